This is an optimization exercise on Yosys and OpenROAD, whose aim is small area, a short achievable clock period and few clock cycles per item, not a production implementation. Where RTL was checked, it was by simulation tests only, not by an equivalence proof against the original. Runs are listed by start time; runs that overlapped did not see each other's results, and the first one shown may already differ from the original design. Some runs may be left out. An edit can pass the tests and still lose a function that they never use. Only the layout flow was run in runs 3 to 7, 9, 15, 17 and 18; the RTL was not checked for function there.

===== flow/run.sh =====
#!/bin/bash
# synth_recipe.tcl (not shown) runs the flow's synth.tcl, then flattens the netlist and writes it again
# the make line also repeats each setting of config.mk as NAME=value (left out here)
make -C /OpenROAD-flow-scripts/flow DESIGN_CONFIG=/design/flow/config.mk WORK_HOME=/design/flow/orfs CLKGATE_MAP_FILE= SYNTH_SCRIPT=/design/flow/synth_recipe.tcl finish

===== flow/config.mk =====
export PLATFORM = sky130hd
export DESIGN_NAME = chien_search
export DESIGN_NICKNAME = chien_search
export VERILOG_FILES = /design/flow/design.v
export SDC_FILE = /design/flow/constraint.sdc
export NUM_CORES = 4
export LEC_CHECK = 0
export CAP_MARGIN = 20
export CORE_MARGIN = 2
export CORE_UTILIZATION = 40
export SLEW_MARGIN = 20

===== flow/constraint.sdc =====
create_clock -name core_clock -period 5.0 [get_ports {clk_i}]
set_input_delay 1.0000 -clock core_clock [delete_from_list [all_inputs] [get_ports {clk_i}]]
set_output_delay 1.0000 -clock core_clock [all_outputs]
set_load 0.01 [all_outputs]

===== flow/design.v =====
`timescale 1ns/10ps
module gf_mul (
    input  logic [9:0] a_i,
    input  logic [9:0] b_i,
    output logic [9:0] p_o
);
    localparam int GF_W = 10;
    localparam logic [GF_W:0] GF_POLY = 11'h409;
    logic [GF_W-1:0] acc;
    logic [GF_W-1:0] shf;
    always_comb begin
        acc = '0;
        shf = a_i;
        for (int i = 0; i < GF_W; i++) begin
            if (b_i[i]) begin
                acc = acc ^ shf;
            end
            shf = {shf[GF_W-2:0], 1'b0} ^ (shf[GF_W-1] ? GF_POLY[GF_W-1:0] : '0);
        end
    end
    assign p_o = acc;
endmodule
`timescale 1ns/10ps
module chien_lane #(
    parameter int LANES    = 4,
    parameter int LANE_IDX = 0
) (
    input  logic         clk_i,
    input  logic         rst_ni,
    input  logic         load_i,
    input  logic         step_i,
    input  logic [119:0] sigma_i,
    output logic [9:0]   sum_o
);
    localparam int GF_W = 10;
    localparam int GF_T = 11;
    localparam int GF_ORD = 1023;
    localparam logic [GF_W:0] GF_POLY = 11'h409;
    function automatic logic [GF_W-1:0] gf_alpha_pow(input int e);
        int n;
        logic [GF_W:0] v;
        n = e % GF_ORD;
        if (n < 0) begin
            n = n + GF_ORD;
        end
        v = 1;
        for (int k = 0; k < GF_ORD; k++) begin
            if (k < n) begin
                v = v << 1;
                if (v[GF_W]) begin
                    v = v ^ GF_POLY;
                end
            end
        end
        gf_alpha_pow = v[GF_W-1:0];
    endfunction
    logic [GF_W-1:0] term_q [0:GF_T];
    logic [GF_W-1:0] mul_a [1:GF_T];
    logic [GF_W-1:0] mul_b [1:GF_T];
    logic [GF_W-1:0] mul_p [1:GF_T];
    for (genvar j = 1; j <= GF_T; j++) begin : g_term
        localparam logic [GF_W-1:0] LOAD_W = gf_alpha_pow(-j * LANE_IDX);
        localparam logic [GF_W-1:0] STEP_W = gf_alpha_pow(-j * LANES);
        assign mul_a[j] = load_i ? sigma_i[GF_W*j +: GF_W] : term_q[j];
        assign mul_b[j] = load_i ? LOAD_W : STEP_W;
        gf_mul u_mul (
            .a_i (mul_a[j]),
            .b_i (mul_b[j]),
            .p_o (mul_p[j])
        );
    end
    always_ff @(posedge clk_i) begin
        if (load_i) begin
            term_q[0] <= sigma_i[0 +: GF_W];
            for (int k = 1; k <= GF_T; k++) begin
                term_q[k] <= mul_p[k];
            end
        end else if (step_i) begin
            for (int k = 1; k <= GF_T; k++) begin
                term_q[k] <= mul_p[k];
            end
        end
    end
    always_comb begin
        sum_o = term_q[0];
        for (int k = 1; k <= GF_T; k++) begin
            sum_o = sum_o ^ term_q[k];
        end
    end
endmodule
`timescale 1ns/10ps
module batch_counter #(
    parameter int LANES  = 4,
    parameter int CW_LEN = 544
) (
    input  logic               clk_i,
    input  logic               rst_ni,
    input  logic               clear_i,
    input  logic               advance_i,
    output logic [9:0] batch_idx_o,
    output logic               last_batch_o
);
    localparam int NUM_BATCH = (CW_LEN + LANES - 1) / LANES;
    logic [9:0] idx_q;
    always_ff @(posedge clk_i or negedge rst_ni) begin
        if (!rst_ni) begin
            idx_q <= '0;
        end else if (clear_i) begin
            idx_q <= '0;
        end else if (advance_i && !last_batch_o) begin
            idx_q <= idx_q + 1'b1;
        end
    end
    assign batch_idx_o  = idx_q;
    assign last_batch_o = (idx_q == 10'(NUM_BATCH - 1));
endmodule
`timescale 1ns/10ps
module scan_ctrl (
    input  logic clk_i,
    input  logic rst_ni,
    input  logic start_req_i,
    input  logic busy_i,
    input  logic last_batch_i,
    output logic start_ack_o,
    output logic sigma_capture_o,
    output logic load_o,
    output logic step_o,
    output logic clear_o,
    output logic done_o
);
    localparam logic [2:0] IDLE  = 3'd0;
    localparam logic [2:0] ACK   = 3'd1;
    localparam logic [2:0] LOAD  = 3'd2;
    localparam logic [2:0] SCAN  = 3'd3;
    localparam logic [2:0] DRAIN = 3'd4;
    localparam logic [2:0] DONE  = 3'd5;
    logic [2:0] state_q;
    logic [2:0] state_d;
    always_ff @(posedge clk_i or negedge rst_ni) begin
        if (!rst_ni) begin
            state_q <= IDLE;
        end else begin
            state_q <= state_d;
        end
    end
    always_comb begin
        state_d         = state_q;
        sigma_capture_o = 1'b0;
        clear_o         = 1'b0;
        load_o          = 1'b0;
        step_o          = 1'b0;
        case (state_q)
            IDLE: begin
                if (start_req_i) begin
                    sigma_capture_o = 1'b1;
                    clear_o         = 1'b1;
                    state_d         = ACK;
                end
            end
            ACK: begin
                if (!start_req_i) begin
                    state_d = LOAD;
                end
            end
            LOAD: begin
                load_o  = 1'b1;
                state_d = SCAN;
            end
            SCAN: begin
                step_o = !busy_i;
                if (!busy_i && last_batch_i) begin
                    state_d = DRAIN;
                end
            end
            DRAIN: begin
                if (!busy_i) begin
                    state_d = DONE;
                end
            end
            DONE: begin
                state_d = IDLE;
            end
            default: begin
                state_d = IDLE;
            end
        endcase
    end
    assign start_ack_o = (state_q == ACK);
    assign done_o      = (state_q == DONE);
endmodule
`timescale 1ns/10ps
module root_serializer #(
    parameter int LANES  = 4,
    parameter int CW_LEN = 544
) (
    input  logic                 clk_i,
    input  logic                 rst_ni,
    input  logic                 capture_i,
    input  logic                 root_ack_i,
    input  logic                 clear_i,
    input  logic [LANES-1:0]     zero_i,
    input  logic [9:0]   batch_idx_i,
    output logic                 busy_o,
    output logic                 root_req_o,
    output logic [9:0]   root_pos_o,
    output logic [3:0] root_count_o
);
    localparam int LW = (LANES > 1) ? $clog2(LANES) : 1;
    logic [LANES-1:0] pend_q;
    logic [LANES-1:0] in_range;
    logic [9:0]          base_q;
    logic             req_q;
    logic             wait_q;
    logic [9:0]          pos_q;
    logic [9:0]          pos_next;
    logic [3:0]        cnt_q;
    logic [LW-1:0]    sel;
    logic             any_pend;
    logic             launch;
    always_comb begin
        for (int m = 0; m < LANES; m++) begin
            in_range[m] = (int'(batch_idx_i) * LANES + m) < CW_LEN;
        end
    end
    always_comb begin
        sel = '0;
        for (int k = LANES - 1; k >= 0; k--) begin
            if (pend_q[k]) begin
                sel = LW'(k);
            end
        end
    end
    assign any_pend = |pend_q;
    assign launch   = any_pend && !req_q && !wait_q && !root_ack_i;
    assign pos_next = 10'(CW_LEN - 1 - (int'(base_q) * LANES + int'(sel)));
    always_ff @(posedge clk_i or negedge rst_ni) begin
        if (!rst_ni) begin
            pend_q <= '0;
            req_q  <= 1'b0;
            wait_q <= 1'b0;
            cnt_q  <= '0;
        end else begin
            if (capture_i) begin
                pend_q <= zero_i & in_range;
            end else if (req_q && root_ack_i) begin
                pend_q[sel] <= 1'b0;
            end
            if (req_q) begin
                if (root_ack_i) begin
                    req_q  <= 1'b0;
                    wait_q <= 1'b1;
                    cnt_q  <= cnt_q + 1'b1;
                end
            end else if (wait_q) begin
                if (!root_ack_i) begin
                    wait_q <= 1'b0;
                end
            end else if (launch) begin
                req_q <= 1'b1;
            end
            if (clear_i) begin
                cnt_q <= '0;
            end
        end
    end
    always_ff @(posedge clk_i) begin
        if (capture_i) begin
            base_q <= batch_idx_i;
        end
        if (launch) begin
            pos_q <= pos_next;
        end
    end
    assign busy_o       = any_pend || req_q || wait_q;
    assign root_req_o   = req_q;
    assign root_pos_o   = pos_q;
    assign root_count_o = cnt_q;
endmodule
`timescale 1ns/10ps
module chien_search #(
    parameter int LANES  = 4,
    parameter int CW_LEN = 544
) (
    input  logic                 clk_i,
    input  logic                 rst_ni,
    input  logic                 start_req_i,
    input  logic                 root_ack_i,
    input  logic [119:0]         sigma_i,
    output logic                 start_ack_o,
    output logic                 root_req_o,
    output logic                 done_o,
    output logic [9:0]           root_pos_o,
    output logic [3:0]           root_count_o
);
    logic       sigma_capture;
    logic       load;
    logic       step;
    logic       clear;
    logic       busy;
    logic       last_batch;
    logic [9:0]    batch_idx;
    logic [119:0]     sigma_q;
    logic [9:0]   lane_sum [0:LANES-1];
    logic [LANES-1:0] zero_vec;
    always_ff @(posedge clk_i) begin
        if (sigma_capture) begin
            sigma_q <= sigma_i;
        end
    end
    scan_ctrl u_ctrl (
        .clk_i           (clk_i),
        .rst_ni          (rst_ni),
        .start_req_i     (start_req_i),
        .busy_i          (busy),
        .last_batch_i    (last_batch),
        .start_ack_o     (start_ack_o),
        .sigma_capture_o (sigma_capture),
        .load_o          (load),
        .step_o          (step),
        .clear_o         (clear),
        .done_o          (done_o)
    );
    batch_counter #(.LANES(LANES), .CW_LEN(CW_LEN)) u_cnt (
        .clk_i        (clk_i),
        .rst_ni       (rst_ni),
        .clear_i      (clear),
        .advance_i    (step),
        .batch_idx_o  (batch_idx),
        .last_batch_o (last_batch)
    );
    for (genvar m = 0; m < LANES; m++) begin : g_lane
        chien_lane #(.LANES(LANES), .LANE_IDX(m)) u_lane (
            .clk_i   (clk_i),
            .rst_ni  (rst_ni),
            .load_i  (load),
            .step_i  (step),
            .sigma_i (sigma_q),
            .sum_o   (lane_sum[m])
        );
        assign zero_vec[m] = (lane_sum[m] == '0);
    end
    root_serializer #(.LANES(LANES), .CW_LEN(CW_LEN)) u_ser (
        .clk_i        (clk_i),
        .rst_ni       (rst_ni),
        .capture_i    (step),
        .root_ack_i   (root_ack_i),
        .clear_i      (clear),
        .zero_i       (zero_vec),
        .batch_idx_i  (batch_idx),
        .busy_o       (busy),
        .root_req_o   (root_req_o),
        .root_pos_o   (root_pos_o),
        .root_count_o (root_count_o)
    );
endmodule

==> reports/qor.yml, run 1 <==
cts_tree: "built"
cts.sinks: 611
slowest_stage: "or3b_4"
timing.critical_path.max_delay_family: "simple AND/OR/NAND/NOR gates"
fillers: 10600
drtIter0Drc: 2751
num_rows: 122
final_area_sq_um: 49100
maxSlewHeadroom_pct: 39.6
synth_area_leaders: "edfxtp_1 (40%), xnor2_1 (29%), xor2_1 (11%)"
die_w_um: 338
max_stage_delay_ns: 0.66
yosys_warnings: 38
ys_async_sr_fraction_pct: 3.76
cp_max_fo: 141
status: "finished clean"
port_buffers: 140
synth.avg_cell_area_sq_um: 10.3
die_y_um: 338
clockRootBuffer: "clkbuf_16"
grt_max_degree: 142
fmax_mhz: 282
post_cts_buffers: 0
yosysTopAreaCell: "edfxtp_1"
synth-edff-count: 588
timing.reg2reg.setup_slack_ns: 1.45
insertion_delay_ns: 0.69
critical_path_class: "reg2reg"
dr.pass1.iters: 6
gp_congestion: 0.914
hp-class: "in2async"
wire_per_inst_um: 22.2
grt_setup_unrepaired: "false"
timing.rr.start: "u_ctrl.state_q[1]$_DFFE_PN0P_"
core_area_sq_um: 111000
cts_resized: 0
synthesis.area_sq_um: 44500
synth.top_cell.area_share_pct: 39.7
dp_slack_ns: 1.45
netlist_instances: 4313
critical_path_buf_inv_count: 1
cts_hold_buf: 0
grt_pass1_vias: 29000
boundaryPins: 141
setup_viol: 0
worstSetupEndpoint: "g_lane[3].u_lane.term_q[9][5]$_DFFE_PP_"
arrival_ns: 3.95
layout.nets: 4369
path_cells: "or3b_4 -> inv_16 -> nand2_1 -> o211ai_2 -> xor3_1 -> o21ai_0 -> xnor2_1"
vias: 29200
crit_cells: 7
hold_slack_ns: 0.334
final.min_clock_period_ns: 3.55
post-route-period-util_pct: 70.9
drtAntennaViolNets: 0
synth_nets: 4448
synthFlopType: "edfxtp_1"
die_area_sq_um: 114000
path_clk_slew_ns: 0.06
routed_via_density: 5.05
numCtsBuffers: 77
tightest_slew_ns: 0.902
grt_pass1_wl_um: 191000
maxCapViolCount: 0
seq_area_frac_synth_pct: 41.0
fin_ws_ns: 1.45
end_kind: "register"
cp_data_required_time_ns: 5.41
drc_errors: 0
start_util_pct: 40.3
drive_gt1_share_pct: 5.03
drv_slew: 0
place_area_sq_um: 46700
reg2reg_depth: 7
area_growth_pct: 10.4
synth-seq-cells: 611
rr_endpoint: "g_lane[3].u_lane.term_q[9][5]$_DFFE_PP_"
startpoint: "u_ctrl.state_q[1]$_DFFE_PN0P_"
grt_use_total_pct: 22.4
grt.overflow.total: 0
hpwlAfterDp_um: 96000
synth_cell_types: 67
hold_viol: 0
wl_um: 128000
critPathLaunchType: "register"
cts.htree.levels: 3
antenna_found_initial: 1
clock_skew_ns: 0.0348
fin_setup_tns_ns: 0
n_antenna_cell: 0
cts_max_path_buffers: 3
[cell usage after synthesis, types with 3 or more instances]
library cell / number
a21boi_0: 6
xnor3_1: 3
clkbuf_1: 229
mux2i_1: 10
a21oi_1: 252
o21ai_1: 24
buf_6: 12
a21oi_2: 24
nand4_1: 6
xor2_2: 3
buf_2: 64
xnor2_1: 1498
a21o_1: 5
ha_1: 11
inv_1: 13
a21oi_4: 9
buf_1: 13
and2_1: 8
o31ai_1: 5
nor2_2: 6
mux2i_4: 5
o21ai_0: 236
nor2_1: 278
mux2i_2: 6
edfxtp_1: 588
nand3_1: 16
nand2_1: 312
dfrtp_1: 23
xor2_1: 568
a21boi_1: 5
buf_4: 8
nand2b_1: 5
a21boi_2: 3
xor3_1: 3
o21bai_1: 5
nor4_1: 6
o21ai_2: 4
xnor2_2: 4
[cell usage in the layout (no fill, tap or decap), drive strengths merged, types with 6 or more instances in the layout]
master         synthesis  layout
clkbuf               229     100
inv                   13      15
nand4                  6       6
nor4                   6       6
clkdlybuf4s50          0     139
ha                    11      11
clkinv                 1      28
nand3                 16      16
buf                   98      30
xnor2               1502    1502
nor2                 285     285
a21oi                285     285
nand2                313     313
o21ai                264     264
mux2i                 21      21
edfxtp               588     588
xor2                 571     571
and2                   8       8
dfrtp                 23      23
o21bai                 6       6
a21boi                16      16
[worst min-delay path by stage]
stage,start,endpoint,cells past startpoint
global placement,sigma_q[1]$_DFFE_PP_,g_lane[2].u_lane.term_q[0][1]$_DFFE_PN_,0
global route,rst_ni,u_ser.pend_q[2]$_DFFE_PN0P_,1
detailed placement,sigma_q[5]$_DFFE_PP_,g_lane[2].u_lane.term_q[0][5]$_DFFE_PN_,0
CTS,rst_ni,u_ser.pend_q[2]$_DFFE_PN0P_,1
floorplan,sigma_q[0]$_DFFE_PP_,g_lane[2].u_lane.term_q[0][0]$_DFFE_PN_,0
finish,rst_ni,u_ser.pend_q[2]$_DFFE_PN0P_,1
[stage by stage]
step	util, %	instances
final	44.5	5779
after floorplan	-	4313
after global placement	42.3	5643
after global routing	44.5	5779
after detailed placement	42.3	5643
after CTS	44.5	5779
[sequential cells by signal (all words and copies together) (netlist names)]
name and flops:
u_ser.base_q 8, u_cnt.idx_q 10, u_ser.pend_q 4, u_ctrl.state_q 3
u_ser.wait_q 1, u_ser.req_q 1, u_ser.cnt_q 4, u_ser.pos_q 10
sigma_q 120, g_lane.u_lane.term_q 450
[metal layers]
layer | track usage [%] | share of wire (%) | up-vias
li1 | - | - | 13900
met5 | 0 | 0.010 | -
met3 | 2.78 | 4.9 | 179
met2 | 37.2 | 48 | 797
met1 | 30.3 | 44 | 14300
met4 | 7.36 | 3.1 | 2
[layout make-up]
class / count / area, sq um / area share [%]
flip-flops and latches: 611 / 18200 / 37.1
clock buffers: 100 / 2040 / 4.16
multi-input cells: 3361 / 24800 / 50.5
inverters: 14 / 68.8 / 0.140
clock inverters: 36 / 369 / 0.751
repair buffers: 169 / 1760 / 3.59
well taps: 1488 / 1860 / 3.79
[kinds of logic (layout without fill, tap and decap cells)]
group	count (synthesis)	count (layout)	share of synthesized area, %
XOR/XNOR	2079	2079	41.2
AND/OR/NAND/NOR	656	656	5.92
flip-flops	611	611	41.0
AO/OA/AOI/OAI	591	591	7.48
buffers and inverters	341	319	3.35
multiplexers	23	23	0.714
adder cells (fa/ha/maj)	12	12	0.332
Testbench counts, summed over its fixed seeds: cycles 43,067, items 256.
Power of run 1 is not shown: default switching activity piles up to over one toggle a cycle in this logic, so the estimate is an artifact.
--- run 2: outline of the changes from run 1 ---
flow/design.v: 355 -> 2691 lines; modules unchanged: 0
  gf_mul: edited, 21 -> 396 lines
  chien_lane: edited, 67 -> 2026 lines, shown in part
  batch_counter: edited, 25 -> 26 lines
  scan_ctrl: edited, 73 -> 35 lines
  root_serializer: edited, 87 -> 123 lines
  chien_search: edited, 76 -> 79 lines
==> module gf_mul as of run 2 <==
module gf_mul (
    input  logic [119:0] t_i,
    output logic [119:0] p_o
);
    logic [389:120] x;
    assign x[120] = t_i[55] ^ t_i[56];
    assign x[121] = t_i[54] ^ x[120];
    assign x[122] = t_i[57] ^ t_i[58];
    assign x[123] = t_i[91] ^ t_i[93];
    assign x[124] = t_i[53] ^ x[121];
    assign x[125] = t_i[59] ^ x[122];
    assign x[126] = t_i[90] ^ t_i[92];
    assign x[127] = t_i[50] ^ t_i[51];
    assign x[128] = t_i[52] ^ x[124];
    assign x[129] = t_i[72] ^ t_i[74];
    assign x[130] = t_i[76] ^ t_i[78];
    assign x[131] = t_i[94] ^ t_i[95];
    assign x[132] = t_i[104] ^ t_i[106];
    assign x[133] = t_i[10] ^ t_i[16];
    assign x[134] = t_i[24] ^ t_i[25];
    assign x[135] = t_i[26] ^ t_i[27];
    assign x[136] = t_i[30] ^ t_i[31];
    assign x[137] = t_i[47] ^ t_i[48];
    assign x[138] = t_i[70] ^ t_i[75];
    assign x[139] = t_i[71] ^ t_i[73];
    assign x[140] = t_i[77] ^ t_i[79];
    assign x[141] = t_i[96] ^ x[123];
    assign x[142] = t_i[97] ^ x[131];
    assign x[143] = t_i[103] ^ t_i[105];
    assign x[144] = t_i[107] ^ t_i[109];
    assign x[145] = t_i[108] ^ x[132];
    assign x[146] = t_i[11] ^ t_i[17];
    assign x[147] = t_i[12] ^ t_i[18];
    assign x[148] = t_i[13] ^ t_i[19];
    assign x[149] = t_i[23] ^ t_i[29];
    assign x[150] = t_i[32] ^ t_i[36];
    assign x[151] = t_i[35] ^ x[136];
    assign x[152] = t_i[38] ^ t_i[39];
    assign x[153] = t_i[49] ^ x[137];
    assign x[154] = t_i[60] ^ t_i[63];
    assign x[155] = t_i[61] ^ t_i[64];
    assign x[156] = t_i[82] ^ t_i[84];
    assign x[157] = t_i[83] ^ t_i[85];
    assign x[158] = t_i[100] ^ t_i[102];
    assign x[159] = x[127] ^ x[128];
    assign x[160] = x[129] ^ x[130];
    assign x[161] = x[133] ^ x[148];
    assign x[162] = x[138] ^ x[140];
    assign x[163] = t_i[14] ^ x[146];
    assign x[164] = t_i[15] ^ x[147];
    assign x[165] = t_i[20] ^ t_i[21];
    assign x[166] = t_i[22] ^ t_i[28];
    assign x[167] = t_i[33] ^ t_i[37];
    assign x[168] = t_i[40] ^ x[153];
    assign x[169] = t_i[45] ^ t_i[46];
    assign x[170] = t_i[62] ^ t_i[65];
    assign x[171] = t_i[67] ^ t_i[68];
    assign x[172] = t_i[69] ^ x[155];
    assign x[173] = t_i[80] ^ t_i[87];
    assign x[174] = t_i[81] ^ t_i[86];
    assign x[175] = t_i[88] ^ t_i[89];
    assign x[176] = t_i[89] ^ x[156];
    assign x[177] = t_i[98] ^ x[141];
    assign x[178] = t_i[99] ^ x[142];
    assign x[179] = t_i[101] ^ x[143];
    assign x[180] = t_i[20] ^ x[134];
    assign x[181] = t_i[25] ^ t_i[29];
    assign x[182] = t_i[27] ^ x[149];
    assign x[183] = t_i[30] ^ t_i[34];
    assign x[184] = t_i[34] ^ x[151];
    assign x[185] = t_i[37] ^ x[152];
    assign x[186] = t_i[41] ^ t_i[42];
    assign x[187] = t_i[43] ^ t_i[44];
    assign x[188] = t_i[63] ^ t_i[66];
    assign x[189] = t_i[64] ^ x[154];
    assign x[190] = t_i[74] ^ x[139];
    assign x[191] = t_i[75] ^ x[130];
    assign x[192] = t_i[76] ^ x[162];
    assign x[193] = t_i[77] ^ x[139];
    assign x[194] = t_i[84] ^ x[174];
    assign x[195] = t_i[88] ^ x[157];
    assign x[196] = t_i[94] ^ x[126];
    assign x[197] = t_i[101] ^ x[145];
    assign x[198] = t_i[110] ^ t_i[113];
    assign x[199] = t_i[111] ^ t_i[116];
    assign x[200] = t_i[112] ^ t_i[115];
    assign x[201] = t_i[114] ^ t_i[117];
    assign x[202] = t_i[118] ^ t_i[119];
    assign x[203] = x[123] ^ x[126];
    assign x[204] = x[125] ^ x[127];
    assign x[205] = x[125] ^ x[128];
    assign x[206] = x[126] ^ x[178];
    assign x[207] = x[135] ^ x[149];
    assign x[208] = x[135] ^ x[165];
    assign x[209] = x[144] ^ x[158];
    assign x[210] = x[133] ^ x[163];
    assign x[211] = x[146] ^ x[164];
    assign x[212] = x[147] ^ x[161];
    assign x[213] = t_i[10] ^ x[163];
    assign x[214] = t_i[11] ^ x[164];
    assign x[215] = t_i[12] ^ x[161];
    assign x[216] = t_i[13] ^ x[163];
    assign x[217] = t_i[14] ^ x[164];
    assign x[218] = t_i[15] ^ x[161];
    assign x[219] = t_i[28] ^ t_i[29];
    assign x[220] = x[219] ^ x[180];
    assign x[221] = t_i[26] ^ x[165];
    assign x[222] = x[181] ^ x[221];
    assign x[223] = t_i[22] ^ x[208];
    assign x[224] = t_i[21] ^ t_i[22];
    assign x[225] = x[134] ^ x[224];
    assign x[226] = x[182] ^ x[225];
    assign x[227] = t_i[23] ^ t_i[26];
    assign x[228] = x[166] ^ x[134];
    assign x[229] = x[227] ^ x[228];
    assign x[230] = x[207] ^ x[180];
    assign x[231] = t_i[28] ^ x[134];
    assign x[232] = x[208] ^ x[231];
    assign x[233] = t_i[21] ^ x[166];
    assign x[234] = x[135] ^ x[181];
    assign x[235] = x[233] ^ x[234];
    assign x[236] = x[166] ^ x[207];
    assign x[237] = t_i[24] ^ t_i[28];
    assign x[238] = x[237] ^ x[182];
    assign x[239] = t_i[33] ^ t_i[39];
    assign x[240] = x[239] ^ x[184];
    assign x[241] = x[150] ^ x[184];
    assign x[242] = x[167] ^ x[150];
    assign x[243] = x[151] ^ x[242];
    assign x[244] = t_i[35] ^ x[150];
    assign x[245] = x[185] ^ x[244];
    assign x[246] = t_i[36] ^ x[167];
    assign x[247] = x[152] ^ x[246];
    assign x[248] = x[183] ^ x[185];
    assign x[249] = x[152] ^ x[151];
    assign x[250] = t_i[39] ^ x[150];
    assign x[251] = x[136] ^ x[250];
    assign x[252] = t_i[32] ^ t_i[31];
    assign x[253] = x[167] ^ x[252];
    assign x[254] = t_i[32] ^ t_i[33];
    assign x[255] = t_i[38] ^ x[183];
    assign x[256] = x[254] ^ x[255];
    assign x[257] = t_i[47] ^ x[169];
    assign x[258] = t_i[46] ^ x[137];
    assign x[259] = x[169] ^ x[168];
    assign x[260] = t_i[41] ^ t_i[46];
    assign x[261] = x[260] ^ x[168];
    assign x[262] = x[186] ^ x[168];
    assign x[263] = t_i[48] ^ t_i[49];
    assign x[264] = t_i[43] ^ x[186];
    assign x[265] = x[263] ^ x[264];
    assign x[266] = t_i[49] ^ t_i[42];
    assign x[267] = x[187] ^ x[266];
    assign x[268] = t_i[45] ^ x[187];
    assign x[269] = t_i[44] ^ x[169];
    assign x[270] = t_i[50] ^ x[121];
    assign x[271] = x[125] ^ x[270];
    assign x[272] = x[120] ^ x[204];
    assign x[273] = t_i[52] ^ t_i[56];
    assign x[274] = x[273] ^ x[204];
    assign x[275] = t_i[57] ^ x[159];
    assign x[276] = x[122] ^ x[159];
    assign x[277] = x[125] ^ x[159];
    assign x[278] = t_i[51] ^ x[205];
    assign x[279] = x[125] ^ x[124];
    assign x[280] = t_i[67] ^ x[170];
    assign x[281] = x[188] ^ x[280];
    assign x[282] = t_i[66] ^ x[171];
    assign x[283] = x[189] ^ x[282];
    assign x[284] = t_i[65] ^ x[171];
    assign x[285] = x[172] ^ x[284];
    assign x[286] = t_i[69] ^ x[154];
    assign x[287] = x[171] ^ x[286];
    assign x[288] = t_i[68] ^ t_i[60];
    assign x[289] = x[288] ^ x[172];
    assign x[290] = t_i[69] ^ t_i[60];
    assign x[291] = t_i[61] ^ x[170];
    assign x[292] = x[290] ^ x[291];
    assign x[293] = t_i[61] ^ t_i[62];
    assign x[294] = x[188] ^ x[293];
    assign x[295] = t_i[67] ^ t_i[62];
    assign x[296] = x[295] ^ x[189];
    assign x[297] = t_i[65] ^ t_i[68];
    assign x[298] = x[154] ^ x[155];
    assign x[299] = x[297] ^ x[298];
    assign x[300] = t_i[66] ^ x[170];
    assign x[301] = x[172] ^ x[300];
    assign x[302] = x[129] ^ x[192];
    assign x[303] = x[193] ^ x[191];
    assign x[304] = x[140] ^ x[160];
    assign x[305] = t_i[70] ^ t_i[73];
    assign x[306] = x[305] ^ x[160];
    assign x[307] = x[162] ^ x[190];
    assign x[308] = t_i[71] ^ x[138];
    assign x[309] = x[160] ^ x[308];
    assign x[310] = t_i[72] ^ x[139];
    assign x[311] = x[310] ^ x[192];
    assign x[312] = x[160] ^ x[193];
    assign x[313] = t_i[73] ^ t_i[78];
    assign x[314] = x[129] ^ x[313];
    assign x[315] = x[162] ^ x[314];
    assign x[316] = t_i[79] ^ x[190];
    assign x[317] = x[191] ^ x[316];
    assign x[318] = x[173] ^ x[176];
    assign x[319] = t_i[81] ^ x[195];
    assign x[320] = t_i[86] ^ x[176];
    assign x[321] = t_i[80] ^ x[157];
    assign x[322] = x[176] ^ x[321];
    assign x[323] = x[157] ^ x[194];
    assign x[324] = t_i[85] ^ t_i[86];
    assign x[325] = t_i[87] ^ x[156];
    assign x[326] = x[324] ^ x[325];
    assign x[327] = t_i[86] ^ x[173];
    assign x[328] = x[195] ^ x[327];
    assign x[329] = t_i[87] ^ x[175];
    assign x[330] = x[194] ^ x[329];
    assign x[331] = t_i[82] ^ t_i[85];
    assign x[332] = x[173] ^ x[175];
    assign x[333] = x[331] ^ x[332];
    assign x[334] = t_i[83] ^ x[174];
    assign x[335] = x[175] ^ x[334];
    assign x[336] = t_i[92] ^ x[142];
    assign x[337] = x[177] ^ x[336];
    assign x[338] = t_i[96] ^ t_i[98];
    assign x[339] = t_i[93] ^ x[338];
    assign x[340] = x[339] ^ x[206];
    assign x[341] = x[177] ^ x[178];
    assign x[342] = t_i[99] ^ t_i[90];
    assign x[343] = x[123] ^ x[342];
    assign x[344] = t_i[91] ^ x[196];
    assign x[345] = t_i[95] ^ x[203];
    assign x[346] = x[196] ^ x[141];
    assign x[347] = x[203] ^ x[142];
    assign x[348] = x[131] ^ x[126];
    assign x[349] = x[348] ^ x[177];
    assign x[350] = x[141] ^ x[206];
    assign x[351] = t_i[102] ^ t_i[105];
    assign x[352] = x[144] ^ x[132];
    assign x[353] = x[351] ^ x[352];
    assign x[354] = t_i[106] ^ t_i[107];
    assign x[355] = t_i[108] ^ x[143];
    assign x[356] = x[354] ^ x[355];
    assign x[357] = x[144] ^ x[145];
    assign x[358] = x[158] ^ x[145];
    assign x[359] = t_i[100] ^ x[144];
    assign x[360] = x[179] ^ x[359];
    assign x[361] = x[158] ^ x[197];
    assign x[362] = x[209] ^ x[179];
    assign x[363] = t_i[102] ^ t_i[103];
    assign x[364] = x[363] ^ x[197];
    assign x[365] = t_i[104] ^ x[143];
    assign x[366] = x[209] ^ x[365];
    assign x[367] = x[145] ^ x[179];
    assign x[368] = t_i[112] ^ t_i[119];
    assign x[369] = x[199] ^ x[368];
    assign x[370] = t_i[112] ^ t_i[113];
    assign x[371] = t_i[117] ^ x[370];
    assign x[372] = t_i[114] ^ t_i[118];
    assign x[373] = x[198] ^ x[372];
    assign x[374] = t_i[114] ^ t_i[116];
    assign x[375] = x[200] ^ x[374];
    assign x[376] = t_i[115] ^ t_i[116];
    assign x[377] = t_i[117] ^ x[198];
    assign x[378] = x[376] ^ x[377];
    assign x[379] = t_i[118] ^ x[199];
    assign x[380] = x[201] ^ x[379];
    assign x[381] = t_i[117] ^ x[200];
    assign x[382] = x[202] ^ x[381];
    assign x[383] = t_i[113] ^ t_i[116];
    assign x[384] = x[202] ^ x[383];
    assign x[385] = t_i[119] ^ t_i[110];
    assign x[386] = x[201] ^ x[385];
    assign x[387] = t_i[118] ^ t_i[115];
    assign x[388] = t_i[110] ^ t_i[111];
    assign x[389] = x[387] ^ x[388];
    assign p_o[0] = t_i[0];
    assign p_o[1] = t_i[1];
    assign p_o[2] = t_i[2];
    assign p_o[3] = t_i[3];
    assign p_o[4] = t_i[4];
    assign p_o[5] = t_i[5];
    assign p_o[6] = t_i[6];
    assign p_o[7] = t_i[7];
    assign p_o[8] = t_i[8];
    assign p_o[9] = t_i[9];
    assign p_o[10] = x[210];
    assign p_o[11] = x[211];
    assign p_o[12] = x[212];
    assign p_o[13] = x[161];
    assign p_o[14] = x[213];
    assign p_o[15] = x[214];
    assign p_o[16] = x[215];
    assign p_o[17] = x[216];
    assign p_o[18] = x[217];
    assign p_o[19] = x[218];
    assign p_o[20] = x[220];
    assign p_o[21] = x[222];
    assign p_o[22] = x[223];
    assign p_o[23] = x[226];
    assign p_o[24] = x[229];
    assign p_o[25] = x[230];
    assign p_o[26] = x[232];
    assign p_o[27] = x[235];
    assign p_o[28] = x[236];
    assign p_o[29] = x[238];
    assign p_o[30] = x[240];
    assign p_o[31] = x[241];
    assign p_o[32] = x[243];
    assign p_o[33] = x[245];
    assign p_o[34] = x[247];
    assign p_o[35] = x[248];
    assign p_o[36] = x[249];
    assign p_o[37] = x[251];
    assign p_o[38] = x[253];
    assign p_o[39] = x[256];
    assign p_o[40] = x[257];
    assign p_o[41] = x[258];
    assign p_o[42] = x[153];
    assign p_o[43] = x[259];
    assign p_o[44] = x[261];
    assign p_o[45] = x[262];
    assign p_o[46] = x[265];
    assign p_o[47] = x[267];
    assign p_o[48] = x[268];
    assign p_o[49] = x[269];
    assign p_o[50] = x[271];
    assign p_o[51] = x[272];
    assign p_o[52] = x[274];
    assign p_o[53] = x[159];
    assign p_o[54] = x[275];
    assign p_o[55] = x[276];
    assign p_o[56] = x[277];
    assign p_o[57] = x[278];
    assign p_o[58] = x[205];
    assign p_o[59] = x[279];
    assign p_o[60] = x[281];
    assign p_o[61] = x[283];
    assign p_o[62] = x[285];
    assign p_o[63] = x[287];
    assign p_o[64] = x[289];
    assign p_o[65] = x[292];
    assign p_o[66] = x[294];
    assign p_o[67] = x[296];
    assign p_o[68] = x[299];
    assign p_o[69] = x[301];
    assign p_o[70] = x[302];
    assign p_o[71] = x[303];
    assign p_o[72] = x[304];
    assign p_o[73] = x[306];
    assign p_o[74] = x[307];
    assign p_o[75] = x[309];
    assign p_o[76] = x[311];
    assign p_o[77] = x[312];
    assign p_o[78] = x[315];
    assign p_o[79] = x[317];
    assign p_o[80] = x[318];
    assign p_o[81] = x[319];
    assign p_o[82] = x[320];
    assign p_o[83] = x[322];
    assign p_o[84] = x[323];
    assign p_o[85] = x[326];
    assign p_o[86] = x[328];
    assign p_o[87] = x[330];
    assign p_o[88] = x[333];
    assign p_o[89] = x[335];
    assign p_o[90] = x[337];
    assign p_o[91] = x[340];
    assign p_o[92] = x[341];
    assign p_o[93] = x[343];
    assign p_o[94] = x[344];
    assign p_o[95] = x[345];
    assign p_o[96] = x[346];
    assign p_o[97] = x[347];
    assign p_o[98] = x[349];
    assign p_o[99] = x[350];
    assign p_o[100] = x[353];
    assign p_o[101] = x[356];
    assign p_o[102] = x[357];
    assign p_o[103] = x[358];
    assign p_o[104] = x[360];
    assign p_o[105] = x[361];
    assign p_o[106] = x[362];
    assign p_o[107] = x[364];
    assign p_o[108] = x[366];
    assign p_o[109] = x[367];
    assign p_o[110] = x[369];
    assign p_o[111] = x[371];
    assign p_o[112] = x[373];
    assign p_o[113] = x[375];
    assign p_o[114] = x[378];
    assign p_o[115] = x[380];
    assign p_o[116] = x[382];
    assign p_o[117] = x[384];
    assign p_o[118] = x[386];
    assign p_o[119] = x[389];
endmodule
==> module chien_lane as of run 2, first 48 of 2026 lines <==
module chien_lane (
    input  logic [119:0]  t_i,
    output logic [15:0]   zero_o
);
    logic [2123:120] x;
    assign x[120] = t_i[1] ^ t_i[101];
    assign x[121] = t_i[11] ^ t_i[111];
    assign x[122] = t_i[4] ^ t_i[104];
    assign x[123] = t_i[2] ^ t_i[102];
    assign x[124] = t_i[3] ^ t_i[103];
    assign x[125] = t_i[14] ^ t_i[114];
    assign x[126] = t_i[0] ^ t_i[6];
    assign x[127] = t_i[10] ^ t_i[110];
    assign x[128] = t_i[12] ^ t_i[112];
    assign x[129] = t_i[13] ^ t_i[113];
    assign x[130] = t_i[7] ^ t_i[107];
    assign x[131] = t_i[15] ^ t_i[115];
    assign x[132] = t_i[90] ^ t_i[93];
    assign x[133] = t_i[5] ^ t_i[8];
    assign x[134] = t_i[72] ^ t_i[79];
    assign x[135] = t_i[17] ^ t_i[117];
    assign x[136] = t_i[92] ^ t_i[95];
    assign x[137] = t_i[16] ^ t_i[116];
    assign x[138] = t_i[18] ^ t_i[118];
    assign x[139] = t_i[22] ^ t_i[25];
    assign x[140] = t_i[20] ^ t_i[23];
    assign x[141] = t_i[62] ^ t_i[69];
    assign x[142] = t_i[32] ^ t_i[39];
    assign x[143] = t_i[42] ^ t_i[49];
    assign x[144] = t_i[26] ^ t_i[76];
    assign x[145] = t_i[35] ^ t_i[44];
    assign x[146] = t_i[52] ^ t_i[59];
    assign x[147] = t_i[74] ^ t_i[85];
    assign x[148] = t_i[75] ^ t_i[86];
    assign x[149] = t_i[91] ^ t_i[94];
    assign x[150] = t_i[9] ^ t_i[109];
    assign x[151] = t_i[19] ^ t_i[119];
    assign x[152] = t_i[46] ^ t_i[96];
    assign x[153] = t_i[82] ^ t_i[89];
    assign x[154] = t_i[84] ^ t_i[87];
    assign x[155] = t_i[100] ^ x[124];
    assign x[156] = t_i[105] ^ t_i[108];
    assign x[157] = t_i[21] ^ t_i[24];
    assign x[158] = t_i[51] ^ t_i[58];
    assign x[159] = t_i[56] ^ t_i[106];
    assign x[160] = t_i[71] ^ t_i[78];
    assign x[161] = t_i[36] ^ t_i[45];
    assign x[162] = t_i[50] ^ t_i[57];
==> module batch_counter as of run 2 <==
module batch_counter #(
    parameter int NUM_BATCH = 34,
    parameter int BW        = 6
) (
    input  logic       clk_i,
    input  logic       rst_ni,
    input  logic       load_i,
    input  logic       advance_i,
    output logic [BW-1:0] batch_o,
    output logic       first_batch_o,
    output logic       last_batch_o
);
    logic [BW-1:0] cnt_q;
    always_ff @(posedge clk_i or negedge rst_ni) begin
        if (!rst_ni) begin
            cnt_q <= '0;
        end else if (load_i) begin
            cnt_q <= BW'(NUM_BATCH - 1);
        end else if (advance_i) begin
            cnt_q <= cnt_q - 1'b1;
        end
    end
    assign batch_o      = cnt_q;
    assign first_batch_o = (cnt_q == BW'(NUM_BATCH - 1));
    assign last_batch_o  = (cnt_q == '0);
endmodule
==> module scan_ctrl as of run 2 <==
module scan_ctrl (
    input  logic clk_i,
    input  logic rst_ni,
    input  logic start_req_i,
    input  logic free_i,         
    input  logic last_batch_i,
    output logic start_ack_o,
    output logic load_o,
    output logic adv_o,
    output logic run_o
);
    logic ack_q;
    logic run_q;
    assign adv_o  = run_q && free_i;
    assign load_o = start_req_i && !ack_q && (!run_q || (adv_o && last_batch_i));
    always_ff @(posedge clk_i or negedge rst_ni) begin
        if (!rst_ni) begin
            ack_q <= 1'b0;
            run_q <= 1'b0;
        end else begin
            if (load_o) begin
                ack_q <= 1'b1;
            end else if (!start_req_i) begin
                ack_q <= 1'b0;
            end
            if (load_o) begin
                run_q <= 1'b1;
            end else if (adv_o && last_batch_i) begin
                run_q <= 1'b0;
            end
        end
    end
    assign start_ack_o = ack_q;
    assign run_o       = run_q;
endmodule
==> module root_serializer as of run 2 <==
module root_serializer #(
    parameter int LANES = 16,
    parameter int DEPTH = 4
) (
    input  logic                 clk_i,
    input  logic                 rst_ni,
    input  logic                 adv_i,        
    input  logic [LANES-1:0]     zero_i,
    input  logic [9-$clog2(LANES):0] batch_i,  
    input  logic                 first_i,      
    input  logic                 last_i,       
    input  logic                 root_ack_i,
    output logic                 free_o,
    output logic                 root_req_o,
    output logic [9:0]           root_pos_o,
    output logic                 done_o,
    output logic [3:0]           root_count_o
);
    localparam int LW = $clog2(LANES);
    localparam int HW = 10 - LW;
    localparam int DW = $clog2(DEPTH);
    logic [LANES-1:0] hit_q;
    logic [HW-1:0]    hb_q;
    logic             hlast_q;
    logic             mpend_q;
    logic [LANES-1:0] low;
    logic [LW-1:0]    sel;
    logic             push_root;
    logic             push;
    logic             full;
    logic [10:0]      push_data;
    logic [LANES-1:0] hit_after;
    logic             mpend_after;
    always_comb begin
        sel = '0;
        for (int k = LANES - 1; k >= 0; k--) begin
            if (hit_q[k]) begin
                sel = LW'(k);
            end
        end
    end
    assign low = hit_q & ~(hit_q - 1'b1);
    assign push_root   = !mpend_q && (hit_q != '0);
    assign push        = (mpend_q || (hit_q != '0)) && !full;
    assign push_data   = mpend_q ? {1'b1, 10'd0}
                       : {1'b0, sel[LW-1] ? hb_q - 1'b1 : hb_q, sel[LW-1], ~sel[LW-2:0]};
    assign hit_after   = (push && push_root) ? (hit_q & ~low) : hit_q;
    assign mpend_after = mpend_q && !push;
    assign free_o      = (hit_after == '0) && !mpend_after;
    always_ff @(posedge clk_i or negedge rst_ni) begin
        if (!rst_ni) begin
            hit_q   <= '0;
            hlast_q <= 1'b0;
            mpend_q <= 1'b0;
        end else begin
            mpend_q <= mpend_after || (hlast_q && hit_after == '0);
            if (adv_i) begin
                hit_q   <= zero_i & ~({LANES{first_i}} & {{(LANES/2){1'b0}}, {(LANES/2){1'b1}}})
                                  & ~({LANES{last_i}}  & {{(LANES/2){1'b1}}, {(LANES/2){1'b0}}});
                hlast_q <= last_i;
            end else begin
                hit_q   <= hit_after;
                hlast_q <= hlast_q && (hit_after != '0);
            end
        end
    end
    always_ff @(posedge clk_i) begin
        if (adv_i) begin
            hb_q <= batch_i;
        end
    end
    logic [10:0]   mem_q [0:DEPTH-1];
    logic [DW-1:0] wp_q;
    logic [DW-1:0] rp_q;
    logic [DW:0]   cnt_q;
    logic [10:0]   head;
    logic          hvalid;
    logic          pop;
    logic          req_q;
    logic [3:0]    rc_q;
    assign full   = (cnt_q == (DW+1)'(DEPTH));
    assign hvalid = (cnt_q != '0);
    assign head   = mem_q[rp_q];
    assign done_o = hvalid && head[10];
    assign pop    = done_o || (req_q && root_ack_i);
    always_ff @(posedge clk_i) begin
        if (push) begin
            mem_q[wp_q] <= push_data;
        end
    end
    always_ff @(posedge clk_i or negedge rst_ni) begin
        if (!rst_ni) begin
            wp_q  <= '0;
            rp_q  <= '0;
            cnt_q <= '0;
            req_q <= 1'b0;
            rc_q  <= '0;
        end else begin
            if (push) begin
                wp_q <= wp_q + 1'b1;
            end
            if (pop) begin
                rp_q <= rp_q + 1'b1;
            end
            cnt_q <= cnt_q + (DW+1)'(push) - (DW+1)'(pop);
            if (req_q) begin
                if (root_ack_i) begin
                    req_q <= 1'b0;
                end
            end else if (hvalid && !head[10] && !root_ack_i) begin
                req_q <= 1'b1;
            end
            if (done_o) begin
                rc_q <= '0;
            end else if (req_q && root_ack_i) begin
                rc_q <= rc_q + 1'b1;
            end
        end
    end
    assign root_req_o   = req_q;
    assign root_pos_o   = head[9:0];
    assign root_count_o = rc_q;
endmodule
==> module chien_search as of run 2 <==
module chien_search #(
    parameter int LANES = 16,
    parameter int DEPTH = 4
) (
    input  logic                 clk_i,
    input  logic                 rst_ni,
    input  logic                 start_req_i,
    input  logic                 root_ack_i,
    input  logic [119:0]         sigma_i,
    output logic                 start_ack_o,
    output logic                 root_req_o,
    output logic                 done_o,
    output logic [9:0]           root_pos_o,
    output logic [3:0]           root_count_o
);
    localparam int CW_LEN = 544;
    localparam int NUM_BATCH = CW_LEN / LANES + 1;
    localparam int LW = $clog2(LANES);
    logic       load;
    logic       adv;
    logic       run;
    logic       free;
    logic       first_batch;
    logic       last_batch;
    logic [9-LW:0] batch;
    logic [119:0]     term_q;
    logic [119:0]     term_step;
    logic [LANES-1:0] zero_vec;
    scan_ctrl u_ctrl (
        .clk_i        (clk_i),
        .rst_ni       (rst_ni),
        .start_req_i  (start_req_i),
        .free_i       (free),
        .last_batch_i (last_batch),
        .start_ack_o  (start_ack_o),
        .load_o       (load),
        .adv_o        (adv),
        .run_o        (run)
    );
    batch_counter #(.NUM_BATCH(NUM_BATCH), .BW(10-LW)) u_cnt (
        .clk_i        (clk_i),
        .rst_ni       (rst_ni),
        .load_i       (load),
        .advance_i    (adv),
        .batch_o       (batch),
        .first_batch_o (first_batch),
        .last_batch_o  (last_batch)
    );
    gf_mul u_step (
        .t_i (term_q),
        .p_o (term_step)
    );
    always_ff @(posedge clk_i) begin
        if (load) begin
            term_q <= sigma_i;
        end else if (adv) begin
            term_q <= term_step;
        end
    end
    chien_lane u_lanes (
        .t_i    (term_q),
        .zero_o (zero_vec)
    );
    root_serializer #(.LANES(LANES), .DEPTH(DEPTH)) u_ser (
        .clk_i        (clk_i),
        .rst_ni       (rst_ni),
        .adv_i        (adv),
        .zero_i       (zero_vec),
        .batch_i      (batch),
        .first_i      (first_batch),
        .last_i       (last_batch),
        .root_ack_i   (root_ack_i),
        .free_o       (free),
        .root_req_o   (root_req_o),
        .root_pos_o   (root_pos_o),
        .done_o       (done_o),
        .root_count_o (root_count_o)
    );
endmodule
--- a/flow/config.mk
+++ b/flow/config.mk
@@ -7,5 +7,5 @@
 export LEC_CHECK = 0
 export CAP_MARGIN = 20
 export CORE_MARGIN = 2
-export CORE_UTILIZATION = 40
+export CORE_UTILIZATION = 25
 export SLEW_MARGIN = 20
==> run 2 against run 1 <==
Net effect:
- sequential cell count is 403 lower
- clock skew is 0.0056 ns higher
- critical path depth is 3 higher
==> reports/qor.yml, run 2 <==
grt_pass1_wl_um: 254000  # +33%
critical_path_class: "reg2reg"
synth_nets: 3183  # -28%
routed_via_density: 4.88  # -3.5%
yosysTopAreaCell: "xnor2_1"
cts_max_path_buffers: 3  # unchanged
tightest_slew_ns: 1.29  # +0.385 ns
cp_data_required_time_ns: 5.50  # +0.09 ns
status: "finished clean"
holdPathEnd: "u_ser.mpend_q$_DFF_PN0_"
arrival_ns: 4.98  # +1.03 ns
drt-met1-wl_um: 79000  # +39%
synthFlopType: "edfxtp_1"
ys_async_sr_fraction_pct: 18.3  # +15 points
cts_resized: 0  # unchanged
drtIter0Drc: 3482  # +27%
end_kind: "register"
maxSlewHeadroom_pct: 13.7  # -26 points
grt_max_degree: 79  # -44%
synth-seq-cells: 208  # -66%
insertion_delay_ns: 0.63  # -0.06 ns
rr_endpoint: "u_ser.hit_q[3]$_DFF_PN0_"
drv_slew: 0  # unchanged
grt.overflow.total: 0  # unchanged
core_area_sq_um: 119000  # +8.1%
drc_errors: 0  # unchanged
yosys_warnings: 4  # -89%
hold_slack_ns: 0.494  # +0.160 ns
grt_use_total_pct: 32.0  # +9.6 points
wl_met3_um: 18500  # +190%
cts.htree.levels: 1  # -2
cts.sinks: 208  # -66%
synth_area_leaders: "xnor2_1 (49%), edfxtp_1 (17%), xor2_1 (14%)"
timing.rr.start: "term_q[39]$_DFFE_PP_"
critPathLaunchType: "register"
hold_viol: 0  # unchanged
synthTopCellsByCount: "xnor2_1 (1679), xor2_1 (491), edfxtp_1 (170), buf_2 (95), nand2_1 (87)"
seq_area_frac_synth_pct: 20.2  # -21 points
num_rows: 127  # +4.1%
timing.reg2reg.setup_slack_ns: 0.53  # -0.93 ns
largest_reg_flops: 120  # -73%
synth.most_common_cell: "xnor2_1"
met2_length_um: 81800  # +34%
numCtsBuffers: 25  # -68%
maxCapViolCount: 0  # unchanged
wire_per_inst_um: 38.3  # +73%
path_clk_slew_ns: 0.06  # about the same
dr.pass1.iters: 6  # unchanged
synth-edff-count: 170  # -71%
post_cts_buffers: 0  # unchanged
die_y_um: 350  # +3.8%
reg2reg_depth: 10  # +3
gp_congestion: 1.12  # +23%
start_util_pct: 25.1  # -15 points
post-route-period-util_pct: 89.5  # +19 points
grt_setup_unrepaired: "false"
wl_um: 200000  # +56%
cts_tree: "built"
clockRootBuffer: "clkbuf_16"
hold_depth: 2
antenna_found_initial: 4  # +3
cts_hold_buf: 0  # unchanged
netlist_instances: 3048  # -29%
cp_max_fo: 7  # -95%
fin_setup_tns_ns: 0  # unchanged
mostFrequentLayoutCell: "xnor2_1"
boundaryPins: 141  # unchanged
grt_pass1_vias: 24800  # -14%
synthesis.area_sq_um: 30000  # -33%
reg.largest.list: "term_q: 120 flops, u_ser.mem_q: 44 flops, u_ser.hit_q: 16 flops"
top_register: "term_q"
drive_gt1_share_pct: 18.6  # +14 points
hp-class: "reg2reg"
layout_common_cells: "xnor2_1 (1655), buf_4 (521), xor2_1 (487), edfxtp_1 (170), clkdlybuf4s50_1 (139)"
synth_cell_types: 60  # -10%
setup_viol: 0  # unchanged
hpwlAfterDp_um: 169000  # +76%
synth.avg_cell_area_sq_um: 9.84  # -4.6%
vias: 25400  # -13%
area_growth_pct: 25.5
layout.nets: 3713  # -15%
min_from: "u_ser.hlast_q$_DFF_PN0_"
port_buffers: 140  # unchanged
drtAntennaViolNets: 0  # unchanged
die_area_sq_um: 123000  # +7.8%
clock_skew_ns: 0.0404  # +0.00564 ns
final.min_clock_period_ns: 4.47  # +0.927 ns
synth.top_cell.area_share_pct: 49.0  # +9.3 points
fmax_mhz: 223  # -21%
routed.top_layer: "met5"
die_w_um: 350  # +3.8%
## run 2: cell types whose count changed after synthesis, moves of 200 or more
cell      change
nor2_1      -251
edfxtp_1    -418
nand2_1     -225
clkbuf_1    -200
o21ai_0     -229
a21oi_1     -244
## run 2: per-layer routing
| metal | vias to the layer above | global-route usage [%] |
|---|---|---|
| met3 | 543 | 6.40 |
| met4 | 6 | 25.8 |
| li1 | 10700 | - |
| met1 | 12500 | 40.8 |
| met2 | 1650 | 46.9 |
| met5 | - | 0 |
## run 2: worst max path at each step
stage / from / cells past startpoint / to
after global placement: term_q[5]$_DFFE_PP_ / 12 / u_ser.hit_q[15]$_DFF_PN0_
after detailed placement: u_ser.hit_q[2]$_DFF_PN0_ / 10 / term_q[15]$_DFFE_PP_
after global routing: u_ser.hit_q[2]$_DFF_PN0_ / 10 / term_q[88]$_DFFE_PP_
after CTS: term_q[5]$_DFFE_PP_ / 12 / u_ser.hit_q[15]$_DFF_PN0_
after floorplan: u_ser.hit_q[0]$_DFF_PN0_ / 11 / term_q[100]$_DFFE_PP_
final: term_q[39]$_DFFE_PP_ / 10 / u_ser.hit_q[3]$_DFF_PN0_
## run 2: worst max-delay path, stage by stage, from the launching register on
cell and delay [ns]:
edfxtp_1 0.78, xnor2_4 0.84, buf_4 0.26, buf_4 0.12, xor2_1 0.53, buf_4 0.32, xnor2_1 0.17, xnor3_1 0.25
nor4_1 0.59, nand3_1 0.21, o32ai_1 0.25
## run 2: layout make-up
type	count	area [sq um]
diodes	1	2.50
flip-flops and latches	208	6060
well taps	1612	2020
clock inverters	17	171
clock buffers	28	637
multi-input cells	2657	23300
repair buffers	667	5430
fillers	12700	81800
inverters	19	71.3
## run 2: cells by family after synthesis
group	count (synthesis)	share of synthesized area (%)
XOR/XNOR	2233	67.2
AND/OR/NAND/NOR	230	3.88
flip-flops	208	20.2
buffers and inverters	183	3.29
AO/OA/AOI/OAI	128	2.49
multiplexers	54	2.44
adder cells (fa/ha/maj)	12	0.521
## run 2: stage by stage
stage,cells,setup WS (ns),utilization (%),cell area [sq um]
2_1_floorplan,3048,0.628,-,30000
3_3_place_gp,5163,0.826,30.8,36800
3_5_place_dp,5163,0.873,30.8,36800
4_1_cts,5208,0.829,31.5,37600
5_1_grt,5208,0.601,31.5,37600
6_report,5209,0.525,31.5,37700
Testbench counts for the RTL of run 2, summed over its fixed seeds: cycles 9,269, items 256.
Power of run 2 is left out for the same reason.
==> run 3, diff against run 2 <==
--- a/flow/design.v
+++ b/flow/design.v
@@ -398,7 +398,7 @@
 `timescale 1ns/10ps
 module chien_lane (
     input  logic [119:0]  t_i,
-    output logic [15:0]   zero_o
+    output logic [159:0]  sum_o
 );
     logic [2123:120] x;
     assign x[120] = t_i[1] ^ t_i[101];
@@ -2405,22 +2405,166 @@
     assign x[2121] = x[2117] ^ x[2118];
     assign x[2122] = x[2119] ^ x[2120];
     assign x[2123] = x[2121] ^ x[2122];
-    assign zero_o[0] = ~(x[726] | x[737] | x[751] | x[762] | x[773] | x[786] | x[799] | x[815] | x[826] | x[837]);
-    assign zero_o[1] = ~(x[850] | x[862] | x[879] | x[891] | x[904] | x[916] | x[926] | x[941] | x[952] | x[969]);
-    assign zero_o[2] = ~(x[980] | x[990] | x[1001] | x[1011] | x[1022] | x[1033] | x[1043] | x[1053] | x[1063] | x[1075]);
-    assign zero_o[3] = ~(x[1082] | x[1092] | x[1100] | x[1107] | x[1119] | x[1128] | x[1138] | x[1148] | x[1158] | x[1170]);
-    assign zero_o[4] = ~(x[1178] | x[1187] | x[1195] | x[1205] | x[1213] | x[1223] | x[1230] | x[1240] | x[1247] | x[1254]);
-    assign zero_o[5] = ~(x[1262] | x[1269] | x[1275] | x[1281] | x[1289] | x[1297] | x[1305] | x[1313] | x[1321] | x[1329]);
-    assign zero_o[6] = ~(x[1336] | x[1341] | x[1347] | x[1353] | x[1360] | x[1367] | x[1372] | x[1378] | x[1385] | x[1393]);
-    assign zero_o[7] = ~(x[1399] | x[1405] | x[1409] | x[1414] | x[1419] | x[1424] | x[1430] | x[1435] | x[1440] | x[1444]);
-    assign zero_o[8] = ~(x[1449] | x[1456] | x[1463] | x[1466] | x[1470] | x[1474] | x[1478] | x[1483] | x[1486] | x[1491]);
-    assign zero_o[9] = ~(x[1498] | x[1504] | x[1509] | x[1516] | x[1521] | x[1527] | x[1534] | x[1541] | x[1547] | x[1553]);
-    assign zero_o[10] = ~(x[1560] | x[1565] | x[1572] | x[1578] | x[1584] | x[1590] | x[1597] | x[1605] | x[1614] | x[1621]);
-    assign zero_o[11] = ~(x[1630] | x[1637] | x[1645] | x[1653] | x[1659] | x[1667] | x[1675] | x[1682] | x[1690] | x[1697]);
-    assign zero_o[12] = ~(x[1705] | x[1717] | x[1725] | x[1735] | x[1743] | x[1755] | x[1764] | x[1771] | x[1777] | x[1788]);
-    assign zero_o[13] = ~(x[1798] | x[1807] | x[1820] | x[1829] | x[1839] | x[1850] | x[1860] | x[1869] | x[1881] | x[1890]);
-    assign zero_o[14] = ~(x[1902] | x[1912] | x[1921] | x[1933] | x[1946] | x[1957] | x[1967] | x[1977] | x[1987] | x[1997]);
-    assign zero_o[15] = ~(x[2009] | x[2022] | x[2035] | x[2048] | x[2059] | x[2072] | x[2084] | x[2095] | x[2107] | x[2123]);
+    assign sum_o[0] = x[726];
+    assign sum_o[1] = x[737];
+    assign sum_o[2] = x[751];
+    assign sum_o[3] = x[762];
+    assign sum_o[4] = x[773];
+    assign sum_o[5] = x[786];
+    assign sum_o[6] = x[799];
+    assign sum_o[7] = x[815];
+    assign sum_o[8] = x[826];
+    assign sum_o[9] = x[837];
+    assign sum_o[10] = x[850];
+    assign sum_o[11] = x[862];
+    assign sum_o[12] = x[879];
+    assign sum_o[13] = x[891];
+    assign sum_o[14] = x[904];
+    assign sum_o[15] = x[916];
+    assign sum_o[16] = x[926];
+    assign sum_o[17] = x[941];
+    assign sum_o[18] = x[952];
+    assign sum_o[19] = x[969];
+    assign sum_o[20] = x[980];
+    assign sum_o[21] = x[990];
+    assign sum_o[22] = x[1001];
+    assign sum_o[23] = x[1011];
+    assign sum_o[24] = x[1022];
+    assign sum_o[25] = x[1033];
+    assign sum_o[26] = x[1043];
+    assign sum_o[27] = x[1053];
+    assign sum_o[28] = x[1063];
+    assign sum_o[29] = x[1075];
+    assign sum_o[30] = x[1082];
+    assign sum_o[31] = x[1092];
+    assign sum_o[32] = x[1100];
+    assign sum_o[33] = x[1107];
+    assign sum_o[34] = x[1119];
+    assign sum_o[35] = x[1128];
+    assign sum_o[36] = x[1138];
+    assign sum_o[37] = x[1148];
+    assign sum_o[38] = x[1158];
+    assign sum_o[39] = x[1170];
+    assign sum_o[40] = x[1178];
+    assign sum_o[41] = x[1187];
+    assign sum_o[42] = x[1195];
+    assign sum_o[43] = x[1205];
+    assign sum_o[44] = x[1213];
+    assign sum_o[45] = x[1223];
+    assign sum_o[46] = x[1230];
+    assign sum_o[47] = x[1240];
+    assign sum_o[48] = x[1247];
+    assign sum_o[49] = x[1254];
+    assign sum_o[50] = x[1262];
+    assign sum_o[51] = x[1269];
+    assign sum_o[52] = x[1275];
+    assign sum_o[53] = x[1281];
+    assign sum_o[54] = x[1289];
+    assign sum_o[55] = x[1297];
+    assign sum_o[56] = x[1305];
+    assign sum_o[57] = x[1313];
+    assign sum_o[58] = x[1321];
+    assign sum_o[59] = x[1329];
+    assign sum_o[60] = x[1336];
+    assign sum_o[61] = x[1341];
+    assign sum_o[62] = x[1347];
+    assign sum_o[63] = x[1353];
+    assign sum_o[64] = x[1360];
+    assign sum_o[65] = x[1367];
+    assign sum_o[66] = x[1372];
+    assign sum_o[67] = x[1378];
+    assign sum_o[68] = x[1385];
+    assign sum_o[69] = x[1393];
+    assign sum_o[70] = x[1399];
+    assign sum_o[71] = x[1405];
+    assign sum_o[72] = x[1409];
+    assign sum_o[73] = x[1414];
+    assign sum_o[74] = x[1419];
+    assign sum_o[75] = x[1424];
+    assign sum_o[76] = x[1430];
+    assign sum_o[77] = x[1435];
+    assign sum_o[78] = x[1440];
+    assign sum_o[79] = x[1444];
+    assign sum_o[80] = x[1449];
+    assign sum_o[81] = x[1456];
+    assign sum_o[82] = x[1463];
+    assign sum_o[83] = x[1466];
+    assign sum_o[84] = x[1470];
+    assign sum_o[85] = x[1474];
+    assign sum_o[86] = x[1478];
+    assign sum_o[87] = x[1483];
+    assign sum_o[88] = x[1486];
+    assign sum_o[89] = x[1491];
+    assign sum_o[90] = x[1498];
+    assign sum_o[91] = x[1504];
+    assign sum_o[92] = x[1509];
+    assign sum_o[93] = x[1516];
+    assign sum_o[94] = x[1521];
+    assign sum_o[95] = x[1527];
+    assign sum_o[96] = x[1534];
+    assign sum_o[97] = x[1541];
+    assign sum_o[98] = x[1547];
+    assign sum_o[99] = x[1553];
+    assign sum_o[100] = x[1560];
+    assign sum_o[101] = x[1565];
+    assign sum_o[102] = x[1572];
+    assign sum_o[103] = x[1578];
+    assign sum_o[104] = x[1584];
+    assign sum_o[105] = x[1590];
+    assign sum_o[106] = x[1597];
+    assign sum_o[107] = x[1605];
+    assign sum_o[108] = x[1614];
+    assign sum_o[109] = x[1621];
+    assign sum_o[110] = x[1630];
+    assign sum_o[111] = x[1637];
+    assign sum_o[112] = x[1645];
+    assign sum_o[113] = x[1653];
+    assign sum_o[114] = x[1659];
+    assign sum_o[115] = x[1667];
+    assign sum_o[116] = x[1675];
+    assign sum_o[117] = x[1682];
+    assign sum_o[118] = x[1690];
+    assign sum_o[119] = x[1697];
+    assign sum_o[120] = x[1705];
+    assign sum_o[121] = x[1717];
+    assign sum_o[122] = x[1725];
+    assign sum_o[123] = x[1735];
+    assign sum_o[124] = x[1743];
+    assign sum_o[125] = x[1755];
+    assign sum_o[126] = x[1764];
+    assign sum_o[127] = x[1771];
+    assign sum_o[128] = x[1777];
+    assign sum_o[129] = x[1788];
+    assign sum_o[130] = x[1798];
+    assign sum_o[131] = x[1807];
+    assign sum_o[132] = x[1820];
+    assign sum_o[133] = x[1829];
+    assign sum_o[134] = x[1839];
+    assign sum_o[135] = x[1850];
+    assign sum_o[136] = x[1860];
+    assign sum_o[137] = x[1869];
+    assign sum_o[138] = x[1881];
+    assign sum_o[139] = x[1890];
+    assign sum_o[140] = x[1902];
+    assign sum_o[141] = x[1912];
+    assign sum_o[142] = x[1921];
+    assign sum_o[143] = x[1933];
+    assign sum_o[144] = x[1946];
+    assign sum_o[145] = x[1957];
+    assign sum_o[146] = x[1967];
+    assign sum_o[147] = x[1977];
+    assign sum_o[148] = x[1987];
+    assign sum_o[149] = x[1997];
+    assign sum_o[150] = x[2009];
+    assign sum_o[151] = x[2022];
+    assign sum_o[152] = x[2035];
+    assign sum_o[153] = x[2048];
+    assign sum_o[154] = x[2059];
+    assign sum_o[155] = x[2072];
+    assign sum_o[156] = x[2084];
+    assign sum_o[157] = x[2095];
+    assign sum_o[158] = x[2107];
+    assign sum_o[159] = x[2123];
 endmodule
 `timescale 1ns/10ps
 module batch_counter #(
@@ -2454,16 +2598,15 @@
     input  logic clk_i,
     input  logic rst_ni,
     input  logic start_req_i,
-    input  logic free_i,         
+    input  logic room_i,         
     input  logic last_batch_i,
     output logic start_ack_o,
     output logic load_o,
-    output logic adv_o,
-    output logic run_o
+    output logic adv_o
 );
     logic ack_q;
     logic run_q;
-    assign adv_o  = run_q && free_i;
+    assign adv_o  = run_q && room_i;
     assign load_o = start_req_i && !ack_q && (!run_q || (adv_o && last_batch_i));
     always_ff @(posedge clk_i or negedge rst_ni) begin
         if (!rst_ni) begin
@@ -2483,7 +2626,6 @@
         end
     end
     assign start_ack_o = ack_q;
-    assign run_o       = run_q;
 endmodule
 `timescale 1ns/10ps
 module root_serializer #(
@@ -2492,13 +2634,13 @@
 ) (
     input  logic                 clk_i,
     input  logic                 rst_ni,
-    input  logic                 adv_i,        
-    input  logic [LANES-1:0]     zero_i,
+    input  logic                 sv_i,
+    input  logic [10*LANES-1:0]  sum_i,
     input  logic [9-$clog2(LANES):0] batch_i,  
     input  logic                 first_i,      
     input  logic                 last_i,       
     input  logic                 root_ack_i,
-    output logic                 free_o,
+    output logic                 room_o,       
     output logic                 root_req_o,
     output logic [9:0]           root_pos_o,
     output logic                 done_o,
@@ -2507,73 +2649,65 @@
     localparam int LW = $clog2(LANES);
     localparam int HW = 10 - LW;
     localparam int DW = $clog2(DEPTH);
-    logic [LANES-1:0] hit_q;
-    logic [HW-1:0]    hb_q;
-    logic             hlast_q;
-    logic             mpend_q;
+    logic [LANES-1:0] zero;
+    logic [LANES-1:0] hits;
+    logic             push;
+    for (genvar m = 0; m < LANES; m++) begin : g_zero
+        assign zero[m] = (sum_i[10*m +: 10] == '0);
+    end
+    assign hits = zero & ~({LANES{first_i}} & {{(LANES/2){1'b0}}, {(LANES/2){1'b1}}})
+                       & ~({LANES{last_i}}  & {{(LANES/2){1'b1}}, {(LANES/2){1'b0}}});
+    assign push = sv_i && ((hits != '0) || last_i);
+    logic [LANES-1:0] qhit_q  [0:DEPTH-1];
+    logic [HW-1:0]    qhb_q   [0:DEPTH-1];
+    logic             qlast_q [0:DEPTH-1];
+    logic [DW-1:0]    wp_q;
+    logic [DW-1:0]    rp_q;
+    logic [DW:0]      cnt_q;
+    logic [LANES-1:0] h;
+    logic [HW-1:0]    hb;
+    logic             hvalid;
+    logic             hempty;
     logic [LANES-1:0] low;
     logic [LW-1:0]    sel;
-    logic             push_root;
-    logic             push;
-    logic             full;
-    logic [10:0]      push_data;
-    logic [LANES-1:0] hit_after;
-    logic             mpend_after;
+    logic             pop;
+    logic             take;
+    logic             launch;
+    logic             req_q;
+    logic [9:0]       pos_q;
+    logic [9:0]       pos_next;
+    logic [3:0]       rc_q;
+    assign hvalid = (cnt_q != '0);
+    assign h      = qhit_q[rp_q];
+    assign hb     = qhb_q[rp_q];
+    assign hempty = (h == '0);
+    assign room_o = (cnt_q + (DW+1)'(push) - (DW+1)'(pop)) < (DW+1)'(DEPTH);
     always_comb begin
         sel = '0;
         for (int k = LANES - 1; k >= 0; k--) begin
-            if (hit_q[k]) begin
+            if (h[k]) begin
                 sel = LW'(k);
             end
         end
     end
-    assign low = hit_q & ~(hit_q - 1'b1);
-    assign push_root   = !mpend_q && (hit_q != '0);
-    assign push        = (mpend_q || (hit_q != '0)) && !full;
-    assign push_data   = mpend_q ? {1'b1, 10'd0}
-                       : {1'b0, sel[LW-1] ? hb_q - 1'b1 : hb_q, sel[LW-1], ~sel[LW-2:0]};
-    assign hit_after   = (push && push_root) ? (hit_q & ~low) : hit_q;
-    assign mpend_after = mpend_q && !push;
-    assign free_o      = (hit_after == '0) && !mpend_after;
-    always_ff @(posedge clk_i or negedge rst_ni) begin
-        if (!rst_ni) begin
-            hit_q   <= '0;
-            hlast_q <= 1'b0;
-            mpend_q <= 1'b0;
-        end else begin
-            mpend_q <= mpend_after || (hlast_q && hit_after == '0);
-            if (adv_i) begin
-                hit_q   <= zero_i & ~({LANES{first_i}} & {{(LANES/2){1'b0}}, {(LANES/2){1'b1}}})
-                                  & ~({LANES{last_i}}  & {{(LANES/2){1'b1}}, {(LANES/2){1'b0}}});
-                hlast_q <= last_i;
-            end else begin
-                hit_q   <= hit_after;
-                hlast_q <= hlast_q && (hit_after != '0);
-            end
-        end
-    end
+    assign low = LANES'(1) << sel;
+    assign pos_next = {sel[LW-1] ? hb - 1'b1 : hb, sel[LW-1], ~sel[LW-2:0]};
+    assign take   = req_q && root_ack_i;
+    assign launch = hvalid && !hempty && !req_q && !root_ack_i;
+    assign done_o = hvalid && hempty && qlast_q[rp_q];
+    assign pop    = hvalid && hempty;
     always_ff @(posedge clk_i) begin
-        if (adv_i) begin
-            hb_q <= batch_i;
+        for (int e = 0; e < DEPTH; e++) begin
+            if (push && wp_q == DW'(e)) begin
+                qhit_q[e]  <= hits;
+                qhb_q[e]   <= batch_i;
+                qlast_q[e] <= last_i;
+            end else if (take && rp_q == DW'(e)) begin
+                qhit_q[e]  <= qhit_q[e] & ~low;
+            end
         end
-    end
-    logic [10:0]   mem_q [0:DEPTH-1];
-    logic [DW-1:0] wp_q;
-    logic [DW-1:0] rp_q;
-    logic [DW:0]   cnt_q;
-    logic [10:0]   head;
-    logic          hvalid;
-    logic          pop;
-    logic          req_q;
-    logic [3:0]    rc_q;
-    assign full   = (cnt_q == (DW+1)'(DEPTH));
-    assign hvalid = (cnt_q != '0);
-    assign head   = mem_q[rp_q];
-    assign done_o = hvalid && head[10];
-    assign pop    = done_o || (req_q && root_ack_i);
-    always_ff @(posedge clk_i) begin
-        if (push) begin
-            mem_q[wp_q] <= push_data;
+        if (launch) begin
+            pos_q <= pos_next;
         end
     end
     always_ff @(posedge clk_i or negedge rst_ni) begin
@@ -2591,22 +2725,20 @@
                 rp_q <= rp_q + 1'b1;
             end
             cnt_q <= cnt_q + (DW+1)'(push) - (DW+1)'(pop);
-            if (req_q) begin
-                if (root_ack_i) begin
-                    req_q <= 1'b0;
-                end
-            end else if (hvalid && !head[10] && !root_ack_i) begin
+            if (take) begin
+                req_q <= 1'b0;
+            end else if (launch) begin
                 req_q <= 1'b1;
             end
             if (done_o) begin
                 rc_q <= '0;
-            end else if (req_q && root_ack_i) begin
+            end else if (take) begin
                 rc_q <= rc_q + 1'b1;
             end
         end
     end
     assign root_req_o   = req_q;
-    assign root_pos_o   = head[9:0];
+    assign root_pos_o   = pos_q;
     assign root_count_o = rc_q;
 endmodule
 `timescale 1ns/10ps
@@ -2628,32 +2760,35 @@
     localparam int CW_LEN = 544;
     localparam int NUM_BATCH = CW_LEN / LANES + 1;
     localparam int LW = $clog2(LANES);
-    logic       load;
-    logic       adv;
-    logic       run;
-    logic       free;
-    logic       first_batch;
-    logic       last_batch;
+    logic          load;
+    logic          adv;
+    logic          room;
+    logic          first_batch;
+    logic          last_batch;
     logic [9-LW:0] batch;
-    logic [119:0]     term_q;
-    logic [119:0]     term_step;
-    logic [LANES-1:0] zero_vec;
+    logic [119:0]        term_q;
+    logic [119:0]        term_step;
+    logic [10*LANES-1:0] lane_sum;
+    logic [10*LANES-1:0] sum_q;
+    logic                sv_q;
+    logic [9-LW:0]       sbatch_q;
+    logic                sfirst_q;
+    logic                slast_q;
     scan_ctrl u_ctrl (
         .clk_i        (clk_i),
         .rst_ni       (rst_ni),
         .start_req_i  (start_req_i),
-        .free_i       (free),
+        .room_i       (room),
         .last_batch_i (last_batch),
         .start_ack_o  (start_ack_o),
         .load_o       (load),
-        .adv_o        (adv),
-        .run_o        (run)
+        .adv_o        (adv)
     );
     batch_counter #(.NUM_BATCH(NUM_BATCH), .BW(10-LW)) u_cnt (
-        .clk_i        (clk_i),
-        .rst_ni       (rst_ni),
-        .load_i       (load),
-        .advance_i    (adv),
+        .clk_i         (clk_i),
+        .rst_ni        (rst_ni),
+        .load_i        (load),
+        .advance_i     (adv),
         .batch_o       (batch),
         .first_batch_o (first_batch),
         .last_batch_o  (last_batch)
@@ -2670,19 +2805,34 @@
         end
     end
     chien_lane u_lanes (
-        .t_i    (term_q),
-        .zero_o (zero_vec)
+        .t_i   (term_q),
+        .sum_o (lane_sum)
     );
+    always_ff @(posedge clk_i) begin
+        sum_q <= lane_sum;
+        if (adv) begin
+            sbatch_q <= batch;
+            sfirst_q <= first_batch;
+            slast_q  <= last_batch;
+        end
+    end
+    always_ff @(posedge clk_i or negedge rst_ni) begin
+        if (!rst_ni) begin
+            sv_q <= 1'b0;
+        end else begin
+            sv_q <= adv;
+        end
+    end
     root_serializer #(.LANES(LANES), .DEPTH(DEPTH)) u_ser (
         .clk_i        (clk_i),
         .rst_ni       (rst_ni),
-        .adv_i        (adv),
-        .zero_i       (zero_vec),
-        .batch_i      (batch),
-        .first_i      (first_batch),
-        .last_i       (last_batch),
+        .sv_i         (sv_q),
+        .sum_i        (sum_q),
+        .batch_i      (sbatch_q),
+        .first_i      (sfirst_q),
+        .last_i       (slast_q),
         .root_ack_i   (root_ack_i),
-        .free_o       (free),
+        .room_o       (room),
         .root_req_o   (root_req_o),
         .root_pos_o   (root_pos_o),
         .done_o       (done_o),
==> run 3 against run 2 <==
Net effect:
- sequential cell count up 203
- core utilization is 0.91 points lower
- clock skew up 0.042 ns
- non-clock buffer count shrank 179
- final area is 15% higher
- critical endpoint is now done_o
- via count up 12%
- fmax shrank 7.5%
- still clean
- critical path type is now reg2out
- sequential share of layout area is 8.4 points higher
- global-route usage shrank 3.4 points
- count of clock-buffer cells in the layout increased by 30
==> reports/qor.yml, run 3 <==
synthesis.area_sq_um: 35800  # +19%
antenna_found_initial: 9  # +5
dp_slack_ns: 0.325  # -0.548 ns
grt_pass1_wl_um: 275000  # +8.1%
drc_errors: 0  # unchanged
cp_max_fo: 15  # +8
synth-seq-cells: 411  # +98%
wl_um: 213000  # +6.9%
clock_skew_ns: 0.0820  # +0.0416 ns
final_area_sq_um: 43400  # +15%
synth.avg_cell_area_sq_um: 10.2  # +4.0%
fin_setup_tns_ns: 0  # unchanged
dr.pass1.iters: 6  # unchanged
die_area_sq_um: 146000  # +19%
grt.overflow.total: 0  # unchanged
boundaryPins: 141  # unchanged
hp-class: "in2async"
grt_use_total_pct: 28.6  # -3.4 points
path_cells: "ha_2 -> buf_4 -> a222oi_1 -> a31oi_1 -> a21oi_2 -> nand2_1 -> nor4_4 -> buf_4 -> o211a_4 -> clkdlybuf4s50_1"
top_register: "sum_q"
status: "finished clean"
layout_common_cells: "xnor2_1 (1653), xor2_1 (476), buf_4 (337), edfxtp_1 (230), dfxtp_1 (160)"
timing.critical_path.max_delay_family: "compound AO/OA/AOI/OAI gates"
wire_per_inst_um: 36.9  # -3.7%
path_clk_slew_ns: 0.07  # about the same
critical_path_class: "reg2out"
synth-edff-count: 230  # +35%
layout.nets: 3987  # +7.4%
cts.htree.levels: 2  # +1
routed_via_density: 4.92  # +0.84%
drv_slew: 0  # unchanged
fin_ws_ns: 0.164  # -0.361 ns
yosysTopAreaCell: "xnor2_1"
hold_viol: 0  # unchanged
synthTopCellsByCount: "xnor2_1 (1675), xor2_1 (484), edfxtp_1 (230), dfxtp_1 (160), nand2_1 (142)"
yosys_warnings: 7  # +3
final.min_clock_period_ns: 4.84  # +0.361 ns
drtAntennaViolNets: 0  # unchanged
die_w_um: 382  # +9.1%
maxSlewHeadroom_pct: 12.5  # -1.2 points
numCtsBuffers: 48  # +92%
grt_max_degree: 35  # -56%
clockRootBuffer: "clkbuf_16"
num_rows: 138  # +8.7%
seq_area_frac_synth_pct: 29.7  # +9.6 points
synth_nets: 3636  # +14%
fmax_mhz: 207  # -7.5%
drtIter0Drc: 3584  # +2.9%
synth_cell_types: 66  # +10%
max_stage_delay_ns: 0.54  # -0.30 ns
end_kind: "output port"
post-route-period-util_pct: 96.7  # +7.2 points
synthFlopType: "edfxtp_1"
arrival_ns: 3.84  # -1.14 ns
synth.most_common_cell: "xnor2_1"
place_area_sq_um: 41600  # +13%
cts.sinks: 411  # +98%
reg.largest.list: "sum_q: 160 flops, term_q: 120 flops, u_ser.qhit_q: 64 flops"
maxCapViolCount: 0  # unchanged
setup_viol: 0  # unchanged
cp_data_required_time_ns: 4.00  # -1.50 ns
critPathLaunchType: "register"
port_buffers: 140  # unchanged
tightest_slew_ns: 1.30  # +0.0153 ns
drive_gt1_share_pct: 14.7  # -3.9 points
mostFrequentLayoutCell: "xnor2_1"
die_y_um: 382  # +9.1%
ys_async_sr_fraction_pct: 5.11  # -13 points
grt_setup_unrepaired: "false"
core_area_sq_um: 142000  # +19%
post-route-util_pct: 30.6  # -0.91 points
synth.top_cell.area_share_pct: 41.0  # -8.0 points
slowest_stage: "clkdlybuf4s50_1"
largest_reg_flops: 160  # +33%
gp_congestion: 1.10  # -2.4%
crit_path_frequent_cell: "buf_4"
critical_path_buf_inv_count: 3  # unchanged
synth_area_leaders: "xnor2_1 (41%), edfxtp_1 (19%), xor2_1 (12%)"
hpwlAfterDp_um: 176000  # +3.8%
vias: 28400  # +12%
cts_tree: "built"
netlist_instances: 3495  # +15%
cts_max_path_buffers: 3  # unchanged
area_growth_pct: 21.3
insertion_delay_ns: 0.70  # +0.07 ns
grt_pass1_vias: 28000  # +13%
start_util_pct: 25.2  # +0.12 points
[run 3: per-layer routing]
metal	vias up	part of all wire, %	track usage, %
li1	11900	-	-
met3	589	9.5	7.30
met2	1808	42	42.4
met4	10	9.0	20.9
met1	14100	40	35.8
met5	-	0.033	0
[run 3: path summary, 6_finish.rpt]
path	startpoint	to	slack, ns	depth (start not counted)
setup / recovery	u_ser.rp_q[0]$_DFFE_PN0P_	done_o	0.16	10
hold / removal	rst_ni	u_ser.rp_q[0]$_DFFE_PN0P_	0.34	1
setup reg to reg	term_q[12]$_DFFE_PP_	sum_q[159]$_DFF_P_	0.38	6
hold reg to reg	u_ser.cnt_q[0]$_DFF_PN0_	u_ser.cnt_q[0]$_DFF_PN0_	0.51	1
max in group asynchronous	rst_ni	u_ser.rp_q[0]$_DFFE_PN0P_	4.26	1
min in group core_clock	u_ser.cnt_q[0]$_DFF_PN0_	u_ser.cnt_q[0]$_DFF_PN0_	0.51	1
[run 3: kinds of logic after synthesis]
group / after synthesis / synth area share (%)
AOI/OAI and AO/OA: 246 / 4.25
xor gates and xnor gates: 2240 / 57.5
muxes: 5 / 0.147
and+or+nand+nor: 367 / 4.86
buffers and inverters: 209 / 2.91
adders and majority gates: 17 / 0.616
DFF: 411 / 29.7
[run 3: layout make-up]
type / count / area (sq um)
multi-input cells: 2875 / 24500
clock inverters: 31 / 412
diodes: 3 / 7.51
flip-flops and latches: 411 / 10600
repair buffers: 488 / 4130
clock buffers: 58 / 1300
well taps: 1890 / 2360
fillers: 14700 / 98400
inverters: 22 / 85.1
[run 3: repair_timing]
action,4_1_cts,5_1_grt
pin swaps,1,8
resized for setup,2,6
setup buffers,0,3
endpoints found under the setup margin,1,9
hold buffers,0,0
[run 3: per-stage QoR]
stage          hold slack, ns  cells
5_1_grt                 0.358   5775
3_5_place_dp            0.504   5682
6_report                0.337   5778
4_1_cts                 0.314   5771
3_3_place_gp            0.485   5680
2_1_floorplan           0.459   3495
Power of run 3 is left out for the same reason.
==> run 4, diff against run 3 <==
--- a/flow/config.mk
+++ b/flow/config.mk
@@ -8,4 +8,5 @@
 export CAP_MARGIN = 20
 export CORE_MARGIN = 2
 export CORE_UTILIZATION = 25
+export SETUP_SLACK_MARGIN = 1.5
 export SLEW_MARGIN = 20
==> run 4 against run 3 <==
Net effect:
- synthesized cell count stayed put
- register-to-register slack gained 0.18 ns
- global-route usage about the same
- core utilization is 0.54 points higher
- non-clock buffer count is 36 higher
- routed wire length up 0.76%
- fmax up 8.9%
- final area rose by 1.8%
- critical path depth rose by 10
- critical path type is now reg2reg
- final cell count is 0.67% higher
==> reports/qor.yml, run 4 <==
status: "finished clean"
use_met2_pct: 41.5  # -0.82 points
die_area_sq_um: 146000  # unchanged
maxSlewHeadroom_pct: 11.1  # -1.4 points
critPathLaunchType: "register"
globalRouteMet1Util_pct: 36.3  # +0.51 points
synthesis.area_sq_um: 35800  # unchanged
cts_tree: "built"
timing.rr.start: "u_ser.rp_q[1]$_DFFE_PN0P_"
grt_max_degree: 35  # unchanged
yosysTopAreaCell: "xnor2_1"
cp_data_required_time_ns: 5.46  # +1.46 ns
synth.top_cell.area_share_pct: 41.0  # unchanged
wire_per_inst_um: 37.0  # about the same
timing.reg2reg.setup_slack_ns: 0.56  # +0.18 ns
critical_path_class: "reg2reg"
synthFlopType: "edfxtp_1"
vias: 28600  # +0.48%
end_kind: "register"
arrival_ns: 4.90  # +1.06 ns
top_register: "sum_q"
grt.overflow.total: 0  # unchanged
path_cells: "buf_4 -> ha_4 -> a222oi_1 -> a31oi_2 -> nor3_4 -> nand2_2 -> nor4_4 -> buf_4 -> ha_4 -> inv_2 -> ha_4 -> fa_2 -> xnor2_4 -> o21ai_2 -> nand3b_1 -> buf_12 -> buf_12 -> buf_4 -> nor2_1 -> a21oi_1"
seq_area_frac_synth_pct: 29.7  # unchanged
grt_setup_unrepaired: "true"
synth_cell_types: 66  # unchanged
layout_common_cells: "xnor2_1 (1645), xor2_1 (477), buf_4 (349), edfxtp_1 (230), dfxtp_1 (160)"
maxCapViolCount: 0  # unchanged
worstSetupEndpoint: "term_q[76]$_DFFE_PP_"
synth_nets: 3636  # unchanged
synth-seq-cells: 411  # unchanged
fin_setup_tns_ns: 0  # unchanged
critical_path_buf_inv_count: 6  # +3
numCtsBuffers: 51  # +6.3%
tightest_slew_ns: 1.33  # +0.0310 ns
mostFrequentLayoutCell: "xnor2_1"
cts.htree.levels: 2  # unchanged
synth_area_leaders: "xnor2_1 (41%), edfxtp_1 (19%), xor2_1 (12%)"
port_buffers: 140  # unchanged
setup_viol: 0  # unchanged
fmax_mhz: 225  # +8.9%
largest_reg_flops: 160  # unchanged
reg2reg_depth: 20  # +14
drtAntennaViolNets: 0  # unchanged
dr.pass1.iters: 6  # unchanged
routed_via_density: 4.91  # -0.20%
die_w_um: 382  # unchanged
rr_endpoint: "term_q[76]$_DFFE_PP_"
netlist_instances: 3495  # unchanged
post-route-util_pct: 31.1  # +0.54 points
startpoint: "u_ser.rp_q[1]$_DFFE_PN0P_"
cts_hold_buf: 0  # unchanged
grt_pass1_vias: 27700  # -0.80%
max_stage_delay_ns: 0.48  # -0.06 ns
clock_skew_ns: 0.0782  # -0.00384 ns
crit_cells: 20  # +10
gp_congestion: 1.10  # +0.14%
busiest_layer: "met2"
synth.most_common_cell: "xnor2_1"
layout.nets: 4026  # +0.98%
synth-edff-count: 230  # unchanged
start_util_pct: 25.2  # unchanged
yosys_warnings: 7  # unchanged
num_rows: 138  # unchanged
antenna_found_initial: 5  # -4
grt_use_total_pct: 28.6  # +0.032 points
grt_use_met3_pct: 7.22  # -0.079 points
insertion_delay_ns: 0.72  # +0.02 ns
cts_max_path_buffers: 3  # unchanged
reg.largest.list: "sum_q: 160 flops, term_q: 120 flops, u_ser.qhit_q: 64 flops"
cp_max_fo: 12  # -3
synth.avg_cell_area_sq_um: 10.2  # unchanged
hpwlAfterDp_um: 175000  # -0.43%
final.min_clock_period_ns: 4.44  # -0.396 ns
drive_gt1_share_pct: 17.3  # +2.6 points
clockRootBuffer: "clkbuf_16"
hold_viol: 0  # unchanged
wl_um: 215000  # +0.76%
drv_slew: 0  # unchanged
core_area_sq_um: 142000  # unchanged
post-route-period-util_pct: 88.8  # -7.9 points
area_growth_pct: 23.5
slowest_stage: "a222oi_1"
synthTopCellsByCount: "xnor2_1 (1675), xor2_1 (484), edfxtp_1 (230), dfxtp_1 (160), nand2_1 (142)"
die_y_um: 382  # unchanged
boundaryPins: 141  # unchanged
drtIter0Drc: 3833  # +6.9%
drc_errors: 0  # unchanged
hp-class: "in2async"
path_clk_slew_ns: 0.06  # about the same
ys_async_sr_fraction_pct: 5.11  # unchanged
cts.sinks: 411  # unchanged
timing.critical_path.max_delay_family: "buffers and inverters"
grt_pass1_wl_um: 275000  # about the same
[run 4: cell types whose count changed in the layout (fill, tap and decap cells not counted), sizes merged]
cell / delta
buf: +34
clkbuf: +13
clkinvlp: -2
clkinv: +4
bufinv: -5
clkdlybuf4s50: -1
inv: -4
[run 4: metrics by stage]
step	worst slack (ns)	instances	hold WS, ns	cell area [sq um]
CTS	0.674	5792	0.515	43600
floorplan	0.652	3495	0.459	36000
finish	0.560	5817	0.311	44200
global route	0.431	5815	0.340	44100
detailed placement	0.332	5662	0.495	41400
global placement	0.338	5661	0.509	41400
[run 4: per-layer routing]
layer	part of all wire [%]	routed length [um]
met5	0.0051	11
met2	41	87900
met3	9.9	21300
met4	9.3	20100
met1	40	85700
[run 4: cell type report]
class / count / area, sq um
fill: 14700 / 97600
multi-input combinational: 2875 / 24800
sequential: 411 / 10600
timing repair buffer: 524 / 4640
tap: 1890 / 2360
clock buffer: 68 / 1400
clock inverter: 24 / 239
inverter: 22 / 101
antenna: 3 / 7.51
[run 4: worst reg2reg max path: stages, from the launching register on]
cell and delay, ns:
dfrtp_2 0.42, buf_4 0.15, ha_4 0.21, a222oi_1 0.49
a31oi_2 0.22, nor3_4 0.24, nand2_2 0.09, nor4_4 0.30
buf_4 0.20, ha_4 0.12, inv_2 0.04, ha_4 0.14
fa_2 0.38, xnor2_4 0.16, o21ai_2 0.16, nand3b_1 0.15
buf_12 0.20, buf_12 0.23, buf_4 0.16, nor2_1 0.11
a21oi_1 0.06
[run 4: worst min path at each step]
stage / startpoint / endpoint / slack, ns
CTS: u_cnt.cnt_q[4]$_DFFE_PN0P_ / sbatch_q[4]$_DFFE_PP_ / 0.52
floorplan: sbatch_q[0]$_DFFE_PP_ / u_ser.qhb_q[0][0]$_DFFE_PP_ / 0.46
detailed placement: u_cnt.cnt_q[4]$_DFFE_PN0P_ / sbatch_q[4]$_DFFE_PP_ / 0.49
global placement: u_cnt.cnt_q[4]$_DFFE_PN0P_ / sbatch_q[4]$_DFFE_PP_ / 0.51
global route: rst_ni / u_ser.req_q$_DFFE_PN0P_ / 0.34
finish: rst_ni / u_ser.req_q$_DFFE_PN0P_ / 0.31
[run 4: repair_timing]
| item | CTS | global route |
|---|---|---|
| gates cloned | 2 | 3 |
| setup buffers | 36 | 19 |
| hold endpoints to repair | 0 | 0 |
| pin swaps | 9 | 17 |
| gates resized for setup | 41 | 79 |
| setup endpoints to repair | 282 | 264 |
[run 4: cell families (layout without fill, tap and decap cells)]
group / after synthesis / in the layout / share of synthesized area, %
XOR/XNOR: 2240 / 2240 / 57.5
other: 0 / 3 / 0
adder cells (fa/ha/maj): 17 / 17 / 0.616
multiplexers: 5 / 5 / 0.147
AO/OA/AOI/OAI: 246 / 246 / 4.25
AND/OR/NAND/NOR: 367 / 367 / 4.86
flip-flops: 411 / 411 / 29.7
buffers and inverters: 209 / 638 / 2.91
Power of run 4 is left out for the same reason.
==> run 5, diff against run 4 <==
--- a/flow/config.mk
+++ b/flow/config.mk
@@ -8,5 +8,5 @@
 export CAP_MARGIN = 20
 export CORE_MARGIN = 2
 export CORE_UTILIZATION = 25
-export SETUP_SLACK_MARGIN = 1.5
+export SETUP_SLACK_MARGIN = 2.5
 export SLEW_MARGIN = 20
==> run 5 against run 4 <==
Net effect:
- first-iteration DRC count increased by 13%
- critical path depth rose by 2
- sequential cell count did not move
- area after synthesis unchanged
- global-route usage increased by 2.2 points
- sequential share of layout area is 5.2 points lower
- final area grew 27%
- non-clock buffer count is 521 higher
- core utilization is 8.5 points higher
- critical path type unchanged
==> reports/qor.yml, run 5 <==
critPathLaunchType: "register"
vias: 31900  # +12%
clock_skew_ns: 0.0634  # -0.0148 ns
critical_path_class: "reg2reg"
grt_setup_unrepaired: "true"
wire_per_inst_um: 37.6  # +1.6%
netlist_instances: 3495  # unchanged
clockRootBuffer: "clkbuf_16"
port_buffers: 140  # unchanged
grt_pass1_vias: 30400  # +9.5%
final.min_clock_period_ns: 4.83  # +0.389 ns
fmax_mhz: 207  # -8.1%
die_w_um: 382  # unchanged
area_growth_pct: 57.3
largest_reg_flops: 160  # unchanged
layout.nets: 4553  # +13%
hp-class: "in2async"
status: "finished clean"
max_stage_delay_ns: 0.50  # +0.02 ns
synth.most_common_cell: "xnor2_1"
mostFrequentLayoutCell: "xnor2_1"
synth_cell_types: 66  # unchanged
post-route-period-util_pct: 96.6  # +7.8 points
tightest_slew_ns: 1.15  # -0.180 ns
hpwlAfterDp_um: 180000  # +2.5%
layout_common_cells: "xnor2_1 (1322), buf_4 (634), xor2_1 (363), xnor2_2 (275), edfxtp_1 (230)"
reg.largest.list: "sum_q: 160 flops, term_q: 120 flops, u_ser.qhit_q: 64 flops"
cts.htree.levels: 2  # unchanged
cts.sinks: 411  # unchanged
fillers: 13400  # -8.7%
gp_congestion: 1.08  # -1.2%
cp_data_required_time_ns: 5.44  # -0.02 ns
slowest_stage: "a222oi_1"
arrival_ns: 5.27  # +0.37 ns
ys_async_sr_fraction_pct: 5.11  # unchanged
synth.top_cell.area_share_pct: 41.0  # unchanged
drtAntennaViolNets: 0  # unchanged
dr.pass1.iters: 8  # +2
cts_max_path_buffers: 3  # unchanged
routed_via_density: 5.03  # +2.5%
setup_viol: 0  # unchanged
maxCapViolCount: 0  # unchanged
yosys_warnings: 7  # unchanged
synth-seq-cells: 411  # unchanged
timing.reg2reg.setup_slack_ns: 0.17  # -0.39 ns
synth-edff-count: 230  # unchanged
core_area_sq_um: 142000  # unchanged
wl_um: 238000  # +11%
drv_slew: 0  # unchanged
synth_nets: 3636  # unchanged
synthesis.area_sq_um: 35800  # unchanged
maxSlewHeadroom_pct: 22.5  # +11 points
cts_tree: "built"
grt_pass1_wl_um: 296000  # +7.8%
yosysTopAreaCell: "xnor2_1"
synthTopCellsByCount: "xnor2_1 (1675), xor2_1 (484), edfxtp_1 (230), dfxtp_1 (160), nand2_1 (142)"
fin_setup_tns_ns: 0  # unchanged
synth.avg_cell_area_sq_um: 10.2  # unchanged
die_y_um: 382  # unchanged
drive_gt1_share_pct: 39.1  # +22 points
top_register: "sum_q"
antenna_found_initial: 5  # unchanged
grt.overflow.total: 0  # unchanged
path_cells: "inv_4 -> ha_4 -> buf_4 -> a222oi_1 -> nand3_1 -> a21oi_4 -> nand2_2 -> nor4_4 -> buf_4 -> ha_4 -> inv_2 -> ha_4 -> fa_2 -> xnor2_4 -> o21ai_2 -> nand3b_1 -> buf_4 -> buf_12 -> buf_16 -> clkbuf_16 -> nor2_4 -> a21oi_1"
timing.critical_path.max_delay_family: "buffers and inverters"
drc_errors: 0  # unchanged
drtIter0Drc: 4324  # +13%
path_clk_slew_ns: 0.07  # about the same
grt_max_degree: 30  # -14%
boundaryPins: 141  # unchanged
num_rows: 138  # unchanged
start_util_pct: 25.2  # unchanged
synthFlopType: "edfxtp_1"
critical_path_buf_inv_count: 8  # +2
synth_area_leaders: "xnor2_1 (41%), edfxtp_1 (19%), xor2_1 (12%)"
numCtsBuffers: 49  # -3.9%
die_area_sq_um: 146000  # unchanged
end_kind: "register"
insertion_delay_ns: 0.71  # about the same
seq_area_frac_synth_pct: 29.7  # unchanged
hold_viol: 0  # unchanged
cp_max_fo: 8  # -4
hold_slack_ns: 0.323  # +0.0128 ns
grt_use_total_pct: 30.8  # +2.2 points
run 5: cell counts after synthesis:
No cell type changed its count.
run 5: final timing paths:
kind,depth (start not counted),endpoint,from
min reg2reg,0,u_ser.qhb_q[0][2]$_DFFE_PP_,sbatch_q[2]$_DFFE_PP_
max in group asynchronous,1,u_ser.rp_q[0]$_DFFE_PN0P_,rst_ni
max,22,term_q[14]$_DFFE_PP_,u_ser.rp_q[1]$_DFFE_PN0P_
min in group core_clock,0,u_ser.qhb_q[0][2]$_DFFE_PP_,sbatch_q[2]$_DFFE_PP_
min,1,u_ser.rp_q[1]$_DFFE_PN0P_,rst_ni
max reg2reg,22,term_q[14]$_DFFE_PP_,u_ser.rp_q[1]$_DFFE_PN0P_
run 5: cells by family (layout without fill, tap and decap cells):
family	count (synthesis)	count (layout)	share of synthesized area, %
AO/OA/AOI/OAI	246	246	4.25
XOR/XNOR	2240	2240	57.5
adder cells (fa/ha/maj)	17	17	0.616
buffers and inverters	209	1160	2.91
flip-flops	411	411	29.7
multiplexers	5	5	0.147
other	0	4	0
AND/OR/NAND/NOR	367	373	4.86
run 5: area by class of cell:
type,count,area [sq um],share of cell area [%]
antenna,4,10.0,0.0178
tap,1890,2360,4.20
multi-input combinational,2881,30800,54.7
sequential,411,10600,18.9
clock inverter,31,435,0.774
timing repair buffer,1045,10600,18.8
timing repair inverter,2,22.5,0.0400
inverter,22,134,0.238
clock buffer,60,1310,2.32
run 5: repair_timing:
action | in CTS | in global routing
endpoints found under the hold margin | 0 | 0
gates cloned | 14 | 22
setup endpoints to repair | 616 | 554
setup buffers | 394 | 145
pin swaps | 115 | 115
hold buffers | 0 | 0
gates resized for setup | 642 | 432
run 5: worst reg2reg max path, cell delays in order, from the launching register on:
cell and delay [ns]:
dfrtp_2 0.46, inv_4 0.07, ha_4 0.19, buf_4 0.16
a222oi_1 0.50, nand3_1 0.31, a21oi_4 0.25, nand2_2 0.10
nor4_4 0.29, buf_4 0.20, ha_4 0.13, inv_2 0.05
ha_4 0.15, fa_2 0.39, xnor2_4 0.15, o21ai_2 0.18
nand3b_1 0.14, buf_4 0.17, buf_12 0.16, buf_16 0.23
clkbuf_16 0.20, nor2_4 0.08, a21oi_1 0.04
run 5: metal layers:
metal	up-vias	track usage [%]	share of wire, %
li1	13000	-	-
met2	2364	44.6	41
met3	827	8.44	11
met5	-	0.0331	0.022
met1	15700	38.4	38
met4	6	24.7	10
run 5: through the flow:
step / utilization [%] / setup WS (ns) / instance area, sq um / std cells
2_1_floorplan: - / 0.652 / 36100 / 3495
3_3_place_gp: 29.3 / 0.377 / 41600 / 5674
3_5_place_dp: 29.4 / 0.320 / 41600 / 5676
4_1_cts: 36.7 / 0.664 / 52000 / 6175
5_1_grt: 39.7 / 0.0789 / 56200 / 6342
6_report: 39.7 / 0.171 / 56200 / 6346
Power of run 5 is left out for the same reason.
==> run 6, diff against run 5 <==
--- a/flow/design.v
+++ b/flow/design.v
@@ -2661,6 +2661,7 @@
     logic [LANES-1:0] qhit_q  [0:DEPTH-1];
     logic [HW-1:0]    qhb_q   [0:DEPTH-1];
     logic             qlast_q [0:DEPTH-1];
+    logic             qempty_q [0:DEPTH-1];
     logic [DW-1:0]    wp_q;
     logic [DW-1:0]    rp_q;
     logic [DW:0]      cnt_q;
@@ -2680,8 +2681,10 @@
     assign hvalid = (cnt_q != '0);
     assign h      = qhit_q[rp_q];
     assign hb     = qhb_q[rp_q];
-    assign hempty = (h == '0);
-    assign room_o = (cnt_q + (DW+1)'(push) - (DW+1)'(pop)) < (DW+1)'(DEPTH);
+    assign hempty = qempty_q[rp_q];
+    assign room_o = (cnt_q < (DW+1)'(DEPTH - 1))
+                 || ((cnt_q == (DW+1)'(DEPTH - 1)) && (!push || pop))
+                 || ((cnt_q == (DW+1)'(DEPTH)) && pop && !push);
     always_comb begin
         sel = '0;
         for (int k = LANES - 1; k >= 0; k--) begin
@@ -2699,11 +2702,13 @@
     always_ff @(posedge clk_i) begin
         for (int e = 0; e < DEPTH; e++) begin
             if (push && wp_q == DW'(e)) begin
-                qhit_q[e]  <= hits;
-                qhb_q[e]   <= batch_i;
-                qlast_q[e] <= last_i;
+                qhit_q[e]   <= hits;
+                qhb_q[e]    <= batch_i;
+                qlast_q[e]  <= last_i;
+                qempty_q[e] <= (hits == '0);
             end else if (take && rp_q == DW'(e)) begin
-                qhit_q[e]  <= qhit_q[e] & ~low;
+                qhit_q[e]   <= qhit_q[e] & ~low;
+                qempty_q[e] <= ((qhit_q[e] & ~low) == '0);
             end
         end
         if (launch) begin
--- a/flow/config.mk
+++ b/flow/config.mk
@@ -8,5 +8,5 @@
 export CAP_MARGIN = 20
 export CORE_MARGIN = 2
 export CORE_UTILIZATION = 25
-export SETUP_SLACK_MARGIN = 2.5
+export SETUP_SLACK_MARGIN = 2.0
 export SLEW_MARGIN = 20
==> run 6 against run 5 <==
Net effect:
- still clean on timing, DRC and antenna
- final area down 10%
- non-clock buffer count down 268
- sequential cell count rose by 4
- highest routed layer unchanged
==> reports/qor.yml, run 6 <==
drtIter0Drc: 4168  # -3.6%
synthTopCellsByCount: "xnor2_1 (1746), xor2_1 (448), edfxtp_1 (234), dfxtp_1 (160), buf_2 (107)"
end_kind: "register"
synth.top_cell.area_share_pct: 42.0  # +0.97 points
largest_reg_flops: 160  # unchanged
wl_um: 229000  # -4.0%
layout.nets: 4310  # -5.3%
mostFrequentLayoutCell: "xnor2_1"
die_y_um: 386  # +0.90%
clockRootBuffer: "clkbuf_16"
hp-class: "reg2reg"
post-route-period-util_pct: 73.4  # -23 points
yosysTopAreaCell: "xnor2_1"
routed_via_density: 5.01  # -0.37%
grt_pass1_wl_um: 293000  # -1.1%
critical_path_class: "reg2reg"
crit_cells: 19  # -14%
insertion_delay_ns: 0.69  # -0.02 ns
timing.rr.start: "sfirst_q$_DFFE_PP_"
synthesis.area_sq_um: 36400  # +1.8%
area_growth_pct: 38.7
path_clk_slew_ns: 0.06  # about the same
wire_per_inst_um: 37.3  # -0.69%
drtAntennaViolNets: 0  # unchanged
hold_viol: 0  # unchanged
synth_area_leaders: "xnor2_1 (42%), edfxtp_1 (19%), xor2_1 (11%)"
reg2reg_depth: 19  # -14%
num_rows: 140  # +1.4%
synth_cell_types: 72  # +9.1%
top_register: "sum_q"
final.min_clock_period_ns: 3.67  # -1.16 ns
hpwlAfterDp_um: 179000  # -0.34%
arrival_ns: 4.09  # -1.18 ns
cts_hold_buf: 0  # unchanged
maxCapViolCount: 0  # unchanged
min_from: "u_ctrl.ack_q$_DFFE_PN0P_"
max_stage_delay_ns: 0.37  # -0.13 ns
startpoint: "sfirst_q$_DFFE_PP_"
port_buffers: 140  # unchanged
cp_max_fo: 7  # -1
multi_input_area_sq_um: 27600  # -10%
grt_setup_unrepaired: "true"
drive_gt1_share_pct: 28.2  # -11 points
fmax_mhz: 273  # +32%
start_util_pct: 25.1  # -0.15 points
cts.sinks: 415  # +0.97%
hold_depth: 1
netlist_instances: 3521  # +0.74%
reg.largest.list: "sum_q: 160 flops, term_q: 120 flops, u_ser.qhit_q: 64 flops"
synth_comb_area_leader: "XOR/XNOR gates"
slowest_stage: "edfxtp_1"
synthFlopType: "edfxtp_1"
synth_xor_area_share_pct: 55.1  # -2.4 points
synth.avg_cell_area_sq_um: 10.3  # +1.1%
fillers: 14500  # +8.1%
tightest_slew_ns: 1.27  # +0.117 ns
clock_skew_ns: 0.0619  # -0.00151 ns
yosys_warnings: 8  # +1
timing.critical_path.max_delay_family: "simple AND/OR/NAND/NOR gates"
layout_common_cells: "xnor2_1 (1629), buf_4 (483), xor2_1 (413), edfxtp_1 (234), dfxtp_1 (160)"
seq_area_frac_synth_pct: 29.5  # -0.20 points
vias: 30700  # -3.7%
cts_tree: "built"
muxShareOfSynthArea_pct: 3.80  # +3.7 points
synth_simple_gate_area_share_pct: 4.26  # -0.59 points
grt_use_total_pct: 30.1  # -0.71 points
synth-seq-cells: 415  # +0.97%
cts.htree.levels: 2  # unchanged
ys_async_sr_fraction_pct: 5.06  # -0.049 points
dr.pass1.iters: 9  # +1
boundaryPins: 141  # unchanged
drv_slew: 0  # unchanged
synth-compound-area-share_pct: 4.03  # -0.22 points
maxSlewHeadroom_pct: 14.6  # -7.9 points
cts_max_path_buffers: 3  # unchanged
synth_nets: 3664  # +0.77%
gp_congestion: 1.11  # +2.4%
status: "finished clean"
synth.most_common_cell: "xnor2_1"
path_cells: "buf_6 -> nor4_4 -> nand3_1 -> buf_6 -> nand4_1 -> nor4_4 -> a21boi_2 -> ha_2 -> nand2b_4 -> nand3_4 -> o21ai_2 -> a21oi_2 -> a31oi_4 -> nor2_4 -> buf_12 -> buf_12 -> buf_16 -> buf_8 -> mux2_2"
fin_setup_tns_ns: 0  # unchanged
drc_errors: 0  # unchanged
grt_pass1_vias: 29800  # -1.9%
die_w_um: 386  # +0.90%
seq_area_sq_um: 10800  # +1.1%
synth-edff-count: 234  # +1.7%
numCtsBuffers: 49  # unchanged
grt.overflow.total: 0  # unchanged
cp_data_required_time_ns: 5.43  # about the same
die_area_sq_um: 149000  # +1.8%
setup_viol: 0  # unchanged
grt_max_degree: 32  # +6.7%
synth-adder-area-share_pct: 0.673  # +0.058 points
antenna_found_initial: 7  # +2
core_area_sq_um: 145000  # +2.4%
critical_path_buf_inv_count: 6  # -2
critPathLaunchType: "register"
-- run 6: cell count changes after synthesis, sizes merged, moves of 15 or more --
cell | before | now
mux2i | 3 | 18
mux2 | 2 | 107
clkbuf | 34 | 55
o22ai | 53 | 6
a21oi | 72 | 15
nor2 | 86 | 40
nand3 | 32 | 57
xor2 | 518 | 458
xnor2 | 1717 | 1772
buf | 153 | 127
nand2 | 142 | 70
-- run 6: what timing repair did --
action	CTS	global route
gates resized for setup	368	164
gates cloned	24	7
endpoints found under the setup margin	548	383
setup buffers	230	56
pin swaps	83	56
-- run 6: per-stage QoR --
stage                     instances  util [%]  setup WS (ns)  area (sq um)  hold WS (ns)
after detailed placement       5716      29.3          0.392         42500         0.500
after floorplan                3521         -           1.48         36800         0.459
after CTS                      6062      33.7           1.45         48900         0.515
after global routing           6125      34.8           1.22         50500         0.536
final                          6132      34.8           1.33         50500         0.513
after global placement         5716      29.2          0.493         42400         0.479
-- run 6: cell families after synthesis --
family,Yosys count
AOI/OAI and AO/OA,209
xor gates and xnor gates,2237
adders and majority gates,19
DFF,415
muxes,125
and+or+nand+nor,300
buffers and inverters,216
-- run 6: area by class of cell --
class                   instances  share of cell area (%)
flip-flops and latches        415                    21.3
clock buffers                  67                    2.80
diodes                          7                  0.0347
inverters                      34                   0.265
multi-input cells            2890                    54.7
repair buffers                777                    15.5
well taps                    1917                    4.75
clock inverters                25                   0.644
-- run 6: worst reg2reg max path, cell delays in order (launching register included) --
cell and delay, ns:
edfxtp_1 0.37, buf_6 0.15, nor4_4 0.05, nand3_1 0.08, buf_6 0.12, nand4_1 0.24, nor4_4 0.30, a21boi_2 0.11
ha_2 0.20, nand2b_4 0.14, nand3_4 0.06, o21ai_2 0.07, a21oi_2 0.24, a31oi_4 0.15, nor2_4 0.15, buf_12 0.19
buf_12 0.16, buf_16 0.16, buf_8 0.19, mux2_2 0.32
-- run 6: path summary, 6_finish.rpt --
check | end | slack, ns
min | u_ctrl.ack_q$_DFFE_PN0P_ | 0.51
min in group asynchronous | u_ctrl.ack_q$_DFFE_PN0P_ | 0.69
max reg2reg | term_q[59]$_DFFE_PP_ | 1.33
max | term_q[59]$_DFFE_PP_ | 1.33
max in group asynchronous | u_ser.rp_q[0]$_DFFE_PN0P_ | 4.04
min reg2reg | u_ctrl.ack_q$_DFFE_PN0P_ | 0.51
-- run 6: per-layer routing --
metal | part of all wire, % | global-route usage, % | wire length (um) | vias up
li1 | - | - | - | 12700
met1 | 39 | 37.1 | 88200 | 15200
met2 | 42 | 44.1 | 95000 | 2082
met3 | 9.9 | 7.74 | 22700 | 716
met4 | 10 | 24.7 | 22900 | 8
met5 | 0.019 | 0 | 44 | -
Power of run 6 is left out for the same reason.
--- run 7: outline of the changes from run 6 ---
flow/design.v: 2846 -> 2864 lines; modules unchanged: 4
  gf_mul: edited, 396 -> 412 lines
  chien_lane: edited, 2170 -> 2172 lines, shown in part
==> module gf_mul as of run 7 <==
module gf_mul (
    input  logic [119:0] t_i,
    output logic [119:0] p_o
);
    logic [405:120] x;
    assign x[120] = t_i[55] ^ t_i[56];
    assign x[121] = t_i[54] ^ x[120];
    assign x[122] = t_i[57] ^ t_i[58];
    assign x[123] = t_i[91] ^ t_i[93];
    assign x[124] = t_i[59] ^ x[122];
    assign x[125] = t_i[90] ^ t_i[92];
    assign x[126] = t_i[50] ^ t_i[51];
    assign x[127] = t_i[52] ^ t_i[53];
    assign x[128] = t_i[72] ^ t_i[74];
    assign x[129] = t_i[76] ^ t_i[78];
    assign x[130] = t_i[94] ^ t_i[95];
    assign x[131] = t_i[104] ^ t_i[106];
    assign x[132] = t_i[10] ^ t_i[16];
    assign x[133] = t_i[24] ^ t_i[25];
    assign x[134] = t_i[26] ^ t_i[27];
    assign x[135] = t_i[30] ^ t_i[31];
    assign x[136] = t_i[47] ^ t_i[48];
    assign x[137] = t_i[70] ^ t_i[75];
    assign x[138] = t_i[71] ^ t_i[73];
    assign x[139] = t_i[77] ^ t_i[79];
    assign x[140] = t_i[96] ^ x[123];
    assign x[141] = t_i[97] ^ x[130];
    assign x[142] = t_i[103] ^ t_i[105];
    assign x[143] = t_i[107] ^ t_i[109];
    assign x[144] = t_i[108] ^ x[131];
    assign x[145] = t_i[11] ^ t_i[17];
    assign x[146] = t_i[12] ^ t_i[18];
    assign x[147] = t_i[13] ^ t_i[19];
    assign x[148] = t_i[23] ^ t_i[29];
    assign x[149] = t_i[32] ^ t_i[36];
    assign x[150] = t_i[35] ^ x[135];
    assign x[151] = t_i[38] ^ t_i[39];
    assign x[152] = t_i[49] ^ x[136];
    assign x[153] = t_i[60] ^ t_i[63];
    assign x[154] = t_i[61] ^ t_i[64];
    assign x[155] = t_i[82] ^ t_i[84];
    assign x[156] = t_i[83] ^ t_i[85];
    assign x[157] = t_i[100] ^ t_i[102];
    assign x[158] = x[126] ^ x[127];
    assign x[159] = x[128] ^ x[129];
    assign x[160] = x[132] ^ x[147];
    assign x[161] = x[137] ^ x[139];
    assign x[162] = t_i[14] ^ x[145];
    assign x[163] = t_i[15] ^ x[146];
    assign x[164] = t_i[20] ^ t_i[21];
    assign x[165] = t_i[22] ^ t_i[28];
    assign x[166] = t_i[33] ^ t_i[37];
    assign x[167] = t_i[45] ^ t_i[46];
    assign x[168] = t_i[62] ^ t_i[65];
    assign x[169] = t_i[67] ^ t_i[68];
    assign x[170] = t_i[69] ^ x[154];
    assign x[171] = t_i[80] ^ t_i[87];
    assign x[172] = t_i[81] ^ t_i[86];
    assign x[173] = t_i[88] ^ t_i[89];
    assign x[174] = t_i[89] ^ x[155];
    assign x[175] = t_i[101] ^ x[142];
    assign x[176] = t_i[20] ^ x[133];
    assign x[177] = t_i[25] ^ t_i[29];
    assign x[178] = t_i[27] ^ x[148];
    assign x[179] = t_i[30] ^ t_i[34];
    assign x[180] = t_i[37] ^ x[151];
    assign x[181] = t_i[40] ^ t_i[41];
    assign x[182] = t_i[42] ^ t_i[43];
    assign x[183] = t_i[49] ^ x[182];
    assign x[184] = t_i[63] ^ t_i[66];
    assign x[185] = t_i[64] ^ x[153];
    assign x[186] = t_i[74] ^ x[138];
    assign x[187] = t_i[75] ^ x[129];
    assign x[188] = t_i[77] ^ x[138];
    assign x[189] = t_i[84] ^ x[172];
    assign x[190] = t_i[88] ^ x[156];
    assign x[191] = t_i[94] ^ x[125];
    assign x[192] = t_i[98] ^ t_i[99];
    assign x[193] = t_i[110] ^ t_i[113];
    assign x[194] = t_i[111] ^ t_i[116];
    assign x[195] = t_i[112] ^ t_i[115];
    assign x[196] = t_i[114] ^ t_i[117];
    assign x[197] = t_i[118] ^ t_i[119];
    assign x[198] = x[123] ^ x[125];
    assign x[199] = x[134] ^ x[148];
    assign x[200] = x[134] ^ x[164];
    assign x[201] = x[143] ^ x[157];
    assign x[202] = x[132] ^ x[162];
    assign x[203] = x[145] ^ x[163];
    assign x[204] = x[146] ^ x[160];
    assign x[205] = t_i[10] ^ x[162];
    assign x[206] = t_i[11] ^ x[163];
    assign x[207] = t_i[12] ^ x[160];
    assign x[208] = t_i[13] ^ x[162];
    assign x[209] = t_i[14] ^ x[163];
    assign x[210] = t_i[15] ^ x[160];
    assign x[211] = t_i[28] ^ t_i[29];
    assign x[212] = x[211] ^ x[176];
    assign x[213] = t_i[26] ^ x[177];
    assign x[214] = x[164] ^ x[213];
    assign x[215] = t_i[22] ^ x[200];
    assign x[216] = t_i[21] ^ t_i[22];
    assign x[217] = x[133] ^ x[216];
    assign x[218] = x[178] ^ x[217];
    assign x[219] = t_i[23] ^ t_i[26];
    assign x[220] = x[133] ^ x[165];
    assign x[221] = x[219] ^ x[220];
    assign x[222] = x[199] ^ x[176];
    assign x[223] = t_i[28] ^ x[133];
    assign x[224] = x[200] ^ x[223];
    assign x[225] = t_i[21] ^ x[165];
    assign x[226] = x[134] ^ x[177];
    assign x[227] = x[225] ^ x[226];
    assign x[228] = x[165] ^ x[199];
    assign x[229] = t_i[24] ^ t_i[28];
    assign x[230] = x[229] ^ x[178];
    assign x[231] = t_i[33] ^ t_i[34];
    assign x[232] = t_i[39] ^ x[231];
    assign x[233] = x[150] ^ x[232];
    assign x[234] = t_i[34] ^ x[149];
    assign x[235] = x[150] ^ x[234];
    assign x[236] = x[166] ^ x[149];
    assign x[237] = x[150] ^ x[236];
    assign x[238] = t_i[35] ^ x[149];
    assign x[239] = x[180] ^ x[238];
    assign x[240] = t_i[36] ^ x[166];
    assign x[241] = x[151] ^ x[240];
    assign x[242] = x[179] ^ x[180];
    assign x[243] = x[151] ^ x[150];
    assign x[244] = t_i[39] ^ x[149];
    assign x[245] = x[135] ^ x[244];
    assign x[246] = t_i[32] ^ t_i[31];
    assign x[247] = x[166] ^ x[246];
    assign x[248] = t_i[32] ^ t_i[33];
    assign x[249] = t_i[38] ^ x[179];
    assign x[250] = x[248] ^ x[249];
    assign x[251] = t_i[47] ^ x[167];
    assign x[252] = t_i[46] ^ x[136];
    assign x[253] = t_i[40] ^ x[167];
    assign x[254] = x[152] ^ x[253];
    assign x[255] = t_i[46] ^ x[181];
    assign x[256] = x[152] ^ x[255];
    assign x[257] = t_i[42] ^ x[181];
    assign x[258] = x[152] ^ x[257];
    assign x[259] = t_i[48] ^ t_i[41];
    assign x[260] = x[259] ^ x[183];
    assign x[261] = t_i[44] ^ x[183];
    assign x[262] = t_i[43] ^ t_i[44];
    assign x[263] = t_i[45] ^ x[262];
    assign x[264] = t_i[44] ^ x[167];
    assign x[265] = t_i[50] ^ x[121];
    assign x[266] = x[124] ^ x[265];
    assign x[267] = x[120] ^ x[126];
    assign x[268] = x[124] ^ x[267];
    assign x[269] = t_i[52] ^ t_i[56];
    assign x[270] = x[126] ^ x[269];
    assign x[271] = x[124] ^ x[270];
    assign x[272] = x[121] ^ x[158];
    assign x[273] = t_i[57] ^ x[121];
    assign x[274] = x[158] ^ x[273];
    assign x[275] = x[122] ^ x[121];
    assign x[276] = x[158] ^ x[275];
    assign x[277] = x[121] ^ x[158];
    assign x[278] = x[124] ^ x[277];
    assign x[279] = t_i[51] ^ x[127];
    assign x[280] = x[121] ^ x[124];
    assign x[281] = x[279] ^ x[280];
    assign x[282] = x[127] ^ x[121];
    assign x[283] = x[124] ^ x[282];
    assign x[284] = t_i[53] ^ x[121];
    assign x[285] = x[124] ^ x[284];
    assign x[286] = t_i[67] ^ x[168];
    assign x[287] = x[184] ^ x[286];
    assign x[288] = t_i[66] ^ x[169];
    assign x[289] = x[185] ^ x[288];
    assign x[290] = t_i[65] ^ x[169];
    assign x[291] = x[170] ^ x[290];
    assign x[292] = t_i[69] ^ x[169];
    assign x[293] = x[153] ^ x[292];
    assign x[294] = t_i[68] ^ t_i[60];
    assign x[295] = x[294] ^ x[170];
    assign x[296] = t_i[69] ^ t_i[60];
    assign x[297] = t_i[61] ^ x[168];
    assign x[298] = x[296] ^ x[297];
    assign x[299] = t_i[61] ^ t_i[62];
    assign x[300] = x[184] ^ x[299];
    assign x[301] = t_i[67] ^ t_i[62];
    assign x[302] = x[301] ^ x[185];
    assign x[303] = t_i[65] ^ t_i[68];
    assign x[304] = x[153] ^ x[154];
    assign x[305] = x[303] ^ x[304];
    assign x[306] = t_i[66] ^ x[168];
    assign x[307] = x[170] ^ x[306];
    assign x[308] = t_i[76] ^ x[128];
    assign x[309] = x[161] ^ x[308];
    assign x[310] = x[187] ^ x[188];
    assign x[311] = x[139] ^ x[159];
    assign x[312] = t_i[70] ^ t_i[73];
    assign x[313] = x[312] ^ x[159];
    assign x[314] = x[161] ^ x[186];
    assign x[315] = t_i[71] ^ x[137];
    assign x[316] = x[159] ^ x[315];
    assign x[317] = t_i[72] ^ t_i[76];
    assign x[318] = x[138] ^ x[317];
    assign x[319] = x[161] ^ x[318];
    assign x[320] = x[188] ^ x[159];
    assign x[321] = t_i[73] ^ t_i[78];
    assign x[322] = x[128] ^ x[321];
    assign x[323] = x[161] ^ x[322];
    assign x[324] = t_i[79] ^ x[186];
    assign x[325] = x[187] ^ x[324];
    assign x[326] = x[171] ^ x[174];
    assign x[327] = t_i[81] ^ x[190];
    assign x[328] = t_i[86] ^ x[174];
    assign x[329] = t_i[80] ^ x[156];
    assign x[330] = x[174] ^ x[329];
    assign x[331] = x[156] ^ x[189];
    assign x[332] = t_i[85] ^ t_i[86];
    assign x[333] = t_i[87] ^ x[155];
    assign x[334] = x[332] ^ x[333];
    assign x[335] = t_i[86] ^ x[171];
    assign x[336] = x[190] ^ x[335];
    assign x[337] = t_i[87] ^ x[173];
    assign x[338] = x[189] ^ x[337];
    assign x[339] = t_i[82] ^ t_i[85];
    assign x[340] = x[171] ^ x[173];
    assign x[341] = x[339] ^ x[340];
    assign x[342] = t_i[83] ^ x[172];
    assign x[343] = x[173] ^ x[342];
    assign x[344] = t_i[98] ^ t_i[92];
    assign x[345] = x[344] ^ x[140];
    assign x[346] = x[141] ^ x[345];
    assign x[347] = t_i[96] ^ t_i[93];
    assign x[348] = x[192] ^ x[125];
    assign x[349] = x[347] ^ x[141];
    assign x[350] = x[348] ^ x[349];
    assign x[351] = x[192] ^ x[140];
    assign x[352] = x[141] ^ x[351];
    assign x[353] = t_i[99] ^ t_i[90];
    assign x[354] = x[123] ^ x[353];
    assign x[355] = t_i[91] ^ x[191];
    assign x[356] = t_i[95] ^ x[198];
    assign x[357] = x[140] ^ x[191];
    assign x[358] = x[198] ^ x[141];
    assign x[359] = t_i[98] ^ x[130];
    assign x[360] = x[125] ^ x[140];
    assign x[361] = x[359] ^ x[360];
    assign x[362] = t_i[99] ^ x[125];
    assign x[363] = x[140] ^ x[141];
    assign x[364] = x[362] ^ x[363];
    assign x[365] = t_i[102] ^ t_i[105];
    assign x[366] = x[131] ^ x[143];
    assign x[367] = x[365] ^ x[366];
    assign x[368] = t_i[106] ^ t_i[107];
    assign x[369] = t_i[108] ^ x[142];
    assign x[370] = x[368] ^ x[369];
    assign x[371] = x[143] ^ x[144];
    assign x[372] = x[157] ^ x[144];
    assign x[373] = t_i[100] ^ x[143];
    assign x[374] = x[175] ^ x[373];
    assign x[375] = t_i[101] ^ x[157];
    assign x[376] = x[144] ^ x[375];
    assign x[377] = x[201] ^ x[175];
    assign x[378] = t_i[101] ^ t_i[102];
    assign x[379] = t_i[103] ^ x[378];
    assign x[380] = x[144] ^ x[379];
    assign x[381] = t_i[104] ^ x[142];
    assign x[382] = x[201] ^ x[381];
    assign x[383] = x[144] ^ x[175];
    assign x[384] = t_i[112] ^ t_i[119];
    assign x[385] = x[194] ^ x[384];
    assign x[386] = t_i[112] ^ t_i[113];
    assign x[387] = t_i[117] ^ x[386];
    assign x[388] = t_i[114] ^ t_i[118];
    assign x[389] = x[193] ^ x[388];
    assign x[390] = t_i[114] ^ t_i[116];
    assign x[391] = x[195] ^ x[390];
    assign x[392] = t_i[115] ^ t_i[116];
    assign x[393] = t_i[117] ^ x[193];
    assign x[394] = x[392] ^ x[393];
    assign x[395] = t_i[118] ^ x[194];
    assign x[396] = x[196] ^ x[395];
    assign x[397] = t_i[117] ^ x[195];
    assign x[398] = x[197] ^ x[397];
    assign x[399] = t_i[113] ^ t_i[116];
    assign x[400] = x[197] ^ x[399];
    assign x[401] = t_i[119] ^ t_i[110];
    assign x[402] = x[196] ^ x[401];
    assign x[403] = t_i[118] ^ t_i[115];
    assign x[404] = t_i[110] ^ t_i[111];
    assign x[405] = x[403] ^ x[404];
    assign p_o[0] = t_i[0];
    assign p_o[1] = t_i[1];
    assign p_o[2] = t_i[2];
    assign p_o[3] = t_i[3];
    assign p_o[4] = t_i[4];
    assign p_o[5] = t_i[5];
    assign p_o[6] = t_i[6];
    assign p_o[7] = t_i[7];
    assign p_o[8] = t_i[8];
    assign p_o[9] = t_i[9];
    assign p_o[10] = x[202];
    assign p_o[11] = x[203];
    assign p_o[12] = x[204];
    assign p_o[13] = x[160];
    assign p_o[14] = x[205];
    assign p_o[15] = x[206];
    assign p_o[16] = x[207];
    assign p_o[17] = x[208];
    assign p_o[18] = x[209];
    assign p_o[19] = x[210];
    assign p_o[20] = x[212];
    assign p_o[21] = x[214];
    assign p_o[22] = x[215];
    assign p_o[23] = x[218];
    assign p_o[24] = x[221];
    assign p_o[25] = x[222];
    assign p_o[26] = x[224];
    assign p_o[27] = x[227];
    assign p_o[28] = x[228];
    assign p_o[29] = x[230];
    assign p_o[30] = x[233];
    assign p_o[31] = x[235];
    assign p_o[32] = x[237];
    assign p_o[33] = x[239];
    assign p_o[34] = x[241];
    assign p_o[35] = x[242];
    assign p_o[36] = x[243];
    assign p_o[37] = x[245];
    assign p_o[38] = x[247];
    assign p_o[39] = x[250];
    assign p_o[40] = x[251];
    assign p_o[41] = x[252];
    assign p_o[42] = x[152];
    assign p_o[43] = x[254];
    assign p_o[44] = x[256];
    assign p_o[45] = x[258];
    assign p_o[46] = x[260];
    assign p_o[47] = x[261];
    assign p_o[48] = x[263];
    assign p_o[49] = x[264];
    assign p_o[50] = x[266];
    assign p_o[51] = x[268];
    assign p_o[52] = x[271];
    assign p_o[53] = x[272];
    assign p_o[54] = x[274];
    assign p_o[55] = x[276];
    assign p_o[56] = x[278];
    assign p_o[57] = x[281];
    assign p_o[58] = x[283];
    assign p_o[59] = x[285];
    assign p_o[60] = x[287];
    assign p_o[61] = x[289];
    assign p_o[62] = x[291];
    assign p_o[63] = x[293];
    assign p_o[64] = x[295];
    assign p_o[65] = x[298];
    assign p_o[66] = x[300];
    assign p_o[67] = x[302];
    assign p_o[68] = x[305];
    assign p_o[69] = x[307];
    assign p_o[70] = x[309];
    assign p_o[71] = x[310];
    assign p_o[72] = x[311];
    assign p_o[73] = x[313];
    assign p_o[74] = x[314];
    assign p_o[75] = x[316];
    assign p_o[76] = x[319];
    assign p_o[77] = x[320];
    assign p_o[78] = x[323];
    assign p_o[79] = x[325];
    assign p_o[80] = x[326];
    assign p_o[81] = x[327];
    assign p_o[82] = x[328];
    assign p_o[83] = x[330];
    assign p_o[84] = x[331];
    assign p_o[85] = x[334];
    assign p_o[86] = x[336];
    assign p_o[87] = x[338];
    assign p_o[88] = x[341];
    assign p_o[89] = x[343];
    assign p_o[90] = x[346];
    assign p_o[91] = x[350];
    assign p_o[92] = x[352];
    assign p_o[93] = x[354];
    assign p_o[94] = x[355];
    assign p_o[95] = x[356];
    assign p_o[96] = x[357];
    assign p_o[97] = x[358];
    assign p_o[98] = x[361];
    assign p_o[99] = x[364];
    assign p_o[100] = x[367];
    assign p_o[101] = x[370];
    assign p_o[102] = x[371];
    assign p_o[103] = x[372];
    assign p_o[104] = x[374];
    assign p_o[105] = x[376];
    assign p_o[106] = x[377];
    assign p_o[107] = x[380];
    assign p_o[108] = x[382];
    assign p_o[109] = x[383];
    assign p_o[110] = x[385];
    assign p_o[111] = x[387];
    assign p_o[112] = x[389];
    assign p_o[113] = x[391];
    assign p_o[114] = x[394];
    assign p_o[115] = x[396];
    assign p_o[116] = x[398];
    assign p_o[117] = x[400];
    assign p_o[118] = x[402];
    assign p_o[119] = x[405];
endmodule
==> module chien_lane as of run 7, first 48 of 2172 lines <==
module chien_lane (
    input  logic [119:0]  t_i,
    output logic [159:0]  sum_o
);
    logic [2125:120] x;
    assign x[120] = t_i[1] ^ t_i[101];
    assign x[121] = t_i[11] ^ t_i[111];
    assign x[122] = t_i[4] ^ t_i[104];
    assign x[123] = t_i[2] ^ t_i[102];
    assign x[124] = t_i[3] ^ t_i[103];
    assign x[125] = t_i[14] ^ t_i[114];
    assign x[126] = t_i[0] ^ t_i[6];
    assign x[127] = t_i[10] ^ t_i[110];
    assign x[128] = t_i[12] ^ t_i[112];
    assign x[129] = t_i[13] ^ t_i[113];
    assign x[130] = t_i[7] ^ t_i[107];
    assign x[131] = t_i[15] ^ t_i[115];
    assign x[132] = t_i[90] ^ t_i[93];
    assign x[133] = t_i[5] ^ t_i[8];
    assign x[134] = t_i[72] ^ t_i[79];
    assign x[135] = t_i[17] ^ t_i[117];
    assign x[136] = t_i[92] ^ t_i[95];
    assign x[137] = t_i[16] ^ t_i[116];
    assign x[138] = t_i[18] ^ t_i[118];
    assign x[139] = t_i[22] ^ t_i[25];
    assign x[140] = t_i[20] ^ t_i[23];
    assign x[141] = t_i[62] ^ t_i[69];
    assign x[142] = t_i[32] ^ t_i[39];
    assign x[143] = t_i[42] ^ t_i[49];
    assign x[144] = t_i[26] ^ t_i[76];
    assign x[145] = t_i[35] ^ t_i[44];
    assign x[146] = t_i[52] ^ t_i[59];
    assign x[147] = t_i[74] ^ t_i[85];
    assign x[148] = t_i[75] ^ t_i[86];
    assign x[149] = t_i[91] ^ t_i[94];
    assign x[150] = t_i[9] ^ t_i[109];
    assign x[151] = t_i[19] ^ t_i[119];
    assign x[152] = t_i[46] ^ t_i[96];
    assign x[153] = t_i[82] ^ t_i[89];
    assign x[154] = t_i[84] ^ t_i[87];
    assign x[155] = t_i[100] ^ x[124];
    assign x[156] = t_i[105] ^ t_i[108];
    assign x[157] = t_i[21] ^ t_i[24];
    assign x[158] = t_i[51] ^ t_i[58];
    assign x[159] = t_i[56] ^ t_i[106];
    assign x[160] = t_i[71] ^ t_i[78];
    assign x[161] = t_i[36] ^ t_i[45];
    assign x[162] = t_i[50] ^ t_i[57];
--- a/flow/config.mk
+++ b/flow/config.mk
@@ -8,5 +8,5 @@
 export CAP_MARGIN = 20
 export CORE_MARGIN = 2
 export CORE_UTILIZATION = 25
-export SETUP_SLACK_MARGIN = 2.0
+export SETUP_SLACK_MARGIN = 1.5
 export SLEW_MARGIN = 20
==> run 7 against run 6 <==
Net effect:
- first-iteration DRC count down 13%
- core utilization decreased by 1.9 points
- register-to-register slack worse by 0.09 ns
- setup slack got worse by 0.085 ns
- synthesized cell count increased by 3.4%
- sequential share of layout area increased by 1.5 points
- via count decreased by 1.3%
- critical path type unchanged
==> reports/qor.yml, run 7 <==
fin_setup_tns_ns: 0  # unchanged
yosysTopAreaCell: "xnor2_1"
synth_area_leaders: "xnor2_1 (44%), edfxtp_1 (20%), xor2_1 (11%)"
grt_pass1_wl_um: 304000  # +3.7%
wire_per_inst_um: 39.7  # +6.4%
path_clk_slew_ns: 0.06  # about the same
crit_cells: 6  # -13
clock_skew_ns: 0.0471  # -0.0148 ns
synthFlopType: "edfxtp_1"
globalRouteMet1Util_pct: 39.2  # +2.1 points
grt_use_met3_pct: 6.51  # -1.2 points
area_growth_pct: 31.0
final.min_clock_period_ns: 3.75  # +0.0851 ns
critical_path_buf_inv_count: 0  # -6
drc_errors: 0  # unchanged
grt_max_degree: 44  # +38%
boundaryPins: 141  # unchanged
layout_common_cells: "xnor2_1 (1756), xor2_1 (445), buf_4 (422), edfxtp_1 (234), dfxtp_1 (160)"
clockRootBuffer: "clkbuf_16"
critical_path_class: "reg2reg"
seq_area_frac_synth_pct: 29.9  # +0.35 points
cts.sinks: 415  # unchanged
synthTopCellsByCount: "xnor2_1 (1803), xor2_1 (464), edfxtp_1 (234), dfxtp_1 (160), nand2_1 (116)"
crit_path_frequent_cell: "xnor2_1"
gp_congestion: 1.10  # -0.96%
post-route-util_pct: 32.9  # -1.9 points
use_met2_pct: 47.9  # +3.8 points
antenna_found_initial: 9  # +2
path_cells: "xnor2_1 -> xnor2_1 -> xnor2_1 -> xnor2_1 -> xnor2_1 -> xnor2_1"
mostFrequentLayoutCell: "xnor2_1"
grt_pass1_vias: 29800  # -0.16%
port_buffers: 140  # unchanged
wl_um: 242000  # +5.8%
hold_slack_ns: 0.267  # -0.245 ns
post-route-period-util_pct: 75.1  # +1.7 points
synth_nets: 3783  # +3.2%
dr.pass1.iters: 8  # -1
vias: 30300  # -1.3%
netlist_instances: 3640  # +3.4%
synth.avg_cell_area_sq_um: 9.89  # -4.4%
cts_tree: "built"
synth.top_cell.area_share_pct: 43.9  # +1.9 points
routed_via_density: 4.97  # -0.77%
arrival_ns: 4.31  # +0.22 ns
cts_max_path_buffers: 3  # unchanged
slowest_stage: "xnor2_1"
drtIter0Drc: 3645  # -13%
numCtsBuffers: 53  # +8.2%
drv_slew: 0  # unchanged
synthesis.area_sq_um: 36000  # -1.2%
grt_use_total_pct: 31.7  # +1.6 points
largest_reg_flops: 160  # unchanged
reg.largest.list: "sum_q: 160 flops, term_q: 120 flops, u_ser.qhit_q: 64 flops"
synth-edff-count: 234  # unchanged
drive_gt1_share_pct: 19.6  # -8.6 points
synth.most_common_cell: "xnor2_1"
fmax_mhz: 266  # -2.3%
timing.critical_path.max_delay_family: "XOR/XNOR gates"
insertion_delay_ns: 0.73  # +0.04 ns
drtAntennaViolNets: 0  # unchanged
start_util_pct: 25.1  # +0.036 points
status: "finished clean"
fin_ws_ns: 1.25  # -0.0851 ns
layout.nets: 4292  # -0.42%
end_kind: "register"
reg2reg_depth: 6  # -13
cp_data_required_time_ns: 5.56  # +0.13 ns
maxSlewHeadroom_pct: 12.8  # -1.8 points
die_w_um: 383  # -0.58%
setup_viol: 0  # unchanged
dp_slack_ns: 0.612  # +0.220 ns
grt_setup_unrepaired: "true"
num_rows: 139  # -0.71%
hpwlAfterDp_um: 192000  # +7.1%
yosys_warnings: 8  # unchanged
ys_async_sr_fraction_pct: 5.06  # unchanged
core_area_sq_um: 143000  # -1.3%
die_y_um: 383  # -0.58%
tightest_slew_ns: 1.30  # +0.0303 ns
cts_hold_buf: 0  # unchanged
grt.overflow.total: 0  # unchanged
synth-seq-cells: 415  # unchanged
die_area_sq_um: 147000  # -1.2%
hold_viol: 0  # unchanged
cts.htree.levels: 2  # unchanged
cp_max_fo: 6  # -1
maxCapViolCount: 0  # unchanged
busiest_layer: "met2"
hp-class: "in2async"
top_register: "sum_q"
max_stage_delay_ns: 0.98  # +0.61 ns
critPathLaunchType: "register"
synth_cell_types: 65  # -9.7%
==> run 7: cells by family after synthesis <==
kind of cell	after synthesis	share of synthesized area (%)
AO/OA/AOI/OAI	283	4.91
XOR/XNOR	2284	56.0
adder cells (fa/ha/maj)	19	0.681
buffers and inverters	229	2.63
flip-flops	415	29.9
multiplexers	25	0.695
AND/OR/NAND/NOR	385	5.18
==> run 7: worst register-to-register path: cells and delay by family (launching register included) <==
kind	cells	cell delay [ns]
xor gates and xnor gates	6	2.84
DFF	1	0.78
==> run 7: per-layer routing <==
metal	vias to the layer above	wire [um]
met5	-	42
met4	6	24200
met3	689	19700
met2	1868	103000
met1	15000	95400
li1	12700	-
==> run 7: worst paths after layout <==
check / slack [ns] / end / start
max: 1.25 / sum_q[12]$_DFF_P_ / term_q[90]$_DFFE_PP_
min: 0.27 / u_ser.rc_q[2]$_DFFE_PN0P_ / rst_ni
max reg2reg: 1.25 / sum_q[12]$_DFF_P_ / term_q[90]$_DFFE_PP_
min reg2reg: 0.50 / u_ser.qhb_q[1][5]$_DFFE_PP_ / sbatch_q[5]$_DFFE_PP_
max in group asynchronous: 4.34 / u_ser.rp_q[0]$_DFFE_PN0P_ / rst_ni
min in group core_clock: 0.50 / u_ser.qhb_q[1][5]$_DFFE_PP_ / sbatch_q[5]$_DFFE_PP_
==> run 7: layout make-up <==
type	count	area, sq um
Multi-Input combinational cell	2998	25700
Sequential cell	415	10800
Timing Repair inverter	3	36.3
Timing Repair Buffer	645	6250
Antenna cell	4	10.0
Clock inverter	29	357
Clock buffer	68	1500
Fill cell	14800	96200
Tap cell	1903	2380
Inverter	33	166
==> run 7: stage by stage <==
stage	cell area [sq um]	std cells
after floorplan	36100	3640
after global placement	42500	5875
after detailed placement	42600	5877
after CTS	45700	6040
after global routing	47100	6094
final	47100	6098
==> run 7: timing repair <==
item,in CTS,in global routing
resized for setup,127,146
pin swaps,36,28
setup buffers,55,27
setup endpoints to repair,348,260
cloned,11,27
Power of run 7 is left out for the same reason.
==> run 8, diff against run 7 <==
--- a/flow/design.v
+++ b/flow/design.v
@@ -414,7 +414,7 @@
 `timescale 1ns/10ps
 module chien_lane (
     input  logic [119:0]  t_i,
-    output logic [159:0]  sum_o
+    output logic [15:0]   zero_o
 );
     logic [2125:120] x;
     assign x[120] = t_i[1] ^ t_i[101];
@@ -2423,166 +2423,22 @@
     assign x[2123] = x[2119] ^ x[2120];
     assign x[2124] = x[2121] ^ x[2122];
     assign x[2125] = x[2123] ^ x[2124];
-    assign sum_o[0] = x[724];
-    assign sum_o[1] = x[736];
-    assign sum_o[2] = x[750];
-    assign sum_o[3] = x[761];
-    assign sum_o[4] = x[772];
-    assign sum_o[5] = x[785];
-    assign sum_o[6] = x[798];
-    assign sum_o[7] = x[814];
-    assign sum_o[8] = x[825];
-    assign sum_o[9] = x[836];
-    assign sum_o[10] = x[849];
-    assign sum_o[11] = x[861];
-    assign sum_o[12] = x[878];
-    assign sum_o[13] = x[890];
-    assign sum_o[14] = x[903];
-    assign sum_o[15] = x[915];
-    assign sum_o[16] = x[925];
-    assign sum_o[17] = x[940];
-    assign sum_o[18] = x[951];
-    assign sum_o[19] = x[968];
-    assign sum_o[20] = x[979];
-    assign sum_o[21] = x[989];
-    assign sum_o[22] = x[1000];
-    assign sum_o[23] = x[1010];
-    assign sum_o[24] = x[1022];
-    assign sum_o[25] = x[1033];
-    assign sum_o[26] = x[1043];
-    assign sum_o[27] = x[1053];
-    assign sum_o[28] = x[1063];
-    assign sum_o[29] = x[1075];
-    assign sum_o[30] = x[1082];
-    assign sum_o[31] = x[1092];
-    assign sum_o[32] = x[1100];
-    assign sum_o[33] = x[1107];
-    assign sum_o[34] = x[1119];
-    assign sum_o[35] = x[1128];
-    assign sum_o[36] = x[1138];
-    assign sum_o[37] = x[1148];
-    assign sum_o[38] = x[1158];
-    assign sum_o[39] = x[1170];
-    assign sum_o[40] = x[1178];
-    assign sum_o[41] = x[1187];
-    assign sum_o[42] = x[1195];
-    assign sum_o[43] = x[1205];
-    assign sum_o[44] = x[1213];
-    assign sum_o[45] = x[1223];
-    assign sum_o[46] = x[1230];
-    assign sum_o[47] = x[1240];
-    assign sum_o[48] = x[1247];
-    assign sum_o[49] = x[1254];
-    assign sum_o[50] = x[1262];
-    assign sum_o[51] = x[1269];
-    assign sum_o[52] = x[1275];
-    assign sum_o[53] = x[1281];
-    assign sum_o[54] = x[1289];
-    assign sum_o[55] = x[1297];
-    assign sum_o[56] = x[1305];
-    assign sum_o[57] = x[1313];
-    assign sum_o[58] = x[1321];
-    assign sum_o[59] = x[1329];
-    assign sum_o[60] = x[1336];
-    assign sum_o[61] = x[1341];
-    assign sum_o[62] = x[1347];
-    assign sum_o[63] = x[1353];
-    assign sum_o[64] = x[1360];
-    assign sum_o[65] = x[1367];
-    assign sum_o[66] = x[1372];
-    assign sum_o[67] = x[1378];
-    assign sum_o[68] = x[1385];
-    assign sum_o[69] = x[1393];
-    assign sum_o[70] = x[1399];
-    assign sum_o[71] = x[1405];
-    assign sum_o[72] = x[1409];
-    assign sum_o[73] = x[1414];
-    assign sum_o[74] = x[1419];
-    assign sum_o[75] = x[1424];
-    assign sum_o[76] = x[1430];
-    assign sum_o[77] = x[1435];
-    assign sum_o[78] = x[1440];
-    assign sum_o[79] = x[1444];
-    assign sum_o[80] = x[1449];
-    assign sum_o[81] = x[1456];
-    assign sum_o[82] = x[1463];
-    assign sum_o[83] = x[1466];
-    assign sum_o[84] = x[1470];
-    assign sum_o[85] = x[1474];
-    assign sum_o[86] = x[1478];
-    assign sum_o[87] = x[1483];
-    assign sum_o[88] = x[1486];
-    assign sum_o[89] = x[1491];
-    assign sum_o[90] = x[1498];
-    assign sum_o[91] = x[1504];
-    assign sum_o[92] = x[1509];
-    assign sum_o[93] = x[1516];
-    assign sum_o[94] = x[1521];
-    assign sum_o[95] = x[1527];
-    assign sum_o[96] = x[1534];
-    assign sum_o[97] = x[1541];
-    assign sum_o[98] = x[1547];
-    assign sum_o[99] = x[1553];
-    assign sum_o[100] = x[1560];
-    assign sum_o[101] = x[1565];
-    assign sum_o[102] = x[1572];
-    assign sum_o[103] = x[1578];
-    assign sum_o[104] = x[1584];
-    assign sum_o[105] = x[1590];
-    assign sum_o[106] = x[1597];
-    assign sum_o[107] = x[1605];
-    assign sum_o[108] = x[1614];
-    assign sum_o[109] = x[1621];
-    assign sum_o[110] = x[1630];
-    assign sum_o[111] = x[1637];
-    assign sum_o[112] = x[1645];
-    assign sum_o[113] = x[1653];
-    assign sum_o[114] = x[1659];
-    assign sum_o[115] = x[1667];
-    assign sum_o[116] = x[1675];
-    assign sum_o[117] = x[1682];
-    assign sum_o[118] = x[1690];
-    assign sum_o[119] = x[1697];
-    assign sum_o[120] = x[1705];
-    assign sum_o[121] = x[1717];
-    assign sum_o[122] = x[1726];
-    assign sum_o[123] = x[1736];
-    assign sum_o[124] = x[1744];
-    assign sum_o[125] = x[1756];
-    assign sum_o[126] = x[1765];
-    assign sum_o[127] = x[1773];
-    assign sum_o[128] = x[1779];
-    assign sum_o[129] = x[1790];
-    assign sum_o[130] = x[1800];
-    assign sum_o[131] = x[1809];
-    assign sum_o[132] = x[1822];
-    assign sum_o[133] = x[1831];
-    assign sum_o[134] = x[1841];
-    assign sum_o[135] = x[1852];
-    assign sum_o[136] = x[1862];
-    assign sum_o[137] = x[1871];
-    assign sum_o[138] = x[1883];
-    assign sum_o[139] = x[1892];
-    assign sum_o[140] = x[1904];
-    assign sum_o[141] = x[1914];
-    assign sum_o[142] = x[1923];
-    assign sum_o[143] = x[1935];
-    assign sum_o[144] = x[1948];
-    assign sum_o[145] = x[1959];
-    assign sum_o[146] = x[1969];
-    assign sum_o[147] = x[1979];
-    assign sum_o[148] = x[1989];
-    assign sum_o[149] = x[1999];
-    assign sum_o[150] = x[2011];
-    assign sum_o[151] = x[2024];
-    assign sum_o[152] = x[2037];
-    assign sum_o[153] = x[2050];
-    assign sum_o[154] = x[2061];
-    assign sum_o[155] = x[2074];
-    assign sum_o[156] = x[2086];
-    assign sum_o[157] = x[2097];
-    assign sum_o[158] = x[2109];
-    assign sum_o[159] = x[2125];
+    assign zero_o[0] = ~(x[724] | x[736] | x[750] | x[761] | x[772] | x[785] | x[798] | x[814] | x[825] | x[836]);
+    assign zero_o[1] = ~(x[849] | x[861] | x[878] | x[890] | x[903] | x[915] | x[925] | x[940] | x[951] | x[968]);
+    assign zero_o[2] = ~(x[979] | x[989] | x[1000] | x[1010] | x[1022] | x[1033] | x[1043] | x[1053] | x[1063] | x[1075]);
+    assign zero_o[3] = ~(x[1082] | x[1092] | x[1100] | x[1107] | x[1119] | x[1128] | x[1138] | x[1148] | x[1158] | x[1170]);
+    assign zero_o[4] = ~(x[1178] | x[1187] | x[1195] | x[1205] | x[1213] | x[1223] | x[1230] | x[1240] | x[1247] | x[1254]);
+    assign zero_o[5] = ~(x[1262] | x[1269] | x[1275] | x[1281] | x[1289] | x[1297] | x[1305] | x[1313] | x[1321] | x[1329]);
+    assign zero_o[6] = ~(x[1336] | x[1341] | x[1347] | x[1353] | x[1360] | x[1367] | x[1372] | x[1378] | x[1385] | x[1393]);
+    assign zero_o[7] = ~(x[1399] | x[1405] | x[1409] | x[1414] | x[1419] | x[1424] | x[1430] | x[1435] | x[1440] | x[1444]);
+    assign zero_o[8] = ~(x[1449] | x[1456] | x[1463] | x[1466] | x[1470] | x[1474] | x[1478] | x[1483] | x[1486] | x[1491]);
+    assign zero_o[9] = ~(x[1498] | x[1504] | x[1509] | x[1516] | x[1521] | x[1527] | x[1534] | x[1541] | x[1547] | x[1553]);
+    assign zero_o[10] = ~(x[1560] | x[1565] | x[1572] | x[1578] | x[1584] | x[1590] | x[1597] | x[1605] | x[1614] | x[1621]);
+    assign zero_o[11] = ~(x[1630] | x[1637] | x[1645] | x[1653] | x[1659] | x[1667] | x[1675] | x[1682] | x[1690] | x[1697]);
+    assign zero_o[12] = ~(x[1705] | x[1717] | x[1726] | x[1736] | x[1744] | x[1756] | x[1765] | x[1773] | x[1779] | x[1790]);
+    assign zero_o[13] = ~(x[1800] | x[1809] | x[1822] | x[1831] | x[1841] | x[1852] | x[1862] | x[1871] | x[1883] | x[1892]);
+    assign zero_o[14] = ~(x[1904] | x[1914] | x[1923] | x[1935] | x[1948] | x[1959] | x[1969] | x[1979] | x[1989] | x[1999]);
+    assign zero_o[15] = ~(x[2011] | x[2024] | x[2037] | x[2050] | x[2061] | x[2074] | x[2086] | x[2097] | x[2109] | x[2125]);
 endmodule
 `timescale 1ns/10ps
 module batch_counter #(
@@ -2616,15 +2472,16 @@
     input  logic clk_i,
     input  logic rst_ni,
     input  logic start_req_i,
-    input  logic room_i,         
+    input  logic free_i,         
     input  logic last_batch_i,
     output logic start_ack_o,
     output logic load_o,
-    output logic adv_o
+    output logic adv_o,
+    output logic run_o
 );
     logic ack_q;
     logic run_q;
-    assign adv_o  = run_q && room_i;
+    assign adv_o  = run_q && free_i;
     assign load_o = start_req_i && !ack_q && (!run_q || (adv_o && last_batch_i));
     always_ff @(posedge clk_i or negedge rst_ni) begin
         if (!rst_ni) begin
@@ -2644,6 +2501,7 @@
         end
     end
     assign start_ack_o = ack_q;
+    assign run_o       = run_q;
 endmodule
 `timescale 1ns/10ps
 module root_serializer #(
@@ -2652,13 +2510,13 @@
 ) (
     input  logic                 clk_i,
     input  logic                 rst_ni,
-    input  logic                 sv_i,
-    input  logic [10*LANES-1:0]  sum_i,
+    input  logic                 adv_i,        
+    input  logic [LANES-1:0]     zero_i,
     input  logic [9-$clog2(LANES):0] batch_i,  
     input  logic                 first_i,      
     input  logic                 last_i,       
     input  logic                 root_ack_i,
-    output logic                 room_o,       
+    output logic                 free_o,
     output logic                 root_req_o,
     output logic [9:0]           root_pos_o,
     output logic                 done_o,
@@ -2667,70 +2525,73 @@
     localparam int LW = $clog2(LANES);
     localparam int HW = 10 - LW;
     localparam int DW = $clog2(DEPTH);
-    logic [LANES-1:0] zero;
-    logic [LANES-1:0] hits;
-    logic             push;
-    for (genvar m = 0; m < LANES; m++) begin : g_zero
-        assign zero[m] = (sum_i[10*m +: 10] == '0);
-    end
-    assign hits = zero & ~({LANES{first_i}} & {{(LANES/2){1'b0}}, {(LANES/2){1'b1}}})
-                       & ~({LANES{last_i}}  & {{(LANES/2){1'b1}}, {(LANES/2){1'b0}}});
-    assign push = sv_i && ((hits != '0) || last_i);
-    logic [LANES-1:0] qhit_q  [0:DEPTH-1];
-    logic [HW-1:0]    qhb_q   [0:DEPTH-1];
-    logic             qlast_q [0:DEPTH-1];
-    logic             qempty_q [0:DEPTH-1];
-    logic [DW-1:0]    wp_q;
-    logic [DW-1:0]    rp_q;
-    logic [DW:0]      cnt_q;
-    logic [LANES-1:0] h;
-    logic [HW-1:0]    hb;
-    logic             hvalid;
-    logic             hempty;
+    logic [LANES-1:0] hit_q;
+    logic [HW-1:0]    hb_q;
+    logic             hlast_q;
+    logic             mpend_q;
     logic [LANES-1:0] low;
     logic [LW-1:0]    sel;
-    logic             pop;
-    logic             take;
-    logic             launch;
-    logic             req_q;
-    logic [9:0]       pos_q;
-    logic [9:0]       pos_next;
-    logic [3:0]       rc_q;
-    assign hvalid = (cnt_q != '0);
-    assign h      = qhit_q[rp_q];
-    assign hb     = qhb_q[rp_q];
-    assign hempty = qempty_q[rp_q];
-    assign room_o = (cnt_q < (DW+1)'(DEPTH - 1))
-                 || ((cnt_q == (DW+1)'(DEPTH - 1)) && (!push || pop))
-                 || ((cnt_q == (DW+1)'(DEPTH)) && pop && !push);
+    logic             push_root;
+    logic             push;
+    logic             full;
+    logic [10:0]      push_data;
+    logic [LANES-1:0] hit_after;
+    logic             mpend_after;
     always_comb begin
         sel = '0;
         for (int k = LANES - 1; k >= 0; k--) begin
-            if (h[k]) begin
+            if (hit_q[k]) begin
                 sel = LW'(k);
             end
         end
     end
-    assign low = LANES'(1) << sel;
-    assign pos_next = {sel[LW-1] ? hb - 1'b1 : hb, sel[LW-1], ~sel[LW-2:0]};
-    assign take   = req_q && root_ack_i;
-    assign launch = hvalid && !hempty && !req_q && !root_ack_i;
-    assign done_o = hvalid && hempty && qlast_q[rp_q];
-    assign pop    = hvalid && hempty;
-    always_ff @(posedge clk_i) begin
-        for (int e = 0; e < DEPTH; e++) begin
-            if (push && wp_q == DW'(e)) begin
-                qhit_q[e]   <= hits;
-                qhb_q[e]    <= batch_i;
-                qlast_q[e]  <= last_i;
-                qempty_q[e] <= (hits == '0);
-            end else if (take && rp_q == DW'(e)) begin
-                qhit_q[e]   <= qhit_q[e] & ~low;
-                qempty_q[e] <= ((qhit_q[e] & ~low) == '0);
+    assign low = hit_q & ~(hit_q - 1'b1);
+    assign push_root   = !mpend_q && (hit_q != '0);
+    assign push        = (mpend_q || (hit_q != '0)) && !full;
+    assign push_data   = mpend_q ? {1'b1, 10'd0}
+                       : {1'b0, sel[LW-1] ? hb_q - 1'b1 : hb_q, sel[LW-1], ~sel[LW-2:0]};
+    assign hit_after   = (push && push_root) ? (hit_q & ~low) : hit_q;
+    assign mpend_after = mpend_q && !push;
+    assign free_o      = (hit_after == '0) && !mpend_after;
+    always_ff @(posedge clk_i or negedge rst_ni) begin
+        if (!rst_ni) begin
+            hit_q   <= '0;
+            hlast_q <= 1'b0;
+            mpend_q <= 1'b0;
+        end else begin
+            mpend_q <= mpend_after || (hlast_q && hit_after == '0);
+            if (adv_i) begin
+                hit_q   <= zero_i & ~({LANES{first_i}} & {{(LANES/2){1'b0}}, {(LANES/2){1'b1}}})
+                                  & ~({LANES{last_i}}  & {{(LANES/2){1'b1}}, {(LANES/2){1'b0}}});
+                hlast_q <= last_i;
+            end else begin
+                hit_q   <= hit_after;
+                hlast_q <= hlast_q && (hit_after != '0);
             end
         end
-        if (launch) begin
-            pos_q <= pos_next;
+    end
+    always_ff @(posedge clk_i) begin
+        if (adv_i) begin
+            hb_q <= batch_i;
+        end
+    end
+    logic [10:0]   mem_q [0:DEPTH-1];
+    logic [DW-1:0] wp_q;
+    logic [DW-1:0] rp_q;
+    logic [DW:0]   cnt_q;
+    logic [10:0]   head;
+    logic          hvalid;
+    logic          pop;
+    logic          req_q;
+    logic [3:0]    rc_q;
+    assign full   = (cnt_q == (DW+1)'(DEPTH));
+    assign hvalid = (cnt_q != '0);
+    assign head   = mem_q[rp_q];
+    assign done_o = hvalid && head[10];
+    assign pop    = done_o || (req_q && root_ack_i);
+    always_ff @(posedge clk_i) begin
+        if (push) begin
+            mem_q[wp_q] <= push_data;
         end
     end
     always_ff @(posedge clk_i or negedge rst_ni) begin
@@ -2748,20 +2609,22 @@
                 rp_q <= rp_q + 1'b1;
             end
             cnt_q <= cnt_q + (DW+1)'(push) - (DW+1)'(pop);
-            if (take) begin
-                req_q <= 1'b0;
-            end else if (launch) begin
+            if (req_q) begin
+                if (root_ack_i) begin
+                    req_q <= 1'b0;
+                end
+            end else if (hvalid && !head[10] && !root_ack_i) begin
                 req_q <= 1'b1;
             end
             if (done_o) begin
                 rc_q <= '0;
-            end else if (take) begin
+            end else if (req_q && root_ack_i) begin
                 rc_q <= rc_q + 1'b1;
             end
         end
     end
     assign root_req_o   = req_q;
-    assign root_pos_o   = pos_q;
+    assign root_pos_o   = head[9:0];
     assign root_count_o = rc_q;
 endmodule
 `timescale 1ns/10ps
@@ -2783,35 +2646,32 @@
     localparam int CW_LEN = 544;
     localparam int NUM_BATCH = CW_LEN / LANES + 1;
     localparam int LW = $clog2(LANES);
-    logic          load;
-    logic          adv;
-    logic          room;
-    logic          first_batch;
-    logic          last_batch;
+    logic       load;
+    logic       adv;
+    logic       run;
+    logic       free;
+    logic       first_batch;
+    logic       last_batch;
     logic [9-LW:0] batch;
-    logic [119:0]        term_q;
-    logic [119:0]        term_step;
-    logic [10*LANES-1:0] lane_sum;
-    logic [10*LANES-1:0] sum_q;
-    logic                sv_q;
-    logic [9-LW:0]       sbatch_q;
-    logic                sfirst_q;
-    logic                slast_q;
+    logic [119:0]     term_q;
+    logic [119:0]     term_step;
+    logic [LANES-1:0] zero_vec;
     scan_ctrl u_ctrl (
         .clk_i        (clk_i),
         .rst_ni       (rst_ni),
         .start_req_i  (start_req_i),
-        .room_i       (room),
+        .free_i       (free),
         .last_batch_i (last_batch),
         .start_ack_o  (start_ack_o),
         .load_o       (load),
-        .adv_o        (adv)
+        .adv_o        (adv),
+        .run_o        (run)
     );
     batch_counter #(.NUM_BATCH(NUM_BATCH), .BW(10-LW)) u_cnt (
-        .clk_i         (clk_i),
-        .rst_ni        (rst_ni),
-        .load_i        (load),
-        .advance_i     (adv),
+        .clk_i        (clk_i),
+        .rst_ni       (rst_ni),
+        .load_i       (load),
+        .advance_i    (adv),
         .batch_o       (batch),
         .first_batch_o (first_batch),
         .last_batch_o  (last_batch)
@@ -2828,34 +2688,19 @@
         end
     end
     chien_lane u_lanes (
-        .t_i   (term_q),
-        .sum_o (lane_sum)
+        .t_i    (term_q),
+        .zero_o (zero_vec)
     );
-    always_ff @(posedge clk_i) begin
-        sum_q <= lane_sum;
-        if (adv) begin
-            sbatch_q <= batch;
-            sfirst_q <= first_batch;
-            slast_q  <= last_batch;
-        end
-    end
-    always_ff @(posedge clk_i or negedge rst_ni) begin
-        if (!rst_ni) begin
-            sv_q <= 1'b0;
-        end else begin
-            sv_q <= adv;
-        end
-    end
     root_serializer #(.LANES(LANES), .DEPTH(DEPTH)) u_ser (
         .clk_i        (clk_i),
         .rst_ni       (rst_ni),
-        .sv_i         (sv_q),
-        .sum_i        (sum_q),
-        .batch_i      (sbatch_q),
-        .first_i      (sfirst_q),
-        .last_i       (slast_q),
+        .adv_i        (adv),
+        .zero_i       (zero_vec),
+        .batch_i      (batch),
+        .first_i      (first_batch),
+        .last_i       (last_batch),
         .root_ack_i   (root_ack_i),
-        .room_o       (room),
+        .free_o       (free),
         .root_req_o   (root_req_o),
         .root_pos_o   (root_pos_o),
         .done_o       (done_o),
--- a/flow/config.mk
+++ b/flow/config.mk
@@ -8,5 +8,4 @@
 export CAP_MARGIN = 20
 export CORE_MARGIN = 2
 export CORE_UTILIZATION = 25
-export SETUP_SLACK_MARGIN = 1.5
 export SLEW_MARGIN = 20
==> run 8 against run 7 <==
Net effect:
- setup slack got worse by 0.80 ns
- clock skew rose by 0.0040 ns
- count of clock-buffer cells in the layout shrank 35
- register-to-register slack lost 0.80 ns
- synthesized cell count decreased by 14%
- sequential share of layout area decreased by 6.6 points
- sequential cell count is 207 lower
- via count shrank 15%
- final cell count is 15% lower
- final area is 21% lower
- area after synthesis fell by 18%
==> reports/qor.yml, run 8 <==
yosysTopAreaCell: "xnor2_1"
core_area_sq_um: 118000  # -18%
grt_pass1_vias: 25500  # -14%
status: "finished clean"
ys_async_sr_fraction_pct: 18.3  # +13 points
path_clk_slew_ns: 0.07  # about the same
wl_um: 201000  # -17%
post_cts_buffers: 0  # -100%
fin_setup_tns_ns: 0  # unchanged
vias: 25800  # -15%
crit_path_frequent_cell: "xnor2_1"
numCtsBuffers: 27  # -49%
yosys_warnings: 4  # -4
drv_slew: 0  # unchanged
synth_area_leaders: "xnor2_1 (50%), edfxtp_1 (17%), xor2_1 (15%)"
clock_skew_ns: 0.0510  # +0.00397 ns
die_y_um: 349  # -9.1%
cp_max_fo: 8  # +2
end_kind: "register"
synthFlopType: "edfxtp_1"
num_rows: 126  # -9.4%
grt_use_total_pct: 32.4  # +0.70 points
critical_path_class: "reg2reg"
grt_pass1_wl_um: 256000  # -16%
grt_max_degree: 103  # +130%
timing.reg2reg.setup_slack_ns: 0.44  # -0.80 ns
area_growth_pct: 25.9
maxSlewHeadroom_pct: 17.0  # +4.2 points
slowest_stage: "xnor2_1"
synth-edff-count: 170  # -27%
arrival_ns: 5.07  # +0.76 ns
wire_per_inst_um: 38.8  # -2.2%
tightest_slew_ns: 1.24  # -0.0572 ns
seq_area_frac_synth_pct: 20.4  # -9.5 points
cts_resized: 0  # -100%
critical_path_buf_inv_count: 4  # +4
cts.htree.levels: 1  # -1
reg.largest.list: "term_q: 120 flops, u_ser.mem_q: 44 flops, u_ser.hit_q: 16 flops"
port_buffers: 140  # unchanged
mostFrequentLayoutCell: "xnor2_1"
grt_setup_unrepaired: "false"
fmax_mhz: 219  # -18%
drc_errors: 0  # unchanged
boundaryPins: 141  # unchanged
hold_viol: 0  # unchanged
layout_common_cells: "xnor2_1 (1658), xor2_1 (507), buf_4 (500), edfxtp_1 (170), clkdlybuf4s50_1 (139)"
hold_slack_ns: 0.500  # +0.233 ns
synthesis.area_sq_um: 29700  # -18%
setup_viol: 0  # unchanged
netlist_instances: 3116  # -14%
hpwlAfterDp_um: 171000  # -11%
synthTopCellsByCount: "xnor2_1 (1684), xor2_1 (516), edfxtp_1 (170), nor2_1 (122), nand2_1 (98)"
post-route-period-util_pct: 91.2  # +16 points
drive_gt1_share_pct: 17.5  # -2.1 points
cts_max_path_buffers: 3  # unchanged
fillers: 12400  # -16%
drtAntennaViolNets: 0  # unchanged
final.min_clock_period_ns: 4.56  # +0.805 ns
die_area_sq_um: 121000  # -17%
synth.top_cell.area_share_pct: 49.7  # +5.8 points
synth_nets: 3251  # -14%
die_w_um: 349  # -9.1%
cts.sinks: 208  # -50%
drtIter0Drc: 3577  # -1.9%
synth.most_common_cell: "xnor2_1"
dr.pass1.iters: 5  # -3
synth.avg_cell_area_sq_um: 9.52  # -3.7%
cts_tree: "built"
hp-class: "reg2reg"
synth-seq-cells: 208  # -50%
maxCapViolCount: 0  # unchanged
path_cells: "xor2_1 -> buf_4 -> xnor2_1 -> buf_4 -> xnor2_1 -> xnor2_1 -> xnor2_1 -> buf_4 -> xnor2_1 -> nor4_1 -> buf_4 -> nand4_1 -> o21ai_1"
top_register: "term_q"
layout.nets: 3764  # -12%
largest_reg_flops: 120  # -25%
start_util_pct: 25.2  # +0.056 points
routed_via_density: 4.97  # about the same
antenna_found_initial: 5  # -4
max_stage_delay_ns: 0.90  # -0.08 ns
synth_cell_types: 60  # -7.7%
cp_data_required_time_ns: 5.51  # -0.05 ns
gp_congestion: 1.14  # +4.0%
insertion_delay_ns: 0.63  # -0.10 ns
timing.critical_path.max_delay_family: "XOR/XNOR gates"
critPathLaunchType: "register"
cts_hold_buf: 0  # unchanged
clockRootBuffer: "clkbuf_16"
grt.overflow.total: 0  # unchanged
run 8: kinds of logic after synthesis:
kind of cell	synth area share (%)
mux	0.869
compound gates	2.71
simple gates	5.19
fa+ha+maj	0.489
buf+inv	2.88
xor+xnor	67.5
flops	20.4
run 8: stage by stage:
step | util [%] | cell area, sq um | setup WS (ns) | instances
6_report | 31.7 | 37400 | 0.442 | 5188
5_1_grt | 31.7 | 37400 | 0.294 | 5186
4_1_cts | 31.7 | 37300 | 0.594 | 5186
2_1_floorplan | - | 29700 | 0.402 | 3116
3_5_place_dp | 30.9 | 36400 | 0.611 | 5136
3_3_place_gp | 30.9 | 36400 | 0.700 | 5136
run 8: area by class of cell:
type                       count  area (sq um)  share of cell area, %
clock inverter                17           245                  0.656
clock buffer                  33           698                   1.87
timing repair buffer         643          5210                   13.9
inverter                      19          78.8                  0.211
tap                         1536          1920                   5.14
antenna                        2          5.00                 0.0134
multi-input combinational   2730         23200                   62.0
sequential                   208          6060                   16.2
run 8: routing by layer:
layer  part of all wire (%)  wire length [um]  vias to the layer above  track usage, %
met5                  0.013                27                        -               0
met4                     10             20500                        4            26.6
met3                    9.7             19500                      541            7.20
met2                     41             81700                     1731            46.9
met1                     40             79600                    12700            41.0
li1                       -                 -                    10800               -
run 8: path summary, 6_finish.rpt:
kind	from	cells after the start	endpoint
min in group asynchronous	rst_ni	1	u_ser.hit_q[15]$_DFF_PN0_
max in group asynchronous	rst_ni	1	u_ser.hit_q[2]$_DFF_PN0_
hold / removal	u_ser.hlast_q$_DFF_PN0_	1	u_ser.hlast_q$_DFF_PN0_
setup reg to reg	term_q[46]$_DFFE_PP_	13	u_ser.hit_q[1]$_DFF_PN0_
setup / recovery	term_q[46]$_DFFE_PP_	13	u_ser.hit_q[1]$_DFF_PN0_
hold reg to reg	u_ser.hlast_q$_DFF_PN0_	1	u_ser.hlast_q$_DFF_PN0_
Testbench counts for the RTL of run 8, summed over its fixed seeds: cycles 9,269, items 256.
Power of run 8 is not shown: the default activity estimate is doubtful for this run.
==> run 9, diff against run 8 <==
--- a/flow/design.v
+++ b/flow/design.v
@@ -414,7 +414,7 @@
 `timescale 1ns/10ps
 module chien_lane (
     input  logic [119:0]  t_i,
-    output logic [15:0]   zero_o
+    output logic [159:0]  sum_o
 );
     logic [2125:120] x;
     assign x[120] = t_i[1] ^ t_i[101];
@@ -2423,22 +2423,166 @@
     assign x[2123] = x[2119] ^ x[2120];
     assign x[2124] = x[2121] ^ x[2122];
     assign x[2125] = x[2123] ^ x[2124];
-    assign zero_o[0] = ~(x[724] | x[736] | x[750] | x[761] | x[772] | x[785] | x[798] | x[814] | x[825] | x[836]);
-    assign zero_o[1] = ~(x[849] | x[861] | x[878] | x[890] | x[903] | x[915] | x[925] | x[940] | x[951] | x[968]);
-    assign zero_o[2] = ~(x[979] | x[989] | x[1000] | x[1010] | x[1022] | x[1033] | x[1043] | x[1053] | x[1063] | x[1075]);
-    assign zero_o[3] = ~(x[1082] | x[1092] | x[1100] | x[1107] | x[1119] | x[1128] | x[1138] | x[1148] | x[1158] | x[1170]);
-    assign zero_o[4] = ~(x[1178] | x[1187] | x[1195] | x[1205] | x[1213] | x[1223] | x[1230] | x[1240] | x[1247] | x[1254]);
-    assign zero_o[5] = ~(x[1262] | x[1269] | x[1275] | x[1281] | x[1289] | x[1297] | x[1305] | x[1313] | x[1321] | x[1329]);
-    assign zero_o[6] = ~(x[1336] | x[1341] | x[1347] | x[1353] | x[1360] | x[1367] | x[1372] | x[1378] | x[1385] | x[1393]);
-    assign zero_o[7] = ~(x[1399] | x[1405] | x[1409] | x[1414] | x[1419] | x[1424] | x[1430] | x[1435] | x[1440] | x[1444]);
-    assign zero_o[8] = ~(x[1449] | x[1456] | x[1463] | x[1466] | x[1470] | x[1474] | x[1478] | x[1483] | x[1486] | x[1491]);
-    assign zero_o[9] = ~(x[1498] | x[1504] | x[1509] | x[1516] | x[1521] | x[1527] | x[1534] | x[1541] | x[1547] | x[1553]);
-    assign zero_o[10] = ~(x[1560] | x[1565] | x[1572] | x[1578] | x[1584] | x[1590] | x[1597] | x[1605] | x[1614] | x[1621]);
-    assign zero_o[11] = ~(x[1630] | x[1637] | x[1645] | x[1653] | x[1659] | x[1667] | x[1675] | x[1682] | x[1690] | x[1697]);
-    assign zero_o[12] = ~(x[1705] | x[1717] | x[1726] | x[1736] | x[1744] | x[1756] | x[1765] | x[1773] | x[1779] | x[1790]);
-    assign zero_o[13] = ~(x[1800] | x[1809] | x[1822] | x[1831] | x[1841] | x[1852] | x[1862] | x[1871] | x[1883] | x[1892]);
-    assign zero_o[14] = ~(x[1904] | x[1914] | x[1923] | x[1935] | x[1948] | x[1959] | x[1969] | x[1979] | x[1989] | x[1999]);
-    assign zero_o[15] = ~(x[2011] | x[2024] | x[2037] | x[2050] | x[2061] | x[2074] | x[2086] | x[2097] | x[2109] | x[2125]);
+    assign sum_o[0] = x[724];
+    assign sum_o[1] = x[736];
+    assign sum_o[2] = x[750];
+    assign sum_o[3] = x[761];
+    assign sum_o[4] = x[772];
+    assign sum_o[5] = x[785];
+    assign sum_o[6] = x[798];
+    assign sum_o[7] = x[814];
+    assign sum_o[8] = x[825];
+    assign sum_o[9] = x[836];
+    assign sum_o[10] = x[849];
+    assign sum_o[11] = x[861];
+    assign sum_o[12] = x[878];
+    assign sum_o[13] = x[890];
+    assign sum_o[14] = x[903];
+    assign sum_o[15] = x[915];
+    assign sum_o[16] = x[925];
+    assign sum_o[17] = x[940];
+    assign sum_o[18] = x[951];
+    assign sum_o[19] = x[968];
+    assign sum_o[20] = x[979];
+    assign sum_o[21] = x[989];
+    assign sum_o[22] = x[1000];
+    assign sum_o[23] = x[1010];
+    assign sum_o[24] = x[1022];
+    assign sum_o[25] = x[1033];
+    assign sum_o[26] = x[1043];
+    assign sum_o[27] = x[1053];
+    assign sum_o[28] = x[1063];
+    assign sum_o[29] = x[1075];
+    assign sum_o[30] = x[1082];
+    assign sum_o[31] = x[1092];
+    assign sum_o[32] = x[1100];
+    assign sum_o[33] = x[1107];
+    assign sum_o[34] = x[1119];
+    assign sum_o[35] = x[1128];
+    assign sum_o[36] = x[1138];
+    assign sum_o[37] = x[1148];
+    assign sum_o[38] = x[1158];
+    assign sum_o[39] = x[1170];
+    assign sum_o[40] = x[1178];
+    assign sum_o[41] = x[1187];
+    assign sum_o[42] = x[1195];
+    assign sum_o[43] = x[1205];
+    assign sum_o[44] = x[1213];
+    assign sum_o[45] = x[1223];
+    assign sum_o[46] = x[1230];
+    assign sum_o[47] = x[1240];
+    assign sum_o[48] = x[1247];
+    assign sum_o[49] = x[1254];
+    assign sum_o[50] = x[1262];
+    assign sum_o[51] = x[1269];
+    assign sum_o[52] = x[1275];
+    assign sum_o[53] = x[1281];
+    assign sum_o[54] = x[1289];
+    assign sum_o[55] = x[1297];
+    assign sum_o[56] = x[1305];
+    assign sum_o[57] = x[1313];
+    assign sum_o[58] = x[1321];
+    assign sum_o[59] = x[1329];
+    assign sum_o[60] = x[1336];
+    assign sum_o[61] = x[1341];
+    assign sum_o[62] = x[1347];
+    assign sum_o[63] = x[1353];
+    assign sum_o[64] = x[1360];
+    assign sum_o[65] = x[1367];
+    assign sum_o[66] = x[1372];
+    assign sum_o[67] = x[1378];
+    assign sum_o[68] = x[1385];
+    assign sum_o[69] = x[1393];
+    assign sum_o[70] = x[1399];
+    assign sum_o[71] = x[1405];
+    assign sum_o[72] = x[1409];
+    assign sum_o[73] = x[1414];
+    assign sum_o[74] = x[1419];
+    assign sum_o[75] = x[1424];
+    assign sum_o[76] = x[1430];
+    assign sum_o[77] = x[1435];
+    assign sum_o[78] = x[1440];
+    assign sum_o[79] = x[1444];
+    assign sum_o[80] = x[1449];
+    assign sum_o[81] = x[1456];
+    assign sum_o[82] = x[1463];
+    assign sum_o[83] = x[1466];
+    assign sum_o[84] = x[1470];
+    assign sum_o[85] = x[1474];
+    assign sum_o[86] = x[1478];
+    assign sum_o[87] = x[1483];
+    assign sum_o[88] = x[1486];
+    assign sum_o[89] = x[1491];
+    assign sum_o[90] = x[1498];
+    assign sum_o[91] = x[1504];
+    assign sum_o[92] = x[1509];
+    assign sum_o[93] = x[1516];
+    assign sum_o[94] = x[1521];
+    assign sum_o[95] = x[1527];
+    assign sum_o[96] = x[1534];
+    assign sum_o[97] = x[1541];
+    assign sum_o[98] = x[1547];
+    assign sum_o[99] = x[1553];
+    assign sum_o[100] = x[1560];
+    assign sum_o[101] = x[1565];
+    assign sum_o[102] = x[1572];
+    assign sum_o[103] = x[1578];
+    assign sum_o[104] = x[1584];
+    assign sum_o[105] = x[1590];
+    assign sum_o[106] = x[1597];
+    assign sum_o[107] = x[1605];
+    assign sum_o[108] = x[1614];
+    assign sum_o[109] = x[1621];
+    assign sum_o[110] = x[1630];
+    assign sum_o[111] = x[1637];
+    assign sum_o[112] = x[1645];
+    assign sum_o[113] = x[1653];
+    assign sum_o[114] = x[1659];
+    assign sum_o[115] = x[1667];
+    assign sum_o[116] = x[1675];
+    assign sum_o[117] = x[1682];
+    assign sum_o[118] = x[1690];
+    assign sum_o[119] = x[1697];
+    assign sum_o[120] = x[1705];
+    assign sum_o[121] = x[1717];
+    assign sum_o[122] = x[1726];
+    assign sum_o[123] = x[1736];
+    assign sum_o[124] = x[1744];
+    assign sum_o[125] = x[1756];
+    assign sum_o[126] = x[1765];
+    assign sum_o[127] = x[1773];
+    assign sum_o[128] = x[1779];
+    assign sum_o[129] = x[1790];
+    assign sum_o[130] = x[1800];
+    assign sum_o[131] = x[1809];
+    assign sum_o[132] = x[1822];
+    assign sum_o[133] = x[1831];
+    assign sum_o[134] = x[1841];
+    assign sum_o[135] = x[1852];
+    assign sum_o[136] = x[1862];
+    assign sum_o[137] = x[1871];
+    assign sum_o[138] = x[1883];
+    assign sum_o[139] = x[1892];
+    assign sum_o[140] = x[1904];
+    assign sum_o[141] = x[1914];
+    assign sum_o[142] = x[1923];
+    assign sum_o[143] = x[1935];
+    assign sum_o[144] = x[1948];
+    assign sum_o[145] = x[1959];
+    assign sum_o[146] = x[1969];
+    assign sum_o[147] = x[1979];
+    assign sum_o[148] = x[1989];
+    assign sum_o[149] = x[1999];
+    assign sum_o[150] = x[2011];
+    assign sum_o[151] = x[2024];
+    assign sum_o[152] = x[2037];
+    assign sum_o[153] = x[2050];
+    assign sum_o[154] = x[2061];
+    assign sum_o[155] = x[2074];
+    assign sum_o[156] = x[2086];
+    assign sum_o[157] = x[2097];
+    assign sum_o[158] = x[2109];
+    assign sum_o[159] = x[2125];
 endmodule
 `timescale 1ns/10ps
 module batch_counter #(
@@ -2472,16 +2616,15 @@
     input  logic clk_i,
     input  logic rst_ni,
     input  logic start_req_i,
-    input  logic free_i,         
+    input  logic room_i,         
     input  logic last_batch_i,
     output logic start_ack_o,
     output logic load_o,
-    output logic adv_o,
-    output logic run_o
+    output logic adv_o
 );
     logic ack_q;
     logic run_q;
-    assign adv_o  = run_q && free_i;
+    assign adv_o  = run_q && room_i;
     assign load_o = start_req_i && !ack_q && (!run_q || (adv_o && last_batch_i));
     always_ff @(posedge clk_i or negedge rst_ni) begin
         if (!rst_ni) begin
@@ -2501,7 +2644,6 @@
         end
     end
     assign start_ack_o = ack_q;
-    assign run_o       = run_q;
 endmodule
 `timescale 1ns/10ps
 module root_serializer #(
@@ -2510,13 +2652,13 @@
 ) (
     input  logic                 clk_i,
     input  logic                 rst_ni,
-    input  logic                 adv_i,        
-    input  logic [LANES-1:0]     zero_i,
+    input  logic                 sv_i,
+    input  logic [10*LANES-1:0]  sum_i,
     input  logic [9-$clog2(LANES):0] batch_i,  
     input  logic                 first_i,      
     input  logic                 last_i,       
     input  logic                 root_ack_i,
-    output logic                 free_o,
+    output logic                 room_o,       
     output logic                 root_req_o,
     output logic [9:0]           root_pos_o,
     output logic                 done_o,
@@ -2525,73 +2667,70 @@
     localparam int LW = $clog2(LANES);
     localparam int HW = 10 - LW;
     localparam int DW = $clog2(DEPTH);
-    logic [LANES-1:0] hit_q;
-    logic [HW-1:0]    hb_q;
-    logic             hlast_q;
-    logic             mpend_q;
+    logic [LANES-1:0] zero;
+    logic [LANES-1:0] hits;
+    logic             push;
+    for (genvar m = 0; m < LANES; m++) begin : g_zero
+        assign zero[m] = (sum_i[10*m +: 10] == '0);
+    end
+    assign hits = zero & ~({LANES{first_i}} & {{(LANES/2){1'b0}}, {(LANES/2){1'b1}}})
+                       & ~({LANES{last_i}}  & {{(LANES/2){1'b1}}, {(LANES/2){1'b0}}});
+    assign push = sv_i && ((zero != '0) || last_i);
+    logic [LANES-1:0] qhit_q  [0:DEPTH-1];
+    logic [HW-1:0]    qhb_q   [0:DEPTH-1];
+    logic             qlast_q [0:DEPTH-1];
+    logic             qempty_q [0:DEPTH-1];
+    logic [DW-1:0]    wp_q;
+    logic [DW-1:0]    rp_q;
+    logic [DW:0]      cnt_q;
+    logic [LANES-1:0] h;
+    logic [HW-1:0]    hb;
+    logic             hvalid;
+    logic             hempty;
     logic [LANES-1:0] low;
     logic [LW-1:0]    sel;
-    logic             push_root;
-    logic             push;
-    logic             full;
-    logic [10:0]      push_data;
-    logic [LANES-1:0] hit_after;
-    logic             mpend_after;
+    logic             pop;
+    logic             take;
+    logic             launch;
+    logic             req_q;
+    logic [9:0]       pos_q;
+    logic [9:0]       pos_next;
+    logic [3:0]       rc_q;
+    assign hvalid = (cnt_q != '0);
+    assign h      = qhit_q[rp_q];
+    assign hb     = qhb_q[rp_q];
+    assign hempty = qempty_q[rp_q];
+    assign room_o = (cnt_q < (DW+1)'(DEPTH - 1))
+                 || ((cnt_q == (DW+1)'(DEPTH - 1)) && (!push || pop))
+                 || ((cnt_q == (DW+1)'(DEPTH)) && pop && !push);
     always_comb begin
         sel = '0;
         for (int k = LANES - 1; k >= 0; k--) begin
-            if (hit_q[k]) begin
+            if (h[k]) begin
                 sel = LW'(k);
             end
         end
     end
-    assign low = hit_q & ~(hit_q - 1'b1);
-    assign push_root   = !mpend_q && (hit_q != '0);
-    assign push        = (mpend_q || (hit_q != '0)) && !full;
-    assign push_data   = mpend_q ? {1'b1, 10'd0}
-                       : {1'b0, sel[LW-1] ? hb_q - 1'b1 : hb_q, sel[LW-1], ~sel[LW-2:0]};
-    assign hit_after   = (push && push_root) ? (hit_q & ~low) : hit_q;
-    assign mpend_after = mpend_q && !push;
-    assign free_o      = (hit_after == '0) && !mpend_after;
-    always_ff @(posedge clk_i or negedge rst_ni) begin
-        if (!rst_ni) begin
-            hit_q   <= '0;
-            hlast_q <= 1'b0;
-            mpend_q <= 1'b0;
-        end else begin
-            mpend_q <= mpend_after || (hlast_q && hit_after == '0);
-            if (adv_i) begin
-                hit_q   <= zero_i & ~({LANES{first_i}} & {{(LANES/2){1'b0}}, {(LANES/2){1'b1}}})
-                                  & ~({LANES{last_i}}  & {{(LANES/2){1'b1}}, {(LANES/2){1'b0}}});
-                hlast_q <= last_i;
-            end else begin
-                hit_q   <= hit_after;
-                hlast_q <= hlast_q && (hit_after != '0);
-            end
-        end
-    end
+    assign low = LANES'(1) << sel;
+    assign pos_next = {sel[LW-1] ? hb - 1'b1 : hb, sel[LW-1], ~sel[LW-2:0]};
+    assign take   = req_q && root_ack_i;
+    assign launch = hvalid && !hempty && !req_q && !root_ack_i;
+    assign done_o = hvalid && hempty && qlast_q[rp_q];
+    assign pop    = hvalid && hempty;
     always_ff @(posedge clk_i) begin
-        if (adv_i) begin
-            hb_q <= batch_i;
+        for (int e = 0; e < DEPTH; e++) begin
+            if (push && wp_q == DW'(e)) begin
+                qhit_q[e]   <= hits;
+                qhb_q[e]    <= batch_i;
+                qlast_q[e]  <= last_i;
+                qempty_q[e] <= (hits == '0);
+            end else if (take && rp_q == DW'(e)) begin
+                qhit_q[e]   <= qhit_q[e] & ~low;
+                qempty_q[e] <= ((qhit_q[e] & ~low) == '0);
+            end
         end
-    end
-    logic [10:0]   mem_q [0:DEPTH-1];
-    logic [DW-1:0] wp_q;
-    logic [DW-1:0] rp_q;
-    logic [DW:0]   cnt_q;
-    logic [10:0]   head;
-    logic          hvalid;
-    logic          pop;
-    logic          req_q;
-    logic [3:0]    rc_q;
-    assign full   = (cnt_q == (DW+1)'(DEPTH));
-    assign hvalid = (cnt_q != '0);
-    assign head   = mem_q[rp_q];
-    assign done_o = hvalid && head[10];
-    assign pop    = done_o || (req_q && root_ack_i);
-    always_ff @(posedge clk_i) begin
-        if (push) begin
-            mem_q[wp_q] <= push_data;
+        if (launch) begin
+            pos_q <= pos_next;
         end
     end
     always_ff @(posedge clk_i or negedge rst_ni) begin
@@ -2609,22 +2748,20 @@
                 rp_q <= rp_q + 1'b1;
             end
             cnt_q <= cnt_q + (DW+1)'(push) - (DW+1)'(pop);
-            if (req_q) begin
-                if (root_ack_i) begin
-                    req_q <= 1'b0;
-                end
-            end else if (hvalid && !head[10] && !root_ack_i) begin
+            if (take) begin
+                req_q <= 1'b0;
+            end else if (launch) begin
                 req_q <= 1'b1;
             end
             if (done_o) begin
                 rc_q <= '0;
-            end else if (req_q && root_ack_i) begin
+            end else if (take) begin
                 rc_q <= rc_q + 1'b1;
             end
         end
     end
     assign root_req_o   = req_q;
-    assign root_pos_o   = head[9:0];
+    assign root_pos_o   = pos_q;
     assign root_count_o = rc_q;
 endmodule
 `timescale 1ns/10ps
@@ -2646,32 +2783,35 @@
     localparam int CW_LEN = 544;
     localparam int NUM_BATCH = CW_LEN / LANES + 1;
     localparam int LW = $clog2(LANES);
-    logic       load;
-    logic       adv;
-    logic       run;
-    logic       free;
-    logic       first_batch;
-    logic       last_batch;
+    logic          load;
+    logic          adv;
+    logic          room;
+    logic          first_batch;
+    logic          last_batch;
     logic [9-LW:0] batch;
-    logic [119:0]     term_q;
-    logic [119:0]     term_step;
-    logic [LANES-1:0] zero_vec;
+    logic [119:0]        term_q;
+    logic [119:0]        term_step;
+    logic [10*LANES-1:0] lane_sum;
+    logic [10*LANES-1:0] sum_q;
+    logic                sv_q;
+    logic [9-LW:0]       sbatch_q;
+    logic                sfirst_q;
+    logic                slast_q;
     scan_ctrl u_ctrl (
         .clk_i        (clk_i),
         .rst_ni       (rst_ni),
         .start_req_i  (start_req_i),
-        .free_i       (free),
+        .room_i       (room),
         .last_batch_i (last_batch),
         .start_ack_o  (start_ack_o),
         .load_o       (load),
-        .adv_o        (adv),
-        .run_o        (run)
+        .adv_o        (adv)
     );
     batch_counter #(.NUM_BATCH(NUM_BATCH), .BW(10-LW)) u_cnt (
-        .clk_i        (clk_i),
-        .rst_ni       (rst_ni),
-        .load_i       (load),
-        .advance_i    (adv),
+        .clk_i         (clk_i),
+        .rst_ni        (rst_ni),
+        .load_i        (load),
+        .advance_i     (adv),
         .batch_o       (batch),
         .first_batch_o (first_batch),
         .last_batch_o  (last_batch)
@@ -2688,19 +2828,34 @@
         end
     end
     chien_lane u_lanes (
-        .t_i    (term_q),
-        .zero_o (zero_vec)
+        .t_i   (term_q),
+        .sum_o (lane_sum)
     );
+    always_ff @(posedge clk_i) begin
+        sum_q <= lane_sum;
+        if (adv) begin
+            sbatch_q <= batch;
+            sfirst_q <= first_batch;
+            slast_q  <= last_batch;
+        end
+    end
+    always_ff @(posedge clk_i or negedge rst_ni) begin
+        if (!rst_ni) begin
+            sv_q <= 1'b0;
+        end else begin
+            sv_q <= adv;
+        end
+    end
     root_serializer #(.LANES(LANES), .DEPTH(DEPTH)) u_ser (
         .clk_i        (clk_i),
         .rst_ni       (rst_ni),
-        .adv_i        (adv),
-        .zero_i       (zero_vec),
-        .batch_i      (batch),
-        .first_i      (first_batch),
-        .last_i       (last_batch),
+        .sv_i         (sv_q),
+        .sum_i        (sum_q),
+        .batch_i      (sbatch_q),
+        .first_i      (sfirst_q),
+        .last_i       (slast_q),
         .root_ack_i   (root_ack_i),
-        .free_o       (free),
+        .room_o       (room),
         .root_req_o   (root_req_o),
         .root_pos_o   (root_pos_o),
         .done_o       (done_o),
--- a/flow/config.mk
+++ b/flow/config.mk
@@ -8,4 +8,5 @@
 export CAP_MARGIN = 20
 export CORE_MARGIN = 2
 export CORE_UTILIZATION = 25
+export SETUP_SLACK_MARGIN = 1.5
 export SLEW_MARGIN = 20
==> run 9 against run 8 <==
Net effect:
- still clean
- worst hold slack improved by 0.00056 ns
- register-to-register slack gained 0.74 ns
- global-route usage is 0.75 points lower
- final area grew 24%
- clock skew up 0.015 ns
- setup slack better by 0.74 ns
- sequential share of layout area rose by 7.0 points
- first-iteration DRC count increased by 0.50%
- core utilization is 0.53 points higher
- synthesized cell count up 17%
- non-clock buffer count fell by 65
- fmax increased by 19%
- critical endpoint is now sum_q[17]$_DFF_P_
==> reports/qor.yml, run 9 <==
status: "finished clean"
grt_pass1_vias: 29500  # +16%
critical_path_class: "reg2reg"
critPathLaunchType: "register"
synthTopCellsByCount: "xnor2_1 (1761), xor2_1 (484), edfxtp_1 (234), dfxtp_1 (160), nand3_1 (124)"
num_rows: 139  # +10%
arrival_ns: 4.36  # -0.71 ns
vias: 30200  # +17%
grt_setup_unrepaired: "true"
synthesis.area_sq_um: 36200  # +22%
area_growth_pct: 27.8
grt_max_degree: 59  # -43%
fin_setup_tns_ns: 0  # unchanged
drc_errors: 0  # unchanged
reg.largest.list: "sum_q: 160 flops, term_q: 120 flops, u_ser.qhit_q: 64 flops"
cts_tree: "built"
largest_reg_flops: 160  # +33%
synth.most_common_cell: "xnor2_1"
seq_area_frac_synth_pct: 29.7  # +9.3 points
cp_max_fo: 7  # -1
clock_skew_ns: 0.0656  # +0.0146 ns
hold_viol: 0  # unchanged
post-route-period-util_pct: 76.3  # -15 points
timing.critical_path.max_delay_family: "XOR/XNOR gates"
layout_common_cells: "xnor2_1 (1708), xor2_1 (465), buf_4 (386), edfxtp_1 (234), dfxtp_1 (160)"
mostFrequentLayoutCell: "xnor2_1"
fmax_mhz: 262  # +19%
grt_pass1_wl_um: 303000  # +18%
netlist_instances: 3632  # +17%
yosys_warnings: 8  # +4
fin_cells: 6020  # +16%
hp-class: "reg2reg"
die_w_um: 385  # +10%
synthFlopType: "edfxtp_1"
grt_use_total_pct: 31.7  # -0.75 points
cts_max_path_buffers: 3  # unchanged
end_kind: "register"
wire_per_inst_um: 40.1  # +3.4%
maxSlewHeadroom_pct: 14.8  # -2.2 points
critical_path_buf_inv_count: 0  # -4
hold_slack_ns: 0.501  # +0.000559 ns
gp_congestion: 1.06  # -7.1%
synth_cell_types: 71  # +18%
dr.pass1.iters: 6  # +1
max_stage_delay_ns: 1.20  # +0.30 ns
slowest_stage: "edfxtp_1"
numCtsBuffers: 53  # +96%
crit_path_frequent_cell: "xnor2_1"
core_area_sq_um: 144000  # +22%
die_y_um: 385  # +10%
drtAntennaViolNets: 0  # unchanged
drive_gt1_share_pct: 18.4  # +0.93 points
die_area_sq_um: 148000  # +22%
top_register: "sum_q"
synth.avg_cell_area_sq_um: 9.98  # +4.8%
antenna_found_initial: 12  # +7
synth_nets: 3775  # +16%
cts.htree.levels: 2  # +1
boundaryPins: 141  # unchanged
routed_via_density: 5.02  # +1.0%
synth.top_cell.area_share_pct: 42.6  # -7.1 points
cts_hold_buf: 0  # unchanged
layout.nets: 4210  # +12%
insertion_delay_ns: 0.76  # +0.13 ns
drv_slew: 0  # unchanged
setup_viol: 0  # unchanged
drtIter0Drc: 3595  # +0.50%
dpl.cell_count: 5814  # +13%
yosysTopAreaCell: "xnor2_1"
synth-edff-count: 234  # +38%
clockRootBuffer: "clkbuf_16"
start_util_pct: 25.2  # +0.034 points
cts.sinks: 415  # +100%
fillers: 14800  # +19%
path_cells: "xnor2_1 -> xnor2_2 -> xnor2_1 -> xnor2_1 -> xnor2_1"
final.min_clock_period_ns: 3.82  # -0.742 ns
path_clk_slew_ns: 0.06  # about the same
cp_data_required_time_ns: 5.54  # +0.03 ns
ys_async_sr_fraction_pct: 5.06  # -13 points
synth_area_leaders: "xnor2_1 (43%), edfxtp_1 (19%), xor2_1 (12%)"
port_buffers: 140  # unchanged
synth-seq-cells: 415  # +100%
hpwlAfterDp_um: 195000  # +14%
maxCapViolCount: 0  # unchanged
wl_um: 242000  # +20%
tightest_slew_ns: 1.28  # +0.0330 ns
grt.overflow.total: 0  # unchanged
run 9: cell types whose count changed after synthesis, sizes merged, moves of 64 or more:
cell,change
dfxtp,+160
nand3,+114
nor2,-85
edfxtp,+64
clkbuf,+83
xnor2,+76
run 9: cell families (layout without fill, tap and decap cells):
logic type / after synthesis / after routing / synth area share (%)
xor gates and xnor gates: 2271 / 2271 / 55.5
DFF: 415 / 415 / 29.7
and+or+nand+nor: 382 / 385 / 5.53
AOI/OAI and AO/OA: 271 / 271 / 4.78
buffers and inverters: 233 / 710 / 2.63
muxes: 41 / 41 / 1.23
adders and majority gates: 19 / 19 / 0.677
other: 0 / 5 / 0
run 9: final timing paths:
kind                                            start                        end  slack, ns  cells past startpoint
setup reg to reg                 term_q[40]$_DFFE_PP_          sum_q[17]$_DFF_P_       1.18                      5
min in group asynchronous                      rst_ni  u_ser.rp_q[1]$_DFFE_PN0P_       0.72                      2
hold reg to reg            u_cnt.cnt_q[4]$_DFFE_PN0P_      sbatch_q[4]$_DFFE_PP_       0.50                      0
hold / removal             u_cnt.cnt_q[4]$_DFFE_PN0P_      sbatch_q[4]$_DFFE_PP_       0.50                      0
max in group asynchronous                      rst_ni  u_ser.rp_q[0]$_DFFE_PN0P_       3.94                      2
setup / recovery                 term_q[40]$_DFFE_PP_          sum_q[17]$_DFF_P_       1.18                      5
run 9: stage by stage:
step / util [%] / worst slack (ns) / cell area [sq um]
after global routing: 32.2 / 1.30 / 46300
after global placement: 29.5 / 0.606 / 42500
after CTS: 31.4 / 1.38 / 45200
after floorplan: - / 1.52 / 36300
final: 32.2 / 1.18 / 46300
after detailed placement: 29.6 / 0.558 / 42500
run 9: worst reg2reg max path: stages, from the launching register on:
cell and delay (ns):
edfxtp_1 1.20, xnor2_1 0.49, xnor2_2 0.89, xnor2_1 0.26, xnor2_1 0.21, xnor2_1 0.57
run 9: cell type report:
class | count | area, sq um | area share (%)
Multi-Input combinational cell | 2987 | 25900 | 55.8
Inverter | 32 | 156 | 0.338
Sequential cell | 415 | 10800 | 23.2
Antenna cell | 5 | 12.5 | 0.0270
Timing Repair Buffer | 578 | 5310 | 11.4
Tap cell | 1903 | 2380 | 5.14
Clock inverter | 32 | 359 | 0.775
Clock buffer | 68 | 1510 | 3.26
run 9: what timing repair did:
action                                  CTS  global route
pin swaps                                21            29
setup buffers                            37            41
endpoints found under the hold margin     0             0
gates cloned                              1            21
resized for setup                        78            80
endpoints found under the setup margin  387           172
run 9: layer usage:
layer | track usage [%] | routed length, um | share of wire [%] | up-vias
met4 | 25.3 | 24000 | 9.9 | 10
met3 | 7.00 | 19000 | 7.9 | 638
li1 | - | - | - | 12700
met5 | 0 | 73 | 0.030 | -
met1 | 38.7 | 94600 | 39 | 15100
met2 | 47.9 | 104000 | 43 | 1849
Power of run 9 is not shown: default switching activity piles up to over one toggle a cycle in this logic, so the estimate is an artifact.
==> run 10, diff against run 9 <==
==> flow/design.v: back to that of run 8 <==
--- a/flow/config.mk
+++ b/flow/config.mk
@@ -8,5 +8,5 @@
 export CAP_MARGIN = 20
 export CORE_MARGIN = 2
 export CORE_UTILIZATION = 25
-export SETUP_SLACK_MARGIN = 1.5
+export SETUP_SLACK_MARGIN = 1.0
 export SLEW_MARGIN = 20
==> run 10 against run 9 <==
Net effect:
- register-to-register slack worse by 0.29 ns
- first-iteration DRC count is 4.0% lower
- fmax is 7.0% lower
- synthesized cell count is 14% lower
- routed wire length is 13% lower
- clock skew is 0.010 ns lower
- core utilization hardly changed
- critical path type unchanged
- critical endpoint is now u_ser.hit_q[14]$_DFF_PN0_
==> reports/qor.yml, run 10 <==
status: "finished clean"
grt_pass1_vias: 25500  # -14%
dr.pass1.iters: 6  # unchanged
cp_data_required_time_ns: 5.47  # -0.07 ns
grt.overflow.total: 0  # unchanged
drtAntennaViolNets: 0  # unchanged
critPathLaunchType: "register"
synthTopCellsByCount: "xnor2_1 (1684), xor2_1 (516), edfxtp_1 (170), nor2_1 (122), nand2_1 (98)"
gp_congestion: 1.12  # +5.6%
cts_hold_buf: 0  # unchanged
synthFlopType: "edfxtp_1"
hpwlAfterDp_um: 179000  # -8.1%
timing.critical_path.max_delay_family: "XOR/XNOR gates"
reg2reg_depth: 10  # +5
area_growth_pct: 27.8  # about the same
synth-edff-count: 170  # -27%
slowest_stage: "xor2_2"
grt_use_total_pct: 34.0  # +2.3 points
maxCapViolCount: 0  # unchanged
top_register: "term_q"
max_stage_delay_ns: 0.98  # -0.22 ns
holdPathEnd: "u_ser.hlast_q$_DFF_PN0_"
crit_path_frequent_cell: "xnor2_1"
mostFrequentLayoutCell: "xnor2_1"
insertion_delay_ns: 0.62  # -0.14 ns
tightest_slew_ns: 1.19  # -0.0872 ns
synth_area_leaders: "xnor2_1 (50%), edfxtp_1 (17%), xor2_1 (15%)"
clockRootBuffer: "clkbuf_16"
numCtsBuffers: 27  # -49%
largest_reg_flops: 120  # -25%
wl_um: 211000  # -13%
place_area_sq_um: 36900  # -13%
synthesis.area_sq_um: 29700  # -18%
die_y_um: 349  # -9.4%
final.min_clock_period_ns: 4.10  # +0.286 ns
layout.nets: 3806  # -9.6%
grt_max_degree: 60  # +1.7%
synth-seq-cells: 208  # -50%
hp-class: "reg2reg"
cts.htree.levels: 1  # -1
post-route-period-util_pct: 82.1  # +5.7 points
yosys_warnings: 4  # -4
die_area_sq_um: 121000  # -18%
end_kind: "register"
wire_per_inst_um: 40.3  # +0.36%
layout_common_cells: "xnor2_1 (1647), buf_4 (530), xor2_1 (499), edfxtp_1 (170), clkdlybuf4s50_1 (139)"
cts.sinks: 208  # -50%
drc_errors: 0  # unchanged
ys_async_sr_fraction_pct: 18.3  # +13 points
grt_setup_unrepaired: "true"
reg.largest.list: "term_q: 120 flops, u_ser.mem_q: 44 flops, u_ser.hit_q: 16 flops"
timing.reg2reg.setup_slack_ns: 0.90  # -0.29 ns
port_buffers: 140  # unchanged
cts_max_path_buffers: 3  # unchanged
setup_viol: 0  # unchanged
cts_tree: "built"
antenna_found_initial: 5  # -7
synth_nets: 3251  # -14%
die_w_um: 349  # -9.4%
critical_path_class: "reg2reg"
synth.most_common_cell: "xnor2_1"
rr_endpoint: "u_ser.hit_q[14]$_DFF_PN0_"
core_area_sq_um: 118000  # -18%
grt_pass1_wl_um: 266000  # -12%
num_rows: 126  # -9.4%
yosysTopAreaCell: "xnor2_1"
boundaryPins: 141  # unchanged
arrival_ns: 4.57  # +0.21 ns
fin_setup_tns_ns: 0  # unchanged
netlist_instances: 3116  # -14%
critical_path_buf_inv_count: 1  # +1
drive_gt1_share_pct: 18.9  # +0.45 points
final_area_sq_um: 37900  # -18%
maxSlewHeadroom_pct: 20.6  # +5.7 points
drtIter0Drc: 3450  # -4.0%
path_cells: "xor2_2 -> buf_4 -> xnor2_1 -> xnor2_1 -> xnor2_1 -> xnor2_1 -> xnor2_1 -> nor4_1 -> nand3_1 -> o41ai_2"
drv_slew: 0  # unchanged
synth.avg_cell_area_sq_um: 9.52  # -4.6%
hold_depth: 1  # +1
cp_max_fo: 5  # -2
vias: 25900  # -14%
synth.top_cell.area_share_pct: 49.7  # +7.1 points
synth_cell_types: 60  # -15%
routed_via_density: 4.96  # -1.3%
hold_viol: 0  # unchanged
path_clk_slew_ns: 0.06  # about the same
start_util_pct: 25.2  # -0.034 points
seq_area_frac_synth_pct: 20.4  # -9.3 points
timing.rr.start: "term_q[35]$_DFFE_PP_"
clock_skew_ns: 0.0555  # -0.0102 ns
min_from: "u_ser.hlast_q$_DFF_PN0_"
fmax_mhz: 244  # -7.0%
-- run 10: cell types whose count changed in the layout (fill, tap and decap cells not counted), sizes merged, moves of 64 or more --
cell | previous run | this run
buf | 428 | 545
dfxtp | 160 | 0
edfxtp | 234 | 170
nand3 | 125 | 11
nor2 | 37 | 122
xnor2 | 1777 | 1701
-- run 10: worst max path at each step --
| stage | start | to | slack [ns] | depth (start not counted) |
|---|---|---|---|---|
| after global routing | u_ser.hit_q[1]$_DFF_PN0_ | term_q[23]$_DFFE_PP_ | 0.98 | 11 |
| after detailed placement | u_ser.hit_q[1]$_DFF_PN0_ | term_q[77]$_DFFE_PP_ | 0.74 | 11 |
| after global placement | term_q[7]$_DFFE_PP_ | u_ser.hit_q[3]$_DFF_PN0_ | 0.60 | 9 |
| after floorplan | u_ser.hit_q[4]$_DFF_PN0_ | term_q[100]$_DFFE_PP_ | 1.27 | 10 |
| final | term_q[35]$_DFFE_PP_ | u_ser.hit_q[14]$_DFF_PN0_ | 0.90 | 10 |
| after CTS | u_ser.hit_q[1]$_DFF_PN0_ | term_q[23]$_DFFE_PP_ | 1.01 | 11 |
-- run 10: logic make-up (layout without fill, tap and decap cells) --
family | Yosys count | after routing | synth area share [%]
AND/OR/NAND/NOR | 328 | 329 | 5.19
other | 0 | 5 | 0
multiplexers | 12 | 12 | 0.869
adder cells (fa/ha/maj) | 11 | 11 | 0.489
flip-flops | 208 | 208 | 20.4
XOR/XNOR | 2239 | 2239 | 67.5
buffers and inverters | 178 | 752 | 2.88
AO/OA/AOI/OAI | 140 | 140 | 2.71
-- run 10: layer usage --
layer  routed length (um)  vias up  track usage (%)
met5                   55        -                0
met1                84200    12800             42.3
met3                18600      533             7.99
met2                88400     1701             51.1
met4                19400        8             25.1
li1                     -    10900                -
-- run 10: area by class of cell --
cell class / count / area [sq um]
fillers: 12500 / 80000
multi-input cells: 2731 / 23300
flip-flops and latches: 208 / 6060
repair buffers: 684 / 5660
well taps: 1536 / 1920
clock buffers: 37 / 723
clock inverters: 12 / 126
inverters: 19 / 92.6
diodes: 5 / 12.5
-- run 10: repair_timing --
action / CTS / global route
gates resized for setup: 7 / 10
setup buffers: 4 / 2
hold endpoints to repair: 0 / 0
cloned: 1 / 0
endpoints found under the setup margin: 78 / 171
pin swaps: 2 / 1
-- run 10: per-stage QoR --
step | hold slack, ns | utilization [%] | cells | setup WS (ns)
floorplan | 0.449 | - | 3116 | 1.27
global placement | 0.461 | 31.2 | 5170 | 0.599
detailed placement | 0.470 | 31.3 | 5171 | 0.737
CTS | 0.489 | 32.1 | 5225 | 1.01
global route | 0.506 | 32.2 | 5227 | 0.980
finish | 0.493 | 32.2 | 5232 | 0.897
Testbench counts for the RTL of run 10, summed over its fixed seeds: cycles 9,269, items 256.
Power of run 10 is not shown: the default activity estimate is doubtful for this run.
==> run 11, diff against run 10 <==
--- a/flow/config.mk
+++ b/flow/config.mk
@@ -8,5 +8,5 @@
 export CAP_MARGIN = 20
 export CORE_MARGIN = 2
 export CORE_UTILIZATION = 25
-export SETUP_SLACK_MARGIN = 1.0
+export GPL_TIMING_DRIVEN = 0
 export SLEW_MARGIN = 20
==> run 11 against run 10 <==
Net effect:
- now fails the layout checks on negative setup slack
- core utilization down 0.94 points
- worst hold slack worse by 0.24 ns
- synthesized cell count unchanged
- register-to-register slack worse by 1.1 ns
- sequential share of layout area up 0.48 points
- non-clock buffer count down 283
- count of clock-buffer cells in the layout down 3
- critical path type unchanged
- largest cell class unchanged
==> reports/qor.yml, run 11 <==
wl_um: 210000  # -0.24%
grt_setup_unrepaired: "false"
cts.sinks: 208  # unchanged
area_growth_pct: 24.1
die_y_um: 349  # unchanged
ys_async_sr_fraction_pct: 18.3  # unchanged
reg2reg_depth: 9  # -1
grt_pass1_vias: 23900  # -6.4%
rr_endpoint: "u_ser.hit_q[15]$_DFF_PN0_"
insertion_delay_ns: 0.62  # about the same
grt_pass1_wl_um: 263000  # -1.2%
final.min_clock_period_ns: 5.18  # +1.07 ns
die_area_sq_um: 121000  # unchanged
cp_data_required_time_ns: 5.48  # about the same
synth-edff-count: 170  # unchanged
tightest_slew_ns: 1.21  # +0.0212 ns
hpwlAfterDp_um: 174000  # -2.6%
timing.reg2reg.setup_slack_ns: -0.18  # -1.07 ns
critPathLaunchType: "register"
fin_setup_tns_ns: -0.210  # -0.210 ns
yosysTopAreaCell: "xnor2_1"
dr.pass1.iters: 7  # +1
reg.largest.list: "term_q: 120 flops, u_ser.mem_q: 44 flops, u_ser.hit_q: 16 flops"
numCtsBuffers: 26  # -3.7%
seq_area_frac_synth_pct: 20.4  # unchanged
n_antenna_cell: 0  # -5
hp-class: "in2async"
clockRootBuffer: "clkbuf_16"
layout_common_cells: "xnor2_1 (1605), xor2_1 (476), edfxtp_1 (170), clkdlybuf4s50_1 (139), nor2_1 (122)"
cts_max_path_buffers: 3  # unchanged
grt_max_degree: 80  # +33%
status: "failed layout checks"
drv_slew: 0  # unchanged
post-route-period-util_pct: 104  # +21 points
yosys_warnings: 4  # unchanged
path_clk_slew_ns: 0.07  # about the same
synthesis.area_sq_um: 29700  # unchanged
maxSlewHeadroom_pct: 18.6  # -1.9 points
grt_use_total_pct: 33.9  # -0.065 points
clock_skew_ns: 0.0438  # -0.0117 ns
fillers: 12300  # -0.95%
drc_errors: 0  # unchanged
vias: 24600  # -5.1%
cp_max_fo: 10  # +5
drive_gt1_share_pct: 13.5  # -5.4 points
drtAntennaViolNets: 0  # unchanged
synth.avg_cell_area_sq_um: 9.52  # unchanged
netlist_instances: 3116  # unchanged
largest_reg_flops: 120  # unchanged
arrival_ns: 5.66  # +1.09 ns
boundaryPins: 141  # unchanged
synth_cell_types: 60  # unchanged
maxCapViolCount: 0  # unchanged
die_w_um: 349  # unchanged
grt.overflow.total: 0  # unchanged
top_register: "term_q"
gp_congestion: 1.08  # -3.6%
setup_viol: 4  # +4
end_kind: "register"
cts.htree.levels: 1  # unchanged
violatedChecks: "negative setup slack"
synth.top_cell.area_share_pct: 49.7  # unchanged
synth_nets: 3251  # unchanged
synthFlopType: "edfxtp_1"
routed_via_density: 4.98  # +0.50%
hold_viol: 0  # unchanged
port_buffers: 140  # unchanged
core_area_sq_um: 118000  # unchanged
layout.nets: 3521  # -7.5%
wire_per_inst_um: 42.6  # +5.7%
mostFrequentLayoutCell: "xnor2_1"
fmax_mhz: 193  # -21%
drtIter0Drc: 3119  # -9.6%
synth-seq-cells: 208  # unchanged
critical_path_class: "reg2reg"
antenna_found_initial: 5  # unchanged
fin_ws_ns: -0.177  # -1.07 ns
synth.most_common_cell: "xnor2_1"
cts_tree: "built"
synth_area_leaders: "xnor2_1 (50%), edfxtp_1 (17%), xor2_1 (15%)"
synthTopCellsByCount: "xnor2_1 (1684), xor2_1 (516), edfxtp_1 (170), nor2_1 (122), nand2_1 (98)"
num_rows: 126  # unchanged
start_util_pct: 25.2  # unchanged
timing.rr.start: "term_q[46]$_DFFE_PP_"
## run 11: worst max-delay path by stage
stage,startpoint,endpoint
after global routing,term_q[76]$_DFFE_PP_,u_ser.hit_q[0]$_DFF_PN0_
after global placement,term_q[0]$_DFFE_PP_,u_ser.hit_q[0]$_DFF_PN0_
after floorplan,u_ser.hit_q[4]$_DFF_PN0_,term_q[100]$_DFFE_PP_
after CTS,term_q[24]$_DFFE_PP_,u_ser.hit_q[15]$_DFF_PN0_
after detailed placement,u_ser.hit_q[4]$_DFF_PN0_,term_q[95]$_DFFE_PP_
final,term_q[46]$_DFFE_PP_,u_ser.hit_q[15]$_DFF_PN0_
## run 11: layer usage
layer / GRT usage [%] / up-vias / routed length, um
li1: - / 10300 / -
met1: 43.0 / 12300 / 84300
met2: 52.2 / 1553 / 90500
met3: 6.45 / 466 / 17500
met4: 22.8 / 4 / 17900
met5: 0 / - / 27
## run 11: logic make-up after synthesis
group                    share of synthesized area [%]
AO/OA/AOI/OAI                                     2.71
XOR/XNOR                                          67.5
adder cells (fa/ha/maj)                          0.489
buffers and inverters                             2.88
flip-flops                                        20.4
multiplexers                                     0.869
AND/OR/NAND/NOR                                   5.19
## run 11: final cells by class
cell class | count | area (sq um) | area share (%)
multi-input cells | 2730 | 24100 | 65.4
flip-flops and latches | 208 | 6060 | 16.4
repair buffers | 244 | 3070 | 8.35
well taps | 1536 | 1920 | 5.22
plain buffers | 157 | 811 | 2.20
clock buffers | 34 | 722 | 1.96
clock inverters | 11 | 81.3 | 0.221
inverters | 19 | 76.3 | 0.207
## run 11: what timing repair did
item,4_1_cts,5_1_grt
cloned,0,1
pin swaps,2,1
hold buffers,0,0
resized for setup,5,3
setup buffers,4,4
setup endpoints to repair,83,80
## run 11: critical path: stages (launching register included)
cell and delay (ns):
edfxtp_1 0.31, buf_2 0.53, xor2_4 0.34, xnor2_1 1.03, xnor2_1 0.22, xnor2_1 0.96, xnor2_1 0.21, xnor2_1 0.81
nand4_1 0.29, o31ai_1 0.32
## run 11: per-stage QoR
| step | cells | instance area, sq um | hold slack [ns] | worst slack, ns | util (%) |
|---|---|---|---|---|---|
| detailed placement | 4886 | 35900 | 0.466 | -0.483 | 30.4 |
| global placement | 4792 | 33000 | 0.465 | -2.18 | 28.0 |
| CTS | 4934 | 36700 | 0.230 | 0.0157 | 31.2 |
| floorplan | 3116 | 29700 | 0.449 | 0.402 | - |
| global route | 4939 | 36800 | 0.249 | 0.0194 | 31.2 |
| finish | 4939 | 36800 | 0.257 | -0.177 | 31.2 |
Power of run 11 is not shown: the default activity estimate is doubtful for this run.
==> run 12, diff against run 11 <==
--- a/flow/config.mk
+++ b/flow/config.mk
@@ -8,5 +8,5 @@
 export CAP_MARGIN = 20
 export CORE_MARGIN = 2
 export CORE_UTILIZATION = 25
-export GPL_TIMING_DRIVEN = 0
+export SETUP_SLACK_MARGIN = 2.0
 export SLEW_MARGIN = 20
==> run 12 against run 11 <==
Net effect:
- routed wire length grew 4.1%
- final cell count grew 12%
- count of clock-buffer cells in the layout shrank 1
- critical endpoint is now u_ser.hit_q[0]$_DFF_PN0_
- sequential cell count is the same
- highest routed layer unchanged
- sequential share of layout area shrank 3.0 points
- critical path type unchanged
- the run now finishes clean
==> reports/qor.yml, run 12 <==
die_w_um: 349  # unchanged
fin_setup_tns_ns: 0  # +0.210 ns
critical_path_buf_inv_count: 2  # +1
tightest_slew_ns: 0.968  # -0.243 ns
hpwlAfterDp_um: 177000  # +1.4%
clock_skew_ns: 0.0779  # +0.0341 ns
cp_data_required_time_ns: 5.51  # +0.03 ns
vias: 27800  # +13%
hp-class: "reg2reg"
cts.htree.levels: 1  # unchanged
area_growth_pct: 51.8
largest_reg_flops: 120  # unchanged
startpoint: "term_q[43]$_DFFE_PP_"
clockRootBuffer: "clkbuf_16"
insertion_delay_ns: 0.66  # +0.04 ns
arrival_ns: 4.15  # -1.51 ns
grt_use_met3_pct: 10.5  # +4.1 points
gp_congestion: 1.15  # +6.7%
min_from: "u_ser.hlast_q$_DFF_PN0_"
wl_um: 219000  # +4.1%
top_register: "term_q"
grt_max_degree: 68  # -15%
die_y_um: 349  # unchanged
grt_pass1_wl_um: 277000  # +5.4%
port_buffers: 140  # unchanged
wire_per_inst_um: 39.7  # -6.7%
mostFrequentLayoutCell: "xnor2_1"
yosys_warnings: 4  # unchanged
fmax_mhz: 275  # +42%
max_stage_delay_ns: 0.60  # -0.43 ns
post-route-period-util_pct: 72.8  # -31 points
routed_via_density: 5.04  # +1.1%
globalRouteMet1Util_pct: 42.7  # -0.24 points
numCtsBuffers: 28  # +7.7%
reg.largest.list: "term_q: 120 flops, u_ser.mem_q: 44 flops, u_ser.hit_q: 16 flops"
use_met2_pct: 51.4  # -0.89 points
seq_area_frac_synth_pct: 20.4  # unchanged
maxCapViolCount: 0  # unchanged
setup_viol: 0  # -4
timing.reg2reg.setup_slack_ns: 1.36  # +1.54 ns
die_area_sq_um: 121000  # unchanged
synth_area_leaders: "xnor2_1 (50%), edfxtp_1 (17%), xor2_1 (15%)"
final.min_clock_period_ns: 3.64  # -1.54 ns
netlist_instances: 3116  # unchanged
path_cells: "buf_4 -> xnor2_1 -> xnor2_1 -> xnor2_1 -> xnor2_1 -> xnor2_1 -> xnor2_1 -> nor4_2 -> buf_4 -> nand4b_1 -> o21ai_0"
drv_slew: 0  # unchanged
critical_path_class: "reg2reg"
synthTopCellsByCount: "xnor2_1 (1684), xor2_1 (516), edfxtp_1 (170), nor2_1 (122), nand2_1 (98)"
yosysTopAreaCell: "xnor2_1"
dr.pass1.iters: 5  # -2
end_kind: "register"
synth.most_common_cell: "xnor2_1"
grt_use_total_pct: 35.2  # +1.3 points
path_clk_slew_ns: 0.06  # about the same
critPathLaunchType: "register"
cp_max_fo: 5  # -5
boundaryPins: 141  # unchanged
synth.avg_cell_area_sq_um: 9.52  # unchanged
synth_cell_types: 60  # unchanged
cts.sinks: 208  # unchanged
maxSlewHeadroom_pct: 35.4  # +17 points
ys_async_sr_fraction_pct: 18.3  # unchanged
synthFlopType: "edfxtp_1"
grt_pass1_vias: 27000  # +13%
synthesis.area_sq_um: 29700  # unchanged
synth-seq-cells: 208  # unchanged
layout.nets: 4086  # +16%
antenna_found_initial: 5  # unchanged
synth-edff-count: 170  # unchanged
slowest_stage: "edfxtp_1"
cts_tree: "built"
grt_setup_unrepaired: "true"
timing.rr.start: "term_q[43]$_DFFE_PP_"
drtAntennaViolNets: 0  # unchanged
drc_errors: 0  # unchanged
num_rows: 126  # unchanged
hold_viol: 0  # unchanged
drtIter0Drc: 3672  # +18%
core_area_sq_um: 118000  # unchanged
grt.overflow.total: 0  # unchanged
synth_nets: 3251  # unchanged
crit_path_frequent_cell: "xnor2_1"
synth.top_cell.area_share_pct: 49.7  # unchanged
timing.critical_path.max_delay_family: "XOR/XNOR gates"
drive_gt1_share_pct: 34.0  # +21 points
busiest_layer: "met2"
start_util_pct: 25.2  # unchanged
layout_common_cells: "xnor2_1 (1448), buf_4 (650), xor2_1 (405), xnor2_2 (184), edfxtp_1 (170)"
status: "finished clean"
cts_max_path_buffers: 3  # unchanged
==> run 12: cell types whose count changed in the layout (fill, tap and decap cells not counted), sizes merged <==
cell	delta
nand2	+4
bufbuf	+2
clkinv	+1
clkbuf	-25
clkdlybuf4s50	-11
diode	+3
inv	+4
clkinvlp	+3
buf	+589
==> run 12: kinds of logic (layout without fill, tap and decap cells) <==
kind of cell	after synthesis	in the layout	share of synthesized area, %
simple gates	328	332	5.19
flops	208	208	20.4
buf+inv	178	1028	2.88
compound gates	140	140	2.71
other cells	0	3	0
mux	12	12	0.869
xor+xnor	2239	2239	67.5
fa+ha+maj	11	11	0.489
==> run 12: layer usage <==
layer / share of wire [%] / wire length [um]
met1: 38 / 82300
met2: 41 / 90500
met3: 11 / 23900
met4: 10 / 21900
met5: 0.012 / 26
==> run 12: layout make-up <==
type / count / area [sq um]
clock inverter: 16 / 140
tap: 1536 / 1920
inverter: 19 / 100
clock buffer: 33 / 729
timing repair buffer: 957 / 8980
multi-input combinational: 2734 / 27100
fill: 11900 / 72900
sequential: 208 / 6070
antenna: 3 / 7.51
timing repair inverter: 3 / 41.3
==> run 12: path summary, 6_finish.rpt <==
| kind | end | cells past startpoint |
|---|---|---|
| worst max-delay path | u_ser.hit_q[0]$_DFF_PN0_ | 11 |
| worst min-delay path | u_ser.hlast_q$_DFF_PN0_ | 1 |
| worst max register to register | u_ser.hit_q[0]$_DFF_PN0_ | 11 |
| worst min register to register | u_ser.hlast_q$_DFF_PN0_ | 1 |
| max in group asynchronous | u_ser.rp_q[0]$_DFFE_PN0N_ | 1 |
| min in group asynchronous | u_ser.mpend_q$_DFF_PN0_ | 1 |
==> run 12: per-stage QoR <==
step / utilization, % / cell area (sq um) / setup WS [ns] / cells / hold WS (ns)
floorplan: - / 29800 / 1.53 / 3116 / 0.449
global placement: 30.9 / 36500 / 0.624 / 5138 / 0.463
detailed placement: 31.0 / 36500 / 0.682 / 5139 / 0.483
CTS: 36.7 / 43200 / 1.54 / 5422 / 0.496
global route: 38.2 / 45000 / 1.34 / 5506 / 0.517
finish: 38.2 / 45000 / 1.36 / 5509 / 0.486
==> run 12: what timing repair did <==
| action | CTS | global route |
|---|---|---|
| gates cloned | 14 | 5 |
| hold buffers | 0 | 0 |
| pin swaps | 59 | 49 |
| setup buffers | 220 | 79 |
| setup endpoints to repair | 283 | 274 |
| gates resized for setup | 538 | 175 |
Power of run 12 is not shown: the default activity estimate is doubtful for this run.
==> run 13, diff against run 12 <==
--- a/flow/config.mk
+++ b/flow/config.mk
@@ -8,5 +8,5 @@
 export CAP_MARGIN = 20
 export CORE_MARGIN = 2
 export CORE_UTILIZATION = 25
-export SETUP_SLACK_MARGIN = 2.0
+export SETUP_SLACK_MARGIN = 1.5
 export SLEW_MARGIN = 20
==> run 13 against run 12 <==
Net effect:
- still clean on timing, DRC and antenna
- synthesized cell count stayed put
- die area did not move
- final cell count down 1.0%
- setup slack gained 0.048 ns
- final area fell by 6.2%
- first-iteration DRC count grew 1.7%
- via count fell by 0.55%
==> reports/qor.yml, run 13 <==
cts_hold_buf: 0  # unchanged
insertion_delay_ns: 0.61  # -0.05 ns
antenna_found_initial: 15  # +10
routed_via_density: 5.06  # +0.46%
grt.overflow.total: 0  # unchanged
die_y_um: 349  # unchanged
cp_data_required_time_ns: 5.46  # -0.05 ns
fin_setup_tns_ns: 0  # unchanged
fillers: 12000  # +1.2%
gp_congestion: 1.15  # -0.62%
slowest_stage: "xor2_1"
critical_path_buf_inv_count: 2  # unchanged
start_util_pct: 25.2  # unchanged
drtAntennaViolNets: 0  # unchanged
grt_setup_unrepaired: "true"
top_register: "term_q"
synth-seq-cells: 208  # unchanged
critPathLaunchType: "register"
cts.htree.levels: 1  # unchanged
yosys_warnings: 4  # unchanged
drv_slew: 0  # unchanged
final.min_clock_period_ns: 3.59  # -0.0484 ns
area_growth_pct: 42.4
timing.reg2reg.setup_slack_ns: 1.41  # +0.05 ns
die_w_um: 349  # unchanged
tightest_slew_ns: 1.06  # +0.0944 ns
rr_endpoint: "u_ser.hit_q[2]$_DFF_PN0_"
max_stage_delay_ns: 0.68  # +0.08 ns
arrival_ns: 4.05  # -0.10 ns
drtIter0Drc: 3733  # +1.7%
synthFlopType: "edfxtp_1"
ys_async_sr_fraction_pct: 18.3  # unchanged
core_area_sq_um: 118000  # unchanged
timing.rr.start: "term_q[118]$_DFFE_PP_"
cts_max_path_buffers: 3  # unchanged
place_area_sq_um: 37000  # +1.4%
synthesis.area_sq_um: 29700  # unchanged
vias: 27600  # -0.55%
timing.critical_path.max_delay_family: "XOR/XNOR gates"
synth.top_cell.area_share_pct: 49.7  # unchanged
port_buffers: 140  # unchanged
wl_met3_um: 22000  # -8.2%
drive_gt1_share_pct: 28.1  # -5.8 points
fmax_mhz: 278  # +1.3%
reg.largest.list: "term_q: 120 flops, u_ser.mem_q: 44 flops, u_ser.hit_q: 16 flops"
path_cells: "buf_4 -> xnor2_2 -> xor2_2 -> xnor2_1 -> xnor2_1 -> xnor2_1 -> xor2_1 -> nor4_2 -> nand4_1 -> buf_4 -> o21ai_0"
cp_max_fo: 4  # -1
status: "finished clean"
synth_nets: 3251  # unchanged
synth_area_leaders: "xnor2_1 (50%), edfxtp_1 (17%), xor2_1 (15%)"
clock_skew_ns: 0.0273  # -0.0506 ns
die_area_sq_um: 121000  # unchanged
maxSlewHeadroom_pct: 28.6  # -6.8 points
cts_tree: "built"
final_area_sq_um: 42300  # -6.2%
worstSetupEndpoint: "u_ser.hit_q[2]$_DFF_PN0_"
numCtsBuffers: 27  # -3.6%
critical_path_class: "reg2reg"
mostFrequentLayoutCell: "xnor2_1"
wire_per_inst_um: 41.0  # +3.3%
end_kind: "register"
drt-met1-wl_um: 85500  # +3.8%
grt_pass1_wl_um: 279000  # +0.93%
grt_use_total_pct: 35.8  # +0.56 points
crit_path_frequent_cell: "xnor2_1"
layout.nets: 4027  # -1.4%
grt_pass1_vias: 26700  # -1.2%
largest_reg_flops: 120  # unchanged
synth-edff-count: 170  # unchanged
synth_cell_types: 60  # unchanged
post-route-period-util_pct: 71.9  # -0.97 points
hold_viol: 0  # unchanged
num_rows: 126  # unchanged
routed.top_layer: "met5"
wl_um: 224000  # +2.3%
path_clk_slew_ns: 0.08  # +0.02 ns
cts.sinks: 208  # unchanged
dr.pass1.iters: 5  # unchanged
reg2reg_depth: 11  # unchanged
drc_errors: 0  # unchanged
hpwlAfterDp_um: 179000  # +1.6%
met2_length_um: 92200  # +1.9%
boundaryPins: 141  # unchanged
netlist_instances: 3116  # unchanged
yosysTopAreaCell: "xnor2_1"
layout_common_cells: "xnor2_1 (1599), buf_4 (653), xor2_1 (466), edfxtp_1 (170), clkdlybuf4s50_1 (139)"
crit_cells: 11  # unchanged
hp-class: "in2async"
setup_viol: 0  # unchanged
clockRootBuffer: "clkbuf_16"
maxCapViolCount: 0  # unchanged
synth.most_common_cell: "xnor2_1"
synth.avg_cell_area_sq_um: 9.52  # unchanged
grt_max_degree: 39  # -43%
seq_area_frac_synth_pct: 20.4  # unchanged
synthTopCellsByCount: "xnor2_1 (1684), xor2_1 (516), edfxtp_1 (170), nor2_1 (122), nand2_1 (98)"
startpoint: "term_q[118]$_DFFE_PP_"
-- run 13: cell families (layout without fill, tap and decap cells) --
| family | count (synthesis) | count (layout) | synth area share (%) |
|---|---|---|---|
| xor+xnor | 2239 | 2239 | 67.5 |
| simple gates | 328 | 333 | 5.19 |
| flops | 208 | 208 | 20.4 |
| buf+inv | 178 | 969 | 2.88 |
| compound gates | 140 | 140 | 2.71 |
| mux | 12 | 12 | 0.869 |
| fa+ha+maj | 11 | 11 | 0.489 |
| other cells | 0 | 6 | 0 |
-- run 13: cell type report --
class / count / area [sq um] / area share, %
clock buffer: 33 / 751 / 1.78
tap: 1536 / 1920 / 4.55
multi-input combinational: 2735 / 24800 / 58.8
antenna: 6 / 15.0 / 0.0355
inverter: 19 / 110 / 0.261
timing repair buffer: 900 / 8360 / 19.8
clock inverter: 16 / 184 / 0.435
timing repair inverter: 1 / 20.0 / 0.0474
sequential: 208 / 6070 / 14.4
-- run 13: worst min path at each step --
stage                                end  slack [ns]
2_1_floorplan    u_ser.hlast_q$_DFF_PN0_        0.45
3_3_place_gp     u_ser.hlast_q$_DFF_PN0_        0.46
3_5_place_dp     u_ser.hlast_q$_DFF_PN0_        0.47
4_1_cts          u_ser.hlast_q$_DFF_PN0_        0.49
5_1_grt        u_ser.hit_q[15]$_DFF_PN0_        0.43
6_report       u_ser.hit_q[15]$_DFF_PN0_        0.38
-- run 13: layer usage --
metal,global-route usage (%),vias to the layer above
met5,0,-
met4,30.5,10
met3,8.94,638
met2,52.2,1911
met1,43.9,13700
li1,-,11300
-- run 13: worst reg2reg max path, delay by kind of cell (launching register included) --
| kind | cells | cell delay, ns |
|---|---|---|
| AND/OR/NAND/NOR | 2 | 0.39 |
| XOR/XNOR | 6 | 1.96 |
| AO/OA/AOI/OAI | 1 | 0.06 |
| buffers and inverters | 2 | 0.42 |
| flip-flops | 1 | 0.61 |
-- run 13: repair_timing --
item	in CTS	in global routing
cloned	15	9
endpoints found under the setup margin	255	262
setup buffers	122	60
gates resized for setup	160	184
pin swaps	34	52
-- run 13: metrics by stage --
step	hold WS [ns]	instances	setup WS [ns]	utilization, %
floorplan	0.449	3116	1.52	-
global placement	0.465	5193	0.592	31.4
detailed placement	0.474	5193	0.614	31.4
CTS	0.487	5379	1.38	34.3
global route	0.426	5450	1.37	35.8
finish	0.381	5454	1.41	35.8
Power of run 13 is not shown: the default activity estimate is doubtful for this run.
==> run 14, diff against run 13 <==
==> flow/config.mk (replaced) <==
export PLATFORM = sky130hd
export DESIGN_NAME = chien_search
export DESIGN_NICKNAME = chien_search
export VERILOG_FILES = /design/flow/design.v
export SDC_FILE = /design/flow/constraint.sdc
export NUM_CORES = 4
export LEC_CHECK = 0
export CAP_MARGIN = 0
export CORE_MARGIN = 2
export CORE_UTILIZATION = 25
export SETUP_SLACK_MARGIN = 1.0
export SLEW_MARGIN = 0
==> run 14 against run 13 <==
Net effect:
- final area decreased by 10%
- non-clock buffer count decreased by 214
- worst hold slack improved by 0.10 ns
- final cell count decreased by 4.0%
- clock skew increased by 0.022 ns
- synthesized cell count unchanged
- setup slack got worse by 0.50 ns
- routed wire length decreased by 5.9%
- via count decreased by 5.5%
- highest routed layer unchanged
==> reports/qor.yml, run 14 <==
post-route-util_pct: 32.2  # -3.7 points
num_rows: 126  # unchanged
clockRootBuffer: "clkbuf_16"
vias: 26100  # -5.5%
core_area_sq_um: 118000  # unchanged
synth.top_cell.area_share_pct: 49.7  # unchanged
top_register: "term_q"
status: "finished clean"
wire_per_inst_um: 40.2  # -1.9%
final.min_clock_period_ns: 4.10  # +0.503 ns
arrival_ns: 4.61  # +0.56 ns
fin_ws_ns: 0.904  # -0.503 ns
drive_gt1_share_pct: 18.9  # -9.3 points
drtIter0Drc: 3370  # -9.7%
synth.most_common_cell: "xnor2_1"
cts_tree: "built"
hold_viol: 0  # unchanged
slowest_stage: "edfxtp_1"
path_clk_slew_ns: 0.06  # -0.02 ns
synth_nets: 3251  # unchanged
grt_use_total_pct: 33.9  # -1.9 points
synth-seq-cells: 208  # unchanged
hpwlAfterDp_um: 179000  # -0.40%
grt_pass1_vias: 25600  # -4.3%
critical_path_class: "reg2reg"
timing.reg2reg.setup_slack_ns: 0.90  # -0.50 ns
dp_slack_ns: 0.772  # +0.158 ns
die_area_sq_um: 121000  # unchanged
tightest_slew_ns: 1.22  # +0.156 ns
yosys_warnings: 4  # unchanged
wl_um: 211000  # -5.9%
gp_congestion: 1.12  # -2.1%
fillers: 12500  # +3.6%
maxCapViolCount: 0  # unchanged
fin_setup_tns_ns: 0  # unchanged
start_util_pct: 25.2  # unchanged
cts_max_path_buffers: 3  # unchanged
path_cells: "xnor2_1 -> xnor2_1 -> xnor2_1 -> xnor2_1 -> buf_4 -> xnor2_1 -> xnor2_1 -> or4_1 -> o21ai_1"
drtAntennaViolNets: 0  # unchanged
synthesis.area_sq_um: 29700  # unchanged
cp_max_fo: 7  # +3
clock_skew_ns: 0.0490  # +0.0217 ns
yosysTopAreaCell: "xnor2_1"
insertion_delay_ns: 0.63  # +0.02 ns
crit_path_frequent_cell: "xnor2_1"
synthFlopType: "edfxtp_1"
fmax_mhz: 244  # -12%
routed_via_density: 4.98  # -1.5%
grt.overflow.total: 0  # unchanged
port_buffers: 140  # unchanged
die_w_um: 349  # unchanged
ys_async_sr_fraction_pct: 18.3  # unchanged
layout_common_cells: "xnor2_1 (1646), buf_4 (532), xor2_1 (501), edfxtp_1 (170), clkdlybuf4s50_1 (139)"
grt_max_degree: 60  # +54%
synth.avg_cell_area_sq_um: 9.52  # unchanged
reg.largest.list: "term_q: 120 flops, u_ser.mem_q: 44 flops, u_ser.hit_q: 16 flops"
setup_viol: 0  # unchanged
end_kind: "register"
antenna_found_initial: 8  # -7
drv_slew: 0  # unchanged
grt_pass1_wl_um: 266000  # -4.9%
netlist_instances: 3116  # unchanged
synth-edff-count: 170  # unchanged
hold_slack_ns: 0.482  # +0.101 ns
mostFrequentLayoutCell: "xnor2_1"
cts.sinks: 208  # unchanged
synth_cell_types: 60  # unchanged
layout.nets: 3808  # -5.4%
critPathLaunchType: "register"
cp_data_required_time_ns: 5.51  # +0.05 ns
maxSlewHeadroom_pct: 18.5  # -10 points
synthTopCellsByCount: "xnor2_1 (1684), xor2_1 (516), edfxtp_1 (170), nor2_1 (122), nand2_1 (98)"
numCtsBuffers: 27  # unchanged
synth_area_leaders: "xnor2_1 (50%), edfxtp_1 (17%), xor2_1 (15%)"
boundaryPins: 141  # unchanged
cts_hold_buf: 0  # unchanged
drc_errors: 0  # unchanged
seq_area_frac_synth_pct: 20.4  # unchanged
dr.pass1.iters: 5  # unchanged
die_y_um: 349  # unchanged
cts.htree.levels: 1  # unchanged
grt_setup_unrepaired: "false"
largest_reg_flops: 120  # unchanged
max_stage_delay_ns: 1.03  # +0.35 ns
post-route-period-util_pct: 81.9  # +10 points
hp-class: "reg2reg"
area_growth_pct: 27.8
-- run 14: cell counts after synthesis --
Identical to the previous run, type by type.
-- run 14: stage by stage --
stage	std cells	instance area (sq um)
finish	5234	37900
CTS	5224	37800
global placement	5170	36800
floorplan	3116	29700
detailed placement	5170	36800
global route	5229	37900
-- run 14: logic make-up after synthesis --
group | synth area share, %
muxes | 0.869
and+or+nand+nor | 5.19
AOI/OAI and AO/OA | 2.71
adders and majority gates | 0.489
buffers and inverters | 2.88
DFF | 20.4
xor gates and xnor gates | 67.5
-- run 14: what timing repair did --
action                     4_1_cts  5_1_grt
gates resized for setup          9       11
gates cloned                     1        0
setup buffers                    4        5
pin swaps                        2        2
setup endpoints to repair       69      147
-- run 14: layout make-up --
| type | instances | area [sq um] | area share [%] |
|---|---|---|---|
| diodes | 5 | 12.5 | 0.0330 |
| inverters | 19 | 92.6 | 0.244 |
| clock buffers | 35 | 716 | 1.89 |
| flip-flops and latches | 208 | 6060 | 16.0 |
| well taps | 1536 | 1920 | 5.07 |
| repair buffers | 686 | 5660 | 14.9 |
| clock inverters | 14 | 155 | 0.409 |
| multi-input cells | 2731 | 23300 | 61.5 |
-- run 14: worst max-delay path, delay by kind of cell, from the launching register on --
kind                   cells  cell delay (ns)
AND/OR/NAND/NOR            1             0.59
buffers and inverters      1             0.20
AO/OA/AOI/OAI              1             0.16
flip-flops                 1             1.03
XOR/XNOR                   6             1.99
-- run 14: final timing paths --
check / startpoint / to / depth (start not counted)
min in group asynchronous: rst_ni / u_ser.wp_q[1]$_DFFE_PN0P_ / 1
worst min-delay path: u_ser.hlast_q$_DFF_PN0_ / u_ser.hlast_q$_DFF_PN0_ / 1
worst max register to register: term_q[101]$_DFFE_PP_ / u_ser.hit_q[3]$_DFF_PN0_ / 9
worst min register to register: u_ser.hlast_q$_DFF_PN0_ / u_ser.hlast_q$_DFF_PN0_ / 1
max in group asynchronous: rst_ni / u_ser.hit_q[5]$_DFF_PN0_ / 1
worst max-delay path: term_q[101]$_DFFE_PP_ / u_ser.hit_q[3]$_DFF_PN0_ / 9
-- run 14: metal layers --
metal	track usage, %	wire, um	share of wire, %	up-vias
li1	-	-	-	10900
met1	42.4	83700	40	13000
met2	50.9	88600	42	1649
met3	7.63	19000	9.0	537
met4	25.1	19300	9.2	8
met5	0	46	0.022	-
Power of run 14 is not shown: the default activity estimate is doubtful for this run.
==> run 15, diff against run 14 <==
--- a/flow/design.v
+++ b/flow/design.v
@@ -2510,13 +2510,13 @@
 ) (
     input  logic                 clk_i,
     input  logic                 rst_ni,
-    input  logic                 adv_i,        
+    input  logic                 zv_i,
     input  logic [LANES-1:0]     zero_i,
     input  logic [9-$clog2(LANES):0] batch_i,  
     input  logic                 first_i,      
     input  logic                 last_i,       
     input  logic                 root_ack_i,
-    output logic                 free_o,
+    output logic                 free_o,       
     output logic                 root_req_o,
     output logic [9:0]           root_pos_o,
     output logic                 done_o,
@@ -2525,18 +2525,49 @@
     localparam int LW = $clog2(LANES);
     localparam int HW = 10 - LW;
     localparam int DW = $clog2(DEPTH);
+    function automatic logic [1:0] any_multi(input logic [LANES-1:0] v);
+        logic [1:0] am [0:2*LANES-1];
+        for (int k = 0; k < LANES; k++) begin
+            am[LANES + k] = {1'b0, v[k]};
+        end
+        for (int k = LANES - 1; k >= 1; k--) begin
+            am[k][0] = am[2*k][0] | am[2*k+1][0];
+            am[k][1] = am[2*k][1] | am[2*k+1][1] | (am[2*k][0] & am[2*k+1][0]);
+        end
+        any_multi = am[1];
+    endfunction
+    logic [10:0]   mem_q [0:DEPTH-1];
+    logic [DW-1:0] wp_q;
+    logic [DW-1:0] rp_q;
+    logic [DW:0]   cnt_q;
+    logic [10:0]   head;
+    logic          hvalid;
+    logic          req_q;
+    logic [3:0]    rc_q;
     logic [LANES-1:0] hit_q;
     logic [HW-1:0]    hb_q;
     logic             hlast_q;
     logic             mpend_q;
+    logic [LANES-1:0] zm;
+    logic [1:0]       zam;
+    logic [1:0]       ham;
     logic [LANES-1:0] low;
     logic [LW-1:0]    sel;
     logic             push_root;
     logic             push;
     logic             full;
+    logic             pop;
     logic [10:0]      push_data;
     logic [LANES-1:0] hit_after;
+    logic             after_empty;
     logic             mpend_after;
+    logic             mpend_next;
+    logic             room_next;
+    logic             next_empty;
+    assign zm  = zero_i & ~({LANES{first_i}} & {{(LANES/2){1'b0}}, {(LANES/2){1'b1}}})
+                        & ~({LANES{last_i}}  & {{(LANES/2){1'b1}}, {(LANES/2){1'b0}}});
+    assign zam = any_multi(zm);
+    assign ham = any_multi(hit_q);
     always_comb begin
         sel = '0;
         for (int k = LANES - 1; k >= 0; k--) begin
@@ -2545,45 +2576,41 @@
             end
         end
     end
-    assign low = hit_q & ~(hit_q - 1'b1);
-    assign push_root   = !mpend_q && (hit_q != '0);
-    assign push        = (mpend_q || (hit_q != '0)) && !full;
+    assign low = LANES'(1) << sel;
+    assign push_root   = !mpend_q && ham[0];
+    assign push        = (mpend_q || ham[0]) && !full;
     assign push_data   = mpend_q ? {1'b1, 10'd0}
                        : {1'b0, sel[LW-1] ? hb_q - 1'b1 : hb_q, sel[LW-1], ~sel[LW-2:0]};
     assign hit_after   = (push && push_root) ? (hit_q & ~low) : hit_q;
+    assign after_empty = !ham[0] || (push && push_root && !ham[1]);
     assign mpend_after = mpend_q && !push;
-    assign free_o      = (hit_after == '0) && !mpend_after;
+    assign mpend_next  = mpend_after || (hlast_q && after_empty);
+    assign room_next = !((cnt_q == (DW+1)'(DEPTH)) && !pop)
+                    && !((cnt_q == (DW+1)'(DEPTH - 1)) && push && !pop);
+    assign next_empty = zv_i ? !zam[0] : after_empty;
+    assign free_o = next_empty ? (!mpend_next || room_next)
+                               : (zv_i && !zam[1] && !mpend_next && room_next);
     always_ff @(posedge clk_i or negedge rst_ni) begin
         if (!rst_ni) begin
             hit_q   <= '0;
             hlast_q <= 1'b0;
             mpend_q <= 1'b0;
         end else begin
-            mpend_q <= mpend_after || (hlast_q && hit_after == '0);
-            if (adv_i) begin
-                hit_q   <= zero_i & ~({LANES{first_i}} & {{(LANES/2){1'b0}}, {(LANES/2){1'b1}}})
-                                  & ~({LANES{last_i}}  & {{(LANES/2){1'b1}}, {(LANES/2){1'b0}}});
+            mpend_q <= mpend_next;
+            if (zv_i) begin
+                hit_q   <= zm;
                 hlast_q <= last_i;
             end else begin
                 hit_q   <= hit_after;
-                hlast_q <= hlast_q && (hit_after != '0);
+                hlast_q <= hlast_q && !after_empty;
             end
         end
     end
     always_ff @(posedge clk_i) begin
-        if (adv_i) begin
+        if (zv_i) begin
             hb_q <= batch_i;
         end
     end
-    logic [10:0]   mem_q [0:DEPTH-1];
-    logic [DW-1:0] wp_q;
-    logic [DW-1:0] rp_q;
-    logic [DW:0]   cnt_q;
-    logic [10:0]   head;
-    logic          hvalid;
-    logic          pop;
-    logic          req_q;
-    logic [3:0]    rc_q;
     assign full   = (cnt_q == (DW+1)'(DEPTH));
     assign hvalid = (cnt_q != '0);
     assign head   = mem_q[rp_q];
@@ -2656,6 +2683,11 @@
     logic [119:0]     term_q;
     logic [119:0]     term_step;
     logic [LANES-1:0] zero_vec;
+    logic [LANES-1:0] z_q;
+    logic             zv_q;
+    logic [9-LW:0]    zb_q;
+    logic             zfirst_q;
+    logic             zlast_q;
     scan_ctrl u_ctrl (
         .clk_i        (clk_i),
         .rst_ni       (rst_ni),
@@ -2691,14 +2723,29 @@
         .t_i    (term_q),
         .zero_o (zero_vec)
     );
+    always_ff @(posedge clk_i) begin
+        z_q <= zero_vec;
+        if (adv) begin
+            zb_q     <= batch;
+            zfirst_q <= first_batch;
+            zlast_q  <= last_batch;
+        end
+    end
+    always_ff @(posedge clk_i or negedge rst_ni) begin
+        if (!rst_ni) begin
+            zv_q <= 1'b0;
+        end else begin
+            zv_q <= adv;
+        end
+    end
     root_serializer #(.LANES(LANES), .DEPTH(DEPTH)) u_ser (
         .clk_i        (clk_i),
         .rst_ni       (rst_ni),
-        .adv_i        (adv),
-        .zero_i       (zero_vec),
-        .batch_i      (batch),
-        .first_i      (first_batch),
-        .last_i       (last_batch),
+        .zv_i         (zv_q),
+        .zero_i       (z_q),
+        .batch_i      (zb_q),
+        .first_i      (zfirst_q),
+        .last_i       (zlast_q),
         .root_ack_i   (root_ack_i),
         .free_o       (free),
         .root_req_o   (root_req_o),
==> flow/config.mk (replaced) <==
export PLATFORM = sky130hd
export DESIGN_NAME = chien_search
export DESIGN_NICKNAME = chien_search
export VERILOG_FILES = /design/flow/design.v
export SDC_FILE = /design/flow/constraint.sdc
export NUM_CORES = 4
export LEC_CHECK = 0
export CAP_MARGIN = 20
export CORE_MARGIN = 2
export CORE_UTILIZATION = 25
export SETUP_SLACK_MARGIN = 1.5
export SLEW_MARGIN = 20
==> run 15 against run 14 <==
Net effect:
- setup slack improved by 0.38 ns
- non-clock buffer count is 40 lower
- fmax is 10% higher
- clock skew up 0.019 ns
- area after synthesis rose by 6.9%
- largest cell class unchanged
- first-iteration DRC count shrank 3.2%
- sequential cell count increased by 25
- final cell count increased by 0.65%
- critical path type unchanged
- still clean
==> reports/qor.yml, run 15 <==
maxCapViolCount: 0  # unchanged
cts_max_path_buffers: 3  # unchanged
yosys_warnings: 6  # +2
mostFrequentLayoutCell: "xnor2_1"
die_area_sq_um: 130000  # +6.8%
grt_use_total_pct: 31.0  # -2.9 points
cts_hold_buf: 0  # unchanged
synth.most_common_cell: "xnor2_1"
synth.top_cell.area_share_pct: 46.4  # -3.3 points
cts.htree.levels: 1  # unchanged
timing.reg2reg.setup_slack_ns: 1.28  # +0.38 ns
post-route-period-util_pct: 74.3  # -7.6 points
setup_viol: 0  # unchanged
arrival_ns: 4.24  # -0.37 ns
synth-edff-count: 178  # +4.7%
synth_cell_types: 73  # +22%
dr.pass1.iters: 6  # +1
grt_max_degree: 71  # +18%
hp-class: "in2async"
area_growth_pct: 28.1
seq_area_sq_um: 6640  # +9.7%
cp_max_fo: 12  # +5
synth_area_leaders: "xnor2_1 (46%), edfxtp_1 (17%), xor2_1 (13%)"
multi_input_area_sq_um: 25000  # +7.3%
final_area_sq_um: 40600  # +7.2%
reg2reg_depth: 9  # unchanged
end_kind: "register"
synth.avg_cell_area_sq_um: 10.4  # +8.7%
wl_um: 208000  # -1.1%
antenna_found_initial: 2  # -6
fillers: 13000  # +4.3%
drc_errors: 0  # unchanged
drv_slew: 0  # unchanged
synth-seq-cells: 233  # +12%
synthTopCellsByCount: "xnor2_1 (1681), xor2_1 (469), edfxtp_1 (178), buf_2 (104), mux2_2 (64)"
reg.largest.list: "term_q: 120 flops, u_ser.mem_q: 44 flops"
start_util_pct: 25.2  # +0.065 points
synthFlopType: "edfxtp_1"
die_w_um: 360  # +3.4%
drive_gt1_share_pct: 23.7  # +4.8 points
drtIter0Drc: 3262  # -3.2%
grt_setup_unrepaired: "true"
place_area_sq_um: 37600  # +2.2%
synth_nets: 3200  # -1.6%
grt.overflow.total: 0  # unchanged
fin_ws_ns: 1.28  # +0.381 ns
fin_setup_tns_ns: 0  # unchanged
netlist_instances: 3064  # -1.7%
port_buffers: 140  # unchanged
fmax_mhz: 269  # +10%
timing.rr.start: "term_q[102]$_DFFE_PP_"
grt_pass1_vias: 25400  # -0.77%
cts_tree: "built"
boundaryPins: 141  # unchanged
seq_area_frac_synth_pct: 20.9  # +0.53 points
top_register: "term_q"
die_y_um: 360  # +3.4%
layout.nets: 3727  # -2.1%
wire_per_inst_um: 39.5  # -1.8%
dp_slack_ns: 0.753  # -0.0190 ns
vias: 25800  # -1.2%
numCtsBuffers: 31  # +15%
insertion_delay_ns: 0.71  # +0.08 ns
tightest_slew_ns: 1.28  # +0.0599 ns
gp_congestion: 1.09  # -3.0%
synthesis.area_sq_um: 31700  # +6.9%
drtAntennaViolNets: 0  # unchanged
routed_via_density: 4.89  # -1.8%
hold_viol: 0  # unchanged
ys_async_sr_fraction_pct: 16.7  # -1.5 points
maxSlewHeadroom_pct: 14.2  # -4.3 points
largest_reg_flops: 120  # unchanged
cts.sinks: 233  # +12%
critical_path_class: "reg2reg"
cp_data_required_time_ns: 5.52  # about the same
clockRootBuffer: "clkbuf_16"
critPathLaunchType: "register"
status: "finished clean"
yosysTopAreaCell: "xnor2_1"
layout_common_cells: "xnor2_1 (1627), buf_4 (462), xor2_1 (447), edfxtp_1 (178), clkdlybuf4s50_1 (139)"
grt_pass1_wl_um: 262000  # -1.4%
core_area_sq_um: 126000  # +6.6%
path_clk_slew_ns: 0.07  # about the same
hpwlAfterDp_um: 172000  # -3.9%
clock_skew_ns: 0.0683  # +0.0193 ns
final.min_clock_period_ns: 3.72  # -0.381 ns
rr_endpoint: "z_q[0]$_DFF_P_"
num_rows: 130  # +3.2%
-- run 15: cell types whose count changed after synthesis, sizes merged, moves of 15 or more --
cell	delta
buf	+15
dfxtp	+16
xnor2	+29
mux2	+106
xor2	-27
o21ai	-55
nand2	-65
clkbuf	-22
a21oi	-23
nor2	-86
-- run 15: metrics by stage --
| stage | instances | hold slack, ns | utilization (%) |
|---|---|---|---|
| CTS | 5198 | 0.422 | 31.4 |
| floorplan | 3064 | 0.400 | - |
| detailed placement | 5093 | 0.407 | 29.9 |
| finish | 5268 | 0.219 | 32.3 |
| global placement | 5091 | 0.403 | 29.9 |
| global route | 5266 | 0.213 | 32.3 |
-- run 15: how the worst max path moves through the flow --
stage               cells after the start                        from               endpoint  slack, ns
global placement                        9        term_q[49]$_DFFE_PP_         z_q[0]$_DFF_P_       0.62
detailed placement                      7        term_q[16]$_DFFE_PP_         z_q[0]$_DFF_P_       0.75
finish                                  9       term_q[102]$_DFFE_PP_         z_q[0]$_DFF_P_       1.28
CTS                                    11       term_q[117]$_DFFE_PP_         z_q[0]$_DFF_P_       1.30
global route                           10        term_q[76]$_DFFE_PP_         z_q[0]$_DFF_P_       1.43
floorplan                               7  u_ser.hit_q[4]$_DFFE_PN0P_  term_q[100]$_DFFE_PP_       1.05
-- run 15: logic make-up (layout without fill, tap and decap cells) --
kind of cell    Yosys count  in the layout  synth area share (%)
buf+inv                 181            733                  3.11
simple gates            191            191                  3.45
flops                   233            233                  20.9
compound gates           88             88                  1.84
xor+xnor               2236           2236                  64.9
other cells               0              2                     0
fa+ha+maj                14             14                 0.560
mux                     121            121                  5.17
-- run 15: final cells by class --
class | count | area share (%)
diodes | 2 | 0.0123
clock buffers | 36 | 2.00
clock inverters | 22 | 0.582
inverters | 29 | 0.274
multi-input cells | 2650 | 61.5
flip-flops and latches | 233 | 16.3
well taps | 1650 | 5.08
repair buffers | 646 | 14.2
-- run 15: critical path, cell delays in order, from the launching register on --
cell      delay, ns
edfxtp_1       0.71
buf_4          0.43
xnor2_1        0.26
xnor2_1        0.67
xnor2_1        0.20
xnor2_1        0.42
xnor2_1        0.23
xnor2_1        0.15
nand4_1        0.12
nor4_2         0.32
-- run 15: layer usage --
metal,routed length [um],part of all wire (%),GRT usage (%),vias to the layer above
li1,-,-,-,10800
met1,79100,38,37.5,12800
met2,88200,42,46.8,1625
met3,18200,8.7,6.01,601
met4,22800,11,27.8,0
met5,0,0,0,-
-- run 15: repair_timing --
item,CTS,global route
setup buffers,46,62
gates resized for setup,48,47
setup endpoints to repair,135,260
pin swaps,6,6
cloned,1,5
Power of run 15 is left out: the tool's default activity adds up to more than one toggle a clock period on the data nets, which glitch-free logic cannot reach.
==> run 16, diff against run 15 <==
==> flow/design.v: back to that of run 8 <==
--- a/flow/config.mk
+++ b/flow/config.mk
@@ -5,8 +5,9 @@
 export SDC_FILE = /design/flow/constraint.sdc
 export NUM_CORES = 4
 export LEC_CHECK = 0
+export ABC_CLOCK_PERIOD_IN_PS = 3000
 export CAP_MARGIN = 20
 export CORE_MARGIN = 2
 export CORE_UTILIZATION = 25
-export SETUP_SLACK_MARGIN = 1.5
+export SETUP_SLACK_MARGIN = 1.0
 export SLEW_MARGIN = 20
==> run 16 against run 15 <==
Net effect:
- global-route usage grew 2.9 points
- clock skew is 0.013 ns lower
- non-clock buffer count is 38 higher
- core utilization shrank 0.16 points
- largest cell class unchanged
==> reports/qor.yml, run 16 <==
yosysTopAreaCell: "xnor2_1"
gp_congestion: 1.12  # +3.1%
wire_per_inst_um: 40.3  # +1.9%
tightest_slew_ns: 1.19  # -0.0879 ns
ys_async_sr_fraction_pct: 18.3  # +1.5 points
dr.pass1.iters: 6  # unchanged
cp_data_required_time_ns: 5.47  # -0.05 ns
synth-edff-count: 170  # -4.5%
cts.htree.levels: 1  # unchanged
critPathLaunchType: "register"
vias: 25900  # +0.65%
drv_slew: 0  # unchanged
synth_area_leaders: "xnor2_1 (50%), edfxtp_1 (17%), xor2_1 (15%)"
fmax_mhz: 244  # -9.5%
maxSlewHeadroom_pct: 20.6  # +6.4 points
start_util_pct: 25.2  # -0.065 points
final.min_clock_period_ns: 4.10  # +0.388 ns
grt_setup_unrepaired: "true"
netlist_instances: 3116  # +1.7%
grt_use_total_pct: 34.0  # +2.9 points
num_rows: 126  # -3.1%
critical_path_class: "reg2reg"
reg.largest.list: "term_q: 120 flops, u_ser.mem_q: 44 flops, u_ser.hit_q: 16 flops"
fin_cells: 5232  # -0.68%
maxCapViolCount: 0  # unchanged
rr_endpoint: "u_ser.hit_q[14]$_DFF_PN0_"
synth_nets: 3251  # +1.6%
hold_viol: 0  # unchanged
hold_depth: 1
holdPathEnd: "u_ser.hlast_q$_DFF_PN0_"
numCtsBuffers: 27  # -13%
area_growth_pct: 27.8
min_from: "u_ser.hlast_q$_DFF_PN0_"
timing.rr.start: "term_q[35]$_DFFE_PP_"
synth.most_common_cell: "xnor2_1"
reg2reg_depth: 10  # +1
grt_pass1_vias: 25500  # +0.57%
drc_errors: 0  # unchanged
top_register: "term_q"
status: "finished clean"
die_w_um: 349  # -3.2%
mostFrequentLayoutCell: "xnor2_1"
path_clk_slew_ns: 0.06  # about the same
drtIter0Drc: 3450  # +5.8%
port_buffers: 140  # unchanged
wl_um: 211000  # +1.2%
grt_pass1_wl_um: 266000  # +1.4%
synth_cell_types: 60  # -18%
largest_reg_flops: 120  # unchanged
timing.reg2reg.setup_slack_ns: 0.90  # -0.39 ns
synth.top_cell.area_share_pct: 49.7  # +3.3 points
drtAntennaViolNets: 0  # unchanged
dpl.cell_count: 5171  # +1.5%
post-route-period-util_pct: 82.1  # +7.8 points
synth-seq-cells: 208  # -11%
yosys_warnings: 4  # -2
drive_gt1_share_pct: 18.9  # -4.8 points
crit_path_frequent_cell: "xnor2_1"
grt_max_degree: 60  # -15%
synthTopCellsByCount: "xnor2_1 (1684), xor2_1 (516), edfxtp_1 (170), nor2_1 (122), nand2_1 (98)"
max_stage_delay_ns: 0.98  # +0.27 ns
end_kind: "register"
hp-class: "reg2reg"
synth.avg_cell_area_sq_um: 9.52  # -8.0%
layout.nets: 3806  # +2.1%
grt.overflow.total: 0  # unchanged
cts_tree: "built"
synthesis.area_sq_um: 29700  # -6.5%
startpoint: "term_q[35]$_DFFE_PP_"
seq_area_frac_synth_pct: 20.4  # -0.53 points
synthFlopType: "edfxtp_1"
cts.sinks: 208  # -11%
cp_max_fo: 5  # -7
clockRootBuffer: "clkbuf_16"
core_area_sq_um: 118000  # -6.2%
hpwlAfterDp_um: 179000  # +4.1%
path_cells: "xor2_2 -> buf_4 -> xnor2_1 -> xnor2_1 -> xnor2_1 -> xnor2_1 -> xnor2_1 -> nor4_1 -> nand3_1 -> o41ai_2"
layout_common_cells: "xnor2_1 (1647), buf_4 (530), xor2_1 (499), edfxtp_1 (170), clkdlybuf4s50_1 (139)"
cts_max_path_buffers: 3  # unchanged
die_y_um: 349  # -3.2%
routed_via_density: 4.96  # +1.3%
cts_hold_buf: 0  # unchanged
arrival_ns: 4.57  # +0.33 ns
fillers: 12500  # -4.1%
clock_skew_ns: 0.0555  # -0.0128 ns
die_area_sq_um: 121000  # -6.4%
antenna_found_initial: 5  # +3
boundaryPins: 141  # unchanged
setup_viol: 0  # unchanged
insertion_delay_ns: 0.62  # -0.09 ns
slowest_stage: "xor2_2"
fin_setup_tns_ns: 0  # unchanged
[run 16: cell count changes after synthesis, sizes merged, moves of 16 or more]
cell	delta
clkbuf	+22
xor2	+27
nand2	+65
xnor2	-29
dfxtp	-16
nor2	+86
o21ai	+55
a21oi	+23
mux2	-106
[run 16: final cells by class]
type	instances	area, sq um	area share [%]
Clock inverter	12	126	0.333
Inverter	19	92.6	0.244
Clock buffer	37	723	1.91
Multi-Input combinational cell	2731	23300	61.5
Tap cell	1536	1920	5.07
Timing Repair Buffer	684	5660	14.9
Antenna cell	5	12.5	0.0330
Sequential cell	208	6060	16.0
[run 16: logic make-up (layout without fill, tap and decap cells)]
kind of cell / after synthesis / in the layout / share of synthesized area (%)
xor gates and xnor gates: 2239 / 2239 / 67.5
and+or+nand+nor: 328 / 329 / 5.19
DFF: 208 / 208 / 20.4
buffers and inverters: 178 / 752 / 2.88
AOI/OAI and AO/OA: 140 / 140 / 2.71
muxes: 12 / 12 / 0.869
adders and majority gates: 11 / 11 / 0.489
other: 0 / 5 / 0
[run 16: critical path, delay by kind of cell, from the launching register on]
kind,cells,cell delay [ns]
AOI/OAI and AO/OA,1,0.31
xor gates and xnor gates,6,2.40
buffers and inverters,1,0.30
DFF,1,0.49
and+or+nand+nor,2,0.44
[run 16: metrics by stage]
stage / utilization, % / cell area, sq um / worst slack [ns] / hold WS, ns
6_report: 32.2 / 37900 / 0.897 / 0.493
2_1_floorplan: - / 29700 / 1.27 / 0.449
4_1_cts: 32.1 / 37800 / 1.01 / 0.489
3_3_place_gp: 31.2 / 36800 / 0.599 / 0.461
3_5_place_dp: 31.3 / 36900 / 0.737 / 0.470
5_1_grt: 32.2 / 37900 / 0.980 / 0.506
[run 16: worst max path at each step]
stage | end | slack, ns | depth (start not counted)
3_5_place_dp | term_q[77]$_DFFE_PP_ | 0.74 | 11
5_1_grt | term_q[23]$_DFFE_PP_ | 0.98 | 11
6_report | u_ser.hit_q[14]$_DFF_PN0_ | 0.90 | 10
3_3_place_gp | u_ser.hit_q[3]$_DFF_PN0_ | 0.60 | 9
2_1_floorplan | term_q[100]$_DFFE_PP_ | 1.27 | 10
4_1_cts | term_q[23]$_DFFE_PP_ | 1.01 | 11
[run 16: what timing repair did]
action,in CTS,in global routing
resized for setup,7,10
cloned,1,0
pin swaps,2,1
setup endpoints to repair,78,171
setup buffers,4,2
[run 16: routing by layer]
metal	vias up	global-route usage (%)	routed length, um
met2	1701	51.1	88400
met1	12800	42.3	84200
met4	8	25.1	19400
met3	533	7.99	18600
met5	-	0	55
li1	10900	-	-
Testbench counts for the RTL of run 16, summed over its fixed seeds: cycles 9,269, items 256.
Power of run 16 is not shown: the default activity estimate is doubtful for this run.
==> run 17, diff against run 16 <==
==> flow/design.v: back to that of run 15 <==
==> flow/config.mk (replaced) <==
export PLATFORM = sky130hd
export DESIGN_NAME = chien_search
export DESIGN_NICKNAME = chien_search
export VERILOG_FILES = /design/flow/design.v
export SDC_FILE = /design/flow/constraint.sdc
export NUM_CORES = 4
export LEC_CHECK = 0
export CAP_MARGIN = 20
export CORE_MARGIN = 2
export CORE_UTILIZATION = 35
export SETUP_SLACK_MARGIN = 1.5
export SLEW_MARGIN = 20
==> run 17 against run 16 <==
Net effect:
- via count fell by 0.58%
- global-route usage up 6.4 points
- clock skew up 0.0045 ns
- worst hold slack worse by 0.073 ns
- routed wire length shrank 9.0%
- core utilization increased by 12 points
==> reports/qor.yml, run 17 <==
critPathLaunchType: "register"
synthTopCellsByCount: "xnor2_1 (1681), xor2_1 (469), edfxtp_1 (178), buf_2 (104), mux2_2 (64)"
synth_cell_types: 73  # +22%
dr.pass1.iters: 5  # -1
cts_tree: "built"
timing.reg2reg.setup_slack_ns: 1.28  # +0.38 ns
layout.nets: 3701  # -2.8%
slowest_stage: "edfxtp_1"
critical_path_class: "reg2reg"
synth.avg_cell_area_sq_um: 10.4  # +8.7%
grt_max_degree: 43  # -28%
path_cells: "xor2_1 -> buf_4 -> xnor2_1 -> xnor2_1 -> buf_4 -> xnor2_1 -> xnor2_1 -> xnor2_1 -> nand4_1 -> nor4_1 -> buf_4"
hold_viol: 0  # unchanged
routed_via_density: 5.41  # +9.2%
insertion_delay_ns: 0.69  # +0.07 ns
drive_gt1_share_pct: 22.7  # +3.8 points
synthFlopType: "edfxtp_1"
die_w_um: 305  # -12%
layout_common_cells: "xnor2_1 (1638), xor2_1 (456), buf_4 (441), edfxtp_1 (178), clkdlybuf4s50_1 (139)"
drv_slew: 0  # unchanged
synthesis.area_sq_um: 31700  # +6.9%
die_y_um: 305  # -12%
setup_viol: 0  # unchanged
synth_nets: 3200  # -1.6%
arrival_ns: 4.31  # -0.26 ns
cp_data_required_time_ns: 5.59  # +0.12 ns
final.min_clock_period_ns: 3.72  # -0.384 ns
vias: 25800  # -0.58%
maxCapViolCount: 0  # unchanged
clock_skew_ns: 0.0600  # +0.00450 ns
grt_setup_unrepaired: "true"
die_area_sq_um: 93100  # -23%
cp_max_fo: 7  # +2
ys_async_sr_fraction_pct: 16.7  # -1.5 points
boundaryPins: 141  # unchanged
seq_area_frac_synth_pct: 20.9  # +0.53 points
wl_um: 192000  # -9.0%
num_rows: 110  # -13%
yosysTopAreaCell: "xnor2_1"
cts.sinks: 233  # +12%
clockRootBuffer: "clkbuf_16"
post-route-period-util_pct: 74.4  # -7.7 points
rr_endpoint: "z_q[2]$_DFF_P_"
top_register: "term_q"
end_kind: "register"
netlist_instances: 3064  # -1.7%
grt_pass1_wl_um: 245000  # -7.6%
drtAntennaViolNets: 0  # unchanged
max_stage_delay_ns: 0.87  # -0.11 ns
yosys_warnings: 6  # +2
synth-seq-cells: 233  # +12%
area_growth_pct: 24.7
hpwlAfterDp_um: 157000  # -12%
fmax_mhz: 269  # +10%
grt.overflow.total: 0  # unchanged
reg.largest.list: "term_q: 120 flops, u_ser.mem_q: 44 flops"
path_clk_slew_ns: 0.06  # about the same
tightest_slew_ns: 1.16  # -0.0286 ns
maxSlewHeadroom_pct: 22.0  # +1.4 points
mostFrequentLayoutCell: "xnor2_1"
synth_area_leaders: "xnor2_1 (46%), edfxtp_1 (17%), xor2_1 (13%)"
port_buffers: 140  # unchanged
min_from: "zb_q[1]$_DFFE_PP_"
fin_setup_tns_ns: 0  # unchanged
hold_depth: 0  # -1
wl_met3_um: 21800  # +17%
crit_path_frequent_cell: "xnor2_1"
gp_congestion: 1.16  # +3.3%
fillers: 8732  # -30%
synth.top_cell.area_share_pct: 46.4  # -3.3 points
synth-edff-count: 178  # +4.7%
routed.top_layer: "met5"
hp-class: "reg2reg"
cts.htree.levels: 1  # unchanged
start_util_pct: 35.3  # +10 points
timing.rr.start: "term_q[36]$_DFFE_PP_"
numCtsBuffers: 30  # +11%
core_area_sq_um: 89900  # -24%
startpoint: "term_q[36]$_DFFE_PP_"
grt_pass1_vias: 24900  # -2.5%
largest_reg_flops: 120  # unchanged
antenna_found_initial: 2  # -3
status: "finished clean"
holdPathEnd: "u_ser.hb_q[1]$_DFFE_PP_"
wire_per_inst_um: 40.3  # about the same
cts_max_path_buffers: 3  # unchanged
drtIter0Drc: 3880  # +12%
met2_length_um: 76500  # -13%
reg2reg_depth: 11  # +1
grt_use_total_pct: 40.4  # +6.4 points
synth.most_common_cell: "xnor2_1"
cts_hold_buf: 0  # unchanged
drt-met1-wl_um: 75000  # -11%
drc_errors: 0  # unchanged
run 17: changes by cell type after synthesis, moves of 38 or more:
cell / change
o21ai_0: -38
xor2_1: -47
mux2_4: +42
nand2_1: -64
mux2_2: +64
nor2_1: -86
run 17: cell type report:
cell class                 count  area (sq um)  share of cell area, %
multi-input combinational   2651         24800                   62.7
sequential                   233          6650                   16.8
timing repair buffer         620          5510                   13.9
tap                         1176          1470                   3.72
clock buffer                  36           773                   1.95
clock inverter                18           249                  0.629
inverter                      29           109                  0.275
antenna                        1          2.50                0.00633
run 17: per-layer routing:
metal,track usage [%],vias up
met4,31.2,2
li1,-,10700
met2,56.9,1816
met1,51.1,12700
met3,12.4,556
met5,0,-
run 17: worst max-delay path, delay by kind of cell, from the launching register on:
family,cells,cell delay [ns]
and+or+nand+nor,2,0.55
buffers and inverters,3,0.70
DFF,1,0.87
xor gates and xnor gates,6,1.52
run 17: how the worst max path moves through the flow:
stage,to,slack (ns),depth (start not counted)
after floorplan,term_q[100]$_DFFE_PP_,1.05,7
after global placement,z_q[2]$_DFF_P_,0.78,9
after detailed placement,term_q[49]$_DFFE_PP_,0.88,11
after CTS,z_q[1]$_DFF_P_,1.48,8
after global routing,z_q[10]$_DFF_P_,1.42,9
final,z_q[2]$_DFF_P_,1.28,11
run 17: cells by family after synthesis:
group | synth area share [%]
buffers and inverters | 3.11
and+or+nand+nor | 3.45
muxes | 5.17
adders and majority gates | 0.560
xor gates and xnor gates | 64.9
AOI/OAI and AO/OA | 1.84
DFF | 20.9
run 17: what timing repair did:
| action | 4_1_cts | 5_1_grt |
|---|---|---|
| gates cloned | 3 | 2 |
| pin swaps | 13 | 11 |
| gates resized for setup | 38 | 43 |
| setup buffers | 67 | 48 |
| endpoints found under the setup margin | 235 | 175 |
run 17: stage by stage:
stage | cell area (sq um) | hold slack (ns) | cells | setup slack [ns] | utilization [%]
after floorplan | 31700 | 0.400 | 3064 | 1.05 | -
after global placement | 36600 | 0.400 | 4588 | 0.782 | 40.7
after detailed placement | 36700 | 0.406 | 4589 | 0.882 | 40.8
after CTS | 38700 | 0.421 | 4713 | 1.48 | 43.1
after global routing | 39600 | 0.426 | 4763 | 1.42 | 44.0
final | 39600 | 0.420 | 4764 | 1.28 | 44.0
Power of run 17 is left out: the tool's default activity adds up to more than one toggle a clock period on the data nets, which glitch-free logic cannot reach.
==> run 18, diff against run 17 <==
--- a/flow/design.v
+++ b/flow/design.v
@@ -2515,6 +2515,12 @@
     input  logic [9-$clog2(LANES):0] batch_i,  
     input  logic                 first_i,      
     input  logic                 last_i,       
+    input  logic                 end_i,        
+    input  logic                 par_i,        
+    input  logic                 epar_i,       
+    input  logic [3:0]           deg_i,        
+    input  logic                 dvalid_i,     
+    output logic                 found_o,      
     input  logic                 root_ack_i,
     output logic                 free_o,       
     output logic                 root_req_o,
@@ -2548,6 +2554,8 @@
     logic [HW-1:0]    hb_q;
     logic             hlast_q;
     logic             mpend_q;
+    logic             hpar_q;
+    logic [3:0]       hcnt_q;
     logic [LANES-1:0] zm;
     logic [1:0]       zam;
     logic [1:0]       ham;
@@ -2564,6 +2572,7 @@
     logic             mpend_next;
     logic             room_next;
     logic             next_empty;
+    assign found_o = dvalid_i && (hpar_q == epar_i) && (hcnt_q == deg_i);
     assign zm  = zero_i & ~({LANES{first_i}} & {{(LANES/2){1'b0}}, {(LANES/2){1'b1}}})
                         & ~({LANES{last_i}}  & {{(LANES/2){1'b1}}, {(LANES/2){1'b0}}});
     assign zam = any_multi(zm);
@@ -2595,11 +2604,19 @@
             hit_q   <= '0;
             hlast_q <= 1'b0;
             mpend_q <= 1'b0;
+            hpar_q  <= 1'b0;
+            hcnt_q  <= '0;
         end else begin
             mpend_q <= mpend_next;
+            if (zv_i && first_i) begin
+                hcnt_q <= '0;
+            end else if (push && push_root) begin
+                hcnt_q <= hcnt_q + 1'b1;
+            end
             if (zv_i) begin
                 hit_q   <= zm;
-                hlast_q <= last_i;
+                hlast_q <= end_i;
+                hpar_q  <= par_i;
             end else begin
                 hit_q   <= hit_after;
                 hlast_q <= hlast_q && !after_empty;
@@ -2679,6 +2696,8 @@
     logic       free;
     logic       first_batch;
     logic       last_batch;
+    logic       end_batch;
+    logic       all_found;
     logic [9-LW:0] batch;
     logic [119:0]     term_q;
     logic [119:0]     term_step;
@@ -2688,12 +2707,19 @@
     logic [9-LW:0]    zb_q;
     logic             zfirst_q;
     logic             zlast_q;
+    logic             zend_q;
+    logic             zpar_q;
+    logic [3:0] deg_d;
+    logic       dvalid_d;
+    logic [3:0] deg_q;
+    logic       dvalid_q;
+    logic       epar_q;
     scan_ctrl u_ctrl (
         .clk_i        (clk_i),
         .rst_ni       (rst_ni),
         .start_req_i  (start_req_i),
         .free_i       (free),
-        .last_batch_i (last_batch),
+        .last_batch_i (end_batch),
         .start_ack_o  (start_ack_o),
         .load_o       (load),
         .adv_o        (adv),
@@ -2723,12 +2749,36 @@
         .t_i    (term_q),
         .zero_o (zero_vec)
     );
+    assign end_batch = last_batch || all_found;
+    always_comb begin
+        deg_d    = '0;
+        dvalid_d = 1'b0;
+        for (int j = 0; j <= 11; j++) begin
+            if (sigma_i[10*j +: 10] != '0) begin
+                deg_d    = 4'(j);
+                dvalid_d = 1'b1;
+            end
+        end
+    end
+    always_ff @(posedge clk_i or negedge rst_ni) begin
+        if (!rst_ni) begin
+            deg_q    <= '0;
+            dvalid_q <= 1'b0;
+            epar_q   <= 1'b0;
+        end else if (load) begin
+            deg_q    <= deg_d;
+            dvalid_q <= dvalid_d;
+            epar_q   <= !epar_q;
+        end
+    end
     always_ff @(posedge clk_i) begin
         z_q <= zero_vec;
         if (adv) begin
             zb_q     <= batch;
             zfirst_q <= first_batch;
             zlast_q  <= last_batch;
+            zend_q   <= end_batch;
+            zpar_q   <= epar_q;
         end
     end
     always_ff @(posedge clk_i or negedge rst_ni) begin
@@ -2746,6 +2796,12 @@
         .batch_i      (zb_q),
         .first_i      (zfirst_q),
         .last_i       (zlast_q),
+        .end_i        (zend_q),
+        .par_i        (zpar_q),
+        .epar_i       (epar_q),
+        .deg_i        (deg_q),
+        .dvalid_i     (dvalid_q),
+        .found_o      (all_found),
         .root_ack_i   (root_ack_i),
         .free_o       (free),
         .root_req_o   (root_req_o),
--- a/flow/config.mk
+++ b/flow/config.mk
@@ -7,6 +7,6 @@
 export LEC_CHECK = 0
 export CAP_MARGIN = 20
 export CORE_MARGIN = 2
-export CORE_UTILIZATION = 35
+export CORE_UTILIZATION = 25
 export SETUP_SLACK_MARGIN = 1.5
 export SLEW_MARGIN = 20
==> run 18 against run 17 <==
Net effect:
- register-to-register slack better by 0.09 ns
- still clean on timing, DRC and antenna
- final area up 3.8%
- critical path type unchanged
- final cell count up 16%
==> reports/qor.yml, run 18 <==
synth-seq-cells: 246  # +5.6%
drtIter0Drc: 3891  # +0.28%
synthesis.area_sq_um: 32000  # +0.93%
drv_slew: 0  # unchanged
hp-class: "reg2reg"
final_area_sq_um: 41000  # +3.8%
reg2reg_depth: 10  # -1
synth_nets: 3434  # +7.3%
cts.sinks: 246  # +5.6%
setup_viol: 0  # unchanged
reg.largest.list: "term_q: 120 flops, u_ser.mem_q: 44 flops"
grt_use_total_pct: 31.8  # -8.6 points
port_buffers: 140  # unchanged
wl_um: 215000  # +12%
hpwlAfterDp_um: 178000  # +14%
clockRootBuffer: "clkbuf_16"
final.min_clock_period_ns: 3.63  # -0.0864 ns
netlist_instances: 3297  # +7.6%
grt_pass1_wl_um: 272000  # +11%
holdPathEnd: "u_ser.hb_q[1]$_DFFE_PP_"
synth-edff-count: 180  # +1.1%
timing.critical_path.max_delay_family: "XOR/XNOR gates"
grt_setup_unrepaired: "true"
hold_viol: 0  # unchanged
die_area_sq_um: 131000  # +41%
path_cells: "buf_4 -> xnor2_4 -> xor2_1 -> xnor2_1 -> xnor2_1 -> xnor2_1 -> xnor2_1 -> nor4_1 -> nand2_1 -> a21oi_1"
core_area_sq_um: 127000  # +42%
synth_area_leaders: "xnor2_1 (47%), edfxtp_1 (17%), xor2_1 (13%)"
synth.top_cell.area_share_pct: 47.0  # +0.58 points
crit_path_frequent_cell: "xnor2_1"
critical_path_class: "reg2reg"
cts_hold_buf: 0  # unchanged
largest_reg_flops: 120  # unchanged
start_util_pct: 25.1  # -10 points
cp_max_fo: 6  # -1
arrival_ns: 4.18  # -0.13 ns
yosysTopAreaCell: "xnor2_1"
place_area_sq_um: 38200  # +4.2%
grt.overflow.total: 0  # unchanged
die_w_um: 362  # +19%
cts_tree: "built"
maxCapViolCount: 0  # unchanged
dr.pass1.iters: 5  # unchanged
end_kind: "register"
synth_cell_types: 73  # unchanged
top_register: "term_q"
slowest_stage: "xor2_1"
critPathLaunchType: "register"
post-route-period-util_pct: 72.6  # -1.7 points
fin_setup_tns_ns: 0  # unchanged
antenna_found_initial: 6  # +4
drc_errors: 0  # unchanged
maxSlewHeadroom_pct: 23.6  # +1.6 points
area_growth_pct: 28.2
clock_skew_ns: 0.0786  # +0.0187 ns
grt_pass1_vias: 26600  # +7.0%
yosys_warnings: 6  # unchanged
routed_via_density: 5.06  # -6.5%
path_clk_slew_ns: 0.07  # about the same
num_rows: 131  # +19%
insertion_delay_ns: 0.69  # about the same
status: "finished clean"
fmax_mhz: 275  # +2.4%
grt_max_degree: 91  # +110%
timing.rr.start: "term_q[49]$_DFFE_PP_"
synth.most_common_cell: "xnor2_1"
max_stage_delay_ns: 0.92  # +0.05 ns
mostFrequentLayoutCell: "xnor2_1"
hold_depth: 0  # unchanged
synth.avg_cell_area_sq_um: 9.71  # -6.2%
drive_gt1_share_pct: 20.6  # -2.1 points
tightest_slew_ns: 1.14  # -0.0199 ns
vias: 27900  # +8.1%
cts_max_path_buffers: 3  # unchanged
hold_slack_ns: 0.413  # -0.00709 ns
cp_data_required_time_ns: 5.54  # -0.05 ns
wire_per_inst_um: 39.0  # -3.0%
synthTopCellsByCount: "xnor2_1 (1718), xor2_1 (482), edfxtp_1 (180), buf_2 (101), nand3_1 (96)"
boundaryPins: 141  # unchanged
ys_async_sr_fraction_pct: 20.3  # +3.6 points
critical_path_buf_inv_count: 1  # -2
seq_area_frac_synth_pct: 21.8  # +0.85 points
drtAntennaViolNets: 0  # unchanged
rr_endpoint: "z_q[13]$_DFF_P_"
synthFlopType: "edfxtp_1"
layout_common_cells: "xnor2_1 (1659), buf_4 (494), xor2_1 (450), edfxtp_1 (180), clkdlybuf4s50_1 (139)"
gp_congestion: 1.12  # -3.6%
cts.htree.levels: 1  # unchanged
min_from: "zb_q[1]$_DFFE_PP_"
timing.reg2reg.setup_slack_ns: 1.37  # +0.09 ns
numCtsBuffers: 30  # unchanged
layout.nets: 3956  # +6.9%
die_y_um: 362  # +19%
[run 18: changes by cell type after synthesis, moves of 11 or more]
cell | previous run | this run
and2_1 | 15 | 4
clkbuf_1 | 8 | 57
dfrtp_1 | 39 | 50
mux2_2 | 64 | 27
mux2_4 | 42 | 10
nand2_1 | 34 | 51
nand3_1 | 15 | 96
nor2_1 | 36 | 63
nor4_1 | 15 | 45
o21ai_0 | 18 | 90
xnor2_1 | 1681 | 1718
xnor2_4 | 21 | 9
xor2_1 | 469 | 482
xor2_2 | 22 | 11
[run 18: layer usage]
metal  share of wire, %  track usage, %  vias up
met5              0.013               0        -
met3                8.9            6.12      548
met1                 40            41.2    14000
met2                 41            46.5     1721
met4                9.6            24.4        4
li1                   -               -    11600
[run 18: cell families (layout without fill, tap and decap cells)]
logic type / after synthesis / in the layout / synth area share, %
xor+xnor: 2250 / 2250 / 63.1
simple gates: 351 / 351 / 5.83
flops: 246 / 246 / 21.8
buf+inv: 208 / 752 / 3.11
compound gates: 176 / 178 / 3.29
mux: 50 / 50 / 2.25
fa+ha+maj: 16 / 16 / 0.625
other cells: 0 / 3 / 0
[run 18: per-stage QoR]
step                util, %  setup slack, ns  instances
floorplan                 -             1.61       3297
global placement       30.0            0.940       5337
detailed placement     30.0            0.950       5337
CTS                    31.5             1.38       5449
global route           32.2             1.44       5505
finish                 32.2             1.37       5508
[run 18: timing repair]
action,4_1_cts,5_1_grt
gates cloned,0,3
resized for setup,46,47
setup endpoints to repair,216,226
setup buffers,56,53
pin swaps,4,12
[run 18: how the worst max path moves through the flow]
| stage | startpoint | end | slack (ns) | depth (start not counted) |
|---|---|---|---|---|
| floorplan | u_ser.rp_q[0]$_DFFE_PN0N_ | term_q[100]$_DFFE_PP_ | 1.61 | 9 |
| global placement | term_q[6]$_DFFE_PP_ | z_q[3]$_DFF_P_ | 0.94 | 11 |
| detailed placement | root_ack_i | term_q[86]$_DFFE_PP_ | 0.95 | 9 |
| CTS | term_q[114]$_DFFE_PP_ | z_q[3]$_DFF_P_ | 1.38 | 10 |
| global route | u_ser.hit_q[11]$_DFFE_PN0P_ | term_q[33]$_DFFE_PP_ | 1.44 | 10 |
| finish | term_q[49]$_DFFE_PP_ | z_q[13]$_DFF_P_ | 1.37 | 10 |
[run 18: area by class of cell]
class	instances	area, sq um
Fill cell	13100	86300
Multi-Input combinational cell	2845	25200
Sequential cell	246	6980
Timing Repair Buffer	670	5780
Tap cell	1662	2080
Clock buffer	38	801
Clock inverter	18	135
Inverter	26	100
Antenna cell	3	7.51
Power of run 18 is left out for the same reason.
==> run 19, diff against run 18 <==
--- a/flow/design.v
+++ b/flow/design.v
@@ -2516,9 +2516,11 @@
     input  logic                 first_i,      
     input  logic                 last_i,       
     input  logic                 end_i,        
-    input  logic                 par_i,        
-    input  logic                 epar_i,       
+    input  logic [1:0]           par_i,        
+    input  logic [1:0]           epar_i,       
     input  logic [3:0]           deg_i,        
+    input  logic [3:0]           deg1_i,       
+    input  logic [3:0]           deg2_i,       
     input  logic                 dvalid_i,     
     output logic                 found_o,      
     input  logic                 root_ack_i,
@@ -2554,7 +2556,7 @@
     logic [HW-1:0]    hb_q;
     logic             hlast_q;
     logic             mpend_q;
-    logic             hpar_q;
+    logic [1:0]       hpar_q;
     logic [3:0]       hcnt_q;
     logic [LANES-1:0] zm;
     logic [1:0]       zam;
@@ -2570,9 +2572,20 @@
     logic             after_empty;
     logic             mpend_after;
     logic             mpend_next;
+    logic             conv;
     logic             room_next;
     logic             next_empty;
-    assign found_o = dvalid_i && (hpar_q == epar_i) && (hcnt_q == deg_i);
+    logic       h_same;
+    logic [3:0] fcnt;
+    logic       fh;
+    logic       fz;
+    assign h_same  = (hpar_q == epar_i);
+    assign fcnt    = h_same ? hcnt_q : '0;
+    assign fh      = h_same && ham[0];
+    assign fz      = zv_i && (par_i == epar_i) && zam[0];
+    assign found_o = dvalid_i && ((!fh && !fz && fcnt == deg_i)
+                               || ((fh ^ fz) && fcnt == deg1_i)
+                               || (fh && fz && fcnt == deg2_i));
     assign zm  = zero_i & ~({LANES{first_i}} & {{(LANES/2){1'b0}}, {(LANES/2){1'b1}}})
                         & ~({LANES{last_i}}  & {{(LANES/2){1'b1}}, {(LANES/2){1'b0}}});
     assign zam = any_multi(zm);
@@ -2593,7 +2606,8 @@
     assign hit_after   = (push && push_root) ? (hit_q & ~low) : hit_q;
     assign after_empty = !ham[0] || (push && push_root && !ham[1]);
     assign mpend_after = mpend_q && !push;
-    assign mpend_next  = mpend_after || (hlast_q && after_empty);
+    assign conv        = hlast_q && after_empty && !mpend_after;
+    assign mpend_next  = mpend_after || conv;
     assign room_next = !((cnt_q == (DW+1)'(DEPTH)) && !pop)
                     && !((cnt_q == (DW+1)'(DEPTH - 1)) && push && !pop);
     assign next_empty = zv_i ? !zam[0] : after_empty;
@@ -2604,7 +2618,7 @@
             hit_q   <= '0;
             hlast_q <= 1'b0;
             mpend_q <= 1'b0;
-            hpar_q  <= 1'b0;
+            hpar_q  <= '0;
             hcnt_q  <= '0;
         end else begin
             mpend_q <= mpend_next;
@@ -2619,7 +2633,7 @@
                 hpar_q  <= par_i;
             end else begin
                 hit_q   <= hit_after;
-                hlast_q <= hlast_q && !after_empty;
+                hlast_q <= hlast_q && !conv;
             end
         end
     end
@@ -2708,12 +2722,14 @@
     logic             zfirst_q;
     logic             zlast_q;
     logic             zend_q;
-    logic             zpar_q;
+    logic [1:0]       zpar_q;
     logic [3:0] deg_d;
     logic       dvalid_d;
     logic [3:0] deg_q;
+    logic [3:0] deg1_q;
+    logic [3:0] deg2_q;
     logic       dvalid_q;
-    logic       epar_q;
+    logic [1:0] epar_q;
     scan_ctrl u_ctrl (
         .clk_i        (clk_i),
         .rst_ni       (rst_ni),
@@ -2763,12 +2779,16 @@
     always_ff @(posedge clk_i or negedge rst_ni) begin
         if (!rst_ni) begin
             deg_q    <= '0;
+            deg1_q   <= '0;
+            deg2_q   <= '0;
             dvalid_q <= 1'b0;
-            epar_q   <= 1'b0;
+            epar_q   <= '0;
         end else if (load) begin
             deg_q    <= deg_d;
+            deg1_q   <= deg_d - 4'd1;
+            deg2_q   <= deg_d - 4'd2;
             dvalid_q <= dvalid_d;
-            epar_q   <= !epar_q;
+            epar_q   <= epar_q + 1'b1;
         end
     end
     always_ff @(posedge clk_i) begin
@@ -2800,6 +2820,8 @@
         .par_i        (zpar_q),
         .epar_i       (epar_q),
         .deg_i        (deg_q),
+        .deg1_i       (deg1_q),
+        .deg2_i       (deg2_q),
         .dvalid_i     (dvalid_q),
         .found_o      (all_found),
         .root_ack_i   (root_ack_i),
==> run 19 against run 18 <==
Net effect:
- still clean on timing, DRC and antenna
- register-to-register slack about the same
- global-route usage fell by 0.30 points
- area after synthesis increased by 4.8%
- final cell count rose by 3.7%
- count of clock-buffer cells in the layout decreased by 3
- non-clock buffer count up 114
- synthesized cell count decreased by 0.94%
- worst hold slack better by 0.0070 ns
- clock skew down 0.0046 ns
- final area is 7.2% higher
- sequential cell count up 10
==> reports/qor.yml, run 19 <==
drv_slew: 0  # unchanged
final.min_clock_period_ns: 3.64  # +0.00294 ns
start_util_pct: 25.2  # +0.045 points
synth.top_cell.area_share_pct: 44.5  # -2.5 points
top_register: "term_q"
seq_area_frac_synth_pct: 21.5  # -0.25 points
synth_area_leaders: "xnor2_1 (45%), edfxtp_1 (16%), xor2_1 (13%)"
antenna_found_initial: 5  # -1
synth_cell_types: 79  # +8.2%
vias: 28700  # +2.8%
cp_max_fo: 5  # -1
fin_setup_tns_ns: 0  # unchanged
synthFlopType: "edfxtp_1"
maxSlewHeadroom_pct: 23.9  # +0.26 points
core_area_sq_um: 133000  # +4.7%
fmax_mhz: 275  # about the same
status: "finished clean"
gp_congestion: 1.10  # -1.9%
grt_use_total_pct: 31.5  # -0.30 points
drtIter0Drc: 3978  # +2.2%
cts.htree.levels: 1  # unchanged
post-route-util_pct: 33.0  # +0.79 points
yosys_warnings: 6  # unchanged
setup_viol: 0  # unchanged
maxCapViolCount: 0  # unchanged
num_rows: 134  # +2.3%
crit_path_frequent_cell: "xnor2_1"
mostFrequentLayoutCell: "xnor2_1"
arrival_ns: 4.16  # -0.02 ns
numCtsBuffers: 29  # -3.3%
max_stage_delay_ns: 0.97  # +0.05 ns
synthTopCellsByCount: "xnor2_1 (1707), xor2_1 (504), edfxtp_1 (181), mux2_4 (101), buf_2 (68)"
critPathLaunchType: "register"
die_y_um: 370  # +2.4%
drive_gt1_share_pct: 26.4  # +5.7 points
netlist_instances: 3266  # -0.94%
path_clk_slew_ns: 0.07  # about the same
clock_skew_ns: 0.0740  # -0.00462 ns
synth-seq-cells: 256  # +4.1%
die_w_um: 370  # +2.4%
slowest_stage: "xnor2_1"
synth.avg_cell_area_sq_um: 10.3  # +5.8%
synthesis.area_sq_um: 33600  # +4.8%
tightest_slew_ns: 1.14  # +0.0000410 ns
drc_errors: 0  # unchanged
layout.nets: 4059  # +2.6%
cts_max_path_buffers: 3  # unchanged
yosysTopAreaCell: "xnor2_1"
reg.largest.list: "term_q: 120 flops, u_ser.mem_q: 44 flops"
synth-edff-count: 181  # +0.56%
synth_nets: 3408  # -0.76%
drtAntennaViolNets: 0  # unchanged
dr.pass1.iters: 6  # +1
synth.most_common_cell: "xnor2_1"
grt_pass1_vias: 27700  # +3.9%
cts.sinks: 256  # +4.1%
grt_setup_unrepaired: "true"
hpwlAfterDp_um: 183000  # +2.5%
wire_per_inst_um: 38.8  # -0.55%
hold_viol: 0  # unchanged
end_kind: "register"
post-route-period-util_pct: 72.7  # about the same
clockRootBuffer: "clkbuf_16"
grt_pass1_wl_um: 281000  # +3.5%
cp_data_required_time_ns: 5.53  # about the same
grt.overflow.total: 0  # unchanged
cts_tree: "built"
hp-class: "reg2reg"
path_cells: "xnor2_1 -> xnor2_1 -> xnor2_1 -> xor2_1 -> xnor2_1 -> xnor2_1 -> nand4_1 -> a211oi_2 -> buf_4"
area_growth_pct: 31.1
wl_um: 222000  # +3.1%
insertion_delay_ns: 0.68  # about the same
boundaryPins: 141  # unchanged
grt_max_degree: 60  # -34%
ys_async_sr_fraction_pct: 23.0  # +2.7 points
critical_path_class: "reg2reg"
routed_via_density: 5.02  # -0.85%
layout_common_cells: "xnor2_1 (1613), buf_4 (587), xor2_1 (465), edfxtp_1 (181), clkdlybuf4s50_1 (139)"
die_area_sq_um: 137000  # +4.8%
largest_reg_flops: 120  # unchanged
port_buffers: 140  # unchanged
-- run 19: cell types whose count changed in the layout (fill, tap and decap cells not counted), sizes merged, moves of 9 or more --
| cell | delta |
|---|---|
| and2 | +12 |
| buf | +113 |
| dfrtp | +9 |
| mux2 | +74 |
| nand2 | -27 |
| nand3 | -74 |
| nor3 | +11 |
| nor4 | -13 |
| o21ai | -75 |
| xnor2 | -21 |
| xor2 | +23 |
-- run 19: worst paths after layout --
check	start	end	slack, ns	depth (start not counted)
max	term_q[45]$_DFFE_PP_	z_q[1]$_DFF_P_	1.36	9
max reg2reg	term_q[45]$_DFFE_PP_	z_q[1]$_DFF_P_	1.36	9
min	zb_q[1]$_DFFE_PP_	u_ser.hb_q[1]$_DFFE_PP_	0.42	0
min in group asynchronous	rst_ni	u_cnt.cnt_q[3]$_DFFE_PN0P_	0.54	2
min reg2reg	zb_q[1]$_DFFE_PP_	u_ser.hb_q[1]$_DFFE_PP_	0.42	0
max in group asynchronous	rst_ni	u_ser.hit_q[1]$_DFFE_PN0P_	3.85	2
-- run 19: per-stage QoR --
| stage | cells | setup slack, ns | hold WS (ns) | instance area (sq um) |
|---|---|---|---|---|
| 4_1_cts | 5654 | 1.37 | 0.419 | 42900 |
| 6_report | 5710 | 1.36 | 0.420 | 44000 |
| 3_3_place_gp | 5481 | 0.542 | 0.402 | 39900 |
| 2_1_floorplan | 3266 | 1.49 | 0.400 | 33600 |
| 3_5_place_dp | 5482 | 0.638 | 0.405 | 39900 |
| 5_1_grt | 5708 | 1.37 | 0.441 | 44000 |
-- run 19: worst max-delay path, delay by kind of cell (launching register included) --
family	cells	cell delay [ns]
xor+xnor	6	2.04
flops	1	0.70
compound gates	1	0.28
buf+inv	1	0.26
simple gates	1	0.20
-- run 19: cell families after synthesis --
| kind of cell | count (synthesis) | synth area share (%) |
|---|---|---|
| compound gates | 139 | 2.84 |
| mux | 131 | 5.86 |
| fa+ha+maj | 21 | 0.783 |
| buf+inv | 202 | 3.98 |
| simple gates | 257 | 4.38 |
| xor+xnor | 2260 | 60.6 |
| flops | 256 | 21.5 |
-- run 19: cell type report --
cell class                 instances  area (sq um)
multi-input combinational       2810         26600
inverter                          36           135
clock inverter                    19           180
antenna                            2          5.00
clock buffer                      35           768
fill                           13700         89300
sequential                       256          7260
timing repair buffer             784          6870
tap                             1768          2210
-- run 19: what timing repair did --
action	CTS	global route
setup endpoints to repair	277	210
gates cloned	3	3
setup buffers	115	51
pin swaps	13	25
endpoints found under the hold margin	0	0
resized for setup	97	103
hold buffers	0	0
-- run 19: layer usage --
metal,vias to the layer above,track usage (%),part of all wire [%]
met5,-,0,0.013
met4,4,25.4,10
met3,607,9.21,11
met2,1957,44.6,40
met1,14300,39.5,39
li1,11800,-,-
Testbench counts for the RTL of run 19, summed over its fixed seeds: cycles 7,400, items 256.
Power of run 19 is left out for the same reason.
==> run 20, diff against run 19 <==
--- a/flow/config.mk
+++ b/flow/config.mk
@@ -8,5 +8,5 @@
 export CAP_MARGIN = 20
 export CORE_MARGIN = 2
 export CORE_UTILIZATION = 25
-export SETUP_SLACK_MARGIN = 1.5
+export SETUP_SLACK_MARGIN = 1.0
 export SLEW_MARGIN = 20
==> run 20 against run 19 <==
Net effect:
- still clean
- sequential cell count is the same
- area after synthesis is the same
- via count shrank 2.8%
- clock skew shrank 0.027 ns
- core utilization shrank 2.3 points
- highest routed layer unchanged
==> reports/qor.yml, run 20 <==
min_from: "zb_q[5]$_DFFE_PP_"
grt_pass1_vias: 27000  # -2.4%
hold_depth: 0  # unchanged
layout.nets: 3865  # -4.8%
routed_via_density: 5.05  # +0.58%
hpwlAfterDp_um: 176000  # -3.4%
multi_input_area_sq_um: 25500  # -4.1%
mostFrequentLayoutCell: "xnor2_1"
timing.reg2reg.setup_slack_ns: 0.66  # -0.70 ns
drc_errors: 0  # unchanged
synth_nets: 3408  # unchanged
final.min_clock_period_ns: 4.34  # +0.701 ns
boundaryPins: 141  # unchanged
synth_cell_types: 79  # unchanged
grt_setup_unrepaired: "true"
slowest_stage: "xnor2_1"
start_util_pct: 25.2  # unchanged
yosysTopAreaCell: "xnor2_1"
synth-edff-count: 181  # unchanged
die_area_sq_um: 137000  # unchanged
reg.largest.list: "term_q: 120 flops, u_ser.mem_q: 44 flops"
synth.most_common_cell: "xnor2_1"
synth-seq-cells: 256  # unchanged
end_kind: "register"
timing.rr.start: "term_q[45]$_DFFE_PP_"
numCtsBuffers: 29  # unchanged
clock_skew_ns: 0.0469  # -0.0271 ns
path_cells: "buf_4 -> xnor2_1 -> xor2_2 -> xor2_1 -> xnor2_1 -> xnor2_1 -> xnor2_1 -> nand4_1 -> buf_4 -> a211oi_1 -> buf_4"
wl_um: 213000  # -3.7%
fmax_mhz: 231  # -16%
cts.sinks: 256  # unchanged
cp_data_required_time_ns: 5.55  # +0.02 ns
max_stage_delay_ns: 0.88  # -0.09 ns
cts_max_path_buffers: 3  # unchanged
critical_path_class: "reg2reg"
critPathLaunchType: "register"
core_area_sq_um: 133000  # unchanged
drtIter0Drc: 3870  # -2.7%
insertion_delay_ns: 0.65  # -0.03 ns
layout_common_cells: "xnor2_1 (1683), xor2_1 (488), buf_4 (439), edfxtp_1 (181), clkdlybuf4s50_1 (139)"
dr.pass1.iters: 6  # unchanged
maxSlewHeadroom_pct: 19.0  # -4.9 points
holdPathEnd: "u_ser.hb_q[5]$_DFFE_PP_"
grt.overflow.total: 0  # unchanged
cts.htree.levels: 1  # unchanged
crit_path_frequent_cell: "xnor2_1"
startpoint: "term_q[45]$_DFFE_PP_"
area_growth_pct: 21.9
synth.top_cell.area_share_pct: 44.5  # unchanged
status: "finished clean"
arrival_ns: 4.89  # +0.73 ns
die_y_um: 370  # unchanged
seq_area_frac_synth_pct: 21.5  # unchanged
synthesis.area_sq_um: 33600  # unchanged
wire_per_inst_um: 38.7  # -0.38%
rr_endpoint: "z_q[15]$_DFF_P_"
grt_max_degree: 38  # -37%
netlist_instances: 3266  # unchanged
post-route-period-util_pct: 86.7  # +14 points
grt_use_total_pct: 30.4  # -1.1 points
fin_setup_tns_ns: 0  # unchanged
grt_pass1_wl_um: 272000  # -3.2%
drtAntennaViolNets: 0  # unchanged
vias: 27900  # -2.8%
largest_reg_flops: 120  # unchanged
ys_async_sr_fraction_pct: 23.0  # unchanged
setup_viol: 0  # unchanged
num_rows: 134  # unchanged
fillers: 14000  # +2.3%
gp_congestion: 1.13  # +3.1%
cp_max_fo: 6  # +1
critical_path_buf_inv_count: 3  # +2
synthTopCellsByCount: "xnor2_1 (1707), xor2_1 (504), edfxtp_1 (181), mux2_4 (101), buf_2 (68)"
synthFlopType: "edfxtp_1"
tightest_slew_ns: 1.21  # +0.0646 ns
path_clk_slew_ns: 0.06  # about the same
drive_gt1_share_pct: 19.1  # -7.3 points
yosys_warnings: 6  # unchanged
top_register: "term_q"
clockRootBuffer: "clkbuf_16"
seq_area_sq_um: 7230  # -0.40%
timing.critical_path.max_delay_family: "XOR/XNOR gates"
drv_slew: 0  # unchanged
antenna_found_initial: 6  # +1
maxCapViolCount: 0  # unchanged
synth.avg_cell_area_sq_um: 10.3  # unchanged
hold_viol: 0  # unchanged
port_buffers: 140  # unchanged
reg2reg_depth: 11  # +2
cts_tree: "built"
die_w_um: 370  # unchanged
hp-class: "reg2reg"
synth_area_leaders: "xnor2_1 (45%), edfxtp_1 (16%), xor2_1 (13%)"
-- run 20: worst reg2reg max path, delay by kind of cell (launching register included) --
family                    cells  cell delay [ns]
xor gates and xnor gates      6             2.42
buffers and inverters         3             0.72
DFF                           1             0.53
and+or+nand+nor               1             0.12
AOI/OAI and AO/OA             1             0.46
-- run 20: area by class of cell --
type / count / area share, %
clock buffers: 43 / 1.95
multi-input cells: 2810 / 62.3
well taps: 1768 / 5.41
flip-flops and latches: 256 / 17.7
inverters: 36 / 0.330
repair buffers: 590 / 12.0
diodes: 6 / 0.0367
clock inverters: 11 / 0.339
-- run 20: how the worst max path moves through the flow --
stage	cells past startpoint	to
after detailed placement	8	z_q[10]$_DFF_P_
after global routing	11	z_q[15]$_DFF_P_
after global placement	8	z_q[10]$_DFF_P_
after CTS	11	z_q[15]$_DFF_P_
after floorplan	8	term_q[100]$_DFFE_PP_
final	11	z_q[15]$_DFF_P_
-- run 20: cell families (layout without fill, tap and decap cells) --
logic type,after synthesis,in the layout,share of synthesized area [%]
fa+ha+maj,21,21,0.783
mux,131,131,5.86
buf+inv,202,680,3.98
compound gates,139,141,2.84
other cells,0,6,0
simple gates,257,257,4.38
flops,256,256,21.5
xor+xnor,2260,2260,60.6
-- run 20: metal layers --
layer  GRT usage, %  part of all wire, %  up-vias
li1               -                    -    11400
met1           38.1                   39    13800
met2           43.4                   40     1995
met3           8.42                   11      620
met4           24.6                   10        4
met5              0                0.011        -
-- run 20: metrics by stage --
stage          setup WS, ns  hold slack (ns)  instances  instance area (sq um)  util (%)
6_report              0.664            0.419       5520                  40900      30.7
2_1_floorplan          1.30            0.400       3266                  33600         -
5_1_grt               0.887            0.438       5515                  40900      30.7
3_3_place_gp          0.670            0.402       5440                  39600      29.7
4_1_cts               0.827            0.420       5509                  40800      30.6
3_5_place_dp          0.758            0.407       5440                  39600      29.7
-- run 20: timing repair --
action,CTS,global route
hold buffers,0,0
gates resized for setup,14,8
setup buffers,13,5
endpoints found under the setup margin,108,121
gates cloned,2,0
pin swaps,3,2
Power of run 20 is left out for the same reason.
==> run 21, diff against run 20 <==
--- a/flow/design.v
+++ b/flow/design.v
@@ -2476,6 +2476,7 @@
     input  logic last_batch_i,
     output logic start_ack_o,
     output logic load_o,
+    output logic lsel_o,         
     output logic adv_o,
     output logic run_o
 );
@@ -2483,6 +2484,7 @@
     logic run_q;
     assign adv_o  = run_q && free_i;
     assign load_o = start_req_i && !ack_q && (!run_q || (adv_o && last_batch_i));
+    assign lsel_o = start_req_i && !ack_q && (!run_q || last_batch_i);
     always_ff @(posedge clk_i or negedge rst_ni) begin
         if (!rst_ni) begin
             ack_q <= 1'b0;
@@ -2705,6 +2707,7 @@
     localparam int NUM_BATCH = CW_LEN / LANES + 1;
     localparam int LW = $clog2(LANES);
     logic       load;
+    logic       lsel;
     logic       adv;
     logic       run;
     logic       free;
@@ -2738,6 +2741,7 @@
         .last_batch_i (end_batch),
         .start_ack_o  (start_ack_o),
         .load_o       (load),
+        .lsel_o       (lsel),
         .adv_o        (adv),
         .run_o        (run)
     );
@@ -2755,10 +2759,8 @@
         .p_o (term_step)
     );
     always_ff @(posedge clk_i) begin
-        if (load) begin
-            term_q <= sigma_i;
-        end else if (adv) begin
-            term_q <= term_step;
+        if (load || adv) begin
+            term_q <= lsel ? sigma_i : term_step;
         end
     end
     chien_lane u_lanes (
--- a/flow/config.mk
+++ b/flow/config.mk
@@ -8,5 +8,5 @@
 export CAP_MARGIN = 20
 export CORE_MARGIN = 2
 export CORE_UTILIZATION = 25
-export SETUP_SLACK_MARGIN = 1.0
+export SETUP_SLACK_MARGIN = 1.5
 export SLEW_MARGIN = 20
==> run 21 against run 20 <==
Net effect:
- core utilization is 3.9 points higher
- synthesized cell count grew 3.8%
- clock skew decreased by 0.013 ns
- critical endpoint is now z_q[1]$_DFF_P_
==> reports/qor.yml, run 21 <==
wire_per_inst_um: 40.0  # +3.5%
timing.reg2reg.setup_slack_ns: 1.29  # +0.62 ns
cts.htree.levels: 1  # unchanged
grt.overflow.total: 0  # unchanged
core_area_sq_um: 130000  # -2.7%
netlist_instances: 3389  # +3.8%
end_kind: "register"
cts_hold_buf: 0  # unchanged
fmax_mhz: 269  # +17%
synth_area_leaders: "xnor2_1 (46%), edfxtp_1 (17%), xor2_1 (12%)"
fin_cells: 5890  # +6.7%
fillers: 13400  # -4.2%
drtIter0Drc: 4116  # +6.4%
cp_max_fo: 6  # unchanged
drive_gt1_share_pct: 25.7  # +6.7 points
final.min_clock_period_ns: 3.71  # -0.621 ns
drtAntennaViolNets: 0  # unchanged
routed_via_density: 5.07  # +0.45%
drv_slew: 0  # unchanged
synth.most_common_cell: "xnor2_1"
dr.pass1.iters: 5  # -1
rr_endpoint: "z_q[1]$_DFF_P_"
num_rows: 132  # -1.5%
synthesis.area_sq_um: 32700  # -2.6%
synth-seq-cells: 256  # unchanged
hpwlAfterDp_um: 194000  # +9.9%
clockRootBuffer: "clkbuf_16"
grt_pass1_vias: 28100  # +4.1%
reg2reg_depth: 11  # unchanged
critical_path_class: "reg2reg"
timing.rr.start: "term_q[81]$_DFFE_PP_"
yosysTopAreaCell: "xnor2_1"
synthTopCellsByCount: "xnor2_1 (1736), xor2_1 (456), edfxtp_1 (181), nor2_1 (125), nand2_1 (109)"
cp_data_required_time_ns: 5.57  # +0.02 ns
seq_area_frac_synth_pct: 22.1  # +0.57 points
boundaryPins: 141  # unchanged
tightest_slew_ns: 1.09  # -0.121 ns
layout.nets: 4265  # +10%
die_area_sq_um: 134000  # -2.5%
yosys_warnings: 6  # unchanged
fin_setup_tns_ns: 0  # unchanged
synth.top_cell.area_share_pct: 46.5  # +1.9 points
hp-class: "in2async"
synth_nets: 3531  # +3.6%
gp_congestion: 1.08  # -4.6%
seq_area_sq_um: 7240  # about the same
synth-edff-count: 181  # unchanged
drc_errors: 0  # unchanged
clock_skew_ns: 0.0339  # -0.0129 ns
post-route-period-util_pct: 74.3  # -12 points
arrival_ns: 4.29  # -0.60 ns
hold_viol: 0  # unchanged
reg.largest.list: "term_q: 120 flops, u_ser.mem_q: 44 flops"
multi_input_area_sq_um: 26500  # +3.9%
synth_cell_types: 68  # -14%
die_w_um: 366  # -1.3%
n_antenna_cell: 0  # -6
cts_max_path_buffers: 3  # unchanged
cts_tree: "built"
status: "finished clean"
grt_setup_unrepaired: "true"
top_register: "term_q"
path_clk_slew_ns: 0.07  # about the same
area_growth_pct: 37.0
grt_max_degree: 113  # +200%
maxCapViolCount: 0  # unchanged
start_util_pct: 25.2  # +0.045 points
setup_viol: 0  # unchanged
cts.sinks: 256  # unchanged
port_buffers: 140  # unchanged
maxSlewHeadroom_pct: 27.1  # +8.1 points
insertion_delay_ns: 0.65  # about the same
wl_um: 236000  # +10%
synthFlopType: "edfxtp_1"
layout_common_cells: "xnor2_1 (1628), buf_4 (657), xor2_1 (414), edfxtp_1 (181), clkdlybuf4s50_1 (138)"
critPathLaunchType: "register"
grt_use_total_pct: 33.7  # +3.3 points
synth.avg_cell_area_sq_um: 9.65  # -6.1%
numCtsBuffers: 31  # +6.9%
dpl.cell_count: 5627  # +3.4%
ys_async_sr_fraction_pct: 23.0  # unchanged
mostFrequentLayoutCell: "xnor2_1"
antenna_found_initial: 1  # -5
largest_reg_flops: 120  # unchanged
vias: 29900  # +7.2%
die_y_um: 366  # -1.3%
grt_pass1_wl_um: 295000  # +8.3%
run 21: changes by cell type after synthesis, sizes merged, moves of 14 or more:
cell    change
xor2       -39
nor2       +69
mux2      -106
o21ai      +47
xnor2      +43
a21oi      +49
clkbuf     +14
nand2      +84
run 21: worst max-delay path, stage by stage, from the launching register on:
cell and delay, ns:
edfxtp_1 0.79, buf_4 0.30, xnor2_1 0.17, xnor2_1 0.58
xnor2_1 0.19, xnor2_1 0.24, xnor2_1 0.11, xnor2_1 0.34
nand4_1 0.17, buf_6 0.16, nor3_4 0.38, buf_4 0.18
run 21: final cells by class:
cell class / count / area share, %
Multi-Input combinational cell: 2931 / 59.1
Timing Repair Buffer: 874 / 17.3
Sequential cell: 256 / 16.2
Tap cell: 1742 / 4.86
Clock buffer: 36 / 1.77
Clock inverter: 22 / 0.528
Inverter: 29 / 0.271
run 21: worst max-delay path by stage:
stage | start | end | slack [ns] | depth (start not counted)
after floorplan | z_q[11]$_DFF_P_ | term_q[100]$_DFFE_PP_ | 1.54 | 14
after global placement | sigma_i[105] | deg1_q[3]$_DFFE_PN0P_ | -0.46 | 13
after detailed placement | sigma_i[115] | deg1_q[3]$_DFFE_PN0P_ | 0.42 | 14
after CTS | term_q[81]$_DFFE_PP_ | z_q[1]$_DFF_P_ | 1.34 | 13
after global routing | z_q[11]$_DFF_P_ | term_q[93]$_DFFE_PP_ | 1.44 | 14
final | term_q[81]$_DFFE_PP_ | z_q[1]$_DFF_P_ | 1.29 | 11
run 21: what timing repair did:
action	4_1_cts	5_1_grt
resized for setup	97	139
setup endpoints to repair	279	224
pin swaps	25	38
gates cloned	1	9
setup buffers	101	94
run 21: per-layer routing:
layer / vias to the layer above / track usage (%) / wire length [um]
met5: - / 0 / 0
met4: 0 / 24.2 / 21300
met1: 15200 / 44.6 / 96900
li1: 12300 / - / -
met3: 515 / 6.29 / 20700
met2: 1887 / 48.9 / 96900
run 21: cells by family after synthesis:
family	Yosys count	synth area share [%]
buffers and inverters	204	3.20
and+or+nand+nor	407	6.01
AOI/OAI and AO/OA	226	4.12
adders and majority gates	23	0.864
muxes	17	0.960
xor gates and xnor gates	2256	62.7
DFF	256	22.1
run 21: per-stage QoR:
stage | hold slack [ns] | instance area, sq um | setup WS [ns] | util, %
floorplan | 0.400 | 32800 | 1.54 | -
global placement | 0.407 | 39900 | -0.456 | 30.8
detailed placement | 0.405 | 39900 | 0.417 | 30.8
CTS | 0.250 | 42800 | 1.34 | 33.0
global route | 0.280 | 44800 | 1.44 | 34.6
finish | 0.269 | 44800 | 1.29 | 34.6
Testbench counts for the RTL of run 21, summed over its fixed seeds: cycles 7,400, items 256.
Power of run 21 is left out for the same reason.
==> run 22, diff against run 21 <==
--- a/flow/design.v
+++ b/flow/design.v
@@ -2476,7 +2476,6 @@
     input  logic last_batch_i,
     output logic start_ack_o,
     output logic load_o,
-    output logic lsel_o,         
     output logic adv_o,
     output logic run_o
 );
@@ -2484,7 +2483,6 @@
     logic run_q;
     assign adv_o  = run_q && free_i;
     assign load_o = start_req_i && !ack_q && (!run_q || (adv_o && last_batch_i));
-    assign lsel_o = start_req_i && !ack_q && (!run_q || last_batch_i);
     always_ff @(posedge clk_i or negedge rst_ni) begin
         if (!rst_ni) begin
             ack_q <= 1'b0;
@@ -2707,7 +2705,6 @@
     localparam int NUM_BATCH = CW_LEN / LANES + 1;
     localparam int LW = $clog2(LANES);
     logic       load;
-    logic       lsel;
     logic       adv;
     logic       run;
     logic       free;
@@ -2741,7 +2738,6 @@
         .last_batch_i (end_batch),
         .start_ack_o  (start_ack_o),
         .load_o       (load),
-        .lsel_o       (lsel),
         .adv_o        (adv),
         .run_o        (run)
     );
@@ -2759,8 +2755,10 @@
         .p_o (term_step)
     );
     always_ff @(posedge clk_i) begin
-        if (load || adv) begin
-            term_q <= lsel ? sigma_i : term_step;
+        if (load) begin
+            term_q <= sigma_i;
+        end else if (adv) begin
+            term_q <= term_step;
         end
     end
     chien_lane u_lanes (
==> flow/flow/run.sh (new file) <==
#!/bin/bash
# The standard layout, with a small buffer (buf_1) on every port instead of the
# default delay buffer. Each tool's output goes to its own log file here.
set -e
cp standard.sh standard_sh.log
export BUFFER_PORTS_ARGS="-buffer_cell sky130_fd_sc_hd__buf_1"
bash standard.sh > standard.log 2>&1
==> flow/standard.sh (new file) <==
#!/bin/bash
# synth_recipe.tcl (not shown) runs the flow's synth.tcl, then flattens the netlist and writes it again
# the make line also repeats each setting of config.mk as NAME=value (left out here)
make -C /OpenROAD-flow-scripts/flow DESIGN_CONFIG=/design/flow/config.mk WORK_HOME=/design/flow/orfs CLKGATE_MAP_FILE= SYNTH_SCRIPT=/design/flow/synth_recipe.tcl "${@:-finish}"
removed: flow/run.sh
==> run 22 against run 21 <==
Net effect:
- still clean
- die area rose by 2.6%
- global-route usage fell by 2.5 points
- first-iteration DRC count rose by 3.3%
==> reports/qor.yml, run 22 <==
status: "finished clean"
synth.top_cell.area_share_pct: 44.5  # -1.9 points
synthTopCellsByCount: "xnor2_1 (1707), xor2_1 (504), edfxtp_1 (181), mux2_4 (101), buf_2 (68)"
ys_async_sr_fraction_pct: 23.0  # unchanged
largest_reg_flops: 120  # unchanged
die_area_sq_um: 137000  # +2.6%
vias: 28800  # -3.7%
cts_hold_buf: 0  # unchanged
post-route-util_pct: 32.5  # -2.1 points
cts_max_path_buffers: 3  # unchanged
maxSlewHeadroom_pct: 27.1  # +0.058 points
final_area_sq_um: 43300  # -3.4%
reg2reg_depth: 9  # -2
synth_nets: 3408  # -3.5%
die_y_um: 370  # +1.3%
clockRootBuffer: "clkbuf_16"
netlist_instances: 3266  # -3.6%
critPathLaunchType: "register"
final.min_clock_period_ns: 3.73  # +0.0178 ns
reg.largest.list: "term_q: 120 flops, u_ser.mem_q: 44 flops"
antenna_found_initial: 10  # +9
drtIter0Drc: 4253  # +3.3%
synth_area_leaders: "xnor2_1 (45%), edfxtp_1 (16%), xor2_1 (13%)"
cp_max_fo: 4  # -2
clock_skew_ns: 0.0541  # +0.0202 ns
routed_via_density: 5.05  # -0.52%
start_util_pct: 25.2  # -0.045 points
place_area_sq_um: 38900  # -2.6%
synth-edff-count: 181  # unchanged
layout.nets: 4048  # -5.1%
critical_path_class: "reg2reg"
synth_cell_types: 79  # +16%
seq_area_frac_synth_pct: 21.5  # -0.57 points
boundaryPins: 141  # unchanged
slowest_stage: "edfxtp_1"
grt_max_degree: 38  # -66%
fin_setup_tns_ns: 0  # unchanged
numCtsBuffers: 29  # -6.5%
top_register: "term_q"
cts_tree: "built"
setup_viol: 0  # unchanged
drc_errors: 0  # unchanged
grt_setup_unrepaired: "true"
area_growth_pct: 28.9
crit_cells: 9  # -2
grt_use_met3_pct: 9.20  # +2.9 points
insertion_delay_ns: 0.64  # about the same
hpwlAfterDp_um: 178000  # -7.9%
synth-seq-cells: 256  # unchanged
die_w_um: 370  # +1.3%
path_cells: "buf_4 -> xor2_4 -> xor2_1 -> xnor2_1 -> xnor2_1 -> xnor2_1 -> nand4_1 -> nor3_4 -> buf_4"
cts.htree.levels: 1  # unchanged
synth.most_common_cell: "xnor2_1"
maxCapViolCount: 0  # unchanged
grt_use_total_pct: 31.2  # -2.5 points
dr.pass1.iters: 5  # unchanged
grt_pass1_wl_um: 278000  # -5.5%
hp-class: "in2async"
busiest_layer: "met2"
arrival_ns: 4.28  # about the same
layout_common_cells: "xnor2_1 (1607), buf_4 (565), xor2_1 (460), edfxtp_1 (181), buf_1 (139)"
end_kind: "register"
wl_um: 219000  # -7.0%
drv_slew: 0  # unchanged
drive_gt1_share_pct: 26.6  # +0.85 points
tightest_slew_ns: 1.09  # -0.000857 ns
hold_viol: 0  # unchanged
max_stage_delay_ns: 0.74  # -0.05 ns
yosys_warnings: 6  # unchanged
cp_data_required_time_ns: 5.55  # -0.02 ns
synthesis.area_sq_um: 33600  # +2.6%
critical_path_buf_inv_count: 2  # -1
globalRouteMet1Util_pct: 39.8  # -4.8 points
synth.avg_cell_area_sq_um: 10.3  # +6.5%
num_rows: 134  # +1.5%
drtAntennaViolNets: 0  # unchanged
grt_pass1_vias: 27500  # -2.4%
wire_per_inst_um: 38.5  # -3.9%
core_area_sq_um: 133000  # +2.8%
cts.sinks: 256  # unchanged
use_met2_pct: 44.5  # -4.4 points
gp_congestion: 1.13  # +5.1%
mostFrequentLayoutCell: "xnor2_1"
port_buffers: 140  # unchanged
post-route-period-util_pct: 74.6  # +0.36 points
fmax_mhz: 268  # -0.48%
crit_path_frequent_cell: "xnor2_1"
timing.critical_path.max_delay_family: "XOR/XNOR gates"
grt.overflow.total: 0  # unchanged
path_clk_slew_ns: 0.06  # about the same
synthFlopType: "edfxtp_1"
yosysTopAreaCell: "xnor2_1"
-- run 22: changes by cell type after synthesis, sizes merged, moves of 14 or more --
cell	change
mux2	+106
xnor2	-43
o21ai	-47
nor2	-69
a21oi	-49
clkbuf	-14
nand2	-84
xor2	+39
-- run 22: final timing paths --
path	from	to	slack [ns]
worst max register to register	term_q[63]$_DFFE_PP_	z_q[2]$_DFF_P_	1.27
worst min-delay path	rst_ni	u_ser.rc_q[2]$_DFFE_PN0N_	0.39
max in group asynchronous	rst_ni	zv_q$_DFF_PN0_	3.67
min in group core_clock	zb_q[5]$_DFFE_PP_	u_ser.hb_q[5]$_DFFE_PP_	0.42
worst min register to register	zb_q[5]$_DFFE_PP_	u_ser.hb_q[5]$_DFFE_PP_	0.42
worst max-delay path	term_q[63]$_DFFE_PP_	z_q[2]$_DFF_P_	1.27
-- run 22: final cells by class --
class	count	area, sq um
Clock buffer	40	801
Sequential cell	256	7250
Tap cell	1768	2210
Fill cell	13800	90000
Clock inverter	14	93.8
Inverter	36	135
Multi-Input combinational cell	2810	26700
Timing Repair Buffer	773	6030
Antenna cell	2	5.00
-- run 22: metal layers --
layer  vias to the layer above  part of all wire [%]
met5                         -                 0.021
met4                         8                   9.7
met3                       633                    12
met2                      2048                    40
met1                     14300                    39
li1                      11800                     -
-- run 22: worst reg2reg max path, stage by stage (launching register included) --
cell	delay, ns
edfxtp_1	0.74
buf_4	0.35
xor2_4	0.37
xor2_1	0.48
xnor2_1	0.15
xnor2_1	0.43
xnor2_1	0.18
nand4_1	0.33
nor3_4	0.43
buf_4	0.18
-- run 22: what timing repair did --
item	4_1_cts	5_1_grt
setup endpoints to repair	248	219
hold endpoints to repair	0	0
cloned	5	3
setup buffers	106	69
gates resized for setup	122	102
pin swaps	29	24
-- run 22: kinds of logic (layout without fill, tap and decap cells) --
logic type	count (synthesis)	after routing	share of synthesized area (%)
compound gates	139	141	2.84
xor+xnor	2260	2260	60.6
simple gates	257	257	4.38
mux	131	131	5.86
flops	256	256	21.5
buf+inv	202	863	3.98
fa+ha+maj	21	21	0.783
other cells	0	2	0
-- run 22: per-stage QoR --
| stage | hold WS [ns] | setup WS [ns] | cells |
|---|---|---|---|
| final | 0.391 | 1.27 | 5699 |
| after CTS | 0.388 | 1.32 | 5625 |
| after global routing | 0.417 | 1.44 | 5697 |
| after floorplan | 0.400 | 1.49 | 3266 |
| after detailed placement | 0.405 | 0.495 | 5460 |
| after global placement | 0.404 | 0.404 | 5460 |
Testbench counts for the RTL of run 22, summed over its fixed seeds: cycles 7,400, items 256.
Power of run 22 is left out for the same reason.
==> run 23, diff against run 22 <==
--- a/flow/design.v
+++ b/flow/design.v
@@ -2476,6 +2476,7 @@
     input  logic last_batch_i,
     output logic start_ack_o,
     output logic load_o,
+    output logic lsel_o,         
     output logic adv_o,
     output logic run_o
 );
@@ -2483,6 +2484,7 @@
     logic run_q;
     assign adv_o  = run_q && free_i;
     assign load_o = start_req_i && !ack_q && (!run_q || (adv_o && last_batch_i));
+    assign lsel_o = start_req_i && !ack_q && (!run_q || last_batch_i);
     always_ff @(posedge clk_i or negedge rst_ni) begin
         if (!rst_ni) begin
             ack_q <= 1'b0;
@@ -2705,6 +2707,7 @@
     localparam int NUM_BATCH = CW_LEN / LANES + 1;
     localparam int LW = $clog2(LANES);
     logic       load;
+    logic       lsel;
     logic       adv;
     logic       run;
     logic       free;
@@ -2738,6 +2741,7 @@
         .last_batch_i (end_batch),
         .start_ack_o  (start_ack_o),
         .load_o       (load),
+        .lsel_o       (lsel),
         .adv_o        (adv),
         .run_o        (run)
     );
@@ -2755,10 +2759,8 @@
         .p_o (term_step)
     );
     always_ff @(posedge clk_i) begin
-        if (load) begin
-            term_q <= sigma_i;
-        end else if (adv) begin
-            term_q <= term_step;
+        if (load || adv) begin
+            term_q <= lsel ? sigma_i : term_step;
         end
     end
     chien_lane u_lanes (
--- a/flow/config.mk
+++ b/flow/config.mk
@@ -8,5 +8,6 @@
 export CAP_MARGIN = 20
 export CORE_MARGIN = 2
 export CORE_UTILIZATION = 25
+export CTS_BUF_LIST = sky130_fd_sc_hd__clkbuf_8
 export SETUP_SLACK_MARGIN = 1.5
 export SLEW_MARGIN = 20
==> run 23 against run 22 <==
Net effect:
- core utilization is 0.87 points higher
- die area fell by 2.5%
- routed wire length increased by 7.5%
- global-route usage increased by 2.7 points
- highest routed layer unchanged
- still clean
- clock skew grew 0.041 ns
- via count grew 3.8%
- sequential cell count is the same
- synthesized cell count grew 3.8%
- first-iteration DRC count fell by 2.3%
==> reports/qor.yml, run 23 <==
status: "finished clean"
mostFrequentLayoutCell: "xnor2_1"
ys_async_sr_fraction_pct: 23.0  # unchanged
layout.nets: 4249  # +5.0%
synth_comb_area_leader: "XOR/XNOR gates"
synth-compound-area-share_pct: 4.12  # +1.3 points
synth-adder-area-share_pct: 0.864  # +0.082 points
synth_simple_gate_area_share_pct: 6.00  # +1.6 points
setup_viol: 0  # unchanged
top_register: "term_q"
synth_area_leaders: "xnor2_1 (46%), edfxtp_1 (17%), xor2_1 (12%)"
die_y_um: 366  # -1.3%
antenna_found_initial: 10  # unchanged
insertion_delay_ns: 0.78  # +0.14 ns
hp-class: "reg2reg"
reg.largest.list: "term_q: 120 flops, u_ser.mem_q: 44 flops"
critical_path_class: "reg2reg"
yosysTopAreaCell: "xnor2_1"
wl_met3_um: 22800  # -10%
routed_via_density: 5.07  # +0.43%
dr.pass1.iters: 6  # +1
maxSlewHeadroom_pct: 24.4  # -2.7 points
hold_viol: 0  # unchanged
seq_area_frac_synth_pct: 22.1  # +0.57 points
path_clk_slew_ns: 0.07  # about the same
drc_errors: 0  # unchanged
synth.top_cell.area_share_pct: 46.5  # +1.9 points
wl_um: 236000  # +7.5%
grt_max_degree: 114  # +200%
fmax_mhz: 273  # +1.7%
yosys_warnings: 6  # unchanged
cp_max_fo: 12  # +8
core_area_sq_um: 130000  # -2.7%
post-route-period-util_pct: 73.4  # -1.3 points
cts.htree.levels: 2  # +1
drt-met1-wl_um: 93700  # +9.2%
drv_slew: 0  # unchanged
synth_nets: 3531  # +3.6%
gp_congestion: 1.12  # -1.3%
routed.top_layer: "met5"
synth_xor_area_share_pct: 62.7  # +2.1 points
largest_reg_flops: 120  # unchanged
die_area_sq_um: 134000  # -2.5%
synth-edff-count: 181  # unchanged
grt_pass1_vias: 28400  # +3.3%
maxCapViolCount: 0  # unchanged
grt_use_total_pct: 33.9  # +2.7 points
end_kind: "register"
netlist_instances: 3389  # +3.8%
area_growth_pct: 32.1
num_rows: 132  # -1.5%
start_util_pct: 25.2  # +0.045 points
synth.most_common_cell: "xnor2_1"
hold_depth: 0
grt_setup_unrepaired: "true"
clockRootBuffer: "clkbuf_8"
grt_pass1_wl_um: 295000  # +6.0%
boundaryPins: 141  # unchanged
port_buffers: 140  # unchanged
drtIter0Drc: 4156  # -2.3%
final.min_clock_period_ns: 3.67  # -0.0631 ns
synthFlopType: "edfxtp_1"
grt.overflow.total: 0  # unchanged
vias: 29900  # +3.8%
cts.sinks: 256  # unchanged
synthesis.area_sq_um: 32700  # -2.6%
clock_skew_ns: 0.0948  # +0.0407 ns
drtAntennaViolNets: 0  # unchanged
critPathLaunchType: "register"
cts_max_path_buffers: 3  # unchanged
hpwlAfterDp_um: 191000  # +6.9%
muxShareOfSynthArea_pct: 0.960  # -4.9 points
synth.avg_cell_area_sq_um: 9.65  # -6.1%
synth-seq-cells: 256  # unchanged
tightest_slew_ns: 1.13  # +0.0406 ns
layout_common_cells: "xnor2_1 (1648), buf_4 (629), xor2_1 (418), edfxtp_1 (181), buf_1 (139)"
cp_data_required_time_ns: 5.64  # +0.09 ns
cts_hold_buf: 0  # unchanged
arrival_ns: 4.31  # +0.03 ns
cts_tree: "built"
fin_setup_tns_ns: 0  # unchanged
drive_gt1_share_pct: 24.8  # -1.8 points
reg2reg_depth: 12  # +3
wire_per_inst_um: 40.0  # +4.0%
met2_length_um: 96400  # +11%
synth_cell_types: 68  # -14%
synthTopCellsByCount: "xnor2_1 (1736), xor2_1 (456), edfxtp_1 (181), nor2_1 (125), nand2_1 (109)"
numCtsBuffers: 48  # +66%
die_w_um: 366  # -1.3%
run 23: changes by cell type after synthesis, moves of 48 or more:
cell	delta
a21oi_1	+50
mux2_4	-101
nand2_1	+84
nor2_1	+70
o21ai_0	+48
xor2_1	-48
run 23: layout make-up:
| class | count | area, sq um |
|---|---|---|
| timing repair buffer | 841 | 6630 |
| sequential | 256 | 7250 |
| tap | 1742 | 2180 |
| antenna | 5 | 12.5 |
| clock buffer | 49 | 674 |
| multi-input combinational | 2931 | 26100 |
| clock inverter | 38 | 285 |
| inverter | 29 | 120 |
| fill | 13400 | 86400 |
run 23: path summary, 6_finish.rpt:
kind | from | to | slack, ns
worst max-delay path | term_q[49]$_DFFE_PP_ | z_q[11]$_DFF_P_ | 1.33
worst min-delay path | zb_q[5]$_DFFE_PP_ | u_ser.hb_q[5]$_DFFE_PP_ | 0.40
worst max register to register | term_q[49]$_DFFE_PP_ | z_q[11]$_DFF_P_ | 1.33
worst min register to register | zb_q[5]$_DFFE_PP_ | u_ser.hb_q[5]$_DFFE_PP_ | 0.40
max in group asynchronous | rst_ni | deg1_q[1]$_DFFE_PN0P_ | 3.97
min in group asynchronous | rst_ni | u_ser.rp_q[1]$_DFFE_PN0N_ | 0.44
run 23: per-stage QoR:
step	area, sq um	setup WS, ns	hold slack, ns	cells	utilization [%]
global placement	38700	0.428	0.404	5593	29.9
detailed placement	38800	0.500	0.405	5595	29.9
global route	43200	1.43	0.425	5887	33.3
CTS	41900	1.43	0.407	5812	32.3
floorplan	32800	1.54	0.400	3389	-
finish	43200	1.33	0.404	5891	33.3
run 23: routing by layer:
layer,vias up,global-route usage (%)
met1,14900,43.4
met3,611,8.02
met4,6,25.2
met5,-,0
met2,2008,49.3
li1,12300,-
run 23: logic make-up (layout without fill, tap and decap cells):
logic type,count (synthesis),count (layout)
flip-flops,256,256
AO/OA/AOI/OAI,226,226
multiplexers,17,17
XOR/XNOR,2256,2256
adder cells (fa/ha/maj),23,23
buffers and inverters,204,957
AND/OR/NAND/NOR,407,409
other,0,5
run 23: critical path, stage by stage, from the launching register on:
cell	delay [ns]
edfxtp_1	0.44
buf_4	0.48
xor2_1	0.18
buf_4	0.38
xor2_2	0.43
xnor2_1	0.21
xnor2_1	0.26
xnor2_1	0.11
nor4_1	0.40
buf_4	0.19
nand4_1	0.09
nor3_1	0.26
buf_4	0.16
run 23: what timing repair did:
item	in CTS	in global routing
endpoints found under the setup margin	271	260
setup buffers	127	69
cloned	3	4
resized for setup	96	84
pin swaps	22	22
Testbench counts for the RTL of run 23, summed over its fixed seeds: cycles 7,400, items 256.
Power of run 23 is left out for the same reason.
==> run 24, diff against run 23 <==
--- a/flow/design.v
+++ b/flow/design.v
@@ -2476,7 +2476,6 @@
     input  logic last_batch_i,
     output logic start_ack_o,
     output logic load_o,
-    output logic lsel_o,         
     output logic adv_o,
     output logic run_o
 );
@@ -2484,7 +2483,6 @@
     logic run_q;
     assign adv_o  = run_q && free_i;
     assign load_o = start_req_i && !ack_q && (!run_q || (adv_o && last_batch_i));
-    assign lsel_o = start_req_i && !ack_q && (!run_q || last_batch_i);
     always_ff @(posedge clk_i or negedge rst_ni) begin
         if (!rst_ni) begin
             ack_q <= 1'b0;
@@ -2707,7 +2705,6 @@
     localparam int NUM_BATCH = CW_LEN / LANES + 1;
     localparam int LW = $clog2(LANES);
     logic       load;
-    logic       lsel;
     logic       adv;
     logic       run;
     logic       free;
@@ -2741,7 +2738,6 @@
         .last_batch_i (end_batch),
         .start_ack_o  (start_ack_o),
         .load_o       (load),
-        .lsel_o       (lsel),
         .adv_o        (adv),
         .run_o        (run)
     );
@@ -2759,8 +2755,10 @@
         .p_o (term_step)
     );
     always_ff @(posedge clk_i) begin
-        if (load || adv) begin
-            term_q <= lsel ? sigma_i : term_step;
+        if (load) begin
+            term_q <= sigma_i;
+        end else if (adv) begin
+            term_q <= term_step;
         end
     end
     chien_lane u_lanes (
==> flow/run.sh (new file) <==
#!/bin/bash
# synth_recipe.tcl (not shown) runs the flow's synth.tcl, then flattens the netlist and writes it again
# the make line also repeats each setting of config.mk as NAME=value (left out here)
make -C /OpenROAD-flow-scripts/flow DESIGN_CONFIG=/design/flow/config.mk WORK_HOME=/design/flow/orfs CLKGATE_MAP_FILE= SYNTH_SCRIPT=/design/flow/synth_recipe.tcl finish
--- a/flow/config.mk
+++ b/flow/config.mk
@@ -8,6 +8,6 @@
 export CAP_MARGIN = 20
 export CORE_MARGIN = 2
 export CORE_UTILIZATION = 25
-export CTS_BUF_LIST = sky130_fd_sc_hd__clkbuf_8
 export SETUP_SLACK_MARGIN = 1.5
 export SLEW_MARGIN = 20
+export TNS_END_PERCENT = 5
removed: flow/flow/run.sh
removed: flow/standard.sh
==> run 24 against run 23 <==
Net effect:
- non-clock buffer count fell by 75
- largest cell class unchanged
- count of clock-buffer cells in the layout fell by 14
- core utilization fell by 0.64 points
- critical path type unchanged
- still clean on timing, DRC and antenna
- highest routed layer unchanged
==> reports/qor.yml, run 24 <==
drtIter0Drc: 3941  # -5.2%
synthTopCellsByCount: "xnor2_1 (1707), xor2_1 (504), edfxtp_1 (181), mux2_4 (101), buf_2 (68)"
gp_congestion: 1.10  # -2.1%
synth.top_cell.area_share_pct: 44.5  # -1.9 points
grt_max_degree: 60  # -47%
reg.largest.list: "term_q: 120 flops, u_ser.mem_q: 44 flops"
synthFlopType: "edfxtp_1"
boundaryPins: 141  # unchanged
netlist_instances: 3266  # -3.6%
post-route-period-util_pct: 74.2  # +0.78 points
largest_reg_flops: 120  # unchanged
tightest_slew_ns: 1.18  # +0.0569 ns
drv_slew: 0  # unchanged
critPathLaunchType: "register"
grt_pass1_wl_um: 282000  # -4.5%
top_register: "term_q"
die_area_sq_um: 137000  # +2.6%
synth_cell_types: 79  # +16%
grt_setup_unrepaired: "true"
fmax_mhz: 270  # -1.1%
die_y_um: 370  # +1.3%
synth_nets: 3408  # -3.5%
routed_via_density: 5.03  # -0.73%
vias: 28600  # -4.1%
synth.most_common_cell: "xnor2_1"
cts_max_path_buffers: 3  # unchanged
maxSlewHeadroom_pct: 20.8  # -3.6 points
hold_viol: 0  # unchanged
hold_depth: 0  # unchanged
path_clk_slew_ns: 0.07  # about the same
holdPathEnd: "u_ser.hb_q[1]$_DFFE_PP_"
antenna_found_initial: 7  # -3
yosysTopAreaCell: "xnor2_1"
mostFrequentLayoutCell: "xnor2_1"
clockRootBuffer: "clkbuf_16"
port_buffers: 140  # unchanged
hp-class: "reg2reg"
clock_skew_ns: 0.0710  # -0.0238 ns
fin_setup_tns_ns: 0  # unchanged
start_util_pct: 25.2  # -0.045 points
wl_um: 222000  # -5.9%
maxCapViolCount: 0  # unchanged
reg2reg_depth: 11  # -1
grt.overflow.total: 0  # unchanged
seq_area_frac_synth_pct: 21.5  # -0.57 points
num_rows: 134  # +1.5%
layout_common_cells: "xnor2_1 (1630), buf_4 (579), xor2_1 (469), edfxtp_1 (181), clkdlybuf4s50_1 (139)"
critical_path_class: "reg2reg"
setup_viol: 0  # unchanged
timing.rr.start: "term_q[111]$_DFFE_PP_"
dpl.cell_count: 5482  # -2.0%
synth-seq-cells: 256  # unchanged
arrival_ns: 4.23  # -0.08 ns
core_area_sq_um: 133000  # +2.8%
cp_data_required_time_ns: 5.53  # -0.11 ns
die_w_um: 370  # +1.3%
timing.reg2reg.setup_slack_ns: 1.29  # -0.04 ns
area_growth_pct: 29.8
final.min_clock_period_ns: 3.71  # +0.0392 ns
synth.avg_cell_area_sq_um: 10.3  # +6.5%
rr_endpoint: "z_q[1]$_DFF_P_"
synth_area_leaders: "xnor2_1 (45%), edfxtp_1 (16%), xor2_1 (13%)"
numCtsBuffers: 29  # -40%
yosys_warnings: 6  # unchanged
fillers: 13700  # +2.3%
synth-edff-count: 181  # unchanged
drc_errors: 0  # unchanged
grt_pass1_vias: 27400  # -3.4%
ys_async_sr_fraction_pct: 23.0  # unchanged
fin_cells: 5693  # -3.4%
cts.sinks: 256  # unchanged
status: "finished clean"
synthesis.area_sq_um: 33600  # +2.6%
grt_use_total_pct: 31.6  # -2.2 points
cp_max_fo: 6  # -6
drtAntennaViolNets: 0  # unchanged
min_from: "zb_q[1]$_DFFE_PP_"
cts_tree: "built"
wire_per_inst_um: 39.0  # -2.6%
end_kind: "register"
hpwlAfterDp_um: 183000  # -4.3%
cts.htree.levels: 1  # -1
dr.pass1.iters: 6  # unchanged
insertion_delay_ns: 0.67  # -0.11 ns
startpoint: "term_q[111]$_DFFE_PP_"
layout.nets: 4041  # -4.9%
drive_gt1_share_pct: 25.5  # +0.77 points
-- run 24: changes by cell type after synthesis, sizes merged, moves of 7 or more --
cell    previous run  this run
and2               7        17
xnor3              4        12
xor2             477       516
mux2               5       111
nand2            109        25
o211ai             1         9
mux2i              1         9
o21ai             73        26
a21oi             81        32
nor2             125        56
xnor2           1775      1732
clkbuf            39        25
nor4              43        36
-- run 24: through the flow --
stage                     worst slack [ns]  area (sq um)  hold slack, ns  utilization [%]
after floorplan                       1.49         33600           0.400                -
after global placement               0.542         39900           0.402             29.9
after detailed placement             0.638         39900           0.405             30.0
after CTS                             1.36         42400           0.419             31.8
after global routing                  1.39         43600           0.441             32.7
final                                 1.29         43600           0.420             32.7
-- run 24: logic make-up (layout without fill, tap and decap cells) --
logic type | Yosys count | count (layout) | share of synthesized area (%)
xor+xnor | 2260 | 2260 | 60.6
fa+ha+maj | 21 | 21 | 0.783
simple gates | 257 | 257 | 4.38
flops | 256 | 256 | 21.5
mux | 131 | 131 | 5.86
compound gates | 139 | 141 | 2.84
buf+inv | 202 | 856 | 3.98
other cells | 0 | 3 | 0
-- run 24: routing by layer --
metal | GRT usage [%] | routed length [um] | up-vias
met5 | 0 | 32 | -
met4 | 22.8 | 20800 | 4
met3 | 8.43 | 23900 | 578
met2 | 45.6 | 89800 | 1934
met1 | 40.5 | 87300 | 14400
li1 | - | - | 11800
-- run 24: how the worst max path moves through the flow --
stage,endpoint,slack (ns),cells past startpoint
floorplan,term_q[100]$_DFFE_PP_,1.49,7
global placement,deg1_q[3]$_DFFE_PN0P_,0.54,11
detailed placement,deg2_q[3]$_DFFE_PN0P_,0.64,9
CTS,z_q[3]$_DFF_P_,1.36,10
global route,term_q[38]$_DFFE_PP_,1.39,10
finish,z_q[1]$_DFF_P_,1.29,11
-- run 24: what timing repair did --
item / in CTS / in global routing
endpoints found under the setup margin: 277 / 236
hold buffers: 0 / 0
pin swaps: 9 / 24
resized for setup: 65 / 98
setup buffers: 89 / 61
cloned: 3 / 1
-- run 24: layout make-up --
cell class	instances	area (sq um)	area share (%)
Clock inverter	19	180	0.414
Timing Repair Buffer	766	6620	15.2
Clock buffer	35	768	1.76
Multi-Input combinational cell	2810	26400	60.5
Inverter	36	135	0.310
Tap cell	1768	2210	5.08
Antenna cell	3	7.51	0.0172
Sequential cell	256	7260	16.7
-- run 24: worst max-delay path, cell delays in order, from the launching register on --
cell      delay, ns
edfxtp_1       0.60
buf_4          0.29
xnor2_4        0.31
buf_4          0.34
xor2_1         0.15
xnor2_2        0.40
xor2_1         0.22
xnor2_1        0.13
xnor2_2        0.32
nand4_1        0.23
a211oi_2       0.27
buf_4          0.27
Testbench counts for the RTL of run 24, summed over its fixed seeds: cycles 7,400, items 256.
Power of run 24 is left out for the same reason.
==> run 25, diff against run 24 <==
--- a/flow/config.mk
+++ b/flow/config.mk
@@ -8,6 +8,6 @@
 export CAP_MARGIN = 20
 export CORE_MARGIN = 2
 export CORE_UTILIZATION = 25
+export PLACE_DENSITY = 0.75
 export SETUP_SLACK_MARGIN = 1.5
 export SLEW_MARGIN = 20
-export TNS_END_PERCENT = 5
==> run 25 against run 24 <==
Net effect:
- routed wire length up 10%
- worst hold slack better by 0.0019 ns
- first-iteration DRC count fell by 1.7%
- critical path depth fell by 1
- clock skew down 0.041 ns
- die area unchanged
- global-route usage is 3.2 points higher
- sequential share of layout area decreased by 0.58 points
- critical path type unchanged
==> reports/qor.yml, run 25 <==
cts_max_path_buffers: 3  # unchanged
yosys_warnings: 6  # unchanged
synth-seq-cells: 256  # unchanged
hpwlAfterDp_um: 204000  # +12%
hp-class: "in2async"
die_area_sq_um: 137000  # unchanged
core_area_sq_um: 133000  # unchanged
die_y_um: 370  # unchanged
cts.htree.levels: 1  # unchanged
fmax_mhz: 276  # +2.4%
timing.critical_path.max_delay_family: "XOR/XNOR gates"
top_register: "term_q"
status: "finished clean"
synthFlopType: "edfxtp_1"
maxCapViolCount: 0  # unchanged
netlist_instances: 3266  # unchanged
synthTopCellsByCount: "xnor2_1 (1707), xor2_1 (504), edfxtp_1 (181), mux2_4 (101), buf_2 (68)"
grt_pass1_wl_um: 306000  # +8.7%
insertion_delay_ns: 0.65  # -0.02 ns
area_growth_pct: 34.6
tightest_slew_ns: 1.16  # -0.0274 ns
end_kind: "register"
rr_endpoint: "z_q[14]$_DFF_P_"
dr.pass1.iters: 5  # -1
layout.nets: 4164  # +3.0%
vias: 29000  # +1.1%
timing.rr.start: "term_q[42]$_DFFE_PP_"
synth.avg_cell_area_sq_um: 10.3  # unchanged
synth_nets: 3408  # unchanged
port_buffers: 140  # unchanged
drtAntennaViolNets: 0  # unchanged
num_rows: 134  # unchanged
grt.overflow.total: 0  # unchanged
cp_max_fo: 6  # unchanged
wire_per_inst_um: 42.0  # +7.8%
arrival_ns: 4.20  # -0.03 ns
post-route-util_pct: 33.9  # +1.2 points
drc_errors: 0  # unchanged
hold_viol: 0  # unchanged
path_cells: "xnor2_4 -> buf_4 -> xor2_2 -> xnor2_1 -> xnor2_1 -> xnor2_1 -> nor2_1 -> nor4bb_1 -> nor4b_1 -> buf_4"
drtIter0Drc: 3875  # -1.7%
grt_pass1_vias: 28100  # +2.7%
slowest_stage: "edfxtp_1"
largest_reg_flops: 120  # unchanged
critical_path_class: "reg2reg"
synth-edff-count: 181  # unchanged
final_area_sq_um: 45200  # +3.7%
fin_setup_tns_ns: 0  # unchanged
maxSlewHeadroom_pct: 23.0  # +2.2 points
place_area_sq_um: 40800  # +2.2%
critical_path_buf_inv_count: 2  # -1
drive_gt1_share_pct: 28.6  # +3.1 points
crit_path_frequent_cell: "xnor2_1"
final.min_clock_period_ns: 3.62  # -0.0856 ns
max_stage_delay_ns: 0.79  # +0.19 ns
setup_viol: 0  # unchanged
antenna_found_initial: 10  # +3
routed_via_density: 4.98  # -1.1%
grt_setup_unrepaired: "true"
drv_slew: 0  # unchanged
reg.largest.list: "term_q: 120 flops, u_ser.mem_q: 44 flops"
boundaryPins: 141  # unchanged
critPathLaunchType: "register"
grt_max_degree: 31  # -48%
start_util_pct: 25.2  # unchanged
reg2reg_depth: 10  # -1
synth.most_common_cell: "xnor2_1"
clock_skew_ns: 0.0300  # -0.0409 ns
synthesis.area_sq_um: 33600  # unchanged
wl_um: 244000  # +10%
crit_cells: 10  # -1
timing.reg2reg.setup_slack_ns: 1.38  # +0.09 ns
gp_congestion: 1.07  # -2.5%
synth_cell_types: 79  # unchanged
post-route-period-util_pct: 72.5  # -1.7 points
die_w_um: 370  # unchanged
cts_hold_buf: 0  # unchanged
path_clk_slew_ns: 0.06  # about the same
cts_tree: "built"
mostFrequentLayoutCell: "xnor2_1"
yosysTopAreaCell: "xnor2_1"
layout_common_cells: "xnor2_1 (1617), buf_4 (673), xor2_1 (462), edfxtp_1 (181), clkdlybuf4s50_1 (139)"
clockRootBuffer: "clkbuf_16"
synth.top_cell.area_share_pct: 44.5  # unchanged
seq_area_frac_synth_pct: 21.5  # unchanged
grt_use_total_pct: 34.8  # +3.2 points
cp_data_required_time_ns: 5.58  # +0.05 ns
cts.sinks: 256  # unchanged
ys_async_sr_fraction_pct: 23.0  # unchanged
numCtsBuffers: 31  # +6.9%
synth_area_leaders: "xnor2_1 (45%), edfxtp_1 (16%), xor2_1 (13%)"
## run 25: final cells by class
class | count | area [sq um]
Inverter | 36 | 135
Antenna cell | 4 | 10.0
Tap cell | 1768 | 2210
Timing Repair Buffer | 887 | 7840
Fill cell | 13700 | 88100
Multi-Input combinational cell | 2810 | 26700
Sequential cell | 256 | 7270
Clock inverter | 25 | 258
Clock buffer | 33 | 783
## run 25: how the worst max path moves through the flow
stage	startpoint	slack (ns)	endpoint
global route	u_ser.hit_q[11]$_DFFE_PN0P_	1.36	term_q[37]$_DFFE_PP_
CTS	zlast_q$_DFFE_PP_	1.41	term_q[30]$_DFFE_PP_
global placement	term_q[32]$_DFFE_PP_	0.31	z_q[13]$_DFF_P_
floorplan	u_ser.hit_q[12]$_DFFE_PN0P_	1.49	term_q[100]$_DFFE_PP_
finish	term_q[42]$_DFFE_PP_	1.38	z_q[14]$_DFF_P_
detailed placement	term_q[112]$_DFFE_PP_	0.55	z_q[6]$_DFF_P_
## run 25: kinds of logic after synthesis
| family | after synthesis | synth area share (%) |
|---|---|---|
| xor+xnor | 2260 | 60.6 |
| simple gates | 257 | 4.38 |
| flops | 256 | 21.5 |
| buf+inv | 202 | 3.98 |
| compound gates | 139 | 2.84 |
| mux | 131 | 5.86 |
| fa+ha+maj | 21 | 0.783 |
## run 25: stage by stage
step,hold WS [ns],cells,worst slack [ns]
floorplan,0.400,3266,1.49
global placement,0.401,5570,0.312
detailed placement,0.408,5571,0.555
CTS,0.410,5769,1.41
global route,0.438,5815,1.36
finish,0.422,5819,1.38
## run 25: timing repair
| item | in CTS | in global routing |
|---|---|---|
| setup endpoints to repair | 261 | 239 |
| setup buffers | 135 | 44 |
| cloned | 5 | 2 |
| resized for setup | 141 | 71 |
| pin swaps | 26 | 15 |
## run 25: per-layer routing
layer	GRT usage, %	vias to the layer above	share of wire, %
met1	47.1	14800	42
met2	51.5	1686	41
met5	0	-	0.022
met4	19.2	8	6.9
met3	7.25	428	9.3
li1	-	12000	-
## run 25: worst register-to-register path: stages, from the launching register on
cell,delay [ns]
edfxtp_1,0.79
xnor2_4,0.54
buf_4,0.24
xor2_2,0.40
xnor2_1,0.25
xnor2_1,0.19
xnor2_1,0.34
nor2_1,0.07
nor4bb_1,0.29
nor4b_1,0.28
buf_4,0.16
Power of run 25 is left out for the same reason.
==> run 26, diff against run 25 <==
--- a/flow/config.mk
+++ b/flow/config.mk
@@ -5,9 +5,9 @@
 export SDC_FILE = /design/flow/constraint.sdc
 export NUM_CORES = 4
 export LEC_CHECK = 0
+export ABC_AREA = 1
 export CAP_MARGIN = 20
 export CORE_MARGIN = 2
 export CORE_UTILIZATION = 25
-export PLACE_DENSITY = 0.75
 export SETUP_SLACK_MARGIN = 1.5
 export SLEW_MARGIN = 20
==> run 26 against run 25 <==
Net effect:
- critical endpoint unchanged
- setup slack worse by 0.069 ns
- synthesized cell count is 73% higher
- critical path type unchanged
- highest routed layer unchanged
- final cell count is 45% higher
- non-clock buffer count is 70 lower
- worst hold slack better by 0.0034 ns
==> reports/qor.yml, run 26 <==
grt.overflow.total: 0  # unchanged
hp-class: "reg2reg"
status: "finished clean"
vias: 43800  # +51%
seq_area_sq_um: 7240  # -0.41%
timing.rr.start: "term_q[103]$_DFFE_PP_"
drc_errors: 0  # unchanged
fin_setup_tns_ns: 0  # unchanged
end_kind: "register"
cp_max_fo: 6  # unchanged
dr.pass1.iters: 8  # +3
critical_path_class: "reg2reg"
cts_max_path_buffers: 3  # unchanged
synth.avg_cell_area_sq_um: 6.99  # -32%
drv_slew: 0  # unchanged
cts_hold_buf: 0  # unchanged
area_growth_pct: 27.8
critPathLaunchType: "register"
antenna_found_initial: 14  # +4
dpl.cell_count: 8210  # +47%
synth-edff-count: 181  # unchanged
routed_via_density: 5.19  # +4.2%
timing.reg2reg.setup_slack_ns: 1.31  # -0.07 ns
grt_setup_unrepaired: "true"
grt_pass1_wl_um: 394000  # +28%
min_from: "zb_q[3]$_DFFE_PP_"
synthFlopType: "edfxtp_1"
num_rows: 146  # +9.0%
post-route-period-util_pct: 73.8  # +1.4 points
cts.htree.levels: 2  # +1
maxSlewHeadroom_pct: 7.67  # -15 points
largest_reg_flops: 120  # unchanged
seq_area_frac_synth_pct: 18.3  # -3.3 points
yosys_warnings: 6  # unchanged
fillers: 17100  # +25%
die_w_um: 402  # +8.5%
setup_viol: 0  # unchanged
synth.most_common_cell: "nand2_1"
layout.nets: 6488  # +56%
hpwlAfterDp_um: 261000  # +28%
reg.largest.list: "term_q: 120 flops, u_ser.mem_q: 44 flops"
cts_tree: "built"
core_area_sq_um: 158000  # +18%
die_area_sq_um: 162000  # +18%
holdPathEnd: "u_ser.hb_q[3]$_DFFE_PP_"
clockRootBuffer: "clkbuf_16"
gp_congestion: 1.20  # +13%
grt_max_degree: 77  # +150%
synthesis.area_sq_um: 39600  # +18%
hold_depth: 0
numCtsBuffers: 34  # +9.7%
netlist_instances: 5659  # +73%
fmax_mhz: 271  # -1.9%
final.min_clock_period_ns: 3.69  # +0.0687 ns
layout_common_cells: "nand2_1 (1814), xor2_1 (1064), xnor2_1 (716), buf_4 (610), inv_1 (546)"
wl_um: 318000  # +30%
fin_cells: 8451  # +45%
ys_async_sr_fraction_pct: 23.0  # unchanged
synth_area_leaders: "xor2_1 (24%), nand2_1 (18%), xnor2_1 (16%)"
die_y_um: 402  # +8.5%
drive_gt1_share_pct: 16.4  # -12 points
maxCapViolCount: 0  # unchanged
grt_use_total_pct: 37.6  # +2.7 points
insertion_delay_ns: 0.63  # -0.02 ns
synth_nets: 5801  # +70%
drtAntennaViolNets: 0  # unchanged
tightest_slew_ns: 1.38  # +0.220 ns
arrival_ns: 4.23  # +0.03 ns
grt_pass1_vias: 39400  # +40%
drtIter0Drc: 6325  # +63%
path_clk_slew_ns: 0.07  # about the same
boundaryPins: 141  # unchanged
mostFrequentLayoutCell: "nand2_1"
cts.sinks: 256  # unchanged
port_buffers: 140  # unchanged
synth_cell_types: 50  # -37%
multi_input_area_sq_um: 30100  # +13%
synthTopCellsByCount: "nand2_1 (1848), xor2_1 (1106), xnor2_1 (743), inv_1 (554), nand3_1 (233)"
yosysTopAreaCell: "xor2_1"
rr_endpoint: "z_q[14]$_DFF_P_"
hold_viol: 0  # unchanged
reg2reg_depth: 14  # +4
wire_per_inst_um: 37.6  # -10%
clock_skew_ns: 0.0417  # +0.0117 ns
top_register: "term_q"
synth-seq-cells: 256  # unchanged
start_util_pct: 25.1  # -0.11 points
cp_data_required_time_ns: 5.54  # -0.04 ns
synth.top_cell.area_share_pct: 24.5  # -20 points
[run 26: cell count changes in the layout (fill, tap and decap cells not counted), moves of 40 or more]
cell,previous run,this run
buf_4,673,610
inv_1,33,546
xnor2_2,83,43
nor2_1,53,226
nand2_1,24,1814
xor2_1,462,1064
nand3_1,19,233
o21ai_0,24,141
nand2_2,1,70
mux2_4,101,0
xnor2_1,1617,716
[run 26: worst max-delay path: stages (launching register included)]
cell      delay (ns)
edfxtp_1        0.62
inv_2           0.19
nand2_1         0.07
nand2_1         0.10
buf_4           0.23
xor2_1          0.80
xor2_1          0.50
nand2_1         0.14
nand3_1         0.13
nand2_1         0.06
nand2_1         0.05
nand2_1         0.15
nor2_1          0.16
nand3_1         0.23
nor2_1          0.15
[run 26: worst max path at each step]
stage                     depth (start not counted)  slack, ns                     to                   from
after floorplan                                  22       1.70  term_q[100]$_DFFE_PP_     zfirst_q$_DFFE_PP_
after global placement                           15       0.31  deg1_q[3]$_DFFE_PN0P_            sigma_i[90]
after detailed placement                         16       0.70         z_q[2]$_DFF_P_   term_q[67]$_DFFE_PP_
after CTS                                        16       1.29         z_q[2]$_DFF_P_    term_q[2]$_DFFE_PP_
after global routing                             22       1.26   term_q[88]$_DFFE_PP_     zfirst_q$_DFFE_PP_
final                                            14       1.31        z_q[14]$_DFF_P_  term_q[103]$_DFFE_PP_
[run 26: area by class of cell]
type / instances / area share [%]
well taps: 2072 / 5.12
clock inverters: 21 / 0.470
multi-input cells: 4649 / 59.4
flip-flops and latches: 256 / 14.3
clock buffers: 41 / 1.80
repair buffers: 817 / 14.4
diodes: 7 / 0.0346
inverters: 587 / 4.44
repair inverters: 1 / 0.0148
[run 26: cells by family (layout without fill, tap and decap cells)]
group                    count (synthesis)  in the layout  share of synthesized area (%)
AND/OR/NAND/NOR                       2503           2504                           25.9
XOR/XNOR                              1916           1916                           44.2
buffers and inverters                  755           1467                           8.21
flip-flops                             256            256                           18.3
AO/OA/AOI/OAI                          211            211                           2.90
adder cells (fa/ha/maj)                 18             18                          0.588
other                                    0              7                              0
[run 26: through the flow]
step           setup WS [ns]  cell area (sq um)  hold slack, ns  utilization [%]
6_report                1.31              50600           0.425             32.1
3_3_place_gp           0.306              46500           0.404             29.5
2_1_floorplan           1.70              39600           0.400                -
4_1_cts                 1.29              48700           0.429             30.9
3_5_place_dp           0.696              46600           0.412             29.5
5_1_grt                 1.26              50600           0.435             32.0
[run 26: routing by layer]
| metal | up-vias | GRT usage, % | part of all wire [%] |
|---|---|---|---|
| li1 | 18500 | - | - |
| met1 | 21200 | 46.8 | 38 |
| met2 | 3215 | 51.8 | 39 |
| met3 | 927 | 12.5 | 12 |
| met4 | 12 | 31.2 | 11 |
| met5 | - | 0.981 | 0.096 |
[run 26: what timing repair did]
item / 4_1_cts / 5_1_grt
setup buffers: 66 / 78
cloned: 2 / 26
resized for setup: 63 / 122
setup endpoints to repair: 245 / 269
pin swaps: 2 / 11
Power of run 26 is left out for the same reason.
==> run 27, diff against run 26 <==
--- a/flow/design.v
+++ b/flow/design.v
@@ -2476,6 +2476,7 @@
     input  logic last_batch_i,
     output logic start_ack_o,
     output logic load_o,
+    output logic lsel_o,         
     output logic adv_o,
     output logic run_o
 );
@@ -2483,6 +2484,7 @@
     logic run_q;
     assign adv_o  = run_q && free_i;
     assign load_o = start_req_i && !ack_q && (!run_q || (adv_o && last_batch_i));
+    assign lsel_o = start_req_i && !ack_q && (!run_q || last_batch_i);
     always_ff @(posedge clk_i or negedge rst_ni) begin
         if (!rst_ni) begin
             ack_q <= 1'b0;
@@ -2705,6 +2707,7 @@
     localparam int NUM_BATCH = CW_LEN / LANES + 1;
     localparam int LW = $clog2(LANES);
     logic       load;
+    logic       lsel;
     logic       adv;
     logic       run;
     logic       free;
@@ -2738,6 +2741,7 @@
         .last_batch_i (end_batch),
         .start_ack_o  (start_ack_o),
         .load_o       (load),
+        .lsel_o       (lsel),
         .adv_o        (adv),
         .run_o        (run)
     );
@@ -2755,10 +2759,8 @@
         .p_o (term_step)
     );
     always_ff @(posedge clk_i) begin
-        if (load) begin
-            term_q <= sigma_i;
-        end else if (adv) begin
-            term_q <= term_step;
+        if (load || adv) begin
+            term_q <= lsel ? sigma_i : term_step;
         end
     end
     chien_lane u_lanes (
==> flow/flow/run.sh (new file) <==
#!/bin/bash
# The standard layout, with a small buffer (buf_1) on every port instead of the
# default delay buffer. Each tool's output goes to its own log file here.
set -e
cp standard.sh standard_sh.log
export BUFFER_PORTS_ARGS="-buffer_cell sky130_fd_sc_hd__buf_1"
bash standard.sh > standard.log 2>&1
==> flow/standard.sh (new file) <==
#!/bin/bash
# synth_recipe.tcl (not shown) runs the flow's synth.tcl, then flattens the netlist and writes it again
# the make line also repeats each setting of config.mk as NAME=value (left out here)
make -C /OpenROAD-flow-scripts/flow DESIGN_CONFIG=/design/flow/config.mk WORK_HOME=/design/flow/orfs CLKGATE_MAP_FILE= SYNTH_SCRIPT=/design/flow/synth_recipe.tcl "${@:-finish}"
--- a/flow/config.mk
+++ b/flow/config.mk
@@ -5,7 +5,6 @@
 export SDC_FILE = /design/flow/constraint.sdc
 export NUM_CORES = 4
 export LEC_CHECK = 0
-export ABC_AREA = 1
 export CAP_MARGIN = 20
 export CORE_MARGIN = 2
 export CORE_UTILIZATION = 25
removed: flow/run.sh
==> run 27 against run 26 <==
Net effect:
- global-route usage shrank 3.7 points
- setup slack improved by 0.072 ns
- count of clock-buffer cells in the layout fell by 1
- via count is 32% lower
- area after synthesis fell by 17%
- die area down 17%
- critical path depth decreased by 1
- synthesized cell count fell by 40%
- final area shrank 15%
- register-to-register slack improved by 0.07 ns
==> reports/qor.yml, run 27 <==
critPathLaunchType: "register"
fin_setup_tns_ns: 0  # unchanged
cp_data_required_time_ns: 5.56  # +0.02 ns
hold_viol: 0  # unchanged
maxSlewHeadroom_pct: 24.7  # +17 points
grt_setup_unrepaired: "true"
cp_max_fo: 4  # -2
gp_congestion: 1.12  # -6.9%
post-route-period-util_pct: 72.4  # -1.4 points
status: "finished clean"
setup_viol: 0  # unchanged
synth_area_leaders: "xnor2_1 (46%), edfxtp_1 (17%), xor2_1 (12%)"
drtAntennaViolNets: 0  # unchanged
routed_via_density: 5.10  # -1.7%
arrival_ns: 4.18  # -0.05 ns
seq_area_frac_synth_pct: 22.1  # +3.8 points
synthFlopType: "edfxtp_1"
dr.pass1.iters: 5  # -3
fillers: 13400  # -21%
die_area_sq_um: 134000  # -17%
die_y_um: 366  # -9.0%
grt_max_degree: 114  # +48%
mostFrequentLayoutCell: "xnor2_1"
hp-class: "reg2reg"
cts_hold_buf: 0  # unchanged
synth.most_common_cell: "xnor2_1"
yosys_warnings: 6  # unchanged
synthesis.area_sq_um: 32700  # -17%
clockRootBuffer: "clkbuf_16"
drv_slew: 0  # unchanged
dp_slack_ns: 0.500  # -0.196 ns
antenna_found_initial: 5  # -9
end_kind: "register"
yosysTopAreaCell: "xnor2_1"
vias: 29900  # -32%
numCtsBuffers: 31  # -8.8%
area_growth_pct: 32.1
num_rows: 132  # -9.6%
top_register: "term_q"
drc_errors: 0  # unchanged
largest_reg_flops: 120  # unchanged
drtIter0Drc: 4416  # -30%
synth_cell_types: 68  # +36%
synthTopCellsByCount: "xnor2_1 (1736), xor2_1 (456), edfxtp_1 (181), nor2_1 (125), nand2_1 (109)"
cts.htree.levels: 1  # -1
drive_gt1_share_pct: 24.4  # +8.0 points
synth.avg_cell_area_sq_um: 9.65  # +38%
critical_path_class: "reg2reg"
cts.sinks: 256  # unchanged
reg.largest.list: "term_q: 120 flops, u_ser.mem_q: 44 flops"
port_buffers: 140  # unchanged
final.min_clock_period_ns: 3.62  # -0.0716 ns
insertion_delay_ns: 0.68  # +0.05 ns
hpwlAfterDp_um: 191000  # -27%
synth.top_cell.area_share_pct: 46.5  # +22 points
core_area_sq_um: 130000  # -18%
fin_ws_ns: 1.38  # +0.0716 ns
cts_tree: "built"
ys_async_sr_fraction_pct: 23.0  # unchanged
cts_max_path_buffers: 3  # unchanged
boundaryPins: 141  # unchanged
synth-seq-cells: 256  # unchanged
path_clk_slew_ns: 0.06  # about the same
clock_skew_ns: 0.0488  # +0.00706 ns
grt_use_total_pct: 33.8  # -3.7 points
layout_common_cells: "xnor2_1 (1658), buf_4 (637), xor2_1 (424), edfxtp_1 (181), buf_1 (139)"
grt_pass1_wl_um: 295000  # -25%
start_util_pct: 25.2  # +0.15 points
grt_pass1_vias: 28200  # -28%
netlist_instances: 3389  # -40%
synth_nets: 3531  # -39%
wire_per_inst_um: 40.2  # +6.9%
tightest_slew_ns: 1.12  # -0.253 ns
maxCapViolCount: 0  # unchanged
fmax_mhz: 276  # +2.0%
synth-edff-count: 181  # unchanged
layout.nets: 4238  # -35%
die_w_um: 366  # -9.0%
wl_um: 236000  # -26%
grt.overflow.total: 0  # unchanged
run 27: cell count changes after synthesis, sizes merged, moves of 109 or more:
cell / delta
inv: -557
nand2: -1800
nand3: -207
nor2: -109
xnor2: +996
xor2: -660
run 27: through the flow:
stage	utilization, %	area [sq um]	std cells	hold slack, ns
after floorplan	-	32800	3389	0.400
after global placement	29.9	38700	5593	0.404
after detailed placement	29.9	38800	5595	0.405
after CTS	32.2	41700	5768	0.421
after global routing	33.3	43200	5862	0.425
final	33.3	43200	5864	0.418
run 27: final cells by class:
class	count	area, sq um	share of cell area [%]
Clock inverter	17	159	0.368
Tap cell	1742	2180	5.04
Multi-Input combinational cell	2931	26000	60.1
Antenna cell	2	5.00	0.0116
Timing Repair Buffer	847	6680	15.5
Inverter	29	125	0.289
Clock buffer	40	830	1.92
Sequential cell	256	7250	16.8
run 27: what timing repair did:
action | 4_1_cts | 5_1_grt
setup endpoints to repair | 265 | 267
setup buffers | 112 | 89
resized for setup | 95 | 91
gates cloned | 4 | 4
pin swaps | 20 | 18
run 27: worst max-delay path: stages, from the launching register on:
cell and delay [ns]:
edfxtp_1 0.52, xnor2_1 0.50, buf_4 0.30, xnor2_1 0.26
xnor2_1 0.19, xnor2_1 0.34, xnor2_1 0.12, buf_4 0.17
xnor2_1 0.15, nor4_1 0.28, nand4_1 0.15, buf_4 0.18
nor3_1 0.17, buf_4 0.21
run 27: logic make-up after synthesis:
| logic type | synth area share, % |
|---|---|
| xor gates and xnor gates | 62.7 |
| and+or+nand+nor | 6.01 |
| DFF | 22.1 |
| AOI/OAI and AO/OA | 4.12 |
| buffers and inverters | 3.20 |
| adders and majority gates | 0.864 |
| muxes | 0.960 |
run 27: metal layers:
metal	wire, um	GRT usage [%]	vias up
li1	-	-	12300
met4	21500	24.2	6
met2	98000	49.7	2024
met3	22500	6.92	608
met5	44	0	-
met1	93800	43.9	15000
run 27: path summary, 6_finish.rpt:
kind / from / end / slack (ns) / cells past startpoint
max: term_q[66]$_DFFE_PP_ / z_q[1]$_DFF_P_ / 1.38 / 13
min in group asynchronous: rst_ni / u_ser.rp_q[0]$_DFFE_PN0N_ / 0.52 / 2
max reg2reg: term_q[66]$_DFFE_PP_ / z_q[1]$_DFF_P_ / 1.38 / 13
max in group asynchronous: rst_ni / u_ser.hpar_q[0]$_DFFE_PN0P_ / 3.92 / 2
min reg2reg: zb_q[3]$_DFFE_PP_ / u_ser.hb_q[3]$_DFFE_PP_ / 0.42 / 0
min: zb_q[3]$_DFFE_PP_ / u_ser.hb_q[3]$_DFFE_PP_ / 0.42 / 0
Testbench counts for the RTL of run 27, summed over its fixed seeds: cycles 7,400, items 256.
Power of run 27 is left out for the same reason.

## afterwards: timing with drivers on the ports
Ports are ideal in the flow. The routed layouts listed here were re-timed in OpenROAD. Step 1, drivers: a clkbuf_16 drives clk_i and a buf_2 each remaining input, both assumed. Step 2 adds t to the input delays and takes it off the output delays; t is the mean of the earliest and latest rising clock arrival at the registers after step 1. Input paths then give back, and output paths get back, about the clock's delay inside the block. Slacks: no drivers / after step 1 / after step 2; pairs: no drivers / after step 1.
| run | shift t [ns] | setup slack, ns | hold slack, ns | clock arrival spread, ns | worst slew at a driven data input, ns |
|---|---|---|---|---|---|
| run 1 | 0.744 | 1.453 / 1.453 / 1.453 | 0.334 / 0.281 / 0.425 | 0.036 / 0.035 | 0.08 |
| run 2 | 0.684 | 0.525 / 0.525 / 0.525 | 0.494 / 0.470 / 0.494 | 0.040 / 0.040 | 0.05 |
| run 3 | 0.728 | 0.164 / 0.095 / 0.377 | 0.337 / 0.292 / 0.514 | 0.083 / 0.083 | 0.06 |
| run 4 | 0.757 | 0.560 / 0.560 / 0.560 | 0.311 / 0.263 / 0.515 | 0.078 / 0.078 | 0.06 |
| run 5 | 0.744 | 0.171 / 0.171 / 0.171 | 0.323 / 0.290 / 0.504 | 0.063 / 0.063 | 0.06 |
| run 6 | 0.736 | 1.332 / 1.332 / 1.332 | 0.513 / 0.513 / 0.513 | 0.062 / 0.063 | 0.07 |
| run 7 | 0.786 | 1.247 / 1.247 / 1.247 | 0.267 / 0.216 / 0.503 | 0.048 / 0.047 | 0.07 |
| run 8 | 0.676 | 0.442 / 0.442 / 0.442 | 0.500 / 0.478 / 0.500 | 0.052 / 0.051 | 0.05 |
| run 9 | 0.805 | 1.183 / 1.183 / 1.183 | 0.501 / 0.501 / 0.501 | 0.066 / 0.065 | 0.08 |
| run 10 | 0.669 | 0.897 / 0.897 / 0.897 | 0.493 / 0.493 / 0.493 | 0.055 / 0.055 | 0.08 |
| run 11 | 0.668 | -0.177 / -0.177 / -0.177 | 0.257 / 0.217 / 0.481 | 0.047 / 0.047 | 0.06 |
| run 12 | 0.694 | 1.358 / 1.358 / 1.358 | 0.486 / 0.486 / 0.486 | 0.078 / 0.078 | 0.07 |
| run 13 | 0.666 | 1.407 / 1.407 / 1.407 | 0.381 / 0.333 / 0.487 | 0.032 / 0.032 | 0.09 |
| run 14 | 0.678 | 0.904 / 0.904 / 0.904 | 0.482 / 0.482 / 0.482 | 0.049 / 0.048 | 0.06 |
| run 15 | 0.752 | 1.285 / 1.285 / 1.202 | 0.219 / 0.171 / 0.420 | 0.069 / 0.069 | 0.06 |
| run 16 | 0.669 | 0.897 / 0.897 / 0.897 | 0.493 / 0.493 / 0.493 | 0.055 / 0.055 | 0.08 |
| run 17 | 0.740 | 1.282 / 1.282 / 1.173 | 0.420 / 0.420 / 0.420 | 0.060 / 0.061 | 0.10 |
| run 18 | 0.724 | 1.368 / 1.368 / 1.179 | 0.413 / 0.413 / 0.413 | 0.079 / 0.079 | 0.06 |
| run 19 | 0.702 | 1.365 / 1.365 / 0.902 | 0.420 / 0.420 / 0.420 | 0.074 / 0.074 | 0.06 |
| run 20 | 0.692 | 0.664 / 0.664 / 0.664 | 0.419 / 0.391 / 0.419 | 0.047 / 0.047 | 0.07 |
| run 21 | 0.719 | 1.285 / 1.285 / 0.847 | 0.269 / 0.210 / 0.422 | 0.034 / 0.034 | 0.07 |
| run 22 | 0.685 | 1.268 / 1.268 / 1.044 | 0.391 / 0.346 / 0.416 | 0.054 / 0.054 | 0.08 |
| run 23 | 0.797 | 1.331 / 1.331 / 0.640 | 0.404 / 0.404 / 0.404 | 0.095 / 0.095 | 0.10 |
| run 24 | 0.704 | 1.292 / 1.292 / 0.967 | 0.420 / 0.420 / 0.420 | 0.071 / 0.071 | 0.06 |
| run 25 | 0.704 | 1.377 / 1.377 / 1.011 | 0.422 / 0.376 / 0.422 | 0.031 / 0.031 | 0.06 |
| run 26 | 0.679 | 1.308 / 1.308 / 0.983 | 0.425 / 0.425 / 0.425 | 0.042 / 0.041 | 0.08 |
| run 27 | 0.736 | 1.380 / 1.380 / 0.993 | 0.418 / 0.418 / 0.418 | 0.049 / 0.049 | 0.10 |
For run 23, which loses most, drivers alone change the setup slack by 0.000 ns; drivers and shift together by -0.691 ns.
